Background: an optimization exercise with open tools, aiming at small area, a short achievable clock period and few clock cycles. Do not read the settings as production practice. Where RTL was checked, it was by simulation tests only, not by an equivalence proof against the original. Order is by start time. A run may have started before the one above it ended, and the first run may already hold edits. Not every run is shown, and edits may drop behaviour that the tests do not exercise. No functional check of the RTL was part of runs 5 to 7, 10 to 15, 19, 20, 22, 25 to 28, 30, 31, 33, 35 to 37 and 40 to 42. No activity file was given, so power comes from the tool's default toggle rates.

### flow/run.sh
#!/bin/bash
# synth_recipe.tcl (not shown) runs the flow's synth.tcl, then flattens the netlist and writes it again
# the make line also repeats each setting of config.mk as NAME=value (left out here)
make -C /OpenROAD-flow-scripts/flow DESIGN_CONFIG=/design/flow/config.mk WORK_HOME=/design/flow/orfs CLKGATE_MAP_FILE= SYNTH_SCRIPT=/design/flow/synth_recipe.tcl finish
### flow/config.mk
export PLATFORM = sky130hd
export DESIGN_NAME = kmp_substring_search
export DESIGN_NICKNAME = kmp_substring_search
export VERILOG_FILES = /design/flow/design.v
export SDC_FILE = /design/flow/constraint.sdc
export NUM_CORES = 4
export LEC_CHECK = 0
export CAP_MARGIN = 20
export CORE_MARGIN = 2
export CORE_UTILIZATION = 40
export PLACE_DENSITY = 0.6
export SLEW_MARGIN = 20
### flow/constraint.sdc
create_clock -name core_clock -period 5.5 [get_ports {i_clk}]
set_input_delay 1.1000 -clock core_clock [delete_from_list [all_inputs] [get_ports {i_clk}]]
set_output_delay 1.1000 -clock core_clock [all_outputs]
set_load 0.01 [all_outputs]
### flow/design.v
`default_nettype none
package kmp_pkg;
    localparam int MAX_PATTERN   = 16;
    localparam int IDX_BITS      = $clog2(MAX_PATTERN);
    localparam int LEN_BITS      = IDX_BITS + 1;
    localparam int POSITION_BITS = 16;
    localparam int MATCH_BITS    = 16;
    localparam int CFG_BITS      = 64;
    localparam int PAT_BITS      = 8 * MAX_PATTERN;
    typedef logic [7:0]          t_byte;
    typedef logic [IDX_BITS-1:0] t_idx;
    typedef logic [LEN_BITS-1:0] t_len;    
    typedef logic [PAT_BITS-1:0] t_pattern;
    typedef enum logic [1:0] {
        CFG_PAT_LOW  = 2'd0,
        CFG_PAT_HIGH = 2'd1,
        CFG_PAT_LEN  = 2'd2
    } t_cfg_idx;
    typedef struct packed {
        logic busy;    
        logic clear;   
    } t_ctrl;
    function automatic t_byte pat_byte(input t_pattern pat, input t_idx k);
        pat_byte = pat[8*k +: 8];
    endfunction
endpackage
`default_nettype wire
`default_nettype none
module kmp_links
(
    input  wire                 i_clk,
    input  wire                 i_rst_n,
    input  wire                 i_cfg_we,
    input  wire [1:0]           i_cfg_index,
    input  wire [kmp_pkg::CFG_BITS-1:0]  i_cfg_data,
    input  kmp_pkg::t_idx                i_link_addr,
    output kmp_pkg::t_len                o_link_data,
    output kmp_pkg::t_pattern            o_pattern,
    output kmp_pkg::t_len                o_len,
    output kmp_pkg::t_ctrl               o_ctrl
);
    localparam int MAX_PATTERN = kmp_pkg::MAX_PATTERN;
    localparam int IDX_BITS = kmp_pkg::IDX_BITS;
    localparam int LEN_BITS = kmp_pkg::LEN_BITS;
    localparam int CFG_BITS = kmp_pkg::CFG_BITS;
    localparam int PAT_BITS = kmp_pkg::PAT_BITS;
    typedef kmp_pkg::t_idx t_idx;
    typedef kmp_pkg::t_len t_len;
    typedef kmp_pkg::t_pattern t_pattern;
    logic [CFG_BITS-1:0] r_pat_low;
    logic [CFG_BITS-1:0] r_pat_high;
    t_len                r_len_raw;
    t_len                r_link [MAX_PATTERN];
    logic                r_busy;
    logic                r_clear;
    t_idx                r_bi;
    t_len                r_bjp1;
    t_pattern pat;
    t_len     len;
    t_idx     jm1;
    t_idx     ni;
    t_idx     nj;
    logic     hit;
    logic     done;
    t_idx     rd_addr;
    t_len     rd_data;
    t_len     wr_data;
    logic     cfg_hit;
    assign pat = {r_pat_high[PAT_BITS-CFG_BITS-1:0], r_pat_low};
    assign len = (r_len_raw > LEN_BITS'(MAX_PATTERN)) ? LEN_BITS'(MAX_PATTERN) : r_len_raw;
    always_comb begin
        jm1     = IDX_BITS'(r_bjp1 - LEN_BITS'(1));
        ni      = r_bi + IDX_BITS'(1);
        nj      = IDX_BITS'(r_bjp1);
        hit     = (r_bjp1 == '0) || (kmp_pkg::pat_byte(pat, r_bi) == kmp_pkg::pat_byte(pat, jm1));
        done    = (LEN_BITS'(r_bi) + LEN_BITS'(1)) >= len;
        rd_addr = r_busy ? (hit ? nj : jm1) : i_link_addr;
        rd_data = (rd_addr == '0) ? '0 : r_link[rd_addr];
        wr_data = (kmp_pkg::pat_byte(pat, ni) == kmp_pkg::pat_byte(pat, nj)) ? rd_data
                                                           : r_bjp1 + LEN_BITS'(1);
        cfg_hit = 1'b0;
        if (i_cfg_we) begin
            case (i_cfg_index)
                kmp_pkg::CFG_PAT_LOW, kmp_pkg::CFG_PAT_HIGH, kmp_pkg::CFG_PAT_LEN: cfg_hit = 1'b1;
                default:                                cfg_hit = 1'b0;
            endcase
        end
    end
    always_ff @(posedge i_clk) begin
        if (!i_rst_n) begin
            r_pat_low  <= '0;
            r_pat_high <= '0;
            r_len_raw  <= '0;
            r_busy     <= 1'b1;
            r_clear    <= 1'b0;
            r_bi       <= '0;
            r_bjp1     <= '0;
        end else begin
            r_clear <= cfg_hit;
            if (cfg_hit) begin
                r_busy <= 1'b1;
                r_bi   <= '0;
                r_bjp1 <= '0;
                case (i_cfg_index)
                    kmp_pkg::CFG_PAT_LOW:  r_pat_low  <= i_cfg_data;
                    kmp_pkg::CFG_PAT_HIGH: r_pat_high <= i_cfg_data;
                    kmp_pkg::CFG_PAT_LEN:  r_len_raw  <= i_cfg_data[LEN_BITS-1:0];
                    default:      r_len_raw  <= r_len_raw;
                endcase
            end else if (r_busy) begin
                if (done) begin
                    r_busy <= 1'b0;
                end else if (hit) begin
                    r_bi   <= ni;
                    r_bjp1 <= r_bjp1 + LEN_BITS'(1);
                end else begin
                    r_bjp1 <= rd_data;
                end
            end
        end
    end
    always_ff @(posedge i_clk) begin
        if (r_busy && !cfg_hit && !done && hit) begin
            r_link[ni] <= wr_data;
        end
    end
    assign o_link_data = rd_data;
    assign o_pattern   = pat;
    assign o_len       = len;
    assign o_ctrl      = {r_busy, r_clear};
endmodule
`default_nettype wire
`default_nettype none
module kmp_front
(
    input  wire         i_clk,
    input  wire         i_rst_n,
    input  kmp_pkg::t_ctrl       i_ctrl,
    input  wire         i_text_valid,
    input  kmp_pkg::t_byte       i_text_byte,
    input  wire         i_text_is_final,
    output logic        o_text_ready,
    output logic        o_queue_valid,
    output kmp_pkg::t_byte       o_queue_byte,
    output logic        o_queue_is_final,
    input  wire         i_queue_ready
);
    typedef kmp_pkg::t_byte t_byte;
    localparam int DEPTH = 2;
    t_byte      r_byte  [DEPTH];
    logic       r_final [DEPTH];
    logic       r_wr;
    logic       r_rd;
    logic [1:0] r_count;
    logic push;
    logic pop;
    assign o_text_ready    = (r_count != 2'(DEPTH)) && !i_ctrl.busy;
    assign push            = i_text_valid && o_text_ready;
    assign o_queue_valid   = (r_count != 2'd0);
    assign o_queue_byte = r_byte[r_rd];
    assign o_queue_is_final  = r_final[r_rd];
    assign pop             = o_queue_valid && i_queue_ready;
    always_ff @(posedge i_clk) begin
        if (!i_rst_n || i_ctrl.clear) begin
            r_wr    <= 1'b0;
            r_rd    <= 1'b0;
            r_count <= 2'd0;
        end else begin
            if (push) begin
                r_wr <= ~r_wr;
            end
            if (pop) begin
                r_rd <= ~r_rd;
            end
            r_count <= r_count + 2'(push) - 2'(pop);
        end
    end
    always_ff @(posedge i_clk) begin
        if (push) begin
            r_byte[r_wr]  <= i_text_byte;
            r_final[r_wr] <= i_text_is_final;
        end
    end
endmodule
`default_nettype wire
`default_nettype none
module kmp_back
(
    input  wire           i_clk,
    input  wire           i_rst_n,
    input  kmp_pkg::t_ctrl         i_ctrl,
    input  kmp_pkg::t_pattern      i_pattern,
    input  kmp_pkg::t_len          i_len,
    input  kmp_pkg::t_len          i_link_data,
    output kmp_pkg::t_idx          o_link_addr,
    input  wire           i_queue_valid,
    input  kmp_pkg::t_byte         i_queue_byte,
    input  wire           i_queue_is_final,
    output logic          o_queue_ready,
    output logic          o_result_valid,
    output logic          o_result_found,
    output logic [kmp_pkg::MATCH_BITS-1:0] o_result_index,
    input  wire           i_result_ready
);
    localparam int IDX_BITS = kmp_pkg::IDX_BITS;
    localparam int LEN_BITS = kmp_pkg::LEN_BITS;
    localparam int POSITION_BITS = kmp_pkg::POSITION_BITS;
    localparam int MATCH_BITS = kmp_pkg::MATCH_BITS;
    typedef kmp_pkg::t_byte t_byte;
    typedef kmp_pkg::t_idx t_idx;
    typedef kmp_pkg::t_len t_len;
    typedef enum logic {S_IDLE, S_SCAN} t_state;
    t_state                   r_state;
    t_len                     r_jp1;
    t_byte                    r_c;
    logic                     r_last;
    t_len                     r_matched;
    logic [POSITION_BITS-1:0] r_pos;
    logic                     r_answer;
    logic                     r_out_valid;
    logic                     r_out_found;
    logic [MATCH_BITS-1:0]    r_out_index;
    t_state                   n_state;
    t_len                     n_jp1;
    t_byte                    n_c;
    logic                     n_last;
    t_len                     n_matched;
    logic [POSITION_BITS-1:0] n_pos;
    logic                     n_answer;
    logic                     n_out_valid;
    logic                     n_out_found;
    logic [MATCH_BITS-1:0]    n_out_index;
    logic                     out_free;
    logic                     pop;
    logic                     hit;
    t_idx                     jm1;
    logic [POSITION_BITS-1:0] pos_inc;
    logic [POSITION_BITS-1:0] start;
    assign out_free      = !r_out_valid || i_result_ready;
    assign o_queue_ready = (r_state == S_IDLE) && out_free && !i_ctrl.busy;
    assign pop           = i_queue_valid && o_queue_ready;
    assign jm1           = IDX_BITS'(r_jp1 - LEN_BITS'(1));
    assign o_link_addr   = jm1;
    assign hit           = (r_jp1 == '0) || (kmp_pkg::pat_byte(i_pattern, jm1) == r_c);
    assign pos_inc       = (r_pos == '1) ? r_pos : r_pos + POSITION_BITS'(1);
    assign start         = r_pos + POSITION_BITS'(1) - POSITION_BITS'(i_len);
    always_comb begin
        n_state     = r_state;
        n_jp1       = r_jp1;
        n_c         = r_c;
        n_last      = r_last;
        n_matched   = r_matched;
        n_pos       = r_pos;
        n_answer    = r_answer;
        n_out_valid = r_out_valid && !i_result_ready;
        n_out_found = r_out_found;
        n_out_index = r_out_index;
        case (r_state)
            S_IDLE: begin
                if (pop) begin
                    if (r_answer) begin
                        if (i_queue_is_final) begin
                            n_matched = '0;
                            n_pos     = '0;
                            n_answer  = 1'b0;
                        end
                    end else if (i_len == '0) begin
                        n_out_valid = 1'b1;
                        n_out_found = 1'b1;
                        n_out_index = MATCH_BITS'(r_pos);
                        if (i_queue_is_final) begin
                            n_matched = '0;
                            n_pos     = '0;
                            n_answer  = 1'b0;
                        end else begin
                            n_answer = 1'b1;
                        end
                    end else begin
                        n_c     = i_queue_byte;
                        n_last  = i_queue_is_final;
                        n_jp1   = r_matched + LEN_BITS'(1);
                        n_state = S_SCAN;
                    end
                end
            end
            S_SCAN: begin
                if (!hit) begin
                    n_jp1 = i_link_data;
                end else begin
                    n_state = S_IDLE;
                    if (r_jp1 >= i_len) begin
                        n_out_valid = 1'b1;
                        n_out_found = 1'b1;
                        n_out_index = MATCH_BITS'(start);
                        n_matched   = '0;
                        if (r_last) begin
                            n_pos    = '0;
                            n_answer = 1'b0;
                        end else begin
                            n_pos    = pos_inc;
                            n_answer = 1'b1;
                        end
                    end else if (r_last) begin
                        n_out_valid = 1'b1;
                        n_out_found = 1'b0;
                        n_out_index = '0;
                        n_matched   = '0;
                        n_pos       = '0;
                        n_answer    = 1'b0;
                    end else begin
                        n_matched = r_jp1;
                        n_pos     = pos_inc;
                    end
                end
            end
            default: n_state = S_IDLE;
        endcase
    end
    always_ff @(posedge i_clk) begin
        if (!i_rst_n) begin
            r_state     <= S_IDLE;
            r_matched   <= '0;
            r_pos       <= '0;
            r_answer    <= 1'b0;
            r_out_valid <= 1'b0;
        end else if (i_ctrl.clear) begin
            r_state     <= S_IDLE;
            r_matched   <= '0;
            r_pos       <= '0;
            r_answer    <= 1'b0;
            r_out_valid <= n_out_valid;
        end else begin
            r_state     <= n_state;
            r_matched   <= n_matched;
            r_pos       <= n_pos;
            r_answer    <= n_answer;
            r_out_valid <= n_out_valid;
        end
        r_jp1       <= n_jp1;
        r_c         <= n_c;
        r_last      <= n_last;
        r_out_found <= n_out_found;
        r_out_index <= n_out_index;
    end
    assign o_result_valid       = r_out_valid;
    assign o_result_found       = r_out_found;
    assign o_result_index = r_out_index;
endmodule
`default_nettype wire
`default_nettype none
module kmp_substring_search
(
    input  wire                 i_clk,
    input  wire                 i_rst_n,
    input  wire                 i_cfg_we,
    input  wire [1:0]           i_cfg_index,
    input  wire [63:0]          i_cfg_data,
    input  wire                 i_text_valid,
    input  wire [7:0]           i_text_byte,
    input  wire                 i_text_is_final,
    output wire                 o_text_ready,
    output wire                 o_result_valid,
    output wire                 o_result_found,
    output wire [15:0]          o_result_index,
    input  wire                 i_result_ready
);
    typedef kmp_pkg::t_byte t_byte;
    typedef kmp_pkg::t_idx t_idx;
    typedef kmp_pkg::t_len t_len;
    typedef kmp_pkg::t_pattern t_pattern;
    typedef kmp_pkg::t_ctrl t_ctrl;
    t_ctrl    ctrl;
    t_pattern pattern;
    t_len     len;
    t_idx     link_addr;
    t_len     link_data;
    logic     q_valid;
    t_byte    q_byte;
    logic     q_is_final;
    logic     q_ready;
    kmp_links u_links (
        .i_clk       (i_clk),
        .i_rst_n     (i_rst_n),
        .i_cfg_we    (i_cfg_we),
        .i_cfg_index (i_cfg_index),
        .i_cfg_data  (i_cfg_data),
        .i_link_addr (link_addr),
        .o_link_data (link_data),
        .o_pattern   (pattern),
        .o_len       (len),
        .o_ctrl      (ctrl)
    );
    kmp_front u_front (
        .i_clk            (i_clk),
        .i_rst_n          (i_rst_n),
        .i_ctrl           (ctrl),
        .i_text_valid     (i_text_valid),
        .i_text_byte      (i_text_byte),
        .i_text_is_final  (i_text_is_final),
        .o_text_ready     (o_text_ready),
        .o_queue_valid    (q_valid),
        .o_queue_byte     (q_byte),
        .o_queue_is_final (q_is_final),
        .i_queue_ready    (q_ready)
    );
    kmp_back u_back (
        .i_clk            (i_clk),
        .i_rst_n          (i_rst_n),
        .i_ctrl           (ctrl),
        .i_pattern        (pattern),
        .i_len            (len),
        .i_link_data      (link_data),
        .o_link_addr      (link_addr),
        .i_queue_valid    (q_valid),
        .i_queue_byte     (q_byte),
        .i_queue_is_final (q_is_final),
        .o_queue_ready    (q_ready),
        .o_result_valid   (o_result_valid),
        .o_result_found   (o_result_found),
        .o_result_index   (o_result_index),
        .i_result_ready   (i_result_ready)
    );
endmodule
`default_nettype wire
==> results.sh, run 1 <==
export IMPL_placed_cells=2353
export IMPL_holdBufCountCts=0
export IMPL_grt_usage=0.233
export IMPL_cp_required_ns=5.77
export IMPL_slew_violations=0
export IMPL_viasPerCell=5.95
export IMPL_place_area_um2=20300
export IMPL_grt_pass1_wl_um=85700
export IMPL_syn_avg_cell_area_um2=10.8
export IMPL_cts_buffers=35
export IMPL_post_cts_setup_buffer_count=0
export IMPL_ir_drop_mv=0.216
export IMPL_utilization=0.466
export IMPL_ios=99
export IMPL_synthFlopType="dfxtp_1"
export IMPL_num_vias=14400
export IMPL_power_density_nw_per_um2=290
export IMPL_nFillCells=4251
export IMPL_hpwl_um=40000
export IMPL_r2r_start="u_links.r_bjp1[0]$_SDFFE_PP0P_"
export IMPL_r2r_slack_ns=0.18
export IMPL_h_tree_depth=2
export IMPL_final_area_um2=21600
export IMPL_drive_gt1_frac=0.190
export IMPL_drt_iter0_markers=1182
export IMPL_cp_start_kind="flop"
export IMPL_fmax_ghz=0.188
export IMPL_dp_slack_ns=0.0616
export IMPL_start_util=0.403
export IMPL_total_power_mw=6.26
export IMPL_cts_sinks=298
export IMPL_rows=79
export IMPL_wl_per_cell_um=23.1
export IMPL_reg2regPathDepth=15
export IMPL_postRouteAntennaNets=0
export IMPL_ys_ff_latch=298
export IMPL_die_area_um2=48400
export IMPL_drc_errors=0
export IMPL_setup_worst_path_start="u_links.r_bjp1[0]$_SDFFE_PP0P_"
export IMPL_die_x_um=220
export IMPL_ys_seq_area_frac=0.386
export IMPL_status="finished clean"
export IMPL_synth_warnings=3
export IMPL_slew_headroom=0.280
export IMPL_cts_buffer_depth=3
export IMPL_r2r_end="u_links.r_link[13][2]$_DFFE_PP_"
export IMPL_grt_pass1_vias=14400
export IMPL_fin_nets=1893
export IMPL_mappedNetlistArea_um2=18700
export IMPL_clk_pin_slew_ns=0.06
export IMPL_max_slew_worst_pin_slew_ns=1.07
export IMPL_dr_pass1_iters=5
export IMPL_antenna_found_initial=2
export IMPL_setup_viol=0
export IMPL_grt_overflow_total=0
export IMPL_finalHoldViolations=0
export IMPL_async_flop_share=0
export IMPL_clock_latency_ns=0.57
export IMPL_crit_end="u_links.r_link[13][2]$_DFFE_PP_"
export IMPL_io_buffers=98
export IMPL_timing_final_crit_share=0.968
export IMPL_synthCells=1725
export IMPL_area_growth_pct=15.7
export IMPL_wl_um=55800
export IMPL_leakagePower_nw=7.37
export IMPL_arrival_ns=5.60
export IMPL_end_kind="flop"
export IMPL_gp_congestion=0.989
export IMPL_stdcell_count=2417
export IMPL_rsz0062_at_grt="false"
export IMPL_setup_ws_ns=0.175
export IMPL_path_class="flop to flop"
export IMPL_root_buffer="clkbuf_16"
export IMPL_setup_tns_ns=0
export IMPL_path_max_fanout=15
export IMPL_cts_tree="built"
export IMPL_grt_max_degree=74
export IMPL_synth_fp_nets=1835
export IMPL_drv_cap=0
export IMPL_synth_edf_count=125
export IMPL_fp_coreArea_um2=46400
export IMPL_worst_hold_slack_ns=0.518
export IMPL_hp_class="flop to flop"
export IMPL_ys_types=84
export IMPL_fin_skew_ns=0.0256
export IMPL_die_h_um=220
export IMPL_period_minus_slack_ns=5.32
==> flip-flops by register name, indices dropped and copies added, names as in the netlist, 8 cells and up, named ones only <==
register	flops
u_back.r_out_index	16
u_back.r_pos	16
u_links.r_pat_low	64
u_front.r_byte	16
u_links.r_link	76
u_back.r_c	8
u_links.r_pat_high	64
==> synth_stat cells, types with 12 or more instances <==
cell	count	area share
nand2_1	345	0.069
dfxtp_1	173	0.19
mux4_2	161	0.19
a21boi_0	138	0.055
edfxtp_1	125	0.20
nor2_1	87	0.017
clkbuf_1	82	0.016
mux2i_1	55	0.029
o21ai_0	42	0.011
nor2b_1	36	0.012
a21oi_1	33	0.0088
xnor2_1	33	0.015
inv_1	30	0.0060
ha_1	29	0.019
xor2_1	25	0.012
mux2_2	24	0.014
and3_1	23	0.0077
buf_1	23	0.0046
nand3_1	23	0.0062
a22o_1	16	0.0075
buf_4	14	0.0056
nor3_1	14	0.0038
buf_2	13	0.0035
a31oi_1	12	0.0040
mux4_1	12	0.017
nand2b_1	12	0.0040
nand3b_1	12	0.0048
==> cells by family (layout without fill, tap and decap cells) <==
logic type               Yosys count  count (layout)  share of synthesized area
AND/OR/NAND/NOR                  600             600                      0.145
other                              0               1                          0
XOR/XNOR                          58              58                     0.0272
AO/OA/AOI/OAI                    315             315                      0.124
flip-flops                       298             298                      0.386
multiplexers                     255             255                      0.258
buffers and inverters            169             253                     0.0399
adder cells (fa/ha/maj)           30              30                     0.0205
==> worst min path at each step <==
| stage | start | end | slack [ns] | depth (start not counted) |
|---|---|---|---|---|
| global route | u_back.r_pos[1]$_SDFFE_PP0P_ | u_back.r_pos[1]$_SDFFE_PP0P_ | 0.55 | 2 |
| finish | u_back.r_pos[1]$_SDFFE_PP0P_ | u_back.r_pos[1]$_SDFFE_PP0P_ | 0.52 | 2 |
| CTS | u_back.r_pos[1]$_SDFFE_PP0P_ | u_back.r_pos[1]$_SDFFE_PP0P_ | 0.51 | 2 |
| floorplan | u_back.r_pos[1]$_SDFFE_PP0P_ | u_back.r_pos[1]$_SDFFE_PP0P_ | 0.46 | 2 |
| global placement | u_back.r_pos[1]$_SDFFE_PP0P_ | u_back.r_pos[1]$_SDFFE_PP0P_ | 0.49 | 2 |
| detailed placement | u_back.r_pos[1]$_SDFFE_PP0P_ | u_back.r_pos[1]$_SDFFE_PP0P_ | 0.50 | 2 |
==> critical path, cell delays in order (launching register included) <==
cell and delay [ns]:
dfxtp_4 0.42, inv_1 0.08, ha_1 0.30, buf_4 0.25
mux4_2 0.52, nor2b_1 0.14, a2111oi_1 0.43, xor2_1 0.21
or4_4 0.58, o21ai_4 0.31, mux2_2 0.39, nand2_2 0.25
nand2_1 0.20, o32a_1 0.36, o31a_1 0.15, mux2_2 0.41
==> routing by layer <==
| layer | wire, um | vias up | GRT usage |
|---|---|---|---|
| met1 | 22300 | 7159 | 0.289 |
| met5 | 0 | - | 0 |
| met4 | 2410 | 0 | 0.107 |
| met3 | 3230 | 147 | 0.0367 |
| li1 | - | 6539 | - |
| met2 | 27900 | 526 | 0.400 |
==> power breakdown <==
part	internal, mW	switching (mW)	total, mW
Combinational	0.558	0.700	1.26
Sequential	2.44	0.0851	2.53
Clock	1.47	1.00	2.47
Total	4.47	1.79	6.26
==> cell usage in the layout, fill, tap and decap left out, types with 33 or more instances in the layout <==
master | Yosys | routed
dfxtp_1 | 173 | 170
a21boi_0 | 138 | 138
nor2_1 | 87 | 87
nor2b_1 | 36 | 36
clkbuf_16 | 0 | 35
o21ai_0 | 42 | 42
clkdlybuf4s50_1 | 0 | 97
mux2i_1 | 55 | 54
mux4_2 | 161 | 161
xnor2_1 | 33 | 33
nand2_1 | 345 | 345
buf_4 | 14 | 56
edfxtp_1 | 125 | 125
==> area by class of cell <==
| class | count | area (um^2) | share of cell area |
|---|---|---|---|
| inverters | 32 | 120 | 0.00556 |
| diodes | 1 | 2.50 | 0.000116 |
| multi-input cells | 1258 | 10800 | 0.499 |
| clock inverters | 22 | 300 | 0.0139 |
| repair buffers | 158 | 1490 | 0.0690 |
| flip-flops and latches | 298 | 7230 | 0.334 |
| well taps | 607 | 759 | 0.0351 |
| clock buffers | 41 | 928 | 0.0430 |
==> repair_timing <==
| action | in CTS | in global routing |
|---|---|---|
| endpoints found under the hold margin | 0 | 0 |
| resized for setup | 0 | 5 |
| setup endpoints to repair | 0 | 76 |
Testbench counts, summed over its fixed seeds: cycles 46,223.
==> run 2, diff against run 1 <==
==> flow/design.v (replaced) <==
`default_nettype none
package kmp_pkg;
    localparam int MAX_PATTERN   = 16;
    localparam int IDX_BITS      = $clog2(MAX_PATTERN);
    localparam int LEN_BITS      = IDX_BITS + 1;
    localparam int POSITION_BITS = 16;
    localparam int MATCH_BITS    = 16;
    localparam int CFG_BITS      = 64;
    localparam int PAT_BITS      = 8 * MAX_PATTERN;
    typedef logic [7:0]          t_byte;
    typedef logic [IDX_BITS-1:0] t_idx;
    typedef logic [LEN_BITS-1:0] t_len;    
    typedef logic [PAT_BITS-1:0] t_pattern;
    typedef enum logic [1:0] {
        CFG_PAT_LOW  = 2'd0,
        CFG_PAT_HIGH = 2'd1,
        CFG_PAT_LEN  = 2'd2
    } t_cfg_idx;
    typedef struct packed {
        logic busy;    
        logic clear;   
    } t_ctrl;
    function automatic t_byte pat_byte(input t_pattern pat, input t_idx k);
        pat_byte = pat[8*k +: 8];
    endfunction
endpackage
`default_nettype wire
`default_nettype none
module kmp_substring_search
(
    input  wire                 i_clk,
    input  wire                 i_rst_n,
    input  wire                 i_cfg_we,
    input  wire [1:0]           i_cfg_index,
    input  wire [63:0]          i_cfg_data,
    input  wire                 i_text_valid,
    input  wire [7:0]           i_text_byte,
    input  wire                 i_text_is_final,
    output wire                 o_text_ready,
    output wire                 o_result_valid,
    output wire                 o_result_found,
    output wire [15:0]          o_result_index,
    input  wire                 i_result_ready
);
    logic [63:0] r_pat_lo;
    logic [63:0] r_pat_hi;
    logic        r_lo_ok;      
    logic        r_hi_ok;      
    logic [4:0]  r_len;        
    logic        r_clear_d;    
    logic        cfg_hit;
    assign cfg_hit = i_cfg_we && (i_cfg_index != 2'd3);
    always_ff @(posedge i_clk) begin
        if (i_cfg_we && i_cfg_index == 2'd0) r_pat_lo <= i_cfg_data;
        if (i_cfg_we && i_cfg_index == 2'd1) r_pat_hi <= i_cfg_data;
    end
    always_ff @(posedge i_clk) begin
        if (!i_rst_n) begin
            r_lo_ok   <= 1'b0;
            r_hi_ok   <= 1'b0;
            r_len     <= '0;
            r_clear_d <= 1'b0;
        end else begin
            r_clear_d <= cfg_hit;
            if (i_cfg_we && i_cfg_index == 2'd0) r_lo_ok <= 1'b1;
            if (i_cfg_we && i_cfg_index == 2'd1) r_hi_ok <= 1'b1;
            if (i_cfg_we && i_cfg_index == 2'd2)
                r_len <= (i_cfg_data[4:0] > 5'd16) ? 5'd16 : i_cfg_data[4:0];
        end
    end
    logic [15:0] m_last;
    logic [15:0] m_prev;
    logic        n_zero;
    logic        n_le1;
    always_comb begin
        for (int k = 0; k < 16; k++) begin
            m_last[k] = (r_len == 5'(k + 1));
            m_prev[k] = (r_len == 5'(k + 2));
        end
    end
    assign n_zero = (r_len == 5'd0);
    assign n_le1  = (r_len <= 5'd1);
    logic [15:0] q_start;
    logic [15:0] q_sat;
    assign q_start = n_zero ? 16'd0 : 16'd1 - {11'd0, r_len};
    assign q_sat   = 16'd0 - {11'd0, r_len};
    logic        r_rdy;
    logic        r_frz;
    logic        r_v1, r_f1;
    logic [7:0]  r_b1;
    logic [15:0] r_d;
    logic        r_v2, r_f2, r_h2;
    logic        r_ans;
    logic [15:0] r_q;
    logic        r_out_valid;
    logic        r_out_found;
    logic [15:0] r_out_index;
    logic [15:0] eq;
    logic        zb;
    logic [15:0] dn;
    logic        hit1;
    assign zb = (r_b1 == 8'd0);
    always_comb begin
        for (int k = 0; k < 8; k++) begin
            eq[k]     = r_lo_ok ? (r_b1 == r_pat_lo[8*k +: 8]) : zb;
            eq[k + 8] = r_hi_ok ? (r_b1 == r_pat_hi[8*k +: 8]) : zb;
        end
    end
    assign dn   = {r_d[14:0], 1'b1} & eq;
    assign hit1 = n_zero || |(dn & m_last);
    logic decide2;
    logic issue;
    logic ans_n;
    assign decide2 = r_v2 && !r_ans && (r_h2 || r_f2);
    assign issue   = !r_frz && decide2;
    assign ans_n   = (!r_frz && r_v2) ? (!r_f2 && (r_ans || r_h2)) : r_ans;
    logic cm1;
    logic maybe_n;
    logic out_valid_n;
    assign cm1         = n_le1 || |(r_d & m_prev);
    assign maybe_n     = r_frz ? decide2 : (r_v1 && !ans_n && (r_f1 || cm1));
    assign out_valid_n = issue || (r_out_valid && !i_result_ready);
    logic [15:0] q_inc;
    assign q_inc = (r_q == q_sat) ? r_q : r_q + 16'd1;
    always_ff @(posedge i_clk) begin
        if (!i_rst_n) begin
            r_rdy       <= 1'b0;
            r_frz       <= 1'b0;
            r_v1        <= 1'b0;
            r_v2        <= 1'b0;
            r_d         <= '0;
            r_ans       <= 1'b0;
            r_q         <= '0;
            r_out_valid <= 1'b0;
        end else if (cfg_hit) begin
            r_rdy       <= 1'b1;
            r_frz       <= 1'b0;
            r_v1        <= 1'b0;
            r_v2        <= 1'b0;
            r_d         <= '0;
            r_ans       <= 1'b0;
            r_out_valid <= out_valid_n;
        end else begin
            r_frz       <= out_valid_n && maybe_n;
            r_rdy       <= !(out_valid_n && maybe_n);
            r_out_valid <= out_valid_n;
            if (!r_frz) begin
                r_v1 <= i_text_valid && r_rdy;
                r_v2 <= r_v1;
                if (r_v1) r_d <= r_f1 ? 16'd0 : dn;
            end
            r_ans <= ans_n;
            if (r_clear_d) begin
                r_q <= q_start;
            end else if (!r_frz && r_v2) begin
                r_q <= r_f2 ? q_start : q_inc;
            end
        end
    end
    always_ff @(posedge i_clk) begin
        if (!r_frz) begin
            r_b1 <= i_text_byte;
            r_f1 <= i_text_is_final;
            r_h2 <= hit1;
            r_f2 <= r_f1;
        end
        if (issue) begin
            r_out_found <= r_h2;
            r_out_index <= r_h2 ? r_q : 16'd0;
        end
    end
    assign o_text_ready   = r_rdy;
    assign o_result_valid = r_out_valid;
    assign o_result_found = r_out_found;
    assign o_result_index = r_out_index;
endmodule
`default_nettype wire
==> results.sh, run 2 <==
export IMPL_status="finished clean"
export IMPL_leakagePower_nw=3.42
export IMPL_seqPwrFrac=0.513
export IMPL_power_share_clock=0.408
export IMPL_hpwl_um=13900
export IMPL_synth_compound_area_frac=0.0834
export IMPL_drive_gt1_frac=0.0708
export IMPL_fin_skew_ns=0.0113
export IMPL_cp_common_cell="ha_1"
export IMPL_cts_sinks=202
export IMPL_cp_required_ns=5.89
export IMPL_synth_most_common_cell="edfxtp_1"
export IMPL_path_max_fanout=31
export IMPL_fp_coreArea_um2=22400
export IMPL_antenna_found_initial=0
export IMPL_h_tree_depth=1
export IMPL_reg_top3="r_pat_hi (64), r_pat_lo (64)"
export IMPL_slew_violations=0
export IMPL_ios=99
export IMPL_fin_nets=905
export IMPL_diodes=0
export IMPL_r2r_start="r_len[0]$_SDFFE_PN0P_"
export IMPL_setup_tns_ns=0
export IMPL_synth_mux_area_frac=0.00593
export IMPL_fmax_ghz=0.322
export IMPL_timing_final_crit_share=0.565
export IMPL_drt_iter0_markers=376
export IMPL_rows=55
export IMPL_crit_chain="inv_1, ha_1, nor3b_1, ha_1, xor2_1, nor3_1, o211ai_2, o221ai_4, nor2_1, o221a_1"
export IMPL_synthCells=725
export IMPL_arrival_ns=3.50
export IMPL_viasPerCell=5.25
export IMPL_cts_repair_resized=0
export IMPL_power_density_nw_per_um2=310
export IMPL_slew_headroom=0.275
export IMPL_holdBufCountCts=0
export IMPL_synth_warnings=1
export IMPL_mappedNetlistArea_um2=9080
export IMPL_synth_top_area_frac=0.516
export IMPL_postRouteAntennaNets=0
export IMPL_die_h_um=155
export IMPL_whs_path_depth=2
export IMPL_synth_edf_count=156
export IMPL_synth_common_cells="edfxtp_1 (156), xnor2_1 (132), nor2_1 (47), dfxtp_1 (46), nand2_1 (39)"
export IMPL_async_flop_share=0
export IMPL_r2r_slack_ns=2.40
export IMPL_reg2regPathDepth=10
export IMPL_cts_buffer_depth=3
export IMPL_path_class="flop to flop"
export IMPL_p_int_mw=2.67
export IMPL_area_growth_pct=21.1
export IMPL_p_switching_uw=739
export IMPL_num_vias=5870
export IMPL_end_kind="flop"
export IMPL_synth_xor_area_frac=0.131
export IMPL_clk_pin_slew_ns=0.06
export IMPL_most_common_layout_cells="edfxtp_1 (156), xnor2_1 (132), clkdlybuf4s50_1 (98)"
export IMPL_finalHoldViolations=0
export IMPL_drv_cap=0
export IMPL_hold_start="r_v1$_SDFFE_PP0N_"
export IMPL_clock_latency_ns=0.51
export IMPL_cts_buffers=22
export IMPL_ys_ff_latch=202
export IMPL_r2r_end="r_q[8]$_SDFFE_PN0P_"
export IMPL_grt_pass1_vias=5965
export IMPL_gp_congestion=0.871
export IMPL_pwr_share_comb=0.080
export IMPL_die_area_um2=23900
export IMPL_start_util=0.405
export IMPL_worst_hold_slack_ns=0.499
export IMPL_synth_fp_nets=813
export IMPL_synth_comb_area_leader="XOR/XNOR gates"
export IMPL_dr_pass1_iters=4
export IMPL_grt_usage=0.172
export IMPL_ys_types=57
export IMPL_syn_avg_cell_area_um2=12.5
export IMPL_die_x_um=155
export IMPL_whs_endpoint="r_v1$_SDFFE_PP0N_"
export IMPL_netSwitchingFraction=0.217
export IMPL_ir_drop_mv=0.247
export IMPL_synthSimpleGateAreaFrac=0.126
export IMPL_cp_start_kind="flop"
export IMPL_hp_class="flop to flop"
export IMPL_critPathSlowestCell="o221ai_4"
export IMPL_rsz0062_at_grt="false"
export IMPL_synth_fa_ha_area_frac=0.0110
export IMPL_multiInputGateArea_um2=3260
export IMPL_wl_per_cell_um=18.1
export IMPL_io_buffers=98
export IMPL_root_buffer="clkbuf_16"
export IMPL_ff_latch_area_um2=5610
export IMPL_synthFlopType="edfxtp_1"
export IMPL_setup_viol=0
export IMPL_max_slew_worst_pin_slew_ns=1.09
export IMPL_synth_largest_area_cell="edfxtp_1"
export IMPL_grt_overflow_total=0
export IMPL_cts_tree="built"
export IMPL_wl_um=20200
export IMPL_period_minus_slack_ns=3.10
export IMPL_post_cts_setup_buffer_count=0
export IMPL_drc_errors=0
export IMPL_nFillCells=1994
export IMPL_ys_seq_area_frac=0.617
export IMPL_grt_max_degree=66
export IMPL_slowest_delay_ns=0.67
export IMPL_final_common_cell="edfxtp_1"
export IMPL_synthTopCellsByArea="edfxtp_1 (52%), xnor2_1 (13%), dfxtp_1 (10%)"
export IMPL_grt_pass1_wl_um=32500
## run 2: changes by cell type after synthesis, moves of 63 or more
cell / before / now
dfxtp_1: 173 / 46
mux4_2: 161 / 0
xnor2_1: 33 / 132
nand2_1: 345 / 39
a21boi_0: 138 / 0
clkbuf_1: 82 / 19
## run 2: power by group through the flow
stage | clock [mW] | combinational (mW) | sequential, mW
after detailed placement | 0 | 0.274 | 1.78
after floorplan | 0 | 0.172 | 1.76
after global routing | 1.48 | 0.297 | 1.75
after global placement | 0 | 0.269 | 1.78
final | 1.39 | 0.272 | 1.75
after CTS | 1.42 | 0.275 | 1.75
## run 2: cell families after synthesis
group                      Yosys count
and+or+nand+nor                    212
DFF                                202
xor gates and xnor gates           136
AOI/OAI and AO/OA                  113
buffers and inverters               49
adders and majority gates            8
muxes                                5
## run 2: critical path, delay by kind of cell (launching register included)
family	cells	cell delay, ns
simple gates	3	0.61
buf+inv	1	0.13
fa+ha+maj	2	0.64
flops	1	0.39
xor+xnor	1	0.14
compound gates	3	1.07
## run 2: layer usage
metal  vias to the layer above  GRT usage  routed length, um
met5                         -          0                  0
met4                         0     0.0459                414
met3                        37     0.0283               1100
met2                       158      0.284               9480
met1                      2830      0.237               9240
li1                       2845          -                  -
## run 2: area by class of cell
type	instances	area share
clock buffer	36	0.0605
inverter	9	0.00307
clock inverter	4	0.00193
sequential	202	0.510
timing repair buffer	108	0.0960
tap	285	0.0324
multi-input combinational	474	0.296
## run 2: metrics by stage
stage / utilization / setup slack [ns] / area (um^2) / power, mW / instances
after floorplan: - / 1.39 / 9080 / 1.93 / 725
after global placement: 0.459 / 2.10 / 10300 / 2.05 / 1078
after detailed placement: 0.459 / 2.05 / 10300 / 2.05 / 1078
after CTS: 0.490 / 2.41 / 11000 / 3.45 / 1118
after global routing: 0.490 / 2.11 / 11000 / 3.53 / 1118
final: 0.490 / 2.40 / 11000 / 3.41 / 1118
## run 2: worst max-delay path by stage
stage / start / end / depth (start not counted)
final: r_len[0]$_SDFFE_PN0P_ / r_q[8]$_SDFFE_PN0P_ / 10
after CTS: r_len[0]$_SDFFE_PN0P_ / r_q[8]$_SDFFE_PN0P_ / 10
after global routing: r_len[0]$_SDFFE_PN0P_ / r_q[8]$_SDFFE_PN0P_ / 10
after detailed placement: i_cfg_index[0] / r_pat_hi[21]$_DFFE_PP_ / 3
after floorplan: i_cfg_index[1] / r_pat_lo[0]$_DFFE_PP_ / 1
after global placement: i_cfg_index[0] / r_pat_hi[16]$_DFFE_PP_ / 3
Testbench counts for the RTL of run 2, summed over its fixed seeds: cycles 19,925.
==> run 3, diff against run 2 <==
--- a/flow/config.mk
+++ b/flow/config.mk
@@ -10,3 +10,4 @@
 export CORE_UTILIZATION = 40
 export PLACE_DENSITY = 0.6
+export SETUP_SLACK_MARGIN = 3.5
 export SLEW_MARGIN = 20
==> results.sh, run 3 <==
export IMPL_fin_skew_ns=0.00870
export IMPL_fin_nets=946
export IMPL_synth_most_common_cell="edfxtp_1"
export IMPL_grt_max_degree=34
export IMPL_synth_top_area_frac=0.516
export IMPL_ff_latch_area_um2=5620
export IMPL_die_area_um2=23900
export IMPL_utilization=0.523
export IMPL_slew_headroom=0.524
export IMPL_postRouteAntennaNets=0
export IMPL_pwr_share_comb=0.092
export IMPL_h_tree_depth=1
export IMPL_hpwl_um=14300
export IMPL_ios=99
export IMPL_num_vias=6232
export IMPL_grt_pass1_wl_um=35600
export IMPL_viasPerCell=5.38
export IMPL_setup_viol=0
export IMPL_clock_latency_ns=0.50
export IMPL_cts_buffer_depth=3
export IMPL_dr_pass1_iters=6
export IMPL_synthCells=725
export IMPL_io_buffers=98
export IMPL_r2r_start="r_len[2]$_SDFFE_PN0P_"
export IMPL_rsz0062_at_grt="true"
export IMPL_grt_overflow_total=0
export IMPL_slew_violations=0
export IMPL_netSwitchingFraction=0.220
export IMPL_cts_tree="built"
export IMPL_cp_start_kind="flop"
export IMPL_clk_pin_slew_ns=0.06
export IMPL_p_switching_uw=790
export IMPL_status="finished clean"
export IMPL_setup_tns_ns=0
export IMPL_grt_usage=0.190
export IMPL_leakagePower_nw=3.78
export IMPL_path_max_fanout=8
export IMPL_gp_congestion=0.868
export IMPL_hold_start="r_v2$_SDFFE_PP0N_"
export IMPL_wl_per_cell_um=19.5
export IMPL_nFillCells=1912
export IMPL_cp_required_ns=5.87
export IMPL_period_minus_slack_ns=2.27
export IMPL_fp_coreArea_um2=22400
export IMPL_ys_ff_latch=202
export IMPL_drive_gt1_frac=0.199
export IMPL_die_x_um=155
export IMPL_synthTopCellsByArea="edfxtp_1 (52%), xnor2_1 (13%), dfxtp_1 (10%)"
export IMPL_p_int_mw=2.81
export IMPL_synth_warnings=1
export IMPL_multiInputGateArea_um2=3530
export IMPL_power_share_clock=0.424
export IMPL_ys_seq_area_frac=0.617
export IMPL_antenna_found_initial=0
export IMPL_die_h_um=155
export IMPL_synth_common_cells="edfxtp_1 (156), xnor2_1 (132), nor2_1 (47), dfxtp_1 (46), nand2_1 (39)"
export IMPL_drt_iter0_markers=449
export IMPL_synthFlopType="edfxtp_1"
export IMPL_cts_buffers=23
export IMPL_grt_pass1_vias=6328
export IMPL_ys_types=57
export IMPL_cts_sinks=202
export IMPL_synth_edf_count=156
export IMPL_final_common_cell="edfxtp_1"
export IMPL_synth_largest_area_cell="edfxtp_1"
export IMPL_seqPwrFrac=0.484
export IMPL_diodes=0
export IMPL_fmax_ghz=0.441
export IMPL_reg_top3="r_pat_hi (64), r_pat_lo (64)"
export IMPL_hp_class="flop to flop"
export IMPL_most_common_layout_cells="edfxtp_1 (156), xnor2_1 (132), clkdlybuf4s50_1 (75)"
export IMPL_holdBufCountCts=0
export IMPL_drv_cap=0
export IMPL_path_class="flop to flop"
export IMPL_timing_final_crit_share=0.412
export IMPL_r2r_slack_ns=3.23
export IMPL_area_growth_pct=29.2
export IMPL_start_util=0.405
export IMPL_power_density_nw_per_um2=307
export IMPL_setup_worst_path_start="r_len[2]$_SDFFE_PN0P_"
export IMPL_rows=55
export IMPL_end_kind="flop"
export IMPL_syn_avg_cell_area_um2=12.5
export IMPL_drc_errors=0
export IMPL_finalHoldViolations=0
export IMPL_async_flop_share=0
export IMPL_synth_fp_nets=813
export IMPL_mappedNetlistArea_um2=9080
export IMPL_root_buffer="clkbuf_16"
export IMPL_arrival_ns=2.64
export IMPL_wl_um=22700
export IMPL_ir_drop_mv=0.211
export IMPL_max_slew_worst_pin_slew_ns=0.713
==> run 3: cell count changes in the layout (fill, tap and decap cells not counted), moves of 5 or more <==
| cell | change |
|---|---|
| clkdlybuf4s50_1 | -23 |
| buf_2 | +17 |
| buf_4 | +16 |
| o21ai_0 | -16 |
| buf_6 | +14 |
| o21ai_1 | +12 |
| dfxtp_1 | -9 |
| buf_12 | +7 |
| clkbuf_1 | -6 |
| dfxtp_2 | +6 |
| a21oi_1 | -5 |
| a21oi_2 | +5 |
==> run 3: worst max-delay path: stages (launching register included) <==
cell      delay [ns]
dfxtp_4         0.35
inv_4           0.08
ha_2            0.18
or3b_4          0.40
nor2_4          0.10
nor4_2          0.05
o211ai_2        0.23
buf_4           0.18
o221ai_4        0.10
buf_6           0.17
a21oi_1         0.17
o22ai_1         0.12
==> run 3: final cells by class <==
class / instances / share of cell area
inverters: 9 / 0.00395
well taps: 285 / 0.0304
clock inverters: 12 / 0.0117
clock buffers: 29 / 0.0527
flip-flops and latches: 202 / 0.479
multi-input cells: 477 / 0.301
repair buffers: 145 / 0.121
==> run 3: logic make-up (layout without fill, tap and decap cells) <==
family,Yosys count,after routing,share of synthesized area
AND/OR/NAND/NOR,212,214,0.126
flip-flops,202,202,0.617
XOR/XNOR,136,136,0.131
AO/OA/AOI/OAI,113,114,0.0834
buffers and inverters,49,195,0.0255
adder cells (fa/ha/maj),8,8,0.0110
multiplexers,5,5,0.00593
==> run 3: final timing paths <==
path                            cells past startpoint                   end
worst max-delay path                               11  r_q[14]$_SDFFE_PN0P_
worst min-delay path                                2     r_v2$_SDFFE_PP0N_
worst max register to register                     11  r_q[14]$_SDFFE_PN0P_
worst min register to register                      2     r_v2$_SDFFE_PP0N_
==> run 3: power by group through the flow <==
stage	combinational (mW)	clock (mW)	sequential (mW)
after floorplan	0.175	0	1.76
after global placement	0.278	0	1.77
after detailed placement	0.283	0	1.77
after CTS	0.325	1.56	1.74
after global routing	0.361	1.62	1.75
final	0.332	1.52	1.74
==> run 3: repair_timing <==
item,CTS,global route
gates cloned,5,0
setup buffers,24,9
setup endpoints to repair,194,66
resized for setup,163,21
pin swaps,24,7
==> run 3: metrics by stage <==
step / power [mW] / std cells / area (um^2) / hold slack [ns] / setup WS, ns
finish: 3.60 / 1159 / 11700 / 0.514 / 3.23
global placement: 2.05 / 1080 / 10300 / 0.474 / 2.31
CTS: 3.62 / 1150 / 11600 / 0.523 / 3.25
floorplan: 1.93 / 725 / 9140 / 0.424 / 2.29
detailed placement: 2.06 / 1080 / 10300 / 0.497 / 2.24
global route: 3.72 / 1159 / 11700 / 0.558 / 3.11
==> run 3: metal layers <==
metal	part of all wire	vias up	track usage
met2	0.49	208	0.322
met1	0.44	3028	0.258
met5	0	-	0
met4	0.022	0	0.0529
li1	-	2956	-
met3	0.050	40	0.0261
==> run 4, diff against run 3 <==
--- a/flow/config.mk
+++ b/flow/config.mk
@@ -6,4 +6,5 @@
 export NUM_CORES = 4
 export LEC_CHECK = 0
+export ABC_CLOCK_PERIOD_IN_PS = 1800
 export CAP_MARGIN = 20
 export CORE_MARGIN = 2
==> results.sh, run 4 <==
export IMPL_synth_fp_nets=813
export IMPL_diodes=0
export IMPL_grt_usage=0.190
export IMPL_slew_headroom=0.524
export IMPL_crit_buf_inv=3
export IMPL_drc_errors=0
export IMPL_synthFlopType="edfxtp_1"
export IMPL_synth_top_area_frac=0.516
export IMPL_setup_ws_ns=3.23
export IMPL_antenna_found_initial=0
export IMPL_reg2regPathDepth=11
export IMPL_rows=55
export IMPL_viasPerCell=5.38
export IMPL_synth_edf_count=156
export IMPL_cts_buffers=23
export IMPL_grt_pass1_wl_um=35600
export IMPL_area_growth_pct=29.2
export IMPL_whs_endpoint="r_v2$_SDFFE_PP0N_"
export IMPL_fin_skew_ns=0.00870
export IMPL_finalHoldViolations=0
export IMPL_die_h_um=155
export IMPL_slowest_delay_ns=0.40
export IMPL_h_tree_depth=1
export IMPL_setup_tns_ns=0
export IMPL_synthCells=725
export IMPL_hp_class="flop to flop"
export IMPL_num_vias=6232
export IMPL_r2r_slack_ns=3.23
export IMPL_drive_gt1_frac=0.199
export IMPL_cts_buffer_depth=3
export IMPL_wl_um=22700
export IMPL_reg_top3="r_pat_hi (64), r_pat_lo (64)"
export IMPL_path_max_fanout=8
export IMPL_grt_overflow_total=0
export IMPL_hold_start="r_v2$_SDFFE_PP0N_"
export IMPL_synth_warnings=1
export IMPL_ir_drop_mv=0.211
export IMPL_fin_nets=946
export IMPL_io_buffers=98
export IMPL_max_slew_worst_pin_slew_ns=0.713
export IMPL_ys_ff_latch=202
export IMPL_period_minus_slack_ns=2.27
export IMPL_cp_required_ns=5.87
export IMPL_grt_busiest_layer="met2"
export IMPL_cts_tree="built"
export IMPL_path_class="flop to flop"
export IMPL_clock_latency_ns=0.50
export IMPL_whs_path_depth=2
export IMPL_arrival_ns=2.64
export IMPL_drt_iter0_markers=449
export IMPL_postRouteAntennaNets=0
export IMPL_stdcell_count=1159
export IMPL_synth_largest_area_cell="edfxtp_1"
export IMPL_start_util=0.405
export IMPL_grtUsageMet3=0.0261
export IMPL_syn_avg_cell_area_um2=12.5
export IMPL_slew_violations=0
export IMPL_synthTopCellsByArea="edfxtp_1 (52%), xnor2_1 (13%), dfxtp_1 (10%)"
export IMPL_drv_cap=0
export IMPL_critPathSlowestCell="or3b_4"
export IMPL_crit_chain="inv_4, ha_2, or3b_4, nor2_4, nor4_2, o211ai_2, buf_4, o221ai_4, buf_6, a21oi_1, o22ai_1"
export IMPL_placed_cells=1080
export IMPL_cts_sinks=202
export IMPL_rsz0062_at_grt="true"
export IMPL_die_x_um=155
export IMPL_status="finished clean"
export IMPL_most_common_layout_cells="edfxtp_1 (156), xnor2_1 (132), clkdlybuf4s50_1 (75)"
export IMPL_async_flop_share=0
export IMPL_dp_slack_ns=2.24
export IMPL_power_density_nw_per_um2=307
export IMPL_ys_seq_area_frac=0.617
export IMPL_fmax_ghz=0.441
export IMPL_cp_start_kind="flop"
export IMPL_end_kind="flop"
export IMPL_synth_most_common_cell="edfxtp_1"
export IMPL_fp_coreArea_um2=22400
export IMPL_ys_types=57
export IMPL_critPathTopFamily="compound AO/OA/AOI/OAI gates"
export IMPL_dr_pass1_iters=6
export IMPL_gp_congestion=0.868
export IMPL_grt_pass1_vias=6328
export IMPL_mappedNetlistArea_um2=9080
export IMPL_timing_final_crit_share=0.412
export IMPL_die_area_um2=23900
export IMPL_synth_common_cells="edfxtp_1 (156), xnor2_1 (132), nor2_1 (47), dfxtp_1 (46), nand2_1 (39)"
export IMPL_grt_max_degree=34
export IMPL_final_common_cell="edfxtp_1"
export IMPL_holdBufCountCts=0
export IMPL_hpwl_um=14300
export IMPL_leakagePower_nw=3.78
export IMPL_path_depth=11
export IMPL_use_met1=0.258
export IMPL_clk_pin_slew_ns=0.06
export IMPL_use_met2=0.322
export IMPL_r2r_end="r_q[14]$_SDFFE_PN0P_"
export IMPL_root_buffer="clkbuf_16"
export IMPL_ios=99
export IMPL_r2r_start="r_len[2]$_SDFFE_PN0P_"
export IMPL_setup_viol=0
export IMPL_wl_per_cell_um=19.5
## run 4: cell counts in the layout (fill, tap and decap cells not counted)
Identical to the previous run, type by type.
## run 4: per-stage QoR
| step | power (mW) | hold WS, ns | utilization | instance area [um^2] |
|---|---|---|---|---|
| 2_1_floorplan | 1.93 | 0.424 | - | 9140 |
| 3_3_place_gp | 2.05 | 0.474 | 0.461 | 10300 |
| 3_5_place_dp | 2.06 | 0.497 | 0.461 | 10300 |
| 4_1_cts | 3.62 | 0.523 | 0.516 | 11600 |
| 5_1_grt | 3.72 | 0.558 | 0.523 | 11700 |
| 6_report | 3.60 | 0.514 | 0.523 | 11700 |
## run 4: routing by layer
metal	vias up	part of all wire
li1	2956	-
met4	0	0.022
met2	208	0.49
met3	40	0.050
met5	-	0
met1	3028	0.44
## run 4: tightest hold or removal path, cell delays in order, from the launching register on
cell and delay, ns:
dfxtp_1 0.34, nand2_1 0.07, a21oi_1 0.06
## run 4: worst max-delay path by stage
stage	startpoint	end	slack, ns
floorplan	i_cfg_we	r_pat_lo[0]$_DFFE_PP_	2.29
global placement	i_cfg_index[1]	r_pat_hi[15]$_DFFE_PP_	2.31
detailed placement	i_cfg_index[1]	r_pat_hi[15]$_DFFE_PP_	2.24
CTS	r_len[1]$_SDFFE_PN0P_	r_q[1]$_SDFFE_PN0P_	3.25
global route	r_len[1]$_SDFFE_PN0P_	r_q[14]$_SDFFE_PN0P_	3.11
finish	r_len[2]$_SDFFE_PN0P_	r_q[14]$_SDFFE_PN0P_	3.23
## run 4: area by class of cell
type	count	area (um^2)
Fill cell	1912	10700
Sequential cell	202	5620
Multi-Input combinational cell	477	3530
Timing Repair Buffer	145	1420
Clock buffer	29	618
Tap cell	285	357
Clock inverter	12	138
Inverter	9	46.3
## run 4: timing repair
action | CTS | global route
cloned | 5 | 0
pin swaps | 24 | 7
setup buffers | 24 | 9
endpoints found under the setup margin | 194 | 66
resized for setup | 163 | 21
## run 4: cells by family (layout without fill, tap and decap cells)
logic type / after synthesis / after routing / synth area share
XOR/XNOR: 136 / 136 / 0.131
AND/OR/NAND/NOR: 212 / 214 / 0.126
buffers and inverters: 49 / 195 / 0.0255
adder cells (fa/ha/maj): 8 / 8 / 0.0110
multiplexers: 5 / 5 / 0.00593
flip-flops: 202 / 202 / 0.617
AO/OA/AOI/OAI: 113 / 114 / 0.0834
## run 4: where the power goes
part / leakage, nW / internal [mW] / switching [mW]
logic: 1.61 / 0.171 / 0.162
registers: 1.80 / 1.70 / 0.0368
clock network: 0.368 / 0.934 / 0.591
==> run 5, diff against run 4 <==
--- a/flow/design.v
+++ b/flow/design.v
@@ -47,8 +47,10 @@
     logic        r_lo_ok;      
     logic        r_hi_ok;      
-    logic [4:0]  r_len;        
+    logic [4:0]  r_nn;         
     logic        r_clear_d;    
     logic        cfg_hit;
+    logic [4:0]  cfg_len;
     assign cfg_hit = i_cfg_we && (i_cfg_index != 2'd3);
+    assign cfg_len = (i_cfg_data[4:0] > 5'd16) ? 5'd16 : i_cfg_data[4:0];
     always_ff @(posedge i_clk) begin
         if (i_cfg_we && i_cfg_index == 2'd0) r_pat_lo <= i_cfg_data;
@@ -59,5 +61,5 @@
             r_lo_ok   <= 1'b0;
             r_hi_ok   <= 1'b0;
-            r_len     <= '0;
+            r_nn      <= '0;
             r_clear_d <= 1'b0;
         end else begin
@@ -65,6 +67,5 @@
             if (i_cfg_we && i_cfg_index == 2'd0) r_lo_ok <= 1'b1;
             if (i_cfg_we && i_cfg_index == 2'd1) r_hi_ok <= 1'b1;
-            if (i_cfg_we && i_cfg_index == 2'd2)
-                r_len <= (i_cfg_data[4:0] > 5'd16) ? 5'd16 : i_cfg_data[4:0];
+            if (i_cfg_we && i_cfg_index == 2'd2) r_nn <= 5'd0 - cfg_len;
         end
     end
@@ -75,14 +76,14 @@
     always_comb begin
         for (int k = 0; k < 16; k++) begin
-            m_last[k] = (r_len == 5'(k + 1));
-            m_prev[k] = (r_len == 5'(k + 2));
+            m_last[k] = (r_nn == 5'(32 - (k + 1)));
+            m_prev[k] = (r_nn == 5'(32 - (k + 2)));
         end
     end
-    assign n_zero = (r_len == 5'd0);
-    assign n_le1  = (r_len <= 5'd1);
+    assign n_zero = (r_nn == 5'd0);
+    assign n_le1  = (r_nn == 5'd0) || (r_nn == 5'd31);
     logic [15:0] q_start;
-    logic [15:0] q_sat;
-    assign q_start = n_zero ? 16'd0 : 16'd1 - {11'd0, r_len};
-    assign q_sat   = 16'd0 - {11'd0, r_len};
+    logic        q_at_sat;
+    assign q_start[4:0]  = n_zero ? 5'd0 : r_nn + 5'd1;
+    assign q_start[15:5] = {11{!n_le1}};
     logic        r_rdy;
     logic        r_frz;
@@ -122,5 +123,6 @@
     assign out_valid_n = issue || (r_out_valid && !i_result_ready);
     logic [15:0] q_inc;
-    assign q_inc = (r_q == q_sat) ? r_q : r_q + 16'd1;
+    assign q_at_sat = (&r_q[15:5]) && (r_q[4:0] == r_nn);
+    assign q_inc    = r_q + {15'd0, !q_at_sat};
     always_ff @(posedge i_clk) begin
         if (!i_rst_n) begin
@@ -131,5 +133,4 @@
             r_d         <= '0;
             r_ans       <= 1'b0;
-            r_q         <= '0;
             r_out_valid <= 1'b0;
         end else if (cfg_hit) begin
@@ -151,9 +152,13 @@
             end
             r_ans <= ans_n;
-            if (r_clear_d) begin
-                r_q <= q_start;
-            end else if (!r_frz && r_v2) begin
-                r_q <= r_f2 ? q_start : q_inc;
-            end
+        end
+    end
+    always_ff @(posedge i_clk) begin
+        if (!i_rst_n) begin
+            r_q <= '0;
+        end else if (r_clear_d) begin
+            r_q <= q_start;
+        end else if (!r_frz && r_v2) begin
+            r_q <= r_f2 ? q_start : q_inc;
         end
     end
--- a/flow/config.mk
+++ b/flow/config.mk
@@ -6,9 +6,8 @@
 export NUM_CORES = 4
 export LEC_CHECK = 0
-export ABC_CLOCK_PERIOD_IN_PS = 1800
 export CAP_MARGIN = 20
 export CORE_MARGIN = 2
 export CORE_UTILIZATION = 40
 export PLACE_DENSITY = 0.6
-export SETUP_SLACK_MARGIN = 3.5
+export SETUP_SLACK_MARGIN = 3.6
 export SLEW_MARGIN = 20
==> results.sh, run 5 <==
export IMPL_leakagePower_nw=3.99
export IMPL_max_slew_worst_pin_slew_ns=0.842
export IMPL_cp_required_ns=5.90
export IMPL_most_common_layout_cells="edfxtp_1 (156), xnor2_1 (129), clkdlybuf4s50_1 (72)"
export IMPL_syn_avg_cell_area_um2=12.8
export IMPL_holdBufCountCts=0
export IMPL_synth_common_cells="edfxtp_1 (156), xnor2_1 (136), dfxtp_1 (46), nor2_1 (39)"
export IMPL_ys_ff_latch=202
export IMPL_reg2regPathDepth=11
export IMPL_synth_warnings=1
export IMPL_drt_iter0_markers=460
export IMPL_area_growth_pct=34.5
export IMPL_wl_per_cell_um=19.2
export IMPL_slew_violations=0
export IMPL_die_h_um=154
export IMPL_status="finished clean"
export IMPL_nFillCells=1796
export IMPL_postRouteAntennaNets=0
export IMPL_grt_pass1_wl_um=35100
export IMPL_drc_errors=0
export IMPL_viasPerCell=5.28
export IMPL_grt_usage=0.189
export IMPL_reg_top3="r_pat_hi (64), r_pat_lo (64)"
export IMPL_timing_final_crit_share=0.420
export IMPL_grt_pass1_vias=6183
export IMPL_synthTopCellsByArea="edfxtp_1 (52%), xnor2_1 (13%), dfxtp_1 (10%)"
export IMPL_path_max_fanout=5
export IMPL_synthFlopType="edfxtp_1"
export IMPL_gp_congestion=0.911
export IMPL_cp_start_kind="flop"
export IMPL_slew_headroom=0.436
export IMPL_drv_cap=0
export IMPL_cts_sinks=202
export IMPL_cts_tree="built"
export IMPL_wl_um=22400
export IMPL_start_util=0.410
export IMPL_hpwl_um=13900
export IMPL_cp_common_cell="ha_4"
export IMPL_ir_drop_mv=0.237
export IMPL_r2r_start="r_nn[4]$_SDFFE_PN0P_"
export IMPL_final_common_cell="edfxtp_1"
export IMPL_cts_buffers=23
export IMPL_clock_latency_ns=0.52
export IMPL_synth_fp_nets=791
export IMPL_synthCells=702
export IMPL_io_buffers=98
export IMPL_setup_viol=0
export IMPL_fin_skew_ns=0.0170
export IMPL_critPathTopFamily="simple AND/OR/NAND/NOR gates"
export IMPL_grt_max_degree=33
export IMPL_total_power_mw=3.55
export IMPL_setup_tns_ns=0
export IMPL_drive_gt1_frac=0.266
export IMPL_synth_top_area_frac=0.520
export IMPL_end_kind="flop"
export IMPL_root_buffer="clkbuf_16"
export IMPL_synth_most_common_cell="edfxtp_1"
export IMPL_r2r_slack_ns=3.19
export IMPL_grt_overflow_total=0
export IMPL_crit_buf_inv=0
export IMPL_arrival_ns=2.71
export IMPL_slowest_delay_ns=0.55
export IMPL_async_flop_share=0
export IMPL_crit_chain="xnor2_2, nand4_1, or4_4, ha_4, ha_4, and3_4, nand2_4, nor2_4, nand2_1, a21oi_1, o221a_2"
export IMPL_num_vias=6147
export IMPL_synth_edf_count=156
export IMPL_h_tree_depth=1
export IMPL_clk_pin_slew_ns=0.06
export IMPL_hold_start="r_v2$_SDFFE_PP0N_"
export IMPL_fmax_ghz=0.433
export IMPL_power_density_nw_per_um2=293
export IMPL_mappedNetlistArea_um2=9000
export IMPL_path_class="flop to flop"
export IMPL_critPathSlowestCell="or4_4"
export IMPL_synth_largest_area_cell="edfxtp_1"
export IMPL_die_x_um=154
export IMPL_hp_class="flop to flop"
export IMPL_dr_pass1_iters=5
export IMPL_rsz0062_at_grt="true"
export IMPL_whs_path_depth=2
export IMPL_path_depth=11
export IMPL_ios=99
export IMPL_finalHoldViolations=0
export IMPL_fin_nets=957
export IMPL_ys_seq_area_frac=0.622
export IMPL_cts_buffer_depth=3
export IMPL_antenna_found_initial=0
export IMPL_period_minus_slack_ns=2.31
export IMPL_ys_types=53
export IMPL_diodes=0
export IMPL_rows=54
export IMPL_whs_endpoint="r_v2$_SDFFE_PP0N_"
export IMPL_die_area_um2=23700
export IMPL_fp_coreArea_um2=22000
export IMPL_r2r_end="r_q[10]$_SDFFE_PN0P_"
==> run 5: report_power, final <==
group | leakage (nW) | internal (mW) | total [mW] | switching (mW)
clock | 0.346 | 0.858 | 1.44 | 0.580
sequential | 1.83 | 1.71 | 1.75 | 0.0437
combinational | 1.81 | 0.193 | 0.363 | 0.171
==> run 5: logic make-up after synthesis <==
kind of cell,count (synthesis),synth area share
compound gates,118,0.0898
fa+ha+maj,9,0.0125
xor+xnor,137,0.133
mux,2,0.00222
flops,202,0.622
simple gates,193,0.118
buf+inv,41,0.0218
==> run 5: worst min-delay path, delay by kind of cell, from the launching register on <==
kind / cells / cell delay [ns]
AO/OA/AOI/OAI: 1 / 0.05
AND/OR/NAND/NOR: 1 / 0.07
flip-flops: 1 / 0.34
==> run 5: cell type report <==
cell class,instances,area [um^2],area share
sequential,202,5660,0.467
inverter,7,30.0,0.00248
clock inverter,14,114,0.00940
clock buffer,28,594,0.0491
tap,280,350,0.0289
multi-input combinational,461,3690,0.305
timing repair buffer,173,1680,0.139
==> run 5: worst max-delay path by stage <==
stage	slack, ns	startpoint	end
finish	3.19	r_nn[4]$_SDFFE_PN0P_	r_q[10]$_SDFFE_PN0P_
global route	3.10	r_nn[0]$_SDFFE_PN0P_	r_q[12]$_SDFFE_PN0P_
CTS	3.17	r_nn[4]$_SDFFE_PN0P_	r_q[10]$_SDFFE_PN0P_
detailed placement	2.24	i_cfg_index[1]	r_pat_hi[16]$_DFFE_PP_
global placement	2.31	i_cfg_index[1]	r_pat_hi[16]$_DFFE_PP_
floorplan	2.29	i_cfg_we	r_pat_lo[0]$_DFFE_PP_
==> run 5: stage by stage <==
step | cells | hold slack [ns] | worst slack [ns] | area, um^2 | utilization
final | 1165 | 0.512 | 3.19 | 12100 | 0.552
after global routing | 1165 | 0.540 | 3.10 | 12100 | 0.552
after CTS | 1147 | 0.506 | 3.17 | 11800 | 0.536
after detailed placement | 1055 | 0.498 | 2.24 | 10400 | 0.473
after global placement | 1055 | 0.487 | 2.31 | 10400 | 0.473
after floorplan | 702 | 0.467 | 2.29 | 9160 | -
==> run 5: per-layer routing <==
layer / global-route usage / wire, um / vias up
met5: 0 / 0 / -
met4: 0.0530 / 478 / 0
met3: 0.0302 / 880 / 32
met2: 0.312 / 10700 / 151
met1: 0.258 / 10300 / 3023
li1: - / - / 2941
==> run 5: repair_timing <==
action	4_1_cts	5_1_grt
gates cloned	4	0
pin swaps	31	42
setup buffers	46	18
gates resized for setup	181	55
setup endpoints to repair	192	84
==> run 6, diff against run 5 <==
--- a/flow/config.mk
+++ b/flow/config.mk
@@ -9,4 +9,6 @@
 export CORE_MARGIN = 2
 export CORE_UTILIZATION = 40
+export CTS_BUF_LIST = sky130_fd_sc_hd__clkbuf_8
+export CTS_CLUSTER_SIZE = 30
 export PLACE_DENSITY = 0.6
 export SETUP_SLACK_MARGIN = 3.6
==> results.sh, run 6 <==
export IMPL_status="finished clean"
export IMPL_h_tree_depth=2
export IMPL_synthCells=702
export IMPL_power_density_nw_per_um2=286
export IMPL_synth_mux_area_frac=0.00222
export IMPL_reg2regPathDepth=11
export IMPL_synth_xor_area_frac=0.133
export IMPL_drt_iter0_markers=452
export IMPL_ys_ff_latch=202
export IMPL_hold_start="r_v2$_SDFFE_PP0N_"
export IMPL_io_buffers=98
export IMPL_die_h_um=154
export IMPL_diodes=0
export IMPL_cp_start_kind="flop"
export IMPL_holdBufCountCts=0
export IMPL_clock_latency_ns=0.52
export IMPL_die_x_um=154
export IMPL_arrival_ns=2.78
export IMPL_cts_buffers=36
export IMPL_final_common_cell="edfxtp_1"
export IMPL_finalHoldViolations=0
export IMPL_synthTopCellsByArea="edfxtp_1 (52%), xnor2_1 (13%), dfxtp_1 (10%)"
export IMPL_synthFlopType="edfxtp_1"
export IMPL_synth_edf_count=156
export IMPL_ys_seq_area_frac=0.622
export IMPL_period_minus_slack_ns=2.36
export IMPL_worst_hold_slack_ns=0.514
export IMPL_slew_headroom=0.390
export IMPL_synth_largest_area_cell="edfxtp_1"
export IMPL_fp_coreArea_um2=22000
export IMPL_num_vias=6250
export IMPL_synth_warnings=1
export IMPL_path_max_fanout=5
export IMPL_r2r_end="r_q[10]$_SDFFE_PN0P_"
export IMPL_grt_pass1_wl_um=35500
export IMPL_nFillCells=1838
export IMPL_synth_compound_area_frac=0.0898
export IMPL_grt_usage=0.192
export IMPL_synth_most_common_cell="edfxtp_1"
export IMPL_ir_drop_mv=0.170
export IMPL_whs_path_depth=2
export IMPL_wl_per_cell_um=19.1
export IMPL_path_class="flop to flop"
export IMPL_setup_tns_ns=0
export IMPL_drc_errors=0
export IMPL_r2r_start="r_nn[4]$_SDFFE_PN0P_"
export IMPL_end_kind="flop"
export IMPL_gp_congestion=0.911
export IMPL_synth_comb_area_leader="XOR/XNOR gates"
export IMPL_drv_cap=0
export IMPL_final_area_um2=12000
export IMPL_most_common_layout_cells="edfxtp_1 (156), xnor2_1 (131), clkdlybuf4s50_1 (72)"
export IMPL_mappedNetlistArea_um2=9000
export IMPL_max_slew_worst_pin_slew_ns=0.912
export IMPL_synth_common_cells="edfxtp_1 (156), xnor2_1 (136), dfxtp_1 (46), nor2_1 (39)"
export IMPL_cts_buffer_depth=3
export IMPL_viasPerCell=5.27
export IMPL_r2r_slack_ns=3.14
export IMPL_area_growth_pct=33.7
export IMPL_hpwl_um=13900
export IMPL_fin_skew_ns=0.0118
export IMPL_synth_fp_nets=791
export IMPL_synthSimpleGateAreaFrac=0.118
export IMPL_wl_um=22700
export IMPL_fmax_ghz=0.423
export IMPL_async_flop_share=0
export IMPL_fin_nets=967
export IMPL_grt_pass1_vias=6312
export IMPL_antenna_found_initial=0
export IMPL_drive_gt1_frac=0.270
export IMPL_synth_fa_ha_area_frac=0.0125
export IMPL_synth_top_area_frac=0.520
export IMPL_timing_final_crit_share=0.430
export IMPL_clk_pin_slew_ns=0.06
export IMPL_leakagePower_nw=4.04
export IMPL_reg_top3="r_pat_hi (64), r_pat_lo (64)"
export IMPL_dr_pass1_iters=5
export IMPL_cts_sinks=202
export IMPL_rows=54
export IMPL_postRouteAntennaNets=0
export IMPL_grt_max_degree=34
export IMPL_grt_overflow_total=0
export IMPL_hp_class="flop to flop"
export IMPL_place_area_um2=10400
export IMPL_start_util=0.410
export IMPL_die_area_um2=23700
export IMPL_syn_avg_cell_area_um2=12.8
export IMPL_root_buffer="clkbuf_8"
export IMPL_cp_required_ns=5.92
export IMPL_cts_tree="built"
export IMPL_whs_endpoint="r_v2$_SDFFE_PP0N_"
export IMPL_slew_violations=0
export IMPL_rsz0062_at_grt="true"
export IMPL_setup_viol=0
export IMPL_ys_types=53
export IMPL_ios=99
run 6: cell counts after synthesis:
No cell type changed its count.
run 6: power breakdown:
group / switching (mW) / leakage, nW / internal (mW)
combinational: 0.171 / 1.80 / 0.189
clock: 0.612 / 0.413 / 0.716
sequential: 0.0425 / 1.83 / 1.71
run 6: how the worst max path moves through the flow:
| stage | end | slack, ns | cells after the start | startpoint |
|---|---|---|---|---|
| global placement | r_pat_hi[16]$_DFFE_PP_ | 2.31 | 3 | i_cfg_index[1] |
| global route | r_q[10]$_SDFFE_PN0P_ | 3.06 | 11 | r_q[3]$_SDFFE_PN0P_ |
| finish | r_q[10]$_SDFFE_PN0P_ | 3.14 | 11 | r_nn[4]$_SDFFE_PN0P_ |
| floorplan | r_pat_lo[0]$_DFFE_PP_ | 2.29 | 1 | i_cfg_we |
| detailed placement | r_pat_hi[16]$_DFFE_PP_ | 2.24 | 3 | i_cfg_index[1] |
| CTS | r_q[10]$_SDFFE_PN0P_ | 3.18 | 11 | r_nn[4]$_SDFFE_PN0P_ |
run 6: per-layer routing:
metal / GRT usage / vias to the layer above / wire length [um]
met5: 0 / - / 0
met4: 0.0587 / 0 / 502
met3: 0.0341 / 40 / 1120
met2: 0.322 / 209 / 10900
met1: 0.255 / 3035 / 10100
li1: - / 2966 / -
run 6: cell type report:
| class | count | area [um^2] | area share |
|---|---|---|---|
| timing repair buffer | 170 | 1640 | 0.136 |
| sequential | 202 | 5660 | 0.470 |
| clock inverter | 23 | 108 | 0.00894 |
| multi-input combinational | 461 | 3660 | 0.304 |
| inverter | 7 | 30.0 | 0.00249 |
| clock buffer | 43 | 592 | 0.0492 |
| tap | 280 | 350 | 0.0291 |
run 6: logic make-up after synthesis:
group	after synthesis
AOI/OAI and AO/OA	118
xor gates and xnor gates	137
adders and majority gates	9
buffers and inverters	41
DFF	202
muxes	2
and+or+nand+nor	193
run 6: worst max-delay path, stage by stage, from the launching register on:
cell and delay [ns]:
dfxtp_4 0.35, xnor2_2 0.16, nand4_1 0.13, or4_4 0.56, ha_4 0.19, ha_4 0.15, and3_4 0.15, nand2_4 0.08
nor2_4 0.05, nand2_1 0.07, a21oi_1 0.06, o221a_2 0.31
run 6: what timing repair did:
action | 4_1_cts | 5_1_grt
setup buffers | 42 | 20
pin swaps | 28 | 41
resized for setup | 180 | 47
gates cloned | 3 | 0
setup endpoints to repair | 192 | 60
run 6: per-stage QoR:
stage | worst slack, ns | utilization | instances | power (mW)
floorplan | 2.29 | - | 702 | 1.96
global placement | 2.31 | 0.473 | 1055 | 2.08
detailed placement | 2.24 | 0.473 | 1055 | 2.08
CTS | 3.18 | 0.535 | 1166 | 3.46
global route | 3.06 | 0.548 | 1186 | 3.58
finish | 3.14 | 0.548 | 1186 | 3.44
==> run 7, diff against run 6 <==
--- a/flow/design.v
+++ b/flow/design.v
@@ -51,6 +51,15 @@
     logic        cfg_hit;
     logic [4:0]  cfg_len;
+    logic [4:0]  cfg_nn;
     assign cfg_hit = i_cfg_we && (i_cfg_index != 2'd3);
-    assign cfg_len = (i_cfg_data[4:0] > 5'd16) ? 5'd16 : i_cfg_data[4:0];
+    assign cfg_len = (i_cfg_data[4] && |i_cfg_data[3:0]) ? 5'd16 : i_cfg_data[4:0];
+    always_comb begin
+        logic lower;
+        lower = 1'b0;
+        for (int i = 0; i < 5; i++) begin
+            cfg_nn[i] = cfg_len[i] ^ lower;
+            lower     = lower | cfg_len[i];
+        end
+    end
     always_ff @(posedge i_clk) begin
         if (i_cfg_we && i_cfg_index == 2'd0) r_pat_lo <= i_cfg_data;
@@ -67,5 +76,5 @@
             if (i_cfg_we && i_cfg_index == 2'd0) r_lo_ok <= 1'b1;
             if (i_cfg_we && i_cfg_index == 2'd1) r_hi_ok <= 1'b1;
-            if (i_cfg_we && i_cfg_index == 2'd2) r_nn <= 5'd0 - cfg_len;
+            if (i_cfg_we && i_cfg_index == 2'd2) r_nn <= cfg_nn;
         end
     end
@@ -84,5 +93,12 @@
     logic [15:0] q_start;
     logic        q_at_sat;
-    assign q_start[4:0]  = n_zero ? 5'd0 : r_nn + 5'd1;
+    always_comb begin
+        logic lower;
+        lower = 1'b1;
+        for (int i = 0; i < 5; i++) begin
+            q_start[i] = !n_zero && (r_nn[i] ^ lower);
+            lower      = lower & r_nn[i];
+        end
+    end
     assign q_start[15:5] = {11{!n_le1}};
     logic        r_rdy;
@@ -123,6 +139,13 @@
     assign out_valid_n = issue || (r_out_valid && !i_result_ready);
     logic [15:0] q_inc;
+    logic [15:0] q_carry;
     assign q_at_sat = (&r_q[15:5]) && (r_q[4:0] == r_nn);
-    assign q_inc    = r_q + {15'd0, !q_at_sat};
+    always_comb begin
+        for (int i = 0; i < 16; i++) begin
+            q_carry[i] = !q_at_sat;
+            for (int j = 0; j < i; j++) q_carry[i] = q_carry[i] & r_q[j];
+        end
+    end
+    assign q_inc = r_q ^ q_carry;
     always_ff @(posedge i_clk) begin
         if (!i_rst_n) begin
--- a/flow/config.mk
+++ b/flow/config.mk
@@ -9,6 +9,4 @@
 export CORE_MARGIN = 2
 export CORE_UTILIZATION = 40
-export CTS_BUF_LIST = sky130_fd_sc_hd__clkbuf_8
-export CTS_CLUSTER_SIZE = 30
 export PLACE_DENSITY = 0.6
 export SETUP_SLACK_MARGIN = 3.6
==> results.sh, run 7 <==
export IMPL_postRouteAntennaNets=0
export IMPL_path_max_fanout=5
export IMPL_status="finished clean"
export IMPL_drt_iter0_markers=290
export IMPL_cts_tree="built"
export IMPL_path_class="flop to flop"
export IMPL_cts_buffer_depth=3
export IMPL_setup_tns_ns=0
export IMPL_wl_um=22600
export IMPL_start_util=0.405
export IMPL_drv_cap=0
export IMPL_synth_edf_count=156
export IMPL_slew_violations=0
export IMPL_fp_coreArea_um2=22500
export IMPL_finalHoldViolations=0
export IMPL_grt_pass1_wl_um=35000
export IMPL_worst_hold_slack_ns=0.476
export IMPL_reg_top3="r_pat_hi (64), r_pat_lo (64)"
export IMPL_leakagePower_nw=3.83
export IMPL_ys_seq_area_frac=0.615
export IMPL_grt_max_degree=33
export IMPL_synth_warnings=2
export IMPL_grt_pass1_vias=6180
export IMPL_die_x_um=155
export IMPL_clock_latency_ns=0.52
export IMPL_rows=55
export IMPL_synth_fp_nets=798
export IMPL_diodes=0
export IMPL_period_minus_slack_ns=4.03
export IMPL_max_slew_worst_pin_slew_ns=1.03
export IMPL_die_h_um=155
export IMPL_synth_top_area_frac=0.514
export IMPL_die_area_um2=24000
export IMPL_hp_class="flop to flop"
export IMPL_arrival_ns=4.44
export IMPL_viasPerCell=5.28
export IMPL_grt_usage=0.190
export IMPL_timing_final_crit_share=0.733
export IMPL_cts_sinks=202
export IMPL_synth_most_common_cell="edfxtp_1"
export IMPL_grt_overflow_total=0
export IMPL_antenna_found_initial=0
export IMPL_dr_pass1_iters=4
export IMPL_mappedNetlistArea_um2=9110
export IMPL_root_buffer="clkbuf_16"
export IMPL_ys_ff_latch=202
export IMPL_num_vias=5965
export IMPL_synthFlopType="edfxtp_1"
export IMPL_area_growth_pct=29.8
export IMPL_ios=99
export IMPL_syn_avg_cell_area_um2=13.1
export IMPL_drc_errors=0
export IMPL_synth_largest_area_cell="edfxtp_1"
export IMPL_io_buffers=98
export IMPL_rsz0062_at_grt="true"
export IMPL_drive_gt1_frac=0.233
export IMPL_fmax_ghz=0.248
export IMPL_nFillCells=1892
export IMPL_setup_viol=0
export IMPL_synthCells=694
export IMPL_power_density_nw_per_um2=297
export IMPL_total_power_mw=3.51
export IMPL_most_common_layout_cells="edfxtp_1 (156), xnor2_1 (128), clkdlybuf4s50_1 (71)"
export IMPL_cp_start_kind="flop"
export IMPL_final_common_cell="edfxtp_1"
export IMPL_fin_skew_ns=0.0258
export IMPL_gp_congestion=0.854
export IMPL_cp_required_ns=5.91
export IMPL_async_flop_share=0
export IMPL_fin_nets=933
export IMPL_ys_types=60
export IMPL_slew_headroom=0.315
export IMPL_clk_pin_slew_ns=0.06
export IMPL_wl_per_cell_um=20.0
export IMPL_synthTopCellsByArea="edfxtp_1 (51%), xnor2_1 (13%), dfxtp_1 (10%)"
export IMPL_ir_drop_mv=0.177
export IMPL_hpwl_um=14300
export IMPL_synth_common_cells="edfxtp_1 (156), xnor2_1 (133), nor2_1 (67), dfxtp_1 (46), nand4_1 (44)"
export IMPL_h_tree_depth=1
export IMPL_end_kind="flop"
export IMPL_cts_buffers=23
run 7: cell count changes after synthesis, sizes merged, moves of 4 or more:
cell	before	now
o21ai	37	21
ha	9	24
nand2	23	16
a21oi	21	29
o21a	4	0
and3	9	2
a21boi	5	0
nor3	13	17
nand3	21	11
nand4	37	44
nor2b	9	0
nor2	39	69
run 7: cell families (layout without fill, tap and decap cells):
family	count (synthesis)	after routing	share of synthesized area
AOI/OAI and AO/OA	87	87	0.0633
and+or+nand+nor	201	203	0.120
buffers and inverters	42	191	0.0346
DFF	202	202	0.615
adders and majority gates	24	24	0.0330
muxes	4	4	0.00440
xor gates and xnor gates	134	134	0.129
run 7: final cells by class:
type,count,area (um^2),area share
clock inverters,12,86.3,0.00730
inverters,7,35.0,0.00296
repair buffers,143,1400,0.119
clock buffers,29,598,0.0506
flip-flops and latches,202,5650,0.477
well taps,285,357,0.0302
multi-input cells,452,3700,0.313
run 7: timing repair:
item	in CTS	in global routing
setup buffers	29	5
endpoints found under the setup margin	211	68
gates cloned	5	0
pin swaps	23	21
hold buffers	0	0
resized for setup	188	22
run 7: final timing paths:
path / from / end / slack [ns] / cells past startpoint
worst max-delay path: r_nn[1]$_SDFFE_PN0P_ / r_q[15]$_SDFFE_PN0P_ / 1.47 / 21
worst max register to register: r_nn[1]$_SDFFE_PN0P_ / r_q[15]$_SDFFE_PN0P_ / 1.47 / 21
worst min register to register: r_v2$_SDFFE_PP0N_ / r_v2$_SDFFE_PP0N_ / 0.48 / 2
worst min-delay path: r_v2$_SDFFE_PP0N_ / r_v2$_SDFFE_PP0N_ / 0.48 / 2
run 7: per-layer routing:
layer | part of all wire | up-vias | track usage
li1 | - | 2823 | -
met1 | 0.44 | 2958 | 0.250
met2 | 0.49 | 151 | 0.332
met3 | 0.047 | 33 | 0.0284
met4 | 0.018 | 0 | 0.0419
met5 | 0 | - | 0
run 7: metrics by stage:
step           utilization  setup WS [ns]  cells  cell area [um^2]
2_1_floorplan            -           1.47    694              9390
3_3_place_gp         0.467           1.24   1050             10500
3_5_place_dp         0.467           1.18   1050             10500
4_1_cts              0.521           1.46   1125             11700
5_1_grt              0.525           1.31   1130             11800
6_report             0.525           1.47   1130             11800
run 7: worst max-delay path, stage by stage (launching register included):
cell     delay (ns)
dfxtp_4        0.37
xnor2_2        0.14
nand4_1        0.11
or4_4          0.56
ha_4           0.18
ha_4           0.16
ha_4           0.16
ha_4           0.16
ha_4           0.16
ha_4           0.16
ha_4           0.16
ha_4           0.15
ha_4           0.15
ha_4           0.16
ha_4           0.15
ha_4           0.15
ha_4           0.15
ha_4           0.15
ha_4           0.15
nor2_1         0.08
nor2_1         0.05
o221a_2        0.27
run 7: report_power, final:
part	switching (mW)	internal, mW
combinational	0.180	0.182
sequential	0.0395	1.71
clock	0.587	0.814
==> run 8, diff against run 7 <==
--- a/flow/design.v
+++ b/flow/design.v
@@ -141,9 +141,7 @@
     logic [15:0] q_carry;
     assign q_at_sat = (&r_q[15:5]) && (r_q[4:0] == r_nn);
-    always_comb begin
-        for (int i = 0; i < 16; i++) begin
-            q_carry[i] = !q_at_sat;
-            for (int j = 0; j < i; j++) q_carry[i] = q_carry[i] & r_q[j];
-        end
+    assign q_carry[0] = !q_at_sat;
+    for (genvar i = 1; i < 16; i++) begin : g_carry
+        assign q_carry[i] = !q_at_sat && (&r_q[i-1:0]);
     end
     assign q_inc = r_q ^ q_carry;
--- a/flow/config.mk
+++ b/flow/config.mk
@@ -8,6 +8,6 @@
 export CAP_MARGIN = 20
 export CORE_MARGIN = 2
-export CORE_UTILIZATION = 40
-export PLACE_DENSITY = 0.6
+export CORE_UTILIZATION = 60
+export PLACE_DENSITY = 0.75
 export SETUP_SLACK_MARGIN = 3.6
 export SLEW_MARGIN = 20
==> results.sh, run 8 <==
export IMPL_status="finished clean"
export IMPL_fin_nets=944
export IMPL_cts_buffer_depth=3
export IMPL_rows=44
export IMPL_synth_edf_count=156
export IMPL_drv_cap=0
export IMPL_synth_xor_area_frac=0.130
export IMPL_synthFlopType="edfxtp_1"
export IMPL_path_max_fanout=6
export IMPL_reg2regPathDepth=9
export IMPL_end_kind="flop"
export IMPL_syn_avg_cell_area_um2=13.0
export IMPL_critPathTopFamily="compound AO/OA/AOI/OAI gates"
export IMPL_most_common_layout_cells="edfxtp_1 (156), xnor2_1 (128), clkdlybuf4s50_1 (70)"
export IMPL_stdcell_count=1053
export IMPL_max_slew_worst_pin_slew_ns=0.635
export IMPL_area_growth_pct=30.7
export IMPL_grt_max_degree=33
export IMPL_placed_cells=950
export IMPL_synth_common_cells="edfxtp_1 (156), xnor2_1 (128), dfxtp_1 (46), nor2_1 (39), nand4_1 (35)"
export IMPL_synth_warnings=2
export IMPL_grt_pass1_vias=6244
export IMPL_arrival_ns=2.48
export IMPL_hpwl_um=12600
export IMPL_cts_tree="built"
export IMPL_grt_usage=0.268
export IMPL_async_flop_share=0
export IMPL_final_common_cell="edfxtp_1"
export IMPL_cts_sinks=202
export IMPL_fin_skew_ns=0.0138
export IMPL_synthSimpleGateAreaFrac=0.117
export IMPL_cp_common_cell="o21ai_1"
export IMPL_r2r_end="r_h2$_DFFE_PN_"
export IMPL_synth_largest_area_cell="edfxtp_1"
export IMPL_synthCells=698
export IMPL_ys_ff_latch=202
export IMPL_finalHoldViolations=0
export IMPL_grt_overflow_total=0
export IMPL_crit_buf_inv=2
export IMPL_clock_latency_ns=0.50
export IMPL_fp_coreArea_um2=14600
export IMPL_antenna_found_initial=0
export IMPL_crit_chain="buf_6, buf_4, xnor2_1, nand4_1, o21ai_1, a32oi_1, o221ai_1, a211oi_1, o21ai_1"
export IMPL_period_minus_slack_ns=2.25
export IMPL_ios=99
export IMPL_reg_top3="r_pat_hi (64), r_pat_lo (64)"
export IMPL_num_vias=6363
export IMPL_ys_types=64
export IMPL_synth_comb_area_leader="XOR/XNOR gates"
export IMPL_critPathSlowestCell="edfxtp_1"
export IMPL_grt_pass1_wl_um=33500
export IMPL_slowest_delay_ns=0.48
export IMPL_gp_congestion=0.921
export IMPL_mappedNetlistArea_um2=9060
export IMPL_drive_gt1_frac=0.259
export IMPL_synth_most_common_cell="edfxtp_1"
export IMPL_utilization=0.809
export IMPL_synth_top_area_frac=0.517
export IMPL_start_util=0.619
export IMPL_die_h_um=127
export IMPL_synth_mux_area_frac=0.00663
export IMPL_cp_required_ns=5.72
export IMPL_postRouteAntennaNets=0
export IMPL_hp_class="flop to flop"
export IMPL_synthTopCellsByArea="edfxtp_1 (52%), xnor2_1 (12%), dfxtp_1 (10%)"
export IMPL_ys_seq_area_frac=0.619
export IMPL_root_buffer="clkbuf_16"
export IMPL_slew_headroom=0.576
export IMPL_slew_violations=0
export IMPL_die_area_um2=16100
export IMPL_synth_compound_area_frac=0.0877
export IMPL_cp_start_kind="flop"
export IMPL_whs_path_depth=1
export IMPL_synth_fp_nets=788
export IMPL_r2r_slack_ns=3.25
export IMPL_h_tree_depth=1
export IMPL_setup_worst_path_start="r_b1[3]$_DFFE_PN_"
export IMPL_leakagePower_nw=3.94
export IMPL_ir_drop_mv=0.270
export IMPL_clk_pin_slew_ns=0.06
export IMPL_io_buffers=98
export IMPL_drc_errors=0
export IMPL_viasPerCell=6.04
export IMPL_wl_per_cell_um=21.0
export IMPL_r2r_start="r_b1[3]$_DFFE_PN_"
export IMPL_holdBufCountCts=0
export IMPL_synth_fa_ha_area_frac=0.0138
export IMPL_fmax_ghz=0.444
export IMPL_die_x_um=127
export IMPL_wl_um=22100
export IMPL_rsz0062_at_grt="true"
export IMPL_hold_start="r_q[12]$_SDFFE_PN0P_"
export IMPL_power_density_nw_per_um2=298
export IMPL_dr_pass1_iters=5
export IMPL_whs_endpoint="r_q[12]$_SDFFE_PN0P_"
export IMPL_setup_viol=0
export IMPL_setup_tns_ns=0
export IMPL_drt_iter0_markers=562
export IMPL_cts_buffers=21
export IMPL_path_class="flop to flop"
export IMPL_timing_final_crit_share=0.410
## run 8: changes by cell type after synthesis, moves of 6 or more
cell and delta:
a21oi_1 -8, ha_1 -14, nand4_1 -9, nor2_1 -28, buf_4 +8, nand2_1 +8
nor2b_1 +10, a32oi_1 +6, o21ai_0 +8, nor3_1 -13, buf_6 -12
## run 8: timing repair
item                       in CTS  in global routing
cloned                          5                  1
gates resized for setup       165                 75
pin swaps                      12                 38
setup buffers                  27                 32
setup endpoints to repair     194                 67
## run 8: metrics by stage
| stage | instance area (um^2) | worst slack [ns] | hold WS (ns) | power [mW] |
|---|---|---|---|---|
| finish | 11800 | 3.25 | 0.496 | 3.53 |
| floorplan | 9140 | 2.29 | 0.452 | 1.97 |
| global placement | 10200 | 2.44 | 0.471 | 2.08 |
| global route | 11800 | 3.19 | 0.513 | 3.65 |
| CTS | 11300 | 3.39 | 0.501 | 3.52 |
| detailed placement | 10200 | 2.40 | 0.478 | 2.09 |
## run 8: worst max-delay path by stage
stage | slack, ns | endpoint | cells past startpoint
after floorplan | 2.29 | r_pat_lo[0]$_DFFE_PP_ | 1
after global placement | 2.44 | r_pat_hi[8]$_DFFE_PP_ | 2
after detailed placement | 2.40 | r_pat_hi[8]$_DFFE_PP_ | 2
after CTS | 3.39 | o_result_index[6] | 1
after global routing | 3.19 | r_h2$_DFFE_PN_ | 9
final | 3.25 | r_h2$_DFFE_PN_ | 9
## run 8: layout make-up
class | instances | area, um^2
Fill cell | 826 | 2800
Timing Repair Buffer | 165 | 1560
Antenna cell | 1 | 2.50
Multi-Input combinational cell | 455 | 3670
Clock inverter | 8 | 90.1
Sequential cell | 202 | 5660
Clock buffer | 29 | 597
Inverter | 9 | 42.5
Tap cell | 184 | 230
## run 8: per-layer routing
metal  track usage  vias up  wire length (um)
li1              -     2909                 -
met1         0.356     3113              8960
met2         0.459      287             11000
met3        0.0384       54              1540
met4        0.0840        0               638
met5             0        -                 0
## run 8: report_power, final
part	total (mW)	switching [mW]	internal (mW)
clock network	1.40	0.550	0.851
registers	1.76	0.0475	1.71
logic	0.376	0.182	0.194
## run 8: cells by family after synthesis
family                     count (synthesis)
muxes                                      6
xor gates and xnor gates                 134
adders and majority gates                 10
buffers and inverters                     45
DFF                                      202
and+or+nand+nor                          187
AOI/OAI and AO/OA                        114
Testbench counts for the RTL of run 8, summed over its fixed seeds: cycles 19,925.
==> run 9, diff against run 8 <==
--- a/flow/config.mk
+++ b/flow/config.mk
@@ -8,6 +8,6 @@
 export CAP_MARGIN = 20
 export CORE_MARGIN = 2
-export CORE_UTILIZATION = 60
-export PLACE_DENSITY = 0.75
+export CORE_UTILIZATION = 40
+export PLACE_DENSITY = 0.6
 export SETUP_SLACK_MARGIN = 3.6
 export SLEW_MARGIN = 20
==> results.sh, run 9 <==
export IMPL_cts_buffers=23
export IMPL_diodes=0
export IMPL_period_minus_slack_ns=2.12
export IMPL_root_buffer="clkbuf_16"
export IMPL_seqPwrFrac=0.497
export IMPL_num_vias=6102
export IMPL_hpwl_um=13500
export IMPL_die_h_um=154
export IMPL_drive_gt1_frac=0.246
export IMPL_synth_warnings=2
export IMPL_io_buffers=98
export IMPL_cp_required_ns=4.40
export IMPL_gp_congestion=0.876
export IMPL_slew_headroom=0.652
export IMPL_clock_latency_ns=0.51
export IMPL_max_slew_worst_pin_slew_ns=0.517
export IMPL_clk_pin_slew_ns=0.06
export IMPL_critPathSlowestCell="edfxtp_1"
export IMPL_finalHoldViolations=0
export IMPL_nFillCells=1914
export IMPL_cts_buffer_depth=3
export IMPL_crit_chain="buf_2"
export IMPL_whs_path_depth=2
export IMPL_grt_max_degree=34
export IMPL_fmax_ghz=0.473
export IMPL_path_max_fanout=1
export IMPL_synth_largest_area_cell="edfxtp_1"
export IMPL_timing_final_crit_share=0.385
export IMPL_viasPerCell=5.34
export IMPL_path_depth=1
export IMPL_total_power_mw=3.54
export IMPL_ys_types=64
export IMPL_async_flop_share=0
export IMPL_slowest_delay_ns=0.37
export IMPL_arrival_ns=1.02
export IMPL_setup_viol=0
export IMPL_ys_ff_latch=202
export IMPL_path_class="flop to output port"
export IMPL_end_kind="output port"
export IMPL_synth_edf_count=156
export IMPL_fin_skew_ns=0.0144
export IMPL_cts_sinks=202
export IMPL_synth_fp_nets=788
export IMPL_p_int_mw=2.74
export IMPL_grt_pass1_wl_um=33800
export IMPL_synthTopCellsByArea="edfxtp_1 (52%), xnor2_1 (12%), dfxtp_1 (10%)"
export IMPL_synth_most_common_cell="edfxtp_1"
export IMPL_power_share_clock=0.398
export IMPL_drv_cap=0
export IMPL_cts_tree="built"
export IMPL_holdBufCountCts=0
export IMPL_netSwitchingFraction=0.226
export IMPL_die_x_um=154
export IMPL_ys_seq_area_frac=0.619
export IMPL_die_area_um2=23900
export IMPL_reg2regPathDepth=9
export IMPL_synthFlopType="edfxtp_1"
export IMPL_wl_per_cell_um=19.4
export IMPL_syn_avg_cell_area_um2=13.0
export IMPL_grt_pass1_vias=6029
export IMPL_drt_iter0_markers=371
export IMPL_p_switching_uw=801
export IMPL_crit_buf_inv=1
export IMPL_ir_drop_mv=0.204
export IMPL_setup_tns_ns=0
export IMPL_ios=99
export IMPL_rsz0062_at_grt="true"
export IMPL_mappedNetlistArea_um2=9060
export IMPL_grt_overflow_total=0
export IMPL_cp_start_kind="flop"
export IMPL_status="finished clean"
export IMPL_rows=55
export IMPL_synthCells=698
export IMPL_fin_nets=930
export IMPL_h_tree_depth=1
export IMPL_final_common_cell="edfxtp_1"
export IMPL_pwr_share_comb=0.106
export IMPL_start_util=0.404
export IMPL_grt_usage=0.181
export IMPL_synth_top_area_frac=0.517
export IMPL_hp_class="flop to flop"
export IMPL_wl_um=22200
export IMPL_dr_pass1_iters=5
export IMPL_power_density_nw_per_um2=297
export IMPL_synth_common_cells="edfxtp_1 (156), xnor2_1 (128), dfxtp_1 (46), nor2_1 (39), nand4_1 (35)"
export IMPL_postRouteAntennaNets=0
export IMPL_most_common_layout_cells="edfxtp_1 (156), xnor2_1 (128), clkdlybuf4s50_1 (70)"
export IMPL_leakagePower_nw=3.90
export IMPL_critPathTopFamily="flip-flops"
export IMPL_antenna_found_initial=0
export IMPL_fp_coreArea_um2=22400
export IMPL_reg_top3="r_pat_hi (64), r_pat_lo (64)"
export IMPL_slew_violations=0
export IMPL_area_growth_pct=31.5
export IMPL_drc_errors=0
==> run 9: what timing repair did <==
item                                    4_1_cts  5_1_grt
pin swaps                                    22       21
cloned                                        4        1
hold endpoints to repair                      0        0
endpoints found under the setup margin      193       51
setup buffers                                24       16
gates resized for setup                     202       50
==> run 9: routing by layer <==
metal  track usage  vias up  share of wire
met2         0.304      194           0.48
met4        0.0631        0          0.032
met1         0.239     2982           0.43
li1              -     2880              -
met3        0.0319       46          0.055
met5             0        -              0
==> run 9: power groups by stage <==
stage          clock, mW  sequential (mW)  combinational [mW]
3_3_place_gp           0             1.79               0.298
6_report            1.41             1.76               0.375
5_1_grt             1.51             1.76               0.404
4_1_cts             1.45             1.76               0.353
3_5_place_dp           0             1.79               0.304
2_1_floorplan          0             1.77               0.197
==> run 9: final timing paths <==
| path | end | slack (ns) | start |
|---|---|---|---|
| worst max register to register | r_h2$_DFFE_PN_ | 3.49 | r_b1[2]$_DFFE_PN_ |
| worst max-delay path | o_result_index[15] | 3.38 | r_out_index[15]$_SDFFCE_PN0P_ |
| worst min-delay path | r_v2$_SDFFE_PP0N_ | 0.48 | r_v2$_SDFFE_PP0N_ |
| worst min register to register | r_v2$_SDFFE_PP0N_ | 0.48 | r_v2$_SDFFE_PP0N_ |
==> run 9: cell families after synthesis <==
kind of cell,Yosys count,synth area share
flops,202,0.619
simple gates,187,0.117
xor+xnor,134,0.130
compound gates,114,0.0877
buf+inv,45,0.0267
fa+ha+maj,10,0.0138
mux,6,0.00663
==> run 9: area by class of cell <==
cell class,instances,area (um^2),share of cell area
Sequential cell,202,5640,0.474
Multi-Input combinational cell,455,3680,0.309
Timing Repair Buffer,149,1490,0.125
Clock buffer,31,616,0.0517
Tap cell,285,357,0.0299
Clock inverter,11,82.6,0.00693
Inverter,9,45.0,0.00378
==> run 9: through the flow <==
step	hold slack, ns	setup slack (ns)	std cells	util	instance area, um^2
6_report	0.482	3.38	1142	0.531	11900
3_3_place_gp	0.467	2.43	1055	0.461	10300
2_1_floorplan	0.452	2.29	698	-	9140
4_1_cts	0.483	3.36	1125	0.515	11600
5_1_grt	0.519	3.34	1142	0.531	11900
3_5_place_dp	0.473	2.35	1055	0.461	10300
==> run 10, diff against run 9 <==
--- a/flow/design.v
+++ b/flow/design.v
@@ -80,5 +80,4 @@
     end
     logic [15:0] m_last;
-    logic [15:0] m_prev;
     logic        n_zero;
     logic        n_le1;
@@ -86,5 +85,4 @@
         for (int k = 0; k < 16; k++) begin
             m_last[k] = (r_nn == 5'(32 - (k + 1)));
-            m_prev[k] = (r_nn == 5'(32 - (k + 2)));
         end
     end
@@ -109,8 +107,8 @@
     logic        r_v2, r_f2, r_h2;
     logic        r_ans;
-    logic [15:0] r_q;
+    logic [15:0] r_q;          
+    logic [1:0]  r_l;          
     logic        r_out_valid;
     logic        r_out_found;
-    logic [15:0] r_out_index;
     logic [15:0] eq;
     logic        zb;
@@ -132,9 +130,16 @@
     assign issue   = !r_frz && decide2;
     assign ans_n   = (!r_frz && r_v2) ? (!r_f2 && (r_ans || r_h2)) : r_ans;
+    logic proc2;
+    logic cnt2;
+    logic [1:0] l_n;
+    assign proc2 = !r_frz && r_v2;
+    assign cnt2  = proc2 && !r_ans && !r_f2;
+    assign l_n   = (issue || (proc2 && r_f2)) ? 2'd0 : r_l + {1'b0, cnt2};
     logic cm1;
     logic maybe_n;
     logic out_valid_n;
-    assign cm1         = n_le1 || |(r_d & m_prev);
-    assign maybe_n     = r_frz ? decide2 : (r_v1 && !ans_n && (r_f1 || cm1));
+    assign cm1         = n_le1 || |r_d;
+    assign maybe_n     = r_frz ? (r_v2 && !r_ans && (r_h2 || r_f2 || r_l == 2'd3))
+                               : (r_v1 && !ans_n && (r_f1 || cm1 || l_n == 2'd3));
     assign out_valid_n = issue || (r_out_valid && !i_result_ready);
     logic [15:0] q_inc;
@@ -175,11 +180,24 @@
         end
     end
+    logic [5:0]  q_rel;
+    assign q_rel = {!n_le1, q_start[4:0]} + {4'd0, r_l} + {5'd0, cnt2};
     always_ff @(posedge i_clk) begin
         if (!i_rst_n) begin
             r_q <= '0;
-        end else if (r_clear_d) begin
-            r_q <= q_start;
-        end else if (!r_frz && r_v2) begin
-            r_q <= r_f2 ? q_start : q_inc;
+            r_l <= '0;
+        end else begin
+            r_l <= l_n;
+            if (r_clear_d) begin
+                r_q <= q_start;
+            end else if (issue) begin
+                if (!r_h2) r_q <= '0;
+            end else if (r_out_valid) begin
+                if (i_result_ready) begin
+                    if (proc2 && r_f2) r_q <= q_start;
+                    else               r_q <= {{10{q_rel[5]}}, q_rel};
+                end
+            end else if (proc2) begin
+                r_q <= r_f2 ? q_start : q_inc;
+            end
         end
     end
@@ -191,13 +209,10 @@
             r_f2 <= r_f1;
         end
-        if (issue) begin
-            r_out_found <= r_h2;
-            r_out_index <= r_h2 ? r_q : 16'd0;
-        end
+        if (issue) r_out_found <= r_h2;
     end
     assign o_text_ready   = r_rdy;
     assign o_result_valid = r_out_valid;
     assign o_result_found = r_out_found;
-    assign o_result_index = r_out_index;
+    assign o_result_index = r_q;
 endmodule
 `default_nettype wire
==> results.sh, run 10 <==
export IMPL_most_common_layout_cells="edfxtp_1 (140), xnor2_1 (133), clkdlybuf4s50_1 (70)"
export IMPL_ios=99
export IMPL_drc_errors=0
export IMPL_gp_congestion=0.881
export IMPL_crit_chain="inv_6, ha_4, or4b_4, and2_4, xor2_2, ha_4, a21o_1, a41oi_4, o311a_4, and3b_2, o31a_1, o21ai_1, a31oi_1"
export IMPL_path_max_fanout=5
export IMPL_wl_per_cell_um=20.3
export IMPL_final_area_um2=11900
export IMPL_cp_required_ns=5.81
export IMPL_fin_skew_ns=0.0111
export IMPL_h_tree_depth=4
export IMPL_num_vias=6458
export IMPL_path_class="flop to flop"
export IMPL_synthCells=713
export IMPL_root_buffer="clkbuf_16"
export IMPL_ys_seq_area_frac=0.586
export IMPL_synth_top_area_frac=0.477
export IMPL_synth_warnings=2
export IMPL_dr_pass1_iters=7
export IMPL_power_density_nw_per_um2=272
export IMPL_postRouteAntennaNets=0
export IMPL_io_buffers=98
export IMPL_hpwl_um=14300
export IMPL_mappedNetlistArea_um2=8810
export IMPL_clk_pin_slew_ns=0.07
export IMPL_cp_common_cell="ha_4"
export IMPL_viasPerCell=5.50
export IMPL_synthTopCellsByArea="edfxtp_1 (48%), xnor2_1 (13%), dfxtp_1 (11%)"
export IMPL_holdBufCountCts=0
export IMPL_reg_top3="r_pat_hi (64), r_pat_lo (64)"
export IMPL_place_area_um2=10200
export IMPL_cp_start_kind="flop"
export IMPL_drive_gt1_frac=0.265
export IMPL_grt_overflow_total=0
export IMPL_leakagePower_nw=4.04
export IMPL_synth_edf_count=140
export IMPL_synth_common_cells="edfxtp_1 (140), xnor2_1 (134), dfxtp_1 (48), nand4_1 (40), nor2_1 (37)"
export IMPL_setup_tns_ns=0
export IMPL_period_minus_slack_ns=2.97
export IMPL_wl_um=23800
export IMPL_fmax_ghz=0.337
export IMPL_max_slew_worst_pin_slew_ns=0.711
export IMPL_slew_violations=0
export IMPL_synth_largest_area_cell="edfxtp_1"
export IMPL_timing_final_crit_share=0.540
export IMPL_critPathTopFamily="compound AO/OA/AOI/OAI gates"
export IMPL_slowest_delay_ns=0.46
export IMPL_die_h_um=152
export IMPL_crit_buf_inv=1
export IMPL_synth_most_common_cell="edfxtp_1"
export IMPL_cts_buffers=17
export IMPL_cts_tree="built"
export IMPL_grt_usage=0.202
export IMPL_syn_avg_cell_area_um2=12.4
export IMPL_antenna_found_initial=0
export IMPL_slew_headroom=0.522
export IMPL_diodes=0
export IMPL_status="finished clean"
export IMPL_die_area_um2=23200
export IMPL_async_flop_share=0
export IMPL_cts_buffer_depth=2
export IMPL_area_growth_pct=35.6
export IMPL_clock_latency_ns=0.44
export IMPL_rows=54
export IMPL_start_util=0.406
export IMPL_grt_pass1_vias=6500
export IMPL_synthFlopType="edfxtp_1"
export IMPL_cts_sinks=188
export IMPL_ys_types=66
export IMPL_hp_class="flop to flop"
export IMPL_ir_drop_mv=0.204
export IMPL_fp_coreArea_um2=21700
export IMPL_grt_max_degree=33
export IMPL_final_common_cell="edfxtp_1"
export IMPL_setup_viol=0
export IMPL_rsz0062_at_grt="true"
export IMPL_arrival_ns=3.28
export IMPL_ys_ff_latch=188
export IMPL_die_x_um=152
export IMPL_critPathSlowestCell="or4b_4"
export IMPL_finalHoldViolations=0
export IMPL_end_kind="flop"
export IMPL_drt_iter0_markers=558
export IMPL_synth_fp_nets=807
export IMPL_fin_nets=975
export IMPL_grt_pass1_wl_um=36200
export IMPL_drv_cap=0
run 10: worst register-to-register path: stages (launching register included):
cell,delay (ns)
dfxtp_4,0.36
inv_6,0.05
ha_4,0.11
or4b_4,0.46
and2_4,0.17
xor2_2,0.16
ha_4,0.18
a21o_1,0.20
a41oi_4,0.27
o311a_4,0.23
and3b_2,0.26
o31a_1,0.12
o21ai_1,0.15
a31oi_1,0.11
run 10: cell families (layout without fill, tap and decap cells):
family / count (synthesis) / in the layout / share of synthesized area
AOI/OAI and AO/OA: 117 / 117 / 0.0955
DFF: 188 / 188 / 0.586
and+or+nand+nor: 194 / 199 / 0.122
muxes: 6 / 6 / 0.00682
buffers and inverters: 50 / 226 / 0.0254
adders and majority gates: 14 / 14 / 0.0207
xor gates and xnor gates: 144 / 144 / 0.143
run 10: metal layers:
| metal | GRT usage | part of all wire | routed length (um) | up-vias |
|---|---|---|---|---|
| met5 | 0 | 0 | 0 | - |
| met4 | 0.0708 | 0.026 | 622 | 0 |
| met3 | 0.0424 | 0.063 | 1510 | 43 |
| met2 | 0.337 | 0.49 | 11600 | 255 |
| met1 | 0.261 | 0.42 | 10100 | 3163 |
| li1 | - | - | - | 2997 |
run 10: final timing paths:
kind	from	endpoint	slack [ns]	depth (start not counted)
max	r_nn[0]$_SDFFE_PN0P_	r_q[13]$_SDFFE_PN0P_	2.53	13
min	r_d[15]$_SDFFE_PP0P_	r_d[15]$_SDFFE_PP0P_	0.47	2
max reg2reg	r_nn[0]$_SDFFE_PN0P_	r_q[13]$_SDFFE_PN0P_	2.53	13
min reg2reg	r_d[15]$_SDFFE_PP0P_	r_d[15]$_SDFFE_PP0P_	0.47	2
run 10: per-stage QoR:
stage / utilization / std cells / setup slack (ns) / hold WS (ns) / total power [mW]
after floorplan: - / 713 / 2.29 / 0.428 / 1.85
after global placement: 0.469 / 1058 / 2.24 / 0.440 / 1.97
after detailed placement: 0.471 / 1060 / 2.18 / 0.446 / 1.98
after CTS: 0.535 / 1153 / 2.59 / 0.454 / 3.24
after global routing: 0.551 / 1174 / 2.41 / 0.525 / 3.36
final: 0.551 / 1174 / 2.53 / 0.465 / 3.24
run 10: what timing repair did:
item	in CTS	in global routing
cloned	8	0
setup endpoints to repair	193	71
pin swaps	15	23
setup buffers	53	21
hold endpoints to repair	0	0
gates resized for setup	184	46
run 10: final cells by class:
type	count	area (um^2)
Sequential cell	188	5220
Inverter	13	63.8
Timing Repair Buffer	180	1820
Clock inverter	15	155
Tap cell	280	350
Timing Repair inverter	1	7.51
Clock buffer	17	425
Fill cell	1793	9740
Multi-Input combinational cell	480	3910
run 10: report_power, final:
group	internal, mW	total, mW	switching (mW)
Clock	0.640	1.21	0.571
Combinational	0.216	0.408	0.192
Sequential	1.58	1.63	0.0420
==> run 11, diff against run 10 <==
--- a/flow/config.mk
+++ b/flow/config.mk
@@ -9,4 +9,6 @@
 export CORE_MARGIN = 2
 export CORE_UTILIZATION = 40
+export CTS_CLUSTER_DIAMETER = 100
+export CTS_CLUSTER_SIZE = 18
 export PLACE_DENSITY = 0.6
 export SETUP_SLACK_MARGIN = 3.6
==> results.sh, run 11 <==
export IMPL_hpwl_um=14300
export IMPL_synth_comb_area_leader="XOR/XNOR gates"
export IMPL_cts_buffers=17
export IMPL_antenna_found_initial=0
export IMPL_whs_path_depth=2
export IMPL_postRouteAntennaNets=0
export IMPL_synth_common_cells="edfxtp_1 (140), xnor2_1 (134), dfxtp_1 (48), nand4_1 (40), nor2_1 (37)"
export IMPL_reg_top3="r_pat_hi (64), r_pat_lo (64)"
export IMPL_grt_pass1_vias=6500
export IMPL_wl_um=23800
export IMPL_ios=99
export IMPL_synth_largest_area_cell="edfxtp_1"
export IMPL_fin_nets=975
export IMPL_rsz0062_at_grt="true"
export IMPL_power_density_nw_per_um2=272
export IMPL_nFillCells=1793
export IMPL_r2r_start="r_nn[0]$_SDFFE_PN0P_"
export IMPL_cp_required_ns=5.81
export IMPL_synth_mux_area_frac=0.00682
export IMPL_synth_fa_ha_area_frac=0.0207
export IMPL_num_vias=6458
export IMPL_hold_start="r_d[15]$_SDFFE_PP0P_"
export IMPL_ys_types=66
export IMPL_area_growth_pct=35.6
export IMPL_drt_iter0_markers=558
export IMPL_r2r_slack_ns=2.53
export IMPL_grt_usage=0.202
export IMPL_wl_per_cell_um=20.3
export IMPL_fp_coreArea_um2=21700
export IMPL_synthSimpleGateAreaFrac=0.122
export IMPL_slowest_delay_ns=0.46
export IMPL_status="finished clean"
export IMPL_leakagePower_nw=4.04
export IMPL_ir_drop_mv=0.204
export IMPL_synth_top_area_frac=0.477
export IMPL_timing_final_crit_share=0.540
export IMPL_ys_ff_latch=188
export IMPL_die_area_um2=23200
export IMPL_setup_viol=0
export IMPL_synth_warnings=2
export IMPL_io_buffers=98
export IMPL_synthTopCellsByArea="edfxtp_1 (48%), xnor2_1 (13%), dfxtp_1 (11%)"
export IMPL_die_h_um=152
export IMPL_slew_violations=0
export IMPL_mappedNetlistArea_um2=8810
export IMPL_setup_worst_path_start="r_nn[0]$_SDFFE_PN0P_"
export IMPL_async_flop_share=0
export IMPL_cp_common_cell="ha_4"
export IMPL_diodes=0
export IMPL_crit_chain="inv_6, ha_4, or4b_4, and2_4, xor2_2, ha_4, a21o_1, a41oi_4, o311a_4, and3b_2, o31a_1, o21ai_1, a31oi_1"
export IMPL_fin_skew_ns=0.0111
export IMPL_cts_tree="built"
export IMPL_die_x_um=152
export IMPL_hp_class="flop to flop"
export IMPL_finalHoldViolations=0
export IMPL_drv_cap=0
export IMPL_slew_headroom=0.522
export IMPL_synth_edf_count=140
export IMPL_critPathSlowestCell="or4b_4"
export IMPL_grt_max_degree=33
export IMPL_syn_avg_cell_area_um2=12.4
export IMPL_cts_buffer_depth=2
export IMPL_most_common_layout_cells="edfxtp_1 (140), xnor2_1 (133), clkdlybuf4s50_1 (70)"
export IMPL_end_kind="flop"
export IMPL_max_slew_worst_pin_slew_ns=0.711
export IMPL_period_minus_slack_ns=2.97
export IMPL_synth_compound_area_frac=0.0955
export IMPL_crit_end="r_q[13]$_SDFFE_PN0P_"
export IMPL_drive_gt1_frac=0.265
export IMPL_clock_latency_ns=0.44
export IMPL_synth_most_common_cell="edfxtp_1"
export IMPL_grt_overflow_total=0
export IMPL_cp_start_kind="flop"
export IMPL_synthFlopType="edfxtp_1"
export IMPL_rows=54
export IMPL_holdBufCountCts=0
export IMPL_setup_tns_ns=0
export IMPL_root_buffer="clkbuf_16"
export IMPL_path_max_fanout=5
export IMPL_placed_cells=1060
export IMPL_h_tree_depth=4
export IMPL_path_class="flop to flop"
export IMPL_clk_pin_slew_ns=0.07
export IMPL_viasPerCell=5.50
export IMPL_stdcell_count=1174
export IMPL_gp_congestion=0.881
export IMPL_grt_pass1_wl_um=36200
export IMPL_start_util=0.406
export IMPL_drc_errors=0
export IMPL_utilization=0.551
export IMPL_ys_seq_area_frac=0.586
export IMPL_fmax_ghz=0.337
export IMPL_reg2regPathDepth=13
export IMPL_synth_xor_area_frac=0.143
export IMPL_final_common_cell="edfxtp_1"
export IMPL_arrival_ns=3.28
export IMPL_dr_pass1_iters=7
export IMPL_synthCells=713
export IMPL_cts_sinks=188
export IMPL_r2r_end="r_q[13]$_SDFFE_PN0P_"
export IMPL_synth_fp_nets=807
[run 11: report_power, final]
part           leakage [nW]  switching, mW  internal [mW]
Clock                 0.278          0.571          0.640
Sequential             1.70         0.0420           1.58
Combinational          2.06          0.192          0.216
Total                  4.04          0.805           2.44
[run 11: worst min path at each step]
stage	to	slack (ns)
final	r_d[15]$_SDFFE_PP0P_	0.47
after global routing	r_d[15]$_SDFFE_PP0P_	0.53
after CTS	r_d[15]$_SDFFE_PP0P_	0.45
after detailed placement	r_d[15]$_SDFFE_PP0P_	0.45
after global placement	r_d[15]$_SDFFE_PP0P_	0.44
after floorplan	r_d[15]$_SDFFE_PP0P_	0.43
[run 11: cell families (layout without fill, tap and decap cells)]
logic type,after synthesis,count (layout)
xor+xnor,144,144
fa+ha+maj,14,14
flops,188,188
compound gates,117,117
buf+inv,50,226
mux,6,6
simple gates,194,199
[run 11: metal layers]
layer | share of wire | track usage | vias up
met5 | 0 | 0 | -
met2 | 0.49 | 0.337 | 255
met4 | 0.026 | 0.0708 | 0
li1 | - | - | 2997
met1 | 0.42 | 0.261 | 3163
met3 | 0.063 | 0.0424 | 43
[run 11: timing repair]
item	4_1_cts	5_1_grt
gates resized for setup	184	46
cloned	8	0
setup buffers	53	21
pin swaps	15	23
setup endpoints to repair	193	71
[run 11: layout make-up]
cell class	instances	area, um^2	share of cell area
flip-flops and latches	188	5220	0.437
multi-input cells	480	3910	0.327
repair buffers	180	1820	0.152
clock buffers	17	425	0.0356
well taps	280	350	0.0293
clock inverters	15	155	0.0130
inverters	13	63.8	0.00534
repair inverters	1	7.51	0.000628
[run 11: through the flow]
stage	instance area (um^2)	hold slack [ns]	power [mW]	setup slack, ns
after detailed placement	10200	0.446	1.98	2.18
after global routing	11900	0.525	3.36	2.41
after CTS	11600	0.454	3.24	2.59
final	11900	0.465	3.24	2.53
after global placement	10200	0.440	1.97	2.24
after floorplan	9060	0.428	1.85	2.29
[run 11: worst max-delay path: cells and delay by family (launching register included)]
kind                     cells  cell delay, ns
AO/OA/AOI/OAI                6            1.08
XOR/XNOR                     1            0.16
adder cells (fa/ha/maj)      2            0.29
buffers and inverters        1            0.05
flip-flops                   1            0.36
AND/OR/NAND/NOR              3            0.89
==> run 12, diff against run 11 <==
--- a/flow/design.v
+++ b/flow/design.v
@@ -108,5 +108,6 @@
     logic        r_ans;
     logic [15:0] r_q;          
-    logic [1:0]  r_l;          
+    logic [4:0]  r_r;          
+    logic        r_stale;      
     logic        r_out_valid;
     logic        r_out_found;
@@ -132,15 +133,21 @@
     logic proc2;
     logic cnt2;
-    logic [1:0] l_n;
-    assign proc2 = !r_frz && r_v2;
-    assign cnt2  = proc2 && !r_ans && !r_f2;
-    assign l_n   = (issue || (proc2 && r_f2)) ? 2'd0 : r_l + {1'b0, cnt2};
-    logic cm1;
+    logic new2;
+    logic release_q;
+    logic [4:0] r_n;
+    logic stale_n;
+    logic hold_n;
     logic maybe_n;
     logic out_valid_n;
-    assign cm1         = n_le1 || |r_d;
-    assign maybe_n     = r_frz ? (r_v2 && !r_ans && (r_h2 || r_f2 || r_l == 2'd3))
-                               : (r_v1 && !ans_n && (r_f1 || cm1 || l_n == 2'd3));
+    assign proc2       = !r_frz && r_v2;
+    assign cnt2        = proc2 && !r_ans && !r_f2;
+    assign new2        = issue ? r_f2 : (proc2 && r_f2);    
+    assign release_q   = r_stale && !r_out_valid;
+    assign r_n         = new2 ? q_start[4:0] : r_r + {4'd0, cnt2};
+    assign stale_n     = (r_stale && !release_q) || (new2 && (issue || r_out_valid));
     assign out_valid_n = issue || (r_out_valid && !i_result_ready);
+    assign hold_n      = out_valid_n || stale_n;
+    assign maybe_n     = r_frz ? (r_v2 && !r_ans && (r_f2 || !r_r[4]))
+                               : (r_v1 && !ans_n && (r_f1 || !r_n[4]));
     logic [15:0] q_inc;
     logic [15:0] q_carry;
@@ -169,6 +176,6 @@
             r_out_valid <= out_valid_n;
         end else begin
-            r_frz       <= out_valid_n && maybe_n;
-            r_rdy       <= !(out_valid_n && maybe_n);
+            r_frz       <= hold_n && maybe_n;
+            r_rdy       <= !(hold_n && maybe_n);
             r_out_valid <= out_valid_n;
             if (!r_frz) begin
@@ -180,25 +187,27 @@
         end
     end
-    logic [5:0]  q_rel;
-    assign q_rel = {!n_le1, q_start[4:0]} + {4'd0, r_l} + {5'd0, cnt2};
+    logic [4:0] r_inc;
+    assign r_inc = r_r + 5'd1;
     always_ff @(posedge i_clk) begin
         if (!i_rst_n) begin
-            r_q <= '0;
-            r_l <= '0;
+            r_q     <= '0;
+            r_stale <= 1'b0;
+        end else if (r_clear_d) begin
+            r_q     <= q_start;
+            r_stale <= 1'b0;
         end else begin
-            r_l <= l_n;
-            if (r_clear_d) begin
-                r_q <= q_start;
-            end else if (issue) begin
+            r_stale <= stale_n;
+            if (issue) begin
                 if (!r_h2) r_q <= '0;
-            end else if (r_out_valid) begin
-                if (i_result_ready) begin
-                    if (proc2 && r_f2) r_q <= q_start;
-                    else               r_q <= {{10{q_rel[5]}}, q_rel};
-                end
-            end else if (proc2) begin
-                r_q <= r_f2 ? q_start : q_inc;
+            end else if (release_q) begin
+                r_q <= cnt2 ? {{11{r_inc[4]}}, r_inc} : {{11{r_r[4]}}, r_r};
+            end else if (proc2 && !r_out_valid) begin
+                if (r_f2)        r_q <= q_start;
+                else if (!r_ans) r_q <= q_inc;
             end
         end
+    end
+    always_ff @(posedge i_clk) begin
+        r_r <= r_n;
     end
     always_ff @(posedge i_clk) begin
--- a/flow/config.mk
+++ b/flow/config.mk
@@ -9,6 +9,4 @@
 export CORE_MARGIN = 2
 export CORE_UTILIZATION = 40
-export CTS_CLUSTER_DIAMETER = 100
-export CTS_CLUSTER_SIZE = 18
 export PLACE_DENSITY = 0.6
 export SETUP_SLACK_MARGIN = 3.6
==> results.sh, run 12 <==
export IMPL_max_slew_worst_pin_slew_ns=0.727
export IMPL_path_class="flop to flop"
export IMPL_clk_pin_slew_ns=0.08
export IMPL_power_density_nw_per_um2=279
export IMPL_grt_usage=0.205
export IMPL_hpwl_um=14300
export IMPL_synth_most_common_cell="edfxtp_1"
export IMPL_period_minus_slack_ns=2.37
export IMPL_antenna_found_initial=0
export IMPL_slew_headroom=0.514
export IMPL_worst_hold_slack_ns=0.485
export IMPL_final_common_cell="edfxtp_1"
export IMPL_drive_gt1_frac=0.281
export IMPL_leakagePower_nw=4.08
export IMPL_setup_viol=0
export IMPL_area_growth_pct=38.1
export IMPL_postRouteAntennaNets=0
export IMPL_wl_um=23600
export IMPL_mappedNetlistArea_um2=8760
export IMPL_die_x_um=152
export IMPL_root_buffer="clkbuf_16"
export IMPL_cts_sinks=191
export IMPL_synth_fp_nets=817
export IMPL_ir_drop_mv=0.191
export IMPL_status="finished clean"
export IMPL_die_area_um2=23100
export IMPL_most_common_layout_cells="edfxtp_1 (140), xnor2_1 (132), clkdlybuf4s50_1 (70)"
export IMPL_rsz0062_at_grt="true"
export IMPL_syn_avg_cell_area_um2=12.1
export IMPL_synthTopCellsByArea="edfxtp_1 (48%), xnor2_1 (13%), dfxtp_1 (12%)"
export IMPL_fmax_ghz=0.423
export IMPL_cp_start_kind="flop"
export IMPL_reg_top3="r_pat_hi (64), r_pat_lo (64), r_q (16)"
export IMPL_die_h_um=152
export IMPL_nFillCells=1795
export IMPL_ys_seq_area_frac=0.596
export IMPL_diodes=0
export IMPL_gp_congestion=0.841
export IMPL_async_flop_share=0
export IMPL_ios=99
export IMPL_ys_types=61
export IMPL_end_kind="flop"
export IMPL_cts_buffers=17
export IMPL_multiInputGateArea_um2=3850
export IMPL_synth_largest_area_cell="edfxtp_1"
export IMPL_hp_class="flop to flop"
export IMPL_rows=54
export IMPL_grt_pass1_vias=6603
export IMPL_arrival_ns=2.70
export IMPL_ff_latch_area_um2=5300
export IMPL_cts_buffer_depth=2
export IMPL_slew_violations=0
export IMPL_clock_latency_ns=0.44
export IMPL_drt_iter0_markers=294
export IMPL_synthCells=724
export IMPL_grt_overflow_total=0
export IMPL_cts_tree="built"
export IMPL_wl_per_cell_um=19.9
export IMPL_drv_cap=0
export IMPL_timing_final_crit_share=0.430
export IMPL_fp_coreArea_um2=21700
export IMPL_path_max_fanout=2
export IMPL_io_buffers=98
export IMPL_viasPerCell=5.36
export IMPL_synthFlopType="edfxtp_1"
export IMPL_synth_edf_count=140
export IMPL_grt_max_degree=33
export IMPL_num_vias=6360
export IMPL_cp_required_ns=5.83
export IMPL_finalHoldViolations=0
export IMPL_setup_tns_ns=0
export IMPL_synth_common_cells="edfxtp_1 (140), xnor2_1 (135), dfxtp_1 (51), nor2_1 (47), nand4_1 (38)"
export IMPL_synth_warnings=2
export IMPL_synth_top_area_frac=0.480
export IMPL_grt_pass1_wl_um=36600
export IMPL_fin_nets=986
export IMPL_h_tree_depth=4
export IMPL_dr_pass1_iters=5
export IMPL_start_util=0.404
export IMPL_ys_ff_latch=191
export IMPL_fin_skew_ns=0.0130
export IMPL_drc_errors=0
run 12: final timing paths:
path / from / slack, ns / to / cells past startpoint
worst min register to register: r_d[8]$_SDFFE_PP0P_ / 0.49 / r_d[8]$_SDFFE_PP0P_ / 2
worst max-delay path: r_f2$_DFFE_PN_ / 3.13 / r_rdy$_SDFF_PN0_ / 10
worst min-delay path: r_d[8]$_SDFFE_PP0P_ / 0.49 / r_d[8]$_SDFFE_PP0P_ / 2
worst max register to register: r_f2$_DFFE_PN_ / 3.13 / r_rdy$_SDFF_PN0_ / 10
run 12: cell families (layout without fill, tap and decap cells):
family          after synthesis  count (layout)  share of synthesized area
compound gates              117             117                     0.0853
xor+xnor                    145             145                      0.145
fa+ha+maj                    13              13                     0.0186
buf+inv                      49             229                     0.0233
flops                       191             191                      0.596
mux                           9               9                     0.0106
simple gates                200             202                      0.121
run 12: metrics by stage:
stage	total power, mW	instance area (um^2)	util	std cells	setup WS (ns)
after CTS	3.38	11800	0.543	1170	3.13
final	3.38	12100	0.558	1186	3.13
after detailed placement	2.03	10100	0.467	1072	2.23
after global routing	3.50	12100	0.558	1186	3.02
after global placement	2.02	10100	0.467	1072	2.30
after floorplan	1.90	9000	-	724	2.29
run 12: metal layers:
layer / GRT usage / up-vias / share of wire
met4: 0.0823 / 0 / 0.032
met5: 0 / - / 0
met1: 0.262 / 3142 / 0.43
met3: 0.0442 / 38 / 0.049
met2: 0.340 / 188 / 0.49
li1: - / 2992 / -
run 12: power by group:
group	switching [mW]	internal [mW]	leakage, nW
logic	0.195	0.223	2.04
clock network	0.628	0.667	0.306
registers	0.0514	1.61	1.73
run 12: cell type report:
class | instances | area share
Clock inverter | 15 | 0.0172
Tap cell | 280 | 0.0290
Timing Repair inverter | 1 | 0.000621
Clock buffer | 17 | 0.0352
Sequential cell | 191 | 0.438
Multi-Input combinational cell | 486 | 0.319
Inverter | 13 | 0.00465
Timing Repair Buffer | 183 | 0.157
run 12: worst max-delay path, stage by stage (launching register included):
cell,delay [ns]
edfxtp_1,0.44
nor4b_4,0.37
ha_2,0.28
ha_4,0.15
nand3_4,0.09
xnor2_2,0.15
nand2_1,0.08
o21ai_2,0.10
o2111ai_2,0.12
a221o_1,0.32
and2_1,0.16
run 12: repair_timing:
action                                  4_1_cts  5_1_grt
pin swaps                                    28       35
setup buffers                                60       16
endpoints found under the setup margin      197       55
resized for setup                           216       56
hold buffers                                  0        0
gates cloned                                  6        0
==> run 13, diff against run 12 <==
==> flow/flow/run.sh (new file) <==
#!/bin/bash
set -euo pipefail
bash standard.sh \
  "BUFFER_PORTS_ARGS=-buffer_cell sky130_fd_sc_hd__buf_1" \
  "CTS_ARGS=-sink_clustering_enable -repair_clock_nets -dont_use_dummy_load" \
  finish > standard_flow.log 2>&1
==> flow/standard.sh (new file) <==
#!/bin/bash
# synth_recipe.tcl (not shown) runs the flow's synth.tcl, then flattens the netlist and writes it again
# the make line also repeats each setting of config.mk as NAME=value (left out here)
make -C /OpenROAD-flow-scripts/flow DESIGN_CONFIG=/design/flow/config.mk WORK_HOME=/design/flow/orfs CLKGATE_MAP_FILE= SYNTH_SCRIPT=/design/flow/synth_recipe.tcl "${@:-finish}"
removed: flow/run.sh
==> results.sh, run 13 <==
export IMPL_status="finished clean"
export IMPL_wl_um=22400
export IMPL_ys_seq_area_frac=0.596
export IMPL_p_int_mw=2.34
export IMPL_netSwitchingFraction=0.233
export IMPL_ir_drop_mv=0.191
export IMPL_grt_usage=0.191
export IMPL_slew_violations=0
export IMPL_slew_headroom=0.535
export IMPL_grt_pass1_wl_um=34300
export IMPL_power_share_clock=0.330
export IMPL_hp_class="flop to flop"
export IMPL_wl_per_cell_um=19.0
export IMPL_period_minus_slack_ns=2.41
export IMPL_fin_skew_ns=0.0351
export IMPL_path_class="flop to flop"
export IMPL_setup_viol=0
export IMPL_cts_tree="built"
export IMPL_rows=54
export IMPL_path_max_fanout=7
export IMPL_mappedNetlistArea_um2=8760
export IMPL_multiInputGateArea_um2=3790
export IMPL_crit_chain="or4b_1, o22a_1, a211o_4, or3b_4, nand2_4, a21oi_1, nor3_1"
export IMPL_drv_cap=0
export IMPL_holdBufCountCts=0
export IMPL_die_x_um=152
export IMPL_ys_ff_latch=191
export IMPL_dr_pass1_iters=5
export IMPL_cts_sinks=191
export IMPL_slowest_delay_ns=0.53
export IMPL_synthTopCellsByArea="edfxtp_1 (48%), xnor2_1 (13%), dfxtp_1 (12%)"
export IMPL_synth_fp_nets=817
export IMPL_synth_most_common_cell="edfxtp_1"
export IMPL_start_util=0.404
export IMPL_synth_top_area_frac=0.480
export IMPL_power_density_nw_per_um2=271
export IMPL_async_flop_share=0
export IMPL_synth_common_cells="edfxtp_1 (140), xnor2_1 (135), dfxtp_1 (51), nor2_1 (47), nand4_1 (38)"
export IMPL_utilization=0.521
export IMPL_rsz0062_at_grt="true"
export IMPL_fp_coreArea_um2=21700
export IMPL_setup_tns_ns=0
export IMPL_io_buffers=98
export IMPL_synth_warnings=2
export IMPL_seqPwrFrac=0.547
export IMPL_max_slew_worst_pin_slew_ns=0.694
export IMPL_grt_pass1_vias=6059
export IMPL_cts_buffers=17
export IMPL_finalHoldViolations=0
export IMPL_end_kind="flop"
export IMPL_cp_start_kind="flop"
export IMPL_synth_edf_count=140
export IMPL_critPathSlowestCell="or4b_1"
export IMPL_crit_buf_inv=0
export IMPL_ff_latch_area_um2=5280
export IMPL_hpwl_um=13500
export IMPL_grt_max_degree=66
export IMPL_drive_gt1_frac=0.269
export IMPL_nFillCells=1880
export IMPL_fin_nets=994
export IMPL_h_tree_depth=4
export IMPL_synthFlopType="edfxtp_1"
export IMPL_pwr_share_comb=0.123
export IMPL_grt_overflow_total=0
export IMPL_gp_congestion=0.857
export IMPL_syn_avg_cell_area_um2=12.1
export IMPL_most_common_layout_cells="edfxtp_1 (140), xnor2_1 (134), buf_4 (77)"
export IMPL_die_area_um2=23100
export IMPL_arrival_ns=2.73
export IMPL_drt_iter0_markers=347
export IMPL_ios=99
export IMPL_postRouteAntennaNets=0
export IMPL_fmax_ghz=0.416
export IMPL_antenna_found_initial=1
export IMPL_leakagePower_nw=3.79
export IMPL_root_buffer="clkbuf_16"
export IMPL_p_switching_uw=714
export IMPL_synthCells=724
export IMPL_reg_top3="r_pat_hi (64), r_pat_lo (64), r_q (16)"
export IMPL_critPathTopFamily="simple AND/OR/NAND/NOR gates"
export IMPL_die_h_um=152
export IMPL_timing_final_crit_share=0.437
export IMPL_drc_errors=0
export IMPL_viasPerCell=5.30
export IMPL_clock_latency_ns=0.44
export IMPL_num_vias=6259
export IMPL_area_growth_pct=28.9
export IMPL_cts_buffer_depth=2
export IMPL_ys_types=61
export IMPL_synth_largest_area_cell="edfxtp_1"
export IMPL_final_common_cell="edfxtp_1"
export IMPL_cp_required_ns=5.83
export IMPL_clk_pin_slew_ns=0.06
-- run 13: final cells by class --
cell class | count | share of cell area
flip-flops and latches | 191 | 0.468
multi-input cells | 485 | 0.336
diodes | 1 | 0.000221
well taps | 280 | 0.0310
repair inverters | 1 | 0.000443
inverters | 13 | 0.00465
clock buffers | 17 | 0.0377
repair buffers | 192 | 0.123
-- run 13: timing repair --
action	CTS	global route
pin swaps	13	28
setup endpoints to repair	167	66
gates cloned	3	0
setup buffers	59	32
gates resized for setup	88	79
-- run 13: cells by family (layout without fill, tap and decap cells) --
logic type      after synthesis  after routing  share of synthesized area
buf+inv                      49            223                     0.0233
simple gates                200            201                      0.121
flops                       191            191                      0.596
compound gates              117            117                     0.0853
other cells                   0              1                          0
mux                           9              9                     0.0106
fa+ha+maj                    13             13                     0.0186
xor+xnor                    145            145                      0.145
-- run 13: path summary, 6_finish.rpt --
| kind | startpoint | endpoint | slack, ns | depth (start not counted) |
|---|---|---|---|---|
| hold / removal | r_d[8]$_SDFFE_PP0P_ | r_d[8]$_SDFFE_PP0P_ | 0.49 | 2 |
| hold reg to reg | r_d[8]$_SDFFE_PP0P_ | r_d[8]$_SDFFE_PP0P_ | 0.49 | 2 |
| setup / recovery | r_frz$_SDFF_PP0_ | r_q[14]$_SDFFE_PN0P_ | 3.09 | 7 |
| setup reg to reg | r_frz$_SDFF_PP0_ | r_q[14]$_SDFFE_PN0P_ | 3.09 | 7 |
-- run 13: worst reg2reg max path, delay by kind of cell (launching register included) --
| family | cells | cell delay, ns |
|---|---|---|
| AOI/OAI and AO/OA | 3 | 0.64 |
| DFF | 1 | 0.37 |
| and+or+nand+nor | 4 | 1.30 |
-- run 13: metal layers --
layer | track usage | up-vias | part of all wire
li1 | - | 2990 | -
met1 | 0.262 | 3053 | 0.45
met2 | 0.310 | 190 | 0.48
met3 | 0.0357 | 26 | 0.049
met4 | 0.0605 | 0 | 0.014
met5 | 0 | - | 0
-- run 13: power groups by stage --
stage | logic [mW] | clock network, mW | registers [mW]
6_report | 0.377 | 1.01 | 1.67
5_1_grt | 0.410 | 1.08 | 1.68
4_1_cts | 0.343 | 1.02 | 1.67
3_5_place_dp | 0.250 | 0 | 1.74
3_3_place_gp | 0.248 | 0 | 1.73
2_1_floorplan | 0.207 | 0 | 1.69
-- run 13: metrics by stage --
step / hold slack [ns] / setup slack, ns / total power, mW / std cells / instance area, um^2
2_1_floorplan: 0.446 / 2.29 / 1.90 / 724 / 9000
3_3_place_gp: 0.462 / 2.69 / 1.98 / 1068 / 9490
3_5_place_dp: 0.469 / 2.66 / 1.99 / 1068 / 9490
4_1_cts: 0.479 / 3.11 / 3.04 / 1147 / 10800
5_1_grt: 0.522 / 3.06 / 3.17 / 1179 / 11300
6_report: 0.488 / 3.09 / 3.06 / 1180 / 11300
==> run 14, diff against run 13 <==
--- a/flow/design.v
+++ b/flow/design.v
@@ -136,4 +136,6 @@
     logic release_q;
     logic [4:0] r_n;
+    logic [4:0] r_inc;
+    logic       r_n_pos;       
     logic stale_n;
     logic hold_n;
@@ -144,10 +146,15 @@
     assign new2        = issue ? r_f2 : (proc2 && r_f2);    
     assign release_q   = r_stale && !r_out_valid;
-    assign r_n         = new2 ? q_start[4:0] : r_r + {4'd0, cnt2};
+    assign r_inc[0] = !r_r[0];
+    for (genvar i = 1; i < 5; i++) begin : g_rinc
+        assign r_inc[i] = r_r[i] ^ (&r_r[i-1:0]);
+    end
+    assign r_n         = new2 ? q_start[4:0] : (cnt2 ? r_inc : r_r);
+    assign r_n_pos     = new2 ? n_le1 : (!r_r[4] || (cnt2 && &r_r));
     assign stale_n     = (r_stale && !release_q) || (new2 && (issue || r_out_valid));
     assign out_valid_n = issue || (r_out_valid && !i_result_ready);
     assign hold_n      = out_valid_n || stale_n;
     assign maybe_n     = r_frz ? (r_v2 && !r_ans && (r_f2 || !r_r[4]))
-                               : (r_v1 && !ans_n && (r_f1 || !r_n[4]));
+                               : (r_v1 && !ans_n && (r_f1 || r_n_pos));
     logic [15:0] q_inc;
     logic [15:0] q_carry;
@@ -187,6 +194,4 @@
         end
     end
-    logic [4:0] r_inc;
-    assign r_inc = r_r + 5'd1;
     always_ff @(posedge i_clk) begin
         if (!i_rst_n) begin
==> results.sh, run 14 <==
export IMPL_ff_latch_area_um2=5350
export IMPL_synth_edf_count=145
export IMPL_synth_common_cells="edfxtp_1 (145), xnor2_1 (131), nor2_1 (49), dfxtp_1 (46), nand2_1 (39)"
export IMPL_die_area_um2=23500
export IMPL_cts_sinks=191
export IMPL_cp_start_kind="flop"
export IMPL_finalHoldViolations=0
export IMPL_grt_max_degree=66
export IMPL_status="finished clean"
export IMPL_final_common_cell="edfxtp_1"
export IMPL_num_vias=6344
export IMPL_fp_coreArea_um2=21800
export IMPL_use_met1=0.255
export IMPL_synthSimpleGateAreaFrac=0.128
export IMPL_start_util=0.409
export IMPL_gp_congestion=0.834
export IMPL_synth_fa_ha_area_frac=0.0182
export IMPL_drv_cap=0
export IMPL_diodes=0
export IMPL_path_class="flop to flop"
export IMPL_cts_buffers=17
export IMPL_grt_pass1_wl_um=35000
export IMPL_leakagePower_nw=3.80
export IMPL_ir_drop_mv=0.207
export IMPL_ys_types=64
export IMPL_grtUsageMet3=0.0431
export IMPL_grt_busiest_layer="met2"
export IMPL_syn_avg_cell_area_um2=12.3
export IMPL_viasPerCell=5.36
export IMPL_nFillCells=1845
export IMPL_fin_skew_ns=0.0214
export IMPL_grt_pass1_vias=6346
export IMPL_synth_largest_area_cell="edfxtp_1"
export IMPL_setup_tns_ns=0
export IMPL_synth_mux_area_frac=0.0157
export IMPL_wl_per_cell_um=19.3
export IMPL_fmax_ghz=0.400
export IMPL_fin_nets=998
export IMPL_ys_ff_latch=191
export IMPL_end_kind="flop"
export IMPL_use_met2=0.318
export IMPL_slew_headroom=0.569
export IMPL_synthCells=725
export IMPL_cts_buffer_depth=2
export IMPL_ios=99
export IMPL_timing_final_crit_share=0.454
export IMPL_synth_xor_area_frac=0.139
export IMPL_reg_top3="r_pat_hi (64), r_pat_lo (64), r_q (16)"
export IMPL_io_buffers=98
export IMPL_mappedNetlistArea_um2=8920
export IMPL_ys_seq_area_frac=0.591
export IMPL_slew_violations=0
export IMPL_die_x_um=153
export IMPL_die_h_um=153
export IMPL_hp_class="flop to flop"
export IMPL_grt_usage=0.191
export IMPL_dr_pass1_iters=5
export IMPL_wl_um=22900
export IMPL_postRouteAntennaNets=0
export IMPL_setup_viol=0
export IMPL_synth_most_common_cell="edfxtp_1"
export IMPL_drive_gt1_frac=0.285
export IMPL_holdBufCountCts=0
export IMPL_clock_latency_ns=0.43
export IMPL_synth_comb_area_leader="XOR/XNOR gates"
export IMPL_period_minus_slack_ns=2.50
export IMPL_hpwl_um=13900
export IMPL_synthTopCellsByArea="edfxtp_1 (49%), xnor2_1 (13%), dfxtp_1 (10%)"
export IMPL_synth_warnings=2
export IMPL_drt_iter0_markers=387
export IMPL_synthFlopType="edfxtp_1"
export IMPL_path_max_fanout=5
export IMPL_rsz0062_at_grt="true"
export IMPL_multiInputGateArea_um2=3960
export IMPL_area_growth_pct=30.1
export IMPL_antenna_found_initial=0
export IMPL_power_density_nw_per_um2=259
export IMPL_most_common_layout_cells="edfxtp_1 (145), xnor2_1 (126), buf_1 (75)"
export IMPL_drc_errors=0
export IMPL_arrival_ns=2.80
export IMPL_cts_tree="built"
export IMPL_root_buffer="clkbuf_16"
export IMPL_cp_required_ns=5.80
export IMPL_synth_fp_nets=818
export IMPL_rows=54
export IMPL_synth_top_area_frac=0.488
export IMPL_async_flop_share=0
export IMPL_max_slew_worst_pin_slew_ns=0.645
export IMPL_synth_compound_area_frac=0.0854
export IMPL_grt_overflow_total=0
export IMPL_clk_pin_slew_ns=0.06
export IMPL_h_tree_depth=4
export IMPL_worst_hold_slack_ns=0.511
[run 14: changes by cell type in the layout (fill, tap and decap cells not counted), sizes merged, moves of 4 or more]
cell,change
xnor2,-4
dfxtp,-5
nand2,+6
edfxtp,+5
nand4,-5
inv,-5
a32oi,+5
nand3,-8
o31ai,-5
and3,+4
[run 14: cells by family (layout without fill, tap and decap cells)]
group / after synthesis / in the layout
XOR/XNOR: 142 / 142
multiplexers: 13 / 13
AO/OA/AOI/OAI: 117 / 117
adder cells (fa/ha/maj): 13 / 13
AND/OR/NAND/NOR: 207 / 207
buffers and inverters: 42 / 220
flip-flops: 191 / 191
[run 14: worst max-delay path, stage by stage (launching register included)]
cell and delay, ns:
edfxtp_1 0.40, ha_2 0.21, and3_4 0.18, ha_4 0.24, nor3b_2 0.17, mux2_4 0.17, nor4b_4 0.04, buf_4 0.17
o21ai_4 0.08, nand2_4 0.07, buf_6 0.13, and3_4 0.14, o41a_1 0.39
[run 14: final cells by class]
| type | instances | share of cell area |
|---|---|---|
| Sequential cell | 191 | 0.461 |
| Multi-Input combinational cell | 492 | 0.341 |
| Timing Repair Buffer | 193 | 0.126 |
| Clock buffer | 17 | 0.0367 |
| Tap cell | 280 | 0.0302 |
| Inverter | 9 | 0.00399 |
| Timing Repair inverter | 1 | 0.000647 |
[run 14: worst paths after layout]
path / startpoint / endpoint / slack (ns) / depth (start not counted)
min reg2reg: r_d[10]$_SDFFE_PP0P_ / r_d[10]$_SDFFE_PP0P_ / 0.51 / 2
max: r_r[0]$_DFFE_PP_ / r_q[11]$_SDFFE_PN0P_ / 3.00 / 12
min: r_d[10]$_SDFFE_PP0P_ / r_d[10]$_SDFFE_PP0P_ / 0.51 / 2
max reg2reg: r_r[0]$_DFFE_PP_ / r_q[11]$_SDFFE_PN0P_ / 3.00 / 12
[run 14: metal layers]
metal  share of wire  vias up
met5               0        -
met4          0.0093        0
met3           0.048       18
met2            0.50      186
met1            0.45     3132
li1                -     3008
[run 14: power by group]
part,leakage [nW],internal [mW],total [mW],switching [mW]
logic,1.86,0.163,0.331,0.168
registers,1.73,1.61,1.66,0.0457
clock network,0.209,0.539,1.01,0.475
total,3.80,2.31,3.00,0.689
[run 14: through the flow]
| stage | util | worst slack [ns] | cell area (um^2) | instances | power (mW) |
|---|---|---|---|---|---|
| final | 0.532 | 3.00 | 11600 | 1183 | 3.00 |
| after global routing | 0.532 | 2.91 | 11600 | 1183 | 3.11 |
| after CTS | 0.513 | 3.04 | 11200 | 1163 | 3.00 |
| after detailed placement | 0.443 | 2.67 | 9680 | 1074 | 1.94 |
| after global placement | 0.443 | 2.74 | 9680 | 1074 | 1.94 |
| after floorplan | - | 2.29 | 9090 | 725 | 1.85 |
[run 14: repair_timing]
item / in CTS / in global routing
gates cloned: 1 / 3
setup endpoints to repair: 198 / 130
hold endpoints to repair: 0 / 0
resized for setup: 141 / 54
pin swaps: 29 / 37
setup buffers: 71 / 17
==> run 15, diff against run 14 <==
--- a/flow/config.mk
+++ b/flow/config.mk
@@ -10,4 +10,4 @@
 export CORE_UTILIZATION = 40
 export PLACE_DENSITY = 0.6
-export SETUP_SLACK_MARGIN = 3.6
+export SETUP_SLACK_MARGIN = 3.4
 export SLEW_MARGIN = 20
==> results.sh, run 15 <==
export IMPL_gp_congestion=0.823
export IMPL_synthFlopType="edfxtp_1"
export IMPL_leakagePower_nw=3.67
export IMPL_synth_top_area_frac=0.488
export IMPL_cp_start_kind="flop"
export IMPL_status="finished clean"
export IMPL_synth_most_common_cell="edfxtp_1"
export IMPL_die_area_um2=23500
export IMPL_synth_largest_area_cell="edfxtp_1"
export IMPL_syn_avg_cell_area_um2=12.3
export IMPL_wl_per_cell_um=18.8
export IMPL_ys_seq_area_frac=0.591
export IMPL_synth_warnings=2
export IMPL_grt_overflow_total=0
export IMPL_root_buffer="clkbuf_16"
export IMPL_clk_pin_slew_ns=0.07
export IMPL_r2r_end="r_q[11]$_SDFFE_PN0P_"
export IMPL_fin_skew_ns=0.0253
export IMPL_reg2regPathDepth=12
export IMPL_dp_slack_ns=2.62
export IMPL_grt_pass1_wl_um=34000
export IMPL_synthTopCellsByArea="edfxtp_1 (49%), xnor2_1 (13%), dfxtp_1 (10%)"
export IMPL_rows=54
export IMPL_timing_final_crit_share=0.449
export IMPL_grt_pass1_vias=6103
export IMPL_cts_buffer_depth=2
export IMPL_ys_types=64
export IMPL_clock_latency_ns=0.44
export IMPL_dr_pass1_iters=5
export IMPL_total_power_mw=2.99
export IMPL_setup_ws_ns=3.03
export IMPL_cts_tree="built"
export IMPL_cts_buffers=17
export IMPL_max_slew_worst_pin_slew_ns=0.825
export IMPL_fin_nets=979
export IMPL_power_density_nw_per_um2=265
export IMPL_slew_headroom=0.450
export IMPL_cp_required_ns=5.82
export IMPL_slew_violations=0
export IMPL_area_growth_pct=26.5
export IMPL_most_common_layout_cells="edfxtp_1 (145), xnor2_1 (125), buf_1 (82)"
export IMPL_hp_class="flop to flop"
export IMPL_rsz0062_at_grt="true"
export IMPL_final_common_cell="edfxtp_1"
export IMPL_crit_end="r_q[11]$_SDFFE_PN0P_"
export IMPL_num_vias=6231
export IMPL_place_area_um2=9650
export IMPL_utilization=0.517
export IMPL_wl_um=21900
export IMPL_setup_tns_ns=0
export IMPL_drt_iter0_markers=363
export IMPL_die_h_um=153
export IMPL_synth_common_cells="edfxtp_1 (145), xnor2_1 (131), nor2_1 (49), dfxtp_1 (46), nand2_1 (39)"
export IMPL_fp_coreArea_um2=21800
export IMPL_viasPerCell=5.35
export IMPL_setup_viol=0
export IMPL_drc_errors=0
export IMPL_synthCells=725
export IMPL_io_buffers=98
export IMPL_ys_ff_latch=191
export IMPL_async_flop_share=0
export IMPL_r2r_start="r_r[0]$_DFFE_PP_"
export IMPL_grt_max_degree=66
export IMPL_cts_sinks=191
export IMPL_arrival_ns=2.79
export IMPL_path_max_fanout=3
export IMPL_die_x_um=153
export IMPL_fmax_ghz=0.405
export IMPL_grt_usage=0.187
export IMPL_antenna_found_initial=1
export IMPL_path_class="flop to flop"
export IMPL_start_util=0.409
export IMPL_nFillCells=1942
export IMPL_postRouteAntennaNets=0
export IMPL_end_kind="flop"
export IMPL_ios=99
export IMPL_drv_cap=0
export IMPL_r2r_slack_ns=3.03
export IMPL_final_area_um2=11300
export IMPL_ir_drop_mv=0.199
export IMPL_diodes=0
export IMPL_synth_fp_nets=818
export IMPL_finalHoldViolations=0
export IMPL_mappedNetlistArea_um2=8920
export IMPL_setup_worst_path_start="r_r[0]$_DFFE_PP_"
export IMPL_reg_top3="r_pat_hi (64), r_pat_lo (64), r_q (16)"
export IMPL_hpwl_um=13700
export IMPL_drive_gt1_frac=0.256
export IMPL_period_minus_slack_ns=2.47
export IMPL_h_tree_depth=4
export IMPL_synth_edf_count=145
## run 15: final cells by class
cell class	instances	area (um^2)	area share
inverter	9	43.8	0.00388
multi-input combinational	493	3920	0.347
clock buffer	17	425	0.0377
sequential	191	5330	0.472
timing repair inverter	1	7.51	0.000665
timing repair buffer	173	1210	0.107
tap	280	350	0.0310
## run 15: how the worst min path moves through the flow
stage	end	from	slack [ns]	cells past startpoint
2_1_floorplan	r_d[3]$_SDFFE_PP0P_	r_d[3]$_SDFFE_PP0P_	0.45	2
3_3_place_gp	r_d[3]$_SDFFE_PP0P_	r_d[3]$_SDFFE_PP0P_	0.48	2
3_5_place_dp	r_d[3]$_SDFFE_PP0P_	r_d[3]$_SDFFE_PP0P_	0.47	2
4_1_cts	r_d[3]$_SDFFE_PP0P_	r_d[3]$_SDFFE_PP0P_	0.48	2
5_1_grt	r_d[3]$_SDFFE_PP0P_	r_d[3]$_SDFFE_PP0P_	0.53	2
6_report	r_d[3]$_SDFFE_PP0P_	r_d[3]$_SDFFE_PP0P_	0.49	2
## run 15: timing repair
action                     4_1_cts  5_1_grt
pin swaps                       24       33
gates resized for setup         79       78
hold buffers                     0        0
setup endpoints to repair      143      150
setup buffers                   43       26
gates cloned                     1        1
## run 15: critical path, stage by stage, from the launching register on
cell,delay [ns]
edfxtp_1,0.39
ha_2,0.21
and3_4,0.18
ha_4,0.21
nor3b_2,0.15
mux2_4,0.18
nor4b_4,0.04
buf_4,0.17
o21ai_4,0.10
nand2_4,0.08
buf_6,0.12
and3_4,0.15
o41a_1,0.39
## run 15: kinds of logic (layout without fill, tap and decap cells)
family / count (synthesis) / count (layout) / synth area share
DFF: 191 / 191 / 0.591
and+or+nand+nor: 207 / 208 / 0.128
muxes: 13 / 13 / 0.0157
AOI/OAI and AO/OA: 117 / 117 / 0.0854
xor gates and xnor gates: 142 / 142 / 0.139
adders and majority gates: 13 / 13 / 0.0182
buffers and inverters: 42 / 200 / 0.0217
## run 15: report_power, final
group | switching [mW] | total, mW | internal, mW
clock | 0.472 | 1.01 | 0.538
combinational | 0.163 | 0.319 | 0.156
sequential | 0.0449 | 1.66 | 1.61
total | 0.680 | 2.99 | 2.31
## run 15: metrics by stage
step	instances	hold slack (ns)
floorplan	725	0.448
global placement	1076	0.477
finish	1164	0.485
global route	1164	0.528
CTS	1137	0.481
detailed placement	1076	0.469
## run 15: routing by layer
metal  share of wire  track usage
met1            0.43        0.246
met2            0.49        0.307
met3           0.064       0.0508
met4           0.013       0.0498
met5               0            0
==> run 16, diff against run 15 <==
==> flow/design.v: back to that of run 8 <==
--- a/flow/config.mk
+++ b/flow/config.mk
@@ -10,4 +10,4 @@
 export CORE_UTILIZATION = 40
 export PLACE_DENSITY = 0.6
-export SETUP_SLACK_MARGIN = 3.4
+export SETUP_SLACK_MARGIN = 3.6
 export SLEW_MARGIN = 20
==> results.sh, run 16 <==
export IMPL_grt_usage=0.171
export IMPL_wl_um=20600
export IMPL_end_kind="output port"
export IMPL_die_h_um=154
export IMPL_crit_buf_inv=1
export IMPL_synthCells=698
export IMPL_reg_top3="r_pat_hi (64), r_pat_lo (64)"
export IMPL_viasPerCell=5.28
export IMPL_slowest_delay_ns=0.38
export IMPL_fmax_ghz=0.478
export IMPL_nFillCells=1976
export IMPL_hp_class="flop to flop"
export IMPL_num_vias=5833
export IMPL_synthTopCellsByArea="edfxtp_1 (52%), xnor2_1 (12%), dfxtp_1 (10%)"
export IMPL_slew_violations=0
export IMPL_synth_fp_nets=788
export IMPL_leakagePower_nw=3.45
export IMPL_ys_ff_latch=202
export IMPL_period_minus_slack_ns=2.09
export IMPL_holdBufCountCts=0
export IMPL_worst_hold_slack_ns=0.480
export IMPL_synth_edf_count=156
export IMPL_total_power_mw=3.32
export IMPL_reg2regPathDepth=8
export IMPL_root_buffer="clkbuf_16"
export IMPL_finalHoldViolations=0
export IMPL_whs_path_depth=2
export IMPL_final_area_um2=10900
export IMPL_power_density_nw_per_um2=305
export IMPL_place_area_um2=9750
export IMPL_async_flop_share=0
export IMPL_drc_errors=0
export IMPL_gp_congestion=0.893
export IMPL_wl_per_cell_um=18.7
export IMPL_placed_cells=1058
export IMPL_cts_buffer_depth=3
export IMPL_r2r_start="r_b1[4]$_DFFE_PN_"
export IMPL_area_growth_pct=20.4
export IMPL_drv_cap=0
export IMPL_path_class="flop to output port"
export IMPL_grt_overflow_total=0
export IMPL_hold_start="r_v2$_SDFFE_PP0N_"
export IMPL_cp_required_ns=4.40
export IMPL_setup_viol=0
export IMPL_fin_skew_ns=0.0389
export IMPL_synth_warnings=2
export IMPL_h_tree_depth=1
export IMPL_fin_nets=912
export IMPL_cts_buffers=23
export IMPL_grt_max_degree=66
export IMPL_clock_latency_ns=0.51
export IMPL_ir_drop_mv=0.243
export IMPL_rsz0062_at_grt="true"
export IMPL_grt_pass1_vias=5685
export IMPL_clk_pin_slew_ns=0.06
export IMPL_postRouteAntennaNets=0
export IMPL_critPathTopFamily="flip-flops"
export IMPL_r2r_slack_ns=3.44
export IMPL_ys_types=64
export IMPL_fp_coreArea_um2=22400
export IMPL_die_x_um=154
export IMPL_crit_chain="clkbuf_2"
export IMPL_whs_endpoint="r_v2$_SDFFE_PP0N_"
export IMPL_slew_headroom=0.619
export IMPL_drt_iter0_markers=377
export IMPL_io_buffers=98
export IMPL_die_area_um2=23900
export IMPL_diodes=0
export IMPL_synth_most_common_cell="edfxtp_1"
export IMPL_setup_ws_ns=3.41
export IMPL_rows=55
export IMPL_antenna_found_initial=0
export IMPL_path_max_fanout=1
export IMPL_cp_start_kind="flop"
export IMPL_ios=99
export IMPL_drive_gt1_frac=0.194
export IMPL_cts_tree="built"
export IMPL_syn_avg_cell_area_um2=13.0
export IMPL_synth_largest_area_cell="edfxtp_1"
export IMPL_dr_pass1_iters=5
export IMPL_stdcell_count=1105
export IMPL_cts_sinks=202
export IMPL_max_slew_worst_pin_slew_ns=0.568
export IMPL_utilization=0.486
export IMPL_critPathSlowestCell="edfxtp_1"
export IMPL_start_util=0.404
export IMPL_arrival_ns=0.99
export IMPL_mappedNetlistArea_um2=9060
export IMPL_final_common_cell="edfxtp_1"
export IMPL_hpwl_um=13300
export IMPL_timing_final_crit_share=0.380
export IMPL_most_common_layout_cells="edfxtp_1 (156), xnor2_1 (128), buf_1 (80)"
export IMPL_dp_slack_ns=2.82
export IMPL_synth_common_cells="edfxtp_1 (156), xnor2_1 (128), dfxtp_1 (46), nor2_1 (39), nand4_1 (35)"
export IMPL_r2r_end="r_h2$_DFFE_PN_"
export IMPL_status="finished clean"
export IMPL_synth_top_area_frac=0.517
export IMPL_ys_seq_area_frac=0.619
export IMPL_synthFlopType="edfxtp_1"
export IMPL_setup_tns_ns=0
export IMPL_grt_pass1_wl_um=32000
## run 16: layout make-up
| cell class | instances | area (um^2) | share of cell area |
|---|---|---|---|
| Timing Repair Buffer | 134 | 768 | 0.0704 |
| Tap cell | 285 | 357 | 0.0327 |
| Sequential cell | 202 | 5650 | 0.518 |
| Multi-Input combinational cell | 452 | 3510 | 0.322 |
| Clock buffer | 23 | 576 | 0.0528 |
| Inverter | 9 | 45.0 | 0.00413 |
## run 16: cells by family after synthesis
logic type	after synthesis	synth area share
AO/OA/AOI/OAI	114	0.0877
multiplexers	6	0.00663
buffers and inverters	45	0.0267
adder cells (fa/ha/maj)	10	0.0138
XOR/XNOR	134	0.130
AND/OR/NAND/NOR	187	0.117
flip-flops	202	0.619
## run 16: routing by layer
layer  track usage  vias up  part of all wire
li1              -     2812                 -
met1         0.240     2813              0.47
met2         0.267      164              0.45
met3        0.0275       44             0.044
met4        0.0683        0             0.034
met5             0        -                 0
## run 16: how the worst max path moves through the flow
stage	from	end	slack, ns	depth (start not counted)
global route	r_b1[4]$_DFFE_PN_	r_h2$_DFFE_PN_	3.33	9
finish	r_out_index[15]$_SDFFCE_PN0P_	o_result_index[15]	3.41	1
floorplan	i_cfg_we	r_pat_lo[0]$_DFFE_PP_	2.29	1
global placement	i_cfg_index[1]	r_pat_hi[10]$_DFFE_PP_	2.84	3
detailed placement	i_cfg_index[1]	r_pat_hi[14]$_DFFE_PP_	2.82	3
CTS	r_out_index[15]$_SDFFCE_PN0P_	o_result_index[15]	3.40	1
## run 16: power breakdown
| group | leakage (nW) | internal (mW) | switching, mW |
|---|---|---|---|
| clock network | 0.283 | 0.730 | 0.530 |
| registers | 1.83 | 1.71 | 0.0450 |
| logic | 1.34 | 0.140 | 0.167 |
| total | 3.45 | 2.58 | 0.742 |
## run 16: timing repair
| action | in CTS | in global routing |
|---|---|---|
| endpoints found under the hold margin | 0 | 0 |
| resized for setup | 53 | 67 |
| pin swaps | 9 | 18 |
| setup buffers | 9 | 14 |
| cloned | 0 | 1 |
| setup endpoints to repair | 187 | 61 |
Testbench counts for the RTL of run 16, summed over its fixed seeds: cycles 19,925.
==> run 17, diff against run 16 <==
--- a/flow/config.mk
+++ b/flow/config.mk
@@ -10,4 +10,4 @@
 export CORE_UTILIZATION = 40
 export PLACE_DENSITY = 0.6
-export SETUP_SLACK_MARGIN = 3.6
+export SETUP_SLACK_MARGIN = 3.4
 export SLEW_MARGIN = 20
==> results.sh, run 17 <==
export IMPL_hp_class="flop to flop"
export IMPL_final_common_cell="edfxtp_1"
export IMPL_slowest_delay_ns=0.37
export IMPL_fin_nets=893
export IMPL_setup_ws_ns=3.41
export IMPL_gp_congestion=0.882
export IMPL_rsz0062_at_grt="true"
export IMPL_dr_pass1_iters=5
export IMPL_slew_headroom=0.558
export IMPL_path_depth=1
export IMPL_drive_gt1_frac=0.136
export IMPL_critPathTopFamily="flip-flops"
export IMPL_die_x_um=154
export IMPL_ys_ff_latch=202
export IMPL_grt_max_degree=66
export IMPL_critPathSlowestCell="edfxtp_1"
export IMPL_crit_chain="buf_1"
export IMPL_die_area_um2=23900
export IMPL_reg_top3="r_pat_hi (64), r_pat_lo (64)"
export IMPL_grt_overflow_total=0
export IMPL_path_max_fanout=1
export IMPL_h_tree_depth=1
export IMPL_io_buffers=98
export IMPL_fin_skew_ns=0.0239
export IMPL_fp_coreArea_um2=22400
export IMPL_reg2regPathDepth=8
export IMPL_grt_pass1_vias=5611
export IMPL_synthFlopType="edfxtp_1"
export IMPL_max_slew_worst_pin_slew_ns=0.663
export IMPL_synth_largest_area_cell="edfxtp_1"
export IMPL_ir_drop_mv=0.228
export IMPL_grt_usage=0.167
export IMPL_drv_cap=0
export IMPL_fmax_ghz=0.478
export IMPL_ys_types=64
export IMPL_cts_buffers=23
export IMPL_synthTopCellsByArea="edfxtp_1 (52%), xnor2_1 (12%), dfxtp_1 (10%)"
export IMPL_cts_buffer_depth=3
export IMPL_synth_top_area_frac=0.517
export IMPL_synth_edf_count=156
export IMPL_viasPerCell=5.33
export IMPL_antenna_found_initial=0
export IMPL_ys_seq_area_frac=0.619
export IMPL_clk_pin_slew_ns=0.06
export IMPL_drc_errors=0
export IMPL_rows=55
export IMPL_cp_start_kind="flop"
export IMPL_finalHoldViolations=0
export IMPL_root_buffer="clkbuf_16"
export IMPL_placed_cells=1056
export IMPL_die_h_um=154
export IMPL_slew_violations=0
export IMPL_timing_final_crit_share=0.380
export IMPL_power_density_nw_per_um2=313
export IMPL_synth_common_cells="edfxtp_1 (156), xnor2_1 (128), dfxtp_1 (46), nor2_1 (39), nand4_1 (35)"
export IMPL_cp_required_ns=4.40
export IMPL_stdcell_count=1086
export IMPL_cts_sinks=202
export IMPL_dp_slack_ns=2.67
export IMPL_syn_avg_cell_area_um2=13.0
export IMPL_cts_tree="built"
export IMPL_holdBufCountCts=0
export IMPL_nFillCells=2043
export IMPL_start_util=0.404
export IMPL_status="finished clean"
export IMPL_synth_warnings=2
export IMPL_synth_most_common_cell="edfxtp_1"
export IMPL_whs_path_depth=2
export IMPL_synth_fp_nets=788
export IMPL_leakagePower_nw=3.31
export IMPL_mappedNetlistArea_um2=9060
export IMPL_wl_per_cell_um=18.4
export IMPL_setup_tns_ns=0
export IMPL_num_vias=5784
export IMPL_crit_buf_inv=1
export IMPL_utilization=0.471
export IMPL_end_kind="output port"
export IMPL_ios=99
export IMPL_grt_pass1_wl_um=31400
export IMPL_period_minus_slack_ns=2.09
export IMPL_area_growth_pct=16.5
export IMPL_most_common_layout_cells="edfxtp_1 (156), xnor2_1 (128), buf_1 (85)"
export IMPL_synthCells=698
export IMPL_wl_um=20000
export IMPL_drt_iter0_markers=440
export IMPL_path_class="flop to output port"
export IMPL_clock_latency_ns=0.51
export IMPL_diodes=0
export IMPL_arrival_ns=0.99
export IMPL_async_flop_share=0
export IMPL_setup_viol=0
export IMPL_postRouteAntennaNets=0
export IMPL_hpwl_um=13100
run 17: cell families (layout without fill, tap and decap cells):
kind of cell | Yosys count | in the layout | synth area share
AO/OA/AOI/OAI | 114 | 114 | 0.0877
XOR/XNOR | 134 | 134 | 0.130
multiplexers | 6 | 6 | 0.00663
buffers and inverters | 45 | 148 | 0.0267
flip-flops | 202 | 202 | 0.619
AND/OR/NAND/NOR | 187 | 187 | 0.117
adder cells (fa/ha/maj) | 10 | 10 | 0.0138
run 17: worst paths after layout:
path                                                    from                 to  slack [ns]
worst min register to register             r_v2$_SDFFE_PP0N_  r_v2$_SDFFE_PP0N_        0.48
worst min-delay path                       r_v2$_SDFFE_PP0N_  r_v2$_SDFFE_PP0N_        0.48
worst max register to register             r_b1[4]$_DFFE_PN_     r_h2$_DFFE_PN_        3.43
worst max-delay path            r_out_index[7]$_SDFFCE_PN0P_  o_result_index[7]        3.41
run 17: what timing repair did:
item                       4_1_cts  5_1_grt
pin swaps                        2        6
setup buffers                    6        1
gates resized for setup         14       44
setup endpoints to repair      106       49
run 17: through the flow:
step	total power [mW]	instance area (um^2)	hold WS, ns
final	3.30	10600	0.482
after global routing	3.43	10600	0.537
after CTS	3.33	10400	0.484
after detailed placement	2.06	9730	0.474
after global placement	2.06	9730	0.468
after floorplan	1.97	9130	0.452
run 17: layout make-up:
cell class | instances | area [um^2] | area share
clock buffers | 23 | 576 | 0.0545
inverters | 9 | 37.5 | 0.00356
multi-input cells | 451 | 3380 | 0.320
flip-flops and latches | 202 | 5620 | 0.533
well taps | 285 | 357 | 0.0338
repair buffers | 116 | 583 | 0.0552
run 17: per-layer routing:
layer / share of wire / vias up / GRT usage
li1: - / 2785 / -
met1: 0.46 / 2745 / 0.239
met2: 0.45 / 207 / 0.263
met3: 0.066 / 47 / 0.0280
met4: 0.029 / 0 / 0.0511
met5: 0 / - / 0
run 17: where the power goes:
group / switching, mW / internal (mW)
registers: 0.0466 / 1.71
logic: 0.156 / 0.127
clock network: 0.530 / 0.729
run 17: worst min-delay path: stages, from the launching register on:
cell     delay (ns)
dfxtp_1        0.31
nand2_1        0.07
a21oi_1        0.06
==> run 18, diff against run 17 <==
==> flow/flow/run.sh (replaced) <==
#!/bin/bash
set -euo pipefail
bash standard.sh \
  "BUFFER_PORTS_ARGS=-buffer_cell sky130_fd_sc_hd__buf_1" \
  "CTS_ARGS=-sink_clustering_enable -repair_clock_nets -dont_use_dummy_load -root_buf sky130_fd_sc_hd__clkbuf_16 -buf_list sky130_fd_sc_hd__clkbuf_4 -sink_clustering_size 12 -sink_clustering_max_diameter 60" \
  finish > standard_flow.log 2>&1
==> results.sh, run 18 <==
export IMPL_slew_headroom=0.523
export IMPL_seqPwrFrac=0.640
export IMPL_die_h_um=154
export IMPL_cts_buffers=21
export IMPL_rsz0062_at_grt="true"
export IMPL_synth_fa_ha_area_frac=0.0138
export IMPL_drv_cap=0
export IMPL_clock_latency_ns=0.48
export IMPL_drt_iter0_markers=389
export IMPL_setup_ws_ns=3.39
export IMPL_ys_seq_area_frac=0.619
export IMPL_hp_class="flop to flop"
export IMPL_slew_violations=0
export IMPL_nFillCells=2077
export IMPL_grt_usage=0.166
export IMPL_netSwitchingFraction=0.237
export IMPL_grt_pass1_wl_um=31100
export IMPL_cp_required_ns=4.40
export IMPL_mappedNetlistArea_um2=9060
export IMPL_num_vias=5811
export IMPL_syn_avg_cell_area_um2=13.0
export IMPL_hold_start="r_v2$_SDFFE_PP0N_"
export IMPL_synthTopCellsByArea="edfxtp_1 (52%), xnor2_1 (12%), dfxtp_1 (10%)"
export IMPL_path_class="flop to output port"
export IMPL_final_area_um2=10300
export IMPL_synth_xor_area_frac=0.130
export IMPL_start_util=0.404
export IMPL_io_buffers=98
export IMPL_final_common_cell="edfxtp_1"
export IMPL_synth_edf_count=156
export IMPL_wl_per_cell_um=18.6
export IMPL_p_int_mw=2.09
export IMPL_antenna_found_initial=0
export IMPL_dr_pass1_iters=5
export IMPL_fp_coreArea_um2=22400
export IMPL_grt_overflow_total=0
export IMPL_diodes=0
export IMPL_stdcell_count=1090
export IMPL_synth_mux_area_frac=0.00663
export IMPL_crit_chain="buf_1"
export IMPL_fin_skew_ns=0.0275
export IMPL_power_share_clock=0.254
export IMPL_area_growth_pct=13.8
export IMPL_viasPerCell=5.33
export IMPL_drc_errors=0
export IMPL_dp_slack_ns=2.67
export IMPL_leakagePower_nw=3.20
export IMPL_r2r_start="r_b1[1]$_DFFE_PN_"
export IMPL_ys_types=64
export IMPL_path_max_fanout=1
export IMPL_power_density_nw_per_um2=266
export IMPL_synth_warnings=2
export IMPL_p_switching_uw=650
export IMPL_grt_max_degree=66
export IMPL_ir_drop_mv=0.187
export IMPL_ys_ff_latch=202
export IMPL_cts_tree="built"
export IMPL_max_slew_worst_pin_slew_ns=0.715
export IMPL_critPathSlowestCell="edfxtp_1"
export IMPL_fmax_ghz=0.474
export IMPL_cts_sinks=202
export IMPL_h_tree_depth=1
export IMPL_rows=55
export IMPL_setup_tns_ns=0
export IMPL_synth_compound_area_frac=0.0877
export IMPL_synth_common_cells="edfxtp_1 (156), xnor2_1 (128), dfxtp_1 (46), nor2_1 (39), nand4_1 (35)"
export IMPL_arrival_ns=1.01
export IMPL_reg_top3="r_pat_hi (64), r_pat_lo (64)"
export IMPL_root_buffer="clkbuf_16"
export IMPL_gp_congestion=0.882
export IMPL_die_area_um2=23900
export IMPL_placed_cells=1056
export IMPL_most_common_layout_cells="edfxtp_1 (156), xnor2_1 (128), buf_1 (83)"
export IMPL_hpwl_um=13100
export IMPL_crit_buf_inv=1
export IMPL_clk_pin_slew_ns=0.12
export IMPL_cts_buffer_depth=3
export IMPL_timing_final_crit_share=0.384
export IMPL_setup_viol=0
export IMPL_async_flop_share=0
export IMPL_postRouteAntennaNets=0
export IMPL_place_area_um2=9730
export IMPL_total_power_mw=2.74
export IMPL_synth_top_area_frac=0.517
export IMPL_critPathTopFamily="flip-flops"
export IMPL_pwr_share_comb=0.106
export IMPL_finalHoldViolations=0
export IMPL_holdBufCountCts=0
export IMPL_status="finished clean"
export IMPL_synth_fp_nets=788
export IMPL_die_x_um=154
export IMPL_grt_pass1_vias=5549
export IMPL_synth_most_common_cell="edfxtp_1"
export IMPL_end_kind="output port"
export IMPL_synthSimpleGateAreaFrac=0.117
export IMPL_wl_um=20300
export IMPL_synth_comb_area_leader="XOR/XNOR gates"
export IMPL_drive_gt1_frac=0.155
export IMPL_synthFlopType="edfxtp_1"
export IMPL_fin_nets=897
export IMPL_synthCells=698
export IMPL_setup_worst_path_start="r_out_index[7]$_SDFFCE_PN0P_"
export IMPL_period_minus_slack_ns=2.11
export IMPL_slowest_delay_ns=0.39
export IMPL_ios=99
export IMPL_cp_start_kind="flop"
export IMPL_synth_largest_area_cell="edfxtp_1"
-- run 18: cell types whose count changed in the layout (fill, tap and decap cells not counted), sizes merged --
cell    before  now
buf        103  108
clkbuf      36   35
-- run 18: metrics by stage --
stage | hold slack (ns) | util
floorplan | 0.452 | -
global placement | 0.468 | 0.434
detailed placement | 0.474 | 0.434
finish | 0.485 | 0.460
CTS | 0.493 | 0.448
global route | 0.519 | 0.460
-- run 18: per-layer routing --
metal  track usage  share of wire
met3        0.0272          0.057
met5             0              0
met1         0.238           0.47
met2         0.262           0.45
met4        0.0437          0.018
-- run 18: power by group through the flow --
stage | Combinational, mW | Sequential [mW] | Clock [mW]
floorplan | 0.197 | 1.77 | 0
global placement | 0.260 | 1.80 | 0
detailed placement | 0.261 | 1.80 | 0
CTS | 0.278 | 1.75 | 0.734
global route | 0.320 | 1.76 | 0.786
finish | 0.291 | 1.76 | 0.696
-- run 18: area by class of cell --
| cell class | instances | area, um^2 | share of cell area |
|---|---|---|---|
| repair buffers | 122 | 667 | 0.0647 |
| clock buffers | 21 | 210 | 0.0204 |
| multi-input cells | 451 | 3410 | 0.331 |
| flip-flops and latches | 202 | 5630 | 0.546 |
| well taps | 285 | 357 | 0.0346 |
| inverters | 9 | 37.5 | 0.00364 |
-- run 18: kinds of logic after synthesis --
family	after synthesis
xor+xnor	134
flops	202
buf+inv	45
simple gates	187
compound gates	114
fa+ha+maj	10
mux	6
-- run 18: repair_timing --
item	4_1_cts	5_1_grt
pin swaps	1	11
setup endpoints to repair	116	53
gates resized for setup	16	64
setup buffers	6	6
cloned	0	1
-- run 18: worst reg2reg max path, cell delays in order (launching register included) --
cell	delay [ns]
edfxtp_1	0.45
buf_4	0.19
clkbuf_16	0.18
xnor2_1	0.13
nand4_1	0.09
o21ai_1	0.11
a32oi_1	0.24
o22ai_1	0.12
a311oi_1	0.22
o21ai_1	0.12
-- run 18: worst paths after layout --
| check | endpoint | slack, ns | cells past startpoint |
|---|---|---|---|
| max | o_result_index[7] | 3.39 | 1 |
| min reg2reg | r_v2$_SDFFE_PP0N_ | 0.48 | 2 |
| max reg2reg | r_h2$_DFFE_PN_ | 3.42 | 9 |
| min | r_v2$_SDFFE_PP0N_ | 0.48 | 2 |
==> run 19, diff against run 18 <==
--- a/flow/design.v
+++ b/flow/design.v
@@ -80,5 +80,4 @@
     end
     logic [15:0] m_last;
-    logic [15:0] m_prev;
     logic        n_zero;
     logic        n_le1;
@@ -86,5 +85,4 @@
         for (int k = 0; k < 16; k++) begin
             m_last[k] = (r_nn == 5'(32 - (k + 1)));
-            m_prev[k] = (r_nn == 5'(32 - (k + 2)));
         end
     end
@@ -109,8 +107,7 @@
     logic        r_v2, r_f2, r_h2;
     logic        r_ans;
-    logic [15:0] r_q;
+    logic [15:0] r_q;          
     logic        r_out_valid;
     logic        r_out_found;
-    logic [15:0] r_out_index;
     logic [15:0] eq;
     logic        zb;
@@ -132,9 +129,11 @@
     assign issue   = !r_frz && decide2;
     assign ans_n   = (!r_frz && r_v2) ? (!r_f2 && (r_ans || r_h2)) : r_ans;
+    logic proc2;
     logic cm1;
     logic maybe_n;
     logic out_valid_n;
-    assign cm1         = n_le1 || |(r_d & m_prev);
-    assign maybe_n     = r_frz ? decide2 : (r_v1 && !ans_n && (r_f1 || cm1));
+    assign proc2       = !r_frz && r_v2;
+    assign maybe_n     = r_frz ? (r_v2 && !(r_ans && !r_f2))
+                               : (r_v1 && !(ans_n && !r_f1));
     assign out_valid_n = issue || (r_out_valid && !i_result_ready);
     logic [15:0] q_inc;
@@ -180,6 +179,11 @@
         end else if (r_clear_d) begin
             r_q <= q_start;
-        end else if (!r_frz && r_v2) begin
-            r_q <= r_f2 ? q_start : q_inc;
+        end else if (issue) begin
+            if (!r_h2) r_q <= '0;
+        end else if (r_out_valid) begin
+            if (i_result_ready) r_q <= q_start;
+        end else if (proc2) begin
+            if (r_f2)        r_q <= q_start;
+            else if (!r_ans) r_q <= q_inc;
         end
     end
@@ -191,13 +195,10 @@
             r_f2 <= r_f1;
         end
-        if (issue) begin
-            r_out_found <= r_h2;
-            r_out_index <= r_h2 ? r_q : 16'd0;
-        end
+        if (issue) r_out_found <= r_h2;
     end
     assign o_text_ready   = r_rdy;
     assign o_result_valid = r_out_valid;
     assign o_result_found = r_out_found;
-    assign o_result_index = r_out_index;
+    assign o_result_index = r_q;
 endmodule
 `default_nettype wire
==> flow/flow/run.sh (replaced) <==
#!/bin/bash
set -euo pipefail
bash standard.sh \
  "BUFFER_PORTS_ARGS=-buffer_cell sky130_fd_sc_hd__buf_1" \
  "CTS_ARGS=-sink_clustering_enable -repair_clock_nets -dont_use_dummy_load" \
  finish > standard_flow.log 2>&1
==> results.sh, run 19 <==
export IMPL_status="finished clean"
export IMPL_dp_slack_ns=2.54
export IMPL_timing_final_crit_share=0.416
export IMPL_cts_tree="built"
export IMPL_cts_buffer_depth=2
export IMPL_setup_viol=0
export IMPL_synth_edf_count=140
export IMPL_drv_cap=0
export IMPL_die_area_um2=21900
export IMPL_ys_seq_area_frac=0.617
export IMPL_fin_skew_ns=0.0170
export IMPL_path_max_fanout=6
export IMPL_num_vias=5465
export IMPL_pwr_share_comb=0.112
export IMPL_grt_pass1_vias=5641
export IMPL_synth_common_cells="edfxtp_1 (140), xnor2_1 (130), dfxtp_1 (45), nand4_1 (36), nor2_1 (31)"
export IMPL_diodes=0
export IMPL_ir_drop_mv=0.235
export IMPL_most_common_layout_cells="edfxtp_1 (140), xnor2_1 (129), buf_1 (81)"
export IMPL_setup_tns_ns=0
export IMPL_synthCells=630
export IMPL_power_density_nw_per_um2=286
export IMPL_grt_usage=0.184
export IMPL_viasPerCell=5.24
export IMPL_whs_path_depth=1
export IMPL_grt_max_degree=66
export IMPL_async_flop_share=0
export IMPL_ios=99
export IMPL_synth_fp_nets=720
export IMPL_ys_ff_latch=185
export IMPL_slew_violations=0
export IMPL_path_class="flop to flop"
export IMPL_drt_iter0_markers=303
export IMPL_use_met2=0.320
export IMPL_cts_sinks=185
export IMPL_finalHoldViolations=0
export IMPL_rows=52
export IMPL_seqPwrFrac=0.552
export IMPL_reg2regPathDepth=7
export IMPL_root_buffer="clkbuf_16"
export IMPL_period_minus_slack_ns=2.29
export IMPL_cts_buffers=17
export IMPL_rsz0062_at_grt="true"
export IMPL_final_common_cell="edfxtp_1"
export IMPL_fp_coreArea_um2=20300
export IMPL_power_share_clock=0.336
export IMPL_slew_headroom=0.508
export IMPL_postRouteAntennaNets=0
export IMPL_reg_top3="r_pat_hi (64), r_pat_lo (64), r_q (16)"
export IMPL_wl_um=19800
export IMPL_synth_warnings=2
export IMPL_grt_pass1_wl_um=30600
export IMPL_grt_busiest_layer="met2"
export IMPL_stdcell_count=1042
export IMPL_die_h_um=148
export IMPL_ys_types=61
export IMPL_syn_avg_cell_area_um2=13.1
export IMPL_p_int_mw=2.27
export IMPL_grtUsageMet3=0.0414
export IMPL_placed_cells=973
export IMPL_hp_class="flop to flop"
export IMPL_leakagePower_nw=3.30
export IMPL_end_kind="flop"
export IMPL_fin_nets=864
export IMPL_arrival_ns=2.58
export IMPL_mappedNetlistArea_um2=8280
export IMPL_drive_gt1_frac=0.222
export IMPL_synthFlopType="edfxtp_1"
export IMPL_utilization=0.506
export IMPL_gp_congestion=0.875
export IMPL_synth_largest_area_cell="edfxtp_1"
export IMPL_setup_ws_ns=3.21
export IMPL_io_buffers=98
export IMPL_fmax_ghz=0.437
export IMPL_antenna_found_initial=0
export IMPL_cp_required_ns=5.79
export IMPL_clk_pin_slew_ns=0.07
export IMPL_hpwl_um=12400
export IMPL_die_x_um=148
export IMPL_clock_latency_ns=0.43
export IMPL_p_switching_uw=666
export IMPL_netSwitchingFraction=0.227
export IMPL_max_slew_worst_pin_slew_ns=0.738
export IMPL_synth_most_common_cell="edfxtp_1"
export IMPL_drc_errors=0
export IMPL_cp_start_kind="flop"
export IMPL_area_growth_pct=24.2
export IMPL_use_met1=0.231
export IMPL_start_util=0.408
export IMPL_synthTopCellsByArea="edfxtp_1 (51%), xnor2_1 (14%), dfxtp_1 (11%)"
export IMPL_h_tree_depth=4
export IMPL_synth_top_area_frac=0.508
export IMPL_grt_overflow_total=0
export IMPL_wl_per_cell_um=19.0
export IMPL_dr_pass1_iters=4
-- run 19: changes by cell type after synthesis, sizes merged, moves of 4 or more --
cell and delta:
clkbuf -6, a31oi -6, nor2 -11, edfxtp -16, nand2 -6, a22oi +6
inv -4, and2 -11, a32oi -12
-- run 19: metrics by stage --
| stage | hold WS [ns] | cell area, um^2 | power [mW] |
|---|---|---|---|
| after floorplan | 0.446 | 8400 | 1.83 |
| after global placement | 0.465 | 8950 | 1.91 |
| after detailed placement | 0.473 | 8950 | 1.92 |
| after CTS | 0.479 | 9860 | 2.93 |
| after global routing | 0.501 | 10300 | 3.05 |
| final | 0.475 | 10300 | 2.94 |
-- run 19: power by group through the flow --
stage          clock (mW)  sequential, mW  combinational (mW)
3_3_place_gp            0            1.67               0.242
2_1_floorplan           0            1.64               0.192
4_1_cts              1.00            1.62               0.306
6_report            0.985            1.62               0.330
3_5_place_dp            0            1.67               0.247
5_1_grt              1.06            1.63               0.360
-- run 19: final timing paths --
path | startpoint | to | slack (ns)
worst max-delay path | r_b1[4]$_DFFE_PN_ | r_h2$_DFFE_PN_ | 3.21
worst min-delay path | r_q[15]$_SDFFE_PN0P_ | r_q[15]$_SDFFE_PN0P_ | 0.47
worst min register to register | r_q[15]$_SDFFE_PN0P_ | r_q[15]$_SDFFE_PN0P_ | 0.47
worst max register to register | r_b1[4]$_DFFE_PN_ | r_h2$_DFFE_PN_ | 3.21
-- run 19: timing repair --
action | 4_1_cts | 5_1_grt
setup buffers | 33 | 16
cloned | 2 | 1
resized for setup | 45 | 77
hold buffers | 0 | 0
pin swaps | 13 | 28
hold endpoints to repair | 0 | 0
setup endpoints to repair | 174 | 142
-- run 19: layout make-up --
cell class | count | area (um^2)
Inverter | 5 | 27.5
Multi-Input combinational cell | 413 | 3320
Sequential cell | 185 | 5160
Clock buffer | 17 | 425
Tap cell | 270 | 338
Timing Repair Buffer | 152 | 1010
Fill cell | 1806 | 10000
-- run 19: worst max-delay path, stage by stage, from the launching register on --
cell,delay [ns]
edfxtp_1,0.50
buf_12,0.20
or4_4,0.52
nor2_4,0.15
nor2_2,0.07
or3b_4,0.44
o32ai_2,0.13
a211o_1,0.15
-- run 19: logic make-up (layout without fill, tap and decap cells) --
logic type,Yosys count,count (layout),synth area share
flops,185,185,0.617
simple gates,162,163,0.111
xor+xnor,134,134,0.142
compound gates,102,102,0.0877
buf+inv,33,174,0.0231
fa+ha+maj,10,10,0.0151
mux,4,4,0.00499
-- run 19: layer usage --
layer / up-vias / wire length (um)
met5: - / 0
met4: 0 / 514
met3: 39 / 911
met2: 139 / 9920
met1: 2679 / 8430
li1: 2608 / -
==> run 20, diff against run 19 <==
--- a/flow/design.v
+++ b/flow/design.v
@@ -100,4 +100,11 @@
     end
     assign q_start[15:5] = {11{!n_le1}};
+    logic [15:0] q_second;
+    always_comb begin
+        logic [4:0] v;
+        v = 5'd2;
+        for (int k = 0; k <= 16; k++) if (r_nn == 5'((32 - k) % 32)) v = 5'((34 - k) % 32);
+        q_second = {{11{v[4]}}, v};
+    end
     logic        r_rdy;
     logic        r_frz;
@@ -108,4 +115,5 @@
     logic        r_ans;
     logic [15:0] r_q;          
+    logic        r_l;          
     logic        r_out_valid;
     logic        r_out_found;
@@ -130,10 +138,13 @@
     assign ans_n   = (!r_frz && r_v2) ? (!r_f2 && (r_ans || r_h2)) : r_ans;
     logic proc2;
-    logic cm1;
+    logic cnt2;
+    logic l_n;
     logic maybe_n;
     logic out_valid_n;
     assign proc2       = !r_frz && r_v2;
-    assign maybe_n     = r_frz ? (r_v2 && !(r_ans && !r_f2))
-                               : (r_v1 && !(ans_n && !r_f1));
+    assign cnt2        = proc2 && !r_ans && !r_f2;
+    assign l_n         = !issue && (r_l || cnt2);
+    assign maybe_n     = r_frz ? (r_v2 && (r_f2 || (!r_ans && (r_l || n_le1))))
+                               : (r_v1 && (r_f1 || (!ans_n && (l_n || n_le1))));
     assign out_valid_n = issue || (r_out_valid && !i_result_ready);
     logic [15:0] q_inc;
@@ -175,4 +186,8 @@
     end
     always_ff @(posedge i_clk) begin
+        if (!i_rst_n) r_l <= 1'b0;
+        else          r_l <= l_n;
+    end
+    always_ff @(posedge i_clk) begin
         if (!i_rst_n) begin
             r_q <= '0;
@@ -182,5 +197,5 @@
             if (!r_h2) r_q <= '0;
         end else if (r_out_valid) begin
-            if (i_result_ready) r_q <= q_start;
+            if (i_result_ready) r_q <= (r_l || cnt2) ? q_second : q_start;
         end else if (proc2) begin
             if (r_f2)        r_q <= q_start;
==> results.sh, run 20 <==
export IMPL_leakagePower_nw=3.30
export IMPL_fmax_ghz=0.472
export IMPL_synth_largest_area_cell="edfxtp_1"
export IMPL_drc_errors=0
export IMPL_r2r_end="r_q[9]$_SDFFE_PN0P_"
export IMPL_async_flop_share=0
export IMPL_reg2regPathDepth=8
export IMPL_die_x_um=151
export IMPL_setup_tns_ns=0
export IMPL_pwr_share_comb=0.115
export IMPL_viasPerCell=5.33
export IMPL_period_minus_slack_ns=2.12
export IMPL_seqPwrFrac=0.547
export IMPL_p_switching_uw=695
export IMPL_ios=99
export IMPL_reg_top3="r_pat_hi (64), r_pat_lo (64), r_q (16)"
export IMPL_cts_buffers=17
export IMPL_clk_pin_slew_ns=0.07
export IMPL_die_h_um=151
export IMPL_synth_top_area_frac=0.483
export IMPL_total_power_mw=2.96
export IMPL_postRouteAntennaNets=0
export IMPL_mappedNetlistArea_um2=8700
export IMPL_dr_pass1_iters=5
export IMPL_synth_warnings=2
export IMPL_p_int_mw=2.27
export IMPL_path_class="flop to flop"
export IMPL_synthCells=713
export IMPL_drt_iter0_markers=324
export IMPL_syn_avg_cell_area_um2=12.2
export IMPL_cp_required_ns=5.82
export IMPL_path_max_fanout=8
export IMPL_area_growth_pct=21.4
export IMPL_grt_pass1_wl_um=31900
export IMPL_status="finished clean"
export IMPL_worst_hold_slack_ns=0.450
export IMPL_hold_start="r_q[15]$_SDFFE_PN0P_"
export IMPL_hpwl_um=13200
export IMPL_grt_max_degree=66
export IMPL_root_buffer="clkbuf_16"
export IMPL_final_common_cell="edfxtp_1"
export IMPL_synth_fp_nets=803
export IMPL_ir_drop_mv=0.225
export IMPL_r2r_start="r_nn[1]$_SDFFE_PN0P_"
export IMPL_synth_most_common_cell="edfxtp_1"
export IMPL_synth_edf_count=140
export IMPL_end_kind="flop"
export IMPL_diodes=0
export IMPL_synthTopCellsByArea="edfxtp_1 (48%), xnor2_1 (13%), dfxtp_1 (11%)"
export IMPL_hp_class="flop to flop"
export IMPL_cp_start_kind="flop"
export IMPL_grt_pass1_vias=5534
export IMPL_drive_gt1_frac=0.218
export IMPL_grt_overflow_total=0
export IMPL_power_share_clock=0.338
export IMPL_whs_path_depth=1
export IMPL_clock_latency_ns=0.43
export IMPL_ys_ff_latch=186
export IMPL_rows=53
export IMPL_cts_sinks=186
export IMPL_netSwitchingFraction=0.235
export IMPL_holdBufCountCts=0
export IMPL_ys_seq_area_frac=0.589
export IMPL_timing_final_crit_share=0.385
export IMPL_finalHoldViolations=0
export IMPL_slew_headroom=0.545
export IMPL_fp_coreArea_um2=21200
export IMPL_arrival_ns=2.44
export IMPL_fin_skew_ns=0.0226
export IMPL_most_common_layout_cells="edfxtp_1 (140), xnor2_1 (129), buf_1 (83)"
export IMPL_h_tree_depth=4
export IMPL_gp_congestion=0.832
export IMPL_grt_usage=0.187
export IMPL_antenna_found_initial=1
export IMPL_r2r_slack_ns=3.38
export IMPL_wl_um=21100
export IMPL_ys_types=65
export IMPL_whs_endpoint="r_q[15]$_SDFFE_PN0P_"
export IMPL_cts_tree="built"
export IMPL_synth_common_cells="edfxtp_1 (140), xnor2_1 (130), dfxtp_1 (46), nor2_1 (45), nand2_1 (39)"
export IMPL_num_vias=5933
export IMPL_cts_buffer_depth=2
export IMPL_power_density_nw_per_um2=281
export IMPL_start_util=0.411
export IMPL_max_slew_worst_pin_slew_ns=0.681
export IMPL_setup_viol=0
export IMPL_drv_cap=0
export IMPL_fin_nets=931
export IMPL_synthFlopType="edfxtp_1"
export IMPL_slew_violations=0
export IMPL_rsz0062_at_grt="true"
export IMPL_io_buffers=98
export IMPL_wl_per_cell_um=18.9
export IMPL_die_area_um2=22900
## run 20: per-layer routing
| layer | track usage | vias to the layer above | wire, um |
|---|---|---|---|
| met1 | 0.260 | 2905 | 9790 |
| li1 | - | 2857 | - |
| met2 | 0.294 | 147 | 9930 |
| met3 | 0.0398 | 22 | 1060 |
| met4 | 0.0575 | 2 | 291 |
| met5 | 0 | - | 16 |
## run 20: cells by family (layout without fill, tap and decap cells)
family,after synthesis,after routing,synth area share
XOR/XNOR,137,137,0.138
adder cells (fa/ha/maj),10,10,0.0144
AND/OR/NAND/NOR,204,205,0.131
multiplexers,5,5,0.00590
AO/OA/AOI/OAI,127,128,0.0975
flip-flops,186,186,0.589
buffers and inverters,44,168,0.0245
## run 20: power groups by stage
stage          Clock, mW  Combinational [mW]  Sequential, mW
5_1_grt             1.07               0.372            1.63
3_5_place_dp           0               0.278            1.66
3_3_place_gp           0               0.279            1.66
2_1_floorplan          0               0.206            1.64
6_report            1.00               0.341            1.62
4_1_cts             1.02               0.314            1.62
## run 20: per-stage QoR
step | util | cells | setup WS [ns] | area (um^2)
floorplan | - | 713 | 2.29 | 8770
global placement | 0.442 | 1058 | 2.65 | 9360
detailed placement | 0.442 | 1058 | 2.60 | 9360
CTS | 0.481 | 1094 | 3.24 | 10200
global route | 0.499 | 1114 | 3.25 | 10600
finish | 0.499 | 1114 | 3.38 | 10600
## run 20: cell type report
type	count	area, um^2
Inverter	9	42.5
Multi-Input combinational cell	485	3790
Sequential cell	186	5170
Tap cell	275	344
Fill cell	1869	10600
Timing Repair Buffer	142	786
Clock buffer	17	425
## run 20: timing repair
item	4_1_cts	5_1_grt
setup buffers	17	20
pin swaps	8	28
gates cloned	2	0
endpoints found under the hold margin	0	0
endpoints found under the setup margin	177	149
resized for setup	74	74
## run 20: critical path, cell delays in order (launching register included)
cell	delay, ns
dfxtp_4	0.39
inv_4	0.07
ha_4	0.14
or4b_4	0.48
and2_4	0.18
a21boi_4	0.30
nand2_4	0.16
nor3_2	0.23
nor3_2	0.06
## run 20: how the worst max path moves through the flow
stage	slack (ns)	startpoint	cells after the start	endpoint
final	3.38	r_nn[1]$_SDFFE_PN0P_	8	r_q[9]$_SDFFE_PN0P_
after global placement	2.65	i_result_ready	8	r_q[5]$_SDFFE_PN0P_
after floorplan	2.29	i_cfg_we	1	r_pat_lo[0]$_DFFE_PP_
after global routing	3.25	r_nn[1]$_SDFFE_PN0P_	10	r_q[1]$_SDFFE_PN0P_
after CTS	3.24	r_nn[1]$_SDFFE_PN0P_	10	r_q[1]$_SDFFE_PN0P_
after detailed placement	2.60	i_result_ready	8	r_q[14]$_SDFFE_PN0P_
==> run 21, diff against run 20 <==
==> flow/design.v: back to that of run 8 <==
==> flow/flow/run.sh (replaced) <==
#!/bin/bash
set -euo pipefail
bash standard.sh \
  "BUFFER_PORTS_ARGS=-buffer_cell sky130_fd_sc_hd__buf_1" \
  "CTS_ARGS=-sink_clustering_enable -repair_clock_nets -dont_use_dummy_load -root_buf sky130_fd_sc_hd__clkbuf_16 -buf_list sky130_fd_sc_hd__clkbuf_8" \
  finish > standard_flow.log 2>&1
==> results.sh, run 21 <==
export IMPL_fin_skew_ns=0.0309
export IMPL_mappedNetlistArea_um2=9060
export IMPL_synth_comb_area_leader="XOR/XNOR gates"
export IMPL_critPathTopFamily="compound AO/OA/AOI/OAI gates"
export IMPL_period_minus_slack_ns=2.08
export IMPL_total_power_mw=3.20
export IMPL_final_common_cell="edfxtp_1"
export IMPL_grt_usage=0.169
export IMPL_num_vias=5832
export IMPL_r2r_start="r_lo_ok$_SDFFE_PN0P_"
export IMPL_worst_hold_slack_ns=0.481
export IMPL_setup_worst_path_start="r_lo_ok$_SDFFE_PN0P_"
export IMPL_path_depth=5
export IMPL_power_density_nw_per_um2=300
export IMPL_setup_viol=0
export IMPL_drc_errors=0
export IMPL_most_common_layout_cells="edfxtp_1 (156), xnor2_1 (128), buf_1 (98)"
export IMPL_synth_warnings=2
export IMPL_synth_largest_area_cell="edfxtp_1"
export IMPL_cts_buffer_depth=3
export IMPL_ys_ff_latch=202
export IMPL_dp_slack_ns=2.67
export IMPL_slew_violations=0
export IMPL_timing_final_crit_share=0.378
export IMPL_synthSimpleGateAreaFrac=0.117
export IMPL_drive_gt1_frac=0.152
export IMPL_clk_pin_slew_ns=0.05
export IMPL_synth_edf_count=156
export IMPL_reg2regPathDepth=5
export IMPL_synthCells=698
export IMPL_status="finished clean"
export IMPL_wl_um=20400
export IMPL_synth_fa_ha_area_frac=0.0138
export IMPL_die_x_um=154
export IMPL_reg_top3="r_pat_hi (64), r_pat_lo (64)"
export IMPL_arrival_ns=2.27
export IMPL_synth_compound_area_frac=0.0877
export IMPL_cp_required_ns=5.69
export IMPL_hp_class="flop to flop"
export IMPL_postRouteAntennaNets=0
export IMPL_dr_pass1_iters=5
export IMPL_syn_avg_cell_area_um2=13.0
export IMPL_area_growth_pct=17.7
export IMPL_synth_xor_area_frac=0.130
export IMPL_ir_drop_mv=0.190
export IMPL_crit_buf_inv=0
export IMPL_gp_congestion=0.882
export IMPL_ios=99
export IMPL_die_area_um2=23900
export IMPL_ys_types=64
export IMPL_crit_end="r_h2$_DFFE_PN_"
export IMPL_root_buffer="clkbuf_16"
export IMPL_diodes=0
export IMPL_fin_nets=917
export IMPL_grt_overflow_total=0
export IMPL_synth_top_area_frac=0.517
export IMPL_io_buffers=98
export IMPL_ys_seq_area_frac=0.619
export IMPL_drt_iter0_markers=449
export IMPL_fp_coreArea_um2=22400
export IMPL_viasPerCell=5.25
export IMPL_cts_sinks=202
export IMPL_grt_pass1_wl_um=31600
export IMPL_crit_chain="o21ai_0, a32oi_1, o22ai_1, a311oi_1, o21ai_1"
export IMPL_synth_most_common_cell="edfxtp_1"
export IMPL_start_util=0.404
export IMPL_die_h_um=154
export IMPL_cts_tree="built"
export IMPL_hpwl_um=13100
export IMPL_nFillCells=2025
export IMPL_synth_common_cells="edfxtp_1 (156), xnor2_1 (128), dfxtp_1 (46), nor2_1 (39), nand4_1 (35)"
export IMPL_async_flop_share=0
export IMPL_holdBufCountCts=0
export IMPL_synthTopCellsByArea="edfxtp_1 (52%), xnor2_1 (12%), dfxtp_1 (10%)"
export IMPL_synth_mux_area_frac=0.00663
export IMPL_antenna_found_initial=0
export IMPL_max_slew_worst_pin_slew_ns=0.682
export IMPL_rows=55
export IMPL_wl_per_cell_um=18.4
export IMPL_setup_ws_ns=3.42
export IMPL_fmax_ghz=0.481
export IMPL_leakagePower_nw=3.34
export IMPL_clock_latency_ns=0.47
export IMPL_multiInputGateArea_um2=3410
export IMPL_synthFlopType="edfxtp_1"
export IMPL_setup_tns_ns=0
export IMPL_path_class="flop to flop"
export IMPL_r2r_end="r_h2$_DFFE_PN_"
export IMPL_grt_max_degree=66
export IMPL_ff_latch_area_um2=5620
export IMPL_h_tree_depth=2
export IMPL_end_kind="flop"
export IMPL_slowest_delay_ns=0.71
export IMPL_finalHoldViolations=0
export IMPL_path_max_fanout=10
export IMPL_drv_cap=0
export IMPL_cts_buffers=34
export IMPL_cp_start_kind="flop"
export IMPL_r2r_slack_ns=3.42
export IMPL_grt_pass1_vias=5709
export IMPL_rsz0062_at_grt="true"
export IMPL_slew_headroom=0.546
export IMPL_synth_fp_nets=788
export IMPL_utilization=0.475
export IMPL_critPathSlowestCell="dfxtp_1"
-- run 21: cell count changes after synthesis, sizes merged, moves of 4 or more --
cell	delta
a31oi	+5
nand4	-4
nor2	-4
and2	+17
a32oi	+8
nor3	-6
o221a	+5
nand3	-5
a21oi	-17
a311oi	+4
nand2	-15
edfxtp	+16
o21ai	-7
-- run 21: worst reg2reg max path, stage by stage (launching register included) --
cell and delay [ns]:
dfxtp_1 0.71, o21ai_0 0.35, a32oi_1 0.30, o22ai_1 0.13
a311oi_1 0.22, o21ai_1 0.12
-- run 21: through the flow --
step	cell area (um^2)	cells
finish	10700	1110
global route	10700	1110
CTS	10400	1096
detailed placement	9730	1056
global placement	9730	1056
floorplan	9130	698
-- run 21: layer usage --
| metal | track usage | share of wire |
|---|---|---|
| met1 | 0.238 | 0.46 |
| met2 | 0.267 | 0.45 |
| met3 | 0.0317 | 0.064 |
| met4 | 0.0529 | 0.021 |
| met5 | 0 | 0 |
-- run 21: final cells by class --
| class | count | area share |
|---|---|---|
| inverters | 9 | 0.00352 |
| clock buffers | 34 | 0.0491 |
| flip-flops and latches | 202 | 0.527 |
| well taps | 285 | 0.0334 |
| multi-input cells | 451 | 0.320 |
| repair buffers | 129 | 0.0673 |
-- run 21: kinds of logic (layout without fill, tap and decap cells) --
group           Yosys count  after routing
compound gates          114            114
xor+xnor                134            134
fa+ha+maj                10             10
buf+inv                  45            172
flops                   202            202
mux                       6              6
simple gates            187            187
-- run 21: what timing repair did --
action                                  in CTS  in global routing
pin swaps                                    2                 11
cloned                                       0                  1
endpoints found under the setup margin     162                 42
gates resized for setup                     14                 49
setup buffers                                6                 12
-- run 21: where the power goes --
part / internal, mW / switching (mW)
Combinational: 0.136 / 0.159
Clock: 0.628 / 0.520
Sequential: 1.71 / 0.0474
-- run 21: worst min-delay path by stage --
stage,startpoint,to,slack [ns],cells after the start
2_1_floorplan,r_v1$_SDFFE_PP0N_,r_v1$_SDFFE_PP0N_,0.45,2
3_3_place_gp,r_v1$_SDFFE_PP0N_,r_v1$_SDFFE_PP0N_,0.47,2
3_5_place_dp,r_v2$_SDFFE_PP0N_,r_v2$_SDFFE_PP0N_,0.47,2
4_1_cts,r_v2$_SDFFE_PP0N_,r_v2$_SDFFE_PP0N_,0.48,2
5_1_grt,r_d[15]$_SDFFE_PP0P_,r_d[15]$_SDFFE_PP0P_,0.54,2
6_report,r_v2$_SDFFE_PP0N_,r_v2$_SDFFE_PP0N_,0.48,2
Testbench counts for the RTL of run 21, summed over its fixed seeds: cycles 19,925.
==> run 22, diff against run 21 <==
--- a/flow/design.v
+++ b/flow/design.v
@@ -49,4 +49,5 @@
     logic [4:0]  r_nn;         
     logic        r_clear_d;    
+    logic        r_clear_dd;   
     logic        cfg_hit;
     logic [4:0]  cfg_len;
@@ -72,6 +73,8 @@
             r_nn      <= '0;
             r_clear_d <= 1'b0;
+            r_clear_dd <= 1'b0;
         end else begin
             r_clear_d <= cfg_hit;
+            r_clear_dd <= r_clear_d;
             if (i_cfg_we && i_cfg_index == 2'd0) r_lo_ok <= 1'b1;
             if (i_cfg_we && i_cfg_index == 2'd1) r_hi_ok <= 1'b1;
@@ -80,5 +83,4 @@
     end
     logic [15:0] m_last;
-    logic [15:0] m_prev;
     logic        n_zero;
     logic        n_le1;
@@ -86,9 +88,10 @@
         for (int k = 0; k < 16; k++) begin
             m_last[k] = (r_nn == 5'(32 - (k + 1)));
-            m_prev[k] = (r_nn == 5'(32 - (k + 2)));
         end
     end
     assign n_zero = (r_nn == 5'd0);
     assign n_le1  = (r_nn == 5'd0) || (r_nn == 5'd31);
+    logic [15:0] q_start_c;
+    logic [5:0]  r_qs;         
     logic [15:0] q_start;
     logic        q_at_sat;
@@ -97,9 +100,13 @@
         lower = 1'b1;
         for (int i = 0; i < 5; i++) begin
-            q_start[i] = !n_zero && (r_nn[i] ^ lower);
+            q_start_c[i] = !n_zero && (r_nn[i] ^ lower);
             lower      = lower & r_nn[i];
         end
     end
-    assign q_start[15:5] = {11{!n_le1}};
+    assign q_start_c[15:5] = {11{!n_le1}};
+    always_ff @(posedge i_clk) begin
+        r_qs <= q_start_c[5:0];
+    end
+    assign q_start = {{10{r_qs[5]}}, r_qs};
     logic        r_rdy;
     logic        r_frz;
@@ -109,17 +116,15 @@
     logic        r_v2, r_f2, r_h2;
     logic        r_ans;
-    logic [15:0] r_q;
+    logic [15:0] r_q;          
     logic        r_out_valid;
     logic        r_out_found;
-    logic [15:0] r_out_index;
     logic [15:0] eq;
-    logic        zb;
+    logic        r_zb1;        
     logic [15:0] dn;
     logic        hit1;
-    assign zb = (r_b1 == 8'd0);
     always_comb begin
         for (int k = 0; k < 8; k++) begin
-            eq[k]     = r_lo_ok ? (r_b1 == r_pat_lo[8*k +: 8]) : zb;
-            eq[k + 8] = r_hi_ok ? (r_b1 == r_pat_hi[8*k +: 8]) : zb;
+            eq[k]     = r_lo_ok ? (r_b1 == r_pat_lo[8*k +: 8]) : r_zb1;
+            eq[k + 8] = r_hi_ok ? (r_b1 == r_pat_hi[8*k +: 8]) : r_zb1;
         end
     end
@@ -132,9 +137,11 @@
     assign issue   = !r_frz && decide2;
     assign ans_n   = (!r_frz && r_v2) ? (!r_f2 && (r_ans || r_h2)) : r_ans;
+    logic proc2;
     logic cm1;
     logic maybe_n;
     logic out_valid_n;
-    assign cm1         = n_le1 || |(r_d & m_prev);
-    assign maybe_n     = r_frz ? decide2 : (r_v1 && !ans_n && (r_f1 || cm1));
+    assign proc2       = !r_frz && r_v2;
+    assign maybe_n     = r_frz ? (r_v2 && !(r_ans && !r_f2))
+                               : (r_v1 && !(ans_n && !r_f1));
     assign out_valid_n = issue || (r_out_valid && !i_result_ready);
     logic [15:0] q_inc;
@@ -178,8 +185,13 @@
         if (!i_rst_n) begin
             r_q <= '0;
-        end else if (r_clear_d) begin
+        end else if (r_clear_dd) begin
             r_q <= q_start;
-        end else if (!r_frz && r_v2) begin
-            r_q <= r_f2 ? q_start : q_inc;
+        end else if (issue) begin
+            if (!r_h2) r_q <= '0;
+        end else if (r_out_valid) begin
+            if (i_result_ready) r_q <= q_start;
+        end else if (proc2) begin
+            if (r_f2)        r_q <= q_start;
+            else if (!r_ans) r_q <= q_inc;
         end
     end
@@ -187,17 +199,15 @@
         if (!r_frz) begin
             r_b1 <= i_text_byte;
+            r_zb1 <= (i_text_byte == 8'd0);
             r_f1 <= i_text_is_final;
             r_h2 <= hit1;
             r_f2 <= r_f1;
         end
-        if (issue) begin
-            r_out_found <= r_h2;
-            r_out_index <= r_h2 ? r_q : 16'd0;
-        end
+        if (issue) r_out_found <= r_h2;
     end
     assign o_text_ready   = r_rdy;
     assign o_result_valid = r_out_valid;
     assign o_result_found = r_out_found;
-    assign o_result_index = r_out_index;
+    assign o_result_index = r_q;
 endmodule
 `default_nettype wire
==> flow/flow/run.sh (replaced) <==
#!/bin/bash
set -euo pipefail
bash standard.sh \
  "BUFFER_PORTS_ARGS=-buffer_cell sky130_fd_sc_hd__buf_1" \
  "CTS_ARGS=-sink_clustering_enable -repair_clock_nets -dont_use_dummy_load" \
  finish > standard_flow.log 2>&1
==> results.sh, run 22 <==
export IMPL_synthFlopType="edfxtp_1"
export IMPL_drv_cap=0
export IMPL_leakagePower_nw=3.55
export IMPL_clk_pin_slew_ns=0.06
export IMPL_wl_um=21400
export IMPL_setup_ws_ns=3.19
export IMPL_use_met1=0.239
export IMPL_timing_final_crit_share=0.420
export IMPL_cts_sinks=193
export IMPL_crit_end="r_h2$_DFFE_PN_"
export IMPL_grt_overflow_total=0
export IMPL_path_class="flop to flop"
export IMPL_r2r_end="r_h2$_DFFE_PN_"
export IMPL_num_vias=6128
export IMPL_ff_latch_area_um2=5350
export IMPL_ir_drop_mv=0.199
export IMPL_cts_tree="built"
export IMPL_whs_path_depth=1
export IMPL_cts_buffer_depth=2
export IMPL_grt_pass1_wl_um=32800
export IMPL_final_area_um2=10900
export IMPL_critPathSlowestCell="or4_4"
export IMPL_grt_busiest_layer="met2"
export IMPL_io_buffers=98
export IMPL_r2r_start="r_nn[0]$_SDFFE_PN0P_"
export IMPL_dp_slack_ns=2.67
export IMPL_synth_edf_count=141
export IMPL_synth_common_cells="edfxtp_1 (141), xnor2_1 (68), xor2_1 (66), dfxtp_1 (52), nor2_1 (50)"
export IMPL_synth_top_area_frac=0.476
export IMPL_use_met2=0.300
export IMPL_diodes=0
export IMPL_slew_violations=0
export IMPL_reg_top3="r_pat_hi (64), r_pat_lo (64), r_q (16)"
export IMPL_async_flop_share=0
export IMPL_power_density_nw_per_um2=274
export IMPL_drc_errors=0
export IMPL_h_tree_depth=4
export IMPL_most_common_layout_cells="edfxtp_1 (141), buf_1 (83), xor2_1 (66)"
export IMPL_nFillCells=1898
export IMPL_clock_latency_ns=0.44
export IMPL_cp_required_ns=5.67
export IMPL_synthTopCellsByArea="edfxtp_1 (48%), dfxtp_1 (12%), xnor2_1 (6.7%)"
export IMPL_synth_largest_area_cell="edfxtp_1"
export IMPL_ys_ff_latch=193
export IMPL_rsz0062_at_grt="true"
export IMPL_crit_chain="buf_4, ha_2, nand3_2, a211oi_2, or4_4, nor4_4, nand4_1, or3_1"
export IMPL_wl_per_cell_um=18.6
export IMPL_grt_max_degree=66
export IMPL_slowest_delay_ns=0.53
export IMPL_cp_start_kind="flop"
export IMPL_critPathTopFamily="simple AND/OR/NAND/NOR gates"
export IMPL_grt_usage=0.182
export IMPL_start_util=0.408
export IMPL_finalHoldViolations=0
export IMPL_viasPerCell=5.33
export IMPL_final_common_cell="edfxtp_1"
export IMPL_fin_skew_ns=0.0230
export IMPL_postRouteAntennaNets=0
export IMPL_arrival_ns=2.48
export IMPL_crit_buf_inv=1
export IMPL_die_x_um=153
export IMPL_root_buffer="clkbuf_16"
export IMPL_path_max_fanout=5
export IMPL_grtUsageMet3=0.0394
export IMPL_max_slew_worst_pin_slew_ns=0.677
export IMPL_fp_coreArea_um2=21800
export IMPL_synth_fp_nets=816
export IMPL_status="finished clean"
export IMPL_reg2regPathDepth=8
export IMPL_hp_class="flop to flop"
export IMPL_cts_buffers=17
export IMPL_die_h_um=153
export IMPL_place_area_um2=9600
export IMPL_dr_pass1_iters=5
export IMPL_grt_pass1_vias=6034
export IMPL_synthCells=726
export IMPL_period_minus_slack_ns=2.31
export IMPL_drt_iter0_markers=470
export IMPL_holdBufCountCts=0
export IMPL_end_kind="flop"
export IMPL_multiInputGateArea_um2=3650
export IMPL_ys_types=69
export IMPL_path_depth=8
export IMPL_slew_headroom=0.549
export IMPL_hpwl_um=13800
export IMPL_area_growth_pct=22.4
export IMPL_syn_avg_cell_area_um2=12.3
export IMPL_r2r_slack_ns=3.19
export IMPL_setup_tns_ns=0
export IMPL_antenna_found_initial=0
export IMPL_fin_nets=961
export IMPL_setup_worst_path_start="r_nn[0]$_SDFFE_PN0P_"
export IMPL_drive_gt1_frac=0.212
export IMPL_ys_seq_area_frac=0.593
export IMPL_synth_most_common_cell="edfxtp_1"
export IMPL_setup_viol=0
export IMPL_ios=99
export IMPL_mappedNetlistArea_um2=8900
export IMPL_rows=54
export IMPL_synth_warnings=2
export IMPL_die_area_um2=23500
export IMPL_gp_congestion=0.881
export IMPL_fmax_ghz=0.432
run 22: cell count changes after synthesis, moves of 13 or more:
cell,previous run,this run
nor4_1,1,14
edfxtp_1,156,141
xor2_1,6,66
o21ai_0,28,11
and2_1,22,3
a21oi_1,20,33
a32oi_1,20,1
xnor2_1,128,68
nor3_1,2,16
run 22: routing by layer:
layer	vias up	wire length [um]
li1	2941	-
met1	2978	9650
met2	181	10300
met3	28	1080
met4	0	420
met5	-	0
run 22: cells by family (layout without fill, tap and decap cells):
kind of cell,after synthesis,count (layout),share of synthesized area
AND/OR/NAND/NOR,220,220,0.132
flip-flops,193,193,0.593
XOR/XNOR,134,134,0.132
AO/OA/AOI/OAI,109,109,0.0869
buffers and inverters,54,197,0.0350
adder cells (fa/ha/maj),10,10,0.0141
multiplexers,6,6,0.00703
run 22: area by class of cell:
type / instances / share of cell area
tap: 280 / 0.0322
multi-input combinational: 479 / 0.335
sequential: 193 / 0.491
inverter: 19 / 0.00770
clock buffer: 17 / 0.0391
timing repair buffer: 161 / 0.0952
run 22: worst min path at each step:
stage                                    start                     to  slack [ns]
after CTS                 r_clear_d$_SDFF_PN0_  r_clear_dd$_SDFF_PN0_        0.45
after floorplan           r_clear_d$_SDFF_PN0_  r_clear_dd$_SDFF_PN0_        0.41
final                     r_clear_d$_SDFF_PN0_  r_clear_dd$_SDFF_PN0_        0.46
after detailed placement  r_clear_d$_SDFF_PN0_  r_clear_dd$_SDFF_PN0_        0.43
after global placement    r_clear_d$_SDFF_PN0_  r_clear_dd$_SDFF_PN0_        0.43
after global routing      r_clear_d$_SDFF_PN0_  r_clear_dd$_SDFF_PN0_        0.46
run 22: timing repair:
item,CTS,global route
gates resized for setup,35,49
setup buffers,40,18
cloned,0,2
endpoints found under the setup margin,173,73
pin swaps,7,16
run 22: through the flow:
step | hold slack [ns] | util | total power, mW | std cells
2_1_floorplan | 0.412 | - | 1.87 | 726
3_3_place_gp | 0.431 | 0.440 | 1.95 | 1072
3_5_place_dp | 0.432 | 0.440 | 1.96 | 1072
4_1_cts | 0.455 | 0.482 | 2.98 | 1129
5_1_grt | 0.464 | 0.499 | 3.08 | 1149
6_report | 0.456 | 0.499 | 2.98 | 1149
run 22: where the power goes:
part	internal, mW	total [mW]	switching (mW)
clock	0.537	0.997	0.460
sequential	1.63	1.68	0.0526
combinational	0.145	0.302	0.157
total	2.31	2.98	0.670
==> run 23, diff against run 22 <==
==> flow/design.v: back to that of run 8 <==
==> flow/flow/run.sh (replaced) <==
#!/bin/bash
set -euo pipefail
bash standard.sh \
  "BUFFER_PORTS_ARGS=-buffer_cell sky130_fd_sc_hd__buf_1" \
  "CTS_ARGS=-sink_clustering_enable -repair_clock_nets -dont_use_dummy_load -root_buf sky130_fd_sc_hd__clkbuf_16 -buf_list sky130_fd_sc_hd__clkbuf_16 -sink_clustering_size 15 -sink_clustering_max_diameter 80" \
  finish > standard_flow.log 2>&1
--- a/flow/config.mk
+++ b/flow/config.mk
@@ -10,4 +10,4 @@
 export CORE_UTILIZATION = 40
 export PLACE_DENSITY = 0.6
-export SETUP_SLACK_MARGIN = 3.4
+export SETUP_SLACK_MARGIN = 3.6
 export SLEW_MARGIN = 20
==> results.sh, run 23 <==
export IMPL_dr_pass1_iters=5
export IMPL_mappedNetlistArea_um2=9060
export IMPL_path_class="flop to output port"
export IMPL_final_common_cell="edfxtp_1"
export IMPL_ys_seq_area_frac=0.619
export IMPL_grt_usage=0.171
export IMPL_grt_pass1_vias=5609
export IMPL_dr_max_layer_used="met4"
export IMPL_wl_met1_um=9880
export IMPL_num_vias=5859
export IMPL_max_slew_worst_pin_slew_ns=0.599
export IMPL_stdcell_count=1107
export IMPL_setup_ws_ns=3.42
export IMPL_clk_pin_slew_ns=0.07
export IMPL_synth_fp_nets=788
export IMPL_drive_gt1_frac=0.206
export IMPL_root_buffer="clkbuf_16"
export IMPL_period_minus_slack_ns=2.08
export IMPL_hpwl_um=13300
export IMPL_fmax_ghz=0.480
export IMPL_viasPerCell=5.29
export IMPL_wl_um=20900
export IMPL_drv_cap=0
export IMPL_reg_top3="r_pat_hi (64), r_pat_lo (64)"
export IMPL_whs_endpoint="r_v2$_SDFFE_PP0N_"
export IMPL_async_flop_share=0
export IMPL_met3_length_um=985
export IMPL_fin_nets=914
export IMPL_slew_violations=0
export IMPL_fin_skew_ns=0.0222
export IMPL_die_h_um=154
export IMPL_diodes=0
export IMPL_cp_start_kind="flop"
export IMPL_clock_latency_ns=0.48
export IMPL_fp_coreArea_um2=22400
export IMPL_synth_common_cells="edfxtp_1 (156), xnor2_1 (128), dfxtp_1 (46), nor2_1 (39), nand4_1 (35)"
export IMPL_drc_errors=0
export IMPL_synth_edf_count=156
export IMPL_most_common_layout_cells="edfxtp_1 (156), xnor2_1 (128), buf_1 (80)"
export IMPL_arrival_ns=0.98
export IMPL_gp_congestion=0.893
export IMPL_synth_largest_area_cell="edfxtp_1"
export IMPL_dp_slack_ns=2.82
export IMPL_cts_buffer_depth=3
export IMPL_slowest_delay_ns=0.38
export IMPL_rsz0062_at_grt="true"
export IMPL_synth_warnings=2
export IMPL_wl_met2_um=9540
export IMPL_crit_buf_inv=1
export IMPL_synth_top_area_frac=0.517
export IMPL_antenna_found_initial=0
export IMPL_synthFlopType="edfxtp_1"
export IMPL_die_area_um2=23900
export IMPL_rows=55
export IMPL_io_buffers=98
export IMPL_syn_avg_cell_area_um2=13.0
export IMPL_placed_cells=1058
export IMPL_h_tree_depth=1
export IMPL_ios=99
export IMPL_cts_buffers=17
export IMPL_holdBufCountCts=0
export IMPL_critPathTopFamily="flip-flops"
export IMPL_finalHoldViolations=0
export IMPL_area_growth_pct=20.4
export IMPL_reg2regPathDepth=8
export IMPL_synth_most_common_cell="edfxtp_1"
export IMPL_ys_types=64
export IMPL_die_x_um=154
export IMPL_worst_hold_slack_ns=0.484
export IMPL_nFillCells=1974
export IMPL_synthCells=698
export IMPL_grt_overflow_total=0
export IMPL_status="finished clean"
export IMPL_postRouteAntennaNets=0
export IMPL_power_density_nw_per_um2=285
export IMPL_r2r_end="r_h2$_DFFE_PN_"
export IMPL_crit_chain="clkbuf_2"
export IMPL_grt_pass1_wl_um=31900
export IMPL_leakagePower_nw=3.42
export IMPL_start_util=0.404
export IMPL_ys_ff_latch=202
export IMPL_timing_final_crit_share=0.379
export IMPL_r2r_slack_ns=3.47
export IMPL_end_kind="output port"
export IMPL_cts_tree="built"
export IMPL_hp_class="flop to flop"
export IMPL_grt_max_degree=66
export IMPL_cp_required_ns=4.40
export IMPL_path_max_fanout=1
export IMPL_drt_iter0_markers=397
export IMPL_ir_drop_mv=0.196
export IMPL_synthTopCellsByArea="edfxtp_1 (52%), xnor2_1 (12%), dfxtp_1 (10%)"
export IMPL_slew_headroom=0.599
export IMPL_r2r_start="r_b1[4]$_DFFE_PN_"
export IMPL_whs_path_depth=2
export IMPL_setup_tns_ns=0
export IMPL_critPathSlowestCell="edfxtp_1"
export IMPL_wl_per_cell_um=18.9
export IMPL_setup_viol=0
export IMPL_cts_sinks=202
export IMPL_hold_start="r_v2$_SDFFE_PP0N_"
==> run 23: cell types whose count changed in the layout (fill, tap and decap cells not counted), sizes merged, moves of 9 or more <==
| cell | delta |
|---|---|
| nor3 | -10 |
| a22oi | -10 |
| a21oi | -13 |
| nand2 | -10 |
| edfxtp | +15 |
| o21ai | +16 |
| nand4 | +10 |
| inv | -9 |
| and2 | +22 |
| nor4 | -12 |
| buf | -23 |
| xor2 | -60 |
| xnor2 | +60 |
| a32oi | +19 |
==> run 23: worst max-delay path by stage <==
stage	from	endpoint	depth (start not counted)
after CTS	r_out_index[15]$_SDFFCE_PN0P_	o_result_index[15]	1
after floorplan	i_cfg_we	r_pat_lo[0]$_DFFE_PP_	1
after detailed placement	i_cfg_index[1]	r_pat_hi[14]$_DFFE_PP_	3
after global routing	r_b1[5]$_DFFE_PN_	r_h2$_DFFE_PN_	8
after global placement	i_cfg_index[1]	r_pat_hi[10]$_DFFE_PP_	3
final	r_out_index[15]$_SDFFCE_PN0P_	o_result_index[15]	1
==> run 23: metal layers <==
| metal | vias to the layer above | track usage |
|---|---|---|
| li1 | 2816 | - |
| met3 | 31 | 0.0224 |
| met1 | 2812 | 0.245 |
| met4 | 0 | 0.0485 |
| met2 | 200 | 0.274 |
| met5 | - | 0 |
==> run 23: kinds of logic (layout without fill, tap and decap cells) <==
| family | count (synthesis) | count (layout) | synth area share |
|---|---|---|---|
| and+or+nand+nor | 187 | 188 | 0.117 |
| adders and majority gates | 10 | 10 | 0.0138 |
| muxes | 6 | 6 | 0.00663 |
| buffers and inverters | 45 | 168 | 0.0267 |
| AOI/OAI and AO/OA | 114 | 114 | 0.0877 |
| xor gates and xnor gates | 134 | 134 | 0.130 |
| DFF | 202 | 202 | 0.619 |
==> run 23: area by class of cell <==
type                            count  area (um^2)  area share
Clock buffer                       17          425      0.0390
Inverter                            9         45.0     0.00413
Multi-Input combinational cell    452         3590       0.329
Tap cell                          285          357      0.0327
Sequential cell                   202         5640       0.517
Timing Repair Buffer              142          856      0.0785
==> run 23: report_power, final <==
group	switching, mW	total (mW)	internal [mW]
Sequential	0.0455	1.76	1.71
Clock	0.490	1.04	0.547
Combinational	0.171	0.317	0.147
==> run 23: stage by stage <==
stage | util | power, mW | instance area, um^2
after detailed placement | 0.435 | 2.06 | 9750
after CTS | 0.466 | 3.11 | 10500
after floorplan | - | 1.97 | 9140
after global routing | 0.486 | 3.22 | 10900
final | 0.486 | 3.11 | 10900
after global placement | 0.435 | 2.06 | 9750
==> run 23: what timing repair did <==
action                                  in CTS  in global routing
cloned                                       0                  1
pin swaps                                    9                 29
endpoints found under the setup margin     187                 97
gates resized for setup                     54                 80
setup buffers                               10                 21
Testbench counts for the RTL of run 23, summed over its fixed seeds: cycles 19,925.
==> run 24, diff against run 23 <==
--- a/flow/config.mk
+++ b/flow/config.mk
@@ -10,4 +10,4 @@
 export CORE_UTILIZATION = 40
 export PLACE_DENSITY = 0.6
-export SETUP_SLACK_MARGIN = 3.6
+export SETUP_SLACK_MARGIN = 3.45
 export SLEW_MARGIN = 20
==> results.sh, run 24 <==
export IMPL_ys_types=64
export IMPL_pwr_share_comb=0.096
export IMPL_slowest_delay_ns=0.37
export IMPL_end_kind="output port"
export IMPL_arrival_ns=0.97
export IMPL_drc_errors=0
export IMPL_clock_latency_ns=0.48
export IMPL_leakagePower_nw=3.31
export IMPL_ios=99
export IMPL_utilization=0.471
export IMPL_die_h_um=154
export IMPL_slew_headroom=0.536
export IMPL_critPathSlowestCell="edfxtp_1"
export IMPL_synth_fa_ha_area_frac=0.0138
export IMPL_synth_warnings=2
export IMPL_final_area_um2=10600
export IMPL_fp_coreArea_um2=22400
export IMPL_reg_top3="r_pat_hi (64), r_pat_lo (64)"
export IMPL_grt_usage=0.169
export IMPL_grt_pass1_wl_um=31700
export IMPL_wl_per_cell_um=18.7
export IMPL_die_area_um2=23900
export IMPL_holdBufCountCts=0
export IMPL_most_common_layout_cells="edfxtp_1 (156), xnor2_1 (128), buf_1 (82)"
export IMPL_cts_tree="built"
export IMPL_critPathTopFamily="flip-flops"
export IMPL_die_x_um=154
export IMPL_wl_um=20400
export IMPL_setup_viol=0
export IMPL_period_minus_slack_ns=2.07
export IMPL_h_tree_depth=1
export IMPL_start_util=0.404
export IMPL_hpwl_um=13200
export IMPL_hp_class="flop to flop"
export IMPL_max_slew_worst_pin_slew_ns=0.695
export IMPL_power_density_nw_per_um2=292
export IMPL_synth_edf_count=156
export IMPL_grt_pass1_vias=5563
export IMPL_netSwitchingFraction=0.225
export IMPL_synth_most_common_cell="edfxtp_1"
export IMPL_ys_ff_latch=202
export IMPL_finalHoldViolations=0
export IMPL_worst_hold_slack_ns=0.488
export IMPL_drv_cap=0
export IMPL_diodes=0
export IMPL_area_growth_pct=16.6
export IMPL_num_vias=5744
export IMPL_path_max_fanout=1
export IMPL_synthCells=698
export IMPL_synth_common_cells="edfxtp_1 (156), xnor2_1 (128), dfxtp_1 (46), nor2_1 (39), nand4_1 (35)"
export IMPL_place_area_um2=9730
export IMPL_final_common_cell="edfxtp_1"
export IMPL_cts_buffer_depth=3
export IMPL_synthFlopType="edfxtp_1"
export IMPL_drt_iter0_markers=301
export IMPL_fmax_ghz=0.484
export IMPL_power_share_clock=0.335
export IMPL_drive_gt1_frac=0.161
export IMPL_synth_largest_area_cell="edfxtp_1"
export IMPL_synth_xor_area_frac=0.130
export IMPL_antenna_found_initial=0
export IMPL_postRouteAntennaNets=0
export IMPL_clk_pin_slew_ns=0.07
export IMPL_synthSimpleGateAreaFrac=0.117
export IMPL_cts_sinks=202
export IMPL_synth_compound_area_frac=0.0877
export IMPL_viasPerCell=5.28
export IMPL_slew_violations=0
export IMPL_cts_buffers=17
export IMPL_dr_pass1_iters=5
export IMPL_fin_skew_ns=0.0221
export IMPL_synth_fp_nets=788
export IMPL_p_int_mw=2.39
export IMPL_seqPwrFrac=0.569
export IMPL_synthTopCellsByArea="edfxtp_1 (52%), xnor2_1 (12%), dfxtp_1 (10%)"
export IMPL_mappedNetlistArea_um2=9060
export IMPL_p_switching_uw=695
export IMPL_grt_overflow_total=0
export IMPL_async_flop_share=0
export IMPL_cp_start_kind="flop"
export IMPL_setup_tns_ns=0
export IMPL_stdcell_count=1088
export IMPL_total_power_mw=3.09
export IMPL_setup_ws_ns=3.43
export IMPL_fin_nets=895
export IMPL_placed_cells=1056
export IMPL_r2r_slack_ns=3.51
export IMPL_syn_avg_cell_area_um2=13.0
export IMPL_gp_congestion=0.869
export IMPL_path_class="flop to output port"
export IMPL_ir_drop_mv=0.221
export IMPL_synth_comb_area_leader="XOR/XNOR gates"
export IMPL_synth_top_area_frac=0.517
export IMPL_root_buffer="clkbuf_16"
export IMPL_synth_mux_area_frac=0.00663
export IMPL_ys_seq_area_frac=0.619
export IMPL_status="finished clean"
export IMPL_rows=55
export IMPL_io_buffers=98
export IMPL_cp_required_ns=4.40
export IMPL_timing_final_crit_share=0.376
export IMPL_crit_chain="clkbuf_2"
export IMPL_rsz0062_at_grt="true"
export IMPL_dp_slack_ns=2.66
export IMPL_grt_max_degree=66
export IMPL_crit_buf_inv=1
-- run 24: final timing paths --
check,from,end,cells after the start
setup / recovery,r_out_index[3]$_SDFFCE_PN0P_,o_result_index[3],1
hold / removal,r_v2$_SDFFE_PP0N_,r_v2$_SDFFE_PP0N_,2
setup reg to reg,r_b1[3]$_DFFE_PN_,r_d[2]$_SDFFE_PP0P_,6
hold reg to reg,r_v2$_SDFFE_PP0N_,r_v2$_SDFFE_PP0N_,2
-- run 24: final cells by class --
cell class | instances | area [um^2]
multi-input cells | 451 | 3430
flip-flops and latches | 202 | 5630
clock buffers | 17 | 425
well taps | 285 | 357
repair buffers | 124 | 686
fillers | 2022 | 11900
inverters | 9 | 37.5
-- run 24: worst reg2reg max path, delay by kind of cell, from the launching register on --
family                 cells  cell delay, ns
AO/OA/AOI/OAI              2            0.34
buffers and inverters      1            0.19
AND/OR/NAND/NOR            3            1.00
flip-flops                 1            0.42
-- run 24: cell families (layout without fill, tap and decap cells) --
group / after synthesis / in the layout
AO/OA/AOI/OAI: 114 / 114
flip-flops: 202 / 202
multiplexers: 6 / 6
buffers and inverters: 45 / 150
AND/OR/NAND/NOR: 187 / 187
XOR/XNOR: 134 / 134
adder cells (fa/ha/maj): 10 / 10
-- run 24: per-layer routing --
metal | up-vias | track usage | routed length (um) | part of all wire
met1 | 2778 | 0.241 | 9770 | 0.48
met5 | - | 0 | 0 | 0
met3 | 27 | 0.0247 | 907 | 0.045
met2 | 159 | 0.276 | 9350 | 0.46
li1 | 2780 | - | - | -
met4 | 0 | 0.0335 | 348 | 0.017
-- run 24: power groups by stage --
stage / Clock, mW / Combinational [mW] / Sequential [mW]
2_1_floorplan: 0 / 0.197 / 1.77
3_3_place_gp: 0 / 0.260 / 1.80
3_5_place_dp: 0 / 0.261 / 1.80
4_1_cts: 1.06 / 0.277 / 1.76
5_1_grt: 1.12 / 0.327 / 1.76
6_report: 1.03 / 0.297 / 1.76
-- run 24: what timing repair did --
action,in CTS,in global routing
cloned,0,2
setup endpoints to repair,178,49
pin swaps,1,14
resized for setup,23,76
setup buffers,5,8
==> run 25, diff against run 24 <==
==> flow/design.v: back to that of run 20 <==
==> results.sh, run 25 <==
export IMPL_ys_types=65
export IMPL_max_slew_worst_pin_slew_ns=0.663
export IMPL_ys_seq_area_frac=0.589
export IMPL_postRouteAntennaNets=0
export IMPL_setup_viol=0
export IMPL_wl_per_cell_um=19.2
export IMPL_clock_latency_ns=0.42
export IMPL_synthCells=713
export IMPL_viasPerCell=5.35
export IMPL_reg2regPathDepth=8
export IMPL_synth_comb_area_leader="XOR/XNOR gates"
export IMPL_arrival_ns=2.23
export IMPL_period_minus_slack_ns=2.10
export IMPL_synth_fp_nets=803
export IMPL_drv_cap=0
export IMPL_gp_congestion=0.823
export IMPL_drive_gt1_frac=0.208
export IMPL_dr_pass1_iters=5
export IMPL_power_share_clock=0.336
export IMPL_die_area_um2=22900
export IMPL_seqPwrFrac=0.547
export IMPL_ys_ff_latch=186
export IMPL_r2r_slack_ns=3.40
export IMPL_slew_violations=0
export IMPL_synth_largest_area_cell="edfxtp_1"
export IMPL_r2r_end="r_h2$_DFFE_PN_"
export IMPL_synth_xor_area_frac=0.138
export IMPL_synth_fa_ha_area_frac=0.0144
export IMPL_die_h_um=151
export IMPL_cts_sinks=186
export IMPL_reg_top3="r_pat_hi (64), r_pat_lo (64), r_q (16)"
export IMPL_clk_pin_slew_ns=0.06
export IMPL_power_density_nw_per_um2=281
export IMPL_end_kind="flop"
export IMPL_h_tree_depth=4
export IMPL_leakagePower_nw=3.32
export IMPL_area_growth_pct=21.0
export IMPL_grt_pass1_vias=5770
export IMPL_timing_final_crit_share=0.382
export IMPL_drt_iter0_markers=340
export IMPL_synth_compound_area_frac=0.0975
export IMPL_cp_required_ns=5.63
export IMPL_synth_warnings=2
export IMPL_netSwitchingFraction=0.232
export IMPL_synth_mux_area_frac=0.00590
export IMPL_p_int_mw=2.27
export IMPL_finalHoldViolations=0
export IMPL_fin_skew_ns=0.0223
export IMPL_io_buffers=98
export IMPL_synth_common_cells="edfxtp_1 (140), xnor2_1 (130), dfxtp_1 (46), nor2_1 (45), nand2_1 (39)"
export IMPL_grt_usage=0.192
export IMPL_ir_drop_mv=0.213
export IMPL_synth_most_common_cell="edfxtp_1"
export IMPL_hp_class="flop to flop"
export IMPL_synth_edf_count=140
export IMPL_cp_start_kind="flop"
export IMPL_crit_end="r_h2$_DFFE_PN_"
export IMPL_num_vias=5947
export IMPL_fp_coreArea_um2=21200
export IMPL_r2r_start="r_b1[2]$_DFFE_PN_"
export IMPL_die_x_um=151
export IMPL_synth_top_area_frac=0.483
export IMPL_rows=53
export IMPL_synthFlopType="edfxtp_1"
export IMPL_diodes=0
export IMPL_fin_nets=928
export IMPL_most_common_layout_cells="edfxtp_1 (140), xnor2_1 (129), buf_1 (76)"
export IMPL_pwr_share_comb=0.117
export IMPL_setup_tns_ns=0
export IMPL_cts_buffer_depth=2
export IMPL_root_buffer="clkbuf_16"
export IMPL_path_max_fanout=17
export IMPL_drc_errors=0
export IMPL_synthSimpleGateAreaFrac=0.131
export IMPL_cts_tree="built"
export IMPL_grt_max_degree=66
export IMPL_fmax_ghz=0.476
export IMPL_wl_um=21300
export IMPL_setup_worst_path_start="r_b1[2]$_DFFE_PN_"
export IMPL_async_flop_share=0
export IMPL_start_util=0.411
export IMPL_cts_buffers=17
export IMPL_grt_overflow_total=0
export IMPL_status="finished clean"
export IMPL_synthTopCellsByArea="edfxtp_1 (48%), xnor2_1 (13%), dfxtp_1 (11%)"
export IMPL_mappedNetlistArea_um2=8700
export IMPL_ios=99
export IMPL_rsz0062_at_grt="true"
export IMPL_antenna_found_initial=0
export IMPL_hpwl_um=13200
export IMPL_p_switching_uw=687
export IMPL_final_common_cell="edfxtp_1"
export IMPL_utilization=0.498
export IMPL_slew_headroom=0.557
export IMPL_syn_avg_cell_area_um2=12.2
export IMPL_grt_pass1_wl_um=32800
export IMPL_path_class="flop to flop"
run 25: cell count changes after synthesis, moves of 4 or more:
cell / change
nand2_1: +15
buf_4: -13
nor2_1: +6
a211oi_1: -4
a31oi_1: -5
nand3_1: +5
a32oi_1: -8
nor3_1: +5
a21oi_1: +17
and2_1: -15
buf_2: +13
o21ai_0: +8
edfxtp_1: -16
run 25: worst max-delay path: stages (launching register included):
cell      delay [ns]
edfxtp_1        0.40
buf_12          0.20
nor4_2          0.08
a21oi_1         0.30
o21ai_0         0.14
nand4_1         0.11
nand2_1         0.08
nor4_2          0.32
o311ai_1        0.17
run 25: metrics by stage:
step	instances	total power [mW]	hold slack [ns]	setup slack, ns	instance area, um^2
after floorplan	713	1.85	0.445	2.29	8800
after global placement	1060	1.94	0.460	2.69	9390
after detailed placement	1060	1.94	0.472	2.59	9390
after CTS	1107	2.97	0.460	3.43	10400
after global routing	1111	3.07	0.511	3.32	10500
final	1111	2.96	0.478	3.40	10500
run 25: how the worst min path moves through the flow:
stage,start,to,cells after the start,slack [ns]
3_3_place_gp,r_d[13]$_SDFFE_PP0P_,r_d[13]$_SDFFE_PP0P_,2,0.46
5_1_grt,r_q[13]$_SDFFE_PN0P_,r_q[13]$_SDFFE_PN0P_,1,0.51
2_1_floorplan,r_d[4]$_SDFFE_PP0P_,r_d[4]$_SDFFE_PP0P_,2,0.45
3_5_place_dp,r_d[4]$_SDFFE_PP0P_,r_d[4]$_SDFFE_PP0P_,2,0.47
6_report,r_q[13]$_SDFFE_PN0P_,r_q[13]$_SDFFE_PN0P_,1,0.48
4_1_cts,r_q[15]$_SDFFE_PN0P_,r_q[15]$_SDFFE_PN0P_,1,0.46
run 25: cell families (layout without fill, tap and decap cells):
| logic type | after synthesis | count (layout) |
|---|---|---|
| and+or+nand+nor | 204 | 207 |
| DFF | 186 | 186 |
| xor gates and xnor gates | 137 | 137 |
| AOI/OAI and AO/OA | 127 | 128 |
| buffers and inverters | 44 | 163 |
| adders and majority gates | 10 | 10 |
| muxes | 5 | 5 |
run 25: area by class of cell:
cell class / instances / area [um^2]
Clock buffer: 17 / 425
Fill cell: 1893 / 10600
Inverter: 9 / 42.5
Multi-Input combinational cell: 487 / 3700
Sequential cell: 186 / 5190
Tap cell: 275 / 344
Timing Repair Buffer: 137 / 816
run 25: power by group through the flow:
stage | Sequential [mW] | Clock [mW] | Combinational (mW)
6_report | 1.62 | 0.994 | 0.346
4_1_cts | 1.62 | 1.02 | 0.335
2_1_floorplan | 1.64 | 0 | 0.207
3_3_place_gp | 1.65 | 0 | 0.288
3_5_place_dp | 1.65 | 0 | 0.289
5_1_grt | 1.63 | 1.07 | 0.379
run 25: what timing repair did:
| action | 4_1_cts | 5_1_grt |
|---|---|---|
| cloned | 4 | 0 |
| hold buffers | 0 | 0 |
| resized for setup | 115 | 42 |
| pin swaps | 12 | 12 |
| setup endpoints to repair | 184 | 82 |
| setup buffers | 26 | 4 |
run 25: routing by layer:
layer	part of all wire	wire [um]	vias to the layer above	track usage
li1	-	-	2861	-
met1	0.45	9570	2889	0.258
met2	0.47	10100	165	0.312
met3	0.058	1230	32	0.0467
met4	0.019	411	0	0.0533
met5	0	0	-	0
==> run 26, diff against run 25 <==
--- a/flow/design.v
+++ b/flow/design.v
@@ -100,11 +100,4 @@
     end
     assign q_start[15:5] = {11{!n_le1}};
-    logic [15:0] q_second;
-    always_comb begin
-        logic [4:0] v;
-        v = 5'd2;
-        for (int k = 0; k <= 16; k++) if (r_nn == 5'((32 - k) % 32)) v = 5'((34 - k) % 32);
-        q_second = {{11{v[4]}}, v};
-    end
     logic        r_rdy;
     logic        r_frz;
@@ -115,5 +108,4 @@
     logic        r_ans;
     logic [15:0] r_q;          
-    logic        r_l;          
     logic        r_out_valid;
     logic        r_out_found;
@@ -138,13 +130,10 @@
     assign ans_n   = (!r_frz && r_v2) ? (!r_f2 && (r_ans || r_h2)) : r_ans;
     logic proc2;
-    logic cnt2;
-    logic l_n;
+    logic cm1;
     logic maybe_n;
     logic out_valid_n;
     assign proc2       = !r_frz && r_v2;
-    assign cnt2        = proc2 && !r_ans && !r_f2;
-    assign l_n         = !issue && (r_l || cnt2);
-    assign maybe_n     = r_frz ? (r_v2 && (r_f2 || (!r_ans && (r_l || n_le1))))
-                               : (r_v1 && (r_f1 || (!ans_n && (l_n || n_le1))));
+    assign maybe_n     = r_frz ? (r_v2 && !(r_ans && !r_f2))
+                               : (r_v1 && !(ans_n && !r_f1));
     assign out_valid_n = issue || (r_out_valid && !i_result_ready);
     logic [15:0] q_inc;
@@ -186,8 +175,4 @@
     end
     always_ff @(posedge i_clk) begin
-        if (!i_rst_n) r_l <= 1'b0;
-        else          r_l <= l_n;
-    end
-    always_ff @(posedge i_clk) begin
         if (!i_rst_n) begin
             r_q <= '0;
@@ -197,5 +182,5 @@
             if (!r_h2) r_q <= '0;
         end else if (r_out_valid) begin
-            if (i_result_ready) r_q <= (r_l || cnt2) ? q_second : q_start;
+            if (i_result_ready) r_q <= q_start;
         end else if (proc2) begin
             if (r_f2)        r_q <= q_start;
==> results.sh, run 26 <==
export IMPL_drt_iter0_markers=385
export IMPL_ios=99
export IMPL_gp_congestion=0.849
export IMPL_hp_class="flop to flop"
export IMPL_viasPerCell=5.32
export IMPL_wl_um=20700
export IMPL_reg2regPathDepth=8
export IMPL_slew_headroom=0.532
export IMPL_synthFlopType="edfxtp_1"
export IMPL_cp_required_ns=5.83
export IMPL_synth_xor_area_frac=0.142
export IMPL_holdBufCountCts=0
export IMPL_drive_gt1_frac=0.246
export IMPL_synth_fa_ha_area_frac=0.0151
export IMPL_grt_pass1_vias=5707
export IMPL_cts_buffer_depth=2
export IMPL_synth_largest_area_cell="edfxtp_1"
export IMPL_diodes=0
export IMPL_most_common_layout_cells="edfxtp_1 (140), xnor2_1 (130), buf_1 (74)"
export IMPL_hpwl_um=12400
export IMPL_final_common_cell="edfxtp_1"
export IMPL_cts_buffers=17
export IMPL_start_util=0.408
export IMPL_slew_violations=0
export IMPL_ys_types=61
export IMPL_place_area_um2=8940
export IMPL_ys_ff_latch=185
export IMPL_cts_sinks=185
export IMPL_ys_seq_area_frac=0.617
export IMPL_synth_most_common_cell="edfxtp_1"
export IMPL_path_max_fanout=6
export IMPL_die_h_um=148
export IMPL_synth_compound_area_frac=0.0877
export IMPL_r2r_slack_ns=3.28
export IMPL_drv_cap=0
export IMPL_synthCells=630
export IMPL_die_x_um=148
export IMPL_h_tree_depth=4
export IMPL_syn_avg_cell_area_um2=13.1
export IMPL_setup_tns_ns=0
export IMPL_fin_nets=880
export IMPL_worst_hold_slack_ns=0.493
export IMPL_mappedNetlistArea_um2=8280
export IMPL_rsz0062_at_grt="true"
export IMPL_grt_usage=0.189
export IMPL_hold_start="r_d[9]$_SDFFE_PP0P_"
export IMPL_synth_top_area_frac=0.508
export IMPL_path_class="flop to flop"
export IMPL_timing_final_crit_share=0.403
export IMPL_ir_drop_mv=0.197
export IMPL_num_vias=5629
export IMPL_die_area_um2=21900
export IMPL_clk_pin_slew_ns=0.07
export IMPL_power_density_nw_per_um2=282
export IMPL_grt_overflow_total=0
export IMPL_setup_viol=0
export IMPL_whs_endpoint="r_d[9]$_SDFFE_PP0P_"
export IMPL_grt_max_degree=34
export IMPL_status="finished clean"
export IMPL_drc_errors=0
export IMPL_period_minus_slack_ns=2.22
export IMPL_fmax_ghz=0.451
export IMPL_leakagePower_nw=3.39
export IMPL_synth_fp_nets=720
export IMPL_synthSimpleGateAreaFrac=0.111
export IMPL_io_buffers=98
export IMPL_r2r_end="r_q[8]$_SDFFE_PN0P_"
export IMPL_dr_pass1_iters=5
export IMPL_postRouteAntennaNets=0
export IMPL_synth_edf_count=140
export IMPL_max_slew_worst_pin_slew_ns=0.701
export IMPL_synth_mux_area_frac=0.00499
export IMPL_area_growth_pct=26.2
export IMPL_arrival_ns=2.55
export IMPL_antenna_found_initial=0
export IMPL_async_flop_share=0
export IMPL_fin_skew_ns=0.0215
export IMPL_whs_path_depth=2
export IMPL_r2r_start="r_nn[1]$_SDFFE_PN0P_"
export IMPL_synth_common_cells="edfxtp_1 (140), xnor2_1 (130), dfxtp_1 (45), nand4_1 (36), nor2_1 (31)"
export IMPL_finalHoldViolations=0
export IMPL_wl_per_cell_um=19.5
export IMPL_nFillCells=1763
export IMPL_clock_latency_ns=0.42
export IMPL_reg_top3="r_pat_hi (64), r_pat_lo (64), r_q (16)"
export IMPL_synth_comb_area_leader="XOR/XNOR gates"
export IMPL_synthTopCellsByArea="edfxtp_1 (51%), xnor2_1 (14%), dfxtp_1 (11%)"
export IMPL_end_kind="flop"
export IMPL_cts_tree="built"
export IMPL_root_buffer="clkbuf_16"
export IMPL_rows=52
export IMPL_final_area_um2=10400
export IMPL_grt_pass1_wl_um=31400
export IMPL_cp_start_kind="flop"
export IMPL_synth_warnings=2
export IMPL_total_power_mw=2.95
export IMPL_fp_coreArea_um2=20300
[run 26: changes by cell type in the layout (fill, tap and decap cells not counted), sizes merged, moves of 4 or more]
cell | previous run | this run
nand2 | 39 | 18
nor3 | 14 | 8
buf | 133 | 160
nand3 | 20 | 15
a21oi | 37 | 21
o21ai | 37 | 27
a22oi | 3 | 8
a32oi | 12 | 8
o211ai | 4 | 0
and2 | 8 | 14
nor2 | 46 | 31
[run 26: worst max path at each step]
stage	start	endpoint	slack (ns)
6_report	r_nn[1]$_SDFFE_PN0P_	r_q[8]$_SDFFE_PN0P_	3.28
5_1_grt	r_b1[0]$_DFFE_PN_	r_h2$_DFFE_PN_	3.22
4_1_cts	r_b1[0]$_DFFE_PN_	r_h2$_DFFE_PN_	3.32
2_1_floorplan	i_cfg_we	r_pat_lo[0]$_DFFE_PP_	2.29
3_5_place_dp	i_result_ready	r_q[8]$_SDFFE_PN0P_	2.58
3_3_place_gp	i_result_ready	r_q[8]$_SDFFE_PN0P_	2.64
[run 26: cell type report]
| class | count | area, um^2 | share of cell area |
|---|---|---|---|
| Clock buffer | 17 | 425 | 0.0407 |
| Inverter | 5 | 23.8 | 0.00228 |
| Multi-Input combinational cell | 415 | 3350 | 0.321 |
| Sequential cell | 185 | 5170 | 0.495 |
| Tap cell | 270 | 338 | 0.0324 |
| Timing Repair Buffer | 166 | 1140 | 0.109 |
[run 26: routing by layer]
metal  global-route usage  vias up  wire, um
li1                     -     2651         -
met1                0.238     2799      8860
met2                0.324      155     10600
met3               0.0386       24       863
met4               0.0719        0       391
met5                    0        -         0
[run 26: worst max-delay path, stage by stage (launching register included)]
cell       delay [ns]
dfxtp_4          0.35
inv_4            0.06
ha_4             0.13
or3b_4           0.41
o21a_4           0.24
a2111oi_4        0.41
buf_6            0.21
a21oi_2          0.07
o221a_1          0.24
[run 26: report_power, final]
group	internal [mW]	switching (mW)	total, mW	leakage (nW)
sequential	1.57	0.0447	1.62	1.68
combinational	0.174	0.180	0.354	1.50
clock	0.537	0.440	0.977	0.209
total	2.28	0.665	2.95	3.39
[run 26: timing repair]
item                                    CTS  global route
endpoints found under the setup margin  181           111
gates resized for setup                  91            47
pin swaps                                20            25
setup buffers                            44            19
cloned                                    3             3
[run 26: cells by family (layout without fill, tap and decap cells)]
group / count (synthesis) / after routing
flops: 185 / 185
mux: 4 / 4
fa+ha+maj: 10 / 10
compound gates: 102 / 102
simple gates: 162 / 165
xor+xnor: 134 / 134
buf+inv: 33 / 188
[run 26: stage by stage]
| step | instances | util | worst slack (ns) |
|---|---|---|---|
| floorplan | 630 | - | 2.29 |
| global placement | 972 | 0.440 | 2.64 |
| detailed placement | 972 | 0.440 | 2.58 |
| CTS | 1036 | 0.498 | 3.32 |
| global route | 1058 | 0.514 | 3.22 |
| finish | 1058 | 0.514 | 3.28 |
==> run 27, diff against run 26 <==
--- a/flow/design.v
+++ b/flow/design.v
@@ -80,4 +80,5 @@
     end
     logic [15:0] m_last;
+    logic [15:0] m_prev;
     logic        n_zero;
     logic        n_le1;
@@ -85,4 +86,5 @@
         for (int k = 0; k < 16; k++) begin
             m_last[k] = (r_nn == 5'(32 - (k + 1)));
+            m_prev[k] = (r_nn == 5'(32 - (k + 2)));
         end
     end
@@ -107,7 +109,8 @@
     logic        r_v2, r_f2, r_h2;
     logic        r_ans;
-    logic [15:0] r_q;          
+    logic [15:0] r_q;
     logic        r_out_valid;
     logic        r_out_found;
+    logic [15:0] r_out_index;
     logic [15:0] eq;
     logic        zb;
@@ -121,6 +124,6 @@
         end
     end
-    assign dn   = {r_d[14:0], 1'b1} & eq;
-    assign hit1 = n_zero || |(dn & m_last);
+    assign dn   = {r_d[14:0], 1'b1} & {16{!r_frz}} & eq;
+    assign hit1 = (!r_frz && n_zero) || |(dn & m_last);
     logic decide2;
     logic issue;
@@ -129,11 +132,9 @@
     assign issue   = !r_frz && decide2;
     assign ans_n   = (!r_frz && r_v2) ? (!r_f2 && (r_ans || r_h2)) : r_ans;
-    logic proc2;
     logic cm1;
     logic maybe_n;
     logic out_valid_n;
-    assign proc2       = !r_frz && r_v2;
-    assign maybe_n     = r_frz ? (r_v2 && !(r_ans && !r_f2))
-                               : (r_v1 && !(ans_n && !r_f1));
+    assign cm1         = n_le1 || |(r_d & m_prev);
+    assign maybe_n     = r_frz ? decide2 : (r_v1 && !ans_n && (r_f1 || cm1));
     assign out_valid_n = issue || (r_out_valid && !i_result_ready);
     logic [15:0] q_inc;
@@ -179,11 +180,6 @@
         end else if (r_clear_d) begin
             r_q <= q_start;
-        end else if (issue) begin
-            if (!r_h2) r_q <= '0;
-        end else if (r_out_valid) begin
-            if (i_result_ready) r_q <= q_start;
-        end else if (proc2) begin
-            if (r_f2)        r_q <= q_start;
-            else if (!r_ans) r_q <= q_inc;
+        end else if (!r_frz && r_v2) begin
+            r_q <= r_f2 ? q_start : q_inc;
         end
     end
@@ -192,13 +188,16 @@
             r_b1 <= i_text_byte;
             r_f1 <= i_text_is_final;
-            r_h2 <= hit1;
             r_f2 <= r_f1;
         end
-        if (issue) r_out_found <= r_h2;
+    end
+    always_ff @(posedge i_clk) begin
+        r_h2        <= (r_frz && r_h2) || hit1;
+        r_out_found <= (issue && r_h2) || (!issue && r_out_found);
+        r_out_index <= ({16{issue && r_h2}} & r_q) | ({16{!issue}} & r_out_index);
     end
     assign o_text_ready   = r_rdy;
     assign o_result_valid = r_out_valid;
     assign o_result_found = r_out_found;
-    assign o_result_index = r_q;
+    assign o_result_index = r_out_index;
 endmodule
 `default_nettype wire
==> results.sh, run 27 <==
export IMPL_period_minus_slack_ns=2.07
export IMPL_start_util=0.409
export IMPL_arrival_ns=2.46
export IMPL_total_power_mw=3.09
export IMPL_setup_ws_ns=3.43
export IMPL_area_growth_pct=18.5
export IMPL_grt_max_degree=66
export IMPL_power_density_nw_per_um2=290
export IMPL_synth_mux_area_frac=0.00947
export IMPL_async_flop_share=0
export IMPL_synth_largest_area_cell="edfxtp_1"
export IMPL_slew_headroom=0.579
export IMPL_die_area_um2=23700
export IMPL_p_switching_uw=706
export IMPL_synth_common_cells="edfxtp_1 (139), xnor2_1 (130), dfxtp_1 (63), nand2_1 (62), nor2_1 (47)"
export IMPL_whs_endpoint="r_out_index[6]$_DFF_P_"
export IMPL_most_common_layout_cells="edfxtp_1 (139), xnor2_1 (130), buf_1 (77)"
export IMPL_setup_viol=0
export IMPL_critPathSlowestCell="or4_1"
export IMPL_wl_um=20600
export IMPL_drive_gt1_frac=0.188
export IMPL_hpwl_um=13200
export IMPL_viasPerCell=5.26
export IMPL_antenna_found_initial=0
export IMPL_pwr_share_comb=0.099
export IMPL_slowest_delay_ns=0.55
export IMPL_synthTopCellsByArea="edfxtp_1 (46%), dfxtp_1 (14%), xnor2_1 (13%)"
export IMPL_drv_cap=0
export IMPL_drc_errors=0
export IMPL_synth_top_area_frac=0.464
export IMPL_rsz0062_at_grt="true"
export IMPL_h_tree_depth=1
export IMPL_drt_iter0_markers=427
export IMPL_clk_pin_slew_ns=0.07
export IMPL_fmax_ghz=0.484
export IMPL_synth_fp_nets=833
export IMPL_grt_pass1_wl_um=32100
export IMPL_wl_per_cell_um=18.2
export IMPL_r2r_end="r_rdy$_SDFF_PN0_"
export IMPL_setup_tns_ns=0
export IMPL_timing_final_crit_share=0.376
export IMPL_synth_compound_area_frac=0.0847
export IMPL_die_x_um=154
export IMPL_grt_pass1_vias=5792
export IMPL_reg2regPathDepth=9
export IMPL_synth_fa_ha_area_frac=0.0139
export IMPL_power_share_clock=0.335
export IMPL_clock_latency_ns=0.47
export IMPL_ys_ff_latch=202
export IMPL_syn_avg_cell_area_um2=12.1
export IMPL_synthSimpleGateAreaFrac=0.128
export IMPL_crit_buf_inv=1
export IMPL_synth_warnings=2
export IMPL_stdcell_count=1129
export IMPL_synth_comb_area_leader="XOR/XNOR gates"
export IMPL_final_area_um2=10700
export IMPL_cts_buffer_depth=3
export IMPL_ys_types=67
export IMPL_dr_pass1_iters=5
export IMPL_num_vias=5938
export IMPL_synth_edf_count=139
export IMPL_root_buffer="clkbuf_16"
export IMPL_place_area_um2=9610
export IMPL_mappedNetlistArea_um2=8990
export IMPL_die_h_um=154
export IMPL_synth_most_common_cell="edfxtp_1"
export IMPL_synthCells=743
export IMPL_synthFlopType="edfxtp_1"
export IMPL_synth_xor_area_frac=0.132
export IMPL_seqPwrFrac=0.567
export IMPL_path_class="flop to flop"
export IMPL_max_slew_worst_pin_slew_ns=0.631
export IMPL_ir_drop_mv=0.244
export IMPL_diodes=0
export IMPL_dp_slack_ns=2.74
export IMPL_critPathTopFamily="simple AND/OR/NAND/NOR gates"
export IMPL_nFillCells=1984
export IMPL_reg_top3="r_pat_hi (64), r_pat_lo (64)"
export IMPL_cp_start_kind="flop"
export IMPL_postRouteAntennaNets=0
export IMPL_grt_overflow_total=0
export IMPL_slew_violations=0
export IMPL_placed_cells=1086
export IMPL_cts_sinks=202
export IMPL_cts_tree="built"
export IMPL_p_int_mw=2.38
export IMPL_path_max_fanout=5
export IMPL_status="finished clean"
export IMPL_grt_usage=0.172
export IMPL_end_kind="flop"
export IMPL_leakagePower_nw=3.37
export IMPL_finalHoldViolations=0
export IMPL_r2r_start="r_nn[1]$_SDFFE_PN0P_"
export IMPL_crit_chain="inv_2, ha_2, nand2_2, nor4b_2, or4_1, nor3_2, a31oi_2, a21oi_2, o21a_1"
export IMPL_ios=99
export IMPL_ys_seq_area_frac=0.605
export IMPL_fin_nets=941
export IMPL_final_common_cell="edfxtp_1"
export IMPL_fp_coreArea_um2=22000
export IMPL_rows=54
export IMPL_gp_congestion=0.871
export IMPL_cts_buffers=17
export IMPL_netSwitchingFraction=0.229
export IMPL_io_buffers=98
export IMPL_hp_class="flop to flop"
export IMPL_whs_path_depth=2
export IMPL_fin_skew_ns=0.0268
export IMPL_r2r_slack_ns=3.43
export IMPL_hold_start="r_out_index[6]$_DFF_P_"
export IMPL_cp_required_ns=5.90
run 27: changes by cell type after synthesis, sizes merged, moves of 5 or more:
cell	previous run	this run
nor4	1	8
a21oi	21	31
dfxtp	45	63
nor2	31	49
nand2	18	62
clkbuf	6	18
or2	0	5
and2	14	3
a32oi	8	13
o21ai	27	44
nor2b	8	1
run 27: cell families after synthesis:
group / Yosys count
fa+ha+maj: 10
simple gates: 220
buf+inv: 50
xor+xnor: 135
compound gates: 119
flops: 202
mux: 7
run 27: worst max path at each step:
stage | from | endpoint | slack, ns | depth (start not counted)
global placement | i_cfg_index[1] | r_pat_hi[37]$_DFFE_PP_ | 2.79 | 2
detailed placement | i_cfg_we | r_d[4]$_SDFFE_PP0P_ | 2.74 | 4
global route | r_nn[1]$_SDFFE_PN0P_ | r_rdy$_SDFF_PN0_ | 3.38 | 9
CTS | i_cfg_we | r_d[9]$_SDFFE_PP0P_ | 3.31 | 4
floorplan | i_cfg_we | r_pat_lo[0]$_DFFE_PP_ | 2.29 | 1
finish | r_nn[1]$_SDFFE_PN0P_ | r_rdy$_SDFF_PN0_ | 3.43 | 9
run 27: power groups by stage:
stage	logic [mW]	clock network, mW	registers [mW]
after floorplan	0.197	0	1.76
after global placement	0.256	0	1.79
after detailed placement	0.258	0	1.79
after CTS	0.292	1.07	1.75
after global routing	0.337	1.12	1.76
final	0.305	1.03	1.75
run 27: stage by stage:
step	hold WS [ns]	utilization
detailed placement	0.440	0.438
floorplan	0.406	-
global placement	0.433	0.438
finish	0.438	0.485
global route	0.475	0.485
CTS	0.456	0.473
run 27: area by class of cell:
type                    count  area [um^2]  area share
clock buffers              17          425      0.0399
inverters                   9         37.5     0.00352
multi-input cells         492         3640       0.341
flip-flops and latches    202         5480       0.514
well taps                 280          350      0.0329
repair buffers            129          726      0.0681
run 27: repair_timing:
action,in CTS,in global routing
pin swaps,8,14
hold buffers,0,0
cloned,1,1
setup buffers,18,6
gates resized for setup,53,66
endpoints found under the setup margin,197,172
run 27: per-layer routing:
metal	share of wire	up-vias	global-route usage
li1	-	2906	-
met1	0.46	2847	0.240
met2	0.47	165	0.289
met3	0.052	20	0.0254
met4	0.014	0	0.0356
met5	0	-	0
run 27: worst min-delay path, delay by kind of cell, from the launching register on:
family,cells,cell delay [ns]
flip-flops,1,0.32
AND/OR/NAND/NOR,1,0.04
AO/OA/AOI/OAI,1,0.05
==> run 28, diff against run 27 <==
--- a/flow/design.v
+++ b/flow/design.v
@@ -49,4 +49,5 @@
     logic [4:0]  r_nn;         
     logic        r_clear_d;    
+    logic        r_clear_dd;   
     logic        cfg_hit;
     logic [4:0]  cfg_len;
@@ -72,6 +73,8 @@
             r_nn      <= '0;
             r_clear_d <= 1'b0;
+            r_clear_dd <= 1'b0;
         end else begin
             r_clear_d <= cfg_hit;
+            r_clear_dd <= r_clear_d;
             if (i_cfg_we && i_cfg_index == 2'd0) r_lo_ok <= 1'b1;
             if (i_cfg_we && i_cfg_index == 2'd1) r_hi_ok <= 1'b1;
@@ -80,5 +83,4 @@
     end
     logic [15:0] m_last;
-    logic [15:0] m_prev;
     logic        n_zero;
     logic        n_le1;
@@ -86,9 +88,10 @@
         for (int k = 0; k < 16; k++) begin
             m_last[k] = (r_nn == 5'(32 - (k + 1)));
-            m_prev[k] = (r_nn == 5'(32 - (k + 2)));
         end
     end
     assign n_zero = (r_nn == 5'd0);
     assign n_le1  = (r_nn == 5'd0) || (r_nn == 5'd31);
+    logic [15:0] q_start_c;
+    logic [5:0]  r_qs;         
     logic [15:0] q_start;
     logic        q_at_sat;
@@ -97,9 +100,13 @@
         lower = 1'b1;
         for (int i = 0; i < 5; i++) begin
-            q_start[i] = !n_zero && (r_nn[i] ^ lower);
+            q_start_c[i] = !n_zero && (r_nn[i] ^ lower);
             lower      = lower & r_nn[i];
         end
     end
-    assign q_start[15:5] = {11{!n_le1}};
+    assign q_start_c[15:5] = {11{!n_le1}};
+    always_ff @(posedge i_clk) begin
+        r_qs <= q_start_c[5:0];
+    end
+    assign q_start = {{10{r_qs[5]}}, r_qs};
     logic        r_rdy;
     logic        r_frz;
@@ -109,13 +116,11 @@
     logic        r_v2, r_f2, r_h2;
     logic        r_ans;
-    logic [15:0] r_q;
+    logic [15:0] r_q;          
     logic        r_out_valid;
     logic        r_out_found;
-    logic [15:0] r_out_index;
     logic [15:0] eq;
     logic        zb;
     logic [15:0] dn;
     logic        hit1;
-    assign zb = (r_b1 == 8'd0);
     always_comb begin
         for (int k = 0; k < 8; k++) begin
@@ -124,4 +129,5 @@
         end
     end
+    assign zb   = (r_b1 == 8'd0);
     assign dn   = {r_d[14:0], 1'b1} & {16{!r_frz}} & eq;
     assign hit1 = (!r_frz && n_zero) || |(dn & m_last);
@@ -132,9 +138,11 @@
     assign issue   = !r_frz && decide2;
     assign ans_n   = (!r_frz && r_v2) ? (!r_f2 && (r_ans || r_h2)) : r_ans;
+    logic proc2;
     logic cm1;
     logic maybe_n;
     logic out_valid_n;
-    assign cm1         = n_le1 || |(r_d & m_prev);
-    assign maybe_n     = r_frz ? decide2 : (r_v1 && !ans_n && (r_f1 || cm1));
+    assign proc2       = !r_frz && r_v2;
+    assign maybe_n     = r_frz ? (r_v2 && !(r_ans && !r_f2))
+                               : (r_v1 && !(ans_n && !r_f1));
     assign out_valid_n = issue || (r_out_valid && !i_result_ready);
     logic [15:0] q_inc;
@@ -178,8 +186,13 @@
         if (!i_rst_n) begin
             r_q <= '0;
-        end else if (r_clear_d) begin
+        end else if (r_clear_dd) begin
             r_q <= q_start;
-        end else if (!r_frz && r_v2) begin
-            r_q <= r_f2 ? q_start : q_inc;
+        end else if (issue) begin
+            if (!r_h2) r_q <= '0;
+        end else if (r_out_valid) begin
+            if (i_result_ready) r_q <= q_start;
+        end else if (proc2) begin
+            if (r_f2)        r_q <= q_start;
+            else if (!r_ans) r_q <= q_inc;
         end
     end
@@ -194,10 +207,9 @@
         r_h2        <= (r_frz && r_h2) || hit1;
         r_out_found <= (issue && r_h2) || (!issue && r_out_found);
-        r_out_index <= ({16{issue && r_h2}} & r_q) | ({16{!issue}} & r_out_index);
     end
     assign o_text_ready   = r_rdy;
     assign o_result_valid = r_out_valid;
     assign o_result_found = r_out_found;
-    assign o_result_index = r_out_index;
+    assign o_result_index = r_q;
 endmodule
 `default_nettype wire
==> results.sh, run 28 <==
export IMPL_cts_sinks=192
export IMPL_grt_pass1_wl_um=31700
export IMPL_die_h_um=150
export IMPL_die_area_um2=22400
export IMPL_synth_xor_area_frac=0.141
export IMPL_r2r_start="r_b1[0]$_DFFE_PN_"
export IMPL_fmax_ghz=0.484
export IMPL_synthCells=659
export IMPL_drc_errors=0
export IMPL_most_common_layout_cells="edfxtp_1 (139), xnor2_1 (129), buf_1 (74)"
export IMPL_clock_latency_ns=0.43
export IMPL_synth_edf_count=139
export IMPL_grt_pass1_vias=5824
export IMPL_synth_most_common_cell="edfxtp_1"
export IMPL_grt_usage=0.187
export IMPL_die_x_um=150
export IMPL_num_vias=5659
export IMPL_timing_final_crit_share=0.376
export IMPL_grt_overflow_total=0
export IMPL_drive_gt1_frac=0.209
export IMPL_ys_ff_latch=192
export IMPL_drt_iter0_markers=420
export IMPL_ir_drop_mv=0.197
export IMPL_slew_headroom=0.619
export IMPL_worst_hold_slack_ns=0.440
export IMPL_antenna_found_initial=0
export IMPL_wl_um=20400
export IMPL_holdBufCountCts=0
export IMPL_viasPerCell=5.32
export IMPL_power_density_nw_per_um2=285
export IMPL_synth_top_area_frac=0.491
export IMPL_synth_compound_area_frac=0.0830
export IMPL_rows=53
export IMPL_path_max_fanout=16
export IMPL_grt_max_degree=66
export IMPL_synth_mux_area_frac=0.00353
export IMPL_area_growth_pct=22.1
export IMPL_fp_coreArea_um2=21000
export IMPL_crit_buf_inv=1
export IMPL_synthTopCellsByArea="edfxtp_1 (49%), xnor2_1 (13%), dfxtp_1 (12%)"
export IMPL_slew_violations=0
export IMPL_setup_ws_ns=3.43
export IMPL_synth_largest_area_cell="edfxtp_1"
export IMPL_ys_types=64
export IMPL_final_common_cell="edfxtp_1"
export IMPL_diodes=0
export IMPL_utilization=0.495
export IMPL_setup_tns_ns=0
export IMPL_finalHoldViolations=0
export IMPL_synth_common_cells="edfxtp_1 (139), xnor2_1 (130), dfxtp_1 (53), nor2_1 (38), nand4_1 (36)"
export IMPL_critPathTopFamily="simple AND/OR/NAND/NOR gates"
export IMPL_period_minus_slack_ns=2.07
export IMPL_path_class="primary input to flop"
export IMPL_syn_avg_cell_area_um2=12.9
export IMPL_async_flop_share=0
export IMPL_wl_per_cell_um=19.1
export IMPL_total_power_mw=2.96
export IMPL_fin_skew_ns=0.0243
export IMPL_hold_start="r_clear_d$_SDFF_PN0_"
export IMPL_arrival_ns=2.14
export IMPL_start_util=0.406
export IMPL_cts_buffers=17
export IMPL_h_tree_depth=4
export IMPL_dr_pass1_iters=5
export IMPL_hp_class="flop to flop"
export IMPL_cts_buffer_depth=2
export IMPL_reg_top3="r_pat_hi (64), r_pat_lo (64), r_q (16)"
export IMPL_cp_required_ns=5.57
export IMPL_max_slew_worst_pin_slew_ns=0.571
export IMPL_cts_tree="built"
export IMPL_rsz0062_at_grt="true"
export IMPL_crit_chain="buf_1, and3b_2"
export IMPL_nFillCells=1847
export IMPL_synth_fa_ha_area_frac=0.0147
export IMPL_fin_nets=881
export IMPL_ys_seq_area_frac=0.616
export IMPL_status="finished clean"
export IMPL_setup_viol=0
export IMPL_ios=99
export IMPL_setup_worst_path_start="i_cfg_index[0]"
export IMPL_synthSimpleGateAreaFrac=0.116
export IMPL_drv_cap=0
export IMPL_mappedNetlistArea_um2=8500
export IMPL_clk_pin_slew_ns=0.07
export IMPL_critPathSlowestCell="and3b_2"
export IMPL_root_buffer="clkbuf_16"
export IMPL_cp_start_kind="primary input"
export IMPL_dp_slack_ns=2.64
export IMPL_synth_fp_nets=749
export IMPL_hpwl_um=12800
export IMPL_synth_comb_area_leader="XOR/XNOR gates"
export IMPL_postRouteAntennaNets=0
export IMPL_io_buffers=98
export IMPL_end_kind="flop"
export IMPL_synth_warnings=2
export IMPL_gp_congestion=0.870
export IMPL_leakagePower_nw=3.32
export IMPL_synthFlopType="edfxtp_1"
export IMPL_slowest_delay_ns=0.61
## run 28: cell types whose count changed after synthesis, sizes merged, moves of 6 or more
cell    delta
nor2b      +6
o21ai     -16
nor2      -11
clkbuf    -10
and2      +10
dfxtp     -10
nand2     -38
a21oi     -16
## run 28: area by class of cell
class                   count  area [um^2]  share of cell area
flip-flops and latches    192         5290               0.510
multi-input cells         431         3420               0.330
repair buffers            140          858              0.0827
clock buffers              17          425              0.0410
well taps                 275          344              0.0331
inverters                   9         37.5             0.00362
## run 28: final timing paths
check	cells after the start	slack, ns	to
setup / recovery	2	3.43	r_pat_hi[18]$_DFFE_PP_
hold / removal	1	0.44	r_clear_dd$_SDFF_PN0_
setup reg to reg	8	3.48	r_h2$_DFF_P_
hold reg to reg	1	0.44	r_clear_dd$_SDFF_PN0_
## run 28: cell families after synthesis
family / after synthesis
buffers and inverters: 39
AND/OR/NAND/NOR: 176
flip-flops: 192
XOR/XNOR: 137
multiplexers: 3
adder cells (fa/ha/maj): 10
AO/OA/AOI/OAI: 102
## run 28: through the flow
stage / instance area (um^2) / instances
2_1_floorplan: 8670 / 659
3_3_place_gp: 9220 / 1005
3_5_place_dp: 9220 / 1005
4_1_cts: 10100 / 1054
5_1_grt: 10400 / 1064
6_report: 10400 / 1064
## run 28: what timing repair did
| action | CTS | global route |
|---|---|---|
| setup buffers | 29 | 10 |
| pin swaps | 9 | 15 |
| endpoints found under the setup margin | 183 | 53 |
| gates cloned | 3 | 0 |
| gates resized for setup | 75 | 44 |
## run 28: metal layers
| layer | track usage | vias up | share of wire |
|---|---|---|---|
| met4 | 0.0495 | 0 | 0.012 |
| li1 | - | 2680 | - |
| met2 | 0.307 | 187 | 0.47 |
| met3 | 0.0424 | 20 | 0.065 |
| met5 | 0 | - | 0 |
| met1 | 0.252 | 2772 | 0.45 |
## run 28: power by group
part	internal (mW)	switching, mW
logic	0.144	0.167
clock network	0.538	0.456
registers	1.62	0.0408
total	2.30	0.663
==> run 29, diff against run 28 <==
==> flow/design.v: back to that of run 8 <==
--- a/flow/config.mk
+++ b/flow/config.mk
@@ -10,4 +10,4 @@
 export CORE_UTILIZATION = 40
 export PLACE_DENSITY = 0.6
-export SETUP_SLACK_MARGIN = 3.45
+export SETUP_SLACK_MARGIN = 3.55
 export SLEW_MARGIN = 20
==> results.sh, run 29 <==
export IMPL_status="finished clean"
export IMPL_area_growth_pct=20.3
export IMPL_setup_viol=0
export IMPL_clock_latency_ns=0.49
export IMPL_cp_start_kind="flop"
export IMPL_slew_violations=0
export IMPL_hp_class="flop to flop"
export IMPL_synth_edf_count=156
export IMPL_period_minus_slack_ns=2.11
export IMPL_synth_fa_ha_area_frac=0.0138
export IMPL_synth_most_common_cell="edfxtp_1"
export IMPL_cts_sinks=202
export IMPL_ir_drop_mv=0.216
export IMPL_synthSimpleGateAreaFrac=0.117
export IMPL_grt_max_degree=66
export IMPL_leakagePower_nw=3.48
export IMPL_antenna_found_initial=0
export IMPL_grt_usage=0.167
export IMPL_async_flop_share=0
export IMPL_die_h_um=154
export IMPL_synthCells=698
export IMPL_critPathSlowestCell="o21ai_0"
export IMPL_setup_tns_ns=0
export IMPL_grt_pass1_wl_um=31300
export IMPL_cts_buffers=17
export IMPL_io_buffers=98
export IMPL_h_tree_depth=1
export IMPL_synth_xor_area_frac=0.130
export IMPL_drv_cap=0
export IMPL_drt_iter0_markers=369
export IMPL_synth_mux_area_frac=0.00663
export IMPL_multiInputGateArea_um2=3490
export IMPL_postRouteAntennaNets=0
export IMPL_crit_chain="buf_12, buf_4, xnor2_1, nand4_1, o21ai_0, nand2_1, o32ai_1, a211oi_2, o21ai_1"
export IMPL_nFillCells=2002
export IMPL_gp_congestion=0.880
export IMPL_clk_pin_slew_ns=0.07
export IMPL_ios=99
export IMPL_timing_final_crit_share=0.384
export IMPL_start_util=0.404
export IMPL_synth_warnings=2
export IMPL_synthFlopType="edfxtp_1"
export IMPL_ys_ff_latch=202
export IMPL_holdBufCountCts=0
export IMPL_path_class="flop to flop"
export IMPL_ff_latch_area_um2=5640
export IMPL_synth_largest_area_cell="edfxtp_1"
export IMPL_dp_slack_ns=2.82
export IMPL_synth_fp_nets=788
export IMPL_fin_skew_ns=0.0380
export IMPL_wl_um=20900
export IMPL_most_common_layout_cells="edfxtp_1 (156), xnor2_1 (128), buf_1 (80)"
export IMPL_cts_buffer_depth=3
export IMPL_viasPerCell=5.30
export IMPL_final_common_cell="edfxtp_1"
export IMPL_power_density_nw_per_um2=285
export IMPL_die_x_um=154
export IMPL_hpwl_um=13300
export IMPL_dr_pass1_iters=5
export IMPL_die_area_um2=23900
export IMPL_wl_per_cell_um=18.7
export IMPL_max_slew_worst_pin_slew_ns=0.735
export IMPL_num_vias=5935
export IMPL_synth_compound_area_frac=0.0877
export IMPL_root_buffer="clkbuf_16"
export IMPL_reg_top3="r_pat_hi (64), r_pat_lo (64)"
export IMPL_synth_comb_area_leader="XOR/XNOR gates"
export IMPL_end_kind="flop"
export IMPL_rsz0062_at_grt="true"
export IMPL_stdcell_count=1119
export IMPL_slew_headroom=0.510
export IMPL_drive_gt1_frac=0.205
export IMPL_fin_nets=926
export IMPL_synth_common_cells="edfxtp_1 (156), xnor2_1 (128), dfxtp_1 (46), nor2_1 (39), nand4_1 (35)"
export IMPL_ys_seq_area_frac=0.619
export IMPL_grt_overflow_total=0
export IMPL_path_max_fanout=6
export IMPL_rows=55
export IMPL_placed_cells=1057
export IMPL_fp_coreArea_um2=22400
export IMPL_arrival_ns=2.42
export IMPL_synthTopCellsByArea="edfxtp_1 (52%), xnor2_1 (12%), dfxtp_1 (10%)"
export IMPL_cts_tree="built"
export IMPL_finalHoldViolations=0
export IMPL_fmax_ghz=0.473
export IMPL_synth_top_area_frac=0.517
export IMPL_mappedNetlistArea_um2=9060
export IMPL_ys_types=64
export IMPL_slowest_delay_ns=0.47
export IMPL_drc_errors=0
export IMPL_syn_avg_cell_area_um2=13.0
export IMPL_setup_ws_ns=3.39
export IMPL_cp_required_ns=5.81
export IMPL_grt_pass1_vias=5613
export IMPL_diodes=0
[run 29: changes by cell type in the layout (fill, tap and decap cells not counted), moves of 6 or more]
cell,delta
a21oi_1,+7
a22oi_1,-6
a32oi_1,+8
and2_1,+11
buf_1,+6
buf_2,-16
buf_4,+12
clkbuf_2,+12
dfxtp_4,-6
edfxtp_1,+17
[run 29: power breakdown]
| group | total, mW | internal, mW | switching, mW |
|---|---|---|---|
| Sequential | 1.75 | 1.71 | 0.0449 |
| Clock | 1.04 | 0.547 | 0.489 |
| Combinational | 0.320 | 0.151 | 0.169 |
| Total | 3.11 | 2.41 | 0.703 |
[run 29: metal layers]
| layer | GRT usage | vias up | routed length [um] |
|---|---|---|---|
| met4 | 0.0586 | 0 | 663 |
| met3 | 0.0263 | 47 | 1280 |
| met1 | 0.241 | 2851 | 9560 |
| li1 | - | 2841 | - |
| met5 | 0 | - | 0 |
| met2 | 0.259 | 196 | 9380 |
[run 29: path summary, 6_finish.rpt]
path	start	endpoint	slack, ns	depth (start not counted)
worst min-delay path	r_v2$_SDFFE_PP0N_	r_v2$_SDFFE_PP0N_	0.48	2
worst max-delay path	r_b1[6]$_DFFE_PN_	r_h2$_DFFE_PN_	3.39	9
worst min register to register	r_v2$_SDFFE_PP0N_	r_v2$_SDFFE_PP0N_	0.48	2
worst max register to register	r_b1[6]$_DFFE_PN_	r_h2$_DFFE_PN_	3.39	9
[run 29: repair_timing]
| item | CTS | global route |
|---|---|---|
| gates cloned | 0 | 0 |
| endpoints found under the setup margin | 187 | 96 |
| resized for setup | 33 | 91 |
| pin swaps | 5 | 35 |
| endpoints found under the hold margin | 0 | 0 |
| setup buffers | 6 | 39 |
[run 29: worst max-delay path: cells and delay by family, from the launching register on]
family                    cells  cell delay [ns]
DFF                           1             0.43
AOI/OAI and AO/OA             4             0.84
and+or+nand+nor               2             0.25
buffers and inverters         2             0.30
xor gates and xnor gates      1             0.15
[run 29: cell families after synthesis]
kind of cell / Yosys count
simple gates: 187
buf+inv: 45
mux: 6
compound gates: 114
flops: 202
xor+xnor: 134
fa+ha+maj: 10
[run 29: cell type report]
class | count | share of cell area
multi-input cells | 451 | 0.320
flip-flops and latches | 202 | 0.517
well taps | 285 | 0.0327
inverters | 9 | 0.00413
repair buffers | 155 | 0.0866
clock buffers | 17 | 0.0390
[run 29: per-stage QoR]
| step | power [mW] | area (um^2) | util | hold slack [ns] |
|---|---|---|---|---|
| floorplan | 1.97 | 9130 | - | 0.452 |
| global placement | 2.06 | 9730 | 0.434 | 0.469 |
| detailed placement | 2.06 | 9730 | 0.434 | 0.474 |
| CTS | 3.10 | 10300 | 0.460 | 0.485 |
| global route | 3.23 | 10900 | 0.486 | 0.519 |
| finish | 3.11 | 10900 | 0.486 | 0.483 |
Testbench counts for the RTL of run 29, summed over its fixed seeds: cycles 19,925.
==> run 30, diff against run 29 <==
==> flow/design.v: back to that of run 28 <==
==> results.sh, run 30 <==
export IMPL_status="finished clean"
export IMPL_final_common_cell="edfxtp_1"
export IMPL_dr_pass1_iters=5
export IMPL_drc_errors=0
export IMPL_io_buffers=98
export IMPL_setup_viol=0
export IMPL_cp_required_ns=5.84
export IMPL_clock_latency_ns=0.43
export IMPL_ys_seq_area_frac=0.616
export IMPL_ios=99
export IMPL_drive_gt1_frac=0.250
export IMPL_gp_congestion=0.864
export IMPL_holdBufCountCts=0
export IMPL_synth_most_common_cell="edfxtp_1"
export IMPL_whs_path_depth=1
export IMPL_slew_violations=0
export IMPL_power_density_nw_per_um2=276
export IMPL_synthTopCellsByArea="edfxtp_1 (49%), xnor2_1 (13%), dfxtp_1 (12%)"
export IMPL_fin_skew_ns=0.0222
export IMPL_synthFlopType="edfxtp_1"
export IMPL_cts_buffers=17
export IMPL_diodes=0
export IMPL_grt_max_degree=34
export IMPL_postRouteAntennaNets=0
export IMPL_grt_overflow_total=0
export IMPL_synth_top_area_frac=0.491
export IMPL_most_common_layout_cells="edfxtp_1 (139), xnor2_1 (130), buf_1 (71)"
export IMPL_end_kind="flop"
export IMPL_synth_common_cells="edfxtp_1 (139), xnor2_1 (130), dfxtp_1 (53), nor2_1 (38), nand4_1 (36)"
export IMPL_hpwl_um=12700
export IMPL_rows=53
export IMPL_drv_cap=0
export IMPL_timing_final_crit_share=0.386
export IMPL_synth_warnings=2
export IMPL_period_minus_slack_ns=2.12
export IMPL_wl_per_cell_um=19.3
export IMPL_setup_tns_ns=0
export IMPL_die_area_um2=22400
export IMPL_mappedNetlistArea_um2=8500
export IMPL_clk_pin_slew_ns=0.06
export IMPL_ir_drop_mv=0.200
export IMPL_antenna_found_initial=0
export IMPL_synth_edf_count=139
export IMPL_max_slew_worst_pin_slew_ns=0.587
export IMPL_path_class="primary input to flop"
export IMPL_path_max_fanout=5
export IMPL_grt_usage=0.190
export IMPL_total_power_mw=2.98
export IMPL_synthCells=659
export IMPL_reg2regPathDepth=8
export IMPL_area_growth_pct=27.2
export IMPL_nFillCells=1838
export IMPL_die_h_um=150
export IMPL_cts_tree="built"
export IMPL_r2r_start="r_b1[1]$_DFFE_PN_"
export IMPL_hold_start="r_clear_d$_SDFF_PN0_"
export IMPL_cp_start_kind="primary input"
export IMPL_slew_headroom=0.608
export IMPL_async_flop_share=0
export IMPL_viasPerCell=5.32
export IMPL_placed_cells=1005
export IMPL_grt_pass1_vias=5892
export IMPL_ys_types=64
export IMPL_drt_iter0_markers=386
export IMPL_cts_buffer_depth=2
export IMPL_leakagePower_nw=3.51
export IMPL_hp_class="flop to flop"
export IMPL_arrival_ns=2.47
export IMPL_cts_sinks=192
export IMPL_fin_nets=903
export IMPL_synth_fp_nets=749
export IMPL_grt_pass1_wl_um=31800
export IMPL_whs_endpoint="r_clear_dd$_SDFF_PN0_"
export IMPL_reg_top3="r_pat_hi (64), r_pat_lo (64), r_q (16)"
export IMPL_r2r_end="r_h2$_DFF_P_"
export IMPL_start_util=0.406
export IMPL_ys_ff_latch=192
export IMPL_die_x_um=150
export IMPL_syn_avg_cell_area_um2=12.9
export IMPL_rsz0062_at_grt="true"
export IMPL_r2r_slack_ns=3.44
export IMPL_synth_largest_area_cell="edfxtp_1"
export IMPL_stdcell_count=1086
export IMPL_fp_coreArea_um2=21000
export IMPL_fmax_ghz=0.471
export IMPL_finalHoldViolations=0
export IMPL_wl_um=21000
export IMPL_h_tree_depth=4
export IMPL_root_buffer="clkbuf_16"
export IMPL_num_vias=5777
## run 30: cell count changes in the layout (fill, tap and decap cells not counted), sizes merged, moves of 5 or more
cell    delta
a211oi     -6
a21o       +5
a21oi      -5
a22oi      +6
a32oi      -8
and2      -11
buf       +19
clkbuf    -14
dfxtp      +7
edfxtp    -17
o221a      -5
## run 30: what timing repair did
item                                    4_1_cts  5_1_grt
endpoints found under the setup margin      186      100
setup buffers                                51        8
hold endpoints to repair                      0        0
cloned                                        3        2
pin swaps                                    11       19
gates resized for setup                     110       44
## run 30: stage by stage
step	instance area, um^2	hold WS (ns)	setup WS, ns	util
after floorplan	8670	0.412	2.29	-
after global placement	9220	0.418	2.73	0.440
after detailed placement	9220	0.425	2.64	0.440
after CTS	10500	0.436	3.39	0.503
after global routing	10800	0.464	3.35	0.516
final	10800	0.436	3.38	0.516
## run 30: critical path, cell delays in order
cell and delay [ns]:
buf_6 0.07, nand2b_4 0.12, a21oi_4 0.07, a211o_4 0.36, buf_4 0.15, buf_12 0.13
buf_4 0.14, nor2_2 0.09, o211ai_1 0.09, o21ai_1 0.15
## run 30: routing by layer
layer  share of wire  up-vias  GRT usage
li1                -     2732          -
met1            0.44     2851      0.251
met2            0.48      174      0.312
met3           0.065       20     0.0466
met4           0.012        0     0.0533
met5               0        -          0
## run 30: layout make-up
cell class | count | area, um^2 | share of cell area
Inverter | 9 | 37.5 | 0.00347
Multi-Input combinational cell | 432 | 3510 | 0.325
Timing Repair Buffer | 161 | 1190 | 0.110
Tap cell | 275 | 344 | 0.0318
Clock buffer | 17 | 425 | 0.0394
Sequential cell | 192 | 5300 | 0.490
## run 30: where the power goes
| group | switching, mW | internal (mW) | total [mW] | leakage (nW) |
|---|---|---|---|---|
| sequential | 0.0425 | 1.62 | 1.66 | 1.73 |
| combinational | 0.173 | 0.162 | 0.335 | 1.56 |
| clock | 0.447 | 0.538 | 0.984 | 0.209 |
## run 30: logic make-up (layout without fill, tap and decap cells)
kind of cell | count (synthesis) | count (layout) | share of synthesized area
AO/OA/AOI/OAI | 102 | 102 | 0.0830
XOR/XNOR | 137 | 137 | 0.141
adder cells (fa/ha/maj) | 10 | 10 | 0.0147
buffers and inverters | 39 | 187 | 0.0258
flip-flops | 192 | 192 | 0.616
multiplexers | 3 | 3 | 0.00353
AND/OR/NAND/NOR | 176 | 180 | 0.116
## run 30: how the worst max path moves through the flow
stage                 startpoint                    end  cells past startpoint
2_1_floorplan           i_cfg_we  r_pat_lo[0]$_DFFE_PP_                      1
3_3_place_gp             i_rst_n      r_v2$_SDFFE_PP0N_                      3
3_5_place_dp             i_rst_n      r_v2$_SDFFE_PP0N_                      3
4_1_cts        r_b1[1]$_DFFE_PN_           r_h2$_DFF_P_                      8
5_1_grt           r_f2$_DFFE_PN_   r_q[15]$_SDFFE_PN0P_                      6
6_report          i_result_ready    r_q[3]$_SDFFE_PN0P_                     10
==> run 31, diff against run 30 <==
--- a/flow/config.mk
+++ b/flow/config.mk
@@ -10,4 +10,4 @@
 export CORE_UTILIZATION = 40
 export PLACE_DENSITY = 0.6
-export SETUP_SLACK_MARGIN = 3.55
+export SETUP_SLACK_MARGIN = 3.4
 export SLEW_MARGIN = 20
==> results.sh, run 31 <==
export IMPL_cts_sinks=192
export IMPL_slowest_delay_ns=0.66
export IMPL_postRouteAntennaNets=0
export IMPL_fmax_ghz=0.472
export IMPL_whs_path_depth=1
export IMPL_synth_warnings=2
export IMPL_grt_max_degree=66
export IMPL_ir_drop_mv=0.199
export IMPL_synth_largest_area_cell="edfxtp_1"
export IMPL_drt_iter0_markers=407
export IMPL_async_flop_share=0
export IMPL_slew_violations=0
export IMPL_final_common_cell="edfxtp_1"
export IMPL_multiInputGateArea_um2=3370
export IMPL_max_slew_worst_pin_slew_ns=0.610
export IMPL_leakagePower_nw=3.21
export IMPL_drive_gt1_frac=0.184
export IMPL_ff_latch_area_um2=5290
export IMPL_rows=53
export IMPL_end_kind="flop"
export IMPL_fp_coreArea_um2=21000
export IMPL_ys_seq_area_frac=0.616
export IMPL_diodes=0
export IMPL_hp_class="flop to flop"
export IMPL_path_class="primary input to flop"
export IMPL_die_area_um2=22400
export IMPL_critPathTopFamily="simple AND/OR/NAND/NOR gates"
export IMPL_ys_types=64
export IMPL_die_h_um=150
export IMPL_holdBufCountCts=0
export IMPL_cts_buffer_depth=2
export IMPL_grt_pass1_wl_um=30600
export IMPL_p_int_mw=2.29
export IMPL_synth_common_cells="edfxtp_1 (139), xnor2_1 (130), dfxtp_1 (53), nor2_1 (38), nand4_1 (36)"
export IMPL_num_vias=5524
export IMPL_io_buffers=98
export IMPL_whs_endpoint="r_clear_dd$_SDFF_PN0_"
export IMPL_r2r_slack_ns=3.46
export IMPL_status="finished clean"
export IMPL_grt_pass1_vias=5648
export IMPL_ys_ff_latch=192
export IMPL_synth_top_area_frac=0.491
export IMPL_h_tree_depth=4
export IMPL_period_minus_slack_ns=2.12
export IMPL_timing_final_crit_share=0.385
export IMPL_clk_pin_slew_ns=0.05
export IMPL_ios=99
export IMPL_grt_overflow_total=0
export IMPL_cts_buffers=17
export IMPL_grt_usage=0.182
export IMPL_drc_errors=0
export IMPL_cp_start_kind="primary input"
export IMPL_fin_nets=870
export IMPL_mappedNetlistArea_um2=8500
export IMPL_crit_buf_inv=1
export IMPL_synthCells=659
export IMPL_critPathSlowestCell="and3b_4"
export IMPL_finalHoldViolations=0
export IMPL_setup_viol=0
export IMPL_fin_skew_ns=0.0288
export IMPL_rsz0062_at_grt="true"
export IMPL_drv_cap=0
export IMPL_start_util=0.406
export IMPL_synth_edf_count=139
export IMPL_root_buffer="clkbuf_16"
export IMPL_slew_headroom=0.593
export IMPL_synth_fp_nets=749
export IMPL_wl_per_cell_um=18.8
export IMPL_hpwl_um=12900
export IMPL_most_common_layout_cells="edfxtp_1 (139), xnor2_1 (130), buf_1 (80)"
export IMPL_power_density_nw_per_um2=288
export IMPL_path_max_fanout=33
export IMPL_nFillCells=1908
export IMPL_worst_hold_slack_ns=0.429
export IMPL_reg2regPathDepth=7
export IMPL_utilization=0.487
export IMPL_die_x_um=150
export IMPL_r2r_end="r_h2$_DFF_P_"
export IMPL_cp_required_ns=5.54
export IMPL_dr_pass1_iters=5
export IMPL_synthTopCellsByArea="edfxtp_1 (49%), xnor2_1 (13%), dfxtp_1 (12%)"
export IMPL_wl_um=19800
export IMPL_r2r_start="r_b1[6]$_DFFE_PN_"
export IMPL_clock_latency_ns=0.42
export IMPL_gp_congestion=0.860
export IMPL_area_growth_pct=20.1
export IMPL_syn_avg_cell_area_um2=12.9
export IMPL_hold_start="r_clear_d$_SDFF_PN0_"
export IMPL_crit_chain="buf_1, and3b_4"
export IMPL_seqPwrFrac=0.567
export IMPL_antenna_found_initial=0
export IMPL_power_share_clock=0.334
export IMPL_setup_tns_ns=0
export IMPL_pwr_share_comb=0.099
export IMPL_netSwitchingFraction=0.221
export IMPL_cts_tree="built"
export IMPL_synth_most_common_cell="edfxtp_1"
export IMPL_p_switching_uw=648
export IMPL_synthFlopType="edfxtp_1"
export IMPL_reg_top3="r_pat_hi (64), r_pat_lo (64), r_q (16)"
export IMPL_viasPerCell=5.25
export IMPL_arrival_ns=2.16
run 31: area by class of cell:
| class | instances | share of cell area |
|---|---|---|
| timing repair buffer | 131 | 0.0728 |
| inverter | 9 | 0.00368 |
| clock buffer | 17 | 0.0417 |
| multi-input combinational | 429 | 0.330 |
| sequential | 192 | 0.518 |
| tap | 275 | 0.0337 |
run 31: logic make-up after synthesis:
group / synth area share
xor gates and xnor gates: 0.141
muxes: 0.00353
DFF: 0.616
AOI/OAI and AO/OA: 0.0830
and+or+nand+nor: 0.116
adders and majority gates: 0.0147
buffers and inverters: 0.0258
run 31: metal layers:
layer,routed length [um],global-route usage,vias up
li1,-,-,2663
met1,8960,0.241,2687
met2,9520,0.298,158
met3,1080,0.0445,16
met4,225,0.0505,0
met5,0,0,-
run 31: repair_timing:
| action | CTS | global route |
|---|---|---|
| gates resized for setup | 45 | 44 |
| pin swaps | 4 | 9 |
| setup endpoints to repair | 177 | 177 |
| setup buffers | 14 | 16 |
| cloned | 1 | 0 |
run 31: power by group through the flow:
stage	clock network [mW]	registers, mW	logic, mW
floorplan	0	1.68	0.183
global placement	0	1.72	0.230
detailed placement	0	1.72	0.235
CTS	1.01	1.67	0.282
global route	1.06	1.67	0.319
finish	0.982	1.66	0.290
run 31: worst max-delay path by stage:
stage	startpoint	end	slack, ns	depth (start not counted)
final	i_cfg_index[0]	r_pat_hi[30]$_DFFE_PP_	3.38	2
after global routing	i_cfg_index[0]	r_pat_hi[0]$_DFFE_PP_	3.33	2
after CTS	i_cfg_index[0]	r_pat_hi[1]$_DFFE_PP_	3.36	2
after detailed placement	i_rst_n	r_v2$_SDFFE_PP0N_	2.71	3
after global placement	i_rst_n	r_v2$_SDFFE_PP0N_	2.74	3
after floorplan	i_cfg_we	r_pat_lo[0]$_DFFE_PP_	2.29	1
run 31: stage by stage:
stage	setup WS [ns]	power, mW	cell area [um^2]	instances
after global routing	3.33	3.05	10200	1053
final	3.38	2.94	10200	1053
after floorplan	2.29	1.87	8660	659
after global placement	2.74	1.95	9210	1005
after CTS	3.36	2.95	9930	1037
after detailed placement	2.71	1.95	9210	1005
==> run 32, diff against run 31 <==
==> flow/design.v: back to that of run 8 <==
--- a/flow/config.mk
+++ b/flow/config.mk
@@ -8,6 +8,6 @@
 export CAP_MARGIN = 20
 export CORE_MARGIN = 2
-export CORE_UTILIZATION = 40
-export PLACE_DENSITY = 0.6
-export SETUP_SLACK_MARGIN = 3.4
+export CORE_UTILIZATION = 50
+export PLACE_DENSITY = 0.65
+export SETUP_SLACK_MARGIN = 3.45
 export SLEW_MARGIN = 20
==> results.sh, run 32 <==
export IMPL_final_area_um2=10700
export IMPL_die_x_um=139
export IMPL_crit_chain="clkbuf_2"
export IMPL_ys_types=64
export IMPL_drt_iter0_markers=326
export IMPL_dr_pass1_iters=4
export IMPL_synth_warnings=2
export IMPL_setup_viol=0
export IMPL_r2r_end="r_h2$_DFFE_PN_"
export IMPL_setup_tns_ns=0
export IMPL_ir_drop_mv=0.230
export IMPL_period_minus_slack_ns=2.06
export IMPL_synthTopCellsByArea="edfxtp_1 (52%), xnor2_1 (12%), dfxtp_1 (10%)"
export IMPL_path_class="flop to output port"
export IMPL_fp_coreArea_um2=17800
export IMPL_status="finished clean"
export IMPL_max_slew_worst_pin_slew_ns=0.658
export IMPL_wl_um=20500
export IMPL_antenna_found_initial=0
export IMPL_cp_required_ns=4.40
export IMPL_critPathTopFamily="flip-flops"
export IMPL_postRouteAntennaNets=0
export IMPL_drc_errors=0
export IMPL_whs_path_depth=2
export IMPL_end_kind="output port"
export IMPL_synthCells=698
export IMPL_total_power_mw=3.10
export IMPL_fin_skew_ns=0.0277
export IMPL_root_buffer="clkbuf_16"
export IMPL_mappedNetlistArea_um2=9060
export IMPL_start_util=0.508
export IMPL_ys_ff_latch=202
export IMPL_async_flop_share=0
export IMPL_fmax_ghz=0.485
export IMPL_rsz0062_at_grt="true"
export IMPL_ys_seq_area_frac=0.619
export IMPL_placed_cells=992
export IMPL_synth_edf_count=156
export IMPL_hpwl_um=13000
export IMPL_num_vias=5917
export IMPL_reg2regPathDepth=9
export IMPL_viasPerCell=5.64
export IMPL_wl_per_cell_um=19.5
export IMPL_crit_buf_inv=1
export IMPL_timing_final_crit_share=0.375
export IMPL_drv_cap=0
export IMPL_cts_buffer_depth=3
export IMPL_final_common_cell="edfxtp_1"
export IMPL_cts_buffers=17
export IMPL_synth_largest_area_cell="edfxtp_1"
export IMPL_critPathSlowestCell="edfxtp_1"
export IMPL_clk_pin_slew_ns=0.06
export IMPL_reg_top3="r_pat_hi (64), r_pat_lo (64)"
export IMPL_synthFlopType="edfxtp_1"
export IMPL_grt_pass1_vias=6059
export IMPL_cp_start_kind="flop"
export IMPL_synth_fp_nets=788
export IMPL_die_area_um2=19200
export IMPL_finalHoldViolations=0
export IMPL_cts_sinks=202
export IMPL_fin_nets=913
export IMPL_leakagePower_nw=3.42
export IMPL_slowest_delay_ns=0.37
export IMPL_hp_class="flop to flop"
export IMPL_diodes=0
export IMPL_arrival_ns=0.96
export IMPL_r2r_start="r_b1[3]$_DFFE_PN_"
export IMPL_ios=99
export IMPL_rows=49
export IMPL_grt_pass1_wl_um=32400
export IMPL_synth_common_cells="edfxtp_1 (156), xnor2_1 (128), dfxtp_1 (46), nor2_1 (39), nand4_1 (35)"
export IMPL_cts_tree="built"
export IMPL_synth_top_area_frac=0.517
export IMPL_area_growth_pct=17.7
export IMPL_grt_usage=0.211
export IMPL_whs_endpoint="r_v2$_SDFFE_PP0N_"
export IMPL_die_h_um=139
export IMPL_hold_start="r_v2$_SDFFE_PP0N_"
export IMPL_syn_avg_cell_area_um2=13.0
export IMPL_power_density_nw_per_um2=291
export IMPL_grt_max_degree=66
export IMPL_utilization=0.597
export IMPL_grt_overflow_total=0
export IMPL_slew_headroom=0.561
export IMPL_slew_violations=0
export IMPL_path_max_fanout=1
export IMPL_h_tree_depth=1
export IMPL_most_common_layout_cells="edfxtp_1 (156), xnor2_1 (128), buf_1 (79)"
export IMPL_gp_congestion=0.903
export IMPL_stdcell_count=1050
export IMPL_place_area_um2=9600
export IMPL_io_buffers=98
export IMPL_clock_latency_ns=0.48
export IMPL_setup_worst_path_start="r_out_index[3]$_SDFFCE_PN0P_"
export IMPL_synth_most_common_cell="edfxtp_1"
export IMPL_r2r_slack_ns=3.44
export IMPL_drive_gt1_frac=0.175
==> run 32: cell types whose count changed after synthesis, sizes merged, moves of 5 or more <==
cell    delta
and2      +12
a211oi     +6
a21oi      +5
dfxtp      -7
a32oi      +8
o221a      +5
a22oi      -6
a21o       -5
edfxtp    +17
==> run 32: worst min-delay path, stage by stage (launching register included) <==
cell and delay [ns]:
dfxtp_1 0.32, nand2_1 0.07, a21oi_1 0.06
==> run 32: layout make-up <==
cell class | instances | area (um^2)
fillers | 1427 | 7180
flip-flops and latches | 202 | 5630
multi-input cells | 452 | 3400
repair buffers | 141 | 878
clock buffers | 17 | 425
well taps | 229 | 287
inverters | 9 | 37.5
==> run 32: what timing repair did <==
action / in CTS / in global routing
setup endpoints to repair: 179 / 149
pin swaps: 2 / 12
hold buffers: 0 / 0
setup buffers: 32 / 8
resized for setup: 25 / 57
cloned: 1 / 0
==> run 32: kinds of logic (layout without fill, tap and decap cells) <==
family / count (synthesis) / count (layout) / synth area share
xor+xnor: 134 / 134 / 0.130
compound gates: 114 / 114 / 0.0877
buf+inv: 45 / 167 / 0.0267
flops: 202 / 202 / 0.619
simple gates: 187 / 188 / 0.117
fa+ha+maj: 10 / 10 / 0.0138
mux: 6 / 6 / 0.00663
==> run 32: worst max path at each step <==
stage	endpoint	slack, ns	cells past startpoint
final	o_result_index[3]	3.44	1
after global routing	r_h2$_DFFE_PN_	3.34	8
after CTS	r_d[4]$_SDFFE_PP0P_	3.26	4
after detailed placement	r_v2$_SDFFE_PP0N_	2.62	3
after global placement	r_v2$_SDFFE_PP0N_	2.73	3
after floorplan	r_pat_lo[0]$_DFFE_PP_	2.29	1
==> run 32: where the power goes <==
part / total (mW) / switching [mW] / internal, mW
clock: 1.04 / 0.489 / 0.546
sequential: 1.76 / 0.0448 / 1.71
combinational: 0.313 / 0.165 / 0.148
==> run 32: routing by layer <==
layer  vias up  track usage  routed length, um
met3        35       0.0331                912
met5         -            0                  0
met4         0       0.0607                552
met1      2920        0.275               8860
met2       147        0.367              10100
li1       2815            -                  -
==> run 32: through the flow <==
step	setup slack (ns)	hold WS, ns
6_report	3.44	0.501
4_1_cts	3.26	0.498
3_3_place_gp	2.73	0.463
2_1_floorplan	2.29	0.452
3_5_place_dp	2.62	0.484
5_1_grt	3.34	0.536
Testbench counts for the RTL of run 32, summed over its fixed seeds: cycles 19,925.
==> run 33, diff against run 32 <==
==> flow/design.v: back to that of run 28 <==
==> flow/flow/run.sh (replaced) <==
#!/bin/bash
set -euo pipefail
bash standard.sh \
  "BUFFER_PORTS_ARGS=-buffer_cell sky130_fd_sc_hd__buf_1" \
  "CTS_ARGS=-sink_clustering_enable -repair_clock_nets -dont_use_dummy_load -root_buf sky130_fd_sc_hd__clkbuf_16 -buf_list sky130_fd_sc_hd__clkbuf_8 -sink_clustering_size 15 -sink_clustering_max_diameter 80" \
  finish > standard_flow.log 2>&1
--- a/flow/config.mk
+++ b/flow/config.mk
@@ -8,6 +8,6 @@
 export CAP_MARGIN = 20
 export CORE_MARGIN = 2
-export CORE_UTILIZATION = 50
-export PLACE_DENSITY = 0.65
+export CORE_UTILIZATION = 40
+export PLACE_DENSITY = 0.6
 export SETUP_SLACK_MARGIN = 3.45
 export SLEW_MARGIN = 20
==> results.sh, run 33 <==
export IMPL_synthTopCellsByArea="edfxtp_1 (49%), xnor2_1 (13%), dfxtp_1 (12%)"
export IMPL_clock_latency_ns=0.40
export IMPL_wl_met1_um=9140
export IMPL_ys_ff_latch=192
export IMPL_cts_tree="built"
export IMPL_synth_warnings=2
export IMPL_wl_met2_um=9560
export IMPL_antenna_found_initial=0
export IMPL_syn_avg_cell_area_um2=12.9
export IMPL_r2r_end="r_h2$_DFF_P_"
export IMPL_start_util=0.406
export IMPL_clk_pin_slew_ns=0.09
export IMPL_die_x_um=150
export IMPL_die_h_um=150
export IMPL_r2r_slack_ns=3.47
export IMPL_synth_top_area_frac=0.491
export IMPL_arrival_ns=2.40
export IMPL_hp_class="flop to flop"
export IMPL_die_area_um2=22400
export IMPL_rsz0062_at_grt="true"
export IMPL_async_flop_share=0
export IMPL_drv_cap=0
export IMPL_cp_required_ns=5.77
export IMPL_nFillCells=1881
export IMPL_ios=99
export IMPL_period_minus_slack_ns=2.13
export IMPL_end_kind="flop"
export IMPL_crit_end="r_q[14]$_SDFFE_PN0P_"
export IMPL_path_max_fanout=7
export IMPL_grt_overflow_total=0
export IMPL_ir_drop_mv=0.175
export IMPL_slew_violations=0
export IMPL_synth_largest_area_cell="edfxtp_1"
export IMPL_status="finished clean"
export IMPL_fp_coreArea_um2=21000
export IMPL_stdcell_count=1060
export IMPL_dr_max_layer_used="met4"
export IMPL_synth_edf_count=139
export IMPL_cp_start_kind="primary input"
export IMPL_utilization=0.485
export IMPL_leakagePower_nw=3.20
export IMPL_h_tree_depth=4
export IMPL_diodes=0
export IMPL_setup_tns_ns=0
export IMPL_grt_usage=0.186
export IMPL_slew_headroom=0.335
export IMPL_hpwl_um=12800
export IMPL_dr_pass1_iters=5
export IMPL_drt_iter0_markers=369
export IMPL_power_density_nw_per_um2=263
export IMPL_reg2regPathDepth=7
export IMPL_ys_seq_area_frac=0.616
export IMPL_r2r_start="r_nn[1]$_SDFFE_PN0P_"
export IMPL_reg_top3="r_pat_hi (64), r_pat_lo (64), r_q (16)"
export IMPL_ys_types=64
export IMPL_postRouteAntennaNets=0
export IMPL_fin_skew_ns=0.0401
export IMPL_rows=53
export IMPL_synth_fp_nets=749
export IMPL_mappedNetlistArea_um2=8500
export IMPL_final_common_cell="edfxtp_1"
export IMPL_placed_cells=1005
export IMPL_grt_max_degree=66
export IMPL_viasPerCell=5.28
export IMPL_wl_per_cell_um=19.1
export IMPL_gp_congestion=0.870
export IMPL_wl_um=20200
export IMPL_met3_length_um=1230
export IMPL_setup_viol=0
export IMPL_synth_most_common_cell="edfxtp_1"
export IMPL_timing_final_crit_share=0.386
export IMPL_cts_buffers=17
export IMPL_cts_sinks=192
export IMPL_setup_worst_path_start="i_result_ready"
export IMPL_max_slew_worst_pin_slew_ns=0.984
export IMPL_most_common_layout_cells="edfxtp_1 (139), xnor2_1 (130), buf_1 (75)"
export IMPL_root_buffer="clkbuf_16"
export IMPL_io_buffers=98
export IMPL_grt_pass1_vias=5762
export IMPL_area_growth_pct=19.7
export IMPL_synthCells=659
export IMPL_drive_gt1_frac=0.197
export IMPL_fmax_ghz=0.470
export IMPL_synthFlopType="edfxtp_1"
export IMPL_synth_common_cells="edfxtp_1 (139), xnor2_1 (130), dfxtp_1 (53), nor2_1 (38), nand4_1 (36)"
export IMPL_cts_buffer_depth=2
export IMPL_path_class="primary input to flop"
export IMPL_num_vias=5602
export IMPL_fin_nets=877
export IMPL_grt_pass1_wl_um=31300
export IMPL_finalHoldViolations=0
export IMPL_drc_errors=0
run 33: cell types whose count changed after synthesis, moves of 6 or more:
| cell | change |
|---|---|
| edfxtp_1 | -17 |
| and2_1 | -11 |
| dfxtp_1 | +7 |
| a32oi_1 | -8 |
| a22oi_1 | +6 |
run 33: worst min-delay path by stage:
stage                               from                     to  slack [ns]  cells past startpoint
global placement    r_clear_d$_SDFF_PN0_  r_clear_dd$_SDFF_PN0_        0.42                      1
floorplan           r_clear_d$_SDFF_PN0_  r_clear_dd$_SDFF_PN0_        0.41                      1
finish              r_clear_d$_SDFF_PN0_  r_clear_dd$_SDFF_PN0_        0.45                      1
CTS                 r_clear_d$_SDFF_PN0_  r_clear_dd$_SDFF_PN0_        0.44                      1
detailed placement  r_clear_d$_SDFF_PN0_  r_clear_dd$_SDFF_PN0_        0.43                      1
global route        r_clear_d$_SDFF_PN0_  r_clear_dd$_SDFF_PN0_        0.49                      1
run 33: metal layers:
layer / global-route usage / up-vias
met5: 0 / -
met4: 0.0580 / 0
met3: 0.0366 / 27
met2: 0.306 / 171
met1: 0.248 / 2736
li1: - / 2668
run 33: power by group:
part / switching [mW] / leakage [nW] / internal [mW]
sequential: 0.0441 / 1.73 / 1.62
combinational: 0.163 / 1.34 / 0.142
clock: 0.419 / 0.127 / 0.293
total: 0.626 / 3.20 / 2.05
run 33: repair_timing:
action / in CTS / in global routing
resized for setup: 58 / 59
setup buffers: 18 / 17
setup endpoints to repair: 181 / 101
pin swaps: 6 / 18
hold buffers: 0 / 0
cloned: 3 / 0
run 33: cells by family after synthesis:
kind of cell,after synthesis,share of synthesized area
AND/OR/NAND/NOR,176,0.116
multiplexers,3,0.00353
adder cells (fa/ha/maj),10,0.0147
XOR/XNOR,137,0.141
flip-flops,192,0.616
AO/OA/AOI/OAI,102,0.0830
buffers and inverters,39,0.0258
run 33: layout make-up:
type                    count  area (um^2)  share of cell area
well taps                 275          344              0.0338
flip-flops and latches    192         5290               0.520
inverters                   9         37.5             0.00369
clock buffers              17          245              0.0241
repair buffers            136          851              0.0837
multi-input cells         431         3400               0.335
run 33: metrics by stage:
stage / power, mW / cell area [um^2] / hold WS [ns] / worst slack [ns]
CTS: 2.68 / 9850 / 0.443 / 3.36
floorplan: 1.87 / 8670 / 0.412 / 2.29
global route: 2.79 / 10200 / 0.491 / 3.34
global placement: 1.94 / 9220 / 0.418 / 2.75
detailed placement: 1.95 / 9220 / 0.430 / 2.64
finish: 2.68 / 10200 / 0.448 / 3.37
run 33: critical path, cell delays in order:
cell	delay [ns]
buf_6	0.07
nand2b_4	0.12
a21oi_4	0.06
a211o_4	0.36
and2_4	0.22
nor2_4	0.12
a221oi_2	0.07
a311oi_1	0.27
==> run 34, diff against run 33 <==
==> flow/design.v: back to that of run 8 <==
==> results.sh, run 34 <==
export IMPL_status="finished clean"
export IMPL_slew_headroom=0.551
export IMPL_fin_skew_ns=0.0223
export IMPL_mappedNetlistArea_um2=9060
export IMPL_h_tree_depth=1
export IMPL_nFillCells=2057
export IMPL_reg_top3="r_pat_hi (64), r_pat_lo (64)"
export IMPL_synth_largest_area_cell="edfxtp_1"
export IMPL_start_util=0.404
export IMPL_wl_per_cell_um=18.6
export IMPL_path_class="flop to output port"
export IMPL_synth_fp_nets=788
export IMPL_grt_pass1_vias=5559
export IMPL_final_common_cell="edfxtp_1"
export IMPL_num_vias=5724
export IMPL_ir_drop_mv=0.198
export IMPL_clk_pin_slew_ns=0.10
export IMPL_most_common_layout_cells="edfxtp_1 (156), xnor2_1 (128), buf_1 (82)"
export IMPL_power_density_nw_per_um2=275
export IMPL_max_slew_worst_pin_slew_ns=0.674
export IMPL_viasPerCell=5.29
export IMPL_ys_seq_area_frac=0.619
export IMPL_end_kind="output port"
export IMPL_antenna_found_initial=0
export IMPL_synthFlopType="edfxtp_1"
export IMPL_syn_avg_cell_area_um2=13.0
export IMPL_drt_iter0_markers=380
export IMPL_place_area_um2=9730
export IMPL_holdBufCountCts=0
export IMPL_postRouteAntennaNets=0
export IMPL_fin_nets=890
export IMPL_drive_gt1_frac=0.144
export IMPL_drc_errors=0
export IMPL_cts_buffers=17
export IMPL_ios=99
export IMPL_drv_cap=0
export IMPL_synth_warnings=2
export IMPL_final_area_um2=10300
export IMPL_die_h_um=154
export IMPL_cts_sinks=202
export IMPL_setup_tns_ns=0
export IMPL_die_x_um=154
export IMPL_ys_types=64
export IMPL_crit_buf_inv=1
export IMPL_grt_pass1_wl_um=31700
export IMPL_crit_chain="clkbuf_2"
export IMPL_slew_violations=0
export IMPL_hpwl_um=13200
export IMPL_gp_congestion=0.869
export IMPL_slowest_delay_ns=0.38
export IMPL_grt_max_degree=66
export IMPL_critPathSlowestCell="edfxtp_1"
export IMPL_synth_edf_count=156
export IMPL_root_buffer="clkbuf_16"
export IMPL_synth_common_cells="edfxtp_1 (156), xnor2_1 (128), dfxtp_1 (46), nor2_1 (39), nand4_1 (35)"
export IMPL_async_flop_share=0
export IMPL_cp_start_kind="flop"
export IMPL_synth_top_area_frac=0.517
export IMPL_synth_most_common_cell="edfxtp_1"
export IMPL_grt_overflow_total=0
export IMPL_area_growth_pct=13.5
export IMPL_rows=55
export IMPL_cp_required_ns=4.40
export IMPL_path_max_fanout=1
export IMPL_setup_viol=0
export IMPL_period_minus_slack_ns=2.06
export IMPL_fp_coreArea_um2=22400
export IMPL_critPathTopFamily="flip-flops"
export IMPL_timing_final_crit_share=0.375
export IMPL_io_buffers=98
export IMPL_die_area_um2=23900
export IMPL_clock_latency_ns=0.46
export IMPL_dr_pass1_iters=6
export IMPL_synthCells=698
export IMPL_leakagePower_nw=3.19
export IMPL_synthTopCellsByArea="edfxtp_1 (52%), xnor2_1 (12%), dfxtp_1 (10%)"
export IMPL_ys_ff_latch=202
export IMPL_grt_usage=0.169
export IMPL_hp_class="flop to flop"
export IMPL_cts_buffer_depth=3
export IMPL_arrival_ns=0.96
export IMPL_fmax_ghz=0.484
export IMPL_rsz0062_at_grt="true"
export IMPL_finalHoldViolations=0
export IMPL_cts_tree="built"
export IMPL_diodes=0
export IMPL_wl_um=20100
==> run 34: logic make-up (layout without fill, tap and decap cells) <==
logic type | count (synthesis) | after routing | synth area share
AO/OA/AOI/OAI | 114 | 114 | 0.0877
XOR/XNOR | 134 | 134 | 0.130
adder cells (fa/ha/maj) | 10 | 10 | 0.0138
buffers and inverters | 45 | 145 | 0.0267
flip-flops | 202 | 202 | 0.619
multiplexers | 6 | 6 | 0.00663
AND/OR/NAND/NOR | 187 | 187 | 0.117
==> run 34: through the flow <==
step	setup slack, ns	std cells	power, mW	hold slack [ns]	util
floorplan	2.29	698	1.97	0.452	-
global placement	2.68	1056	2.06	0.468	0.434
detailed placement	2.66	1056	2.06	0.472	0.434
CTS	3.37	1078	2.85	0.488	0.451
global route	3.35	1083	2.94	0.544	0.458
finish	3.44	1083	2.82	0.490	0.458
==> run 34: routing by layer <==
layer | track usage | vias to the layer above | routed length (um)
met5 | 0 | - | 0
met3 | 0.0247 | 26 | 982
met1 | 0.243 | 2760 | 9550
met4 | 0.0340 | 0 | 368
li1 | - | 2763 | -
met2 | 0.274 | 175 | 9250
==> run 34: worst paths after layout <==
check | startpoint | end | slack [ns] | depth (start not counted)
setup / recovery | r_out_index[11]$_SDFFCE_PN0P_ | o_result_index[11] | 3.44 | 1
hold / removal | r_v2$_SDFFE_PP0N_ | r_v2$_SDFFE_PP0N_ | 0.49 | 2
setup reg to reg | r_b1[6]$_DFFE_PN_ | r_h2$_DFFE_PN_ | 3.48 | 8
hold reg to reg | r_v2$_SDFFE_PP0N_ | r_v2$_SDFFE_PP0N_ | 0.49 | 2
==> run 34: where the power goes <==
part / internal, mW / switching [mW] / total (mW)
sequential: 1.71 / 0.0453 / 1.75
clock: 0.328 / 0.456 / 0.784
combinational: 0.129 / 0.157 / 0.286
==> run 34: cell type report <==
type	count	area (um^2)	share of cell area
flip-flops and latches	202	5630	0.548
clock buffers	17	268	0.0260
multi-input cells	451	3370	0.328
inverters	9	37.5	0.00365
well taps	285	357	0.0347
repair buffers	119	611	0.0594
==> run 34: timing repair <==
| action | CTS | global route |
|---|---|---|
| endpoints found under the setup margin | 178 | 49 |
| pin swaps | 1 | 10 |
| setup buffers | 5 | 5 |
| resized for setup | 24 | 56 |
Testbench counts for the RTL of run 34, summed over its fixed seeds: cycles 19,925.
==> run 35, diff against run 34 <==
--- a/flow/design.v
+++ b/flow/design.v
@@ -124,6 +124,6 @@
         end
     end
-    assign dn   = {r_d[14:0], 1'b1} & eq;
-    assign hit1 = n_zero || |(dn & m_last);
+    assign dn   = {r_d[14:0], 1'b1} & {16{!r_frz}} & eq;
+    assign hit1 = (!r_frz && n_zero) || |(dn & m_last);
     logic decide2;
     logic issue;
@@ -188,11 +188,11 @@
             r_b1 <= i_text_byte;
             r_f1 <= i_text_is_final;
-            r_h2 <= hit1;
             r_f2 <= r_f1;
         end
-        if (issue) begin
-            r_out_found <= r_h2;
-            r_out_index <= r_h2 ? r_q : 16'd0;
-        end
+    end
+    always_ff @(posedge i_clk) begin
+        r_h2        <= (r_frz && r_h2) || hit1;
+        r_out_found <= (issue && r_h2) || (!issue && r_out_found);
+        r_out_index <= ({16{issue && r_h2}} & r_q) | ({16{!issue}} & r_out_index);
     end
     assign o_text_ready   = r_rdy;
==> results.sh, run 35 <==
export IMPL_cts_buffers=17
export IMPL_ys_seq_area_frac=0.605
export IMPL_r2r_end="r_rdy$_SDFF_PN0_"
export IMPL_die_x_um=154
export IMPL_path_depth=1
export IMPL_hp_class="flop to flop"
export IMPL_drc_errors=0
export IMPL_wl_per_cell_um=18.1
export IMPL_fp_coreArea_um2=22000
export IMPL_end_kind="output port"
export IMPL_fin_nets=940
export IMPL_grt_overflow_total=0
export IMPL_synth_edf_count=139
export IMPL_synth_warnings=2
export IMPL_ff_latch_area_um2=5480
export IMPL_most_common_layout_cells="edfxtp_1 (139), xnor2_1 (130), buf_1 (77)"
export IMPL_wl_met2_um=9740
export IMPL_ios=99
export IMPL_synth_largest_area_cell="edfxtp_1"
export IMPL_dr_max_layer_used="met4"
export IMPL_synthTopCellsByArea="edfxtp_1 (46%), dfxtp_1 (14%), xnor2_1 (13%)"
export IMPL_setup_tns_ns=0
export IMPL_ys_types=67
export IMPL_cts_tree="built"
export IMPL_num_vias=5957
export IMPL_ir_drop_mv=0.188
export IMPL_drive_gt1_frac=0.188
export IMPL_clk_pin_slew_ns=0.11
export IMPL_final_common_cell="edfxtp_1"
export IMPL_total_power_mw=2.84
export IMPL_met3_length_um=1000
export IMPL_path_class="flop to output port"
export IMPL_fin_skew_ns=0.0327
export IMPL_worst_hold_slack_ns=0.444
export IMPL_viasPerCell=5.28
export IMPL_die_h_um=154
export IMPL_status="finished clean"
export IMPL_synthCells=743
export IMPL_cts_sinks=202
export IMPL_grt_usage=0.172
export IMPL_grt_pass1_vias=5776
export IMPL_gp_congestion=0.871
export IMPL_drt_iter0_markers=443
export IMPL_grt_max_degree=66
export IMPL_r2r_start="r_nn[1]$_SDFFE_PN0P_"
export IMPL_max_slew_worst_pin_slew_ns=0.627
export IMPL_dr_pass1_iters=6
export IMPL_drv_cap=0
export IMPL_cts_buffer_depth=3
export IMPL_synth_most_common_cell="edfxtp_1"
export IMPL_critPathTopFamily="flip-flops"
export IMPL_path_max_fanout=1
export IMPL_whs_path_depth=2
export IMPL_timing_final_crit_share=0.375
export IMPL_leakagePower_nw=3.30
export IMPL_wl_um=20400
export IMPL_diodes=0
export IMPL_ys_ff_latch=202
export IMPL_clock_latency_ns=0.46
export IMPL_crit_buf_inv=1
export IMPL_h_tree_depth=1
export IMPL_syn_avg_cell_area_um2=12.1
export IMPL_antenna_found_initial=0
export IMPL_synthFlopType="edfxtp_1"
export IMPL_async_flop_share=0
export IMPL_crit_end="o_result_found"
export IMPL_holdBufCountCts=0
export IMPL_wl_met1_um=9380
export IMPL_root_buffer="clkbuf_16"
export IMPL_r2r_slack_ns=3.44
export IMPL_period_minus_slack_ns=2.06
export IMPL_setup_viol=0
export IMPL_cp_required_ns=4.40
export IMPL_finalHoldViolations=0
export IMPL_nFillCells=2005
export IMPL_synth_fp_nets=833
export IMPL_multiInputGateArea_um2=3620
export IMPL_synth_common_cells="edfxtp_1 (139), xnor2_1 (130), dfxtp_1 (63), nand2_1 (62), nor2_1 (47)"
export IMPL_slew_violations=0
export IMPL_reg2regPathDepth=9
export IMPL_postRouteAntennaNets=0
export IMPL_power_density_nw_per_um2=270
export IMPL_mappedNetlistArea_um2=8990
export IMPL_area_growth_pct=16.8
export IMPL_fmax_ghz=0.485
export IMPL_critPathSlowestCell="edfxtp_1"
export IMPL_crit_chain="clkbuf_2"
export IMPL_cp_start_kind="flop"
export IMPL_hpwl_um=13200
export IMPL_slowest_delay_ns=0.37
export IMPL_grt_pass1_wl_um=32100
export IMPL_synth_top_area_frac=0.464
export IMPL_die_area_um2=23700
export IMPL_io_buffers=98
export IMPL_rsz0062_at_grt="true"
export IMPL_start_util=0.409
export IMPL_slew_headroom=0.581
export IMPL_arrival_ns=0.96
export IMPL_rows=54
export IMPL_reg_top3="r_pat_hi (64), r_pat_lo (64)"
-- run 35: worst min-delay path by stage --
stage / slack, ns / from / end
finish: 0.44 / r_out_index[6]$_DFF_P_ / r_out_index[6]$_DFF_P_
detailed placement: 0.44 / r_out_index[15]$_DFF_P_ / r_out_index[15]$_DFF_P_
CTS: 0.46 / r_out_index[15]$_DFF_P_ / r_out_index[15]$_DFF_P_
floorplan: 0.41 / r_h2$_DFF_P_ / flop
global placement: 0.43 / r_out_index[15]$_DFF_P_ / r_out_index[15]$_DFF_P_
global route: 0.47 / r_out_index[7]$_DFF_P_ / r_out_index[7]$_DFF_P_
-- run 35: cells by family (layout without fill, tap and decap cells) --
| family | count (synthesis) | after routing | synth area share |
|---|---|---|---|
| AOI/OAI and AO/OA | 119 | 119 | 0.0847 |
| adders and majority gates | 10 | 10 | 0.0139 |
| muxes | 7 | 7 | 0.00947 |
| buffers and inverters | 50 | 154 | 0.0269 |
| and+or+nand+nor | 220 | 221 | 0.128 |
| xor gates and xnor gates | 135 | 135 | 0.132 |
| DFF | 202 | 202 | 0.605 |
-- run 35: metal layers --
metal / global-route usage / up-vias
li1: - / 2894
met1: 0.241 / 2861
met2: 0.285 / 178
met3: 0.0254 / 24
met4: 0.0374 / 0
met5: 0 / -
-- run 35: power breakdown --
part	switching, mW	internal (mW)	leakage [nW]
sequential	0.0515	1.69	1.81
clock	0.459	0.328	0.138
combinational	0.167	0.138	1.34
-- run 35: stage by stage --
step           utilization  setup WS, ns  instances  area [um^2]
6_report             0.478          3.44       1128        10500
5_1_grt              0.478          3.39       1128        10500
4_1_cts              0.466          3.30       1121        10200
3_5_place_dp         0.438          2.74       1086         9610
3_3_place_gp         0.438          2.79       1086         9610
2_1_floorplan            -          2.29        743         9060
-- run 35: repair_timing --
action / CTS / global route
pin swaps: 6 / 12
setup endpoints to repair: 202 / 152
gates resized for setup: 57 / 63
setup buffers: 17 / 6
cloned: 1 / 1
endpoints found under the hold margin: 0 / 0
-- run 35: worst min-delay path: stages (launching register included) --
cell and delay [ns]:
dfxtp_2 0.33, nand2_1 0.04, o21ai_0 0.05
-- run 35: cell type report --
type,count,share of cell area
inverter,9,0.00358
sequential,202,0.522
clock buffer,17,0.0255
timing repair buffer,128,0.0702
multi-input combinational,492,0.345
tap,280,0.0334
==> run 36, diff against run 35 <==
--- a/flow/design.v
+++ b/flow/design.v
@@ -80,5 +80,4 @@
     end
     logic [15:0] m_last;
-    logic [15:0] m_prev;
     logic        n_zero;
     logic        n_le1;
@@ -86,5 +85,4 @@
         for (int k = 0; k < 16; k++) begin
             m_last[k] = (r_nn == 5'(32 - (k + 1)));
-            m_prev[k] = (r_nn == 5'(32 - (k + 2)));
         end
     end
@@ -135,5 +133,5 @@
     logic maybe_n;
     logic out_valid_n;
-    assign cm1         = n_le1 || |(r_d & m_prev);
+    assign cm1         = n_le1 || |r_d;
     assign maybe_n     = r_frz ? decide2 : (r_v1 && !ans_n && (r_f1 || cm1));
     assign out_valid_n = issue || (r_out_valid && !i_result_ready);
==> results.sh, run 36 <==
export IMPL_total_power_mw=2.86
export IMPL_grt_pass1_vias=5655
export IMPL_grt_overflow_total=0
export IMPL_arrival_ns=2.52
export IMPL_clock_latency_ns=0.46
export IMPL_postRouteAntennaNets=0
export IMPL_synth_mux_area_frac=0.00571
export IMPL_holdBufCountCts=0
export IMPL_leakagePower_nw=3.42
export IMPL_synth_common_cells="edfxtp_1 (139), xnor2_1 (125), dfxtp_1 (63), nand2_1 (53), nor2_1 (42)"
export IMPL_synth_largest_area_cell="edfxtp_1"
export IMPL_synth_comb_area_leader="XOR/XNOR gates"
export IMPL_reg2regPathDepth=7
export IMPL_drt_iter0_markers=410
export IMPL_hold_start="r_out_index[8]$_DFF_P_"
export IMPL_viasPerCell=5.24
export IMPL_period_minus_slack_ns=2.12
export IMPL_max_slew_worst_pin_slew_ns=0.742
export IMPL_path_class="flop to flop"
export IMPL_grt_usage=0.175
export IMPL_path_max_fanout=8
export IMPL_num_vias=5883
export IMPL_grt_pass1_wl_um=32000
export IMPL_reg_top3="r_pat_hi (64), r_pat_lo (64)"
export IMPL_setup_tns_ns=0
export IMPL_final_common_cell="edfxtp_1"
export IMPL_wl_um=21100
export IMPL_cp_required_ns=5.90
export IMPL_cp_start_kind="flop"
export IMPL_dr_pass1_iters=5
export IMPL_ys_seq_area_frac=0.620
export IMPL_synthSimpleGateAreaFrac=0.130
export IMPL_place_area_um2=9420
export IMPL_ir_drop_mv=0.195
export IMPL_setup_viol=0
export IMPL_die_h_um=152
export IMPL_power_density_nw_per_um2=274
export IMPL_rows=54
export IMPL_most_common_layout_cells="edfxtp_1 (139), xnor2_1 (125), buf_1 (79)"
export IMPL_synth_edf_count=139
export IMPL_cts_buffers=17
export IMPL_setup_worst_path_start="r_b1[6]$_DFFE_PN_"
export IMPL_die_area_um2=23100
export IMPL_drc_errors=0
export IMPL_grt_max_degree=66
export IMPL_critPathSlowestCell="or4b_4"
export IMPL_finalHoldViolations=0
export IMPL_slowest_delay_ns=0.54
export IMPL_slew_headroom=0.505
export IMPL_ios=99
export IMPL_area_growth_pct=19.1
export IMPL_clk_pin_slew_ns=0.10
export IMPL_fmax_ghz=0.471
export IMPL_r2r_slack_ns=3.38
export IMPL_whs_endpoint="r_out_index[8]$_DFF_P_"
export IMPL_async_flop_share=0
export IMPL_slew_violations=0
export IMPL_hpwl_um=13200
export IMPL_drive_gt1_frac=0.184
export IMPL_drv_cap=0
export IMPL_wl_per_cell_um=18.8
export IMPL_start_util=0.404
export IMPL_fp_coreArea_um2=21700
export IMPL_ys_types=55
export IMPL_fin_nets=935
export IMPL_cp_common_cell="a41o_1"
export IMPL_synth_fa_ha_area_frac=0.0143
export IMPL_synth_warnings=2
export IMPL_synthCells=718
export IMPL_synth_xor_area_frac=0.136
export IMPL_diodes=0
export IMPL_cts_sinks=202
export IMPL_gp_congestion=0.821
export IMPL_synth_fp_nets=808
export IMPL_cts_buffer_depth=3
export IMPL_synthFlopType="edfxtp_1"
export IMPL_root_buffer="clkbuf_16"
export IMPL_rsz0062_at_grt="true"
export IMPL_final_area_um2=10400
export IMPL_ys_ff_latch=202
export IMPL_r2r_start="r_b1[6]$_DFFE_PN_"
export IMPL_io_buffers=98
export IMPL_r2r_end="r_h2$_DFF_P_"
export IMPL_synth_compound_area_frac=0.0721
export IMPL_whs_path_depth=2
export IMPL_timing_final_crit_share=0.386
export IMPL_status="finished clean"
export IMPL_fin_skew_ns=0.0376
export IMPL_die_x_um=152
export IMPL_antenna_found_initial=1
export IMPL_synth_top_area_frac=0.476
export IMPL_hp_class="flop to flop"
export IMPL_end_kind="flop"
export IMPL_syn_avg_cell_area_um2=12.2
export IMPL_synthTopCellsByArea="edfxtp_1 (48%), dfxtp_1 (14%), xnor2_1 (12%)"
export IMPL_crit_chain="buf_12, nor4_4, a21oi_2, or4b_4, a41o_1, a41o_1, o211ai_1"
export IMPL_synth_most_common_cell="edfxtp_1"
export IMPL_mappedNetlistArea_um2=8770
export IMPL_cts_tree="built"
export IMPL_h_tree_depth=1
run 36: changes by cell type in the layout (fill, tap and decap cells not counted), moves of 5 or more:
cell,previous run,this run
nand2_1,59,52
o21ai_0,32,18
buf_4,18,35
xor2_1,4,11
xnor2_1,130,125
nand3_1,16,32
run 36: per-stage QoR:
stage	hold WS, ns	setup slack [ns]	instances	utilization
after floorplan	0.429	2.29	718	-
after CTS	0.440	3.22	1110	0.470
final	0.434	3.38	1123	0.482
after global routing	0.453	3.26	1123	0.482
after detailed placement	0.428	2.63	1061	0.434
after global placement	0.424	2.64	1061	0.434
run 36: metal layers:
metal  vias to the layer above  global-route usage  share of wire
met5                         -                   0              0
met4                         0              0.0378          0.019
met3                        28              0.0248          0.057
met2                       180               0.289           0.47
met1                      2825               0.248           0.46
li1                       2850                   -              -
run 36: cell families after synthesis:
logic type / Yosys count
fa+ha+maj: 10
xor+xnor: 136
flops: 202
buf+inv: 46
mux: 5
compound gates: 100
simple gates: 219
run 36: cell type report:
type / count / area [um^2]
multi-input combinational: 471 / 3390
sequential: 202 / 5480
tap: 280 / 350
clock buffer: 17 / 268
timing repair buffer: 146 / 921
fill: 1953 / 11200
inverter: 7 / 33.8
run 36: report_power, final:
part           switching [mW]  total [mW]  leakage, nW  internal (mW)
sequential             0.0536        1.75         1.82           1.70
combinational           0.166       0.315         1.47          0.148
clock                   0.466       0.794        0.138          0.328
total                   0.686        2.86         3.42           2.17
run 36: worst max path at each step:
stage / to / slack [ns] / cells after the start
2_1_floorplan: r_pat_lo[0]$_DFFE_PP_ / 2.29 / 1
3_3_place_gp: r_pat_hi[11]$_DFFE_PP_ / 2.64 / 3
6_report: r_h2$_DFF_P_ / 3.38 / 7
4_1_cts: r_pat_hi[45]$_DFFE_PP_ / 3.22 / 2
5_1_grt: r_h2$_DFF_P_ / 3.26 / 7
3_5_place_dp: r_pat_hi[26]$_DFFE_PP_ / 2.63 / 3
run 36: timing repair:
action / 4_1_cts / 5_1_grt
gates resized for setup: 59 / 49
setup buffers: 31 / 12
pin swaps: 7 / 4
setup endpoints to repair: 145 / 100
cloned: 1 / 1
run 36: critical path, delay by kind of cell, from the launching register on:
family          cells  cell delay [ns]
simple gates        2             0.84
compound gates      4             0.63
flops               1             0.43
buf+inv             1             0.17
==> run 37, diff against run 36 <==
--- a/flow/design.v
+++ b/flow/design.v
@@ -80,4 +80,5 @@
     end
     logic [15:0] m_last;
+    logic [15:0] m_prev;
     logic        n_zero;
     logic        n_le1;
@@ -85,4 +86,5 @@
         for (int k = 0; k < 16; k++) begin
             m_last[k] = (r_nn == 5'(32 - (k + 1)));
+            m_prev[k] = (r_nn == 5'(32 - (k + 2)));
         end
     end
@@ -133,5 +135,5 @@
     logic maybe_n;
     logic out_valid_n;
-    assign cm1         = n_le1 || |r_d;
+    assign cm1         = n_le1 || |(r_d & m_prev);
     assign maybe_n     = r_frz ? decide2 : (r_v1 && !ans_n && (r_f1 || cm1));
     assign out_valid_n = issue || (r_out_valid && !i_result_ready);
--- a/flow/config.mk
+++ b/flow/config.mk
@@ -10,4 +10,4 @@
 export CORE_UTILIZATION = 40
 export PLACE_DENSITY = 0.6
-export SETUP_SLACK_MARGIN = 3.45
+export SETUP_SLACK_MARGIN = 3.5
 export SLEW_MARGIN = 20
==> results.sh, run 37 <==
export IMPL_fmax_ghz=0.488
export IMPL_drc_errors=0
export IMPL_synthFlopType="edfxtp_1"
export IMPL_grt_pass1_wl_um=32700
export IMPL_setup_tns_ns=0
export IMPL_clock_latency_ns=0.46
export IMPL_viasPerCell=5.29
export IMPL_slew_violations=0
export IMPL_most_common_layout_cells="edfxtp_1 (139), xnor2_1 (126), buf_1 (77)"
export IMPL_fin_skew_ns=0.0173
export IMPL_fin_nets=966
export IMPL_grt_overflow_total=0
export IMPL_synth_fp_nets=833
export IMPL_placed_cells=1087
export IMPL_hpwl_um=13200
export IMPL_ys_seq_area_frac=0.605
export IMPL_synthCells=743
export IMPL_cts_buffer_depth=3
export IMPL_rows=54
export IMPL_cp_required_ns=4.40
export IMPL_h_tree_depth=1
export IMPL_reg_top3="r_pat_hi (64), r_pat_lo (64)"
export IMPL_crit_buf_inv=1
export IMPL_io_buffers=98
export IMPL_synth_common_cells="edfxtp_1 (139), xnor2_1 (130), dfxtp_1 (63), nand2_1 (62), nor2_1 (47)"
export IMPL_ios=99
export IMPL_root_buffer="clkbuf_16"
export IMPL_timing_final_crit_share=0.372
export IMPL_die_x_um=154
export IMPL_synth_most_common_cell="edfxtp_1"
export IMPL_clk_pin_slew_ns=0.09
export IMPL_synth_top_area_frac=0.464
export IMPL_mappedNetlistArea_um2=8990
export IMPL_drive_gt1_frac=0.235
export IMPL_synth_largest_area_cell="edfxtp_1"
export IMPL_postRouteAntennaNets=0
export IMPL_cp_start_kind="flop"
export IMPL_fp_coreArea_um2=22000
export IMPL_end_kind="output port"
export IMPL_ys_ff_latch=202
export IMPL_hp_class="flop to flop"
export IMPL_worst_hold_slack_ns=0.462
export IMPL_cts_tree="built"
export IMPL_setup_viol=0
export IMPL_power_density_nw_per_um2=263
export IMPL_antenna_found_initial=0
export IMPL_die_area_um2=23700
export IMPL_drv_cap=0
export IMPL_arrival_ns=0.95
export IMPL_slew_headroom=0.532
export IMPL_async_flop_share=0
export IMPL_gp_congestion=0.885
export IMPL_num_vias=6101
export IMPL_ff_latch_area_um2=5490
export IMPL_die_h_um=154
export IMPL_max_slew_worst_pin_slew_ns=0.701
export IMPL_path_max_fanout=1
export IMPL_synth_warnings=2
export IMPL_r2r_slack_ns=3.46
export IMPL_rsz0062_at_grt="true"
export IMPL_grt_pass1_vias=5871
export IMPL_status="finished clean"
export IMPL_wl_per_cell_um=18.4
export IMPL_slowest_delay_ns=0.36
export IMPL_drt_iter0_markers=464
export IMPL_dp_slack_ns=2.64
export IMPL_multiInputGateArea_um2=3700
export IMPL_setup_ws_ns=3.45
export IMPL_hold_start="r_out_index[8]$_DFF_P_"
export IMPL_wl_um=21200
export IMPL_leakagePower_nw=3.46
export IMPL_grt_max_degree=66
export IMPL_start_util=0.409
export IMPL_dr_pass1_iters=5
export IMPL_cts_sinks=202
export IMPL_synth_edf_count=139
export IMPL_critPathSlowestCell="edfxtp_1"
export IMPL_final_common_cell="edfxtp_1"
export IMPL_ys_types=67
export IMPL_utilization=0.498
export IMPL_grt_usage=0.175
export IMPL_finalHoldViolations=0
export IMPL_diodes=0
export IMPL_ir_drop_mv=0.214
export IMPL_syn_avg_cell_area_um2=12.1
export IMPL_area_growth_pct=21.7
export IMPL_holdBufCountCts=0
export IMPL_period_minus_slack_ns=2.05
export IMPL_r2r_start="r_nn[1]$_SDFFE_PN0P_"
export IMPL_path_class="flop to output port"
export IMPL_crit_chain="buf_1"
export IMPL_nFillCells=1953
export IMPL_critPathTopFamily="flip-flops"
export IMPL_cts_buffers=17
export IMPL_stdcell_count=1154
export IMPL_synthTopCellsByArea="edfxtp_1 (46%), dfxtp_1 (14%), xnor2_1 (13%)"
## run 37: cell count changes in the layout (fill, tap and decap cells not counted), sizes merged, moves of 5 or more
cell and change:
o21ai +17, nand2 +9, nand3 -16, xor2 -6, nor2 +7, buf +7, nand4 +5, xnor2 +5
## run 37: repair_timing
action	4_1_cts	5_1_grt
setup buffers	21	26
pin swaps	5	22
gates resized for setup	93	77
cloned	1	2
setup endpoints to repair	170	92
## run 37: worst paths after layout
check | endpoint | depth (start not counted)
min reg2reg | r_out_index[8]$_DFF_P_ | 2
min | r_out_index[8]$_DFF_P_ | 2
max | o_result_found | 1
max reg2reg | r_rdy$_SDFF_PN0_ | 9
## run 37: cell families after synthesis
family | Yosys count | share of synthesized area
AND/OR/NAND/NOR | 220 | 0.128
flip-flops | 202 | 0.605
XOR/XNOR | 135 | 0.132
AO/OA/AOI/OAI | 119 | 0.0847
buffers and inverters | 50 | 0.0269
adder cells (fa/ha/maj) | 10 | 0.0139
multiplexers | 7 | 0.00947
## run 37: stage by stage
step / cell area (um^2) / power [mW]
final: 10900 / 2.87
after global routing: 10900 / 3.00
after CTS: 10400 / 2.87
after detailed placement: 9630 / 2.05
after global placement: 9630 / 2.05
after floorplan: 9070 / 1.96
## run 37: layout make-up
type                       instances  area share
sequential                       202       0.502
multi-input combinational        493       0.338
timing repair buffer             153      0.0995
tap                              280      0.0320
clock buffer                      17      0.0245
inverter                           9     0.00389
## run 37: power by group
group          switching (mW)  internal [mW]
sequential             0.0560           1.70
clock                   0.455          0.328
combinational           0.174          0.164
total                   0.685           2.19
## run 37: routing by layer
metal  vias to the layer above  share of wire  GRT usage
li1                       2951              -          -
met5                         -              0          0
met3                        28          0.046     0.0254
met2                       190           0.46      0.280
met1                      2932           0.48      0.254
met4                         0          0.020     0.0427
==> run 38, diff against run 37 <==
--- a/flow/design.v
+++ b/flow/design.v
@@ -124,6 +124,6 @@
         end
     end
-    assign dn   = {r_d[14:0], 1'b1} & {16{!r_frz}} & eq;
-    assign hit1 = (!r_frz && n_zero) || |(dn & m_last);
+    assign dn   = {r_d[14:0], 1'b1} & eq;
+    assign hit1 = n_zero || |(dn & m_last);
     logic decide2;
     logic issue;
@@ -188,11 +188,11 @@
             r_b1 <= i_text_byte;
             r_f1 <= i_text_is_final;
+            r_h2 <= hit1;
             r_f2 <= r_f1;
         end
-    end
-    always_ff @(posedge i_clk) begin
-        r_h2        <= (r_frz && r_h2) || hit1;
-        r_out_found <= (issue && r_h2) || (!issue && r_out_found);
-        r_out_index <= ({16{issue && r_h2}} & r_q) | ({16{!issue}} & r_out_index);
+        if (issue) begin
+            r_out_found <= r_h2;
+            r_out_index <= r_h2 ? r_q : 16'd0;
+        end
     end
     assign o_text_ready   = r_rdy;
==> results.sh, run 38 <==
export IMPL_path_class="flop to output port"
export IMPL_postRouteAntennaNets=0
export IMPL_cts_tree="built"
export IMPL_synth_most_common_cell="edfxtp_1"
export IMPL_ir_drop_mv=0.185
export IMPL_cp_required_ns=4.40
export IMPL_grt_usage=0.167
export IMPL_viasPerCell=5.29
export IMPL_dr_pass1_iters=4
export IMPL_cp_start_kind="flop"
export IMPL_path_max_fanout=1
export IMPL_synth_largest_area_cell="edfxtp_1"
export IMPL_period_minus_slack_ns=2.07
export IMPL_crit_chain="clkbuf_2"
export IMPL_grt_max_degree=66
export IMPL_cts_buffers=17
export IMPL_die_area_um2=23900
export IMPL_critPathSlowestCell="edfxtp_1"
export IMPL_setup_tns_ns=0
export IMPL_dr_max_layer_used="met4"
export IMPL_synth_top_area_frac=0.517
export IMPL_arrival_ns=0.97
export IMPL_crit_buf_inv=1
export IMPL_ys_seq_area_frac=0.619
export IMPL_drt_iter0_markers=391
export IMPL_gp_congestion=0.841
export IMPL_die_h_um=154
export IMPL_wl_per_cell_um=18.7
export IMPL_slew_violations=0
export IMPL_finalHoldViolations=0
export IMPL_holdBufCountCts=0
export IMPL_synthTopCellsByArea="edfxtp_1 (52%), xnor2_1 (12%), dfxtp_1 (10%)"
export IMPL_leakagePower_nw=3.26
export IMPL_most_common_layout_cells="edfxtp_1 (156), xnor2_1 (128), buf_1 (86)"
export IMPL_io_buffers=98
export IMPL_synthFlopType="edfxtp_1"
export IMPL_final_common_cell="edfxtp_1"
export IMPL_fin_skew_ns=0.0262
export IMPL_grt_overflow_total=0
export IMPL_fp_coreArea_um2=22400
export IMPL_status="finished clean"
export IMPL_grt_pass1_wl_um=31100
export IMPL_setup_viol=0
export IMPL_cts_sinks=202
export IMPL_syn_avg_cell_area_um2=13.0
export IMPL_drv_cap=0
export IMPL_synth_fp_nets=788
export IMPL_wl_met2_um=9600
export IMPL_ios=99
export IMPL_wl_um=20300
export IMPL_worst_hold_slack_ns=0.493
export IMPL_rsz0062_at_grt="true"
export IMPL_slowest_delay_ns=0.37
export IMPL_synth_edf_count=156
export IMPL_reg_top3="r_pat_hi (64), r_pat_lo (64)"
export IMPL_area_growth_pct=15.7
export IMPL_hp_class="flop to flop"
export IMPL_synthCells=698
export IMPL_start_util=0.404
export IMPL_nFillCells=2036
export IMPL_slew_headroom=0.540
export IMPL_root_buffer="clkbuf_16"
export IMPL_wl_met1_um=9210
export IMPL_drc_errors=0
export IMPL_clk_pin_slew_ns=0.10
export IMPL_ys_types=64
export IMPL_clock_latency_ns=0.48
export IMPL_max_slew_worst_pin_slew_ns=0.690
export IMPL_synth_warnings=2
export IMPL_diodes=0
export IMPL_h_tree_depth=1
export IMPL_drive_gt1_frac=0.161
export IMPL_antenna_found_initial=0
export IMPL_fmax_ghz=0.483
export IMPL_total_power_mw=2.85
export IMPL_fin_nets=898
export IMPL_die_x_um=154
export IMPL_ys_ff_latch=202
export IMPL_async_flop_share=0
export IMPL_end_kind="output port"
export IMPL_rows=55
export IMPL_timing_final_crit_share=0.376
export IMPL_cts_buffer_depth=3
export IMPL_num_vias=5773
export IMPL_hpwl_um=13000
export IMPL_utilization=0.467
export IMPL_power_density_nw_per_um2=272
export IMPL_critPathTopFamily="flip-flops"
export IMPL_synth_common_cells="edfxtp_1 (156), xnor2_1 (128), dfxtp_1 (46), nor2_1 (39), nand4_1 (35)"
export IMPL_grt_pass1_vias=5465
export IMPL_mappedNetlistArea_um2=9060
export IMPL_met3_length_um=1090
## run 38: worst paths after layout
check	slack, ns	to	depth (start not counted)	start
worst min-delay path	0.49	r_v2$_SDFFE_PP0N_	2	r_v2$_SDFFE_PP0N_
worst max register to register	3.46	r_h2$_DFFE_PN_	8	r_b1[6]$_DFFE_PN_
worst min register to register	0.49	r_v2$_SDFFE_PP0N_	2	r_v2$_SDFFE_PP0N_
worst max-delay path	3.43	o_result_index[4]	1	r_out_index[4]$_SDFFCE_PN0P_
## run 38: area by class of cell
| cell class | count | area, um^2 | area share |
|---|---|---|---|
| sequential | 202 | 5640 | 0.538 |
| multi-input combinational | 452 | 3440 | 0.329 |
| clock buffer | 17 | 268 | 0.0255 |
| timing repair buffer | 126 | 737 | 0.0703 |
| tap | 285 | 357 | 0.0340 |
| inverter | 9 | 37.5 | 0.00358 |
## run 38: through the flow
| step | setup slack, ns | cell area, um^2 | instances |
|---|---|---|---|
| 4_1_cts | 3.41 | 10200 | 1083 |
| 3_5_place_dp | 2.66 | 9740 | 1058 |
| 6_report | 3.43 | 10500 | 1091 |
| 3_3_place_gp | 2.69 | 9740 | 1058 |
| 5_1_grt | 3.37 | 10500 | 1091 |
| 2_1_floorplan | 2.29 | 9130 | 698 |
## run 38: timing repair
| action | 4_1_cts | 5_1_grt |
|---|---|---|
| endpoints found under the setup margin | 158 | 63 |
| endpoints found under the hold margin | 0 | 0 |
| pin swaps | 12 | 14 |
| setup buffers | 7 | 8 |
| resized for setup | 54 | 55 |
| gates cloned | 1 | 0 |
## run 38: cells by family after synthesis
kind of cell / share of synthesized area
compound gates: 0.0877
xor+xnor: 0.130
fa+ha+maj: 0.0138
buf+inv: 0.0267
flops: 0.619
mux: 0.00663
simple gates: 0.117
## run 38: where the power goes
group | total, mW | switching, mW | internal, mW | leakage (nW)
Clock | 0.798 | 0.469 | 0.328 | 0.138
Sequential | 1.75 | 0.0452 | 1.71 | 1.83
Combinational | 0.297 | 0.161 | 0.136 | 1.30
## run 38: routing by layer
layer | vias to the layer above | GRT usage
met1 | 2784 | 0.233
met4 | 0 | 0.0423
li1 | 2781 | -
met3 | 32 | 0.0261
met5 | - | 0
met2 | 176 | 0.273
Testbench counts for the RTL of run 38, summed over its fixed seeds: cycles 19,925.
==> run 39, diff against run 38 <==
--- a/flow/config.mk
+++ b/flow/config.mk
@@ -10,4 +10,4 @@
 export CORE_UTILIZATION = 40
 export PLACE_DENSITY = 0.6
-export SETUP_SLACK_MARGIN = 3.5
+export SETUP_SLACK_MARGIN = 3.4
 export SLEW_MARGIN = 20
==> results.sh, run 39 <==
export IMPL_h_tree_depth=1
export IMPL_whs_path_depth=2
export IMPL_grt_pass1_wl_um=31100
export IMPL_reg_top3="r_pat_hi (64), r_pat_lo (64)"
export IMPL_grt_usage=0.166
export IMPL_ys_types=64
export IMPL_worst_hold_slack_ns=0.489
export IMPL_status="finished clean"
export IMPL_hp_class="flop to flop"
export IMPL_synth_warnings=2
export IMPL_max_slew_worst_pin_slew_ns=0.684
export IMPL_start_util=0.404
export IMPL_synth_most_common_cell="edfxtp_1"
export IMPL_area_growth_pct=15.2
export IMPL_arrival_ns=2.38
export IMPL_synthTopCellsByArea="edfxtp_1 (52%), xnor2_1 (12%), dfxtp_1 (10%)"
export IMPL_rsz0062_at_grt="true"
export IMPL_synth_fp_nets=788
export IMPL_synthCells=698
export IMPL_die_h_um=154
export IMPL_drc_errors=0
export IMPL_synth_edf_count=156
export IMPL_wl_um=20400
export IMPL_cts_tree="built"
export IMPL_root_buffer="clkbuf_16"
export IMPL_ys_seq_area_frac=0.619
export IMPL_dr_pass1_iters=7
export IMPL_ios=99
export IMPL_hpwl_um=13100
export IMPL_cts_buffer_depth=3
export IMPL_synthFlopType="edfxtp_1"
export IMPL_path_class="flop to flop"
export IMPL_postRouteAntennaNets=0
export IMPL_die_area_um2=23900
export IMPL_finalHoldViolations=0
export IMPL_grt_pass1_vias=5522
export IMPL_io_buffers=98
export IMPL_fp_coreArea_um2=22400
export IMPL_final_area_um2=10400
export IMPL_async_flop_share=0
export IMPL_end_kind="flop"
export IMPL_rows=55
export IMPL_gp_congestion=0.882
export IMPL_cts_buffers=17
export IMPL_clock_latency_ns=0.47
export IMPL_reg2regPathDepth=8
export IMPL_die_x_um=154
export IMPL_setup_viol=0
export IMPL_final_common_cell="edfxtp_1"
export IMPL_synth_top_area_frac=0.517
export IMPL_cts_sinks=202
export IMPL_cp_start_kind="flop"
export IMPL_cp_required_ns=5.81
export IMPL_diodes=0
export IMPL_setup_tns_ns=0
export IMPL_syn_avg_cell_area_um2=13.0
export IMPL_ys_ff_latch=202
export IMPL_fin_nets=900
export IMPL_most_common_layout_cells="edfxtp_1 (156), xnor2_1 (128), buf_1 (89)"
export IMPL_ir_drop_mv=0.181
export IMPL_path_max_fanout=16
export IMPL_synth_common_cells="edfxtp_1 (156), xnor2_1 (128), dfxtp_1 (46), nor2_1 (39), nand4_1 (35)"
export IMPL_power_density_nw_per_um2=273
export IMPL_grt_max_degree=66
export IMPL_fmax_ghz=0.481
export IMPL_drt_iter0_markers=439
export IMPL_num_vias=5790
export IMPL_drive_gt1_frac=0.151
export IMPL_crit_chain="buf_12, nor4_4, a21oi_4, nor2_4, nand3_1, a211oi_2, a311oi_1, o21ai_1"
export IMPL_synth_largest_area_cell="edfxtp_1"
export IMPL_critPathSlowestCell="edfxtp_1"
export IMPL_drv_cap=0
export IMPL_grt_overflow_total=0
export IMPL_antenna_found_initial=0
export IMPL_leakagePower_nw=3.24
export IMPL_viasPerCell=5.30
export IMPL_slowest_delay_ns=0.42
export IMPL_fin_skew_ns=0.0308
export IMPL_period_minus_slack_ns=2.08
export IMPL_slew_violations=0
export IMPL_slew_headroom=0.543
export IMPL_wl_per_cell_um=18.6
export IMPL_place_area_um2=9730
export IMPL_mappedNetlistArea_um2=9060
export IMPL_clk_pin_slew_ns=0.10
export IMPL_timing_final_crit_share=0.378
## run 39: changes by cell type in the layout (fill, tap and decap cells not counted), sizes merged
cell   change
buf        +3
and3b      -1
## run 39: layout make-up
cell class              instances  area (um^2)
clock buffers                  17          268
inverters                       9         37.5
repair buffers                129          731
flip-flops and latches        202         5620
well taps                     285          357
fillers                      2060        12000
multi-input cells             451         3420
## run 39: layer usage
layer,track usage,wire length [um]
met3,0.0247,1130
met1,0.238,9620
met5,0,0
met2,0.263,9100
met4,0.0472,519
## run 39: cell families (layout without fill, tap and decap cells)
family | Yosys count | in the layout | synth area share
compound gates | 114 | 114 | 0.0877
fa+ha+maj | 10 | 10 | 0.0138
flops | 202 | 202 | 0.619
mux | 6 | 6 | 0.00663
buf+inv | 45 | 155 | 0.0267
xor+xnor | 134 | 134 | 0.130
simple gates | 187 | 187 | 0.117
## run 39: path summary, 6_finish.rpt
kind,startpoint,endpoint,slack (ns)
hold / removal,r_v2$_SDFFE_PP0N_,r_v2$_SDFFE_PP0N_,0.49
hold reg to reg,r_v2$_SDFFE_PP0N_,r_v2$_SDFFE_PP0N_,0.49
setup / recovery,r_b1[3]$_DFFE_PN_,r_h2$_DFFE_PN_,3.42
setup reg to reg,r_b1[3]$_DFFE_PN_,r_h2$_DFFE_PN_,3.42
## run 39: timing repair
action / CTS / global route
setup buffers: 6 / 13
endpoints found under the hold margin: 0 / 0
gates cloned: 0 / 1
pin swaps: 1 / 11
hold buffers: 0 / 0
setup endpoints to repair: 122 / 41
gates resized for setup: 16 / 61
## run 39: report_power, final
part / switching [mW] / internal [mW] / leakage (nW)
registers: 0.0479 / 1.71 / 1.82
clock network: 0.462 / 0.328 / 0.138
logic: 0.160 / 0.139 / 1.28
## run 39: metrics by stage
step	util	instances	setup slack (ns)	total power, mW
6_report	0.465	1093	3.42	2.85
5_1_grt	0.465	1093	3.31	2.97
4_1_cts	0.451	1079	3.34	2.86
3_5_place_dp	0.434	1056	2.67	2.06
3_3_place_gp	0.434	1056	2.68	2.06
2_1_floorplan	-	698	2.29	1.97
## run 39: critical path, delay by kind of cell, from the launching register on
| family | cells | cell delay [ns] |
|---|---|---|
| AND/OR/NAND/NOR | 3 | 0.70 |
| flip-flops | 1 | 0.42 |
| AO/OA/AOI/OAI | 4 | 0.59 |
| buffers and inverters | 1 | 0.18 |
==> run 40, diff against run 39 <==
==> flow/design.v: back to that of run 28 <==
--- a/flow/config.mk
+++ b/flow/config.mk
@@ -10,4 +10,4 @@
 export CORE_UTILIZATION = 40
 export PLACE_DENSITY = 0.6
-export SETUP_SLACK_MARGIN = 3.4
+export SETUP_SLACK_MARGIN = 3.5
 export SLEW_MARGIN = 20
==> results.sh, run 40 <==
export IMPL_synthFlopType="edfxtp_1"
export IMPL_slowest_delay_ns=0.37
export IMPL_cts_sinks=192
export IMPL_cp_start_kind="primary input"
export IMPL_h_tree_depth=4
export IMPL_end_kind="flop"
export IMPL_reg2regPathDepth=9
export IMPL_finalHoldViolations=0
export IMPL_grt_usage=0.190
export IMPL_synth_top_area_frac=0.491
export IMPL_mappedNetlistArea_um2=8500
export IMPL_reg_top3="r_pat_hi (64), r_pat_lo (64), r_q (16)"
export IMPL_ys_seq_area_frac=0.616
export IMPL_path_depth=7
export IMPL_path_class="primary input to flop"
export IMPL_fin_nets=901
export IMPL_netSwitchingFraction=0.236
export IMPL_setup_tns_ns=0
export IMPL_ir_drop_mv=0.177
export IMPL_critPathSlowestCell="a211o_4"
export IMPL_cts_buffers=17
export IMPL_r2r_end="r_h2$_DFF_P_"
export IMPL_status="finished clean"
export IMPL_holdBufCountCts=0
export IMPL_grt_overflow_total=0
export IMPL_drt_iter0_markers=395
export IMPL_worst_hold_slack_ns=0.442
export IMPL_grt_pass1_wl_um=31900
export IMPL_cts_buffer_depth=2
export IMPL_num_vias=5838
export IMPL_viasPerCell=5.39
export IMPL_leakagePower_nw=3.42
export IMPL_drc_errors=0
export IMPL_synth_most_common_cell="edfxtp_1"
export IMPL_synth_comb_area_leader="XOR/XNOR gates"
export IMPL_synthCells=659
export IMPL_io_buffers=98
export IMPL_critPathTopFamily="simple AND/OR/NAND/NOR gates"
export IMPL_nFillCells=1816
export IMPL_grt_pass1_vias=5847
export IMPL_power_density_nw_per_um2=255
export IMPL_async_flop_share=0
export IMPL_synth_xor_area_frac=0.141
export IMPL_slew_headroom=0.326
export IMPL_synth_common_cells="edfxtp_1 (139), xnor2_1 (130), dfxtp_1 (53), nor2_1 (38), nand4_1 (36)"
export IMPL_fmax_ghz=0.465
export IMPL_grt_max_degree=34
export IMPL_p_int_mw=2.08
export IMPL_clk_pin_slew_ns=0.09
export IMPL_final_common_cell="edfxtp_1"
export IMPL_synth_largest_area_cell="edfxtp_1"
export IMPL_crit_buf_inv=1
export IMPL_start_util=0.406
export IMPL_synth_fa_ha_area_frac=0.0147
export IMPL_clock_latency_ns=0.40
export IMPL_crit_chain="buf_6, nand2b_4, a21oi_4, a211o_4, and2_4, or3_4, a21oi_2"
export IMPL_slew_violations=0
export IMPL_die_h_um=150
export IMPL_timing_final_crit_share=0.391
export IMPL_most_common_layout_cells="edfxtp_1 (139), xnor2_1 (129), buf_1 (72)"
export IMPL_dr_pass1_iters=6
export IMPL_ys_ff_latch=192
export IMPL_synth_warnings=2
export IMPL_seqPwrFrac=0.610
export IMPL_crit_end="r_q[6]$_SDFFE_PN0P_"
export IMPL_hp_class="flop to flop"
export IMPL_p_switching_uw=641
export IMPL_setup_worst_path_start="i_result_ready"
export IMPL_area_growth_pct=25.4
export IMPL_gp_congestion=0.870
export IMPL_cts_tree="built"
export IMPL_r2r_slack_ns=3.41
export IMPL_ys_types=64
export IMPL_wl_per_cell_um=20.0
export IMPL_cp_required_ns=5.82
export IMPL_fin_skew_ns=0.0390
export IMPL_path_max_fanout=7
export IMPL_synthTopCellsByArea="edfxtp_1 (49%), xnor2_1 (13%), dfxtp_1 (12%)"
export IMPL_setup_viol=0
export IMPL_fp_coreArea_um2=21000
export IMPL_drive_gt1_frac=0.246
export IMPL_synth_fp_nets=749
export IMPL_wl_um=21700
export IMPL_postRouteAntennaNets=0
export IMPL_arrival_ns=2.47
export IMPL_max_slew_worst_pin_slew_ns=0.996
export IMPL_antenna_found_initial=0
export IMPL_pwr_share_comb=0.128
export IMPL_syn_avg_cell_area_um2=12.9
export IMPL_synth_edf_count=139
export IMPL_rsz0062_at_grt="true"
export IMPL_ios=99
export IMPL_drv_cap=0
export IMPL_synth_compound_area_frac=0.0830
export IMPL_die_x_um=150
export IMPL_rows=53
export IMPL_power_share_clock=0.262
export IMPL_period_minus_slack_ns=2.15
export IMPL_synthSimpleGateAreaFrac=0.116
export IMPL_synth_mux_area_frac=0.00353
export IMPL_whs_path_depth=1
export IMPL_diodes=0
export IMPL_hpwl_um=12800
export IMPL_r2r_start="r_b1[5]$_DFFE_PN_"
export IMPL_root_buffer="clkbuf_16"
export IMPL_die_area_um2=22400
## run 40: cell count changes after synthesis, moves of 6 or more
cell	before	now
edfxtp_1	156	139
and2_1	22	11
a22oi_1	2	8
dfxtp_1	46	53
a32oi_1	20	12
## run 40: cell type report
type / count / area, um^2 / area share
clock buffers: 17 / 245 / 0.0230
multi-input cells: 432 / 3550 / 0.333
flip-flops and latches: 192 / 5290 / 0.496
inverters: 9 / 37.5 / 0.00352
repair buffers: 159 / 1190 / 0.112
well taps: 275 / 344 / 0.0323
## run 40: repair_timing
item | in CTS | in global routing
gates cloned | 4 | 5
endpoints found under the setup margin | 184 | 49
pin swaps | 12 | 18
setup buffers | 32 | 21
resized for setup | 79 | 79
## run 40: cell families (layout without fill, tap and decap cells)
family	count (synthesis)	after routing
compound gates	102	102
fa+ha+maj	10	10
buf+inv	39	185
mux	3	3
simple gates	176	180
flops	192	192
xor+xnor	137	137
## run 40: how the worst min path moves through the flow
stage                                     from                    end
after floorplan           r_clear_d$_SDFF_PN0_  r_clear_dd$_SDFF_PN0_
after global routing      r_clear_d$_SDFF_PN0_  r_clear_dd$_SDFF_PN0_
after CTS                 r_clear_d$_SDFF_PN0_  r_clear_dd$_SDFF_PN0_
after global placement    r_clear_d$_SDFF_PN0_  r_clear_dd$_SDFF_PN0_
final                     r_clear_d$_SDFF_PN0_  r_clear_dd$_SDFF_PN0_
after detailed placement  r_clear_d$_SDFF_PN0_  r_clear_dd$_SDFF_PN0_
## run 40: power groups by stage
stage	sequential (mW)	combinational, mW	clock, mW
after floorplan	1.68	0.184	0
after global placement	1.72	0.229	0
after detailed placement	1.72	0.234	0
after CTS	1.66	0.303	0.734
after global routing	1.66	0.376	0.792
final	1.66	0.348	0.711
## run 40: per-stage QoR
stage          cell area [um^2]  worst slack, ns  power, mW  utilization  std cells
2_1_floorplan              8670             2.29       1.87            -        659
3_3_place_gp               9220             2.75       1.94        0.440       1005
3_5_place_dp               9220             2.64       1.95        0.440       1005
4_1_cts                   10100             3.36       2.69        0.480       1058
5_1_grt                   10700             3.32       2.83        0.509       1084
6_report                  10700             3.35       2.72        0.509       1084
## run 40: worst register-to-register path, delay by kind of cell, from the launching register on
family	cells	cell delay (ns)
AO/OA/AOI/OAI	4	0.88
XOR/XNOR	1	0.13
buffers and inverters	2	0.35
flip-flops	1	0.42
AND/OR/NAND/NOR	2	0.16
## run 40: routing by layer
metal	wire length, um	share of wire	GRT usage
met3	1530	0.070	0.0363
met5	0	0	0
met2	10200	0.47	0.313
met4	361	0.017	0.0557
met1	9590	0.44	0.256
==> run 41, diff against run 40 <==
--- a/flow/design.v
+++ b/flow/design.v
@@ -49,5 +49,4 @@
     logic [4:0]  r_nn;         
     logic        r_clear_d;    
-    logic        r_clear_dd;   
     logic        cfg_hit;
     logic [4:0]  cfg_len;
@@ -73,8 +72,6 @@
             r_nn      <= '0;
             r_clear_d <= 1'b0;
-            r_clear_dd <= 1'b0;
         end else begin
             r_clear_d <= cfg_hit;
-            r_clear_dd <= r_clear_d;
             if (i_cfg_we && i_cfg_index == 2'd0) r_lo_ok <= 1'b1;
             if (i_cfg_we && i_cfg_index == 2'd1) r_hi_ok <= 1'b1;
@@ -92,6 +89,4 @@
     assign n_zero = (r_nn == 5'd0);
     assign n_le1  = (r_nn == 5'd0) || (r_nn == 5'd31);
-    logic [15:0] q_start_c;
-    logic [5:0]  r_qs;         
     logic [15:0] q_start;
     logic        q_at_sat;
@@ -100,13 +95,9 @@
         lower = 1'b1;
         for (int i = 0; i < 5; i++) begin
-            q_start_c[i] = !n_zero && (r_nn[i] ^ lower);
+            q_start[i] = !n_zero && (r_nn[i] ^ lower);
             lower      = lower & r_nn[i];
         end
     end
-    assign q_start_c[15:5] = {11{!n_le1}};
-    always_ff @(posedge i_clk) begin
-        r_qs <= q_start_c[5:0];
-    end
-    assign q_start = {{10{r_qs[5]}}, r_qs};
+    assign q_start[15:5] = {11{!n_le1}};
     logic        r_rdy;
     logic        r_frz;
@@ -116,11 +107,13 @@
     logic        r_v2, r_f2, r_h2;
     logic        r_ans;
-    logic [15:0] r_q;          
+    logic [15:0] r_q;
     logic        r_out_valid;
     logic        r_out_found;
+    logic [15:0] r_out_index;
     logic [15:0] eq;
     logic        zb;
     logic [15:0] dn;
     logic        hit1;
+    assign zb = (r_b1 == 8'd0);
     always_comb begin
         for (int k = 0; k < 8; k++) begin
@@ -129,7 +122,6 @@
         end
     end
-    assign zb   = (r_b1 == 8'd0);
-    assign dn   = {r_d[14:0], 1'b1} & {16{!r_frz}} & eq;
-    assign hit1 = (!r_frz && n_zero) || |(dn & m_last);
+    assign dn   = {r_d[14:0], 1'b1} & eq;
+    assign hit1 = n_zero || |(dn & m_last);
     logic decide2;
     logic issue;
@@ -138,11 +130,9 @@
     assign issue   = !r_frz && decide2;
     assign ans_n   = (!r_frz && r_v2) ? (!r_f2 && (r_ans || r_h2)) : r_ans;
-    logic proc2;
     logic cm1;
     logic maybe_n;
     logic out_valid_n;
-    assign proc2       = !r_frz && r_v2;
-    assign maybe_n     = r_frz ? (r_v2 && !(r_ans && !r_f2))
-                               : (r_v1 && !(ans_n && !r_f1));
+    assign cm1         = n_le1 || |r_d;
+    assign maybe_n     = r_frz ? decide2 : (r_v1 && !ans_n && (r_f1 || cm1));
     assign out_valid_n = issue || (r_out_valid && !i_result_ready);
     logic [15:0] q_inc;
@@ -186,13 +176,8 @@
         if (!i_rst_n) begin
             r_q <= '0;
-        end else if (r_clear_dd) begin
+        end else if (r_clear_d) begin
             r_q <= q_start;
-        end else if (issue) begin
-            if (!r_h2) r_q <= '0;
-        end else if (r_out_valid) begin
-            if (i_result_ready) r_q <= q_start;
-        end else if (proc2) begin
-            if (r_f2)        r_q <= q_start;
-            else if (!r_ans) r_q <= q_inc;
+        end else if (!r_frz && r_v2) begin
+            r_q <= r_f2 ? q_start : q_inc;
         end
     end
@@ -201,15 +186,16 @@
             r_b1 <= i_text_byte;
             r_f1 <= i_text_is_final;
+            r_h2 <= hit1;
             r_f2 <= r_f1;
         end
-    end
-    always_ff @(posedge i_clk) begin
-        r_h2        <= (r_frz && r_h2) || hit1;
-        r_out_found <= (issue && r_h2) || (!issue && r_out_found);
+        if (issue) begin
+            r_out_found <= r_h2;
+            r_out_index <= r_h2 ? r_q : 16'd0;
+        end
     end
     assign o_text_ready   = r_rdy;
     assign o_result_valid = r_out_valid;
     assign o_result_found = r_out_found;
-    assign o_result_index = r_q;
+    assign o_result_index = r_out_index;
 endmodule
 `default_nettype wire
--- a/flow/config.mk
+++ b/flow/config.mk
@@ -10,4 +10,4 @@
 export CORE_UTILIZATION = 40
 export PLACE_DENSITY = 0.6
-export SETUP_SLACK_MARGIN = 3.5
+export SETUP_SLACK_MARGIN = 3.45
 export SLEW_MARGIN = 20
==> results.sh, run 41 <==
export IMPL_cp_start_kind="flop"
export IMPL_num_vias=5772
export IMPL_drive_gt1_frac=0.176
export IMPL_cts_tree="built"
export IMPL_grt_pass1_vias=5817
export IMPL_fin_nets=892
export IMPL_max_slew_worst_pin_slew_ns=0.727
export IMPL_holdBufCountCts=0
export IMPL_timing_final_crit_share=0.407
export IMPL_r2r_start="r_b1[1]$_DFFE_PN_"
export IMPL_reg2regPathDepth=7
export IMPL_synthTopCellsByArea="edfxtp_1 (53%), xnor2_1 (13%), dfxtp_1 (10%)"
export IMPL_synth_top_area_frac=0.532
export IMPL_arrival_ns=2.60
export IMPL_drv_cap=0
export IMPL_diodes=0
export IMPL_area_growth_pct=18.8
export IMPL_period_minus_slack_ns=2.24
export IMPL_wl_um=21200
export IMPL_cp_required_ns=5.86
export IMPL_drc_errors=0
export IMPL_finalHoldViolations=0
export IMPL_setup_viol=0
export IMPL_synth_most_common_cell="edfxtp_1"
export IMPL_drt_iter0_markers=442
export IMPL_clock_latency_ns=0.48
export IMPL_grt_overflow_total=0
export IMPL_syn_avg_cell_area_um2=13.1
export IMPL_nFillCells=1925
export IMPL_io_buffers=98
export IMPL_async_flop_share=0
export IMPL_wl_per_cell_um=19.6
export IMPL_die_x_um=152
export IMPL_synthCells=672
export IMPL_synth_edf_count=156
export IMPL_power_density_nw_per_um2=273
export IMPL_root_buffer="clkbuf_16"
export IMPL_whs_path_depth=2
export IMPL_r2r_slack_ns=3.26
export IMPL_stdcell_count=1080
export IMPL_viasPerCell=5.34
export IMPL_reg_top3="r_pat_hi (64), r_pat_lo (64)"
export IMPL_r2r_end="r_h2$_DFFE_PN_"
export IMPL_synthFlopType="edfxtp_1"
export IMPL_hp_class="flop to flop"
export IMPL_grt_usage=0.178
export IMPL_hold_start="r_v2$_SDFFE_PP0N_"
export IMPL_clk_pin_slew_ns=0.11
export IMPL_slew_headroom=0.514
export IMPL_die_h_um=152
export IMPL_end_kind="flop"
export IMPL_die_area_um2=23200
export IMPL_synth_largest_area_cell="edfxtp_1"
export IMPL_grt_max_degree=66
export IMPL_ys_seq_area_frac=0.636
export IMPL_dr_pass1_iters=5
export IMPL_path_max_fanout=5
export IMPL_ir_drop_mv=0.185
export IMPL_synth_fp_nets=762
export IMPL_ys_ff_latch=202
export IMPL_ys_types=61
export IMPL_setup_tns_ns=0
export IMPL_most_common_layout_cells="edfxtp_1 (156), xnor2_1 (133), buf_1 (81)"
export IMPL_gp_congestion=0.858
export IMPL_cts_buffers=17
export IMPL_whs_endpoint="r_v2$_SDFFE_PP0N_"
export IMPL_slew_violations=0
export IMPL_status="finished clean"
export IMPL_start_util=0.406
export IMPL_fp_coreArea_um2=21700
export IMPL_h_tree_depth=1
export IMPL_fmax_ghz=0.446
export IMPL_mappedNetlistArea_um2=8810
export IMPL_postRouteAntennaNets=0
export IMPL_cts_sinks=202
export IMPL_ios=99
export IMPL_antenna_found_initial=1
export IMPL_cts_buffer_depth=3
export IMPL_path_class="flop to flop"
export IMPL_synth_warnings=2
export IMPL_grt_pass1_wl_um=32500
export IMPL_hpwl_um=13200
export IMPL_leakagePower_nw=3.34
export IMPL_fin_skew_ns=0.0412
export IMPL_rows=54
export IMPL_rsz0062_at_grt="true"
export IMPL_placed_cells=1030
export IMPL_synth_common_cells="edfxtp_1 (156), xnor2_1 (133), nor2_1 (47), dfxtp_1 (46), nand4_1 (34)"
export IMPL_final_common_cell="edfxtp_1"
[run 41: changes by cell type after synthesis, sizes merged, moves of 5 or more]
cell | previous run | this run
a21o | 6 | 1
nand3 | 18 | 12
nand2 | 24 | 18
a21oi | 15 | 25
edfxtp | 139 | 156
dfxtp | 53 | 46
nor2 | 38 | 47
and2 | 13 | 26
[run 41: kinds of logic after synthesis]
family | count (synthesis) | synth area share
flops | 202 | 0.636
simple gates | 185 | 0.115
xor+xnor | 136 | 0.135
compound gates | 97 | 0.0740
buf+inv | 39 | 0.0217
fa+ha+maj | 10 | 0.0142
mux | 3 | 0.00341
[run 41: routing by layer]
| metal | GRT usage | vias to the layer above | wire [um] |
|---|---|---|---|
| met3 | 0.0350 | 48 | 1240 |
| li1 | - | 2705 | - |
| met1 | 0.237 | 2802 | 9140 |
| met2 | 0.296 | 215 | 10200 |
| met5 | 0 | - | 13 |
| met4 | 0.0525 | 2 | 616 |
[run 41: worst max path at each step]
| stage | start | end | slack [ns] | cells after the start |
|---|---|---|---|---|
| after floorplan | i_cfg_we | r_pat_lo[0]$_DFFE_PP_ | 2.29 | 1 |
| after global placement | i_cfg_index[1] | r_pat_hi[51]$_DFFE_PP_ | 2.78 | 2 |
| after detailed placement | i_cfg_index[1] | r_pat_hi[22]$_DFFE_PP_ | 2.77 | 2 |
| after CTS | r_b1[4]$_DFFE_PN_ | r_h2$_DFFE_PN_ | 3.28 | 7 |
| after global routing | r_b1[4]$_DFFE_PN_ | r_h2$_DFFE_PN_ | 3.17 | 10 |
| final | r_b1[1]$_DFFE_PN_ | r_h2$_DFFE_PN_ | 3.26 | 7 |
[run 41: critical path: stages, from the launching register on]
cell and delay, ns:
edfxtp_1 0.46, buf_12 0.18, or4_4 0.53, nor2_4 0.16, nor2_4 0.05, or3b_4 0.41
a311oi_2 0.21, a211o_1 0.13
[run 41: area by class of cell]
type / instances / area (um^2) / area share
Tap cell: 280 / 350 / 0.0335
Inverter: 9 / 42.5 / 0.00407
Timing Repair Buffer: 140 / 862 / 0.0824
Sequential cell: 202 / 5630 / 0.538
Clock buffer: 17 / 268 / 0.0256
Multi-Input combinational cell: 432 / 3320 / 0.317
[run 41: stage by stage]
stage	hold WS, ns	setup slack [ns]	area [um^2]	total power [mW]	util
5_1_grt	0.545	3.17	10500	2.97	0.482
3_5_place_dp	0.492	2.77	9510	2.05	0.439
6_report	0.514	3.26	10500	2.86	0.482
4_1_cts	0.509	3.28	10200	2.87	0.471
2_1_floorplan	0.462	2.29	8880	1.95	-
3_3_place_gp	0.490	2.78	9510	2.04	0.439
[run 41: timing repair]
item                       CTS  global route
pin swaps                   10            18
cloned                       3             0
setup buffers               18            12
resized for setup           60            54
setup endpoints to repair  179           150
[run 41: report_power, final]
part           switching (mW)  internal [mW]
registers              0.0464           1.71
logic                   0.163          0.144
clock network           0.465          0.328
==> run 42, diff against run 41 <==
--- a/flow/config.mk
+++ b/flow/config.mk
@@ -10,4 +10,4 @@
 export CORE_UTILIZATION = 40
 export PLACE_DENSITY = 0.6
-export SETUP_SLACK_MARGIN = 3.45
+export SETUP_SLACK_MARGIN = 3.5
 export SLEW_MARGIN = 20
==> results.sh, run 42 <==
export IMPL_grt_usage=0.175
export IMPL_reg_top3="r_pat_hi (64), r_pat_lo (64)"
export IMPL_fmax_ghz=0.436
export IMPL_cts_sinks=202
export IMPL_async_flop_share=0
export IMPL_clock_latency_ns=0.47
export IMPL_clk_pin_slew_ns=0.11
export IMPL_fp_coreArea_um2=21700
export IMPL_setup_viol=0
export IMPL_total_power_mw=2.86
export IMPL_ys_types=61
export IMPL_path_max_fanout=4
export IMPL_drv_cap=0
export IMPL_grt_max_degree=66
export IMPL_gp_congestion=0.871
export IMPL_ios=99
export IMPL_synth_fa_ha_area_frac=0.0142
export IMPL_timing_final_crit_share=0.417
export IMPL_critPathSlowestCell="or4_4"
export IMPL_cts_buffer_depth=3
export IMPL_r2r_slack_ns=3.21
export IMPL_power_density_nw_per_um2=272
export IMPL_grtUsageMet3=0.0330
export IMPL_use_met2=0.287
export IMPL_die_area_um2=23200
export IMPL_grt_overflow_total=0
export IMPL_final_area_um2=10500
export IMPL_path_class="flop to flop"
export IMPL_h_tree_depth=1
export IMPL_mappedNetlistArea_um2=8810
export IMPL_place_area_um2=9490
export IMPL_synth_mux_area_frac=0.00341
export IMPL_status="finished clean"
export IMPL_postRouteAntennaNets=0
export IMPL_most_common_layout_cells="edfxtp_1 (156), xnor2_1 (133), buf_1 (78)"
export IMPL_cts_buffers=17
export IMPL_slew_headroom=0.461
export IMPL_setup_tns_ns=0
export IMPL_synthCells=672
export IMPL_viasPerCell=5.39
export IMPL_num_vias=5841
export IMPL_synth_compound_area_frac=0.0740
export IMPL_area_growth_pct=19.4
export IMPL_synth_largest_area_cell="edfxtp_1"
export IMPL_leakagePower_nw=3.36
export IMPL_rows=54
export IMPL_use_met1=0.237
export IMPL_hpwl_um=13200
export IMPL_cp_start_kind="flop"
export IMPL_root_buffer="clkbuf_16"
export IMPL_start_util=0.406
export IMPL_synth_most_common_cell="edfxtp_1"
export IMPL_die_h_um=152
export IMPL_grt_busiest_layer="met2"
export IMPL_ys_ff_latch=202
export IMPL_drive_gt1_frac=0.191
export IMPL_synth_top_area_frac=0.532
export IMPL_hp_class="flop to flop"
export IMPL_grt_pass1_vias=5829
export IMPL_synthSimpleGateAreaFrac=0.115
export IMPL_antenna_found_initial=0
export IMPL_drc_errors=0
export IMPL_cp_required_ns=5.85
export IMPL_end_kind="flop"
export IMPL_fin_nets=895
export IMPL_worst_hold_slack_ns=0.513
export IMPL_dr_pass1_iters=6
export IMPL_synth_edf_count=156
export IMPL_wl_um=21300
export IMPL_max_slew_worst_pin_slew_ns=0.805
export IMPL_synth_comb_area_leader="XOR/XNOR gates"
export IMPL_io_buffers=98
export IMPL_crit_chain="buf_12, buf_12, or4_4, nor2_4, nor2_1, or3b_4, a311oi_2, a211o_1"
export IMPL_finalHoldViolations=0
export IMPL_syn_avg_cell_area_um2=13.1
export IMPL_synth_common_cells="edfxtp_1 (156), xnor2_1 (133), nor2_1 (47), dfxtp_1 (46), nand4_1 (34)"
export IMPL_synthTopCellsByArea="edfxtp_1 (53%), xnor2_1 (13%), dfxtp_1 (10%)"
export IMPL_arrival_ns=2.64
export IMPL_ir_drop_mv=0.181
export IMPL_synth_fp_nets=762
export IMPL_synth_xor_area_frac=0.135
export IMPL_wl_per_cell_um=19.7
export IMPL_holdBufCountCts=0
export IMPL_slew_violations=0
export IMPL_final_common_cell="edfxtp_1"
export IMPL_cp_common_cell="buf_12"
export IMPL_synth_warnings=2
export IMPL_drt_iter0_markers=415
export IMPL_slowest_delay_ns=0.50
export IMPL_synthFlopType="edfxtp_1"
export IMPL_fin_skew_ns=0.0255
export IMPL_grt_pass1_wl_um=32300
export IMPL_rsz0062_at_grt="true"
export IMPL_cts_tree="built"
export IMPL_period_minus_slack_ns=2.29
export IMPL_diodes=0
export IMPL_ys_seq_area_frac=0.636
export IMPL_die_x_um=152
run 42: cell counts after synthesis:
Identical to the previous run, type by type.
run 42: per-stage QoR:
step                cells  utilization  worst slack [ns]
global route         1083        0.485              3.10
finish               1083        0.485              3.21
global placement     1025        0.437              2.79
detailed placement   1025        0.437              2.75
CTS                  1076        0.473              3.22
floorplan             672            -              2.29
run 42: layout make-up:
class	instances	area, um^2
Fill cell	1904	11200
Sequential cell	202	5630
Multi-Input combinational cell	434	3330
Timing Repair Buffer	141	901
Tap cell	280	350
Clock buffer	17	268
Inverter	9	42.5
run 42: kinds of logic after synthesis:
kind of cell / count (synthesis)
xor gates and xnor gates: 136
DFF: 202
and+or+nand+nor: 185
buffers and inverters: 39
muxes: 3
adders and majority gates: 10
AOI/OAI and AO/OA: 97
run 42: layer usage:
| layer | share of wire | wire length, um | vias to the layer above |
|---|---|---|---|
| met3 | 0.059 | 1270 | 47 |
| met5 | 0 | 0 | - |
| met1 | 0.44 | 9290 | 2860 |
| met4 | 0.035 | 753 | 0 |
| met2 | 0.47 | 10000 | 220 |
| li1 | - | - | 2714 |
run 42: where the power goes:
part	total (mW)	internal, mW	switching (mW)
Sequential	1.76	1.71	0.0487
Combinational	0.312	0.147	0.164
Clock	0.793	0.328	0.464
run 42: final timing paths:
| kind | from | end | depth (start not counted) |
|---|---|---|---|
| max | r_b1[7]$_DFFE_PN_ | r_h2$_DFFE_PN_ | 8 |
| min | r_q[5]$_SDFFE_PN0P_ | r_q[5]$_SDFFE_PN0P_ | 2 |
| max reg2reg | r_b1[7]$_DFFE_PN_ | r_h2$_DFFE_PN_ | 8 |
| min reg2reg | r_q[5]$_SDFFE_PN0P_ | r_q[5]$_SDFFE_PN0P_ | 2 |
run 42: repair_timing:
| action | 4_1_cts | 5_1_grt |
|---|---|---|
| pin swaps | 13 | 14 |
| resized for setup | 38 | 68 |
| setup buffers | 33 | 5 |
| cloned | 1 | 2 |
| endpoints found under the setup margin | 180 | 186 |
run 42: critical path: cells and delay by family, from the launching register on:
kind	cells	cell delay (ns)
AO/OA/AOI/OAI	2	0.35
buffers and inverters	2	0.29
flip-flops	1	0.43
AND/OR/NAND/NOR	4	1.10
==> run 43, diff against run 42 <==
--- a/flow/design.v
+++ b/flow/design.v
@@ -80,4 +80,5 @@
     end
     logic [15:0] m_last;
+    logic [15:0] m_prev;
     logic        n_zero;
     logic        n_le1;
@@ -85,4 +86,5 @@
         for (int k = 0; k < 16; k++) begin
             m_last[k] = (r_nn == 5'(32 - (k + 1)));
+            m_prev[k] = (r_nn == 5'(32 - (k + 2)));
         end
     end
@@ -133,5 +135,5 @@
     logic maybe_n;
     logic out_valid_n;
-    assign cm1         = n_le1 || |r_d;
+    assign cm1         = n_le1 || |(r_d & m_prev);
     assign maybe_n     = r_frz ? decide2 : (r_v1 && !ans_n && (r_f1 || cm1));
     assign out_valid_n = issue || (r_out_valid && !i_result_ready);
==> flow/flow/run.sh (replaced) <==
#!/bin/bash
set -euo pipefail
bash standard.sh \
  "BUFFER_PORTS_ARGS=-buffer_cell sky130_fd_sc_hd__buf_1" \
  "CTS_ARGS=-sink_clustering_enable -repair_clock_nets -dont_use_dummy_load -root_buf sky130_fd_sc_hd__clkbuf_16 -buf_list sky130_fd_sc_hd__clkbuf_8 -sink_clustering_size 12 -sink_clustering_max_diameter 60" \
  finish > standard_flow.log 2>&1
--- a/flow/config.mk
+++ b/flow/config.mk
@@ -10,4 +10,4 @@
 export CORE_UTILIZATION = 40
 export PLACE_DENSITY = 0.6
-export SETUP_SLACK_MARGIN = 3.5
+export SETUP_SLACK_MARGIN = 3.45
 export SLEW_MARGIN = 20
==> results.sh, run 43 <==
export IMPL_critPathSlowestCell="edfxtp_1"
export IMPL_hold_start="r_v2$_SDFFE_PP0N_"
export IMPL_mappedNetlistArea_um2=9060
export IMPL_synth_most_common_cell="edfxtp_1"
export IMPL_rows=55
export IMPL_arrival_ns=0.95
export IMPL_setup_viol=0
export IMPL_path_max_fanout=1
export IMPL_rsz0062_at_grt="true"
export IMPL_ys_types=64
export IMPL_drc_errors=0
export IMPL_diodes=0
export IMPL_finalHoldViolations=0
export IMPL_fmax_ghz=0.487
export IMPL_setup_tns_ns=0
export IMPL_grt_pass1_wl_um=31700
export IMPL_grt_busiest_layer="met2"
export IMPL_clock_latency_ns=0.47
export IMPL_drt_iter0_markers=379
export IMPL_viasPerCell=5.27
export IMPL_ys_seq_area_frac=0.619
export IMPL_most_common_layout_cells="edfxtp_1 (156), xnor2_1 (128), buf_1 (82)"
export IMPL_grt_max_degree=66
export IMPL_use_met2=0.273
export IMPL_fin_nets=902
export IMPL_grt_overflow_total=0
export IMPL_async_flop_share=0
export IMPL_cts_tree="built"
export IMPL_period_minus_slack_ns=2.05
export IMPL_ys_ff_latch=202
export IMPL_postRouteAntennaNets=0
export IMPL_synthTopCellsByArea="edfxtp_1 (52%), xnor2_1 (12%), dfxtp_1 (10%)"
export IMPL_drive_gt1_frac=0.164
export IMPL_cts_buffers=21
export IMPL_gp_congestion=0.869
export IMPL_h_tree_depth=1
export IMPL_leakagePower_nw=3.28
export IMPL_synth_fp_nets=788
export IMPL_synth_common_cells="edfxtp_1 (156), xnor2_1 (128), dfxtp_1 (46), nor2_1 (39), nand4_1 (35)"
export IMPL_die_x_um=154
export IMPL_slew_headroom=0.533
export IMPL_num_vias=5775
export IMPL_reg_top3="r_pat_hi (64), r_pat_lo (64)"
export IMPL_antenna_found_initial=0
export IMPL_slowest_delay_ns=0.37
export IMPL_cts_sinks=202
export IMPL_cp_required_ns=4.40
export IMPL_cts_buffer_depth=3
export IMPL_place_area_um2=9730
export IMPL_crit_chain="clkbuf_2"
export IMPL_hpwl_um=13200
export IMPL_hp_class="flop to flop"
export IMPL_crit_buf_inv=1
export IMPL_synth_top_area_frac=0.517
export IMPL_holdBufCountCts=0
export IMPL_io_buffers=98
export IMPL_max_slew_worst_pin_slew_ns=0.700
export IMPL_wl_um=20400
export IMPL_root_buffer="clkbuf_16"
export IMPL_ir_drop_mv=0.195
export IMPL_critPathTopFamily="flip-flops"
export IMPL_r2r_start="r_b1[3]$_DFFE_PN_"
export IMPL_wl_per_cell_um=18.7
export IMPL_ios=99
export IMPL_final_common_cell="edfxtp_1"
export IMPL_cp_start_kind="flop"
export IMPL_dr_pass1_iters=5
export IMPL_setup_worst_path_start="r_out_index[11]$_SDFFCE_PN0P_"
export IMPL_use_met1=0.239
export IMPL_end_kind="output port"
export IMPL_final_area_um2=10500
export IMPL_synth_largest_area_cell="edfxtp_1"
export IMPL_clk_pin_slew_ns=0.08
export IMPL_grt_usage=0.169
export IMPL_syn_avg_cell_area_um2=13.0
export IMPL_die_area_um2=23900
export IMPL_synthFlopType="edfxtp_1"
export IMPL_timing_final_crit_share=0.373
export IMPL_drv_cap=0
export IMPL_slew_violations=0
export IMPL_start_util=0.404
export IMPL_status="finished clean"
export IMPL_power_density_nw_per_um2=278
export IMPL_synthCells=698
export IMPL_synth_warnings=2
export IMPL_fin_skew_ns=0.0368
export IMPL_grtUsageMet3=0.0283
export IMPL_synth_edf_count=156
export IMPL_fp_coreArea_um2=22400
export IMPL_die_h_um=154
export IMPL_area_growth_pct=15.7
export IMPL_path_class="flop to output port"
export IMPL_grt_pass1_vias=5595
[run 43: cell count changes in the layout (fill, tap and decap cells not counted), sizes merged, moves of 6 or more]
cell	previous run	this run
a22oi	11	2
a211oi	1	7
a32oi	8	20
nand2	18	24
nor2b	3	10
buf	122	111
[run 43: layout make-up]
class	instances	area (um^2)
fillers	2036	12000
repair buffers	127	726
flip-flops and latches	202	5630
multi-input cells	451	3410
well taps	285	357
clock buffers	21	323
inverters	9	37.5
[run 43: worst paths after layout]
kind | slack (ns) | depth (start not counted) | to
setup / recovery | 3.45 | 1 | o_result_index[11]
setup reg to reg | 3.48 | 6 | r_d[2]$_SDFFE_PP0P_
hold reg to reg | 0.49 | 2 | r_v2$_SDFFE_PP0N_
hold / removal | 0.49 | 2 | r_v2$_SDFFE_PP0N_
[run 43: per-stage QoR]
stage / power, mW / setup WS (ns) / cells / hold slack [ns] / utilization
final: 2.91 / 3.45 / 1095 / 0.488 / 0.467
after floorplan: 1.97 / 2.29 / 698 / 0.452 / -
after global placement: 2.06 / 2.68 / 1056 / 0.468 / 0.434
after detailed placement: 2.06 / 2.66 / 1056 / 0.472 / 0.434
after global routing: 3.03 / 3.38 / 1095 / 0.532 / 0.467
after CTS: 2.93 / 3.39 / 1082 / 0.486 / 0.453
[run 43: what timing repair did]
action / CTS / global route
pin swaps: 1 / 16
resized for setup: 23 / 72
setup endpoints to repair: 179 / 51
gates cloned: 0 / 2
setup buffers: 5 / 11
[run 43: power breakdown]
part           switching (mW)  total, mW  internal (mW)
clock network           0.467      0.857          0.391
logic                   0.163      0.300          0.137
registers              0.0446       1.75           1.71
[run 43: per-layer routing]
metal | up-vias | routed length (um)
met5 | - | 0
li1 | 2790 | -
met1 | 2773 | 9690
met3 | 38 | 1070
met2 | 174 | 9170
met4 | 0 | 512
[run 43: kinds of logic after synthesis]
logic type / Yosys count / synth area share
buffers and inverters: 45 / 0.0267
AOI/OAI and AO/OA: 114 / 0.0877
and+or+nand+nor: 187 / 0.117
xor gates and xnor gates: 134 / 0.130
muxes: 6 / 0.00663
DFF: 202 / 0.619
adders and majority gates: 10 / 0.0138
Testbench counts for the RTL of run 43, summed over its fixed seeds: cycles 19,925.
==> run 44, diff against run 43 <==
==> flow/flow/run.sh (replaced) <==
#!/bin/bash
set -euo pipefail
bash standard.sh \
  "BUFFER_PORTS_ARGS=-buffer_cell sky130_fd_sc_hd__buf_1" \
  "CTS_ARGS=-sink_clustering_enable -repair_clock_nets -dont_use_dummy_load -root_buf sky130_fd_sc_hd__clkbuf_16 -buf_list sky130_fd_sc_hd__clkbuf_8 -sink_clustering_size 15 -sink_clustering_max_diameter 80" \
  finish > standard_flow.log 2>&1
--- a/flow/config.mk
+++ b/flow/config.mk
@@ -9,5 +9,5 @@
 export CORE_MARGIN = 2
 export CORE_UTILIZATION = 40
-export PLACE_DENSITY = 0.6
+export PLACE_DENSITY = 0.65
 export SETUP_SLACK_MARGIN = 3.45
 export SLEW_MARGIN = 20
==> results.sh, run 44 <==
export IMPL_status="finished clean"
export IMPL_synth_fp_nets=788
export IMPL_dr_pass1_iters=5
export IMPL_fin_nets=899
export IMPL_setup_viol=0
export IMPL_num_vias=5781
export IMPL_synth_common_cells="edfxtp_1 (156), xnor2_1 (128), dfxtp_1 (46), nor2_1 (39), nand4_1 (35)"
export IMPL_clk_pin_slew_ns=0.10
export IMPL_grt_max_degree=66
export IMPL_synthFlopType="edfxtp_1"
export IMPL_wl_um=20400
export IMPL_io_buffers=98
export IMPL_multiInputGateArea_um2=3450
export IMPL_hp_class="flop to flop"
export IMPL_synthTopCellsByArea="edfxtp_1 (52%), xnor2_1 (12%), dfxtp_1 (10%)"
export IMPL_period_minus_slack_ns=2.09
export IMPL_die_x_um=154
export IMPL_cts_buffer_depth=3
export IMPL_grt_pass1_vias=5654
export IMPL_die_area_um2=23900
export IMPL_arrival_ns=2.31
export IMPL_path_class="flop to flop"
export IMPL_setup_tns_ns=0
export IMPL_synth_warnings=2
export IMPL_drt_iter0_markers=349
export IMPL_synth_top_area_frac=0.517
export IMPL_gp_congestion=0.923
export IMPL_viasPerCell=5.29
export IMPL_start_util=0.404
export IMPL_power_density_nw_per_um2=270
export IMPL_synthCells=698
export IMPL_finalHoldViolations=0
export IMPL_synth_largest_area_cell="edfxtp_1"
export IMPL_ys_types=64
export IMPL_max_slew_worst_pin_slew_ns=0.687
export IMPL_async_flop_share=0
export IMPL_mappedNetlistArea_um2=9060
export IMPL_clock_latency_ns=0.47
export IMPL_synth_most_common_cell="edfxtp_1"
export IMPL_end_kind="flop"
export IMPL_ff_latch_area_um2=5630
export IMPL_antenna_found_initial=0
export IMPL_setup_ws_ns=3.41
export IMPL_most_common_layout_cells="edfxtp_1 (156), xnor2_1 (128), buf_1 (83)"
export IMPL_rows=55
export IMPL_hpwl_um=13000
export IMPL_die_h_um=154
export IMPL_h_tree_depth=1
export IMPL_fmax_ghz=0.479
export IMPL_area_growth_pct=15.6
export IMPL_slew_violations=0
export IMPL_slew_headroom=0.541
export IMPL_grt_overflow_total=0
export IMPL_fin_skew_ns=0.0345
export IMPL_cts_tree="built"
export IMPL_wl_per_cell_um=18.7
export IMPL_ios=99
export IMPL_synth_edf_count=156
export IMPL_diodes=0
export IMPL_cts_sinks=202
export IMPL_root_buffer="clkbuf_16"
export IMPL_grt_pass1_wl_um=31400
export IMPL_postRouteAntennaNets=0
export IMPL_rsz0062_at_grt="true"
export IMPL_timing_final_crit_share=0.379
export IMPL_dp_slack_ns=2.67
export IMPL_ys_seq_area_frac=0.619
export IMPL_reg_top3="r_pat_hi (64), r_pat_lo (64)"
export IMPL_drive_gt1_frac=0.157
export IMPL_cp_start_kind="flop"
export IMPL_nFillCells=2036
export IMPL_fp_coreArea_um2=22400
export IMPL_leakagePower_nw=3.27
export IMPL_final_common_cell="edfxtp_1"
export IMPL_r2r_slack_ns=3.41
export IMPL_ir_drop_mv=0.174
export IMPL_ys_ff_latch=202
export IMPL_syn_avg_cell_area_um2=13.0
export IMPL_drv_cap=0
export IMPL_cp_required_ns=5.73
export IMPL_grt_usage=0.169
export IMPL_drc_errors=0
export IMPL_cts_buffers=17
export IMPL_path_max_fanout=12
## run 44: final cells by class
type                    instances  area share
inverters                       9     0.00358
repair buffers                125      0.0695
multi-input cells             454       0.330
clock buffers                  17      0.0256
flip-flops and latches        202       0.538
well taps                     285      0.0341
## run 44: logic make-up after synthesis
kind of cell	Yosys count	synth area share
AO/OA/AOI/OAI	114	0.0877
XOR/XNOR	134	0.130
AND/OR/NAND/NOR	187	0.117
flip-flops	202	0.619
adder cells (fa/ha/maj)	10	0.0138
buffers and inverters	45	0.0267
multiplexers	6	0.00663
## run 44: worst paths after layout
path / endpoint / startpoint / cells after the start
worst max register to register: r_h2$_DFFE_PN_ / r_b1[2]$_DFFE_PN_ / 8
worst max-delay path: r_h2$_DFFE_PN_ / r_b1[2]$_DFFE_PN_ / 8
worst min register to register: r_v2$_SDFFE_PP0N_ / r_v2$_SDFFE_PP0N_ / 2
worst min-delay path: r_v2$_SDFFE_PP0N_ / r_v2$_SDFFE_PP0N_ / 2
## run 44: routing by layer
| layer | GRT usage | routed length, um |
|---|---|---|
| met1 | 0.239 | 9600 |
| met2 | 0.273 | 9350 |
| met3 | 0.0244 | 1070 |
| met4 | 0.0476 | 418 |
| met5 | 0 | 0 |
## run 44: critical path, stage by stage, from the launching register on
cell and delay, ns:
edfxtp_1 0.48, buf_12 0.20, xnor2_1 0.14, nand4_1 0.08, o21ai_0 0.16, a32oi_1 0.25
o22ai_1 0.11, a311oi_1 0.29, o21ai_1 0.11
## run 44: repair_timing
| item | in CTS | in global routing |
|---|---|---|
| hold buffers | 0 | 0 |
| setup buffers | 12 | 9 |
| pin swaps | 2 | 16 |
| cloned | 1 | 2 |
| endpoints found under the setup margin | 184 | 114 |
| resized for setup | 28 | 54 |
## run 44: metrics by stage
| stage | instance area, um^2 | hold slack [ns] | total power [mW] | utilization | cells |
|---|---|---|---|---|---|
| 6_report | 10500 | 0.489 | 2.83 | 0.467 | 1092 |
| 5_1_grt | 10500 | 0.526 | 2.95 | 0.467 | 1092 |
| 4_1_cts | 10200 | 0.485 | 2.85 | 0.456 | 1081 |
| 3_5_place_dp | 9690 | 0.471 | 2.05 | 0.432 | 1051 |
| 3_3_place_gp | 9690 | 0.466 | 2.05 | 0.432 | 1051 |
| 2_1_floorplan | 9130 | 0.452 | 1.97 | - | 698 |
## run 44: power by group
group          internal [mW]  switching (mW)
logic                  0.137           0.158
clock network          0.328           0.453
registers               1.71          0.0480
==> run 45, diff against run 44 <==
==> flow/flow/run.sh (replaced) <==
#!/bin/bash
set -euo pipefail
bash standard.sh \
  "BUFFER_PORTS_ARGS=-buffer_cell sky130_fd_sc_hd__buf_1" \
  "CTS_ARGS=-sink_clustering_enable -repair_clock_nets -dont_use_dummy_load -root_buf sky130_fd_sc_hd__clkbuf_16 -buf_list sky130_fd_sc_hd__clkbuf_8 -sink_clustering_size 18 -sink_clustering_max_diameter 90" \
  finish > standard_flow.log 2>&1
--- a/flow/config.mk
+++ b/flow/config.mk
@@ -9,5 +9,5 @@
 export CORE_MARGIN = 2
 export CORE_UTILIZATION = 40
-export PLACE_DENSITY = 0.65
+export PLACE_DENSITY = 0.6
 export SETUP_SLACK_MARGIN = 3.45
 export SLEW_MARGIN = 20
==> results.sh, run 45 <==
export IMPL_status="finished clean"
export IMPL_slew_headroom=0.553
export IMPL_clk_pin_slew_ns=0.11
export IMPL_hpwl_um=13200
export IMPL_cts_sinks=202
export IMPL_diodes=0
export IMPL_mappedNetlistArea_um2=9060
export IMPL_die_area_um2=23900
export IMPL_dr_pass1_iters=6
export IMPL_async_flop_share=0
export IMPL_die_x_um=154
export IMPL_syn_avg_cell_area_um2=13.0
export IMPL_grt_pass1_vias=5539
export IMPL_synth_top_area_frac=0.517
export IMPL_critPathTopFamily="flip-flops"
export IMPL_slew_violations=0
export IMPL_most_common_layout_cells="edfxtp_1 (156), xnor2_1 (128), buf_1 (82)"
export IMPL_fin_nets=894
export IMPL_hp_class="flop to flop"
export IMPL_ys_types=64
export IMPL_grt_max_degree=66
export IMPL_synth_common_cells="edfxtp_1 (156), xnor2_1 (128), dfxtp_1 (46), nor2_1 (39), nand4_1 (35)"
export IMPL_num_vias=5739
export IMPL_rsz0062_at_grt="true"
export IMPL_wl_um=20300
export IMPL_slowest_delay_ns=0.39
export IMPL_multiInputGateArea_um2=3380
export IMPL_synth_largest_area_cell="edfxtp_1"
export IMPL_synth_fp_nets=788
export IMPL_critPathSlowestCell="edfxtp_1"
export IMPL_crit_buf_inv=1
export IMPL_drt_iter0_markers=466
export IMPL_synth_most_common_cell="edfxtp_1"
export IMPL_drv_cap=0
export IMPL_drc_errors=0
export IMPL_root_buffer="clkbuf_16"
export IMPL_die_h_um=154
export IMPL_rows=55
export IMPL_path_class="flop to output port"
export IMPL_drive_gt1_frac=0.153
export IMPL_synthCells=698
export IMPL_total_power_mw=2.79
export IMPL_grt_pass1_wl_um=31700
export IMPL_wl_per_cell_um=18.7
export IMPL_crit_chain="clkbuf_2"
export IMPL_reg_top3="r_pat_hi (64), r_pat_lo (64)"
export IMPL_ir_drop_mv=0.188
export IMPL_start_util=0.404
export IMPL_setup_tns_ns=0
export IMPL_gp_congestion=0.869
export IMPL_cp_start_kind="flop"
export IMPL_arrival_ns=0.98
export IMPL_path_max_fanout=1
export IMPL_io_buffers=98
export IMPL_grt_overflow_total=0
export IMPL_clock_latency_ns=0.47
export IMPL_utilization=0.462
export IMPL_end_kind="output port"
export IMPL_fp_coreArea_um2=22400
export IMPL_worst_hold_slack_ns=0.493
export IMPL_finalHoldViolations=0
export IMPL_setup_ws_ns=3.42
export IMPL_area_growth_pct=14.4
export IMPL_grt_usage=0.169
export IMPL_ff_latch_area_um2=5630
export IMPL_synthFlopType="edfxtp_1"
export IMPL_cts_buffer_depth=3
export IMPL_fmax_ghz=0.481
export IMPL_h_tree_depth=1
export IMPL_max_slew_worst_pin_slew_ns=0.669
export IMPL_viasPerCell=5.28
export IMPL_nFillCells=2033
export IMPL_dp_slack_ns=2.66
export IMPL_synthTopCellsByArea="edfxtp_1 (52%), xnor2_1 (12%), dfxtp_1 (10%)"
export IMPL_power_density_nw_per_um2=270
export IMPL_period_minus_slack_ns=2.08
export IMPL_synth_warnings=2
export IMPL_ys_seq_area_frac=0.619
export IMPL_cts_tree="built"
export IMPL_timing_final_crit_share=0.378
export IMPL_ios=99
export IMPL_synth_edf_count=156
export IMPL_antenna_found_initial=0
export IMPL_postRouteAntennaNets=0
export IMPL_cts_buffers=15
export IMPL_cp_required_ns=4.40
export IMPL_ys_ff_latch=202
export IMPL_final_common_cell="edfxtp_1"
export IMPL_setup_viol=0
export IMPL_leakagePower_nw=3.23
export IMPL_fin_skew_ns=0.0424
run 45: final timing paths:
check / startpoint / end / slack, ns / cells past startpoint
worst max register to register: r_b1[6]$_DFFE_PN_ / r_h2$_DFFE_PN_ / 3.46 / 10
worst max-delay path: r_out_index[3]$_SDFFCE_PN0P_ / o_result_index[3] / 3.42 / 1
worst min register to register: r_v2$_SDFFE_PP0N_ / r_v2$_SDFFE_PP0N_ / 0.49 / 2
worst min-delay path: r_v2$_SDFFE_PP0N_ / r_v2$_SDFFE_PP0N_ / 0.49 / 2
run 45: cell families (layout without fill, tap and decap cells):
group	Yosys count	after routing	share of synthesized area
buffers and inverters	45	149	0.0267
adders and majority gates	10	10	0.0138
AOI/OAI and AO/OA	114	114	0.0877
xor gates and xnor gates	134	134	0.130
muxes	6	6	0.00663
DFF	202	202	0.619
and+or+nand+nor	187	187	0.117
run 45: metal layers:
layer,track usage,share of wire,vias to the layer above
li1,-,-,2768
met1,0.244,0.48,2767
met2,0.273,0.45,177
met3,0.0230,0.047,27
met4,0.0357,0.019,0
met5,0,0,-
run 45: layout make-up:
type,instances,area share
Inverter,9,0.00362
Multi-Input combinational cell,451,0.327
Sequential cell,202,0.544
Timing Repair Buffer,125,0.0681
Clock buffer,15,0.0232
Tap cell,285,0.0344
run 45: metrics by stage:
stage / instances / cell area (um^2)
3_5_place_dp: 1056 / 9730
2_1_floorplan: 698 / 9130
3_3_place_gp: 1056 / 9730
4_1_cts: 1077 / 10100
5_1_grt: 1087 / 10400
6_report: 1087 / 10400
run 45: report_power, final:
group | internal, mW | switching, mW | total, mW
sequential | 1.71 | 0.0440 | 1.75
combinational | 0.133 | 0.161 | 0.294
clock | 0.296 | 0.449 | 0.746
total | 2.14 | 0.655 | 2.79
run 45: timing repair:
item	4_1_cts	5_1_grt
setup buffers	6	8
hold buffers	0	0
resized for setup	25	65
setup endpoints to repair	178	55
pin swaps	1	10
cloned	0	2
==> run 46, diff against run 45 <==
==> flow/flow/run.sh (replaced) <==
#!/bin/bash
set -euo pipefail
bash standard.sh \
  "BUFFER_PORTS_ARGS=-buffer_cell sky130_fd_sc_hd__buf_1" \
  "CTS_ARGS=-sink_clustering_enable -repair_clock_nets -dont_use_dummy_load -root_buf sky130_fd_sc_hd__clkbuf_16 -buf_list sky130_fd_sc_hd__clkbuf_8 -sink_clustering_size 15 -sink_clustering_max_diameter 80" \
  finish > standard_flow.log 2>&1
--- a/flow/config.mk
+++ b/flow/config.mk
@@ -8,6 +8,6 @@
 export CAP_MARGIN = 20
 export CORE_MARGIN = 2
-export CORE_UTILIZATION = 40
-export PLACE_DENSITY = 0.6
+export CORE_UTILIZATION = 35
+export PLACE_DENSITY = 0.55
 export SETUP_SLACK_MARGIN = 3.45
 export SLEW_MARGIN = 20
==> results.sh, run 46 <==
export IMPL_whs_endpoint="r_q[12]$_SDFFE_PN0P_"
export IMPL_synth_top_area_frac=0.517
export IMPL_slew_headroom=0.541
export IMPL_synthCells=698
export IMPL_hpwl_um=13600
export IMPL_num_vias=5782
export IMPL_grt_pass1_vias=5657
export IMPL_cp_required_ns=4.40
export IMPL_ios=99
export IMPL_reg_top3="r_pat_hi (64), r_pat_lo (64)"
export IMPL_die_area_um2=27200
export IMPL_drive_gt1_frac=0.154
export IMPL_die_h_um=165
export IMPL_crit_chain="clkbuf_2"
export IMPL_clock_latency_ns=0.47
export IMPL_most_common_layout_cells="edfxtp_1 (156), xnor2_1 (128), buf_1 (82)"
export IMPL_finalHoldViolations=0
export IMPL_power_density_nw_per_um2=272
export IMPL_ir_drop_mv=0.161
export IMPL_io_buffers=98
export IMPL_area_growth_pct=15.3
export IMPL_arrival_ns=0.99
export IMPL_antenna_found_initial=0
export IMPL_mappedNetlistArea_um2=9060
export IMPL_drc_errors=0
export IMPL_end_kind="output port"
export IMPL_diodes=0
export IMPL_syn_avg_cell_area_um2=13.0
export IMPL_viasPerCell=5.10
export IMPL_ys_ff_latch=202
export IMPL_synthTopCellsByArea="edfxtp_1 (52%), xnor2_1 (12%), dfxtp_1 (10%)"
export IMPL_grt_max_degree=66
export IMPL_cts_buffers=17
export IMPL_slowest_delay_ns=0.38
export IMPL_synth_largest_area_cell="edfxtp_1"
export IMPL_leakagePower_nw=3.24
export IMPL_r2r_start="r_b1[3]$_DFFE_PN_"
export IMPL_status="finished clean"
export IMPL_synth_edf_count=156
export IMPL_cts_sinks=202
export IMPL_whs_path_depth=1
export IMPL_gp_congestion=0.855
export IMPL_fin_skew_ns=0.0294
export IMPL_postRouteAntennaNets=0
export IMPL_r2r_slack_ns=3.47
export IMPL_slew_violations=0
export IMPL_async_flop_share=0
export IMPL_crit_buf_inv=1
export IMPL_grt_usage=0.157
export IMPL_fmax_ghz=0.479
export IMPL_rsz0062_at_grt="true"
export IMPL_fp_coreArea_um2=25300
export IMPL_ys_seq_area_frac=0.619
export IMPL_drt_iter0_markers=395
export IMPL_place_area_um2=9790
export IMPL_h_tree_depth=1
export IMPL_hp_class="flop to flop"
export IMPL_start_util=0.358
export IMPL_cts_buffer_depth=3
export IMPL_root_buffer="clkbuf_16"
export IMPL_reg2regPathDepth=8
export IMPL_synthFlopType="edfxtp_1"
export IMPL_die_x_um=165
export IMPL_max_slew_worst_pin_slew_ns=0.689
export IMPL_grt_pass1_wl_um=32700
export IMPL_synth_warnings=2
export IMPL_clk_pin_slew_ns=0.10
export IMPL_hold_start="r_q[12]$_SDFFE_PN0P_"
export IMPL_final_area_um2=10400
export IMPL_critPathTopFamily="flip-flops"
export IMPL_cts_tree="built"
export IMPL_setup_tns_ns=0
export IMPL_final_common_cell="edfxtp_1"
export IMPL_wl_um=21000
export IMPL_ys_types=64
export IMPL_cp_start_kind="flop"
export IMPL_period_minus_slack_ns=2.09
export IMPL_rows=58
export IMPL_path_class="flop to output port"
export IMPL_synth_fp_nets=788
export IMPL_holdBufCountCts=0
export IMPL_drv_cap=0
export IMPL_synth_most_common_cell="edfxtp_1"
export IMPL_wl_per_cell_um=18.5
export IMPL_timing_final_crit_share=0.379
export IMPL_grt_overflow_total=0
export IMPL_total_power_mw=2.84
export IMPL_critPathSlowestCell="edfxtp_1"
export IMPL_r2r_end="r_h2$_DFFE_PN_"
export IMPL_fin_nets=895
export IMPL_path_max_fanout=1
export IMPL_dr_pass1_iters=5
export IMPL_synth_common_cells="edfxtp_1 (156), xnor2_1 (128), dfxtp_1 (46), nor2_1 (39), nand4_1 (35)"
export IMPL_setup_viol=0
[run 46: changes by cell type in the layout (fill, tap and decap cells not counted), moves of 3 or more]
cell     change
o21ai_1      +5
o21ai_2      -4
dfxtp_1      -3
dfxtp_2      +3
[run 46: per-stage QoR]
stage	std cells	setup slack, ns	util	hold WS [ns]
after global routing	1133	3.34	0.412	0.527
after global placement	1100	2.56	0.386	0.468
final	1133	3.41	0.412	0.500
after floorplan	698	2.29	-	0.452
after detailed placement	1101	2.52	0.387	0.475
after CTS	1127	3.38	0.406	0.505
[run 46: cell type report]
type / instances / area [um^2]
Sequential cell: 202 / 5640
Inverter: 9 / 37.5
Multi-Input combinational cell: 452 / 3410
Fill cell: 2390 / 14900
Clock buffer: 17 / 268
Tap cell: 330 / 413
Timing Repair Buffer: 123 / 681
[run 46: timing repair]
item                       in CTS  in global routing
setup endpoints to repair     166                 83
pin swaps                       2                 14
resized for setup              36                 59
setup buffers                   9                  5
gates cloned                    0                  1
[run 46: where the power goes]
| group | internal (mW) | switching (mW) | total (mW) |
|---|---|---|---|
| clock | 0.328 | 0.464 | 0.792 |
| combinational | 0.133 | 0.161 | 0.294 |
| sequential | 1.71 | 0.0471 | 1.76 |
[run 46: worst max-delay path by stage]
stage                                 start               endpoint  slack [ns]  cells after the start
2_1_floorplan                      i_cfg_we  r_pat_lo[0]$_DFFE_PP_        2.29                      1
3_3_place_gp                       i_cfg_we    r_d[1]$_SDFFE_PP0P_        2.56                      4
3_5_place_dp                       i_cfg_we   r_d[10]$_SDFFE_PP0P_        2.52                      4
4_1_cts                   r_b1[5]$_DFFE_PN_         r_h2$_DFFE_PN_        3.38                      8
5_1_grt                   r_b1[1]$_DFFE_PN_         r_h2$_DFFE_PN_        3.34                      9
6_report       r_out_index[3]$_SDFFCE_PN0P_      o_result_index[3]        3.41                      1
[run 46: logic make-up (layout without fill, tap and decap cells)]
| logic type | Yosys count | after routing | share of synthesized area |
|---|---|---|---|
| muxes | 6 | 6 | 0.00663 |
| xor gates and xnor gates | 134 | 134 | 0.130 |
| buffers and inverters | 45 | 149 | 0.0267 |
| and+or+nand+nor | 187 | 188 | 0.117 |
| DFF | 202 | 202 | 0.619 |
| adders and majority gates | 10 | 10 | 0.0138 |
| AOI/OAI and AO/OA | 114 | 114 | 0.0877 |
[run 46: layer usage]
metal / part of all wire / global-route usage
met5: 0 / 0
met4: 0.020 / 0.0372
met3: 0.045 / 0.0259
met2: 0.45 / 0.251
met1: 0.48 / 0.222

separate check: timing with driven ports:
Ports are ideal in the flow. The routed layouts listed here were re-timed in OpenROAD. Step 1 assumes that a clkbuf_16 drives the clock port and a buf_2 every other input. Step 2 also shifts input and output timing later by t, the mid clock arrival at the registers, as if the neighbouring blocks saw the same clock. a / b / c = ideal ports / drivers / drivers and shift; a / b = the first two.
run | shift t [ns] | setup slack, ns | hold WS [ns] | worst register clock-pin slew, ns | pins driven straight from the clock port
run 1 | 0.614 | 0.175 / 0.175 / 0.175 | 0.518 / 0.518 / 0.518 | 0.07 / 0.07 | 1
run 2 | 0.545 | 2.395 / 2.395 / 2.292 | 0.499 / 0.499 / 0.499 | 0.06 / 0.06 | 1
run 3 | 0.542 | 3.234 / 3.234 / 2.743 | 0.514 / 0.514 / 0.514 | 0.06 / 0.06 | 1
run 4 | 0.542 | 3.234 / 3.234 / 2.743 | 0.514 / 0.514 / 0.514 | 0.06 / 0.06 | 1
run 5 | 0.554 | 3.190 / 3.190 / 3.069 | 0.512 / 0.512 / 0.512 | 0.06 / 0.06 | 1
run 6 | 0.559 | 3.137 / 3.137 / 3.060 | 0.514 / 0.514 / 0.514 | 0.06 / 0.06 | 1
run 7 | 0.553 | 1.470 / 1.470 / 1.470 | 0.476 / 0.476 / 0.476 | 0.06 / 0.06 | 1
run 8 | 0.542 | 3.246 / 3.246 / 3.111 | 0.496 / 0.496 / 0.496 | 0.06 / 0.06 | 1
run 9 | 0.544 | 3.384 / 3.343 / 3.119 | 0.482 / 0.482 / 0.482 | 0.06 / 0.06 | 1
run 10 | 0.478 | 2.532 / 2.532 / 2.319 | 0.465 / 0.465 / 0.465 | 0.07 / 0.07 | 1
run 11 | 0.478 | 2.532 / 2.532 / 2.319 | 0.465 / 0.465 / 0.465 | 0.07 / 0.07 | 1
run 12 | 0.483 | 3.133 / 3.133 / 3.133 | 0.485 / 0.485 / 0.485 | 0.08 / 0.08 | 1
run 13 | 0.472 | 3.094 / 3.094 / 3.050 | 0.488 / 0.488 / 0.488 | 0.08 / 0.08 | 1
run 14 | 0.463 | 3.001 / 3.001 / 3.001 | 0.511 / 0.511 / 0.511 | 0.08 / 0.08 | 1
run 15 | 0.473 | 3.029 / 3.029 / 2.932 | 0.485 / 0.485 / 0.485 | 0.08 / 0.08 | 1
run 16 | 0.536 | 3.409 / 3.365 / 3.149 | 0.480 / 0.480 / 0.480 | 0.06 / 0.06 | 1
run 17 | 0.538 | 3.408 / 3.366 / 2.967 | 0.482 / 0.482 / 0.482 | 0.06 / 0.06 | 1
run 18 | 0.510 | 3.389 / 3.347 / 2.972 | 0.485 / 0.485 / 0.485 | 0.12 / 0.12 | 1
run 19 | 0.463 | 3.212 / 3.212 / 2.907 | 0.475 / 0.475 / 0.475 | 0.07 / 0.07 | 1
run 20 | 0.463 | 3.381 / 3.381 / 2.977 | 0.450 / 0.450 / 0.450 | 0.07 / 0.07 | 1
run 21 | 0.493 | 3.420 / 3.394 / 2.994 | 0.481 / 0.481 / 0.481 | 0.06 / 0.06 | 1
run 22 | 0.473 | 3.187 / 3.187 / 2.955 | 0.456 / 0.456 / 0.456 | 0.07 / 0.07 | 1
run 23 | 0.514 | 3.417 / 3.371 / 3.161 | 0.484 / 0.484 / 0.484 | 0.07 / 0.07 | 1
run 24 | 0.511 | 3.433 / 3.388 / 3.046 | 0.488 / 0.488 / 0.488 | 0.07 / 0.07 | 1
run 25 | 0.458 | 3.397 / 3.397 / 3.034 | 0.478 / 0.478 / 0.478 | 0.07 / 0.07 | 1
run 26 | 0.468 | 3.283 / 3.283 / 2.905 | 0.493 / 0.493 / 0.493 | 0.07 / 0.07 | 1
run 27 | 0.504 | 3.434 / 3.405 / 3.024 | 0.438 / 0.438 / 0.438 | 0.07 / 0.07 | 1
run 28 | 0.457 | 3.432 / 3.427 / 2.970 | 0.440 / 0.440 / 0.440 | 0.07 / 0.07 | 1
run 29 | 0.516 | 3.387 / 3.386 / 3.141 | 0.483 / 0.483 / 0.483 | 0.07 / 0.07 | 1
run 30 | 0.459 | 3.376 / 3.381 / 2.922 | 0.436 / 0.436 / 0.436 | 0.07 / 0.07 | 1
run 31 | 0.454 | 3.381 / 3.387 / 2.936 | 0.429 / 0.429 / 0.429 | 0.07 / 0.07 | 1
run 32 | 0.510 | 3.440 / 3.396 / 2.982 | 0.501 / 0.501 / 0.501 | 0.07 / 0.07 | 1
run 33 | 0.420 | 3.374 / 3.375 / 2.955 | 0.448 / 0.448 / 0.448 | 0.11 / 0.11 | 1
run 34 | 0.497 | 3.436 / 3.390 / 3.046 | 0.490 / 0.490 / 0.490 | 0.10 / 0.10 | 1
run 35 | 0.490 | 3.440 / 3.397 / 3.002 | 0.444 / 0.444 / 0.444 | 0.11 / 0.11 | 1
run 36 | 0.491 | 3.377 / 3.377 / 2.981 | 0.434 / 0.434 / 0.434 | 0.10 / 0.10 | 1
run 37 | 0.494 | 3.453 / 3.409 / 2.982 | 0.462 / 0.462 / 0.462 | 0.10 / 0.10 | 1
run 38 | 0.506 | 3.430 / 3.388 / 3.096 | 0.493 / 0.493 / 0.493 | 0.10 / 0.10 | 1
run 39 | 0.499 | 3.423 / 3.381 / 2.973 | 0.489 / 0.489 / 0.489 | 0.10 / 0.10 | 1
run 40 | 0.420 | 3.347 / 3.349 / 2.928 | 0.442 / 0.442 / 0.442 | 0.10 / 0.10 | 1
run 41 | 0.504 | 3.260 / 3.260 / 2.985 | 0.514 / 0.514 / 0.514 | 0.11 / 0.11 | 1
run 42 | 0.500 | 3.206 / 3.206 / 3.007 | 0.513 / 0.513 / 0.513 | 0.11 / 0.11 | 1
run 43 | 0.499 | 3.446 / 3.401 / 3.066 | 0.488 / 0.488 / 0.488 | 0.08 / 0.08 | 1
run 44 | 0.495 | 3.414 / 3.408 / 2.975 | 0.489 / 0.489 / 0.489 | 0.10 / 0.10 | 1
run 45 | 0.494 | 3.420 / 3.375 / 3.068 | 0.493 / 0.493 / 0.493 | 0.11 / 0.11 | 1
run 46 | 0.502 | 3.414 / 3.366 / 2.981 | 0.500 / 0.500 / 0.500 | 0.10 / 0.10 | 1
After both steps every run listed still meets setup and hold.
